This is an optimization exercise on Yosys and OpenROAD, whose aim is small area and few clock cycles per item, not a production implementation.
Where RTL was checked, it was by simulation tests only, not by an equivalence proof against the original.
Order is by start time. A run may have started before the one above it ended, and the first run may already hold edits.
Not every run is shown, and edits may drop behaviour that the tests do not exercise.
Only the layout flow was run in runs 7 to 11; the RTL was not checked for function there.

==> design/flow/design.v <==
module ph_prod_sat (
  input  logic [35:0] p0,
  input  logic [35:0] p1,
  output logic [17:0] p,
  output logic        ovf
);
  logic [35:0] prod;
  always_comb begin
    prod = p0 + p1;
    ovf  = (prod[35:29] != 7'h00) && (prod[35:29] != 7'h7f);
    p    = ovf ? (prod[35] ? 18'h20000 : 18'h1ffff) : prod[29:12];
  end
endmodule
module ph_add_sat (
  input  logic [17:0] p,
  input  logic [17:0] c,
  output logic [17:0] a,
  output logic        ovf
);
  logic [18:0] s;
  always_comb begin
    s   = {p[17], p} + {c[17], c};
    ovf = s[18] ^ s[17];
    a   = ovf ? (s[18] ? 18'h20000 : 18'h1ffff) : s[17:0];
  end
endmodule
module poly_horner_pipe #(
  parameter int DATA_W   = 18,
  parameter int FRAC_W   = 12,
  parameter int DEGREE   = 4,
  parameter bit SATURATE = 1'b1,
  parameter logic [DATA_W*(DEGREE+1)-1:0] COEF_INIT =
    {18'h3f4ab, 18'h1ec5, 18'h3df43, 18'h1cc8, 18'h82}
) (
  input  logic                          clk,
  input  logic                          async_n,
  input  logic                          in_valid,
  output logic                          in_ready,
  input  logic [DATA_W-1:0]             x_in,
  input  logic                          coef_we,
  input  logic [$clog2(DEGREE+1)-1:0]   coef_addr,
  input  logic [DATA_W-1:0]             coef_wdata,
  input  logic                          coef_swap,
  output logic                          busy,
  output logic                          out_valid,
  input  logic                          out_ready,
  output logic [DATA_W-1:0]             y_out,
  output logic                          ovf_out
);
  logic [4:0][17:0] active, shadow, shadow_n;
  logic [4:0]       dirty, wr, commit;
  logic [3:0]       tok;
  logic             adv, accept;
  logic [4:1]       vld;
  logic [17:0]      pr1, pr2, pr3, pr4;
  logic             of1, of2, of3, of4;
  logic [17:0]      xr1, xr2, xr3;
  assign adv       = !vld[4] || out_ready;
  assign in_ready  = adv;
  assign accept    = in_valid && adv;
  assign busy      = |tok;
  assign out_valid = vld[4];
  always_comb begin
    for (int k = 0; k <= 4; k++) begin
      wr[k]       = coef_we && (coef_addr == 3'(k));
      shadow_n[k] = wr[k] ? coef_wdata : shadow[k];
    end
    commit[4] = coef_swap;
    commit[3] = tok[0] && adv;
    commit[2] = tok[1] && adv;
    commit[1] = tok[2] && adv;
    commit[0] = tok[3] && adv;
  end
  always_ff @(posedge clk or negedge async_n) begin
    if (!async_n) begin
      active <= COEF_INIT;
      dirty  <= '0;
      tok    <= '0;
    end else begin
      for (int k = 0; k <= 4; k++) begin
        if (commit[k] && (dirty[k] || wr[k])) active[k] <= shadow_n[k];
        if (commit[k])  dirty[k] <= 1'b0;
        else if (wr[k]) dirty[k] <= 1'b1;
      end
      if (adv) tok <= {tok[2:0], coef_swap};
      else if (coef_swap) tok[0] <= 1'b1;
    end
  end
  always_ff @(posedge clk) begin
    for (int k = 0; k <= 4; k++)
      if (wr[k]) shadow[k] <= coef_wdata;
  end
  logic [35:0] m1a, m1b, m2a, m2b, m3a, m3b, m4a, m4b;
  logic [17:0] p1, p2, p3, p4, a1, a2, a3, a4;
  logic        po1, po2, po3, po4, so1, so2, so3, so4;
  ph_booth_mul u_m1 (.a(x_in), .x(active[4]), .p0(m1a), .p1(m1b));
  ph_prod_sat  u_p1 (.p0(m1a), .p1(m1b), .p(p1), .ovf(po1));
  ph_add_sat   u_a1 (.p(pr1), .c(active[3]), .a(a1), .ovf(so1));
  ph_booth_mul u_m2 (.a(a1), .x(xr1), .p0(m2a), .p1(m2b));
  ph_prod_sat  u_p2 (.p0(m2a), .p1(m2b), .p(p2), .ovf(po2));
  ph_add_sat   u_a2 (.p(pr2), .c(active[2]), .a(a2), .ovf(so2));
  ph_booth_mul u_m3 (.a(a2), .x(xr2), .p0(m3a), .p1(m3b));
  ph_prod_sat  u_p3 (.p0(m3a), .p1(m3b), .p(p3), .ovf(po3));
  ph_add_sat   u_a3 (.p(pr3), .c(active[1]), .a(a3), .ovf(so3));
  ph_booth_mul u_m4 (.a(a3), .x(xr3), .p0(m4a), .p1(m4b));
  ph_prod_sat  u_p4 (.p0(m4a), .p1(m4b), .p(p4), .ovf(po4));
  ph_add_sat   u_a4 (.p(pr4), .c(active[0]), .a(a4), .ovf(so4));
  assign y_out   = a4;
  assign ovf_out = of4 | so4;
  always_ff @(posedge clk or negedge async_n) begin
    if (!async_n) vld <= '0;
    else if (adv) vld <= {vld[3:1], accept};
  end
  always_ff @(posedge clk) begin
    if (adv) begin
      pr1 <= p1;  of1 <= po1;
      pr2 <= p2;  of2 <= of1 | so1 | po2;
      pr3 <= p3;  of3 <= of2 | so2 | po3;
      pr4 <= p4;  of4 <= of3 | so3 | po4;
      xr1 <= x_in;
      xr2 <= xr1;
      xr3 <= xr2;
    end
  end
endmodule
module ph_booth_mul (
  input  logic [17:0] a,
  input  logic [17:0] x,
  output logic [35:0] p0,
  output logic [35:0] p1
);
  logic bo0;
  logic bt0;
  logic bn0;
  logic pp0_0;
  logic pp0_1;
  logic pp0_2;
  logic pp0_3;
  logic pp0_4;
  logic pp0_5;
  logic pp0_6;
  logic pp0_7;
  logic pp0_8;
  logic pp0_9;
  logic pp0_10;
  logic pp0_11;
  logic pp0_12;
  logic pp0_13;
  logic pp0_14;
  logic pp0_15;
  logic pp0_16;
  logic pp0_17;
  logic pp0_18;
  logic bo1;
  logic bt1;
  logic bn1;
  logic pp1_0;
  logic pp1_1;
  logic pp1_2;
  logic pp1_3;
  logic pp1_4;
  logic pp1_5;
  logic pp1_6;
  logic pp1_7;
  logic pp1_8;
  logic pp1_9;
  logic pp1_10;
  logic pp1_11;
  logic pp1_12;
  logic pp1_13;
  logic pp1_14;
  logic pp1_15;
  logic pp1_16;
  logic pp1_17;
  logic pp1_18;
  logic bo2;
  logic bt2;
  logic bn2;
  logic pp2_0;
  logic pp2_1;
  logic pp2_2;
  logic pp2_3;
  logic pp2_4;
  logic pp2_5;
  logic pp2_6;
  logic pp2_7;
  logic pp2_8;
  logic pp2_9;
  logic pp2_10;
  logic pp2_11;
  logic pp2_12;
  logic pp2_13;
  logic pp2_14;
  logic pp2_15;
  logic pp2_16;
  logic pp2_17;
  logic pp2_18;
  logic bo3;
  logic bt3;
  logic bn3;
  logic pp3_0;
  logic pp3_1;
  logic pp3_2;
  logic pp3_3;
  logic pp3_4;
  logic pp3_5;
  logic pp3_6;
  logic pp3_7;
  logic pp3_8;
  logic pp3_9;
  logic pp3_10;
  logic pp3_11;
  logic pp3_12;
  logic pp3_13;
  logic pp3_14;
  logic pp3_15;
  logic pp3_16;
  logic pp3_17;
  logic pp3_18;
  logic bo4;
  logic bt4;
  logic bn4;
  logic pp4_0;
  logic pp4_1;
  logic pp4_2;
  logic pp4_3;
  logic pp4_4;
  logic pp4_5;
  logic pp4_6;
  logic pp4_7;
  logic pp4_8;
  logic pp4_9;
  logic pp4_10;
  logic pp4_11;
  logic pp4_12;
  logic pp4_13;
  logic pp4_14;
  logic pp4_15;
  logic pp4_16;
  logic pp4_17;
  logic pp4_18;
  logic bo5;
  logic bt5;
  logic bn5;
  logic pp5_0;
  logic pp5_1;
  logic pp5_2;
  logic pp5_3;
  logic pp5_4;
  logic pp5_5;
  logic pp5_6;
  logic pp5_7;
  logic pp5_8;
  logic pp5_9;
  logic pp5_10;
  logic pp5_11;
  logic pp5_12;
  logic pp5_13;
  logic pp5_14;
  logic pp5_15;
  logic pp5_16;
  logic pp5_17;
  logic pp5_18;
  logic bo6;
  logic bt6;
  logic bn6;
  logic pp6_0;
  logic pp6_1;
  logic pp6_2;
  logic pp6_3;
  logic pp6_4;
  logic pp6_5;
  logic pp6_6;
  logic pp6_7;
  logic pp6_8;
  logic pp6_9;
  logic pp6_10;
  logic pp6_11;
  logic pp6_12;
  logic pp6_13;
  logic pp6_14;
  logic pp6_15;
  logic pp6_16;
  logic pp6_17;
  logic pp6_18;
  logic bo7;
  logic bt7;
  logic bn7;
  logic pp7_0;
  logic pp7_1;
  logic pp7_2;
  logic pp7_3;
  logic pp7_4;
  logic pp7_5;
  logic pp7_6;
  logic pp7_7;
  logic pp7_8;
  logic pp7_9;
  logic pp7_10;
  logic pp7_11;
  logic pp7_12;
  logic pp7_13;
  logic pp7_14;
  logic pp7_15;
  logic pp7_16;
  logic pp7_17;
  logic pp7_18;
  logic bo8;
  logic bt8;
  logic bn8;
  logic pp8_0;
  logic pp8_1;
  logic pp8_2;
  logic pp8_3;
  logic pp8_4;
  logic pp8_5;
  logic pp8_6;
  logic pp8_7;
  logic pp8_8;
  logic pp8_9;
  logic pp8_10;
  logic pp8_11;
  logic pp8_12;
  logic pp8_13;
  logic pp8_14;
  logic pp8_15;
  logic pp8_16;
  logic pp8_17;
  logic pp8_18;
  logic hs0;
  logic hc0;
  logic hs1;
  logic hc1;
  logic fs2;
  logic fc2;
  logic hs3;
  logic hc3;
  logic hs4;
  logic hc4;
  logic hs5;
  logic hc5;
  logic fs6;
  logic fc6;
  logic fs7;
  logic fc7;
  logic fs8;
  logic fc8;
  logic hs9;
  logic hc9;
  logic fs10;
  logic fc10;
  logic hs11;
  logic hc11;
  logic fs12;
  logic fc12;
  logic fs13;
  logic fc13;
  logic fs14;
  logic fc14;
  logic fs15;
  logic fc15;
  logic fs16;
  logic fc16;
  logic fs17;
  logic fc17;
  logic fs18;
  logic fc18;
  logic fs19;
  logic fc19;
  logic fs20;
  logic fc20;
  logic fs21;
  logic fc21;
  logic fs22;
  logic fc22;
  logic hs23;
  logic hc23;
  logic fs24;
  logic fc24;
  logic fs25;
  logic fc25;
  logic hs26;
  logic hc26;
  logic hs27;
  logic hc27;
  logic hs28;
  logic hc28;
  logic hs29;
  logic hc29;
  logic fs30;
  logic fc30;
  logic fs31;
  logic fc31;
  logic fs32;
  logic fc32;
  logic fs33;
  logic fc33;
  logic fs34;
  logic fc34;
  logic hs35;
  logic hc35;
  logic fs36;
  logic fc36;
  logic hs37;
  logic hc37;
  logic fs38;
  logic fc38;
  logic fs39;
  logic fc39;
  logic fs40;
  logic fc40;
  logic fs41;
  logic fc41;
  logic fs42;
  logic fc42;
  logic fs43;
  logic fc43;
  logic fs44;
  logic fc44;
  logic fs45;
  logic fc45;
  logic fs46;
  logic fc46;
  logic fs47;
  logic fc47;
  logic fs48;
  logic fc48;
  logic fs49;
  logic fc49;
  logic fs50;
  logic fc50;
  logic fs51;
  logic fc51;
  logic fs52;
  logic fc52;
  logic fs53;
  logic fc53;
  logic fs54;
  logic fc54;
  logic fs55;
  logic fc55;
  logic fs56;
  logic fc56;
  logic hs57;
  logic hc57;
  logic fs58;
  logic fc58;
  logic hs59;
  logic hc59;
  logic fs60;
  logic fc60;
  logic hs61;
  logic hc61;
  logic fs62;
  logic fc62;
  logic hs63;
  logic hc63;
  logic fs64;
  logic fc64;
  logic hs65;
  logic hc65;
  logic hs66;
  logic hc66;
  logic hs67;
  logic hc67;
  logic hs68;
  logic hc68;
  logic fs69;
  logic fc69;
  logic fs70;
  logic fc70;
  logic fs71;
  logic fc71;
  logic fs72;
  logic fc72;
  logic fs73;
  logic fc73;
  logic fs74;
  logic fc74;
  logic fs75;
  logic fc75;
  logic fs76;
  logic fc76;
  logic fs77;
  logic fc77;
  logic fs78;
  logic fc78;
  logic fs79;
  logic fc79;
  logic fs80;
  logic fc80;
  logic fs81;
  logic fc81;
  logic fs82;
  logic fc82;
  logic fs83;
  logic fc83;
  logic fs84;
  logic fc84;
  logic fs85;
  logic fc85;
  logic fs86;
  logic fc86;
  logic fs87;
  logic fc87;
  logic fs88;
  logic fc88;
  logic fs89;
  logic fc89;
  logic fs90;
  logic fc90;
  logic fs91;
  logic fc91;
  logic fs92;
  logic fc92;
  logic fs93;
  logic fc93;
  logic hs94;
  logic hc94;
  logic hs95;
  logic hc95;
  logic hs96;
  logic hc96;
  logic fs97;
  logic fc97;
  logic fs98;
  logic fc98;
  logic fs99;
  logic fc99;
  logic fs100;
  logic fc100;
  logic fs101;
  logic fc101;
  logic fs102;
  logic fc102;
  logic fs103;
  logic fc103;
  logic fs104;
  logic fc104;
  logic fs105;
  logic fc105;
  logic fs106;
  logic fc106;
  logic fs107;
  logic fc107;
  logic fs108;
  logic fc108;
  logic fs109;
  logic fc109;
  logic fs110;
  logic fc110;
  logic fs111;
  logic fc111;
  logic fs112;
  logic fc112;
  logic fs113;
  logic fc113;
  logic fs114;
  logic fc114;
  logic fs115;
  logic fc115;
  logic fs116;
  logic fc116;
  logic fs117;
  logic fc117;
  logic fs118;
  logic fc118;
  logic fs119;
  logic fc119;
  logic fs120;
  logic fc120;
  logic fs121;
  logic fc121;
  logic fs122;
  logic fc122;
  logic fs123;
  logic fc123;
  logic fs124;
  logic fc124;
  logic fs125;
  logic fc125;
  logic hs126;
  logic hc126;
  logic hs127;
  logic hc127;
  logic hs128;
  logic hc128;
  logic fs129;
  logic fc129;
  logic fs130;
  logic fc130;
  logic fs131;
  logic fc131;
  logic fs132;
  logic fc132;
  logic fs133;
  logic fc133;
  logic fs134;
  logic fc134;
  logic fs135;
  logic fc135;
  logic fs136;
  logic fc136;
  logic fs137;
  logic fc137;
  logic fs138;
  logic fc138;
  logic fs139;
  logic fc139;
  logic fs140;
  logic fc140;
  logic fs141;
  logic fc141;
  logic fs142;
  logic fc142;
  logic fs143;
  logic fc143;
  logic fs144;
  logic fc144;
  logic fs145;
  logic fc145;
  logic fs146;
  logic fc146;
  logic hs147;
  logic hc147;
  logic hs148;
  logic hc148;
  logic hs149;
  logic hc149;
  logic hs150;
  logic hc150;
  logic hs151;
  logic hc151;
  logic hs152;
  logic hc152;
  logic hs153;
  logic hc153;
  assign bo0 = x[0] ^ 1'b0;
  assign bt0 = (x[1] & ~x[0] & ~1'b0) | (~x[1] & x[0] & 1'b0);
  assign bn0 = x[1];
  assign pp0_0 = ((bo0 & a[0]) | (bt0 & 1'b0)) ^ bn0;
  assign pp0_1 = ((bo0 & a[1]) | (bt0 & a[0])) ^ bn0;
  assign pp0_2 = ((bo0 & a[2]) | (bt0 & a[1])) ^ bn0;
  assign pp0_3 = ((bo0 & a[3]) | (bt0 & a[2])) ^ bn0;
  assign pp0_4 = ((bo0 & a[4]) | (bt0 & a[3])) ^ bn0;
  assign pp0_5 = ((bo0 & a[5]) | (bt0 & a[4])) ^ bn0;
  assign pp0_6 = ((bo0 & a[6]) | (bt0 & a[5])) ^ bn0;
  assign pp0_7 = ((bo0 & a[7]) | (bt0 & a[6])) ^ bn0;
  assign pp0_8 = ((bo0 & a[8]) | (bt0 & a[7])) ^ bn0;
  assign pp0_9 = ((bo0 & a[9]) | (bt0 & a[8])) ^ bn0;
  assign pp0_10 = ((bo0 & a[10]) | (bt0 & a[9])) ^ bn0;
  assign pp0_11 = ((bo0 & a[11]) | (bt0 & a[10])) ^ bn0;
  assign pp0_12 = ((bo0 & a[12]) | (bt0 & a[11])) ^ bn0;
  assign pp0_13 = ((bo0 & a[13]) | (bt0 & a[12])) ^ bn0;
  assign pp0_14 = ((bo0 & a[14]) | (bt0 & a[13])) ^ bn0;
  assign pp0_15 = ((bo0 & a[15]) | (bt0 & a[14])) ^ bn0;
  assign pp0_16 = ((bo0 & a[16]) | (bt0 & a[15])) ^ bn0;
  assign pp0_17 = ((bo0 & a[17]) | (bt0 & a[16])) ^ bn0;
  assign pp0_18 = ~(((bo0 & a[17]) | (bt0 & a[17])) ^ bn0);
  assign bo1 = x[2] ^ x[1];
  assign bt1 = (x[3] & ~x[2] & ~x[1]) | (~x[3] & x[2] & x[1]);
  assign bn1 = x[3];
  assign pp1_0 = ((bo1 & a[0]) | (bt1 & 1'b0)) ^ bn1;
  assign pp1_1 = ((bo1 & a[1]) | (bt1 & a[0])) ^ bn1;
  assign pp1_2 = ((bo1 & a[2]) | (bt1 & a[1])) ^ bn1;
  assign pp1_3 = ((bo1 & a[3]) | (bt1 & a[2])) ^ bn1;
  assign pp1_4 = ((bo1 & a[4]) | (bt1 & a[3])) ^ bn1;
  assign pp1_5 = ((bo1 & a[5]) | (bt1 & a[4])) ^ bn1;
  assign pp1_6 = ((bo1 & a[6]) | (bt1 & a[5])) ^ bn1;
  assign pp1_7 = ((bo1 & a[7]) | (bt1 & a[6])) ^ bn1;
  assign pp1_8 = ((bo1 & a[8]) | (bt1 & a[7])) ^ bn1;
  assign pp1_9 = ((bo1 & a[9]) | (bt1 & a[8])) ^ bn1;
  assign pp1_10 = ((bo1 & a[10]) | (bt1 & a[9])) ^ bn1;
  assign pp1_11 = ((bo1 & a[11]) | (bt1 & a[10])) ^ bn1;
  assign pp1_12 = ((bo1 & a[12]) | (bt1 & a[11])) ^ bn1;
  assign pp1_13 = ((bo1 & a[13]) | (bt1 & a[12])) ^ bn1;
  assign pp1_14 = ((bo1 & a[14]) | (bt1 & a[13])) ^ bn1;
  assign pp1_15 = ((bo1 & a[15]) | (bt1 & a[14])) ^ bn1;
  assign pp1_16 = ((bo1 & a[16]) | (bt1 & a[15])) ^ bn1;
  assign pp1_17 = ((bo1 & a[17]) | (bt1 & a[16])) ^ bn1;
  assign pp1_18 = ~(((bo1 & a[17]) | (bt1 & a[17])) ^ bn1);
  assign bo2 = x[4] ^ x[3];
  assign bt2 = (x[5] & ~x[4] & ~x[3]) | (~x[5] & x[4] & x[3]);
  assign bn2 = x[5];
  assign pp2_0 = ((bo2 & a[0]) | (bt2 & 1'b0)) ^ bn2;
  assign pp2_1 = ((bo2 & a[1]) | (bt2 & a[0])) ^ bn2;
  assign pp2_2 = ((bo2 & a[2]) | (bt2 & a[1])) ^ bn2;
  assign pp2_3 = ((bo2 & a[3]) | (bt2 & a[2])) ^ bn2;
  assign pp2_4 = ((bo2 & a[4]) | (bt2 & a[3])) ^ bn2;
  assign pp2_5 = ((bo2 & a[5]) | (bt2 & a[4])) ^ bn2;
  assign pp2_6 = ((bo2 & a[6]) | (bt2 & a[5])) ^ bn2;
  assign pp2_7 = ((bo2 & a[7]) | (bt2 & a[6])) ^ bn2;
  assign pp2_8 = ((bo2 & a[8]) | (bt2 & a[7])) ^ bn2;
  assign pp2_9 = ((bo2 & a[9]) | (bt2 & a[8])) ^ bn2;
  assign pp2_10 = ((bo2 & a[10]) | (bt2 & a[9])) ^ bn2;
  assign pp2_11 = ((bo2 & a[11]) | (bt2 & a[10])) ^ bn2;
  assign pp2_12 = ((bo2 & a[12]) | (bt2 & a[11])) ^ bn2;
  assign pp2_13 = ((bo2 & a[13]) | (bt2 & a[12])) ^ bn2;
  assign pp2_14 = ((bo2 & a[14]) | (bt2 & a[13])) ^ bn2;
  assign pp2_15 = ((bo2 & a[15]) | (bt2 & a[14])) ^ bn2;
  assign pp2_16 = ((bo2 & a[16]) | (bt2 & a[15])) ^ bn2;
  assign pp2_17 = ((bo2 & a[17]) | (bt2 & a[16])) ^ bn2;
  assign pp2_18 = ~(((bo2 & a[17]) | (bt2 & a[17])) ^ bn2);
  assign bo3 = x[6] ^ x[5];
  assign bt3 = (x[7] & ~x[6] & ~x[5]) | (~x[7] & x[6] & x[5]);
  assign bn3 = x[7];
  assign pp3_0 = ((bo3 & a[0]) | (bt3 & 1'b0)) ^ bn3;
  assign pp3_1 = ((bo3 & a[1]) | (bt3 & a[0])) ^ bn3;
  assign pp3_2 = ((bo3 & a[2]) | (bt3 & a[1])) ^ bn3;
  assign pp3_3 = ((bo3 & a[3]) | (bt3 & a[2])) ^ bn3;
  assign pp3_4 = ((bo3 & a[4]) | (bt3 & a[3])) ^ bn3;
  assign pp3_5 = ((bo3 & a[5]) | (bt3 & a[4])) ^ bn3;
  assign pp3_6 = ((bo3 & a[6]) | (bt3 & a[5])) ^ bn3;
  assign pp3_7 = ((bo3 & a[7]) | (bt3 & a[6])) ^ bn3;
  assign pp3_8 = ((bo3 & a[8]) | (bt3 & a[7])) ^ bn3;
  assign pp3_9 = ((bo3 & a[9]) | (bt3 & a[8])) ^ bn3;
  assign pp3_10 = ((bo3 & a[10]) | (bt3 & a[9])) ^ bn3;
  assign pp3_11 = ((bo3 & a[11]) | (bt3 & a[10])) ^ bn3;
  assign pp3_12 = ((bo3 & a[12]) | (bt3 & a[11])) ^ bn3;
  assign pp3_13 = ((bo3 & a[13]) | (bt3 & a[12])) ^ bn3;
  assign pp3_14 = ((bo3 & a[14]) | (bt3 & a[13])) ^ bn3;
  assign pp3_15 = ((bo3 & a[15]) | (bt3 & a[14])) ^ bn3;
  assign pp3_16 = ((bo3 & a[16]) | (bt3 & a[15])) ^ bn3;
  assign pp3_17 = ((bo3 & a[17]) | (bt3 & a[16])) ^ bn3;
  assign pp3_18 = ~(((bo3 & a[17]) | (bt3 & a[17])) ^ bn3);
  assign bo4 = x[8] ^ x[7];
  assign bt4 = (x[9] & ~x[8] & ~x[7]) | (~x[9] & x[8] & x[7]);
  assign bn4 = x[9];
  assign pp4_0 = ((bo4 & a[0]) | (bt4 & 1'b0)) ^ bn4;
  assign pp4_1 = ((bo4 & a[1]) | (bt4 & a[0])) ^ bn4;
  assign pp4_2 = ((bo4 & a[2]) | (bt4 & a[1])) ^ bn4;
  assign pp4_3 = ((bo4 & a[3]) | (bt4 & a[2])) ^ bn4;
  assign pp4_4 = ((bo4 & a[4]) | (bt4 & a[3])) ^ bn4;
  assign pp4_5 = ((bo4 & a[5]) | (bt4 & a[4])) ^ bn4;
  assign pp4_6 = ((bo4 & a[6]) | (bt4 & a[5])) ^ bn4;
  assign pp4_7 = ((bo4 & a[7]) | (bt4 & a[6])) ^ bn4;
  assign pp4_8 = ((bo4 & a[8]) | (bt4 & a[7])) ^ bn4;
  assign pp4_9 = ((bo4 & a[9]) | (bt4 & a[8])) ^ bn4;
  assign pp4_10 = ((bo4 & a[10]) | (bt4 & a[9])) ^ bn4;
  assign pp4_11 = ((bo4 & a[11]) | (bt4 & a[10])) ^ bn4;
  assign pp4_12 = ((bo4 & a[12]) | (bt4 & a[11])) ^ bn4;
  assign pp4_13 = ((bo4 & a[13]) | (bt4 & a[12])) ^ bn4;
  assign pp4_14 = ((bo4 & a[14]) | (bt4 & a[13])) ^ bn4;
  assign pp4_15 = ((bo4 & a[15]) | (bt4 & a[14])) ^ bn4;
  assign pp4_16 = ((bo4 & a[16]) | (bt4 & a[15])) ^ bn4;
  assign pp4_17 = ((bo4 & a[17]) | (bt4 & a[16])) ^ bn4;
  assign pp4_18 = ~(((bo4 & a[17]) | (bt4 & a[17])) ^ bn4);
  assign bo5 = x[10] ^ x[9];
  assign bt5 = (x[11] & ~x[10] & ~x[9]) | (~x[11] & x[10] & x[9]);
  assign bn5 = x[11];
  assign pp5_0 = ((bo5 & a[0]) | (bt5 & 1'b0)) ^ bn5;
  assign pp5_1 = ((bo5 & a[1]) | (bt5 & a[0])) ^ bn5;
  assign pp5_2 = ((bo5 & a[2]) | (bt5 & a[1])) ^ bn5;
  assign pp5_3 = ((bo5 & a[3]) | (bt5 & a[2])) ^ bn5;
  assign pp5_4 = ((bo5 & a[4]) | (bt5 & a[3])) ^ bn5;
  assign pp5_5 = ((bo5 & a[5]) | (bt5 & a[4])) ^ bn5;
  assign pp5_6 = ((bo5 & a[6]) | (bt5 & a[5])) ^ bn5;
  assign pp5_7 = ((bo5 & a[7]) | (bt5 & a[6])) ^ bn5;
  assign pp5_8 = ((bo5 & a[8]) | (bt5 & a[7])) ^ bn5;
  assign pp5_9 = ((bo5 & a[9]) | (bt5 & a[8])) ^ bn5;
  assign pp5_10 = ((bo5 & a[10]) | (bt5 & a[9])) ^ bn5;
  assign pp5_11 = ((bo5 & a[11]) | (bt5 & a[10])) ^ bn5;
  assign pp5_12 = ((bo5 & a[12]) | (bt5 & a[11])) ^ bn5;
  assign pp5_13 = ((bo5 & a[13]) | (bt5 & a[12])) ^ bn5;
  assign pp5_14 = ((bo5 & a[14]) | (bt5 & a[13])) ^ bn5;
  assign pp5_15 = ((bo5 & a[15]) | (bt5 & a[14])) ^ bn5;
  assign pp5_16 = ((bo5 & a[16]) | (bt5 & a[15])) ^ bn5;
  assign pp5_17 = ((bo5 & a[17]) | (bt5 & a[16])) ^ bn5;
  assign pp5_18 = ~(((bo5 & a[17]) | (bt5 & a[17])) ^ bn5);
  assign bo6 = x[12] ^ x[11];
  assign bt6 = (x[13] & ~x[12] & ~x[11]) | (~x[13] & x[12] & x[11]);
  assign bn6 = x[13];
  assign pp6_0 = ((bo6 & a[0]) | (bt6 & 1'b0)) ^ bn6;
  assign pp6_1 = ((bo6 & a[1]) | (bt6 & a[0])) ^ bn6;
  assign pp6_2 = ((bo6 & a[2]) | (bt6 & a[1])) ^ bn6;
  assign pp6_3 = ((bo6 & a[3]) | (bt6 & a[2])) ^ bn6;
  assign pp6_4 = ((bo6 & a[4]) | (bt6 & a[3])) ^ bn6;
  assign pp6_5 = ((bo6 & a[5]) | (bt6 & a[4])) ^ bn6;
  assign pp6_6 = ((bo6 & a[6]) | (bt6 & a[5])) ^ bn6;
  assign pp6_7 = ((bo6 & a[7]) | (bt6 & a[6])) ^ bn6;
  assign pp6_8 = ((bo6 & a[8]) | (bt6 & a[7])) ^ bn6;
  assign pp6_9 = ((bo6 & a[9]) | (bt6 & a[8])) ^ bn6;
  assign pp6_10 = ((bo6 & a[10]) | (bt6 & a[9])) ^ bn6;
  assign pp6_11 = ((bo6 & a[11]) | (bt6 & a[10])) ^ bn6;
  assign pp6_12 = ((bo6 & a[12]) | (bt6 & a[11])) ^ bn6;
  assign pp6_13 = ((bo6 & a[13]) | (bt6 & a[12])) ^ bn6;
  assign pp6_14 = ((bo6 & a[14]) | (bt6 & a[13])) ^ bn6;
  assign pp6_15 = ((bo6 & a[15]) | (bt6 & a[14])) ^ bn6;
  assign pp6_16 = ((bo6 & a[16]) | (bt6 & a[15])) ^ bn6;
  assign pp6_17 = ((bo6 & a[17]) | (bt6 & a[16])) ^ bn6;
  assign pp6_18 = ~(((bo6 & a[17]) | (bt6 & a[17])) ^ bn6);
  assign bo7 = x[14] ^ x[13];
  assign bt7 = (x[15] & ~x[14] & ~x[13]) | (~x[15] & x[14] & x[13]);
  assign bn7 = x[15];
  assign pp7_0 = ((bo7 & a[0]) | (bt7 & 1'b0)) ^ bn7;
  assign pp7_1 = ((bo7 & a[1]) | (bt7 & a[0])) ^ bn7;
  assign pp7_2 = ((bo7 & a[2]) | (bt7 & a[1])) ^ bn7;
  assign pp7_3 = ((bo7 & a[3]) | (bt7 & a[2])) ^ bn7;
  assign pp7_4 = ((bo7 & a[4]) | (bt7 & a[3])) ^ bn7;
  assign pp7_5 = ((bo7 & a[5]) | (bt7 & a[4])) ^ bn7;
  assign pp7_6 = ((bo7 & a[6]) | (bt7 & a[5])) ^ bn7;
  assign pp7_7 = ((bo7 & a[7]) | (bt7 & a[6])) ^ bn7;
  assign pp7_8 = ((bo7 & a[8]) | (bt7 & a[7])) ^ bn7;
  assign pp7_9 = ((bo7 & a[9]) | (bt7 & a[8])) ^ bn7;
  assign pp7_10 = ((bo7 & a[10]) | (bt7 & a[9])) ^ bn7;
  assign pp7_11 = ((bo7 & a[11]) | (bt7 & a[10])) ^ bn7;
  assign pp7_12 = ((bo7 & a[12]) | (bt7 & a[11])) ^ bn7;
  assign pp7_13 = ((bo7 & a[13]) | (bt7 & a[12])) ^ bn7;
  assign pp7_14 = ((bo7 & a[14]) | (bt7 & a[13])) ^ bn7;
  assign pp7_15 = ((bo7 & a[15]) | (bt7 & a[14])) ^ bn7;
  assign pp7_16 = ((bo7 & a[16]) | (bt7 & a[15])) ^ bn7;
  assign pp7_17 = ((bo7 & a[17]) | (bt7 & a[16])) ^ bn7;
  assign pp7_18 = ~(((bo7 & a[17]) | (bt7 & a[17])) ^ bn7);
  assign bo8 = x[16] ^ x[15];
  assign bt8 = (x[17] & ~x[16] & ~x[15]) | (~x[17] & x[16] & x[15]);
  assign bn8 = x[17];
  assign pp8_0 = ((bo8 & a[0]) | (bt8 & 1'b0)) ^ bn8;
  assign pp8_1 = ((bo8 & a[1]) | (bt8 & a[0])) ^ bn8;
  assign pp8_2 = ((bo8 & a[2]) | (bt8 & a[1])) ^ bn8;
  assign pp8_3 = ((bo8 & a[3]) | (bt8 & a[2])) ^ bn8;
  assign pp8_4 = ((bo8 & a[4]) | (bt8 & a[3])) ^ bn8;
  assign pp8_5 = ((bo8 & a[5]) | (bt8 & a[4])) ^ bn8;
  assign pp8_6 = ((bo8 & a[6]) | (bt8 & a[5])) ^ bn8;
  assign pp8_7 = ((bo8 & a[7]) | (bt8 & a[6])) ^ bn8;
  assign pp8_8 = ((bo8 & a[8]) | (bt8 & a[7])) ^ bn8;
  assign pp8_9 = ((bo8 & a[9]) | (bt8 & a[8])) ^ bn8;
  assign pp8_10 = ((bo8 & a[10]) | (bt8 & a[9])) ^ bn8;
  assign pp8_11 = ((bo8 & a[11]) | (bt8 & a[10])) ^ bn8;
  assign pp8_12 = ((bo8 & a[12]) | (bt8 & a[11])) ^ bn8;
  assign pp8_13 = ((bo8 & a[13]) | (bt8 & a[12])) ^ bn8;
  assign pp8_14 = ((bo8 & a[14]) | (bt8 & a[13])) ^ bn8;
  assign pp8_15 = ((bo8 & a[15]) | (bt8 & a[14])) ^ bn8;
  assign pp8_16 = ((bo8 & a[16]) | (bt8 & a[15])) ^ bn8;
  assign pp8_17 = ((bo8 & a[17]) | (bt8 & a[16])) ^ bn8;
  assign pp8_18 = ~(((bo8 & a[17]) | (bt8 & a[17])) ^ bn8);
  assign hs0 = pp0_16 ^ pp1_14;
  assign hc0 = pp0_16 & pp1_14;
  assign hs1 = pp0_17 ^ pp1_15;
  assign hc1 = pp0_17 & pp1_15;
  assign fs2 = pp0_18 ^ pp1_16 ^ pp2_14;
  assign fc2 = (pp0_18 & pp1_16) | (pp0_18 & pp2_14) | (pp1_16 & pp2_14);
  assign hs3 = pp1_17 ^ pp2_15;
  assign hc3 = pp1_17 & pp2_15;
  assign hs4 = pp0_10 ^ pp1_8;
  assign hc4 = pp0_10 & pp1_8;
  assign hs5 = pp0_11 ^ pp1_9;
  assign hc5 = pp0_11 & pp1_9;
  assign fs6 = pp0_12 ^ pp1_10 ^ pp2_8;
  assign fc6 = (pp0_12 & pp1_10) | (pp0_12 & pp2_8) | (pp1_10 & pp2_8);
  assign fs7 = pp0_13 ^ pp1_11 ^ pp2_9;
  assign fc7 = (pp0_13 & pp1_11) | (pp0_13 & pp2_9) | (pp1_11 & pp2_9);
  assign fs8 = pp0_14 ^ pp1_12 ^ pp2_10;
  assign fc8 = (pp0_14 & pp1_12) | (pp0_14 & pp2_10) | (pp1_12 & pp2_10);
  assign hs9 = pp3_8 ^ pp4_6;
  assign hc9 = pp3_8 & pp4_6;
  assign fs10 = pp0_15 ^ pp1_13 ^ pp2_11;
  assign fc10 = (pp0_15 & pp1_13) | (pp0_15 & pp2_11) | (pp1_13 & pp2_11);
  assign hs11 = pp3_9 ^ pp4_7;
  assign hc11 = pp3_9 & pp4_7;
  assign fs12 = hs0 ^ pp2_12 ^ pp3_10;
  assign fc12 = (hs0 & pp2_12) | (hs0 & pp3_10) | (pp2_12 & pp3_10);
  assign fs13 = pp4_8 ^ pp5_6 ^ pp6_4;
  assign fc13 = (pp4_8 & pp5_6) | (pp4_8 & pp6_4) | (pp5_6 & pp6_4);
  assign fs14 = hs1 ^ pp2_13 ^ pp3_11;
  assign fc14 = (hs1 & pp2_13) | (hs1 & pp3_11) | (pp2_13 & pp3_11);
  assign fs15 = pp4_9 ^ pp5_7 ^ pp6_5;
  assign fc15 = (pp4_9 & pp5_7) | (pp4_9 & pp6_5) | (pp5_7 & pp6_5);
  assign fs16 = fs2 ^ pp3_12 ^ pp4_10;
  assign fc16 = (fs2 & pp3_12) | (fs2 & pp4_10) | (pp3_12 & pp4_10);
  assign fs17 = pp5_8 ^ pp6_6 ^ pp7_4;
  assign fc17 = (pp5_8 & pp6_6) | (pp5_8 & pp7_4) | (pp6_6 & pp7_4);
  assign fs18 = hs3 ^ pp3_13 ^ pp4_11;
  assign fc18 = (hs3 & pp3_13) | (hs3 & pp4_11) | (pp3_13 & pp4_11);
  assign fs19 = pp5_9 ^ pp6_7 ^ pp7_5;
  assign fc19 = (pp5_9 & pp6_7) | (pp5_9 & pp7_5) | (pp6_7 & pp7_5);
  assign fs20 = pp1_18 ^ pp2_16 ^ pp3_14;
  assign fc20 = (pp1_18 & pp2_16) | (pp1_18 & pp3_14) | (pp2_16 & pp3_14);
  assign fs21 = pp4_12 ^ pp5_10 ^ pp6_8;
  assign fc21 = (pp4_12 & pp5_10) | (pp4_12 & pp6_8) | (pp5_10 & pp6_8);
  assign fs22 = pp2_17 ^ pp3_15 ^ pp4_13;
  assign fc22 = (pp2_17 & pp3_15) | (pp2_17 & pp4_13) | (pp3_15 & pp4_13);
  assign hs23 = pp5_11 ^ pp6_9;
  assign hc23 = pp5_11 & pp6_9;
  assign fs24 = pp2_18 ^ pp3_16 ^ pp4_14;
  assign fc24 = (pp2_18 & pp3_16) | (pp2_18 & pp4_14) | (pp3_16 & pp4_14);
  assign fs25 = pp3_17 ^ pp4_15 ^ pp5_13;
  assign fc25 = (pp3_17 & pp4_15) | (pp3_17 & pp5_13) | (pp4_15 & pp5_13);
  assign hs26 = pp3_18 ^ pp4_16;
  assign hc26 = pp3_18 & pp4_16;
  assign hs27 = pp4_17 ^ pp5_15;
  assign hc27 = pp4_17 & pp5_15;
  assign hs28 = pp0_6 ^ pp1_4;
  assign hc28 = pp0_6 & pp1_4;
  assign hs29 = pp0_7 ^ pp1_5;
  assign hc29 = pp0_7 & pp1_5;
  assign fs30 = pp0_8 ^ pp1_6 ^ pp2_4;
  assign fc30 = (pp0_8 & pp1_6) | (pp0_8 & pp2_4) | (pp1_6 & pp2_4);
  assign fs31 = pp0_9 ^ pp1_7 ^ pp2_5;
  assign fc31 = (pp0_9 & pp1_7) | (pp0_9 & pp2_5) | (pp1_7 & pp2_5);
  assign fs32 = hs4 ^ pp2_6 ^ pp3_4;
  assign fc32 = (hs4 & pp2_6) | (hs4 & pp3_4) | (pp2_6 & pp3_4);
  assign fs33 = hs5 ^ pp2_7 ^ pp3_5;
  assign fc33 = (hs5 & pp2_7) | (hs5 & pp3_5) | (pp2_7 & pp3_5);
  assign fs34 = fs6 ^ pp3_6 ^ pp4_4;
  assign fc34 = (fs6 & pp3_6) | (fs6 & pp4_4) | (pp3_6 & pp4_4);
  assign hs35 = pp5_2 ^ pp6_0;
  assign hc35 = pp5_2 & pp6_0;
  assign fs36 = fs7 ^ pp3_7 ^ pp4_5;
  assign fc36 = (fs7 & pp3_7) | (fs7 & pp4_5) | (pp3_7 & pp4_5);
  assign hs37 = pp5_3 ^ pp6_1;
  assign hc37 = pp5_3 & pp6_1;
  assign fs38 = fs8 ^ hs9 ^ pp5_4;
  assign fc38 = (fs8 & hs9) | (fs8 & pp5_4) | (hs9 & pp5_4);
  assign fs39 = pp6_2 ^ pp7_0 ^ bn7;
  assign fc39 = (pp6_2 & pp7_0) | (pp6_2 & bn7) | (pp7_0 & bn7);
  assign fs40 = fs10 ^ hs11 ^ pp5_5;
  assign fc40 = (fs10 & hs11) | (fs10 & pp5_5) | (hs11 & pp5_5);
  assign fs41 = pp6_3 ^ pp7_1 ^ fc8;
  assign fc41 = (pp6_3 & pp7_1) | (pp6_3 & fc8) | (pp7_1 & fc8);
  assign fs42 = fs12 ^ fs13 ^ pp7_2;
  assign fc42 = (fs12 & fs13) | (fs12 & pp7_2) | (fs13 & pp7_2);
  assign fs43 = pp8_0 ^ bn8 ^ fc10;
  assign fc43 = (pp8_0 & bn8) | (pp8_0 & fc10) | (bn8 & fc10);
  assign fs44 = fs14 ^ fs15 ^ pp7_3;
  assign fc44 = (fs14 & fs15) | (fs14 & pp7_3) | (fs15 & pp7_3);
  assign fs45 = pp8_1 ^ hc0 ^ fc12;
  assign fc45 = (pp8_1 & hc0) | (pp8_1 & fc12) | (hc0 & fc12);
  assign fs46 = fs16 ^ fs17 ^ pp8_2;
  assign fc46 = (fs16 & fs17) | (fs16 & pp8_2) | (fs17 & pp8_2);
  assign fs47 = 1'b1 ^ hc1 ^ fc14;
  assign fc47 = (1'b1 & hc1) | (1'b1 & fc14) | (hc1 & fc14);
  assign fs48 = fs18 ^ fs19 ^ pp8_3;
  assign fc48 = (fs18 & fs19) | (fs18 & pp8_3) | (fs19 & pp8_3);
  assign fs49 = 1'b1 ^ fc2 ^ fc16;
  assign fc49 = (1'b1 & fc2) | (1'b1 & fc16) | (fc2 & fc16);
  assign fs50 = fs20 ^ fs21 ^ pp7_6;
  assign fc50 = (fs20 & fs21) | (fs20 & pp7_6) | (fs21 & pp7_6);
  assign fs51 = pp8_4 ^ hc3 ^ fc18;
  assign fc51 = (pp8_4 & hc3) | (pp8_4 & fc18) | (hc3 & fc18);
  assign fs52 = fs22 ^ hs23 ^ pp7_7;
  assign fc52 = (fs22 & hs23) | (fs22 & pp7_7) | (hs23 & pp7_7);
  assign fs53 = pp8_5 ^ 1'b1 ^ fc20;
  assign fc53 = (pp8_5 & 1'b1) | (pp8_5 & fc20) | (1'b1 & fc20);
  assign fs54 = fs24 ^ pp5_12 ^ pp6_10;
  assign fc54 = (fs24 & pp5_12) | (fs24 & pp6_10) | (pp5_12 & pp6_10);
  assign fs55 = pp7_8 ^ pp8_6 ^ fc22;
  assign fc55 = (pp7_8 & pp8_6) | (pp7_8 & fc22) | (pp8_6 & fc22);
  assign fs56 = fs25 ^ pp6_11 ^ pp7_9;
  assign fc56 = (fs25 & pp6_11) | (fs25 & pp7_9) | (pp6_11 & pp7_9);
  assign hs57 = pp8_7 ^ 1'b1;
  assign hc57 = pp8_7 & 1'b1;
  assign fs58 = hs26 ^ pp5_14 ^ pp6_12;
  assign fc58 = (hs26 & pp5_14) | (hs26 & pp6_12) | (pp5_14 & pp6_12);
  assign hs59 = pp7_10 ^ pp8_8;
  assign hc59 = pp7_10 & pp8_8;
  assign fs60 = hs27 ^ pp6_13 ^ pp7_11;
  assign fc60 = (hs27 & pp6_13) | (hs27 & pp7_11) | (pp6_13 & pp7_11);
  assign hs61 = pp8_9 ^ 1'b1;
  assign hc61 = pp8_9 & 1'b1;
  assign fs62 = pp4_18 ^ pp5_16 ^ pp6_14;
  assign fc62 = (pp4_18 & pp5_16) | (pp4_18 & pp6_14) | (pp5_16 & pp6_14);
  assign hs63 = pp7_12 ^ pp8_10;
  assign hc63 = pp7_12 & pp8_10;
  assign fs64 = pp5_17 ^ pp6_15 ^ pp7_13;
  assign fc64 = (pp5_17 & pp6_15) | (pp5_17 & pp7_13) | (pp6_15 & pp7_13);
  assign hs65 = pp5_18 ^ pp6_16;
  assign hc65 = pp5_18 & pp6_16;
  assign hs66 = pp6_17 ^ pp7_15;
  assign hc66 = pp6_17 & pp7_15;
  assign hs67 = pp0_4 ^ pp1_2;
  assign hc67 = pp0_4 & pp1_2;
  assign hs68 = pp0_5 ^ pp1_3;
  assign hc68 = pp0_5 & pp1_3;
  assign fs69 = hs28 ^ pp2_2 ^ pp3_0;
  assign fc69 = (hs28 & pp2_2) | (hs28 & pp3_0) | (pp2_2 & pp3_0);
  assign fs70 = hs29 ^ pp2_3 ^ pp3_1;
  assign fc70 = (hs29 & pp2_3) | (hs29 & pp3_1) | (pp2_3 & pp3_1);
  assign fs71 = fs30 ^ pp3_2 ^ pp4_0;
  assign fc71 = (fs30 & pp3_2) | (fs30 & pp4_0) | (pp3_2 & pp4_0);
  assign fs72 = fs31 ^ pp3_3 ^ pp4_1;
  assign fc72 = (fs31 & pp3_3) | (fs31 & pp4_1) | (pp3_3 & pp4_1);
  assign fs73 = fs32 ^ pp4_2 ^ pp5_0;
  assign fc73 = (fs32 & pp4_2) | (fs32 & pp5_0) | (pp4_2 & pp5_0);
  assign fs74 = fs33 ^ pp4_3 ^ pp5_1;
  assign fc74 = (fs33 & pp4_3) | (fs33 & pp5_1) | (pp4_3 & pp5_1);
  assign fs75 = fs34 ^ hs35 ^ bn6;
  assign fc75 = (fs34 & hs35) | (fs34 & bn6) | (hs35 & bn6);
  assign fs76 = fs36 ^ hs37 ^ fc6;
  assign fc76 = (fs36 & hs37) | (fs36 & fc6) | (hs37 & fc6);
  assign fs77 = fs38 ^ fs39 ^ fc7;
  assign fc77 = (fs38 & fs39) | (fs38 & fc7) | (fs39 & fc7);
  assign fs78 = fs40 ^ fs41 ^ hc9;
  assign fc78 = (fs40 & fs41) | (fs40 & hc9) | (fs41 & hc9);
  assign fs79 = fs42 ^ fs43 ^ hc11;
  assign fc79 = (fs42 & fs43) | (fs42 & hc11) | (fs43 & hc11);
  assign fs80 = fs44 ^ fs45 ^ fc13;
  assign fc80 = (fs44 & fs45) | (fs44 & fc13) | (fs45 & fc13);
  assign fs81 = fs46 ^ fs47 ^ fc15;
  assign fc81 = (fs46 & fs47) | (fs46 & fc15) | (fs47 & fc15);
  assign fs82 = fs48 ^ fs49 ^ fc17;
  assign fc82 = (fs48 & fs49) | (fs48 & fc17) | (fs49 & fc17);
  assign fs83 = fs50 ^ fs51 ^ fc19;
  assign fc83 = (fs50 & fs51) | (fs50 & fc19) | (fs51 & fc19);
  assign fs84 = fs52 ^ fs53 ^ fc21;
  assign fc84 = (fs52 & fs53) | (fs52 & fc21) | (fs53 & fc21);
  assign fs85 = fs54 ^ fs55 ^ hc23;
  assign fc85 = (fs54 & fs55) | (fs54 & hc23) | (fs55 & hc23);
  assign fs86 = fs56 ^ hs57 ^ fc24;
  assign fc86 = (fs56 & hs57) | (fs56 & fc24) | (hs57 & fc24);
  assign fs87 = fs58 ^ hs59 ^ fc25;
  assign fc87 = (fs58 & hs59) | (fs58 & fc25) | (hs59 & fc25);
  assign fs88 = fs60 ^ hs61 ^ hc26;
  assign fc88 = (fs60 & hs61) | (fs60 & hc26) | (hs61 & hc26);
  assign fs89 = fs62 ^ hs63 ^ hc27;
  assign fc89 = (fs62 & hs63) | (fs62 & hc27) | (hs63 & hc27);
  assign fs90 = fs64 ^ pp8_11 ^ 1'b1;
  assign fc90 = (fs64 & pp8_11) | (fs64 & 1'b1) | (pp8_11 & 1'b1);
  assign fs91 = hs65 ^ pp7_14 ^ pp8_12;
  assign fc91 = (hs65 & pp7_14) | (hs65 & pp8_12) | (pp7_14 & pp8_12);
  assign fs92 = hs66 ^ pp8_13 ^ 1'b1;
  assign fc92 = (hs66 & pp8_13) | (hs66 & 1'b1) | (pp8_13 & 1'b1);
  assign fs93 = pp6_18 ^ pp7_16 ^ pp8_14;
  assign fc93 = (pp6_18 & pp7_16) | (pp6_18 & pp8_14) | (pp7_16 & pp8_14);
  assign hs94 = pp7_17 ^ pp8_15;
  assign hc94 = pp7_17 & pp8_15;
  assign hs95 = pp0_2 ^ pp1_0;
  assign hc95 = pp0_2 & pp1_0;
  assign hs96 = pp0_3 ^ pp1_1;
  assign hc96 = pp0_3 & pp1_1;
  assign fs97 = hs67 ^ pp2_0 ^ bn2;
  assign fc97 = (hs67 & pp2_0) | (hs67 & bn2) | (pp2_0 & bn2);
  assign fs98 = hs68 ^ pp2_1 ^ hc67;
  assign fc98 = (hs68 & pp2_1) | (hs68 & hc67) | (pp2_1 & hc67);
  assign fs99 = fs69 ^ bn3 ^ hc68;
  assign fc99 = (fs69 & bn3) | (fs69 & hc68) | (bn3 & hc68);
  assign fs100 = fs70 ^ hc28 ^ fc69;
  assign fc100 = (fs70 & hc28) | (fs70 & fc69) | (hc28 & fc69);
  assign fs101 = fs71 ^ bn4 ^ hc29;
  assign fc101 = (fs71 & bn4) | (fs71 & hc29) | (bn4 & hc29);
  assign fs102 = fs72 ^ fc30 ^ fc71;
  assign fc102 = (fs72 & fc30) | (fs72 & fc71) | (fc30 & fc71);
  assign fs103 = fs73 ^ bn5 ^ fc31;
  assign fc103 = (fs73 & bn5) | (fs73 & fc31) | (bn5 & fc31);
  assign fs104 = fs74 ^ hc4 ^ fc32;
  assign fc104 = (fs74 & hc4) | (fs74 & fc32) | (hc4 & fc32);
  assign fs105 = fs75 ^ hc5 ^ fc33;
  assign fc105 = (fs75 & hc5) | (fs75 & fc33) | (hc5 & fc33);
  assign fs106 = fs76 ^ fc34 ^ hc35;
  assign fc106 = (fs76 & fc34) | (fs76 & hc35) | (fc34 & hc35);
  assign fs107 = fs77 ^ fc36 ^ hc37;
  assign fc107 = (fs77 & fc36) | (fs77 & hc37) | (fc36 & hc37);
  assign fs108 = fs78 ^ fc38 ^ fc39;
  assign fc108 = (fs78 & fc38) | (fs78 & fc39) | (fc38 & fc39);
  assign fs109 = fs79 ^ fc40 ^ fc41;
  assign fc109 = (fs79 & fc40) | (fs79 & fc41) | (fc40 & fc41);
  assign fs110 = fs80 ^ fc42 ^ fc43;
  assign fc110 = (fs80 & fc42) | (fs80 & fc43) | (fc42 & fc43);
  assign fs111 = fs81 ^ fc44 ^ fc45;
  assign fc111 = (fs81 & fc44) | (fs81 & fc45) | (fc44 & fc45);
  assign fs112 = fs82 ^ fc46 ^ fc47;
  assign fc112 = (fs82 & fc46) | (fs82 & fc47) | (fc46 & fc47);
  assign fs113 = fs83 ^ fc48 ^ fc49;
  assign fc113 = (fs83 & fc48) | (fs83 & fc49) | (fc48 & fc49);
  assign fs114 = fs84 ^ fc50 ^ fc51;
  assign fc114 = (fs84 & fc50) | (fs84 & fc51) | (fc50 & fc51);
  assign fs115 = fs85 ^ fc52 ^ fc53;
  assign fc115 = (fs85 & fc52) | (fs85 & fc53) | (fc52 & fc53);
  assign fs116 = fs86 ^ fc54 ^ fc55;
  assign fc116 = (fs86 & fc54) | (fs86 & fc55) | (fc54 & fc55);
  assign fs117 = fs87 ^ fc56 ^ hc57;
  assign fc117 = (fs87 & fc56) | (fs87 & hc57) | (fc56 & hc57);
  assign fs118 = fs88 ^ fc58 ^ hc59;
  assign fc118 = (fs88 & fc58) | (fs88 & hc59) | (fc58 & hc59);
  assign fs119 = fs89 ^ fc60 ^ hc61;
  assign fc119 = (fs89 & fc60) | (fs89 & hc61) | (fc60 & hc61);
  assign fs120 = fs90 ^ fc62 ^ hc63;
  assign fc120 = (fs90 & fc62) | (fs90 & hc63) | (fc62 & hc63);
  assign fs121 = fs91 ^ fc64 ^ fc90;
  assign fc121 = (fs91 & fc64) | (fs91 & fc90) | (fc64 & fc90);
  assign fs122 = fs92 ^ hc65 ^ fc91;
  assign fc122 = (fs92 & hc65) | (fs92 & fc91) | (hc65 & fc91);
  assign fs123 = fs93 ^ hc66 ^ fc92;
  assign fc123 = (fs93 & hc66) | (fs93 & fc92) | (hc66 & fc92);
  assign fs124 = hs94 ^ 1'b1 ^ fc93;
  assign fc124 = (hs94 & 1'b1) | (hs94 & fc93) | (1'b1 & fc93);
  assign fs125 = pp7_18 ^ pp8_16 ^ hc94;
  assign fc125 = (pp7_18 & pp8_16) | (pp7_18 & hc94) | (pp8_16 & hc94);
  assign hs126 = pp8_17 ^ 1'b1;
  assign hc126 = pp8_17 & 1'b1;
  assign hs127 = fs101 ^ fc70;
  assign hc127 = fs101 & fc70;
  assign hs128 = fs102 ^ fc101;
  assign hc128 = fs102 & fc101;
  assign fs129 = fs103 ^ fc72 ^ fc102;
  assign fc129 = (fs103 & fc72) | (fs103 & fc102) | (fc72 & fc102);
  assign fs130 = fs104 ^ fc73 ^ fc103;
  assign fc130 = (fs104 & fc73) | (fs104 & fc103) | (fc73 & fc103);
  assign fs131 = fs105 ^ fc74 ^ fc104;
  assign fc131 = (fs105 & fc74) | (fs105 & fc104) | (fc74 & fc104);
  assign fs132 = fs106 ^ fc75 ^ fc105;
  assign fc132 = (fs106 & fc75) | (fs106 & fc105) | (fc75 & fc105);
  assign fs133 = fs107 ^ fc76 ^ fc106;
  assign fc133 = (fs107 & fc76) | (fs107 & fc106) | (fc76 & fc106);
  assign fs134 = fs108 ^ fc77 ^ fc107;
  assign fc134 = (fs108 & fc77) | (fs108 & fc107) | (fc77 & fc107);
  assign fs135 = fs109 ^ fc78 ^ fc108;
  assign fc135 = (fs109 & fc78) | (fs109 & fc108) | (fc78 & fc108);
  assign fs136 = fs110 ^ fc79 ^ fc109;
  assign fc136 = (fs110 & fc79) | (fs110 & fc109) | (fc79 & fc109);
  assign fs137 = fs111 ^ fc80 ^ fc110;
  assign fc137 = (fs111 & fc80) | (fs111 & fc110) | (fc80 & fc110);
  assign fs138 = fs112 ^ fc81 ^ fc111;
  assign fc138 = (fs112 & fc81) | (fs112 & fc111) | (fc81 & fc111);
  assign fs139 = fs113 ^ fc82 ^ fc112;
  assign fc139 = (fs113 & fc82) | (fs113 & fc112) | (fc82 & fc112);
  assign fs140 = fs114 ^ fc83 ^ fc113;
  assign fc140 = (fs114 & fc83) | (fs114 & fc113) | (fc83 & fc113);
  assign fs141 = fs115 ^ fc84 ^ fc114;
  assign fc141 = (fs115 & fc84) | (fs115 & fc114) | (fc84 & fc114);
  assign fs142 = fs116 ^ fc85 ^ fc115;
  assign fc142 = (fs116 & fc85) | (fs116 & fc115) | (fc85 & fc115);
  assign fs143 = fs117 ^ fc86 ^ fc116;
  assign fc143 = (fs117 & fc86) | (fs117 & fc116) | (fc86 & fc116);
  assign fs144 = fs118 ^ fc87 ^ fc117;
  assign fc144 = (fs118 & fc87) | (fs118 & fc117) | (fc87 & fc117);
  assign fs145 = fs119 ^ fc88 ^ fc118;
  assign fc145 = (fs119 & fc88) | (fs119 & fc118) | (fc88 & fc118);
  assign fs146 = fs120 ^ fc89 ^ fc119;
  assign fc146 = (fs120 & fc89) | (fs120 & fc119) | (fc89 & fc119);
  assign hs147 = fs121 ^ fc120;
  assign hc147 = fs121 & fc120;
  assign hs148 = fs122 ^ fc121;
  assign hc148 = fs122 & fc121;
  assign hs149 = fs123 ^ fc122;
  assign hc149 = fs123 & fc122;
  assign hs150 = fs124 ^ fc123;
  assign hc150 = fs124 & fc123;
  assign hs151 = fs125 ^ fc124;
  assign hc151 = fs125 & fc124;
  assign hs152 = hs126 ^ fc125;
  assign hc152 = hs126 & fc125;
  assign hs153 = pp8_18 ^ hc126;
  assign hc153 = pp8_18 & hc126;
  assign p0[0] = pp0_0;
  assign p1[0] = bn0;
  assign p0[1] = pp0_1;
  assign p1[1] = 1'b0;
  assign p0[2] = hs95;
  assign p1[2] = bn1;
  assign p0[3] = hs96;
  assign p1[3] = hc95;
  assign p0[4] = fs97;
  assign p1[4] = hc96;
  assign p0[5] = fs98;
  assign p1[5] = fc97;
  assign p0[6] = fs99;
  assign p1[6] = fc98;
  assign p0[7] = fs100;
  assign p1[7] = fc99;
  assign p0[8] = hs127;
  assign p1[8] = fc100;
  assign p0[9] = hs128;
  assign p1[9] = hc127;
  assign p0[10] = fs129;
  assign p1[10] = hc128;
  assign p0[11] = fs130;
  assign p1[11] = fc129;
  assign p0[12] = fs131;
  assign p1[12] = fc130;
  assign p0[13] = fs132;
  assign p1[13] = fc131;
  assign p0[14] = fs133;
  assign p1[14] = fc132;
  assign p0[15] = fs134;
  assign p1[15] = fc133;
  assign p0[16] = fs135;
  assign p1[16] = fc134;
  assign p0[17] = fs136;
  assign p1[17] = fc135;
  assign p0[18] = fs137;
  assign p1[18] = fc136;
  assign p0[19] = fs138;
  assign p1[19] = fc137;
  assign p0[20] = fs139;
  assign p1[20] = fc138;
  assign p0[21] = fs140;
  assign p1[21] = fc139;
  assign p0[22] = fs141;
  assign p1[22] = fc140;
  assign p0[23] = fs142;
  assign p1[23] = fc141;
  assign p0[24] = fs143;
  assign p1[24] = fc142;
  assign p0[25] = fs144;
  assign p1[25] = fc143;
  assign p0[26] = fs145;
  assign p1[26] = fc144;
  assign p0[27] = fs146;
  assign p1[27] = fc145;
  assign p0[28] = hs147;
  assign p1[28] = fc146;
  assign p0[29] = hs148;
  assign p1[29] = hc147;
  assign p0[30] = hs149;
  assign p1[30] = hc148;
  assign p0[31] = hs150;
  assign p1[31] = hc149;
  assign p0[32] = hs151;
  assign p1[32] = hc150;
  assign p0[33] = hs152;
  assign p1[33] = hc151;
  assign p0[34] = hs153;
  assign p1[34] = hc152;
  assign p0[35] = 1'b1;
  assign p1[35] = hc153;
endmodule
==> design/flow/run.sh <==
#!/bin/bash
# synth_recipe.tcl (not shown) runs the flow's synth.tcl, then flattens the netlist and writes it again
# the make line also repeats each setting of config.mk as NAME=value (left out here)
make -C /OpenROAD-flow-scripts/flow DESIGN_CONFIG=/design/flow/config.mk WORK_HOME=/design/flow/orfs CLKGATE_MAP_FILE= SYNTH_SCRIPT=/design/flow/synth_recipe.tcl finish
==> design/flow/config.mk <==
export PLATFORM = sky130hd
export DESIGN_NAME = poly_horner_pipe
export DESIGN_NICKNAME = poly_horner_pipe
export VERILOG_FILES = /design/flow/design.v
export SDC_FILE = /design/flow/constraint.sdc
export NUM_CORES = 4
export LEC_CHECK = 0
export ABC_AREA = 1
export CAP_MARGIN = 20
export CORE_MARGIN = 2
export CORE_UTILIZATION = 40
export SLEW_MARGIN = 20
==> design/flow/constraint.sdc <==
create_clock -name core_clock -period 10.0 [get_ports {clk}]
set_input_delay 2.0000 -clock core_clock [delete_from_list [all_inputs] [get_ports {clk}]]
set_output_delay 2.0000 -clock core_clock [all_outputs]
set_load 0.01 [all_outputs]
==> flow_metrics.env, run 1 <==
export IMPL_drc=0
export IMPL_wl_per_cell_um=20.25
export IMPL_die_x_um=351.1
export IMPL_hold_viol=0
export IMPL_synthToLayoutAreaGrowth_pct=7.563
export IMPL_rows=127
export IMPL_synth_seq_cells=323
export IMPL_io_buffer_count=66
export IMPL_synth_cell_type_count=66
export IMPL_crit_path_end_kind="register"
export IMPL_drt_iter0_drc=4218
export IMPL_cp_required_ps=10300
export IMPL_dp_cells=7603
export IMPL_totalWireLength_um=155500
export IMPL_path_common_cell="nand2_1"
export IMPL_synth_cells=6103
export IMPL_clockBufferDepth=3
export IMPL_critPathLaunch="active[56]"
export IMPL_drtPass1Iterations=6
export IMPL_hp_start="shadow[78]"
export IMPL_clock_latency_ps=600
export IMPL_slowest_stage="nand2_1"
export IMPL_synth_edff_count=130
export IMPL_vias_per_cell=5.591
export IMPL_yosysWarnings=3
export IMPL_drive_gt1_share_pct=6.710
export IMPL_clk_pin_slew_ps=60
export IMPL_cts_root_buffer="clkbuf_16"
export IMPL_setup_worst_path_class="register to register"
export IMPL_seq_area_frac_synth_pct=17.30
export IMPL_maxCapViolations=0
export IMPL_antenna_found_initial=3
export IMPL_fin_skew_ps=54.30
export IMPL_ios=67
export IMPL_syn_avg_cell_area_um2=7.894
export IMPL_vias=42930
export IMPL_layout_common_cells="nand2_1, inv_1, xor2_1, o22ai_1, fa_1"
export IMPL_gp_congestion=0.9599
export IMPL_initial_core_util_pct=40.26
export IMPL_instances_no_fill=7678
export IMPL_ant_nets=0
export IMPL_setup_viol=0
export IMPL_place_hpwl_um=120700
export IMPL_fin_crit_sh_pct=92.74
export IMPL_dieArea_um2=123200
export IMPL_arrival_ps=9580
export IMPL_core_um2=119700
export IMPL_syn_nets=6954
export IMPL_worst_slew_pin_slew_ps=1071
export IMPL_hold_path_class="register to register"
export IMPL_netlist_area_um2=48180
export IMPL_r2r_start="active[56]"
export IMPL_final_max_slew_viol_count=0
export IMPL_relSlewSlack_pct=28.58
export IMPL_grt_ovfl_total=0
export IMPL_max_stage_delay_ps=670
export IMPL_status="complete, no violations"
export IMPL_numCtsBuffers=38
export IMPL_die_h_um=351.1
export IMPL_grt_max_degree=69
export IMPL_cts_tree="built"
export IMPL_clock_sinks=323
export IMPL_grt_pass1_wl_um=241900
export IMPL_track_usage_pct=24.98
export IMPL_final_period_minus_worst_setup_slack_ps=9274
export IMPL_final_nets=6887
export IMPL_num_antenna_cells=0
export IMPL_final_common_cell="nand2_1"
export IMPL_worst_path_max_fanout=18
export IMPL_first_global_vias=41870
export IMPL_synth_ff_type="edfxtp_1"
export IMPL_fmax_ghz=0.1078
export IMPL_cts_max_level=2
export IMPL_cp_start_kind="register"
export IMPL_async_flop_share_pct=31.89
==> repair_timing <==
action,in CTS,in global routing
resized for setup,0,7
setup endpoints to repair,0,18
hold buffers,0,0
setup buffers,0,5
==> synth_stat cells, types with 5 or more instances <==
master       n  share of area [%]
dfstp_2     40                2.2
nand3b_1     9               0.14
o21ai_1     37               0.38
a31oi_1     16               0.21
clkinv_1    53               0.41
dfxtp_1     90                3.7
buf_6        5               0.12
a21oi_1    278                2.9
buf_2        5              0.052
o21a_1      29               0.45
nor2_2       6              0.078
nand3_1    123                1.3
buf_1       30               0.23
nand2_4      6               0.14
xnor2_1     42               0.76
nand2_1   1000                7.8
mux2_2      77                1.8
fa_1       444                 18
o211ai_1    43               0.67
nand3_2     14               0.29
edfxtp_1   130                8.1
a21o_1      11               0.17
or2_2        9               0.12
a221oi_1     9               0.16
clkbuf_1   237                1.8
a211oi_1    14               0.22
ha_1       362                9.4
nor4_1       8               0.10
o22ai_1    554                7.2
inv_1      856                6.7
nor3_1      30               0.31
o21bai_1     9               0.14
nor2_1     340                2.6
and2_1       6              0.078
o21ai_0    333                3.5
inv_2       22               0.17
xor2_1     665                 12
nand3_4      6               0.22
a21boi_0     5              0.078
nand2_2     28               0.36
dfrtp_1     63                3.3
nand4_1     15               0.19
==> critical path: cells and delay by family (launching register included) <==
family / cells / cell delay (ps)
flip-flops: 1 / 530
adder cells (fa/ha/maj): 8 / 3470
XOR/XNOR: 3 / 650
AND/OR/NAND/NOR: 13 / 2120
AO/OA/AOI/OAI: 10 / 1680
buffers and inverters: 5 / 540
==> metrics by stage <==
stage	hold slack, ps	setup TNS (ps)	instance area (µm²)	setup WS (ps)	util (%)
finish	463.1	0	51820	726.3	43.31
global route	488.4	-0.2114	51820	-0.2114	43.31
CTS	463.7	0	51750	570.0	43.25
detailed placement	448.9	0	50510	609.5	42.22
global placement	439.9	0	50510	679.5	42.22
floorplan	420.6	0	48180	1218	-
==> logic make-up after synthesis <==
logic type | after synthesis | share of synthesized area (%)
adders and majority gates | 806 | 27.85
DFF | 323 | 17.30
buffers and inverters | 1215 | 9.643
xor gates and xnor gates | 710 | 12.98
muxes | 81 | 1.883
AOI/OAI and AO/OA | 1362 | 16.49
and+or+nand+nor | 1606 | 13.86
==> path summary, 6_finish.rpt <==
kind | endpoint | slack (ps) | cells after the start
max | pr2[4] | 730 | 39
min | shadow[78] | 460 | 2
min reg2reg | shadow[78] | 460 | 2
max reg2reg | pr2[4] | 730 | 39
max in group asynchronous | active[33] | 7250 | 2
min in group asynchronous | vld[1] | 1440 | 1
==> flip-flops by register name, summed over array words and instances (netlist names) <==
register and cells:
of2 1, dirty 5, tok 4, xr1 18, vld 4, pr2 18
pr3 18, pr1 18, of3 1, of4 1, pr4 18, xr2 18
shadow 90, active 90, xr3 18, of1 1
==> metal layers <==
metal / GRT usage (%) / share of wire [%] / vias up / wire (µm)
met3: 3.643 / 8.2 / 280 / 12720
met5: 0 / 0 / - / 0
met4: 7.261 / 3.0 / 0 / 4692
li1: - / - / 20010 / -
met1: 34.64 / 43 / 20800 / 66830
met2: 40.27 / 46 / 1837 / 71220
==> area by class of cell <==
| cell class | instances | area [µm²] |
|---|---|---|
| clock inverter | 16 | 142.6 |
| sequential | 323 | 8333 |
| clock buffer | 54 | 1094 |
| fill | 12170 | 67830 |
| timing repair buffer | 177 | 1491 |
| multi-input combinational | 4565 | 35240 |
| tap | 1612 | 2017 |
| inverter | 931 | 3503 |
Testbench counts, summed over its fixed seeds: cycles 16,032, items 16,000.
Power of run 1 is left out: the tool's default activity adds up to more than one toggle a clock period on the data nets, which glitch-free logic cannot reach.
==> run 2, diff against run 1 <==
==> design/flow/design.v (replaced) <==
module poly_horner_pipe #(
  parameter int DATA_W   = 18,
  parameter int FRAC_W   = 12,
  parameter int DEGREE   = 4,
  parameter bit SATURATE = 1'b1,
  parameter logic [DATA_W*(DEGREE+1)-1:0] COEF_INIT =
    {18'h3f4ab, 18'h1ec5, 18'h3df43, 18'h1cc8, 18'h82}
) (
  input  logic                          clk,
  input  logic                          async_n,
  input  logic                          in_valid,
  output logic                          in_ready,
  input  logic [DATA_W-1:0]             x_in,
  input  logic                          coef_we,
  input  logic [$clog2(DEGREE+1)-1:0]   coef_addr,
  input  logic [DATA_W-1:0]             coef_wdata,
  input  logic                          coef_swap,
  output logic                          busy,
  output logic                          out_valid,
  input  logic                          out_ready,
  output logic [DATA_W-1:0]             y_out,
  output logic                          ovf_out
);
  logic [4:0][17:0] active, shadow, shadow_n;
  logic [4:0]       dirty, wr, commit;
  logic [3:0]       tok;
  logic             adv, accept;
  logic [4:1]       vld;
  logic [17:0]      pr1, pr2, pr3, pr4;
  logic             of1, of2, of3, of4;
  logic [17:0]      xr1, xr2, xr3;
  assign adv       = !vld[4] || out_ready;
  assign in_ready  = adv;
  assign accept    = in_valid && adv;
  assign busy      = |tok;
  assign out_valid = vld[4];
  always_comb begin
    for (int k = 0; k <= 4; k++) begin
      wr[k]       = coef_we && (coef_addr == 3'(k));
      shadow_n[k] = wr[k] ? coef_wdata : shadow[k];
    end
    commit[4] = coef_swap;
    commit[3] = tok[0] && adv;
    commit[2] = tok[1] && adv;
    commit[1] = tok[2] && adv;
    commit[0] = tok[3] && adv;
  end
  always_ff @(posedge clk or negedge async_n) begin
    if (!async_n) begin
      active <= COEF_INIT;
      dirty  <= '0;
      tok    <= '0;
    end else begin
      for (int k = 0; k <= 4; k++) begin
        if (commit[k] && (dirty[k] || wr[k])) active[k] <= shadow_n[k];
        if (commit[k])  dirty[k] <= 1'b0;
        else if (wr[k]) dirty[k] <= 1'b1;
      end
      if (adv) tok <= {tok[2:0], coef_swap};
      else if (coef_swap) tok[0] <= 1'b1;
    end
  end
  always_ff @(posedge clk) begin
    for (int k = 0; k <= 4; k++)
      if (wr[k]) shadow[k] <= coef_wdata;
  end
  logic [17:0] p1, p2, p3, p4, na1, na2, na3, a4;
  logic        po1, po2, po3, po4, so1, so2, so3, so4;
  ph_mulsat   u_m1 (.na(~x_in), .x(active[4]), .p(p1), .po(po1));
  ph_addsat_n u_a1 (.p(pr1), .c(active[3]), .na(na1), .so(so1));
  ph_mulsat   u_m2 (.na(na1), .x(xr1), .p(p2), .po(po2));
  ph_addsat_n u_a2 (.p(pr2), .c(active[2]), .na(na2), .so(so2));
  ph_mulsat   u_m3 (.na(na2), .x(xr2), .p(p3), .po(po3));
  ph_addsat_n u_a3 (.p(pr3), .c(active[1]), .na(na3), .so(so3));
  ph_mulsat   u_m4 (.na(na3), .x(xr3), .p(p4), .po(po4));
  ph_addsat   u_a4 (.p(pr4), .c(active[0]), .a(a4), .so(so4));
  assign y_out   = a4;
  assign ovf_out = of4 | so4;
  always_ff @(posedge clk or negedge async_n) begin
    if (!async_n) vld <= '0;
    else if (adv) vld <= {vld[3:1], accept};
  end
  always_ff @(posedge clk) begin
    if (adv) begin
      pr1 <= p1;  of1 <= po1;
      pr2 <= p2;  of2 <= of1 | so1 | po2;
      pr3 <= p3;  of3 <= of2 | so2 | po3;
      pr4 <= p4;  of4 <= of3 | so3 | po4;
      xr1 <= x_in;
      xr2 <= xr1;
      xr3 <= xr2;
    end
  end
endmodule
module ph_fa (input logic a, b, c, output logic s, co);
  assign s  = a ^ b ^ c;
  assign co = (a & b) | (a & c) | (b & c);
endmodule
module ph_ha (input logic a, b, output logic s, co);
  assign s  = a ^ b;
  assign co = a & b;
endmodule
module ph_xor2 (input logic a, b, output logic y);
  assign y = a ^ b;
endmodule
module ph_xnor2 (input logic a, b, output logic y);
  assign y = ~(a ^ b);
endmodule
module ph_o22ai (input logic a1, a2, b1, b2, output logic y);
  assign y = ~((a1 | a2) & (b1 | b2));
endmodule
module ph_nand2 (input logic a, b, output logic y);
  assign y = ~(a & b);
endmodule
module ph_nor2 (input logic a, b, output logic y);
  assign y = ~(a | b);
endmodule
module ph_and2 (input logic a, b, output logic y);
  assign y = a & b;
endmodule
module ph_or2 (input logic a, b, output logic y);
  assign y = a | b;
endmodule
module ph_inv (input logic a, output logic y);
  assign y = ~a;
endmodule
module ph_a21o (input logic a1, a2, b1, output logic y);
  assign y = (a1 & a2) | b1;
endmodule
module ph_o21ai (input logic a1, a2, b1, output logic y);
  assign y = ~((a1 | a2) & b1);
endmodule
module ph_o21a (input logic a1, a2, b1, output logic y);
  assign y = (a1 | a2) & b1;
endmodule
module ph_mulsat (
  input  logic [17:0] na,
  input  logic [17:0] x,
  output logic [17:0] p,
  output logic po
);
  logic n1;
  logic n2;
  logic n3;
  logic n4;
  logic n5;
  logic n6;
  logic n7;
  logic n8;
  logic n9;
  logic n10;
  logic n11;
  logic n12;
  logic n13;
  logic n14;
  logic n15;
  logic n16;
  logic n17;
  logic n18;
  logic n19;
  logic n20;
  logic n21;
  logic n22;
  logic n23;
  logic n24;
  logic n25;
  logic n26;
  logic n27;
  logic n28;
  logic n29;
  logic n30;
  logic n31;
  logic n32;
  logic n33;
  logic n34;
  logic n35;
  logic n36;
  logic n37;
  logic n38;
  logic n39;
  logic n40;
  logic n41;
  logic n42;
  logic n43;
  logic n44;
  logic n45;
  logic n46;
  logic n47;
  logic n48;
  logic n49;
  logic n50;
  logic n51;
  logic n52;
  logic n53;
  logic n54;
  logic n55;
  logic n56;
  logic n57;
  logic n58;
  logic n59;
  logic n60;
  logic n61;
  logic n62;
  logic n63;
  logic n64;
  logic n65;
  logic n66;
  logic n67;
  logic n68;
  logic n69;
  logic n70;
  logic n71;
  logic n72;
  logic n73;
  logic n74;
  logic n75;
  logic n76;
  logic n77;
  logic n78;
  logic n79;
  logic n80;
  logic n81;
  logic n82;
  logic n83;
  logic n84;
  logic n85;
  logic n86;
  logic n87;
  logic n88;
  logic n89;
  logic n90;
  logic n91;
  logic n92;
  logic n93;
  logic n94;
  logic n95;
  logic n96;
  logic n97;
  logic n98;
  logic n99;
  logic n100;
  logic n101;
  logic n102;
  logic n103;
  logic n104;
  logic n105;
  logic n106;
  logic n107;
  logic n108;
  logic n109;
  logic n110;
  logic n111;
  logic n112;
  logic n113;
  logic n114;
  logic n115;
  logic n116;
  logic n117;
  logic n118;
  logic n119;
  logic n120;
  logic n121;
  logic n122;
  logic n123;
  logic n124;
  logic n125;
  logic n126;
  logic n127;
  logic n128;
  logic n129;
  logic n130;
  logic n131;
  logic n132;
  logic n133;
  logic n134;
  logic n135;
  logic n136;
  logic n137;
  logic n138;
  logic n139;
  logic n140;
  logic n141;
  logic n142;
  logic n143;
  logic n144;
  logic n145;
  logic n146;
  logic n147;
  logic n148;
  logic n149;
  logic n150;
  logic n151;
  logic n152;
  logic n153;
  logic n154;
  logic n155;
  logic n156;
  logic n157;
  logic n158;
  logic n159;
  logic n160;
  logic n161;
  logic n162;
  logic n163;
  logic n164;
  logic n165;
  logic n166;
  logic n167;
  logic n168;
  logic n169;
  logic n170;
  logic n171;
  logic n172;
  logic n173;
  logic n174;
  logic n175;
  logic n176;
  logic n177;
  logic n178;
  logic n179;
  logic n180;
  logic n181;
  logic n182;
  logic n183;
  logic n184;
  logic n185;
  logic n186;
  logic n187;
  logic n188;
  logic n189;
  logic n190;
  logic n191;
  logic n192;
  logic n193;
  logic n194;
  logic n195;
  logic n196;
  logic n197;
  logic n198;
  logic n199;
  logic n200;
  logic n201;
  logic n202;
  logic n203;
  logic n204;
  logic n205;
  logic n206;
  logic n207;
  logic n208;
  logic n209;
  logic n210;
  logic n211;
  logic n212;
  logic n213;
  logic n214;
  logic n215;
  logic n216;
  logic n217;
  logic n218;
  logic n219;
  logic n220;
  logic n221;
  logic n222;
  logic n223;
  logic n224;
  logic n225;
  logic n226;
  logic n227;
  logic n228;
  logic n229;
  logic n230;
  logic n231;
  logic n232;
  logic n233;
  logic n234;
  logic n235;
  logic n236;
  logic n237;
  logic n238;
  logic n239;
  logic n240;
  logic n241;
  logic n242;
  logic n243;
  logic n244;
  logic n245;
  logic n246;
  logic n247;
  logic n248;
  logic n249;
  logic n250;
  logic n251;
  logic n252;
  logic n253;
  logic n254;
  logic n255;
  logic n256;
  logic n257;
  logic n258;
  logic n259;
  logic n260;
  logic n261;
  logic n262;
  logic n263;
  logic n264;
  logic n265;
  logic n266;
  logic n267;
  logic n268;
  logic n269;
  logic n270;
  logic n271;
  logic n272;
  logic n273;
  logic n274;
  logic n275;
  logic n276;
  logic n277;
  logic n278;
  logic n279;
  logic n280;
  logic n281;
  logic n282;
  logic n283;
  logic n284;
  logic n285;
  logic n286;
  logic n287;
  logic n288;
  logic n289;
  logic n290;
  logic n291;
  logic n292;
  logic n293;
  logic n294;
  logic n295;
  logic n296;
  logic n297;
  logic n298;
  logic n299;
  logic n300;
  logic n301;
  logic n302;
  logic n303;
  logic n304;
  logic n305;
  logic n306;
  logic n307;
  logic n308;
  logic n309;
  logic n310;
  logic n311;
  logic n312;
  logic n313;
  logic n314;
  logic n315;
  logic n316;
  logic n317;
  logic n318;
  logic n319;
  logic n320;
  logic n321;
  logic n322;
  logic n323;
  logic n324;
  logic n325;
  logic n326;
  logic n327;
  logic n328;
  logic n329;
  logic n330;
  logic n331;
  logic n332;
  logic n333;
  logic n334;
  logic n335;
  logic n336;
  logic n337;
  logic n338;
  logic n339;
  logic n340;
  logic n341;
  logic n342;
  logic n343;
  logic n344;
  logic n345;
  logic n346;
  logic n347;
  logic n348;
  logic n349;
  logic n350;
  logic n351;
  logic n352;
  logic n353;
  logic n354;
  logic n355;
  logic n356;
  logic n357;
  logic n358;
  logic n359;
  logic n360;
  logic n361;
  logic n362;
  logic n363;
  logic n364;
  logic n365;
  logic n366;
  logic n367;
  logic n368;
  logic n369;
  logic n370;
  logic n371;
  logic n372;
  logic n373;
  logic n374;
  logic n375;
  logic n376;
  logic n377;
  logic n378;
  logic n379;
  logic n380;
  logic n381;
  logic n382;
  logic n383;
  logic n384;
  logic n385;
  logic n386;
  logic n387;
  logic n388;
  logic n389;
  logic n390;
  logic n391;
  logic n392;
  logic n393;
  logic n394;
  logic n395;
  logic n396;
  logic n397;
  logic n398;
  logic n399;
  logic n400;
  logic n401;
  logic n402;
  logic n403;
  logic n404;
  logic n405;
  logic n406;
  logic n407;
  logic n408;
  logic n409;
  logic n410;
  logic n411;
  logic n412;
  logic n413;
  logic n414;
  logic n415;
  logic n416;
  logic n417;
  logic n418;
  logic n419;
  logic n420;
  logic n421;
  logic n422;
  logic n423;
  logic n424;
  logic n425;
  logic n426;
  logic n427;
  logic n428;
  logic n429;
  logic n430;
  logic n431;
  logic n432;
  logic n433;
  logic n434;
  logic n435;
  logic n436;
  logic n437;
  logic n438;
  logic n439;
  logic n440;
  logic n441;
  logic n442;
  logic n443;
  logic n444;
  logic n445;
  logic n446;
  logic n447;
  logic n448;
  logic n449;
  logic n450;
  logic n451;
  logic n452;
  logic n453;
  logic n454;
  logic n455;
  logic n456;
  logic n457;
  logic n458;
  logic n459;
  logic n460;
  logic n461;
  logic n462;
  logic n463;
  logic n464;
  logic n465;
  logic n466;
  logic n467;
  logic n468;
  logic n469;
  logic n470;
  logic n471;
  logic n472;
  logic n473;
  logic n474;
  logic n475;
  logic n476;
  logic n477;
  logic n478;
  logic n479;
  logic n480;
  logic n481;
  logic n482;
  logic n483;
  logic n484;
  logic n485;
  logic n486;
  logic n487;
  logic n488;
  logic n489;
  logic n490;
  logic n491;
  logic n492;
  logic n493;
  logic n494;
  logic n495;
  logic n496;
  logic n497;
  logic n498;
  logic n499;
  logic n500;
  logic n501;
  logic n502;
  logic n503;
  logic n504;
  logic n505;
  logic n506;
  logic n507;
  logic n508;
  logic n509;
  logic n510;
  logic n511;
  logic n512;
  logic n513;
  logic n514;
  logic n515;
  logic n516;
  logic n517;
  logic n518;
  logic n519;
  logic n520;
  logic n521;
  logic n522;
  logic n523;
  logic n524;
  logic n525;
  logic n526;
  logic n527;
  logic n528;
  logic n529;
  logic n530;
  logic n531;
  logic n532;
  logic n533;
  logic n534;
  logic n535;
  logic n536;
  logic n537;
  logic n538;
  logic n539;
  logic n540;
  logic n541;
  logic n542;
  logic n543;
  logic n544;
  logic n545;
  logic n546;
  logic n547;
  logic n548;
  logic n549;
  logic n550;
  logic n551;
  logic n552;
  logic n553;
  logic n554;
  logic n555;
  logic n556;
  logic n557;
  logic n558;
  logic n559;
  logic n560;
  logic n561;
  logic n562;
  logic n563;
  logic n564;
  logic n565;
  logic n566;
  logic n567;
  logic n568;
  logic n569;
  logic n570;
  logic n571;
  logic n572;
  logic n573;
  logic n574;
  logic n575;
  logic n576;
  logic n577;
  logic n578;
  logic n579;
  logic n580;
  logic n581;
  logic n582;
  logic n583;
  logic n584;
  logic n585;
  logic n586;
  logic n587;
  logic n588;
  logic n589;
  logic n590;
  logic n591;
  logic n592;
  logic n593;
  logic n594;
  logic n595;
  logic n596;
  logic n597;
  logic n598;
  logic n599;
  logic n600;
  logic n601;
  logic n602;
  logic n603;
  logic n604;
  logic n605;
  logic n606;
  logic n607;
  logic n608;
  logic n609;
  logic n610;
  logic n611;
  logic n612;
  logic n613;
  logic n614;
  logic n615;
  logic n616;
  logic n617;
  logic n618;
  logic n619;
  logic n620;
  logic n621;
  logic n622;
  logic n623;
  logic n624;
  logic n625;
  logic n626;
  logic n627;
  logic n628;
  logic n629;
  logic n630;
  logic n631;
  logic n632;
  logic n633;
  logic n634;
  logic n635;
  logic n636;
  logic n637;
  logic n638;
  logic n639;
  logic n640;
  logic n641;
  logic n642;
  logic n643;
  logic n644;
  logic n645;
  logic n646;
  logic n647;
  logic n648;
  logic n649;
  logic n650;
  logic n651;
  logic n652;
  logic n653;
  logic n654;
  logic n655;
  logic n656;
  logic n657;
  logic n658;
  logic n659;
  logic n660;
  logic n661;
  logic n662;
  logic n663;
  logic n664;
  logic n665;
  logic n666;
  logic n667;
  logic n668;
  logic n669;
  logic n670;
  logic n671;
  logic n672;
  logic n673;
  logic n674;
  logic n675;
  logic n676;
  logic n677;
  logic n678;
  logic n679;
  logic n680;
  logic n681;
  logic n682;
  logic n683;
  logic n684;
  logic n685;
  logic n686;
  logic n687;
  logic n688;
  logic n689;
  logic n690;
  logic n691;
  logic n692;
  logic n693;
  logic n694;
  logic n695;
  logic n696;
  logic n697;
  logic n698;
  logic n699;
  logic n700;
  logic n701;
  logic n702;
  logic n703;
  logic n704;
  logic n705;
  logic n706;
  logic n707;
  logic n708;
  logic n709;
  logic n710;
  logic n711;
  logic n712;
  logic n713;
  logic n714;
  logic n715;
  logic n716;
  logic n717;
  logic n718;
  logic n719;
  logic n720;
  logic n721;
  logic n722;
  logic n723;
  logic n724;
  logic n725;
  logic n726;
  logic n727;
  logic n728;
  logic n729;
  logic n730;
  logic n731;
  logic n732;
  logic n733;
  logic n734;
  logic n735;
  logic n736;
  logic n737;
  logic n738;
  logic n739;
  logic n740;
  logic n741;
  logic n742;
  logic n743;
  logic n744;
  logic n745;
  logic n746;
  logic n747;
  logic n748;
  logic n749;
  logic n750;
  logic n751;
  logic n752;
  logic n753;
  logic n754;
  logic n755;
  logic n756;
  logic n757;
  logic n758;
  logic n759;
  logic n760;
  logic n761;
  logic n762;
  logic n763;
  logic n764;
  logic n765;
  logic n766;
  logic n767;
  logic n768;
  logic n769;
  logic n770;
  logic n771;
  logic n772;
  logic n773;
  logic n774;
  logic n775;
  logic n776;
  logic n777;
  logic n778;
  logic n779;
  logic n780;
  logic n781;
  logic n782;
  logic n783;
  logic n784;
  logic n785;
  logic n786;
  logic n787;
  logic n788;
  logic n789;
  logic n790;
  logic n791;
  logic n792;
  logic n793;
  logic n794;
  logic n795;
  logic n796;
  logic n797;
  logic n798;
  logic n799;
  logic n800;
  logic n801;
  logic n802;
  logic n803;
  logic n804;
  logic n805;
  logic n806;
  logic n807;
  logic n808;
  logic n809;
  logic n810;
  logic n811;
  logic n812;
  logic n813;
  logic n814;
  logic n815;
  logic n816;
  logic n817;
  logic n818;
  logic n819;
  logic n820;
  logic n821;
  logic n822;
  logic n823;
  logic n824;
  logic n826;
  logic n827;
  logic n828;
  logic n829;
  logic n830;
  logic n831;
  logic n832;
  logic n833;
  logic n834;
  logic n835;
  logic n837;
  logic n838;
  logic n839;
  ph_inv u0 (.a(x[0]), .y(n1));
  ph_xor2 u1 (.a(x[1]), .b(x[0]), .y(n2));
  ph_nand2 u2 (.a(n2), .b(n1), .y(n3));
  ph_nor2 u3 (.a(n1), .b(na[0]), .y(n4));
  ph_xor2 u4 (.a(n4), .b(x[1]), .y(n5));
  ph_o22ai u5 (.a1(n1), .a2(na[1]), .b1(n3), .b2(na[0]), .y(n6));
  ph_xor2 u6 (.a(n6), .b(x[1]), .y(n7));
  ph_o22ai u7 (.a1(n1), .a2(na[2]), .b1(n3), .b2(na[1]), .y(n8));
  ph_xor2 u8 (.a(n8), .b(x[1]), .y(n9));
  ph_o22ai u9 (.a1(n1), .a2(na[3]), .b1(n3), .b2(na[2]), .y(n10));
  ph_xor2 u10 (.a(n10), .b(x[1]), .y(n11));
  ph_o22ai u11 (.a1(n1), .a2(na[4]), .b1(n3), .b2(na[3]), .y(n12));
  ph_xor2 u12 (.a(n12), .b(x[1]), .y(n13));
  ph_o22ai u13 (.a1(n1), .a2(na[5]), .b1(n3), .b2(na[4]), .y(n14));
  ph_xor2 u14 (.a(n14), .b(x[1]), .y(n15));
  ph_o22ai u15 (.a1(n1), .a2(na[6]), .b1(n3), .b2(na[5]), .y(n16));
  ph_xor2 u16 (.a(n16), .b(x[1]), .y(n17));
  ph_o22ai u17 (.a1(n1), .a2(na[7]), .b1(n3), .b2(na[6]), .y(n18));
  ph_xor2 u18 (.a(n18), .b(x[1]), .y(n19));
  ph_o22ai u19 (.a1(n1), .a2(na[8]), .b1(n3), .b2(na[7]), .y(n20));
  ph_xor2 u20 (.a(n20), .b(x[1]), .y(n21));
  ph_o22ai u21 (.a1(n1), .a2(na[9]), .b1(n3), .b2(na[8]), .y(n22));
  ph_xor2 u22 (.a(n22), .b(x[1]), .y(n23));
  ph_o22ai u23 (.a1(n1), .a2(na[10]), .b1(n3), .b2(na[9]), .y(n24));
  ph_xor2 u24 (.a(n24), .b(x[1]), .y(n25));
  ph_o22ai u25 (.a1(n1), .a2(na[11]), .b1(n3), .b2(na[10]), .y(n26));
  ph_xor2 u26 (.a(n26), .b(x[1]), .y(n27));
  ph_o22ai u27 (.a1(n1), .a2(na[12]), .b1(n3), .b2(na[11]), .y(n28));
  ph_xor2 u28 (.a(n28), .b(x[1]), .y(n29));
  ph_o22ai u29 (.a1(n1), .a2(na[13]), .b1(n3), .b2(na[12]), .y(n30));
  ph_xor2 u30 (.a(n30), .b(x[1]), .y(n31));
  ph_o22ai u31 (.a1(n1), .a2(na[14]), .b1(n3), .b2(na[13]), .y(n32));
  ph_xor2 u32 (.a(n32), .b(x[1]), .y(n33));
  ph_o22ai u33 (.a1(n1), .a2(na[15]), .b1(n3), .b2(na[14]), .y(n34));
  ph_xor2 u34 (.a(n34), .b(x[1]), .y(n35));
  ph_o22ai u35 (.a1(n1), .a2(na[16]), .b1(n3), .b2(na[15]), .y(n36));
  ph_xor2 u36 (.a(n36), .b(x[1]), .y(n37));
  ph_o22ai u37 (.a1(n1), .a2(na[17]), .b1(n3), .b2(na[16]), .y(n38));
  ph_xor2 u38 (.a(n38), .b(x[1]), .y(n39));
  ph_o22ai u39 (.a1(n1), .a2(na[17]), .b1(n3), .b2(na[17]), .y(n40));
  ph_xnor2 u40 (.a(n40), .b(x[1]), .y(n41));
  ph_xnor2 u41 (.a(x[2]), .b(x[1]), .y(n42));
  ph_xor2 u42 (.a(x[3]), .b(x[2]), .y(n43));
  ph_nand2 u43 (.a(n43), .b(n42), .y(n44));
  ph_nor2 u44 (.a(n42), .b(na[0]), .y(n45));
  ph_xor2 u45 (.a(n45), .b(x[3]), .y(n46));
  ph_o22ai u46 (.a1(n42), .a2(na[1]), .b1(n44), .b2(na[0]), .y(n47));
  ph_xor2 u47 (.a(n47), .b(x[3]), .y(n48));
  ph_o22ai u48 (.a1(n42), .a2(na[2]), .b1(n44), .b2(na[1]), .y(n49));
  ph_xor2 u49 (.a(n49), .b(x[3]), .y(n50));
  ph_o22ai u50 (.a1(n42), .a2(na[3]), .b1(n44), .b2(na[2]), .y(n51));
  ph_xor2 u51 (.a(n51), .b(x[3]), .y(n52));
  ph_o22ai u52 (.a1(n42), .a2(na[4]), .b1(n44), .b2(na[3]), .y(n53));
  ph_xor2 u53 (.a(n53), .b(x[3]), .y(n54));
  ph_o22ai u54 (.a1(n42), .a2(na[5]), .b1(n44), .b2(na[4]), .y(n55));
  ph_xor2 u55 (.a(n55), .b(x[3]), .y(n56));
  ph_o22ai u56 (.a1(n42), .a2(na[6]), .b1(n44), .b2(na[5]), .y(n57));
  ph_xor2 u57 (.a(n57), .b(x[3]), .y(n58));
  ph_o22ai u58 (.a1(n42), .a2(na[7]), .b1(n44), .b2(na[6]), .y(n59));
  ph_xor2 u59 (.a(n59), .b(x[3]), .y(n60));
  ph_o22ai u60 (.a1(n42), .a2(na[8]), .b1(n44), .b2(na[7]), .y(n61));
  ph_xor2 u61 (.a(n61), .b(x[3]), .y(n62));
  ph_o22ai u62 (.a1(n42), .a2(na[9]), .b1(n44), .b2(na[8]), .y(n63));
  ph_xor2 u63 (.a(n63), .b(x[3]), .y(n64));
  ph_o22ai u64 (.a1(n42), .a2(na[10]), .b1(n44), .b2(na[9]), .y(n65));
  ph_xor2 u65 (.a(n65), .b(x[3]), .y(n66));
  ph_o22ai u66 (.a1(n42), .a2(na[11]), .b1(n44), .b2(na[10]), .y(n67));
  ph_xor2 u67 (.a(n67), .b(x[3]), .y(n68));
  ph_o22ai u68 (.a1(n42), .a2(na[12]), .b1(n44), .b2(na[11]), .y(n69));
  ph_xor2 u69 (.a(n69), .b(x[3]), .y(n70));
  ph_o22ai u70 (.a1(n42), .a2(na[13]), .b1(n44), .b2(na[12]), .y(n71));
  ph_xor2 u71 (.a(n71), .b(x[3]), .y(n72));
  ph_o22ai u72 (.a1(n42), .a2(na[14]), .b1(n44), .b2(na[13]), .y(n73));
  ph_xor2 u73 (.a(n73), .b(x[3]), .y(n74));
  ph_o22ai u74 (.a1(n42), .a2(na[15]), .b1(n44), .b2(na[14]), .y(n75));
  ph_xor2 u75 (.a(n75), .b(x[3]), .y(n76));
  ph_o22ai u76 (.a1(n42), .a2(na[16]), .b1(n44), .b2(na[15]), .y(n77));
  ph_xor2 u77 (.a(n77), .b(x[3]), .y(n78));
  ph_o22ai u78 (.a1(n42), .a2(na[17]), .b1(n44), .b2(na[16]), .y(n79));
  ph_xor2 u79 (.a(n79), .b(x[3]), .y(n80));
  ph_o22ai u80 (.a1(n42), .a2(na[17]), .b1(n44), .b2(na[17]), .y(n81));
  ph_xnor2 u81 (.a(n81), .b(x[3]), .y(n82));
  ph_xnor2 u82 (.a(x[4]), .b(x[3]), .y(n83));
  ph_xor2 u83 (.a(x[5]), .b(x[4]), .y(n84));
  ph_nand2 u84 (.a(n84), .b(n83), .y(n85));
  ph_nor2 u85 (.a(n83), .b(na[0]), .y(n86));
  ph_xor2 u86 (.a(n86), .b(x[5]), .y(n87));
  ph_o22ai u87 (.a1(n83), .a2(na[1]), .b1(n85), .b2(na[0]), .y(n88));
  ph_xor2 u88 (.a(n88), .b(x[5]), .y(n89));
  ph_o22ai u89 (.a1(n83), .a2(na[2]), .b1(n85), .b2(na[1]), .y(n90));
  ph_xor2 u90 (.a(n90), .b(x[5]), .y(n91));
  ph_o22ai u91 (.a1(n83), .a2(na[3]), .b1(n85), .b2(na[2]), .y(n92));
  ph_xor2 u92 (.a(n92), .b(x[5]), .y(n93));
  ph_o22ai u93 (.a1(n83), .a2(na[4]), .b1(n85), .b2(na[3]), .y(n94));
  ph_xor2 u94 (.a(n94), .b(x[5]), .y(n95));
  ph_o22ai u95 (.a1(n83), .a2(na[5]), .b1(n85), .b2(na[4]), .y(n96));
  ph_xor2 u96 (.a(n96), .b(x[5]), .y(n97));
  ph_o22ai u97 (.a1(n83), .a2(na[6]), .b1(n85), .b2(na[5]), .y(n98));
  ph_xor2 u98 (.a(n98), .b(x[5]), .y(n99));
  ph_o22ai u99 (.a1(n83), .a2(na[7]), .b1(n85), .b2(na[6]), .y(n100));
  ph_xor2 u100 (.a(n100), .b(x[5]), .y(n101));
  ph_o22ai u101 (.a1(n83), .a2(na[8]), .b1(n85), .b2(na[7]), .y(n102));
  ph_xor2 u102 (.a(n102), .b(x[5]), .y(n103));
  ph_o22ai u103 (.a1(n83), .a2(na[9]), .b1(n85), .b2(na[8]), .y(n104));
  ph_xor2 u104 (.a(n104), .b(x[5]), .y(n105));
  ph_o22ai u105 (.a1(n83), .a2(na[10]), .b1(n85), .b2(na[9]), .y(n106));
  ph_xor2 u106 (.a(n106), .b(x[5]), .y(n107));
  ph_o22ai u107 (.a1(n83), .a2(na[11]), .b1(n85), .b2(na[10]), .y(n108));
  ph_xor2 u108 (.a(n108), .b(x[5]), .y(n109));
  ph_o22ai u109 (.a1(n83), .a2(na[12]), .b1(n85), .b2(na[11]), .y(n110));
  ph_xor2 u110 (.a(n110), .b(x[5]), .y(n111));
  ph_o22ai u111 (.a1(n83), .a2(na[13]), .b1(n85), .b2(na[12]), .y(n112));
  ph_xor2 u112 (.a(n112), .b(x[5]), .y(n113));
  ph_o22ai u113 (.a1(n83), .a2(na[14]), .b1(n85), .b2(na[13]), .y(n114));
  ph_xor2 u114 (.a(n114), .b(x[5]), .y(n115));
  ph_o22ai u115 (.a1(n83), .a2(na[15]), .b1(n85), .b2(na[14]), .y(n116));
  ph_xor2 u116 (.a(n116), .b(x[5]), .y(n117));
  ph_o22ai u117 (.a1(n83), .a2(na[16]), .b1(n85), .b2(na[15]), .y(n118));
  ph_xor2 u118 (.a(n118), .b(x[5]), .y(n119));
  ph_o22ai u119 (.a1(n83), .a2(na[17]), .b1(n85), .b2(na[16]), .y(n120));
  ph_xor2 u120 (.a(n120), .b(x[5]), .y(n121));
  ph_o22ai u121 (.a1(n83), .a2(na[17]), .b1(n85), .b2(na[17]), .y(n122));
  ph_xnor2 u122 (.a(n122), .b(x[5]), .y(n123));
  ph_xnor2 u123 (.a(x[6]), .b(x[5]), .y(n124));
  ph_xor2 u124 (.a(x[7]), .b(x[6]), .y(n125));
  ph_nand2 u125 (.a(n125), .b(n124), .y(n126));
  ph_nor2 u126 (.a(n124), .b(na[0]), .y(n127));
  ph_xor2 u127 (.a(n127), .b(x[7]), .y(n128));
  ph_o22ai u128 (.a1(n124), .a2(na[1]), .b1(n126), .b2(na[0]), .y(n129));
  ph_xor2 u129 (.a(n129), .b(x[7]), .y(n130));
  ph_o22ai u130 (.a1(n124), .a2(na[2]), .b1(n126), .b2(na[1]), .y(n131));
  ph_xor2 u131 (.a(n131), .b(x[7]), .y(n132));
  ph_o22ai u132 (.a1(n124), .a2(na[3]), .b1(n126), .b2(na[2]), .y(n133));
  ph_xor2 u133 (.a(n133), .b(x[7]), .y(n134));
  ph_o22ai u134 (.a1(n124), .a2(na[4]), .b1(n126), .b2(na[3]), .y(n135));
  ph_xor2 u135 (.a(n135), .b(x[7]), .y(n136));
  ph_o22ai u136 (.a1(n124), .a2(na[5]), .b1(n126), .b2(na[4]), .y(n137));
  ph_xor2 u137 (.a(n137), .b(x[7]), .y(n138));
  ph_o22ai u138 (.a1(n124), .a2(na[6]), .b1(n126), .b2(na[5]), .y(n139));
  ph_xor2 u139 (.a(n139), .b(x[7]), .y(n140));
  ph_o22ai u140 (.a1(n124), .a2(na[7]), .b1(n126), .b2(na[6]), .y(n141));
  ph_xor2 u141 (.a(n141), .b(x[7]), .y(n142));
  ph_o22ai u142 (.a1(n124), .a2(na[8]), .b1(n126), .b2(na[7]), .y(n143));
  ph_xor2 u143 (.a(n143), .b(x[7]), .y(n144));
  ph_o22ai u144 (.a1(n124), .a2(na[9]), .b1(n126), .b2(na[8]), .y(n145));
  ph_xor2 u145 (.a(n145), .b(x[7]), .y(n146));
  ph_o22ai u146 (.a1(n124), .a2(na[10]), .b1(n126), .b2(na[9]), .y(n147));
  ph_xor2 u147 (.a(n147), .b(x[7]), .y(n148));
  ph_o22ai u148 (.a1(n124), .a2(na[11]), .b1(n126), .b2(na[10]), .y(n149));
  ph_xor2 u149 (.a(n149), .b(x[7]), .y(n150));
  ph_o22ai u150 (.a1(n124), .a2(na[12]), .b1(n126), .b2(na[11]), .y(n151));
  ph_xor2 u151 (.a(n151), .b(x[7]), .y(n152));
  ph_o22ai u152 (.a1(n124), .a2(na[13]), .b1(n126), .b2(na[12]), .y(n153));
  ph_xor2 u153 (.a(n153), .b(x[7]), .y(n154));
  ph_o22ai u154 (.a1(n124), .a2(na[14]), .b1(n126), .b2(na[13]), .y(n155));
  ph_xor2 u155 (.a(n155), .b(x[7]), .y(n156));
  ph_o22ai u156 (.a1(n124), .a2(na[15]), .b1(n126), .b2(na[14]), .y(n157));
  ph_xor2 u157 (.a(n157), .b(x[7]), .y(n158));
  ph_o22ai u158 (.a1(n124), .a2(na[16]), .b1(n126), .b2(na[15]), .y(n159));
  ph_xor2 u159 (.a(n159), .b(x[7]), .y(n160));
  ph_o22ai u160 (.a1(n124), .a2(na[17]), .b1(n126), .b2(na[16]), .y(n161));
  ph_xor2 u161 (.a(n161), .b(x[7]), .y(n162));
  ph_o22ai u162 (.a1(n124), .a2(na[17]), .b1(n126), .b2(na[17]), .y(n163));
  ph_xnor2 u163 (.a(n163), .b(x[7]), .y(n164));
  ph_xnor2 u164 (.a(x[8]), .b(x[7]), .y(n165));
  ph_xor2 u165 (.a(x[9]), .b(x[8]), .y(n166));
  ph_nand2 u166 (.a(n166), .b(n165), .y(n167));
  ph_nor2 u167 (.a(n165), .b(na[0]), .y(n168));
  ph_xor2 u168 (.a(n168), .b(x[9]), .y(n169));
  ph_o22ai u169 (.a1(n165), .a2(na[1]), .b1(n167), .b2(na[0]), .y(n170));
  ph_xor2 u170 (.a(n170), .b(x[9]), .y(n171));
  ph_o22ai u171 (.a1(n165), .a2(na[2]), .b1(n167), .b2(na[1]), .y(n172));
  ph_xor2 u172 (.a(n172), .b(x[9]), .y(n173));
  ph_o22ai u173 (.a1(n165), .a2(na[3]), .b1(n167), .b2(na[2]), .y(n174));
  ph_xor2 u174 (.a(n174), .b(x[9]), .y(n175));
  ph_o22ai u175 (.a1(n165), .a2(na[4]), .b1(n167), .b2(na[3]), .y(n176));
  ph_xor2 u176 (.a(n176), .b(x[9]), .y(n177));
  ph_o22ai u177 (.a1(n165), .a2(na[5]), .b1(n167), .b2(na[4]), .y(n178));
  ph_xor2 u178 (.a(n178), .b(x[9]), .y(n179));
  ph_o22ai u179 (.a1(n165), .a2(na[6]), .b1(n167), .b2(na[5]), .y(n180));
  ph_xor2 u180 (.a(n180), .b(x[9]), .y(n181));
  ph_o22ai u181 (.a1(n165), .a2(na[7]), .b1(n167), .b2(na[6]), .y(n182));
  ph_xor2 u182 (.a(n182), .b(x[9]), .y(n183));
  ph_o22ai u183 (.a1(n165), .a2(na[8]), .b1(n167), .b2(na[7]), .y(n184));
  ph_xor2 u184 (.a(n184), .b(x[9]), .y(n185));
  ph_o22ai u185 (.a1(n165), .a2(na[9]), .b1(n167), .b2(na[8]), .y(n186));
  ph_xor2 u186 (.a(n186), .b(x[9]), .y(n187));
  ph_o22ai u187 (.a1(n165), .a2(na[10]), .b1(n167), .b2(na[9]), .y(n188));
  ph_xor2 u188 (.a(n188), .b(x[9]), .y(n189));
  ph_o22ai u189 (.a1(n165), .a2(na[11]), .b1(n167), .b2(na[10]), .y(n190));
  ph_xor2 u190 (.a(n190), .b(x[9]), .y(n191));
  ph_o22ai u191 (.a1(n165), .a2(na[12]), .b1(n167), .b2(na[11]), .y(n192));
  ph_xor2 u192 (.a(n192), .b(x[9]), .y(n193));
  ph_o22ai u193 (.a1(n165), .a2(na[13]), .b1(n167), .b2(na[12]), .y(n194));
  ph_xor2 u194 (.a(n194), .b(x[9]), .y(n195));
  ph_o22ai u195 (.a1(n165), .a2(na[14]), .b1(n167), .b2(na[13]), .y(n196));
  ph_xor2 u196 (.a(n196), .b(x[9]), .y(n197));
  ph_o22ai u197 (.a1(n165), .a2(na[15]), .b1(n167), .b2(na[14]), .y(n198));
  ph_xor2 u198 (.a(n198), .b(x[9]), .y(n199));
  ph_o22ai u199 (.a1(n165), .a2(na[16]), .b1(n167), .b2(na[15]), .y(n200));
  ph_xor2 u200 (.a(n200), .b(x[9]), .y(n201));
  ph_o22ai u201 (.a1(n165), .a2(na[17]), .b1(n167), .b2(na[16]), .y(n202));
  ph_xor2 u202 (.a(n202), .b(x[9]), .y(n203));
  ph_o22ai u203 (.a1(n165), .a2(na[17]), .b1(n167), .b2(na[17]), .y(n204));
  ph_xnor2 u204 (.a(n204), .b(x[9]), .y(n205));
  ph_xnor2 u205 (.a(x[10]), .b(x[9]), .y(n206));
  ph_xor2 u206 (.a(x[11]), .b(x[10]), .y(n207));
  ph_nand2 u207 (.a(n207), .b(n206), .y(n208));
  ph_nor2 u208 (.a(n206), .b(na[0]), .y(n209));
  ph_xor2 u209 (.a(n209), .b(x[11]), .y(n210));
  ph_o22ai u210 (.a1(n206), .a2(na[1]), .b1(n208), .b2(na[0]), .y(n211));
  ph_xor2 u211 (.a(n211), .b(x[11]), .y(n212));
  ph_o22ai u212 (.a1(n206), .a2(na[2]), .b1(n208), .b2(na[1]), .y(n213));
  ph_xor2 u213 (.a(n213), .b(x[11]), .y(n214));
  ph_o22ai u214 (.a1(n206), .a2(na[3]), .b1(n208), .b2(na[2]), .y(n215));
  ph_xor2 u215 (.a(n215), .b(x[11]), .y(n216));
  ph_o22ai u216 (.a1(n206), .a2(na[4]), .b1(n208), .b2(na[3]), .y(n217));
  ph_xor2 u217 (.a(n217), .b(x[11]), .y(n218));
  ph_o22ai u218 (.a1(n206), .a2(na[5]), .b1(n208), .b2(na[4]), .y(n219));
  ph_xor2 u219 (.a(n219), .b(x[11]), .y(n220));
  ph_o22ai u220 (.a1(n206), .a2(na[6]), .b1(n208), .b2(na[5]), .y(n221));
  ph_xor2 u221 (.a(n221), .b(x[11]), .y(n222));
  ph_o22ai u222 (.a1(n206), .a2(na[7]), .b1(n208), .b2(na[6]), .y(n223));
  ph_xor2 u223 (.a(n223), .b(x[11]), .y(n224));
  ph_o22ai u224 (.a1(n206), .a2(na[8]), .b1(n208), .b2(na[7]), .y(n225));
  ph_xor2 u225 (.a(n225), .b(x[11]), .y(n226));
  ph_o22ai u226 (.a1(n206), .a2(na[9]), .b1(n208), .b2(na[8]), .y(n227));
  ph_xor2 u227 (.a(n227), .b(x[11]), .y(n228));
  ph_o22ai u228 (.a1(n206), .a2(na[10]), .b1(n208), .b2(na[9]), .y(n229));
  ph_xor2 u229 (.a(n229), .b(x[11]), .y(n230));
  ph_o22ai u230 (.a1(n206), .a2(na[11]), .b1(n208), .b2(na[10]), .y(n231));
  ph_xor2 u231 (.a(n231), .b(x[11]), .y(n232));
  ph_o22ai u232 (.a1(n206), .a2(na[12]), .b1(n208), .b2(na[11]), .y(n233));
  ph_xor2 u233 (.a(n233), .b(x[11]), .y(n234));
  ph_o22ai u234 (.a1(n206), .a2(na[13]), .b1(n208), .b2(na[12]), .y(n235));
  ph_xor2 u235 (.a(n235), .b(x[11]), .y(n236));
  ph_o22ai u236 (.a1(n206), .a2(na[14]), .b1(n208), .b2(na[13]), .y(n237));
  ph_xor2 u237 (.a(n237), .b(x[11]), .y(n238));
  ph_o22ai u238 (.a1(n206), .a2(na[15]), .b1(n208), .b2(na[14]), .y(n239));
  ph_xor2 u239 (.a(n239), .b(x[11]), .y(n240));
  ph_o22ai u240 (.a1(n206), .a2(na[16]), .b1(n208), .b2(na[15]), .y(n241));
  ph_xor2 u241 (.a(n241), .b(x[11]), .y(n242));
  ph_o22ai u242 (.a1(n206), .a2(na[17]), .b1(n208), .b2(na[16]), .y(n243));
  ph_xor2 u243 (.a(n243), .b(x[11]), .y(n244));
  ph_o22ai u244 (.a1(n206), .a2(na[17]), .b1(n208), .b2(na[17]), .y(n245));
  ph_xnor2 u245 (.a(n245), .b(x[11]), .y(n246));
  ph_xnor2 u246 (.a(x[12]), .b(x[11]), .y(n247));
  ph_xor2 u247 (.a(x[13]), .b(x[12]), .y(n248));
  ph_nand2 u248 (.a(n248), .b(n247), .y(n249));
  ph_nor2 u249 (.a(n247), .b(na[0]), .y(n250));
  ph_xor2 u250 (.a(n250), .b(x[13]), .y(n251));
  ph_o22ai u251 (.a1(n247), .a2(na[1]), .b1(n249), .b2(na[0]), .y(n252));
  ph_xor2 u252 (.a(n252), .b(x[13]), .y(n253));
  ph_o22ai u253 (.a1(n247), .a2(na[2]), .b1(n249), .b2(na[1]), .y(n254));
  ph_xor2 u254 (.a(n254), .b(x[13]), .y(n255));
  ph_o22ai u255 (.a1(n247), .a2(na[3]), .b1(n249), .b2(na[2]), .y(n256));
  ph_xor2 u256 (.a(n256), .b(x[13]), .y(n257));
  ph_o22ai u257 (.a1(n247), .a2(na[4]), .b1(n249), .b2(na[3]), .y(n258));
  ph_xor2 u258 (.a(n258), .b(x[13]), .y(n259));
  ph_o22ai u259 (.a1(n247), .a2(na[5]), .b1(n249), .b2(na[4]), .y(n260));
  ph_xor2 u260 (.a(n260), .b(x[13]), .y(n261));
  ph_o22ai u261 (.a1(n247), .a2(na[6]), .b1(n249), .b2(na[5]), .y(n262));
  ph_xor2 u262 (.a(n262), .b(x[13]), .y(n263));
  ph_o22ai u263 (.a1(n247), .a2(na[7]), .b1(n249), .b2(na[6]), .y(n264));
  ph_xor2 u264 (.a(n264), .b(x[13]), .y(n265));
  ph_o22ai u265 (.a1(n247), .a2(na[8]), .b1(n249), .b2(na[7]), .y(n266));
  ph_xor2 u266 (.a(n266), .b(x[13]), .y(n267));
  ph_o22ai u267 (.a1(n247), .a2(na[9]), .b1(n249), .b2(na[8]), .y(n268));
  ph_xor2 u268 (.a(n268), .b(x[13]), .y(n269));
  ph_o22ai u269 (.a1(n247), .a2(na[10]), .b1(n249), .b2(na[9]), .y(n270));
  ph_xor2 u270 (.a(n270), .b(x[13]), .y(n271));
  ph_o22ai u271 (.a1(n247), .a2(na[11]), .b1(n249), .b2(na[10]), .y(n272));
  ph_xor2 u272 (.a(n272), .b(x[13]), .y(n273));
  ph_o22ai u273 (.a1(n247), .a2(na[12]), .b1(n249), .b2(na[11]), .y(n274));
  ph_xor2 u274 (.a(n274), .b(x[13]), .y(n275));
  ph_o22ai u275 (.a1(n247), .a2(na[13]), .b1(n249), .b2(na[12]), .y(n276));
  ph_xor2 u276 (.a(n276), .b(x[13]), .y(n277));
  ph_o22ai u277 (.a1(n247), .a2(na[14]), .b1(n249), .b2(na[13]), .y(n278));
  ph_xor2 u278 (.a(n278), .b(x[13]), .y(n279));
  ph_o22ai u279 (.a1(n247), .a2(na[15]), .b1(n249), .b2(na[14]), .y(n280));
  ph_xor2 u280 (.a(n280), .b(x[13]), .y(n281));
  ph_o22ai u281 (.a1(n247), .a2(na[16]), .b1(n249), .b2(na[15]), .y(n282));
  ph_xor2 u282 (.a(n282), .b(x[13]), .y(n283));
  ph_o22ai u283 (.a1(n247), .a2(na[17]), .b1(n249), .b2(na[16]), .y(n284));
  ph_xor2 u284 (.a(n284), .b(x[13]), .y(n285));
  ph_o22ai u285 (.a1(n247), .a2(na[17]), .b1(n249), .b2(na[17]), .y(n286));
  ph_xnor2 u286 (.a(n286), .b(x[13]), .y(n287));
  ph_xnor2 u287 (.a(x[14]), .b(x[13]), .y(n288));
  ph_xor2 u288 (.a(x[15]), .b(x[14]), .y(n289));
  ph_nand2 u289 (.a(n289), .b(n288), .y(n290));
  ph_nor2 u290 (.a(n288), .b(na[0]), .y(n291));
  ph_xor2 u291 (.a(n291), .b(x[15]), .y(n292));
  ph_o22ai u292 (.a1(n288), .a2(na[1]), .b1(n290), .b2(na[0]), .y(n293));
  ph_xor2 u293 (.a(n293), .b(x[15]), .y(n294));
  ph_o22ai u294 (.a1(n288), .a2(na[2]), .b1(n290), .b2(na[1]), .y(n295));
  ph_xor2 u295 (.a(n295), .b(x[15]), .y(n296));
  ph_o22ai u296 (.a1(n288), .a2(na[3]), .b1(n290), .b2(na[2]), .y(n297));
  ph_xor2 u297 (.a(n297), .b(x[15]), .y(n298));
  ph_o22ai u298 (.a1(n288), .a2(na[4]), .b1(n290), .b2(na[3]), .y(n299));
  ph_xor2 u299 (.a(n299), .b(x[15]), .y(n300));
  ph_o22ai u300 (.a1(n288), .a2(na[5]), .b1(n290), .b2(na[4]), .y(n301));
  ph_xor2 u301 (.a(n301), .b(x[15]), .y(n302));
  ph_o22ai u302 (.a1(n288), .a2(na[6]), .b1(n290), .b2(na[5]), .y(n303));
  ph_xor2 u303 (.a(n303), .b(x[15]), .y(n304));
  ph_o22ai u304 (.a1(n288), .a2(na[7]), .b1(n290), .b2(na[6]), .y(n305));
  ph_xor2 u305 (.a(n305), .b(x[15]), .y(n306));
  ph_o22ai u306 (.a1(n288), .a2(na[8]), .b1(n290), .b2(na[7]), .y(n307));
  ph_xor2 u307 (.a(n307), .b(x[15]), .y(n308));
  ph_o22ai u308 (.a1(n288), .a2(na[9]), .b1(n290), .b2(na[8]), .y(n309));
  ph_xor2 u309 (.a(n309), .b(x[15]), .y(n310));
  ph_o22ai u310 (.a1(n288), .a2(na[10]), .b1(n290), .b2(na[9]), .y(n311));
  ph_xor2 u311 (.a(n311), .b(x[15]), .y(n312));
  ph_o22ai u312 (.a1(n288), .a2(na[11]), .b1(n290), .b2(na[10]), .y(n313));
  ph_xor2 u313 (.a(n313), .b(x[15]), .y(n314));
  ph_o22ai u314 (.a1(n288), .a2(na[12]), .b1(n290), .b2(na[11]), .y(n315));
  ph_xor2 u315 (.a(n315), .b(x[15]), .y(n316));
  ph_o22ai u316 (.a1(n288), .a2(na[13]), .b1(n290), .b2(na[12]), .y(n317));
  ph_xor2 u317 (.a(n317), .b(x[15]), .y(n318));
  ph_o22ai u318 (.a1(n288), .a2(na[14]), .b1(n290), .b2(na[13]), .y(n319));
  ph_xor2 u319 (.a(n319), .b(x[15]), .y(n320));
  ph_o22ai u320 (.a1(n288), .a2(na[15]), .b1(n290), .b2(na[14]), .y(n321));
  ph_xor2 u321 (.a(n321), .b(x[15]), .y(n322));
  ph_o22ai u322 (.a1(n288), .a2(na[16]), .b1(n290), .b2(na[15]), .y(n323));
  ph_xor2 u323 (.a(n323), .b(x[15]), .y(n324));
  ph_o22ai u324 (.a1(n288), .a2(na[17]), .b1(n290), .b2(na[16]), .y(n325));
  ph_xor2 u325 (.a(n325), .b(x[15]), .y(n326));
  ph_o22ai u326 (.a1(n288), .a2(na[17]), .b1(n290), .b2(na[17]), .y(n327));
  ph_xnor2 u327 (.a(n327), .b(x[15]), .y(n328));
  ph_xnor2 u328 (.a(x[16]), .b(x[15]), .y(n329));
  ph_xor2 u329 (.a(x[17]), .b(x[16]), .y(n330));
  ph_nand2 u330 (.a(n330), .b(n329), .y(n331));
  ph_nor2 u331 (.a(n329), .b(na[0]), .y(n332));
  ph_xor2 u332 (.a(n332), .b(x[17]), .y(n333));
  ph_o22ai u333 (.a1(n329), .a2(na[1]), .b1(n331), .b2(na[0]), .y(n334));
  ph_xor2 u334 (.a(n334), .b(x[17]), .y(n335));
  ph_o22ai u335 (.a1(n329), .a2(na[2]), .b1(n331), .b2(na[1]), .y(n336));
  ph_xor2 u336 (.a(n336), .b(x[17]), .y(n337));
  ph_o22ai u337 (.a1(n329), .a2(na[3]), .b1(n331), .b2(na[2]), .y(n338));
  ph_xor2 u338 (.a(n338), .b(x[17]), .y(n339));
  ph_o22ai u339 (.a1(n329), .a2(na[4]), .b1(n331), .b2(na[3]), .y(n340));
  ph_xor2 u340 (.a(n340), .b(x[17]), .y(n341));
  ph_o22ai u341 (.a1(n329), .a2(na[5]), .b1(n331), .b2(na[4]), .y(n342));
  ph_xor2 u342 (.a(n342), .b(x[17]), .y(n343));
  ph_o22ai u343 (.a1(n329), .a2(na[6]), .b1(n331), .b2(na[5]), .y(n344));
  ph_xor2 u344 (.a(n344), .b(x[17]), .y(n345));
  ph_o22ai u345 (.a1(n329), .a2(na[7]), .b1(n331), .b2(na[6]), .y(n346));
  ph_xor2 u346 (.a(n346), .b(x[17]), .y(n347));
  ph_o22ai u347 (.a1(n329), .a2(na[8]), .b1(n331), .b2(na[7]), .y(n348));
  ph_xor2 u348 (.a(n348), .b(x[17]), .y(n349));
  ph_o22ai u349 (.a1(n329), .a2(na[9]), .b1(n331), .b2(na[8]), .y(n350));
  ph_xor2 u350 (.a(n350), .b(x[17]), .y(n351));
  ph_o22ai u351 (.a1(n329), .a2(na[10]), .b1(n331), .b2(na[9]), .y(n352));
  ph_xor2 u352 (.a(n352), .b(x[17]), .y(n353));
  ph_o22ai u353 (.a1(n329), .a2(na[11]), .b1(n331), .b2(na[10]), .y(n354));
  ph_xor2 u354 (.a(n354), .b(x[17]), .y(n355));
  ph_o22ai u355 (.a1(n329), .a2(na[12]), .b1(n331), .b2(na[11]), .y(n356));
  ph_xor2 u356 (.a(n356), .b(x[17]), .y(n357));
  ph_o22ai u357 (.a1(n329), .a2(na[13]), .b1(n331), .b2(na[12]), .y(n358));
  ph_xor2 u358 (.a(n358), .b(x[17]), .y(n359));
  ph_o22ai u359 (.a1(n329), .a2(na[14]), .b1(n331), .b2(na[13]), .y(n360));
  ph_xor2 u360 (.a(n360), .b(x[17]), .y(n361));
  ph_o22ai u361 (.a1(n329), .a2(na[15]), .b1(n331), .b2(na[14]), .y(n362));
  ph_xor2 u362 (.a(n362), .b(x[17]), .y(n363));
  ph_o22ai u363 (.a1(n329), .a2(na[16]), .b1(n331), .b2(na[15]), .y(n364));
  ph_xor2 u364 (.a(n364), .b(x[17]), .y(n365));
  ph_o22ai u365 (.a1(n329), .a2(na[17]), .b1(n331), .b2(na[16]), .y(n366));
  ph_xor2 u366 (.a(n366), .b(x[17]), .y(n367));
  ph_o22ai u367 (.a1(n329), .a2(na[17]), .b1(n331), .b2(na[17]), .y(n368));
  ph_xnor2 u368 (.a(n368), .b(x[17]), .y(n369));
  ph_ha u369 (.a(x[17]), .b(n111), .s(n370), .co(n371));
  ph_ha u370 (.a(n113), .b(n150), .s(n372), .co(n373));
  ph_xnor2 u371 (.a(n115), .b(n152), .y(n374));
  ph_or2 u372 (.a(n115), .b(n152), .y(n375));
  ph_inv u373 (.a(n117), .y(n376));
  ph_ha u374 (.a(x[11]), .b(n136), .s(n377), .co(n378));
  ph_ha u375 (.a(n101), .b(n138), .s(n379), .co(n380));
  ph_fa u376 (.a(x[13]), .b(n103), .c(n140), .s(n381), .co(n382));
  ph_ha u377 (.a(n177), .b(n214), .s(n383), .co(n384));
  ph_fa u378 (.a(n105), .b(n142), .c(n179), .s(n385), .co(n386));
  ph_ha u379 (.a(n216), .b(n253), .s(n387), .co(n388));
  ph_fa u380 (.a(x[15]), .b(n107), .c(n144), .s(n389), .co(n390));
  ph_fa u381 (.a(n181), .b(n218), .c(n255), .s(n391), .co(n392));
  ph_ha u382 (.a(n292), .b(n33), .s(n393), .co(n394));
  ph_fa u383 (.a(n109), .b(n146), .c(n183), .s(n395), .co(n396));
  ph_fa u384 (.a(n220), .b(n257), .c(n294), .s(n397), .co(n398));
  ph_ha u385 (.a(n35), .b(n72), .s(n399), .co(n400));
  ph_fa u386 (.a(n148), .b(n185), .c(n222), .s(n401), .co(n402));
  ph_fa u387 (.a(n259), .b(n296), .c(n333), .s(n403), .co(n404));
  ph_fa u388 (.a(n37), .b(n74), .c(n370), .s(n405), .co(n406));
  ph_fa u389 (.a(n187), .b(n224), .c(n261), .s(n407), .co(n408));
  ph_fa u390 (.a(n298), .b(n335), .c(n39), .s(n409), .co(n410));
  ph_fa u391 (.a(n76), .b(n371), .c(n372), .s(n411), .co(n412));
  ph_fa u392 (.a(n189), .b(n226), .c(n263), .s(n413), .co(n414));
  ph_fa u393 (.a(n300), .b(n337), .c(n41), .s(n415), .co(n416));
  ph_fa u394 (.a(n78), .b(n373), .c(n374), .s(n417), .co(n418));
  ph_fa u395 (.a(n154), .b(n191), .c(n228), .s(n419), .co(n420));
  ph_fa u396 (.a(n265), .b(n302), .c(n339), .s(n421), .co(n422));
  ph_fa u397 (.a(n80), .b(n376), .c(n375), .s(n423), .co(n424));
  ph_fa u398 (.a(n119), .b(n156), .c(n193), .s(n425), .co(n426));
  ph_fa u399 (.a(n230), .b(n267), .c(n304), .s(n427), .co(n428));
  ph_fa u400 (.a(n341), .b(n82), .c(n117), .s(n429), .co(n430));
  ph_xnor2 u401 (.a(n121), .b(n158), .y(n431));
  ph_or2 u402 (.a(n121), .b(n158), .y(n432));
  ph_fa u403 (.a(n195), .b(n232), .c(n269), .s(n433), .co(n434));
  ph_ha u404 (.a(n306), .b(n343), .s(n435), .co(n436));
  ph_fa u405 (.a(n123), .b(n160), .c(n197), .s(n437), .co(n438));
  ph_fa u406 (.a(n234), .b(n271), .c(n308), .s(n439), .co(n440));
  ph_xnor2 u407 (.a(n162), .b(n199), .y(n441));
  ph_or2 u408 (.a(n162), .b(n199), .y(n442));
  ph_ha u409 (.a(n236), .b(n273), .s(n443), .co(n444));
  ph_fa u410 (.a(n164), .b(n201), .c(n238), .s(n445), .co(n446));
  ph_inv u411 (.a(n203), .y(n447));
  ph_ha u412 (.a(x[7]), .b(n128), .s(n448), .co(n449));
  ph_ha u413 (.a(n130), .b(n19), .s(n450), .co(n451));
  ph_fa u414 (.a(x[9]), .b(n132), .c(n169), .s(n452), .co(n453));
  ph_ha u415 (.a(n21), .b(n58), .s(n454), .co(n455));
  ph_fa u416 (.a(n134), .b(n171), .c(n23), .s(n456), .co(n457));
  ph_ha u417 (.a(n60), .b(n97), .s(n458), .co(n459));
  ph_fa u418 (.a(n173), .b(n210), .c(n25), .s(n460), .co(n461));
  ph_fa u419 (.a(n62), .b(n99), .c(n377), .s(n462), .co(n463));
  ph_fa u420 (.a(n175), .b(n212), .c(n27), .s(n464), .co(n465));
  ph_fa u421 (.a(n64), .b(n378), .c(n379), .s(n466), .co(n467));
  ph_fa u422 (.a(n251), .b(n29), .c(n66), .s(n468), .co(n469));
  ph_fa u423 (.a(n380), .b(n383), .c(n381), .s(n470), .co(n471));
  ph_fa u424 (.a(n31), .b(n68), .c(n384), .s(n472), .co(n473));
  ph_fa u425 (.a(n387), .b(n382), .c(n385), .s(n474), .co(n475));
  ph_fa u426 (.a(n70), .b(n388), .c(n393), .s(n476), .co(n477));
  ph_fa u427 (.a(n386), .b(n389), .c(n391), .s(n478), .co(n479));
  ph_fa u428 (.a(n394), .b(n399), .c(n390), .s(n480), .co(n481));
  ph_fa u429 (.a(n392), .b(n395), .c(n397), .s(n482), .co(n483));
  ph_fa u430 (.a(n400), .b(n396), .c(n398), .s(n484), .co(n485));
  ph_fa u431 (.a(n401), .b(n403), .c(n405), .s(n486), .co(n487));
  ph_fa u432 (.a(n402), .b(n404), .c(n407), .s(n488), .co(n489));
  ph_fa u433 (.a(n409), .b(n406), .c(n411), .s(n490), .co(n491));
  ph_fa u434 (.a(n408), .b(n410), .c(n413), .s(n492), .co(n493));
  ph_fa u435 (.a(n415), .b(n412), .c(n417), .s(n494), .co(n495));
  ph_fa u436 (.a(n414), .b(n416), .c(n419), .s(n496), .co(n497));
  ph_fa u437 (.a(n421), .b(n418), .c(n423), .s(n498), .co(n499));
  ph_fa u438 (.a(n420), .b(n422), .c(n425), .s(n500), .co(n501));
  ph_fa u439 (.a(n427), .b(n424), .c(n429), .s(n502), .co(n503));
  ph_fa u440 (.a(n435), .b(n426), .c(n428), .s(n504), .co(n505));
  ph_fa u441 (.a(n431), .b(n433), .c(n430), .s(n506), .co(n507));
  ph_fa u442 (.a(n345), .b(n436), .c(n432), .s(n508), .co(n509));
  ph_fa u443 (.a(n434), .b(n437), .c(n439), .s(n510), .co(n511));
  ph_fa u444 (.a(n310), .b(n347), .c(n443), .s(n512), .co(n513));
  ph_fa u445 (.a(n438), .b(n440), .c(n441), .s(n514), .co(n515));
  ph_fa u446 (.a(n275), .b(n312), .c(n349), .s(n516), .co(n517));
  ph_fa u447 (.a(n444), .b(n442), .c(n445), .s(n518), .co(n519));
  ph_fa u448 (.a(n240), .b(n277), .c(n314), .s(n520), .co(n521));
  ph_fa u449 (.a(n351), .b(n447), .c(n446), .s(n522), .co(n523));
  ph_fa u450 (.a(n205), .b(n242), .c(n279), .s(n524), .co(n525));
  ph_fa u451 (.a(n316), .b(n353), .c(n203), .s(n526), .co(n527));
  ph_xnor2 u452 (.a(n244), .b(n281), .y(n528));
  ph_or2 u453 (.a(n244), .b(n281), .y(n529));
  ph_ha u454 (.a(n318), .b(n355), .s(n530), .co(n531));
  ph_fa u455 (.a(n246), .b(n283), .c(n320), .s(n532), .co(n533));
  ph_inv u456 (.a(n285), .y(n534));
  ph_ha u457 (.a(x[5]), .b(n13), .s(n535), .co(n536));
  ph_ha u458 (.a(n15), .b(n52), .s(n537), .co(n538));
  ph_fa u459 (.a(n17), .b(n54), .c(n91), .s(n539), .co(n540));
  ph_fa u460 (.a(n56), .b(n93), .c(n449), .s(n541), .co(n542));
  ph_fa u461 (.a(n95), .b(n451), .c(n454), .s(n543), .co(n544));
  ph_fa u462 (.a(n455), .b(n458), .c(n453), .s(n545), .co(n546));
  ph_fa u463 (.a(n459), .b(n457), .c(n460), .s(n547), .co(n548));
  ph_fa u464 (.a(n461), .b(n464), .c(n463), .s(n549), .co(n550));
  ph_fa u465 (.a(n465), .b(n468), .c(n467), .s(n551), .co(n552));
  ph_fa u466 (.a(n469), .b(n472), .c(n471), .s(n553), .co(n554));
  ph_fa u467 (.a(n473), .b(n476), .c(n475), .s(n555), .co(n556));
  ph_fa u468 (.a(n477), .b(n479), .c(n480), .s(n557), .co(n558));
  ph_fa u469 (.a(n481), .b(n483), .c(n484), .s(n559), .co(n560));
  ph_fa u470 (.a(n485), .b(n488), .c(n487), .s(n561), .co(n562));
  ph_fa u471 (.a(n489), .b(n492), .c(n491), .s(n563), .co(n564));
  ph_fa u472 (.a(n493), .b(n496), .c(n495), .s(n565), .co(n566));
  ph_fa u473 (.a(n497), .b(n500), .c(n499), .s(n567), .co(n568));
  ph_fa u474 (.a(n501), .b(n504), .c(n503), .s(n569), .co(n570));
  ph_fa u475 (.a(n505), .b(n508), .c(n510), .s(n571), .co(n572));
  ph_fa u476 (.a(n509), .b(n512), .c(n511), .s(n573), .co(n574));
  ph_fa u477 (.a(n516), .b(n513), .c(n515), .s(n575), .co(n576));
  ph_fa u478 (.a(n517), .b(n520), .c(n519), .s(n577), .co(n578));
  ph_fa u479 (.a(n521), .b(n524), .c(n523), .s(n579), .co(n580));
  ph_fa u480 (.a(n530), .b(n525), .c(n528), .s(n581), .co(n582));
  ph_fa u481 (.a(n357), .b(n531), .c(n529), .s(n583), .co(n584));
  ph_fa u482 (.a(n322), .b(n359), .c(n534), .s(n585), .co(n586));
  ph_fa u483 (.a(n287), .b(n324), .c(n361), .s(n587), .co(n588));
  ph_inv u484 (.a(n326), .y(n589));
  ph_ha u485 (.a(x[3]), .b(n46), .s(n590), .co(n591));
  ph_ha u486 (.a(n11), .b(n48), .s(n592), .co(n593));
  ph_fa u487 (.a(n50), .b(n87), .c(n535), .s(n594), .co(n595));
  ph_fa u488 (.a(n89), .b(n536), .c(n537), .s(n596), .co(n597));
  ph_fa u489 (.a(n448), .b(n538), .c(n539), .s(n598), .co(n599));
  ph_fa u490 (.a(n450), .b(n540), .c(n541), .s(n600), .co(n601));
  ph_fa u491 (.a(n452), .b(n542), .c(n543), .s(n602), .co(n603));
  ph_fa u492 (.a(n456), .b(n544), .c(n545), .s(n604), .co(n605));
  ph_fa u493 (.a(n462), .b(n546), .c(n547), .s(n606), .co(n607));
  ph_fa u494 (.a(n466), .b(n548), .c(n549), .s(n608), .co(n609));
  ph_fa u495 (.a(n470), .b(n550), .c(n551), .s(n610), .co(n611));
  ph_fa u496 (.a(n474), .b(n552), .c(n553), .s(n612), .co(n613));
  ph_fa u497 (.a(n478), .b(n554), .c(n555), .s(n614), .co(n615));
  ph_fa u498 (.a(n482), .b(n556), .c(n557), .s(n616), .co(n617));
  ph_fa u499 (.a(n486), .b(n558), .c(n559), .s(n618), .co(n619));
  ph_fa u500 (.a(n490), .b(n560), .c(n561), .s(n620), .co(n621));
  ph_fa u501 (.a(n494), .b(n562), .c(n563), .s(n622), .co(n623));
  ph_fa u502 (.a(n498), .b(n564), .c(n565), .s(n624), .co(n625));
  ph_fa u503 (.a(n502), .b(n566), .c(n567), .s(n626), .co(n627));
  ph_fa u504 (.a(n506), .b(n568), .c(n569), .s(n628), .co(n629));
  ph_fa u505 (.a(n507), .b(n571), .c(n570), .s(n630), .co(n631));
  ph_fa u506 (.a(n514), .b(n572), .c(n573), .s(n632), .co(n633));
  ph_fa u507 (.a(n518), .b(n574), .c(n575), .s(n634), .co(n635));
  ph_fa u508 (.a(n522), .b(n576), .c(n577), .s(n636), .co(n637));
  ph_fa u509 (.a(n526), .b(n578), .c(n579), .s(n638), .co(n639));
  ph_fa u510 (.a(n527), .b(n581), .c(n580), .s(n640), .co(n641));
  ph_fa u511 (.a(n532), .b(n582), .c(n583), .s(n642), .co(n643));
  ph_fa u512 (.a(n533), .b(n584), .c(n585), .s(n644), .co(n645));
  ph_fa u513 (.a(n285), .b(n587), .c(n586), .s(n646), .co(n647));
  ph_fa u514 (.a(n363), .b(n589), .c(n588), .s(n648), .co(n649));
  ph_fa u515 (.a(n328), .b(n365), .c(n326), .s(n650), .co(n651));
  ph_inv u516 (.a(n367), .y(n652));
  ph_ha u517 (.a(x[1]), .b(n5), .s(n653), .co(n654));
  ph_ha u518 (.a(n590), .b(n9), .s(n655), .co(n656));
  ph_ha u519 (.a(n592), .b(n591), .s(n657), .co(n658));
  ph_ha u520 (.a(n594), .b(n593), .s(n659), .co(n660));
  ph_ha u521 (.a(n596), .b(n595), .s(n661), .co(n662));
  ph_ha u522 (.a(n598), .b(n597), .s(n663), .co(n664));
  ph_ha u523 (.a(n600), .b(n599), .s(n665), .co(n666));
  ph_ha u524 (.a(n602), .b(n601), .s(n667), .co(n668));
  ph_ha u525 (.a(n604), .b(n603), .s(n669), .co(n670));
  ph_ha u526 (.a(n606), .b(n605), .s(n671), .co(n672));
  ph_ha u527 (.a(n608), .b(n607), .s(n673), .co(n674));
  ph_ha u528 (.a(n610), .b(n609), .s(n675), .co(n676));
  ph_ha u529 (.a(n612), .b(n611), .s(n677), .co(n678));
  ph_ha u530 (.a(n614), .b(n613), .s(n679), .co(n680));
  ph_ha u531 (.a(n616), .b(n615), .s(n681), .co(n682));
  ph_ha u532 (.a(n618), .b(n617), .s(n683), .co(n684));
  ph_ha u533 (.a(n620), .b(n619), .s(n685), .co(n686));
  ph_ha u534 (.a(n622), .b(n621), .s(n687), .co(n688));
  ph_ha u535 (.a(n624), .b(n623), .s(n689), .co(n690));
  ph_ha u536 (.a(n626), .b(n625), .s(n691), .co(n692));
  ph_ha u537 (.a(n628), .b(n627), .s(n693), .co(n694));
  ph_ha u538 (.a(n630), .b(n629), .s(n695), .co(n696));
  ph_ha u539 (.a(n632), .b(n631), .s(n697), .co(n698));
  ph_ha u540 (.a(n634), .b(n633), .s(n699), .co(n700));
  ph_ha u541 (.a(n636), .b(n635), .s(n701), .co(n702));
  ph_ha u542 (.a(n638), .b(n637), .s(n703), .co(n704));
  ph_ha u543 (.a(n640), .b(n639), .s(n705), .co(n706));
  ph_ha u544 (.a(n642), .b(n641), .s(n707), .co(n708));
  ph_ha u545 (.a(n644), .b(n643), .s(n709), .co(n710));
  ph_ha u546 (.a(n646), .b(n645), .s(n711), .co(n712));
  ph_ha u547 (.a(n648), .b(n647), .s(n713), .co(n714));
  ph_ha u548 (.a(n650), .b(n649), .s(n715), .co(n716));
  ph_ha u549 (.a(n652), .b(n651), .s(n717), .co(n718));
  ph_ha u550 (.a(n369), .b(n367), .s(n719), .co(n720));
  ph_and2 u551 (.a(n673), .b(n671), .y(n721));
  ph_and2 u552 (.a(n669), .b(n667), .y(n722));
  ph_and2 u553 (.a(n721), .b(n722), .y(n723));
  ph_and2 u554 (.a(n665), .b(n663), .y(n724));
  ph_and2 u555 (.a(n661), .b(n659), .y(n725));
  ph_and2 u556 (.a(n724), .b(n725), .y(n726));
  ph_and2 u557 (.a(n657), .b(n655), .y(n727));
  ph_and2 u558 (.a(n7), .b(n654), .y(n728));
  ph_a21o u559 (.a1(n657), .a2(n656), .b1(n658), .y(n729));
  ph_a21o u560 (.a1(n727), .a2(n728), .b1(n729), .y(n730));
  ph_a21o u561 (.a1(n661), .a2(n660), .b1(n662), .y(n731));
  ph_a21o u562 (.a1(n665), .a2(n664), .b1(n666), .y(n732));
  ph_a21o u563 (.a1(n724), .a2(n731), .b1(n732), .y(n733));
  ph_a21o u564 (.a1(n726), .a2(n730), .b1(n733), .y(n734));
  ph_a21o u565 (.a1(n669), .a2(n668), .b1(n670), .y(n735));
  ph_a21o u566 (.a1(n673), .a2(n672), .b1(n674), .y(n736));
  ph_a21o u567 (.a1(n721), .a2(n735), .b1(n736), .y(n737));
  ph_a21o u568 (.a1(n723), .a2(n734), .b1(n737), .y(n738));
  ph_a21o u569 (.a1(n675), .a2(n738), .b1(n676), .y(n739));
  ph_and2 u570 (.a(n677), .b(n675), .y(n740));
  ph_a21o u571 (.a1(n677), .a2(n676), .b1(n678), .y(n741));
  ph_a21o u572 (.a1(n740), .a2(n738), .b1(n741), .y(n742));
  ph_a21o u573 (.a1(n679), .a2(n742), .b1(n680), .y(n743));
  ph_and2 u574 (.a(n681), .b(n679), .y(n744));
  ph_and2 u575 (.a(n744), .b(n740), .y(n745));
  ph_and2 u576 (.a(n745), .b(n723), .y(n746));
  ph_a21o u577 (.a1(n681), .a2(n680), .b1(n682), .y(n747));
  ph_a21o u578 (.a1(n744), .a2(n741), .b1(n747), .y(n748));
  ph_a21o u579 (.a1(n745), .a2(n737), .b1(n748), .y(n749));
  ph_a21o u580 (.a1(n746), .a2(n734), .b1(n749), .y(n750));
  ph_a21o u581 (.a1(n683), .a2(n750), .b1(n684), .y(n751));
  ph_and2 u582 (.a(n685), .b(n683), .y(n752));
  ph_a21o u583 (.a1(n685), .a2(n684), .b1(n686), .y(n753));
  ph_a21o u584 (.a1(n752), .a2(n750), .b1(n753), .y(n754));
  ph_a21o u585 (.a1(n687), .a2(n754), .b1(n688), .y(n755));
  ph_and2 u586 (.a(n689), .b(n687), .y(n756));
  ph_and2 u587 (.a(n756), .b(n752), .y(n757));
  ph_a21o u588 (.a1(n689), .a2(n688), .b1(n690), .y(n758));
  ph_a21o u589 (.a1(n756), .a2(n753), .b1(n758), .y(n759));
  ph_a21o u590 (.a1(n757), .a2(n750), .b1(n759), .y(n760));
  ph_a21o u591 (.a1(n691), .a2(n760), .b1(n692), .y(n761));
  ph_and2 u592 (.a(n693), .b(n691), .y(n762));
  ph_a21o u593 (.a1(n693), .a2(n692), .b1(n694), .y(n763));
  ph_a21o u594 (.a1(n762), .a2(n760), .b1(n763), .y(n764));
  ph_a21o u595 (.a1(n695), .a2(n764), .b1(n696), .y(n765));
  ph_and2 u596 (.a(n697), .b(n695), .y(n766));
  ph_and2 u597 (.a(n766), .b(n762), .y(n767));
  ph_and2 u598 (.a(n767), .b(n757), .y(n768));
  ph_a21o u599 (.a1(n697), .a2(n696), .b1(n698), .y(n769));
  ph_a21o u600 (.a1(n766), .a2(n763), .b1(n769), .y(n770));
  ph_a21o u601 (.a1(n767), .a2(n759), .b1(n770), .y(n771));
  ph_a21o u602 (.a1(n768), .a2(n750), .b1(n771), .y(n772));
  ph_a21o u603 (.a1(n699), .a2(n772), .b1(n700), .y(n773));
  ph_and2 u604 (.a(n701), .b(n699), .y(n774));
  ph_a21o u605 (.a1(n701), .a2(n700), .b1(n702), .y(n775));
  ph_a21o u606 (.a1(n774), .a2(n772), .b1(n775), .y(n776));
  ph_a21o u607 (.a1(n703), .a2(n776), .b1(n704), .y(n777));
  ph_and2 u608 (.a(n705), .b(n703), .y(n778));
  ph_and2 u609 (.a(n778), .b(n774), .y(n779));
  ph_a21o u610 (.a1(n705), .a2(n704), .b1(n706), .y(n780));
  ph_a21o u611 (.a1(n778), .a2(n775), .b1(n780), .y(n781));
  ph_a21o u612 (.a1(n779), .a2(n772), .b1(n781), .y(n782));
  ph_a21o u613 (.a1(n707), .a2(n782), .b1(n708), .y(n783));
  ph_and2 u614 (.a(n709), .b(n707), .y(n784));
  ph_a21o u615 (.a1(n709), .a2(n708), .b1(n710), .y(n785));
  ph_a21o u616 (.a1(n784), .a2(n782), .b1(n785), .y(n786));
  ph_a21o u617 (.a1(n711), .a2(n786), .b1(n712), .y(n787));
  ph_and2 u618 (.a(n713), .b(n711), .y(n788));
  ph_and2 u619 (.a(n788), .b(n784), .y(n789));
  ph_and2 u620 (.a(n789), .b(n779), .y(n790));
  ph_and2 u621 (.a(n790), .b(n768), .y(n791));
  ph_a21o u622 (.a1(n713), .a2(n712), .b1(n714), .y(n792));
  ph_a21o u623 (.a1(n788), .a2(n785), .b1(n792), .y(n793));
  ph_a21o u624 (.a1(n789), .a2(n781), .b1(n793), .y(n794));
  ph_a21o u625 (.a1(n790), .a2(n771), .b1(n794), .y(n795));
  ph_a21o u626 (.a1(n791), .a2(n750), .b1(n795), .y(n796));
  ph_a21o u627 (.a1(n715), .a2(n796), .b1(n716), .y(n797));
  ph_and2 u628 (.a(n717), .b(n715), .y(n798));
  ph_a21o u629 (.a1(n717), .a2(n716), .b1(n718), .y(n799));
  ph_a21o u630 (.a1(n798), .a2(n796), .b1(n799), .y(n800));
  ph_a21o u631 (.a1(n719), .a2(n800), .b1(n720), .y(n801));
  ph_xor2 u632 (.a(n675), .b(n738), .y(n802));
  ph_xor2 u633 (.a(n677), .b(n739), .y(n803));
  ph_xor2 u634 (.a(n679), .b(n742), .y(n804));
  ph_xor2 u635 (.a(n681), .b(n743), .y(n805));
  ph_xor2 u636 (.a(n683), .b(n750), .y(n806));
  ph_xor2 u637 (.a(n685), .b(n751), .y(n807));
  ph_xor2 u638 (.a(n687), .b(n754), .y(n808));
  ph_xor2 u639 (.a(n689), .b(n755), .y(n809));
  ph_xor2 u640 (.a(n691), .b(n760), .y(n810));
  ph_xor2 u641 (.a(n693), .b(n761), .y(n811));
  ph_xor2 u642 (.a(n695), .b(n764), .y(n812));
  ph_xor2 u643 (.a(n697), .b(n765), .y(n813));
  ph_xor2 u644 (.a(n699), .b(n772), .y(n814));
  ph_xor2 u645 (.a(n701), .b(n773), .y(n815));
  ph_xor2 u646 (.a(n703), .b(n776), .y(n816));
  ph_xor2 u647 (.a(n705), .b(n777), .y(n817));
  ph_xor2 u648 (.a(n707), .b(n782), .y(n818));
  ph_xor2 u649 (.a(n709), .b(n783), .y(n819));
  ph_xor2 u650 (.a(n711), .b(n786), .y(n820));
  ph_xor2 u651 (.a(n713), .b(n787), .y(n821));
  ph_xor2 u652 (.a(n715), .b(n796), .y(n822));
  ph_xor2 u653 (.a(n717), .b(n797), .y(n823));
  ph_xor2 u654 (.a(n719), .b(n800), .y(n824));
  ph_inv u655 (.a(n801), .y(p[17]));
  ph_xor2 u656 (.a(n819), .b(n820), .y(n826));
  ph_xor2 u657 (.a(n820), .b(n821), .y(n827));
  ph_xor2 u658 (.a(n821), .b(n822), .y(n828));
  ph_xor2 u659 (.a(n822), .b(n823), .y(n829));
  ph_xor2 u660 (.a(n823), .b(n824), .y(n830));
  ph_xor2 u661 (.a(n824), .b(p[17]), .y(n831));
  ph_or2 u662 (.a(n826), .b(n827), .y(n832));
  ph_or2 u663 (.a(n828), .b(n829), .y(n833));
  ph_or2 u664 (.a(n830), .b(n831), .y(n834));
  ph_or2 u665 (.a(n832), .b(n833), .y(n835));
  ph_or2 u666 (.a(n835), .b(n834), .y(po));
  ph_inv u667 (.a(p[17]), .y(n837));
  ph_and2 u668 (.a(po), .b(n837), .y(n838));
  ph_nand2 u669 (.a(po), .b(p[17]), .y(n839));
  ph_o21a u670 (.a1(n802), .a2(n838), .b1(n839), .y(p[0]));
  ph_o21a u671 (.a1(n803), .a2(n838), .b1(n839), .y(p[1]));
  ph_o21a u672 (.a1(n804), .a2(n838), .b1(n839), .y(p[2]));
  ph_o21a u673 (.a1(n805), .a2(n838), .b1(n839), .y(p[3]));
  ph_o21a u674 (.a1(n806), .a2(n838), .b1(n839), .y(p[4]));
  ph_o21a u675 (.a1(n807), .a2(n838), .b1(n839), .y(p[5]));
  ph_o21a u676 (.a1(n808), .a2(n838), .b1(n839), .y(p[6]));
  ph_o21a u677 (.a1(n809), .a2(n838), .b1(n839), .y(p[7]));
  ph_o21a u678 (.a1(n810), .a2(n838), .b1(n839), .y(p[8]));
  ph_o21a u679 (.a1(n811), .a2(n838), .b1(n839), .y(p[9]));
  ph_o21a u680 (.a1(n812), .a2(n838), .b1(n839), .y(p[10]));
  ph_o21a u681 (.a1(n813), .a2(n838), .b1(n839), .y(p[11]));
  ph_o21a u682 (.a1(n814), .a2(n838), .b1(n839), .y(p[12]));
  ph_o21a u683 (.a1(n815), .a2(n838), .b1(n839), .y(p[13]));
  ph_o21a u684 (.a1(n816), .a2(n838), .b1(n839), .y(p[14]));
  ph_o21a u685 (.a1(n817), .a2(n838), .b1(n839), .y(p[15]));
  ph_o21a u686 (.a1(n818), .a2(n838), .b1(n839), .y(p[16]));
endmodule
module ph_addsat_n (
  input  logic [17:0] p,
  input  logic [17:0] c,
  output logic [17:0] na,
  output logic so
);
  logic n1;
  logic n2;
  logic n3;
  logic n4;
  logic n5;
  logic n6;
  logic n7;
  logic n8;
  logic n9;
  logic n10;
  logic n11;
  logic n12;
  logic n13;
  logic n14;
  logic n15;
  logic n16;
  logic n17;
  logic n18;
  logic n19;
  logic n20;
  logic n21;
  logic n22;
  logic n23;
  logic n24;
  logic n25;
  logic n26;
  logic n27;
  logic n28;
  logic n29;
  logic n30;
  logic n31;
  logic n32;
  logic n33;
  logic n34;
  logic n35;
  logic n36;
  logic n37;
  logic n38;
  logic n39;
  logic n40;
  logic n41;
  logic n42;
  logic n43;
  logic n44;
  logic n45;
  logic n46;
  logic n47;
  logic n48;
  logic n49;
  logic n50;
  logic n51;
  logic n52;
  logic n53;
  logic n54;
  logic n55;
  logic n56;
  logic n57;
  logic n58;
  logic n59;
  logic n60;
  logic n61;
  logic n62;
  logic n63;
  logic n64;
  logic n65;
  logic n66;
  logic n67;
  logic n68;
  logic n69;
  logic n70;
  logic n71;
  logic n72;
  logic n73;
  logic n74;
  logic n75;
  logic n76;
  logic n77;
  logic n78;
  logic n79;
  logic n80;
  logic n81;
  logic n82;
  logic n83;
  logic n84;
  logic n85;
  logic n86;
  logic n87;
  logic n88;
  logic n89;
  logic n90;
  logic n91;
  logic n92;
  logic n93;
  logic n94;
  logic n96;
  logic n97;
  logic n98;
  logic n99;
  ph_ha u0 (.a(p[0]), .b(c[0]), .s(n1), .co(n2));
  ph_ha u1 (.a(p[1]), .b(c[1]), .s(n3), .co(n4));
  ph_ha u2 (.a(p[2]), .b(c[2]), .s(n5), .co(n6));
  ph_ha u3 (.a(p[3]), .b(c[3]), .s(n7), .co(n8));
  ph_ha u4 (.a(p[4]), .b(c[4]), .s(n9), .co(n10));
  ph_ha u5 (.a(p[5]), .b(c[5]), .s(n11), .co(n12));
  ph_ha u6 (.a(p[6]), .b(c[6]), .s(n13), .co(n14));
  ph_ha u7 (.a(p[7]), .b(c[7]), .s(n15), .co(n16));
  ph_ha u8 (.a(p[8]), .b(c[8]), .s(n17), .co(n18));
  ph_ha u9 (.a(p[9]), .b(c[9]), .s(n19), .co(n20));
  ph_ha u10 (.a(p[10]), .b(c[10]), .s(n21), .co(n22));
  ph_ha u11 (.a(p[11]), .b(c[11]), .s(n23), .co(n24));
  ph_ha u12 (.a(p[12]), .b(c[12]), .s(n25), .co(n26));
  ph_ha u13 (.a(p[13]), .b(c[13]), .s(n27), .co(n28));
  ph_ha u14 (.a(p[14]), .b(c[14]), .s(n29), .co(n30));
  ph_ha u15 (.a(p[15]), .b(c[15]), .s(n31), .co(n32));
  ph_ha u16 (.a(p[16]), .b(c[16]), .s(n33), .co(n34));
  ph_ha u17 (.a(p[17]), .b(c[17]), .s(n35), .co(n36));
  ph_a21o u18 (.a1(n3), .a2(n2), .b1(n4), .y(n37));
  ph_a21o u19 (.a1(n5), .a2(n37), .b1(n6), .y(n38));
  ph_and2 u20 (.a(n7), .b(n5), .y(n39));
  ph_a21o u21 (.a1(n7), .a2(n6), .b1(n8), .y(n40));
  ph_a21o u22 (.a1(n39), .a2(n37), .b1(n40), .y(n41));
  ph_a21o u23 (.a1(n9), .a2(n41), .b1(n10), .y(n42));
  ph_and2 u24 (.a(n11), .b(n9), .y(n43));
  ph_a21o u25 (.a1(n11), .a2(n10), .b1(n12), .y(n44));
  ph_a21o u26 (.a1(n43), .a2(n41), .b1(n44), .y(n45));
  ph_a21o u27 (.a1(n13), .a2(n45), .b1(n14), .y(n46));
  ph_and2 u28 (.a(n15), .b(n13), .y(n47));
  ph_and2 u29 (.a(n47), .b(n43), .y(n48));
  ph_a21o u30 (.a1(n15), .a2(n14), .b1(n16), .y(n49));
  ph_a21o u31 (.a1(n47), .a2(n44), .b1(n49), .y(n50));
  ph_a21o u32 (.a1(n48), .a2(n41), .b1(n50), .y(n51));
  ph_a21o u33 (.a1(n17), .a2(n51), .b1(n18), .y(n52));
  ph_and2 u34 (.a(n19), .b(n17), .y(n53));
  ph_a21o u35 (.a1(n19), .a2(n18), .b1(n20), .y(n54));
  ph_a21o u36 (.a1(n53), .a2(n51), .b1(n54), .y(n55));
  ph_a21o u37 (.a1(n21), .a2(n55), .b1(n22), .y(n56));
  ph_and2 u38 (.a(n23), .b(n21), .y(n57));
  ph_and2 u39 (.a(n57), .b(n53), .y(n58));
  ph_a21o u40 (.a1(n23), .a2(n22), .b1(n24), .y(n59));
  ph_a21o u41 (.a1(n57), .a2(n54), .b1(n59), .y(n60));
  ph_a21o u42 (.a1(n58), .a2(n51), .b1(n60), .y(n61));
  ph_a21o u43 (.a1(n25), .a2(n61), .b1(n26), .y(n62));
  ph_and2 u44 (.a(n27), .b(n25), .y(n63));
  ph_a21o u45 (.a1(n27), .a2(n26), .b1(n28), .y(n64));
  ph_a21o u46 (.a1(n63), .a2(n61), .b1(n64), .y(n65));
  ph_a21o u47 (.a1(n29), .a2(n65), .b1(n30), .y(n66));
  ph_and2 u48 (.a(n31), .b(n29), .y(n67));
  ph_and2 u49 (.a(n67), .b(n63), .y(n68));
  ph_and2 u50 (.a(n68), .b(n58), .y(n69));
  ph_a21o u51 (.a1(n31), .a2(n30), .b1(n32), .y(n70));
  ph_a21o u52 (.a1(n67), .a2(n64), .b1(n70), .y(n71));
  ph_a21o u53 (.a1(n68), .a2(n60), .b1(n71), .y(n72));
  ph_a21o u54 (.a1(n69), .a2(n51), .b1(n72), .y(n73));
  ph_a21o u55 (.a1(n33), .a2(n73), .b1(n34), .y(n74));
  ph_and2 u56 (.a(n35), .b(n33), .y(n75));
  ph_a21o u57 (.a1(n35), .a2(n34), .b1(n36), .y(n76));
  ph_a21o u58 (.a1(n75), .a2(n73), .b1(n76), .y(n77));
  ph_xor2 u59 (.a(n3), .b(n2), .y(n78));
  ph_xor2 u60 (.a(n5), .b(n37), .y(n79));
  ph_xor2 u61 (.a(n7), .b(n38), .y(n80));
  ph_xor2 u62 (.a(n9), .b(n41), .y(n81));
  ph_xor2 u63 (.a(n11), .b(n42), .y(n82));
  ph_xor2 u64 (.a(n13), .b(n45), .y(n83));
  ph_xor2 u65 (.a(n15), .b(n46), .y(n84));
  ph_xor2 u66 (.a(n17), .b(n51), .y(n85));
  ph_xor2 u67 (.a(n19), .b(n52), .y(n86));
  ph_xor2 u68 (.a(n21), .b(n55), .y(n87));
  ph_xor2 u69 (.a(n23), .b(n56), .y(n88));
  ph_xor2 u70 (.a(n25), .b(n61), .y(n89));
  ph_xor2 u71 (.a(n27), .b(n62), .y(n90));
  ph_xor2 u72 (.a(n29), .b(n65), .y(n91));
  ph_xor2 u73 (.a(n31), .b(n66), .y(n92));
  ph_xor2 u74 (.a(n33), .b(n73), .y(n93));
  ph_xor2 u75 (.a(n35), .b(n74), .y(n94));
  ph_xor2 u76 (.a(n77), .b(n74), .y(so));
  ph_xor2 u77 (.a(n35), .b(n77), .y(n96));
  ph_inv u78 (.a(n96), .y(n97));
  ph_and2 u79 (.a(so), .b(n97), .y(n98));
  ph_nand2 u80 (.a(so), .b(n96), .y(n99));
  ph_o21ai u81 (.a1(n1), .a2(n98), .b1(n99), .y(na[0]));
  ph_o21ai u82 (.a1(n78), .a2(n98), .b1(n99), .y(na[1]));
  ph_o21ai u83 (.a1(n79), .a2(n98), .b1(n99), .y(na[2]));
  ph_o21ai u84 (.a1(n80), .a2(n98), .b1(n99), .y(na[3]));
  ph_o21ai u85 (.a1(n81), .a2(n98), .b1(n99), .y(na[4]));
  ph_o21ai u86 (.a1(n82), .a2(n98), .b1(n99), .y(na[5]));
  ph_o21ai u87 (.a1(n83), .a2(n98), .b1(n99), .y(na[6]));
  ph_o21ai u88 (.a1(n84), .a2(n98), .b1(n99), .y(na[7]));
  ph_o21ai u89 (.a1(n85), .a2(n98), .b1(n99), .y(na[8]));
  ph_o21ai u90 (.a1(n86), .a2(n98), .b1(n99), .y(na[9]));
  ph_o21ai u91 (.a1(n87), .a2(n98), .b1(n99), .y(na[10]));
  ph_o21ai u92 (.a1(n88), .a2(n98), .b1(n99), .y(na[11]));
  ph_o21ai u93 (.a1(n89), .a2(n98), .b1(n99), .y(na[12]));
  ph_o21ai u94 (.a1(n90), .a2(n98), .b1(n99), .y(na[13]));
  ph_o21ai u95 (.a1(n91), .a2(n98), .b1(n99), .y(na[14]));
  ph_o21ai u96 (.a1(n92), .a2(n98), .b1(n99), .y(na[15]));
  ph_o21ai u97 (.a1(n93), .a2(n98), .b1(n99), .y(na[16]));
  ph_inv u98 (.a(n96), .y(na[17]));
endmodule
module ph_addsat (
  input  logic [17:0] p,
  input  logic [17:0] c,
  output logic [17:0] a,
  output logic so
);
  logic n1;
  logic n2;
  logic n3;
  logic n4;
  logic n5;
  logic n6;
  logic n7;
  logic n8;
  logic n9;
  logic n10;
  logic n11;
  logic n12;
  logic n13;
  logic n14;
  logic n15;
  logic n16;
  logic n17;
  logic n18;
  logic n19;
  logic n20;
  logic n21;
  logic n22;
  logic n23;
  logic n24;
  logic n25;
  logic n26;
  logic n27;
  logic n28;
  logic n29;
  logic n30;
  logic n31;
  logic n32;
  logic n33;
  logic n34;
  logic n35;
  logic n36;
  logic n37;
  logic n38;
  logic n39;
  logic n40;
  logic n41;
  logic n42;
  logic n43;
  logic n44;
  logic n45;
  logic n46;
  logic n47;
  logic n48;
  logic n49;
  logic n50;
  logic n51;
  logic n52;
  logic n53;
  logic n54;
  logic n55;
  logic n56;
  logic n57;
  logic n58;
  logic n59;
  logic n60;
  logic n61;
  logic n62;
  logic n63;
  logic n64;
  logic n65;
  logic n66;
  logic n67;
  logic n68;
  logic n69;
  logic n70;
  logic n71;
  logic n72;
  logic n73;
  logic n74;
  logic n75;
  logic n76;
  logic n77;
  logic n78;
  logic n79;
  logic n80;
  logic n81;
  logic n82;
  logic n83;
  logic n84;
  logic n85;
  logic n86;
  logic n87;
  logic n88;
  logic n89;
  logic n90;
  logic n91;
  logic n92;
  logic n93;
  logic n94;
  logic n97;
  logic n98;
  logic n99;
  ph_ha u0 (.a(p[0]), .b(c[0]), .s(n1), .co(n2));
  ph_ha u1 (.a(p[1]), .b(c[1]), .s(n3), .co(n4));
  ph_ha u2 (.a(p[2]), .b(c[2]), .s(n5), .co(n6));
  ph_ha u3 (.a(p[3]), .b(c[3]), .s(n7), .co(n8));
  ph_ha u4 (.a(p[4]), .b(c[4]), .s(n9), .co(n10));
  ph_ha u5 (.a(p[5]), .b(c[5]), .s(n11), .co(n12));
  ph_ha u6 (.a(p[6]), .b(c[6]), .s(n13), .co(n14));
  ph_ha u7 (.a(p[7]), .b(c[7]), .s(n15), .co(n16));
  ph_ha u8 (.a(p[8]), .b(c[8]), .s(n17), .co(n18));
  ph_ha u9 (.a(p[9]), .b(c[9]), .s(n19), .co(n20));
  ph_ha u10 (.a(p[10]), .b(c[10]), .s(n21), .co(n22));
  ph_ha u11 (.a(p[11]), .b(c[11]), .s(n23), .co(n24));
  ph_ha u12 (.a(p[12]), .b(c[12]), .s(n25), .co(n26));
  ph_ha u13 (.a(p[13]), .b(c[13]), .s(n27), .co(n28));
  ph_ha u14 (.a(p[14]), .b(c[14]), .s(n29), .co(n30));
  ph_ha u15 (.a(p[15]), .b(c[15]), .s(n31), .co(n32));
  ph_ha u16 (.a(p[16]), .b(c[16]), .s(n33), .co(n34));
  ph_ha u17 (.a(p[17]), .b(c[17]), .s(n35), .co(n36));
  ph_a21o u18 (.a1(n3), .a2(n2), .b1(n4), .y(n37));
  ph_a21o u19 (.a1(n5), .a2(n37), .b1(n6), .y(n38));
  ph_and2 u20 (.a(n7), .b(n5), .y(n39));
  ph_a21o u21 (.a1(n7), .a2(n6), .b1(n8), .y(n40));
  ph_a21o u22 (.a1(n39), .a2(n37), .b1(n40), .y(n41));
  ph_a21o u23 (.a1(n9), .a2(n41), .b1(n10), .y(n42));
  ph_and2 u24 (.a(n11), .b(n9), .y(n43));
  ph_a21o u25 (.a1(n11), .a2(n10), .b1(n12), .y(n44));
  ph_a21o u26 (.a1(n43), .a2(n41), .b1(n44), .y(n45));
  ph_a21o u27 (.a1(n13), .a2(n45), .b1(n14), .y(n46));
  ph_and2 u28 (.a(n15), .b(n13), .y(n47));
  ph_and2 u29 (.a(n47), .b(n43), .y(n48));
  ph_a21o u30 (.a1(n15), .a2(n14), .b1(n16), .y(n49));
  ph_a21o u31 (.a1(n47), .a2(n44), .b1(n49), .y(n50));
  ph_a21o u32 (.a1(n48), .a2(n41), .b1(n50), .y(n51));
  ph_a21o u33 (.a1(n17), .a2(n51), .b1(n18), .y(n52));
  ph_and2 u34 (.a(n19), .b(n17), .y(n53));
  ph_a21o u35 (.a1(n19), .a2(n18), .b1(n20), .y(n54));
  ph_a21o u36 (.a1(n53), .a2(n51), .b1(n54), .y(n55));
  ph_a21o u37 (.a1(n21), .a2(n55), .b1(n22), .y(n56));
  ph_and2 u38 (.a(n23), .b(n21), .y(n57));
  ph_and2 u39 (.a(n57), .b(n53), .y(n58));
  ph_a21o u40 (.a1(n23), .a2(n22), .b1(n24), .y(n59));
  ph_a21o u41 (.a1(n57), .a2(n54), .b1(n59), .y(n60));
  ph_a21o u42 (.a1(n58), .a2(n51), .b1(n60), .y(n61));
  ph_a21o u43 (.a1(n25), .a2(n61), .b1(n26), .y(n62));
  ph_and2 u44 (.a(n27), .b(n25), .y(n63));
  ph_a21o u45 (.a1(n27), .a2(n26), .b1(n28), .y(n64));
  ph_a21o u46 (.a1(n63), .a2(n61), .b1(n64), .y(n65));
  ph_a21o u47 (.a1(n29), .a2(n65), .b1(n30), .y(n66));
  ph_and2 u48 (.a(n31), .b(n29), .y(n67));
  ph_and2 u49 (.a(n67), .b(n63), .y(n68));
  ph_and2 u50 (.a(n68), .b(n58), .y(n69));
  ph_a21o u51 (.a1(n31), .a2(n30), .b1(n32), .y(n70));
  ph_a21o u52 (.a1(n67), .a2(n64), .b1(n70), .y(n71));
  ph_a21o u53 (.a1(n68), .a2(n60), .b1(n71), .y(n72));
  ph_a21o u54 (.a1(n69), .a2(n51), .b1(n72), .y(n73));
  ph_a21o u55 (.a1(n33), .a2(n73), .b1(n34), .y(n74));
  ph_and2 u56 (.a(n35), .b(n33), .y(n75));
  ph_a21o u57 (.a1(n35), .a2(n34), .b1(n36), .y(n76));
  ph_a21o u58 (.a1(n75), .a2(n73), .b1(n76), .y(n77));
  ph_xor2 u59 (.a(n3), .b(n2), .y(n78));
  ph_xor2 u60 (.a(n5), .b(n37), .y(n79));
  ph_xor2 u61 (.a(n7), .b(n38), .y(n80));
  ph_xor2 u62 (.a(n9), .b(n41), .y(n81));
  ph_xor2 u63 (.a(n11), .b(n42), .y(n82));
  ph_xor2 u64 (.a(n13), .b(n45), .y(n83));
  ph_xor2 u65 (.a(n15), .b(n46), .y(n84));
  ph_xor2 u66 (.a(n17), .b(n51), .y(n85));
  ph_xor2 u67 (.a(n19), .b(n52), .y(n86));
  ph_xor2 u68 (.a(n21), .b(n55), .y(n87));
  ph_xor2 u69 (.a(n23), .b(n56), .y(n88));
  ph_xor2 u70 (.a(n25), .b(n61), .y(n89));
  ph_xor2 u71 (.a(n27), .b(n62), .y(n90));
  ph_xor2 u72 (.a(n29), .b(n65), .y(n91));
  ph_xor2 u73 (.a(n31), .b(n66), .y(n92));
  ph_xor2 u74 (.a(n33), .b(n73), .y(n93));
  ph_xor2 u75 (.a(n35), .b(n74), .y(n94));
  ph_xor2 u76 (.a(n77), .b(n74), .y(so));
  ph_xor2 u77 (.a(n35), .b(n77), .y(a[17]));
  ph_inv u78 (.a(a[17]), .y(n97));
  ph_and2 u79 (.a(so), .b(n97), .y(n98));
  ph_nand2 u80 (.a(so), .b(a[17]), .y(n99));
  ph_o21a u81 (.a1(n1), .a2(n98), .b1(n99), .y(a[0]));
  ph_o21a u82 (.a1(n78), .a2(n98), .b1(n99), .y(a[1]));
  ph_o21a u83 (.a1(n79), .a2(n98), .b1(n99), .y(a[2]));
  ph_o21a u84 (.a1(n80), .a2(n98), .b1(n99), .y(a[3]));
  ph_o21a u85 (.a1(n81), .a2(n98), .b1(n99), .y(a[4]));
  ph_o21a u86 (.a1(n82), .a2(n98), .b1(n99), .y(a[5]));
  ph_o21a u87 (.a1(n83), .a2(n98), .b1(n99), .y(a[6]));
  ph_o21a u88 (.a1(n84), .a2(n98), .b1(n99), .y(a[7]));
  ph_o21a u89 (.a1(n85), .a2(n98), .b1(n99), .y(a[8]));
  ph_o21a u90 (.a1(n86), .a2(n98), .b1(n99), .y(a[9]));
  ph_o21a u91 (.a1(n87), .a2(n98), .b1(n99), .y(a[10]));
  ph_o21a u92 (.a1(n88), .a2(n98), .b1(n99), .y(a[11]));
  ph_o21a u93 (.a1(n89), .a2(n98), .b1(n99), .y(a[12]));
  ph_o21a u94 (.a1(n90), .a2(n98), .b1(n99), .y(a[13]));
  ph_o21a u95 (.a1(n91), .a2(n98), .b1(n99), .y(a[14]));
  ph_o21a u96 (.a1(n92), .a2(n98), .b1(n99), .y(a[15]));
  ph_o21a u97 (.a1(n93), .a2(n98), .b1(n99), .y(a[16]));
endmodule
--- a/design/flow/config.mk
+++ b/design/flow/config.mk
@@ -5,8 +5,9 @@
 export SDC_FILE = /design/flow/constraint.sdc
 export NUM_CORES = 4
 export LEC_CHECK = 0
-export ABC_AREA = 1
 export CAP_MARGIN = 20
 export CORE_MARGIN = 2
 export CORE_UTILIZATION = 40
 export SLEW_MARGIN = 20
+export SYNTH_HIERARCHICAL = 1
+export SYNTH_MINIMUM_KEEP_SIZE = 0
==> flow_metrics.env, run 2 <==
export IMPL_worstHoldEndpoint="shadow[44]"
export IMPL_seq_area_frac_synth_pct=19.64
export IMPL_final_nets=5035
export IMPL_post_cts_buffers=0
export IMPL_synth_cells=4062
export IMPL_setup_worst_path_class="register to register"
export IMPL_min_path_cells=2
export IMPL_synth_ff_type="edfxtp_1"
export IMPL_critical_path_top_delay_family="compound AO/OA/AOI/OAI gates"
export IMPL_r2r_end="pr4[1]"
export IMPL_drc=0
export IMPL_yosysWarnings=7
export IMPL_ios=67
export IMPL_hp_start="shadow[44]"
export IMPL_final_setup_tns_ps=0
export IMPL_vias=33120
export IMPL_worst_slew_pin_slew_ps=1004
export IMPL_dieArea_um2=108700
export IMPL_numCtsBuffers=38
export IMPL_fin_skew_ps=22.18
export IMPL_die_h_um=329.7
export IMPL_cts_hold_buf=0
export IMPL_crit_path_end_kind="register"
export IMPL_max_stage_delay_ps=830
export IMPL_num_antenna_cells=0
export IMPL_die_x_um=329.7
export IMPL_drive_gt1_share_pct=6.835
export IMPL_netlist_area_um2=42430
export IMPL_final_max_slew_viol_count=0
export IMPL_synth_seq_cells=323
export IMPL_antenna_found_initial=1
export IMPL_ant_nets=0
export IMPL_rsz0062_at_grt="false"
export IMPL_yosysTopAreaCellShare_pct=21.89
export IMPL_fin_crit_sh_pct=94.06
export IMPL_fmax_ghz=0.1063
export IMPL_status="complete, no violations"
export IMPL_arrival_ps=9730
export IMPL_path_common_cell="a21o_1"
export IMPL_rr_worst_depth=32
export IMPL_core_um2=105300
export IMPL_slowest_stage="o21ai_1"
export IMPL_totalWireLength_um=123700
export IMPL_clockBufferDepth=3
export IMPL_grt_max_degree=63
export IMPL_wl_per_cell_um=21.85
export IMPL_setup_viol=0
export IMPL_clock_sinks=323
export IMPL_cp_buffers_inverters=1
export IMPL_layout_common_cells="xor2_1, o22ai_1, fa_1, a21o_1, ha_1"
export IMPL_r2r_slack_ps=590
export IMPL_hold_path_class="register to register"
export IMPL_cts_root_buffer="clkbuf_16"
export IMPL_initial_core_util_pct=40.30
export IMPL_place_hpwl_um=87610
export IMPL_synth_area_top_cells="fa_1, xor2_1, o22ai_1"
export IMPL_gp_congestion=0.8940
export IMPL_final_common_cell="xor2_1"
export IMPL_cp_required_ps=10320
export IMPL_clock_latency_ps=580
export IMPL_io_buffer_count=66
export IMPL_first_global_vias=33590
export IMPL_r2r_start="active[21]"
export IMPL_worst_path_max_fanout=17
export IMPL_yosys_top_cells_count="xor2_1, o22ai_1, fa_1, a21o_1, ha_1"
export IMPL_synth_cell_type_count=41
export IMPL_cp_depth=32
export IMPL_cts_max_level=2
export IMPL_synthToLayoutAreaGrowth_pct=10.64
export IMPL_syn_avg_cell_area_um2=10.44
export IMPL_cts_repair_resize_count=0
export IMPL_yosys_area_top_type="fa_1"
export IMPL_syn_nets=4855
export IMPL_grt_ovfl_total=0
export IMPL_relSlewSlack_pct=32.89
export IMPL_maxCapViolations=0
export IMPL_rows=119
export IMPL_hold_viol=0
export IMPL_yosysMostFrequentCell="xor2_1"
export IMPL_cp_start_kind="register"
export IMPL_track_usage_pct=22.45
export IMPL_async_flop_share_pct=31.89
export IMPL_grt_pass1_wl_um=194000
export IMPL_clk_pin_slew_ps=60
export IMPL_final_period_minus_worst_setup_slack_ps=9406
export IMPL_drtPass1Iterations=6
export IMPL_vias_per_cell=5.848
export IMPL_cts_tree="built"
export IMPL_top_regs="active x90, shadow x90"
export IMPL_synth_edff_count=130
export IMPL_drt_iter0_drc=2865
[run 2: cells by family (layout without fill, tap and decap cells)]
| logic type | after synthesis | after routing | synth area share [%] |
|---|---|---|---|
| compound gates | 1194 | 1194 | 19.18 |
| xor+xnor | 956 | 956 | 19.74 |
| fa+ha+maj | 748 | 748 | 30.27 |
| buf+inv | 124 | 334 | 1.221 |
| flops | 323 | 323 | 19.64 |
| mux | 108 | 108 | 2.734 |
| simple gates | 609 | 609 | 7.220 |
[run 2: how the worst max path moves through the flow]
stage | from | end
2_1_floorplan | active[37] | pr3[0]
3_3_place_gp | active[21] | pr4[4]
3_5_place_dp | active[21] | pr4[3]
4_1_cts | active[37] | pr3[9]
5_1_grt | active[21] | pr4[2]
6_report | active[21] | pr4[1]
[run 2: layer usage]
metal	routed length [µm]	track usage, %	vias up
met5	0	0	-
met1	54560	31.01	16480
met2	57740	36.50	1353
met3	7783	2.871	242
li1	-	-	15040
met4	3636	7.253	0
[run 2: tightest hold or removal path, stage by stage (launching register included)]
cell and delay, ps:
dfxtp_1 300, nand2_1 50, nand2_1 40
[run 2: per-module statistics from Yosys (local to each module, per instance), excerpt]
module	cells inside	area (µm²)
ph_o21ai	1	5.005
ph_and2	1	6.256
ph_inv	1	3.754
ph_or2	1	6.256
ph_nand2	1	3.754
ph_a21o	1	7.507
poly_horner_pipe	923	12080
ph_o21a	1	7.507
ph_xnor2	1	8.758
ph_ha	1	12.51
ph_fa	1	20.02
ph_o22ai	1	6.256
ph_xor2	1	8.758
ph_nor2	1	3.754
[run 2: layout make-up]
type                    instances  area, µm²
clock inverters                25      325.3
well taps                    1391       1740
inverters                      58      222.7
multi-input cells            3615      33590
flip-flops and latches        323       8333
repair buffers                206       1709
fillers                     10060      58330
clock buffers                  45       1020
[run 2: metrics by stage]
stage	instance area (µm²)	setup WS (ps)	cells	util, %	hold WS [ps]
floorplan	42430	1321	4062	-	414.3
global placement	45600	732.5	5593	43.31	422.9
detailed placement	45600	660.5	5593	43.31	427.7
CTS	46940	637.9	5663	44.59	437.7
global route	46940	51.98	5663	44.59	450.6
finish	46940	593.6	5663	44.59	436.1
Testbench counts for the RTL of run 2, summed over its fixed seeds: cycles 16,032, items 16,000.
Power of run 2 is left out for the same reason.
==> run 3, diff against run 2 <==
--- a/design/flow/config.mk
+++ b/design/flow/config.mk
@@ -7,7 +7,9 @@
 export LEC_CHECK = 0
 export CAP_MARGIN = 20
 export CORE_MARGIN = 2
-export CORE_UTILIZATION = 40
+export CORE_UTILIZATION = 60
+export CTS_BUF_LIST = sky130_fd_sc_hd__clkbuf_8
+export CTS_CLUSTER_SIZE = 30
 export SLEW_MARGIN = 20
 export SYNTH_HIERARCHICAL = 1
 export SYNTH_MINIMUM_KEEP_SIZE = 0
==> flow_metrics.env, run 3 <==
export IMPL_highest_layer="met4"
export IMPL_synth_edff_count=130
export IMPL_place_hpwl_um=86130
export IMPL_synth_area_top_cells="fa_1, xor2_1, o22ai_1"
export IMPL_yosysTopAreaCellShare_pct=21.89
export IMPL_synth_ff_type="edfxtp_1"
export IMPL_die_h_um=269.9
export IMPL_vias_per_cell=6.327
export IMPL_final_max_slew_viol_count=0
export IMPL_worstHoldEndpoint="shadow[6]"
export IMPL_cts_max_level=2
export IMPL_top_regs="active x90, shadow x90"
export IMPL_fin_crit_sh_pct=94.59
export IMPL_layout_setup_ws_ps=540.8
export IMPL_worst_path_max_fanout=17
export IMPL_seq_area_frac_synth_pct=19.64
export IMPL_clock_sinks=323
export IMPL_fin_hold_ws_ps=434.9
export IMPL_cp_required_ps=10390
export IMPL_clk_pin_slew_ps=60
export IMPL_setup_viol=0
export IMPL_ios=67
export IMPL_vias=33270
export IMPL_drtPass1Iterations=7
export IMPL_synth_cell_type_count=41
export IMPL_async_flop_share_pct=31.89
export IMPL_cts_repair_resize_count=0
export IMPL_grt_ovfl_total=0
export IMPL_final_nets=5062
export IMPL_synth_cells=4062
export IMPL_final_period_minus_worst_setup_slack_ps=9459
export IMPL_gp_congestion=0.9277
export IMPL_setup_worst_path_class="register to register"
export IMPL_hold_viol=0
export IMPL_cts_hold_buf=0
export IMPL_synth_seq_cells=323
export IMPL_path_common_cell="a21o_1"
export IMPL_r2r_slack_ps=540
export IMPL_layout_common_cells="xor2_1, o22ai_1, fa_1, a21o_1, ha_1"
export IMPL_ant_nets=0
export IMPL_cts_tree="built"
export IMPL_hp_start="shadow[6]"
export IMPL_clock_latency_ps=680
export IMPL_antenna_found_initial=1
export IMPL_final_setup_tns_ps=0
export IMPL_wl_met1_um=51630
export IMPL_slowest_stage="o21ai_1"
export IMPL_synthToLayoutAreaGrowth_pct=9.010
export IMPL_fillers=5828
export IMPL_syn_nets=4855
export IMPL_track_usage_pct=33.23
export IMPL_cp_start_kind="register"
export IMPL_rows=97
export IMPL_clockBufferDepth=3
export IMPL_netlist_area_um2=42430
export IMPL_drive_gt1_share_pct=7.320
export IMPL_syn_avg_cell_area_um2=10.44
export IMPL_yosysMostFrequentCell="xor2_1"
export IMPL_relSlewSlack_pct=28.88
export IMPL_grt_max_degree=75
export IMPL_initial_core_util_pct=60.58
export IMPL_yosys_area_top_type="fa_1"
export IMPL_met2_length_um=56010
export IMPL_totalWireLength_um=121400
export IMPL_fin_skew_ps=71.65
export IMPL_maxCapViolations=0
export IMPL_rsz0062_at_grt="false"
export IMPL_r2r_start="active[56]"
export IMPL_wl_met3_um=9793
export IMPL_post_cts_buffers=0
export IMPL_r2r_end="pr2[3]"
export IMPL_yosysWarnings=7
export IMPL_wl_per_cell_um=23.10
export IMPL_numCtsBuffers=56
export IMPL_status="complete, no violations"
export IMPL_drc=0
export IMPL_final_common_cell="xor2_1"
export IMPL_min_path_cells=2
export IMPL_rr_worst_depth=32
export IMPL_drt_iter0_drc=2870
export IMPL_grt_pass1_wl_um=193000
export IMPL_max_stage_delay_ps=880
export IMPL_first_global_vias=34020
export IMPL_core_um2=70030
export IMPL_yosys_top_cells_count="xor2_1, o22ai_1, fa_1, a21o_1, ha_1"
export IMPL_fmax_ghz=0.1057
export IMPL_worst_slew_pin_slew_ps=1060
export IMPL_hold_path_class="register to register"
export IMPL_die_x_um=269.9
export IMPL_post_place_ws_ps=681.8
export IMPL_arrival_ps=9850
export IMPL_cts_root_buffer="clkbuf_8"
export IMPL_io_buffer_count=66
export IMPL_crit_path_end_kind="register"
export IMPL_dieArea_um2=72850
-- run 3: changes by cell type in the layout (fill, tap and decap cells not counted), sizes merged --
| cell | before | now |
|---|---|---|
| clkinv | 13 | 9 |
| inv | 63 | 87 |
| clkbuf | 45 | 64 |
| bufinv | 5 | 2 |
| buf | 141 | 150 |
| diode | 0 | 1 |
-- run 3: final cells by class --
class | instances | area (µm²) | share of cell area [%]
antenna | 1 | 2.502 | 0.005411
clock buffer | 64 | 880.8 | 1.905
clock inverter | 42 | 252.7 | 0.5465
inverter | 58 | 222.7 | 0.4816
multi-input combinational | 3615 | 33590 | 72.63
sequential | 323 | 8333 | 18.02
tap | 940 | 1176 | 2.543
timing repair buffer | 215 | 1789 | 3.869
-- run 3: kinds of logic (layout without fill, tap and decap cells) --
logic type               Yosys count  after routing  share of synthesized area (%)
AO/OA/AOI/OAI                   1194           1194                          19.18
XOR/XNOR                         956            956                          19.74
adder cells (fa/ha/maj)          748            748                          30.27
AND/OR/NAND/NOR                  609            609                          7.220
flip-flops                       323            323                          19.64
buffers and inverters            124            379                          1.221
multiplexers                     108            108                          2.734
other                              0              1                              0
-- run 3: per-module statistics from Yosys (local to each module, per instance), excerpt --
module    cells inside  copies in the design  area (µm²)  flip-flops and latches
ph_and2              1                   168       6.256                       0
ph_fa                1                   464       20.02                       0
ph_ha                1                   284       12.51                       0
ph_nand2             1                    44       3.754                       0
ph_nor2              1                    36       3.754                       0
ph_o21a              1                    85       7.507                       0
ph_o21ai             1                    51       5.005                       0
ph_o22ai             1                   648       6.256                       0
ph_xnor2             1                    84       8.758                       0
ph_xor2              1                   872       8.758                       0
-- run 3: layer usage --
layer	vias up	track usage, %
met4	0	11.23
met5	-	0
li1	15120	-
met2	1566	53.43
met3	255	5.494
met1	16320	45.74
-- run 3: worst max-delay path, delay by kind of cell (launching register included) --
kind / cells / cell delay (ps)
XOR/XNOR: 4 / 810
AND/OR/NAND/NOR: 8 / 1790
flip-flops: 1 / 530
AO/OA/AOI/OAI: 12 / 3040
adder cells (fa/ha/maj): 6 / 2590
buffers and inverters: 2 / 410
-- run 3: worst max-delay path by stage --
stage	start	to	slack, ps	depth (start not counted)
after CTS	active[56]	pr2[3]	640	32
after global routing	active[56]	pr2[2]	100	32
after global placement	active[56]	pr2[2]	670	32
final	active[56]	pr2[3]	540	32
after detailed placement	active[56]	pr2[6]	680	32
after floorplan	active[37]	pr3[0]	1320	32
-- run 3: metrics by stage --
stage / util, % / std cells / cell area [µm²]
CTS: 66.04 / 5257 / 46250
global placement: 64.42 / 5151 / 45110
finish: 66.04 / 5258 / 46250
floorplan: - / 4062 / 42430
global route: 66.04 / 5258 / 46250
detailed placement: 64.42 / 5151 / 45110
Power of run 3 is left out for the same reason.
==> run 4, diff against run 3 <==
==> design/flow/config.mk (replaced) <==
export PLATFORM = sky130hd
export DESIGN_NAME = poly_horner_pipe
export DESIGN_NICKNAME = poly_horner_pipe
export VERILOG_FILES = /design/flow/design.v
export SDC_FILE = /design/flow/constraint.sdc
export NUM_CORES = 4
export LEC_CHECK = 0
export CAP_MARGIN = 5
export CORE_MARGIN = 2
export CORE_UTILIZATION = 65
export GPL_TIMING_DRIVEN = 0
export SLEW_MARGIN = 5
export SYNTH_HIERARCHICAL = 1
export SYNTH_MINIMUM_KEEP_SIZE = 0
==> flow_metrics.env, run 4 <==
export IMPL_worst_path_max_fanout=17
export IMPL_antenna_found_initial=0
export IMPL_totalWireLength_um=119500
export IMPL_drtPass1Iterations=9
export IMPL_hold_viol=0
export IMPL_netlist_area_um2=42430
export IMPL_layout_setup_ws_ps=373.6
export IMPL_path_common_cell="a21o_1"
export IMPL_first_global_vias=34790
export IMPL_highest_layer="met4"
export IMPL_rsz0062_at_grt="false"
export IMPL_cts_root_buffer="clkbuf_16"
export IMPL_cp_buffers_inverters=1
export IMPL_cts_tree="built"
export IMPL_drive_gt1_share_pct=8.048
export IMPL_synth_cells=4062
export IMPL_ant_nets=0
export IMPL_r2r_end="pr3[1]"
export IMPL_max_stage_delay_ps=570
export IMPL_synthToLayoutAreaGrowth_pct=11.54
export IMPL_numCtsBuffers=37
export IMPL_yosysMostFrequentCell="xor2_1"
export IMPL_syn_nets=4855
export IMPL_clk_pin_slew_ps=60
export IMPL_drt_iter0_drc=2910
export IMPL_final_nets=5026
export IMPL_final_common_cell="xor2_1"
export IMPL_crit_path_end_kind="register"
export IMPL_status="complete, no violations"
export IMPL_rows=93
export IMPL_arrival_ps=9920
export IMPL_instances_no_fill=5117
export IMPL_drc=0
export IMPL_fin_crit_sh_pct=96.26
export IMPL_clock_sinks=323
export IMPL_r2r_slack_ps=370
export IMPL_cp_start_kind="register"
export IMPL_setup_worst_path_class="register to register"
export IMPL_track_usage_pct=35.69
export IMPL_vias=33710
export IMPL_wl_met1_um=48420
export IMPL_dieArea_um2=67330
export IMPL_final_period_minus_worst_setup_slack_ps=9626
export IMPL_fin_skew_ps=29.27
export IMPL_initial_core_util_pct=65.81
export IMPL_worst_slew_pin_slew_ps=1441
export IMPL_met2_length_um=56860
export IMPL_yosysWarnings=7
export IMPL_r2r_start="active[37]"
export IMPL_grt_max_degree=72
export IMPL_relSlewSlack_pct=3.952
export IMPL_synth_cell_type_count=41
export IMPL_final_max_slew_viol_count=0
export IMPL_cts_max_level=2
export IMPL_yosys_top_cells_count="xor2_1, o22ai_1, fa_1, a21o_1, ha_1"
export IMPL_cts_hold_buf=0
export IMPL_die_h_um=259.5
export IMPL_clock_latency_ps=560
export IMPL_synth_area_top_cells="fa_1, xor2_1, o22ai_1"
export IMPL_synth_seq_cells=323
export IMPL_critical_path_top_delay_family="compound AO/OA/AOI/OAI gates"
export IMPL_slowest_stage="o21ai_1"
export IMPL_fin_hold_ws_ps=435.5
export IMPL_async_flop_share_pct=31.89
export IMPL_setup_viol=0
export IMPL_layout_common_cells="xor2_1, o22ai_1, fa_1, a21o_1, ha_1"
export IMPL_yosys_area_top_type="fa_1"
export IMPL_synth_ff_type="edfxtp_1"
export IMPL_yosysTopAreaCellShare_pct=21.89
export IMPL_clockBufferDepth=3
export IMPL_hold_path_class="register to register"
export IMPL_fmax_ghz=0.1039
export IMPL_seq_area_frac_synth_pct=19.64
export IMPL_die_x_um=259.5
export IMPL_place_hpwl_um=85530
export IMPL_post_place_ws_ps=-157.1
export IMPL_fillers=4817
export IMPL_cp_required_ps=10290
export IMPL_syn_avg_cell_area_um2=10.44
export IMPL_worstHoldEndpoint="shadow[56]"
export IMPL_gp_congestion=0.8841
export IMPL_wl_met3_um=9901
export IMPL_wl_per_cell_um=23.36
export IMPL_synth_edff_count=130
export IMPL_num_antenna_cells=0
export IMPL_ios=67
export IMPL_min_path_cells=2
export IMPL_hp_start="shadow[56]"
export IMPL_top_regs="active x90, shadow x90"
export IMPL_dp_cells=5039
export IMPL_core_um2=64460
export IMPL_vias_per_cell=6.588
export IMPL_grt_pass1_wl_um=190900
export IMPL_io_buffer_count=48
export IMPL_maxCapViolations=0
export IMPL_rr_worst_depth=32
export IMPL_grt_ovfl_total=0
run 4: cell counts after synthesis:
No cell type changed its count.
run 4: Yosys stat by module (local to each module, per instance), a selection:
module,copies in the design,cell area [µm²],flops+latches,cells inside
ph_o21ai,51,5.005,0,1
ph_nand2,44,3.754,0,1
ph_inv,39,3.754,0,1
ph_fa,464,20.02,0,1
ph_nor2,36,3.754,0,1
ph_a21o,328,7.507,0,1
ph_o22ai,648,6.256,0,1
ph_ha,284,12.51,0,1
ph_and2,168,6.256,0,1
ph_xnor2,84,8.758,0,1
ph_o21a,85,7.507,0,1
poly_horner_pipe,1,12080,323,923
ph_or2,36,6.256,0,1
run 4: repair_timing:
action | CTS | global route
gates cloned | 0 | 0
setup endpoints to repair | 17 | 52
gates resized for setup | 2 | 25
setup buffers | 0 | 0
run 4: cell families (layout without fill, tap and decap cells):
| group | count (synthesis) | count (layout) | share of synthesized area, % |
|---|---|---|---|
| muxes | 108 | 108 | 2.734 |
| buffers and inverters | 124 | 324 | 1.221 |
| adders and majority gates | 748 | 748 | 30.27 |
| and+or+nand+nor | 609 | 609 | 7.220 |
| xor gates and xnor gates | 956 | 956 | 19.74 |
| AOI/OAI and AO/OA | 1194 | 1194 | 19.18 |
| DFF | 323 | 323 | 19.64 |
run 4: metal layers:
layer,GRT usage (%),vias up
met5,0,-
met4,12.72,0
met3,6.317,320
met2,58.53,1707
met1,47.70,16650
li1,-,15040
run 4: through the flow:
stage / instance area (µm²) / setup TNS [ps] / utilization (%)
after floorplan: 42430 / 0 / -
after global placement: 43980 / -12360 / 68.22
after detailed placement: 45520 / -2315 / 70.61
after CTS: 46920 / 0 / 72.78
after global routing: 47320 / 0 / 73.41
final: 47320 / 0 / 73.41
run 4: worst register-to-register path, delay by kind of cell, from the launching register on:
family	cells	cell delay, ps
adders and majority gates	6	2320
buffers and inverters	1	320
xor gates and xnor gates	4	870
and+or+nand+nor	8	2090
AOI/OAI and AO/OA	13	3240
DFF	1	560
run 4: worst max-delay path by stage:
stage / from / to / slack (ps) / cells after the start
after detailed placement: active[37] / pr3[0] / -160 / 32
after CTS: active[37] / pr3[0] / 120 / 32
final: active[37] / pr3[1] / 370 / 32
after global placement: active[81] / pr1[8] / -250 / 24
after floorplan: active[37] / pr3[0] / 1320 / 32
after global routing: active[21] / pr4[6] / 20 / 32
run 4: final cells by class:
cell class	instances	area, µm²	share of cell area, %
multi-input combinational	3615	34160	72.18
tap	855	1070	2.261
timing repair buffer	132	1846	3.900
sequential	323	8335	17.62
buffer	66	306.5	0.6478
clock buffer	49	1065	2.250
clock inverter	19	325.3	0.6875
inverter	58	217.7	0.4601
Power of run 4 is left out for the same reason.
==> run 5, diff against run 4 <==
==> design/flow/config.mk (replaced) <==
export PLATFORM = sky130hd
export DESIGN_NAME = poly_horner_pipe
export DESIGN_NICKNAME = poly_horner_pipe
export VERILOG_FILES = /design/flow/design.v
export SDC_FILE = /design/flow/constraint.sdc
export NUM_CORES = 4
export LEC_CHECK = 0
export CAP_MARGIN = 20
export CORE_MARGIN = 2
export CORE_UTILIZATION = 65
export CTS_BUF_LIST = sky130_fd_sc_hd__clkbuf_8
export CTS_CLUSTER_DIAMETER = 50
export CTS_CLUSTER_SIZE = 14
export SLEW_MARGIN = 20
export SYNTH_HIERARCHICAL = 1
export SYNTH_MINIMUM_KEEP_SIZE = 0
==> flow_metrics.env, run 5 <==
export IMPL_async_flop_share_pct=31.89
export IMPL_antenna_found_initial=1
export IMPL_die_h_um=259.5
export IMPL_worst_path_max_fanout=17
export IMPL_slowest_stage="o21ai_1"
export IMPL_drive_gt1_share_pct=7.095
export IMPL_dieArea_um2=67330
export IMPL_ios=67
export IMPL_rows=93
export IMPL_hold_path_class="register to register"
export IMPL_cts_hold_buf=0
export IMPL_layout_common_cells="xor2_1, o22ai_1, fa_1, a21o_1, ha_1"
export IMPL_vias=33660
export IMPL_rsz0062_at_grt="false"
export IMPL_critical_path_top_delay_family="compound AO/OA/AOI/OAI gates"
export IMPL_cp_required_ps=10360
export IMPL_cts_repair_resize_count=0
export IMPL_final_common_cell="xor2_1"
export IMPL_top_regs="active x90, shadow x90"
export IMPL_seq_area_um2=8333
export IMPL_synth_area_top_cells="fa_1, xor2_1, o22ai_1"
export IMPL_synth_cell_type_count=41
export IMPL_final_nets=5046
export IMPL_core_um2=64460
export IMPL_seq_area_frac_synth_pct=19.64
export IMPL_setup_worst_path_class="register to register"
export IMPL_arrival_ps=9900
export IMPL_yosysTopAreaCellShare_pct=21.89
export IMPL_min_path_cells=2
export IMPL_drt_iter0_drc=3017
export IMPL_path_common_cell="a21o_1"
export IMPL_clockBufferDepth=3
export IMPL_clk_pin_slew_ps=90
export IMPL_vias_per_cell=6.547
export IMPL_r2r_end="pr2[1]"
export IMPL_initial_core_util_pct=65.81
export IMPL_netlist_area_um2=42430
export IMPL_maxCapViolations=0
export IMPL_final_setup_tns_ps=0
export IMPL_fillers=5039
export IMPL_rr_worst_depth=33
export IMPL_cts_max_level=2
export IMPL_post_cts_buffers=0
export IMPL_status="complete, no violations"
export IMPL_syn_avg_cell_area_um2=10.44
export IMPL_worst_slew_pin_slew_ps=1127
export IMPL_place_hpwl_um=85730
export IMPL_yosysMostFrequentCell="xor2_1"
export IMPL_synth_ff_type="edfxtp_1"
export IMPL_relSlewSlack_pct=24.35
export IMPL_grt_max_degree=79
export IMPL_die_x_um=259.5
export IMPL_max_stage_delay_ps=710
export IMPL_track_usage_pct=36.12
export IMPL_multiInputGateArea_um2=33590
export IMPL_yosysWarnings=7
export IMPL_io_buffer_count=66
export IMPL_drtPass1Iterations=8
export IMPL_clock_latency_ps=630
export IMPL_fin_skew_ps=41.05
export IMPL_r2r_slack_ps=470
export IMPL_fin_crit_sh_pct=95.33
export IMPL_grt_ovfl_total=0
export IMPL_syn_nets=4855
export IMPL_grt_pass1_wl_um=191800
export IMPL_synth_edff_count=130
export IMPL_yosys_area_top_type="fa_1"
export IMPL_fmax_ghz=0.1049
export IMPL_first_global_vias=34470
export IMPL_synth_cells=4062
export IMPL_numCtsBuffers=40
export IMPL_cp_buffers_inverters=3
export IMPL_synth_seq_cells=323
export IMPL_yosys_top_cells_count="xor2_1, o22ai_1, fa_1, a21o_1, ha_1"
export IMPL_cts_tree="built"
export IMPL_drc=0
export IMPL_cp_start_kind="register"
export IMPL_hold_viol=0
export IMPL_crit_path_end_kind="register"
export IMPL_ant_nets=0
export IMPL_cts_root_buffer="clkbuf_8"
export IMPL_r2r_start="pr1[1]"
export IMPL_clock_sinks=323
export IMPL_totalWireLength_um=120900
export IMPL_setup_viol=0
export IMPL_final_max_slew_viol_count=0
export IMPL_gp_congestion=0.9240
export IMPL_worstHoldEndpoint="shadow[26]"
export IMPL_wl_per_cell_um=23.51
export IMPL_final_period_minus_worst_setup_slack_ps=9533
export IMPL_hp_start="shadow[26]"
export IMPL_synthToLayoutAreaGrowth_pct=8.078
## run 5: cell counts after synthesis
No cell type changed its count.
## run 5: final cells by class
type	instances	area share, %
clock buffers	41	1.231
inverters	58	0.4857
clock inverters	33	0.6385
multi-input cells	3615	73.26
well taps	855	2.333
flip-flops and latches	323	18.17
repair buffers	215	3.875
diodes	1	0.005457
## run 5: logic make-up (layout without fill, tap and decap cells)
group	Yosys count	after routing	share of synthesized area (%)
adder cells (fa/ha/maj)	748	748	30.27
AND/OR/NAND/NOR	609	609	7.220
multiplexers	108	108	2.734
flip-flops	323	323	19.64
XOR/XNOR	956	956	19.74
buffers and inverters	124	347	1.221
other	0	1	0
AO/OA/AOI/OAI	1194	1194	19.18
## run 5: worst register-to-register path: cells and delay by family (launching register included)
| kind | cells | cell delay [ps] |
|---|---|---|
| and+or+nand+nor | 7 | 1580 |
| DFF | 1 | 420 |
| xor gates and xnor gates | 4 | 840 |
| AOI/OAI and AO/OA | 13 | 3150 |
| adders and majority gates | 6 | 2670 |
| buffers and inverters | 3 | 630 |
## run 5: stage by stage
| step | cell area (µm²) | instances | util, % | hold WS, ps | setup slack, ps |
|---|---|---|---|---|---|
| CTS | 45850 | 5140 | 71.13 | 441.5 | 574.3 |
| detailed placement | 44990 | 5066 | 69.80 | 427.8 | 582.3 |
| global route | 45850 | 5141 | 71.13 | 454.8 | 82.80 |
| finish | 45850 | 5141 | 71.13 | 437.9 | 467.2 |
| global placement | 44990 | 5066 | 69.80 | 423.3 | 728.4 |
| floorplan | 42430 | 4062 | - | 414.3 | 1321 |
## run 5: per-module statistics from Yosys, one instance, submodules excluded, excerpt
module    cell area, µm²  times used  flip-flops and latches
ph_o21a            7.507          85                       0
ph_or2             6.256          36                       0
ph_ha              12.51         284                       0
ph_and2            6.256         168                       0
ph_o22ai           6.256         648                       0
ph_nand2           3.754          44                       0
ph_fa              20.02         464                       0
## run 5: worst max path at each step
stage | from | to | slack, ps | depth (start not counted)
after floorplan | active[37] | pr3[0] | 1320 | 32
after global placement | active[56] | pr2[1] | 730 | 33
after detailed placement | active[56] | pr2[1] | 580 | 33
after CTS | pr1[1] | pr2[1] | 570 | 33
after global routing | pr1[1] | pr2[1] | 80 | 33
final | pr1[1] | pr2[1] | 470 | 33
## run 5: per-layer routing
metal	share of wire (%)	track usage, %
met5	0	0
met4	3.8	13.07
met1	41	48.23
met2	47	58.99
met3	8.7	6.639
Power of run 5 is left out for the same reason.
==> run 6, diff against run 5 <==
--- a/design/flow/config.mk
+++ b/design/flow/config.mk
@@ -8,9 +8,9 @@
 export CAP_MARGIN = 20
 export CORE_MARGIN = 2
 export CORE_UTILIZATION = 65
-export CTS_BUF_LIST = sky130_fd_sc_hd__clkbuf_8
-export CTS_CLUSTER_DIAMETER = 50
-export CTS_CLUSTER_SIZE = 14
+export CTS_BUF_LIST = sky130_fd_sc_hd__clkbuf_4
+export CTS_CLUSTER_DIAMETER = 40
+export CTS_CLUSTER_SIZE = 8
 export SLEW_MARGIN = 20
 export SYNTH_HIERARCHICAL = 1
 export SYNTH_MINIMUM_KEEP_SIZE = 0
==> flow_metrics.env, run 6 <==
export IMPL_dieArea_um2=67330
export IMPL_vias=33770
export IMPL_yosysMostFrequentCell="xor2_1"
export IMPL_drive_gt1_share_pct=8.023
export IMPL_cts_repair_resize_count=0
export IMPL_drtPass1Iterations=9
export IMPL_ios=67
export IMPL_syn_nets=4855
export IMPL_wl_per_cell_um=23.44
export IMPL_numCtsBuffers=60
export IMPL_crit_path_end_kind="register"
export IMPL_final_period_minus_worst_setup_slack_ps=9622
export IMPL_path_common_cell="a21o_1"
export IMPL_initial_core_util_pct=65.81
export IMPL_slowest_stage="o21ai_1"
export IMPL_maxCapViolations=0
export IMPL_setup_viol=0
export IMPL_relSlewSlack_pct=23.03
export IMPL_yosys_top_cells_count="xor2_1, o22ai_1, fa_1, a21o_1, ha_1"
export IMPL_first_global_vias=34650
export IMPL_arrival_ps=10160
export IMPL_syn_avg_cell_area_um2=10.44
export IMPL_worst_path_max_fanout=17
export IMPL_clockBufferDepth=3
export IMPL_seq_area_frac_synth_pct=19.64
export IMPL_drc=0
export IMPL_cts_root_buffer="clkbuf_4"
export IMPL_gp_congestion=0.9240
export IMPL_cts_max_level=2
export IMPL_layout_common_cells="xor2_1, o22ai_1, fa_1, a21o_1, ha_1"
export IMPL_synth_edff_count=130
export IMPL_fin_skew_ps=104.2
export IMPL_rsz0062_at_grt="false"
export IMPL_max_stage_delay_ps=770
export IMPL_final_max_slew_viol_count=0
export IMPL_synthToLayoutAreaGrowth_pct=8.385
export IMPL_cp_required_ps=10540
export IMPL_async_flop_share_pct=31.89
export IMPL_hold_path_class="register to register"
export IMPL_drt_iter0_drc=2920
export IMPL_die_x_um=259.5
export IMPL_fmax_ghz=0.1039
export IMPL_post_cts_buffers=0
export IMPL_yosysWarnings=7
export IMPL_clk_pin_slew_ps=90
export IMPL_synth_cell_type_count=41
export IMPL_ant_nets=0
export IMPL_synth_ff_type="edfxtp_1"
export IMPL_clock_latency_ps=870
export IMPL_synth_seq_cells=323
export IMPL_synth_cells=4062
export IMPL_final_nets=5066
export IMPL_cp_start_kind="register"
export IMPL_track_usage_pct=36.23
export IMPL_final_setup_tns_ps=0
export IMPL_yosysTopAreaCellShare_pct=21.89
export IMPL_grt_pass1_wl_um=192200
export IMPL_cts_hold_buf=0
export IMPL_core_um2=64460
export IMPL_clock_sinks=323
export IMPL_cts_tree="built"
export IMPL_yosys_area_top_type="fa_1"
export IMPL_io_buffer_count=66
export IMPL_totalWireLength_um=121500
export IMPL_die_h_um=259.5
export IMPL_fin_crit_sh_pct=96.22
export IMPL_antenna_found_initial=1
export IMPL_place_hpwl_um=85730
export IMPL_grt_max_degree=79
export IMPL_final_common_cell="xor2_1"
export IMPL_top_regs="active x90, shadow x90"
export IMPL_setup_worst_path_class="register to register"
export IMPL_status="complete, no violations"
export IMPL_vias_per_cell=6.518
export IMPL_worst_slew_pin_slew_ps=1147
export IMPL_rows=93
export IMPL_grt_ovfl_total=0
export IMPL_netlist_area_um2=42430
export IMPL_hold_viol=0
export IMPL_synth_area_top_cells="fa_1, xor2_1, o22ai_1"
## run 6: worst max-delay path, delay by kind of cell, from the launching register on
kind / cells / cell delay, ps
AOI/OAI and AO/OA: 12 / 3050
adders and majority gates: 6 / 2620
and+or+nand+nor: 8 / 1790
xor gates and xnor gates: 4 / 840
buffers and inverters: 3 / 640
DFF: 1 / 410
## run 6: cell type report
cell class                      count  area, µm²
Multi-Input combinational cell   3615      33590
Fill cell                        5022      18480
Sequential cell                   323       8333
Timing Repair Buffer              215       1777
Tap cell                          855       1070
Clock buffer                       82      615.6
Clock inverter                     32      371.6
Inverter                           58      222.7
Antenna cell                        1      2.502
## run 6: path summary, 6_finish.rpt
path | startpoint | endpoint | slack (ps) | depth (start not counted)
hold / removal | shadow[26] | shadow[26] | 440 | 2
min in group asynchronous | async_n | active[6] | 1140 | 1
max in group asynchronous | async_n | active[59] | 7550 | 2
setup / recovery | active[55] | pr2[1] | 380 | 33
hold reg to reg | shadow[26] | shadow[26] | 440 | 2
setup reg to reg | active[55] | pr2[1] | 380 | 33
## run 6: metrics by stage
stage                     instance area (µm²)  utilization, %  worst slack (ps)  instances  hold WS, ps
after global placement                  44990           69.80             728.4       5066        423.3
after detailed placement                44990           69.80             582.3       5066        427.8
after global routing                    45980           71.33             21.17       5181        439.6
final                                   45980           71.33             377.9       5181        436.7
after floorplan                         42430               -              1321       4062        414.3
after CTS                               45980           71.33             524.1       5180        426.4
## run 6: metal layers
metal	track usage, %	share of wire, %	vias to the layer above
li1	-	-	15140
met1	48.36	40	16470
met2	58.99	47	1813
met3	6.717	9.0	351
met4	13.49	3.7	0
met5	0	0	-
## run 6: modules after synthesis (local to each module, per instance), a selection
module	times used	area [µm²]
ph_nor2	36	3.754
ph_fa	464	20.02
ph_or2	36	6.256
ph_and2	168	6.256
ph_xnor2	84	8.758
ph_xor2	872	8.758
ph_o21ai	51	5.005
ph_o22ai	648	6.256
ph_nand2	44	3.754
poly_horner_pipe	1	12080
ph_ha	284	12.51
ph_inv	39	3.754
ph_a21o	328	7.507
ph_o21a	85	7.507
## run 6: cell families (layout without fill, tap and decap cells)
logic type,after synthesis,count (layout),synth area share [%]
muxes,108,108,2.734
DFF,323,323,19.64
AOI/OAI and AO/OA,1194,1194,19.18
buffers and inverters,124,387,1.221
and+or+nand+nor,609,609,7.220
adders and majority gates,748,748,30.27
other,0,1,0
xor gates and xnor gates,956,956,19.74
Power of run 6 is left out for the same reason.
==> run 7, diff against run 6 <==
--- a/design/flow/design.v
+++ b/design/flow/design.v
@@ -64,15 +64,15 @@
     for (int k = 0; k <= 4; k++)
       if (wr[k]) shadow[k] <= coef_wdata;
   end
-  logic [17:0] p1, p2, p3, p4, na1, na2, na3, a4;
+  logic [17:0] p1, p2, p3, p4, na1, na2, na3, nb1, nb2, nb3, a4;
   logic        po1, po2, po3, po4, so1, so2, so3, so4;
-  ph_mulsat   u_m1 (.na(~x_in), .x(active[4]), .p(p1), .po(po1));
-  ph_addsat_n u_a1 (.p(pr1), .c(active[3]), .na(na1), .so(so1));
-  ph_mulsat   u_m2 (.na(na1), .x(xr1), .p(p2), .po(po2));
-  ph_addsat_n u_a2 (.p(pr2), .c(active[2]), .na(na2), .so(so2));
-  ph_mulsat   u_m3 (.na(na2), .x(xr2), .p(p3), .po(po3));
-  ph_addsat_n u_a3 (.p(pr3), .c(active[1]), .na(na3), .so(so3));
-  ph_mulsat   u_m4 (.na(na3), .x(xr3), .p(p4), .po(po4));
+  ph_mulsat   u_m1 (.na(~x_in), .nb(~x_in), .x(active[4]), .p(p1), .po(po1));
+  ph_addsat_n u_a1 (.p(pr1), .c(active[3]), .na(na1), .nb(nb1), .so(so1));
+  ph_mulsat   u_m2 (.na(na1), .nb(nb1), .x(xr1), .p(p2), .po(po2));
+  ph_addsat_n u_a2 (.p(pr2), .c(active[2]), .na(na2), .nb(nb2), .so(so2));
+  ph_mulsat   u_m3 (.na(na2), .nb(nb2), .x(xr2), .p(p3), .po(po3));
+  ph_addsat_n u_a3 (.p(pr3), .c(active[1]), .na(na3), .nb(nb3), .so(so3));
+  ph_mulsat   u_m4 (.na(na3), .nb(nb3), .x(xr3), .p(p4), .po(po4));
   ph_addsat   u_a4 (.p(pr4), .c(active[0]), .a(a4), .so(so4));
   assign y_out   = a4;
   assign ovf_out = of4 | so4;
@@ -135,6 +135,7 @@
 endmodule
 module ph_mulsat (
   input  logic [17:0] na,
+  input  logic [17:0] nb,
   input  logic [17:0] x,
   output logic [17:0] p,
   output logic po
@@ -1184,166 +1185,166 @@
   ph_xnor2 u205 (.a(x[10]), .b(x[9]), .y(n206));
   ph_xor2 u206 (.a(x[11]), .b(x[10]), .y(n207));
   ph_nand2 u207 (.a(n207), .b(n206), .y(n208));
-  ph_nor2 u208 (.a(n206), .b(na[0]), .y(n209));
+  ph_nor2 u208 (.a(n206), .b(nb[0]), .y(n209));
   ph_xor2 u209 (.a(n209), .b(x[11]), .y(n210));
-  ph_o22ai u210 (.a1(n206), .a2(na[1]), .b1(n208), .b2(na[0]), .y(n211));
+  ph_o22ai u210 (.a1(n206), .a2(nb[1]), .b1(n208), .b2(nb[0]), .y(n211));
   ph_xor2 u211 (.a(n211), .b(x[11]), .y(n212));
-  ph_o22ai u212 (.a1(n206), .a2(na[2]), .b1(n208), .b2(na[1]), .y(n213));
+  ph_o22ai u212 (.a1(n206), .a2(nb[2]), .b1(n208), .b2(nb[1]), .y(n213));
   ph_xor2 u213 (.a(n213), .b(x[11]), .y(n214));
-  ph_o22ai u214 (.a1(n206), .a2(na[3]), .b1(n208), .b2(na[2]), .y(n215));
+  ph_o22ai u214 (.a1(n206), .a2(nb[3]), .b1(n208), .b2(nb[2]), .y(n215));
   ph_xor2 u215 (.a(n215), .b(x[11]), .y(n216));
-  ph_o22ai u216 (.a1(n206), .a2(na[4]), .b1(n208), .b2(na[3]), .y(n217));
+  ph_o22ai u216 (.a1(n206), .a2(nb[4]), .b1(n208), .b2(nb[3]), .y(n217));
   ph_xor2 u217 (.a(n217), .b(x[11]), .y(n218));
-  ph_o22ai u218 (.a1(n206), .a2(na[5]), .b1(n208), .b2(na[4]), .y(n219));
+  ph_o22ai u218 (.a1(n206), .a2(nb[5]), .b1(n208), .b2(nb[4]), .y(n219));
   ph_xor2 u219 (.a(n219), .b(x[11]), .y(n220));
-  ph_o22ai u220 (.a1(n206), .a2(na[6]), .b1(n208), .b2(na[5]), .y(n221));
+  ph_o22ai u220 (.a1(n206), .a2(nb[6]), .b1(n208), .b2(nb[5]), .y(n221));
   ph_xor2 u221 (.a(n221), .b(x[11]), .y(n222));
-  ph_o22ai u222 (.a1(n206), .a2(na[7]), .b1(n208), .b2(na[6]), .y(n223));
+  ph_o22ai u222 (.a1(n206), .a2(nb[7]), .b1(n208), .b2(nb[6]), .y(n223));
   ph_xor2 u223 (.a(n223), .b(x[11]), .y(n224));
-  ph_o22ai u224 (.a1(n206), .a2(na[8]), .b1(n208), .b2(na[7]), .y(n225));
+  ph_o22ai u224 (.a1(n206), .a2(nb[8]), .b1(n208), .b2(nb[7]), .y(n225));
   ph_xor2 u225 (.a(n225), .b(x[11]), .y(n226));
-  ph_o22ai u226 (.a1(n206), .a2(na[9]), .b1(n208), .b2(na[8]), .y(n227));
+  ph_o22ai u226 (.a1(n206), .a2(nb[9]), .b1(n208), .b2(nb[8]), .y(n227));
   ph_xor2 u227 (.a(n227), .b(x[11]), .y(n228));
-  ph_o22ai u228 (.a1(n206), .a2(na[10]), .b1(n208), .b2(na[9]), .y(n229));
+  ph_o22ai u228 (.a1(n206), .a2(nb[10]), .b1(n208), .b2(nb[9]), .y(n229));
   ph_xor2 u229 (.a(n229), .b(x[11]), .y(n230));
-  ph_o22ai u230 (.a1(n206), .a2(na[11]), .b1(n208), .b2(na[10]), .y(n231));
+  ph_o22ai u230 (.a1(n206), .a2(nb[11]), .b1(n208), .b2(nb[10]), .y(n231));
   ph_xor2 u231 (.a(n231), .b(x[11]), .y(n232));
-  ph_o22ai u232 (.a1(n206), .a2(na[12]), .b1(n208), .b2(na[11]), .y(n233));
+  ph_o22ai u232 (.a1(n206), .a2(nb[12]), .b1(n208), .b2(nb[11]), .y(n233));
   ph_xor2 u233 (.a(n233), .b(x[11]), .y(n234));
-  ph_o22ai u234 (.a1(n206), .a2(na[13]), .b1(n208), .b2(na[12]), .y(n235));
+  ph_o22ai u234 (.a1(n206), .a2(nb[13]), .b1(n208), .b2(nb[12]), .y(n235));
   ph_xor2 u235 (.a(n235), .b(x[11]), .y(n236));
-  ph_o22ai u236 (.a1(n206), .a2(na[14]), .b1(n208), .b2(na[13]), .y(n237));
+  ph_o22ai u236 (.a1(n206), .a2(nb[14]), .b1(n208), .b2(nb[13]), .y(n237));
   ph_xor2 u237 (.a(n237), .b(x[11]), .y(n238));
-  ph_o22ai u238 (.a1(n206), .a2(na[15]), .b1(n208), .b2(na[14]), .y(n239));
+  ph_o22ai u238 (.a1(n206), .a2(nb[15]), .b1(n208), .b2(nb[14]), .y(n239));
   ph_xor2 u239 (.a(n239), .b(x[11]), .y(n240));
-  ph_o22ai u240 (.a1(n206), .a2(na[16]), .b1(n208), .b2(na[15]), .y(n241));
+  ph_o22ai u240 (.a1(n206), .a2(nb[16]), .b1(n208), .b2(nb[15]), .y(n241));
   ph_xor2 u241 (.a(n241), .b(x[11]), .y(n242));
-  ph_o22ai u242 (.a1(n206), .a2(na[17]), .b1(n208), .b2(na[16]), .y(n243));
+  ph_o22ai u242 (.a1(n206), .a2(nb[17]), .b1(n208), .b2(nb[16]), .y(n243));
   ph_xor2 u243 (.a(n243), .b(x[11]), .y(n244));
-  ph_o22ai u244 (.a1(n206), .a2(na[17]), .b1(n208), .b2(na[17]), .y(n245));
+  ph_o22ai u244 (.a1(n206), .a2(nb[17]), .b1(n208), .b2(nb[17]), .y(n245));
   ph_xnor2 u245 (.a(n245), .b(x[11]), .y(n246));
   ph_xnor2 u246 (.a(x[12]), .b(x[11]), .y(n247));
   ph_xor2 u247 (.a(x[13]), .b(x[12]), .y(n248));
   ph_nand2 u248 (.a(n248), .b(n247), .y(n249));
-  ph_nor2 u249 (.a(n247), .b(na[0]), .y(n250));
+  ph_nor2 u249 (.a(n247), .b(nb[0]), .y(n250));
   ph_xor2 u250 (.a(n250), .b(x[13]), .y(n251));
-  ph_o22ai u251 (.a1(n247), .a2(na[1]), .b1(n249), .b2(na[0]), .y(n252));
+  ph_o22ai u251 (.a1(n247), .a2(nb[1]), .b1(n249), .b2(nb[0]), .y(n252));
   ph_xor2 u252 (.a(n252), .b(x[13]), .y(n253));
-  ph_o22ai u253 (.a1(n247), .a2(na[2]), .b1(n249), .b2(na[1]), .y(n254));
+  ph_o22ai u253 (.a1(n247), .a2(nb[2]), .b1(n249), .b2(nb[1]), .y(n254));
   ph_xor2 u254 (.a(n254), .b(x[13]), .y(n255));
-  ph_o22ai u255 (.a1(n247), .a2(na[3]), .b1(n249), .b2(na[2]), .y(n256));
+  ph_o22ai u255 (.a1(n247), .a2(nb[3]), .b1(n249), .b2(nb[2]), .y(n256));
   ph_xor2 u256 (.a(n256), .b(x[13]), .y(n257));
-  ph_o22ai u257 (.a1(n247), .a2(na[4]), .b1(n249), .b2(na[3]), .y(n258));
+  ph_o22ai u257 (.a1(n247), .a2(nb[4]), .b1(n249), .b2(nb[3]), .y(n258));
   ph_xor2 u258 (.a(n258), .b(x[13]), .y(n259));
-  ph_o22ai u259 (.a1(n247), .a2(na[5]), .b1(n249), .b2(na[4]), .y(n260));
+  ph_o22ai u259 (.a1(n247), .a2(nb[5]), .b1(n249), .b2(nb[4]), .y(n260));
   ph_xor2 u260 (.a(n260), .b(x[13]), .y(n261));
-  ph_o22ai u261 (.a1(n247), .a2(na[6]), .b1(n249), .b2(na[5]), .y(n262));
+  ph_o22ai u261 (.a1(n247), .a2(nb[6]), .b1(n249), .b2(nb[5]), .y(n262));
   ph_xor2 u262 (.a(n262), .b(x[13]), .y(n263));
-  ph_o22ai u263 (.a1(n247), .a2(na[7]), .b1(n249), .b2(na[6]), .y(n264));
+  ph_o22ai u263 (.a1(n247), .a2(nb[7]), .b1(n249), .b2(nb[6]), .y(n264));
   ph_xor2 u264 (.a(n264), .b(x[13]), .y(n265));
-  ph_o22ai u265 (.a1(n247), .a2(na[8]), .b1(n249), .b2(na[7]), .y(n266));
+  ph_o22ai u265 (.a1(n247), .a2(nb[8]), .b1(n249), .b2(nb[7]), .y(n266));
   ph_xor2 u266 (.a(n266), .b(x[13]), .y(n267));
-  ph_o22ai u267 (.a1(n247), .a2(na[9]), .b1(n249), .b2(na[8]), .y(n268));
+  ph_o22ai u267 (.a1(n247), .a2(nb[9]), .b1(n249), .b2(nb[8]), .y(n268));
   ph_xor2 u268 (.a(n268), .b(x[13]), .y(n269));
-  ph_o22ai u269 (.a1(n247), .a2(na[10]), .b1(n249), .b2(na[9]), .y(n270));
+  ph_o22ai u269 (.a1(n247), .a2(nb[10]), .b1(n249), .b2(nb[9]), .y(n270));
   ph_xor2 u270 (.a(n270), .b(x[13]), .y(n271));
-  ph_o22ai u271 (.a1(n247), .a2(na[11]), .b1(n249), .b2(na[10]), .y(n272));
+  ph_o22ai u271 (.a1(n247), .a2(nb[11]), .b1(n249), .b2(nb[10]), .y(n272));
   ph_xor2 u272 (.a(n272), .b(x[13]), .y(n273));
-  ph_o22ai u273 (.a1(n247), .a2(na[12]), .b1(n249), .b2(na[11]), .y(n274));
+  ph_o22ai u273 (.a1(n247), .a2(nb[12]), .b1(n249), .b2(nb[11]), .y(n274));
   ph_xor2 u274 (.a(n274), .b(x[13]), .y(n275));
-  ph_o22ai u275 (.a1(n247), .a2(na[13]), .b1(n249), .b2(na[12]), .y(n276));
+  ph_o22ai u275 (.a1(n247), .a2(nb[13]), .b1(n249), .b2(nb[12]), .y(n276));
   ph_xor2 u276 (.a(n276), .b(x[13]), .y(n277));
-  ph_o22ai u277 (.a1(n247), .a2(na[14]), .b1(n249), .b2(na[13]), .y(n278));
+  ph_o22ai u277 (.a1(n247), .a2(nb[14]), .b1(n249), .b2(nb[13]), .y(n278));
   ph_xor2 u278 (.a(n278), .b(x[13]), .y(n279));
-  ph_o22ai u279 (.a1(n247), .a2(na[15]), .b1(n249), .b2(na[14]), .y(n280));
+  ph_o22ai u279 (.a1(n247), .a2(nb[15]), .b1(n249), .b2(nb[14]), .y(n280));
   ph_xor2 u280 (.a(n280), .b(x[13]), .y(n281));
-  ph_o22ai u281 (.a1(n247), .a2(na[16]), .b1(n249), .b2(na[15]), .y(n282));
+  ph_o22ai u281 (.a1(n247), .a2(nb[16]), .b1(n249), .b2(nb[15]), .y(n282));
   ph_xor2 u282 (.a(n282), .b(x[13]), .y(n283));
-  ph_o22ai u283 (.a1(n247), .a2(na[17]), .b1(n249), .b2(na[16]), .y(n284));
+  ph_o22ai u283 (.a1(n247), .a2(nb[17]), .b1(n249), .b2(nb[16]), .y(n284));
   ph_xor2 u284 (.a(n284), .b(x[13]), .y(n285));
-  ph_o22ai u285 (.a1(n247), .a2(na[17]), .b1(n249), .b2(na[17]), .y(n286));
+  ph_o22ai u285 (.a1(n247), .a2(nb[17]), .b1(n249), .b2(nb[17]), .y(n286));
   ph_xnor2 u286 (.a(n286), .b(x[13]), .y(n287));
   ph_xnor2 u287 (.a(x[14]), .b(x[13]), .y(n288));
   ph_xor2 u288 (.a(x[15]), .b(x[14]), .y(n289));
   ph_nand2 u289 (.a(n289), .b(n288), .y(n290));
-  ph_nor2 u290 (.a(n288), .b(na[0]), .y(n291));
+  ph_nor2 u290 (.a(n288), .b(nb[0]), .y(n291));
   ph_xor2 u291 (.a(n291), .b(x[15]), .y(n292));
-  ph_o22ai u292 (.a1(n288), .a2(na[1]), .b1(n290), .b2(na[0]), .y(n293));
+  ph_o22ai u292 (.a1(n288), .a2(nb[1]), .b1(n290), .b2(nb[0]), .y(n293));
   ph_xor2 u293 (.a(n293), .b(x[15]), .y(n294));
-  ph_o22ai u294 (.a1(n288), .a2(na[2]), .b1(n290), .b2(na[1]), .y(n295));
+  ph_o22ai u294 (.a1(n288), .a2(nb[2]), .b1(n290), .b2(nb[1]), .y(n295));
   ph_xor2 u295 (.a(n295), .b(x[15]), .y(n296));
-  ph_o22ai u296 (.a1(n288), .a2(na[3]), .b1(n290), .b2(na[2]), .y(n297));
+  ph_o22ai u296 (.a1(n288), .a2(nb[3]), .b1(n290), .b2(nb[2]), .y(n297));
   ph_xor2 u297 (.a(n297), .b(x[15]), .y(n298));
-  ph_o22ai u298 (.a1(n288), .a2(na[4]), .b1(n290), .b2(na[3]), .y(n299));
+  ph_o22ai u298 (.a1(n288), .a2(nb[4]), .b1(n290), .b2(nb[3]), .y(n299));
   ph_xor2 u299 (.a(n299), .b(x[15]), .y(n300));
-  ph_o22ai u300 (.a1(n288), .a2(na[5]), .b1(n290), .b2(na[4]), .y(n301));
+  ph_o22ai u300 (.a1(n288), .a2(nb[5]), .b1(n290), .b2(nb[4]), .y(n301));
   ph_xor2 u301 (.a(n301), .b(x[15]), .y(n302));
-  ph_o22ai u302 (.a1(n288), .a2(na[6]), .b1(n290), .b2(na[5]), .y(n303));
+  ph_o22ai u302 (.a1(n288), .a2(nb[6]), .b1(n290), .b2(nb[5]), .y(n303));
   ph_xor2 u303 (.a(n303), .b(x[15]), .y(n304));
-  ph_o22ai u304 (.a1(n288), .a2(na[7]), .b1(n290), .b2(na[6]), .y(n305));
+  ph_o22ai u304 (.a1(n288), .a2(nb[7]), .b1(n290), .b2(nb[6]), .y(n305));
   ph_xor2 u305 (.a(n305), .b(x[15]), .y(n306));
-  ph_o22ai u306 (.a1(n288), .a2(na[8]), .b1(n290), .b2(na[7]), .y(n307));
+  ph_o22ai u306 (.a1(n288), .a2(nb[8]), .b1(n290), .b2(nb[7]), .y(n307));
   ph_xor2 u307 (.a(n307), .b(x[15]), .y(n308));
-  ph_o22ai u308 (.a1(n288), .a2(na[9]), .b1(n290), .b2(na[8]), .y(n309));
+  ph_o22ai u308 (.a1(n288), .a2(nb[9]), .b1(n290), .b2(nb[8]), .y(n309));
   ph_xor2 u309 (.a(n309), .b(x[15]), .y(n310));
-  ph_o22ai u310 (.a1(n288), .a2(na[10]), .b1(n290), .b2(na[9]), .y(n311));
+  ph_o22ai u310 (.a1(n288), .a2(nb[10]), .b1(n290), .b2(nb[9]), .y(n311));
   ph_xor2 u311 (.a(n311), .b(x[15]), .y(n312));
-  ph_o22ai u312 (.a1(n288), .a2(na[11]), .b1(n290), .b2(na[10]), .y(n313));
+  ph_o22ai u312 (.a1(n288), .a2(nb[11]), .b1(n290), .b2(nb[10]), .y(n313));
   ph_xor2 u313 (.a(n313), .b(x[15]), .y(n314));
-  ph_o22ai u314 (.a1(n288), .a2(na[12]), .b1(n290), .b2(na[11]), .y(n315));
+  ph_o22ai u314 (.a1(n288), .a2(nb[12]), .b1(n290), .b2(nb[11]), .y(n315));
   ph_xor2 u315 (.a(n315), .b(x[15]), .y(n316));
-  ph_o22ai u316 (.a1(n288), .a2(na[13]), .b1(n290), .b2(na[12]), .y(n317));
+  ph_o22ai u316 (.a1(n288), .a2(nb[13]), .b1(n290), .b2(nb[12]), .y(n317));
   ph_xor2 u317 (.a(n317), .b(x[15]), .y(n318));
-  ph_o22ai u318 (.a1(n288), .a2(na[14]), .b1(n290), .b2(na[13]), .y(n319));
+  ph_o22ai u318 (.a1(n288), .a2(nb[14]), .b1(n290), .b2(nb[13]), .y(n319));
   ph_xor2 u319 (.a(n319), .b(x[15]), .y(n320));
-  ph_o22ai u320 (.a1(n288), .a2(na[15]), .b1(n290), .b2(na[14]), .y(n321));
+  ph_o22ai u320 (.a1(n288), .a2(nb[15]), .b1(n290), .b2(nb[14]), .y(n321));
   ph_xor2 u321 (.a(n321), .b(x[15]), .y(n322));
-  ph_o22ai u322 (.a1(n288), .a2(na[16]), .b1(n290), .b2(na[15]), .y(n323));
+  ph_o22ai u322 (.a1(n288), .a2(nb[16]), .b1(n290), .b2(nb[15]), .y(n323));
   ph_xor2 u323 (.a(n323), .b(x[15]), .y(n324));
-  ph_o22ai u324 (.a1(n288), .a2(na[17]), .b1(n290), .b2(na[16]), .y(n325));
+  ph_o22ai u324 (.a1(n288), .a2(nb[17]), .b1(n290), .b2(nb[16]), .y(n325));
   ph_xor2 u325 (.a(n325), .b(x[15]), .y(n326));
-  ph_o22ai u326 (.a1(n288), .a2(na[17]), .b1(n290), .b2(na[17]), .y(n327));
+  ph_o22ai u326 (.a1(n288), .a2(nb[17]), .b1(n290), .b2(nb[17]), .y(n327));
   ph_xnor2 u327 (.a(n327), .b(x[15]), .y(n328));
   ph_xnor2 u328 (.a(x[16]), .b(x[15]), .y(n329));
   ph_xor2 u329 (.a(x[17]), .b(x[16]), .y(n330));
   ph_nand2 u330 (.a(n330), .b(n329), .y(n331));
-  ph_nor2 u331 (.a(n329), .b(na[0]), .y(n332));
+  ph_nor2 u331 (.a(n329), .b(nb[0]), .y(n332));
   ph_xor2 u332 (.a(n332), .b(x[17]), .y(n333));
-  ph_o22ai u333 (.a1(n329), .a2(na[1]), .b1(n331), .b2(na[0]), .y(n334));
+  ph_o22ai u333 (.a1(n329), .a2(nb[1]), .b1(n331), .b2(nb[0]), .y(n334));
   ph_xor2 u334 (.a(n334), .b(x[17]), .y(n335));
-  ph_o22ai u335 (.a1(n329), .a2(na[2]), .b1(n331), .b2(na[1]), .y(n336));
+  ph_o22ai u335 (.a1(n329), .a2(nb[2]), .b1(n331), .b2(nb[1]), .y(n336));
   ph_xor2 u336 (.a(n336), .b(x[17]), .y(n337));
-  ph_o22ai u337 (.a1(n329), .a2(na[3]), .b1(n331), .b2(na[2]), .y(n338));
+  ph_o22ai u337 (.a1(n329), .a2(nb[3]), .b1(n331), .b2(nb[2]), .y(n338));
   ph_xor2 u338 (.a(n338), .b(x[17]), .y(n339));
-  ph_o22ai u339 (.a1(n329), .a2(na[4]), .b1(n331), .b2(na[3]), .y(n340));
+  ph_o22ai u339 (.a1(n329), .a2(nb[4]), .b1(n331), .b2(nb[3]), .y(n340));
   ph_xor2 u340 (.a(n340), .b(x[17]), .y(n341));
-  ph_o22ai u341 (.a1(n329), .a2(na[5]), .b1(n331), .b2(na[4]), .y(n342));
+  ph_o22ai u341 (.a1(n329), .a2(nb[5]), .b1(n331), .b2(nb[4]), .y(n342));
   ph_xor2 u342 (.a(n342), .b(x[17]), .y(n343));
-  ph_o22ai u343 (.a1(n329), .a2(na[6]), .b1(n331), .b2(na[5]), .y(n344));
+  ph_o22ai u343 (.a1(n329), .a2(nb[6]), .b1(n331), .b2(nb[5]), .y(n344));
   ph_xor2 u344 (.a(n344), .b(x[17]), .y(n345));
-  ph_o22ai u345 (.a1(n329), .a2(na[7]), .b1(n331), .b2(na[6]), .y(n346));
+  ph_o22ai u345 (.a1(n329), .a2(nb[7]), .b1(n331), .b2(nb[6]), .y(n346));
   ph_xor2 u346 (.a(n346), .b(x[17]), .y(n347));
-  ph_o22ai u347 (.a1(n329), .a2(na[8]), .b1(n331), .b2(na[7]), .y(n348));
+  ph_o22ai u347 (.a1(n329), .a2(nb[8]), .b1(n331), .b2(nb[7]), .y(n348));
   ph_xor2 u348 (.a(n348), .b(x[17]), .y(n349));
-  ph_o22ai u349 (.a1(n329), .a2(na[9]), .b1(n331), .b2(na[8]), .y(n350));
+  ph_o22ai u349 (.a1(n329), .a2(nb[9]), .b1(n331), .b2(nb[8]), .y(n350));
   ph_xor2 u350 (.a(n350), .b(x[17]), .y(n351));
-  ph_o22ai u351 (.a1(n329), .a2(na[10]), .b1(n331), .b2(na[9]), .y(n352));
+  ph_o22ai u351 (.a1(n329), .a2(nb[10]), .b1(n331), .b2(nb[9]), .y(n352));
   ph_xor2 u352 (.a(n352), .b(x[17]), .y(n353));
-  ph_o22ai u353 (.a1(n329), .a2(na[11]), .b1(n331), .b2(na[10]), .y(n354));
+  ph_o22ai u353 (.a1(n329), .a2(nb[11]), .b1(n331), .b2(nb[10]), .y(n354));
   ph_xor2 u354 (.a(n354), .b(x[17]), .y(n355));
-  ph_o22ai u355 (.a1(n329), .a2(na[12]), .b1(n331), .b2(na[11]), .y(n356));
+  ph_o22ai u355 (.a1(n329), .a2(nb[12]), .b1(n331), .b2(nb[11]), .y(n356));
   ph_xor2 u356 (.a(n356), .b(x[17]), .y(n357));
-  ph_o22ai u357 (.a1(n329), .a2(na[13]), .b1(n331), .b2(na[12]), .y(n358));
+  ph_o22ai u357 (.a1(n329), .a2(nb[13]), .b1(n331), .b2(nb[12]), .y(n358));
   ph_xor2 u358 (.a(n358), .b(x[17]), .y(n359));
-  ph_o22ai u359 (.a1(n329), .a2(na[14]), .b1(n331), .b2(na[13]), .y(n360));
+  ph_o22ai u359 (.a1(n329), .a2(nb[14]), .b1(n331), .b2(nb[13]), .y(n360));
   ph_xor2 u360 (.a(n360), .b(x[17]), .y(n361));
-  ph_o22ai u361 (.a1(n329), .a2(na[15]), .b1(n331), .b2(na[14]), .y(n362));
+  ph_o22ai u361 (.a1(n329), .a2(nb[15]), .b1(n331), .b2(nb[14]), .y(n362));
   ph_xor2 u362 (.a(n362), .b(x[17]), .y(n363));
-  ph_o22ai u363 (.a1(n329), .a2(na[16]), .b1(n331), .b2(na[15]), .y(n364));
+  ph_o22ai u363 (.a1(n329), .a2(nb[16]), .b1(n331), .b2(nb[15]), .y(n364));
   ph_xor2 u364 (.a(n364), .b(x[17]), .y(n365));
-  ph_o22ai u365 (.a1(n329), .a2(na[17]), .b1(n331), .b2(na[16]), .y(n366));
+  ph_o22ai u365 (.a1(n329), .a2(nb[17]), .b1(n331), .b2(nb[16]), .y(n366));
   ph_xor2 u366 (.a(n366), .b(x[17]), .y(n367));
-  ph_o22ai u367 (.a1(n329), .a2(na[17]), .b1(n331), .b2(na[17]), .y(n368));
+  ph_o22ai u367 (.a1(n329), .a2(nb[17]), .b1(n331), .b2(nb[17]), .y(n368));
   ph_xnor2 u368 (.a(n368), .b(x[17]), .y(n369));
   ph_ha u369 (.a(x[17]), .b(n111), .s(n370), .co(n371));
   ph_ha u370 (.a(n113), .b(n150), .s(n372), .co(n373));
@@ -1668,6 +1669,7 @@
   input  logic [17:0] p,
   input  logic [17:0] c,
   output logic [17:0] na,
+  output logic [17:0] nb,
   output logic so
 );
   logic n1;
@@ -1850,23 +1852,41 @@
   ph_and2 u79 (.a(so), .b(n97), .y(n98));
   ph_nand2 u80 (.a(so), .b(n96), .y(n99));
   ph_o21ai u81 (.a1(n1), .a2(n98), .b1(n99), .y(na[0]));
-  ph_o21ai u82 (.a1(n78), .a2(n98), .b1(n99), .y(na[1]));
-  ph_o21ai u83 (.a1(n79), .a2(n98), .b1(n99), .y(na[2]));
-  ph_o21ai u84 (.a1(n80), .a2(n98), .b1(n99), .y(na[3]));
-  ph_o21ai u85 (.a1(n81), .a2(n98), .b1(n99), .y(na[4]));
-  ph_o21ai u86 (.a1(n82), .a2(n98), .b1(n99), .y(na[5]));
-  ph_o21ai u87 (.a1(n83), .a2(n98), .b1(n99), .y(na[6]));
-  ph_o21ai u88 (.a1(n84), .a2(n98), .b1(n99), .y(na[7]));
-  ph_o21ai u89 (.a1(n85), .a2(n98), .b1(n99), .y(na[8]));
-  ph_o21ai u90 (.a1(n86), .a2(n98), .b1(n99), .y(na[9]));
-  ph_o21ai u91 (.a1(n87), .a2(n98), .b1(n99), .y(na[10]));
-  ph_o21ai u92 (.a1(n88), .a2(n98), .b1(n99), .y(na[11]));
-  ph_o21ai u93 (.a1(n89), .a2(n98), .b1(n99), .y(na[12]));
-  ph_o21ai u94 (.a1(n90), .a2(n98), .b1(n99), .y(na[13]));
-  ph_o21ai u95 (.a1(n91), .a2(n98), .b1(n99), .y(na[14]));
-  ph_o21ai u96 (.a1(n92), .a2(n98), .b1(n99), .y(na[15]));
-  ph_o21ai u97 (.a1(n93), .a2(n98), .b1(n99), .y(na[16]));
-  ph_inv u98 (.a(n96), .y(na[17]));
+  ph_o21ai u82 (.a1(n1), .a2(n98), .b1(n99), .y(nb[0]));
+  ph_o21ai u83 (.a1(n78), .a2(n98), .b1(n99), .y(na[1]));
+  ph_o21ai u84 (.a1(n78), .a2(n98), .b1(n99), .y(nb[1]));
+  ph_o21ai u85 (.a1(n79), .a2(n98), .b1(n99), .y(na[2]));
+  ph_o21ai u86 (.a1(n79), .a2(n98), .b1(n99), .y(nb[2]));
+  ph_o21ai u87 (.a1(n80), .a2(n98), .b1(n99), .y(na[3]));
+  ph_o21ai u88 (.a1(n80), .a2(n98), .b1(n99), .y(nb[3]));
+  ph_o21ai u89 (.a1(n81), .a2(n98), .b1(n99), .y(na[4]));
+  ph_o21ai u90 (.a1(n81), .a2(n98), .b1(n99), .y(nb[4]));
+  ph_o21ai u91 (.a1(n82), .a2(n98), .b1(n99), .y(na[5]));
+  ph_o21ai u92 (.a1(n82), .a2(n98), .b1(n99), .y(nb[5]));
+  ph_o21ai u93 (.a1(n83), .a2(n98), .b1(n99), .y(na[6]));
+  ph_o21ai u94 (.a1(n83), .a2(n98), .b1(n99), .y(nb[6]));
+  ph_o21ai u95 (.a1(n84), .a2(n98), .b1(n99), .y(na[7]));
+  ph_o21ai u96 (.a1(n84), .a2(n98), .b1(n99), .y(nb[7]));
+  ph_o21ai u97 (.a1(n85), .a2(n98), .b1(n99), .y(na[8]));
+  ph_o21ai u98 (.a1(n85), .a2(n98), .b1(n99), .y(nb[8]));
+  ph_o21ai u99 (.a1(n86), .a2(n98), .b1(n99), .y(na[9]));
+  ph_o21ai u100 (.a1(n86), .a2(n98), .b1(n99), .y(nb[9]));
+  ph_o21ai u101 (.a1(n87), .a2(n98), .b1(n99), .y(na[10]));
+  ph_o21ai u102 (.a1(n87), .a2(n98), .b1(n99), .y(nb[10]));
+  ph_o21ai u103 (.a1(n88), .a2(n98), .b1(n99), .y(na[11]));
+  ph_o21ai u104 (.a1(n88), .a2(n98), .b1(n99), .y(nb[11]));
+  ph_o21ai u105 (.a1(n89), .a2(n98), .b1(n99), .y(na[12]));
+  ph_o21ai u106 (.a1(n89), .a2(n98), .b1(n99), .y(nb[12]));
+  ph_o21ai u107 (.a1(n90), .a2(n98), .b1(n99), .y(na[13]));
+  ph_o21ai u108 (.a1(n90), .a2(n98), .b1(n99), .y(nb[13]));
+  ph_o21ai u109 (.a1(n91), .a2(n98), .b1(n99), .y(na[14]));
+  ph_o21ai u110 (.a1(n91), .a2(n98), .b1(n99), .y(nb[14]));
+  ph_o21ai u111 (.a1(n92), .a2(n98), .b1(n99), .y(na[15]));
+  ph_o21ai u112 (.a1(n92), .a2(n98), .b1(n99), .y(nb[15]));
+  ph_o21ai u113 (.a1(n93), .a2(n98), .b1(n99), .y(na[16]));
+  ph_o21ai u114 (.a1(n93), .a2(n98), .b1(n99), .y(nb[16]));
+  ph_inv u115 (.a(n96), .y(na[17]));
+  ph_inv u116 (.a(n96), .y(nb[17]));
 endmodule
 module ph_addsat (
   input  logic [17:0] p,
--- a/design/flow/config.mk
+++ b/design/flow/config.mk
@@ -8,9 +8,9 @@
 export CAP_MARGIN = 20
 export CORE_MARGIN = 2
 export CORE_UTILIZATION = 65
-export CTS_BUF_LIST = sky130_fd_sc_hd__clkbuf_4
-export CTS_CLUSTER_DIAMETER = 40
-export CTS_CLUSTER_SIZE = 8
+export CTS_BUF_LIST = sky130_fd_sc_hd__clkbuf_8
+export CTS_CLUSTER_DIAMETER = 50
+export CTS_CLUSTER_SIZE = 14
 export SLEW_MARGIN = 20
 export SYNTH_HIERARCHICAL = 1
 export SYNTH_MINIMUM_KEEP_SIZE = 0
==> flow_metrics.env, run 7 <==
export IMPL_synth_seq_cells=323
export IMPL_drtPass1Iterations=6
export IMPL_crit_path_end_kind="register"
export IMPL_place_hpwl_um=87340
export IMPL_rows=93
export IMPL_fin_crit_sh_pct=95.57
export IMPL_seq_area_frac_synth_pct=19.52
export IMPL_post_place_ws_ps=509.4
export IMPL_totalWireLength_um=118700
export IMPL_fin_hold_ws_ps=438.8
export IMPL_r2r_start="active[37]"
export IMPL_multiInputGateArea_um2=33870
export IMPL_antenna_found_initial=5
export IMPL_seq_area_um2=8333
export IMPL_top_regs="active x90, shadow x90"
export IMPL_cts_hold_buf=0
export IMPL_core_um2=64700
export IMPL_cts_tree="built"
export IMPL_hp_start="shadow[53]"
export IMPL_fin_skew_ps=50.94
export IMPL_grt_pass1_wl_um=185900
export IMPL_hold_viol=0
export IMPL_layout_common_cells="xor2_1, o22ai_1, fa_1, a21o_1, ha_1"
export IMPL_netlist_area_um2=42690
export IMPL_r2r_slack_ps=440
export IMPL_path_common_cell="a21o_1"
export IMPL_initial_core_util_pct=65.99
export IMPL_arrival_ps=9910
export IMPL_synth_cells=4116
export IMPL_synthToLayoutAreaGrowth_pct=7.875
export IMPL_track_usage_pct=35.00
export IMPL_clk_pin_slew_ps=90
export IMPL_synth_edff_count=130
export IMPL_yosysTopAreaCellShare_pct=21.76
export IMPL_status="complete, no violations"
export IMPL_setup_viol=0
export IMPL_syn_avg_cell_area_um2=10.37
export IMPL_final_nets=5086
export IMPL_final_max_slew_viol_count=0
export IMPL_worst_slew_pin_slew_ps=964.9
export IMPL_max_stage_delay_ps=690
export IMPL_fmax_ghz=0.1046
export IMPL_cts_root_buffer="clkbuf_8"
export IMPL_final_period_minus_worst_setup_slack_ps=9557
export IMPL_die_h_um=260.3
export IMPL_synth_area_top_cells="fa_1, xor2_1, o22ai_1"
export IMPL_first_global_vias=33400
export IMPL_drive_gt1_share_pct=6.850
export IMPL_slowest_stage="o21ai_1"
export IMPL_synth_cell_type_count=41
export IMPL_fillers=5102
export IMPL_yosysMostFrequentCell="xor2_1"
export IMPL_dpl_cell_area_um2=45180
export IMPL_clockBufferDepth=3
export IMPL_die_x_um=260.3
export IMPL_drc=0
export IMPL_async_flop_share_pct=31.89
export IMPL_io_buffer_count=66
export IMPL_drt_iter0_drc=3376
export IMPL_rsz0062_at_grt="false"
export IMPL_synth_ff_type="edfxtp_1"
export IMPL_syn_nets=4909
export IMPL_worst_path_max_fanout=32
export IMPL_relSlewSlack_pct=35.52
export IMPL_grt_ovfl_total=0
export IMPL_yosysWarnings=7
export IMPL_numCtsBuffers=37
export IMPL_yosys_area_top_type="fa_1"
export IMPL_cp_required_ps=10350
export IMPL_critPathLaunch="active[37]"
export IMPL_wl_per_cell_um=22.92
export IMPL_cts_max_level=2
export IMPL_layout_setup_ws_ps=443.2
export IMPL_hold_path_class="register to register"
export IMPL_maxCapViolations=0
export IMPL_cp_start_kind="register"
export IMPL_clock_latency_ps=610
export IMPL_ios=67
export IMPL_grt_max_degree=68
export IMPL_yosys_top_cells_count="xor2_1, o22ai_1, fa_1, a21o_1, ha_1"
export IMPL_vias=33550
export IMPL_ant_nets=0
export IMPL_vias_per_cell=6.478
export IMPL_clock_sinks=323
export IMPL_final_cell_area_um2=46050
export IMPL_gp_congestion=0.9682
export IMPL_setup_worst_path_class="register to register"
export IMPL_final_setup_tns_ps=0
export IMPL_final_common_cell="xor2_1"
export IMPL_dieArea_um2=67750
-- run 7: cell count changes after synthesis, sizes merged --
cell	before	now
inv	58	61
o21ai	52	103
-- run 7: path summary, 6_finish.rpt --
kind,to,depth (start not counted)
setup / recovery,pr3[11],31
hold / removal,shadow[53],2
setup reg to reg,pr3[11],31
hold reg to reg,shadow[53],2
max in group asynchronous,active[55],2
min in group asynchronous,active[12],1
-- run 7: logic make-up after synthesis --
logic type / count (synthesis) / share of synthesized area [%]
AO/OA/AOI/OAI: 1245 / 19.66
XOR/XNOR: 956 / 19.61
adder cells (fa/ha/maj): 748 / 30.08
buffers and inverters: 127 / 1.240
flip-flops: 323 / 19.52
multiplexers: 108 / 2.717
AND/OR/NAND/NOR: 609 / 7.175
-- run 7: layout make-up --
class	count	area share, %
clock inverters	26	0.6086
multi-input cells	3666	73.55
clock buffers	41	1.225
well taps	855	2.323
flip-flops and latches	323	18.09
diodes	3	0.01630
repair buffers	204	3.679
inverters	61	0.5080
-- run 7: layer usage --
layer  up-vias  track usage (%)  share of wire [%]
li1      15230                -                  -
met1     16320            46.86                 41
met2      1650            56.61                 46
met3       340            6.605                8.6
met4         6            13.43                4.1
met5         -                0              0.036
-- run 7: worst max-delay path: cells and delay by family (launching register included) --
kind | cells | cell delay [ps]
DFF | 1 | 550
and+or+nand+nor | 5 | 1680
adders and majority gates | 7 | 2710
AOI/OAI and AO/OA | 15 | 3490
xor gates and xnor gates | 4 | 860
-- run 7: Yosys stat by module, one instance, submodules excluded, excerpt --
module	area (µm²)	cells	times used
poly_horner_pipe	12080	923	1
ph_fa	20.02	1	464
ph_xnor2	8.758	1	84
ph_xor2	8.758	1	872
ph_o21a	7.507	1	85
ph_a21o	7.507	1	328
ph_or2	6.256	1	36
ph_and2	6.256	1	168
ph_o22ai	6.256	1	648
ph_o21ai	5.005	1	102
ph_inv	3.754	1	42
ph_nand2	3.754	1	44
ph_nor2	3.754	1	36
-- run 7: per-stage QoR --
stage,utilization (%),cells
finish,71.18,5179
detailed placement,69.83,5109
floorplan,-,4116
global route,71.18,5178
global placement,69.83,5109
CTS,71.13,5176
-- run 7: what timing repair did --
item,in CTS,in global routing
endpoints found under the setup margin,0,34
setup buffers,0,0
gates resized for setup,0,7
Power of run 7 is left out for the same reason.
==> run 8, diff against run 7 <==
--- a/design/flow/config.mk
+++ b/design/flow/config.mk
@@ -8,9 +8,9 @@
 export CAP_MARGIN = 20
 export CORE_MARGIN = 2
 export CORE_UTILIZATION = 65
-export CTS_BUF_LIST = sky130_fd_sc_hd__clkbuf_8
-export CTS_CLUSTER_DIAMETER = 50
-export CTS_CLUSTER_SIZE = 14
+export CTS_BUF_LIST = sky130_fd_sc_hd__clkbuf_16
+export CTS_CLUSTER_DIAMETER = 100
+export CTS_CLUSTER_SIZE = 30
 export SLEW_MARGIN = 20
 export SYNTH_HIERARCHICAL = 1
 export SYNTH_MINIMUM_KEEP_SIZE = 0
==> flow_metrics.env, run 8 <==
export IMPL_worst_path_max_fanout=32
export IMPL_slowest_stage="nand2_1"
export IMPL_final_period_minus_worst_setup_slack_ps=9616
export IMPL_arrival_ps=9960
export IMPL_min_path_cells=2
export IMPL_hp_start="shadow[34]"
export IMPL_fin_util_pct=70.97
export IMPL_drtPass1Iterations=8
export IMPL_grt_max_degree=68
export IMPL_final_setup_tns_ps=0
export IMPL_async_flop_share_pct=31.89
export IMPL_rows=93
export IMPL_totalWireLength_um=118600
export IMPL_ant_nets=0
export IMPL_fmax_ghz=0.1040
export IMPL_vias=33490
export IMPL_top_regs="active x90, shadow x90"
export IMPL_yosysTopAreaCellShare_pct=21.76
export IMPL_drc=0
export IMPL_die_x_um=260.3
export IMPL_die_h_um=260.3
export IMPL_r2r_start="active[37]"
export IMPL_first_global_vias=33260
export IMPL_cts_max_level=1
export IMPL_synth_cell_type_count=41
export IMPL_antenna_found_initial=3
export IMPL_synth_area_top_cells="fa_1, xor2_1, o22ai_1"
export IMPL_drt_iter0_drc=3406
export IMPL_place_hpwl_um=87340
export IMPL_core_um2=64700
export IMPL_worstHoldEndpoint="shadow[34]"
export IMPL_r2r_end="pr3[9]"
export IMPL_clk_pin_slew_ps=110
export IMPL_initial_core_util_pct=65.99
export IMPL_worst_slew_pin_slew_ps=969.8
export IMPL_cts_tree="built"
export IMPL_status="complete, no violations"
export IMPL_seq_area_frac_synth_pct=19.52
export IMPL_multiInputGateArea_um2=33880
export IMPL_synth_ff_type="edfxtp_1"
export IMPL_syn_nets=4909
export IMPL_dieArea_um2=67750
export IMPL_yosys_area_top_type="fa_1"
export IMPL_final_cell_area_um2=45910
export IMPL_io_buffer_count=66
export IMPL_grt_pass1_wl_um=185800
export IMPL_hold_viol=0
export IMPL_final_common_cell="xor2_1"
export IMPL_numCtsBuffers=19
export IMPL_setup_worst_path_class="register to register"
export IMPL_cp_buffers_inverters=0
export IMPL_track_usage_pct=34.94
export IMPL_layout_common_cells="xor2_1, o22ai_1, fa_1, a21o_1, ha_1"
export IMPL_rr_worst_depth=31
export IMPL_vias_per_cell=6.510
export IMPL_r2r_slack_ps=380
export IMPL_netlist_area_um2=42690
export IMPL_path_common_cell="a21o_1"
export IMPL_crit_path_end_kind="register"
export IMPL_clock_sinks=323
export IMPL_dpl_cell_area_um2=45180
export IMPL_gp_congestion=0.9682
export IMPL_wl_per_cell_um=23.06
export IMPL_synth_cells=4116
export IMPL_grt_ovfl_total=0
export IMPL_yosys_top_cells_count="xor2_1, o22ai_1, fa_1, a21o_1, ha_1"
export IMPL_cp_start_kind="register"
export IMPL_clockBufferDepth=3
export IMPL_fillers=5115
export IMPL_maxCapViolations=0
export IMPL_yosysWarnings=7
export IMPL_yosysMostFrequentCell="xor2_1"
export IMPL_fin_skew_ps=51.19
export IMPL_max_stage_delay_ps=670
export IMPL_cp_required_ps=10340
export IMPL_setup_viol=0
export IMPL_rsz0062_at_grt="false"
export IMPL_critical_path_top_delay_family="compound AO/OA/AOI/OAI gates"
export IMPL_hold_path_class="register to register"
export IMPL_synth_edff_count=130
export IMPL_synthToLayoutAreaGrowth_pct=7.547
export IMPL_cts_hold_buf=0
export IMPL_seq_area_um2=8333
export IMPL_drive_gt1_share_pct=6.228
export IMPL_clock_latency_ps=570
export IMPL_relSlewSlack_pct=35.19
export IMPL_synth_seq_cells=323
export IMPL_cts_root_buffer="clkbuf_16"
export IMPL_syn_avg_cell_area_um2=10.37
export IMPL_post_cts_buffers=0
export IMPL_final_nets=5068
export IMPL_fin_crit_sh_pct=96.16
export IMPL_ios=67
export IMPL_final_max_slew_viol_count=0
[run 8: worst max path at each step]
stage                    to  cells after the start        from
floorplan            pr3[0]                     32  active[37]
global placement    pr3[15]                     31  active[37]
detailed placement   pr3[9]                     31  active[37]
CTS                  pr3[9]                     31  active[37]
global route         pr2[2]                     31  active[56]
finish               pr3[9]                     31  active[37]
[run 8: worst min-delay path, stage by stage (launching register included)]
cell and delay [ps]:
dfxtp_1 320, nand2_1 50, nand2_1 40
[run 8: layout make-up]
type | count | share of cell area, %
Multi-Input combinational cell | 3666 | 73.78
Sequential cell | 323 | 18.15
Timing Repair Buffer | 204 | 3.690
Tap cell | 855 | 2.330
Clock buffer | 20 | 1.090
Inverter | 61 | 0.5096
Clock inverter | 13 | 0.4360
Antenna cell | 3 | 0.01635
[run 8: timing repair]
item / 4_1_cts / 5_1_grt
hold endpoints to repair: 0 / 0
endpoints found under the setup margin: 0 / 35
resized for setup: 0 / 8
[run 8: through the flow]
step	instances	hold slack, ps	setup slack (ps)
final	5145	442.8	383.6
after global routing	5143	455.8	33.61
after CTS	5142	444.2	490.2
after detailed placement	5109	427.8	509.4
after global placement	5109	423.0	728.7
after floorplan	4116	414.3	1304
[run 8: cell families after synthesis]
family	after synthesis	share of synthesized area [%]
flip-flops	323	19.52
adder cells (fa/ha/maj)	748	30.08
XOR/XNOR	956	19.61
AO/OA/AOI/OAI	1245	19.66
buffers and inverters	127	1.240
AND/OR/NAND/NOR	609	7.175
multiplexers	108	2.717
[run 8: Yosys stat by module (local to each module, per instance), a selection]
| module | copies in the design | cells inside | flops+latches | area [µm²] |
|---|---|---|---|---|
| ph_nor2 | 36 | 1 | 0 | 3.754 |
| ph_o21a | 85 | 1 | 0 | 7.507 |
| ph_o22ai | 648 | 1 | 0 | 6.256 |
| ph_ha | 284 | 1 | 0 | 12.51 |
| ph_nand2 | 44 | 1 | 0 | 3.754 |
| ph_inv | 42 | 1 | 0 | 3.754 |
| ph_and2 | 168 | 1 | 0 | 6.256 |
| ph_xnor2 | 84 | 1 | 0 | 8.758 |
| ph_o21ai | 102 | 1 | 0 | 5.005 |
| ph_fa | 464 | 1 | 0 | 20.02 |
[run 8: metal layers]
layer / share of wire, % / routed length, µm / track usage [%] / up-vias
met5: 0.019 / 22 / 0 / -
met4: 4.2 / 5006 / 13.68 / 4
met3: 8.5 / 10120 / 6.527 / 300
met2: 47 / 55270 / 56.26 / 1604
met1: 41 / 48210 / 46.93 / 16400
li1: - / - / - / 15190
Power of run 8 is left out for the same reason.
==> run 9, diff against run 8 <==
--- a/design/flow/config.mk
+++ b/design/flow/config.mk
@@ -8,9 +8,9 @@
 export CAP_MARGIN = 20
 export CORE_MARGIN = 2
 export CORE_UTILIZATION = 65
-export CTS_BUF_LIST = sky130_fd_sc_hd__clkbuf_16
-export CTS_CLUSTER_DIAMETER = 100
-export CTS_CLUSTER_SIZE = 30
+export CTS_BUF_LIST = sky130_fd_sc_hd__clkbuf_8 sky130_fd_sc_hd__clkbuf_16
+export CTS_CLUSTER_DIAMETER = 60
+export CTS_CLUSTER_SIZE = 20
 export SLEW_MARGIN = 20
 export SYNTH_HIERARCHICAL = 1
 export SYNTH_MINIMUM_KEEP_SIZE = 0
==> flow_metrics.env, run 9 <==
export IMPL_wl_met1_um=48420
export IMPL_seq_area_um2=8333
export IMPL_fin_skew_ps=39.88
export IMPL_rows=93
export IMPL_setup_viol=0
export IMPL_cts_root_buffer="clkbuf_16"
export IMPL_syn_nets=4909
export IMPL_first_global_vias=33410
export IMPL_clock_latency_ps=590
export IMPL_hold_viol=0
export IMPL_async_flop_share_pct=31.89
export IMPL_grt_max_degree=68
export IMPL_wl_per_cell_um=23.01
export IMPL_drc=0
export IMPL_dpl_cell_area_um2=45180
export IMPL_grt_ovfl_total=0
export IMPL_synth_area_top_cells="fa_1, xor2_1, o22ai_1"
export IMPL_rr_worst_depth=31
export IMPL_vias_per_cell=6.501
export IMPL_yosysTopAreaCellShare_pct=21.76
export IMPL_clockBufferDepth=3
export IMPL_max_stage_delay_ps=660
export IMPL_gp_congestion=0.9682
export IMPL_r2r_slack_ps=390
export IMPL_worstHoldEndpoint="shadow[20]"
export IMPL_min_path_cells=2
export IMPL_cts_max_level=1
export IMPL_arrival_ps=9940
export IMPL_met2_length_um=55180
export IMPL_final_cell_area_um2=46130
export IMPL_yosysWarnings=7
export IMPL_worst_path_max_fanout=32
export IMPL_cp_start_kind="register"
export IMPL_hp_start="shadow[20]"
export IMPL_final_common_cell="xor2_1"
export IMPL_setup_worst_path_class="register to register"
export IMPL_drtPass1Iterations=6
export IMPL_final_max_slew_viol_count=0
export IMPL_r2r_end="pr3[1]"
export IMPL_layout_common_cells="xor2_1, o22ai_1, fa_1, a21o_1, ha_1"
export IMPL_clk_pin_slew_ps=80
export IMPL_netlist_area_um2=42690
export IMPL_clock_sinks=323
export IMPL_status="complete, no violations"
export IMPL_synth_cells=4116
export IMPL_fmax_ghz=0.1041
export IMPL_antenna_found_initial=4
export IMPL_final_period_minus_worst_setup_slack_ps=9608
export IMPL_initial_core_util_pct=65.99
export IMPL_vias=33540
export IMPL_synth_ff_type="edfxtp_1"
export IMPL_drt_iter0_drc=3302
export IMPL_core_um2=64700
export IMPL_wl_met3_um=9942
export IMPL_yosysMostFrequentCell="xor2_1"
export IMPL_critPathLaunch="active[37]"
export IMPL_syn_avg_cell_area_um2=10.37
export IMPL_grt_pass1_wl_um=186100
export IMPL_relSlewSlack_pct=35.85
export IMPL_slowest_stage="nand2_1"
export IMPL_yosys_area_top_type="fa_1"
export IMPL_seq_area_frac_synth_pct=19.52
export IMPL_synthToLayoutAreaGrowth_pct=8.054
export IMPL_worst_slew_pin_slew_ps=960.0
export IMPL_final_nets=5075
export IMPL_ios=67
export IMPL_numCtsBuffers=26
export IMPL_highest_layer="met5"
export IMPL_fin_crit_sh_pct=96.08
export IMPL_cts_tree="built"
export IMPL_totalWireLength_um=118700
export IMPL_top_regs="active x90, shadow x90"
export IMPL_fin_util_pct=71.30
export IMPL_post_cts_buffers=0
export IMPL_yosys_top_cells_count="xor2_1, o22ai_1, fa_1, a21o_1, ha_1"
export IMPL_final_setup_tns_ps=0
export IMPL_crit_path_end_kind="register"
export IMPL_track_usage_pct=34.94
export IMPL_place_hpwl_um=87340
export IMPL_r2r_start="active[37]"
export IMPL_die_h_um=260.3
export IMPL_fillers=5073
export IMPL_io_buffer_count=66
export IMPL_cp_required_ps=10330
export IMPL_synth_edff_count=130
export IMPL_maxCapViolations=0
export IMPL_path_common_cell="a21o_1"
export IMPL_ant_nets=0
export IMPL_synth_cell_type_count=41
export IMPL_multiInputGateArea_um2=33870
export IMPL_rsz0062_at_grt="false"
export IMPL_dieArea_um2=67750
export IMPL_drive_gt1_share_pct=6.485
export IMPL_die_x_um=260.3
export IMPL_synth_seq_cells=323
export IMPL_hold_path_class="register to register"
==> run 9: cell types whose count changed in the layout (fill, tap and decap cells not counted), moves of 2 or more <==
cell	change
clkbuf_16	+8
clkinv_16	-4
clkbuf_8	+3
clkinv_8	+3
inv_1	+2
inv_12	+2
inv_8	+2
==> run 9: worst max-delay path by stage <==
stage              end  slack [ps]  cells after the start
2_1_floorplan   pr3[0]        1300                     32
6_report        pr3[1]         390                     31
3_5_place_dp    pr3[9]         510                     31
4_1_cts         pr3[1]         470                     31
3_3_place_gp   pr3[15]         730                     31
5_1_grt         pr2[2]         0.8                     31
==> run 9: cells by family after synthesis <==
group / count (synthesis) / synth area share, %
flops: 323 / 19.52
mux: 108 / 2.717
buf+inv: 127 / 1.240
fa+ha+maj: 748 / 30.08
simple gates: 609 / 7.175
compound gates: 1245 / 19.66
xor+xnor: 956 / 19.61
==> run 9: worst max-delay path: cells and delay by family, from the launching register on <==
family                   cells  cell delay, ps
XOR/XNOR                     4             950
AND/OR/NAND/NOR              7            2040
AO/OA/AOI/OAI               14            3370
flip-flops                   1             540
adder cells (fa/ha/maj)      6            2440
==> run 9: cell type report <==
type,count,share of cell area (%)
clock inverter,17,0.3879
antenna,3,0.01627
sequential,323,18.06
timing repair buffer,204,3.672
multi-input combinational,3666,73.42
inverter,61,0.5072
tap,855,2.319
clock buffer,31,1.608
==> run 9: per-stage QoR <==
step	setup WS, ps	hold slack (ps)	cells
global placement	728.7	423.0	5109
CTS	472.0	440.6	5157
detailed placement	509.4	427.8	5109
floorplan	1304	414.3	4116
finish	392.2	438.6	5160
global route	0.7985	452.6	5158
==> run 9: what timing repair did <==
action / 4_1_cts / 5_1_grt
setup endpoints to repair: 0 / 22
hold buffers: 0 / 0
resized for setup: 0 / 7
hold endpoints to repair: 0 / 0
==> run 9: metal layers <==
metal  vias to the layer above  global-route usage (%)
li1                      15220                       -
met1                     16350                   46.73
met2                      1635                   56.63
met3                       334                   6.439
met4                         4                   13.56
met5                         -                       0
==> run 9: per-module statistics from Yosys (local to each module, per instance), a selection <==
module    flip-flops and latches  cells  times used
ph_ha                          0      1         284
ph_nand2                       0      1          44
ph_o22ai                       0      1         648
ph_inv                         0      1          42
ph_o21a                        0      1          85
ph_or2                         0      1          36
Power of run 9 is left out for the same reason.
## Run 10: large edit since run 9, in outline
design/flow/design.v: 2092 -> 2204 lines; modules unchanged: 13
  poly_horner_pipe: edited, 94 -> 94 lines
  ph_mulsat: edited, 1532 -> 1591 lines, shown in part
  ph_addsat_n: edited, 223 -> 240 lines
  ph_addsat: edited, 202 -> 238 lines
==> module poly_horner_pipe, changes in run 10 <==
@@ -64,15 +64,15 @@
     for (int k = 0; k <= 4; k++)
       if (wr[k]) shadow[k] <= coef_wdata;
   end
-  logic [17:0] p1, p2, p3, p4, na1, na2, na3, nb1, nb2, nb3, a4;
+  logic [17:0] p1, p2, p3, p4, na1, na2, na3, a4;
   logic        po1, po2, po3, po4, so1, so2, so3, so4;
-  ph_mulsat   u_m1 (.na(~x_in), .nb(~x_in), .x(active[4]), .p(p1), .po(po1));
-  ph_addsat_n u_a1 (.p(pr1), .c(active[3]), .na(na1), .nb(nb1), .so(so1));
-  ph_mulsat   u_m2 (.na(na1), .nb(nb1), .x(xr1), .p(p2), .po(po2));
-  ph_addsat_n u_a2 (.p(pr2), .c(active[2]), .na(na2), .nb(nb2), .so(so2));
-  ph_mulsat   u_m3 (.na(na2), .nb(nb2), .x(xr2), .p(p3), .po(po3));
-  ph_addsat_n u_a3 (.p(pr3), .c(active[1]), .na(na3), .nb(nb3), .so(so3));
-  ph_mulsat   u_m4 (.na(na3), .nb(nb3), .x(xr3), .p(p4), .po(po4));
+  ph_mulsat   u_m1 (.na(~x_in), .x(active[4]), .p(p1), .po(po1));
+  ph_addsat_n u_a1 (.p(pr1), .c(active[3]), .na(na1), .so(so1));
+  ph_mulsat   u_m2 (.na(na1), .x(xr1), .p(p2), .po(po2));
+  ph_addsat_n u_a2 (.p(pr2), .c(active[2]), .na(na2), .so(so2));
+  ph_mulsat   u_m3 (.na(na2), .x(xr2), .p(p3), .po(po3));
+  ph_addsat_n u_a3 (.p(pr3), .c(active[1]), .na(na3), .so(so3));
+  ph_mulsat   u_m4 (.na(na3), .x(xr3), .p(p4), .po(po4));
   ph_addsat   u_a4 (.p(pr4), .c(active[0]), .a(a4), .so(so4));
   assign y_out   = a4;
   assign ovf_out = of4 | so4;
==> module ph_mulsat, changes in run 10, first 56 of 673 lines <==
@@ -1,6 +1,5 @@
 module ph_mulsat (
   input  logic [17:0] na,
-  input  logic [17:0] nb,
   input  logic [17:0] x,
   output logic [17:0] p,
   output logic po
@@ -829,6 +828,7 @@
   logic n822;
   logic n823;
   logic n824;
+  logic n825;
   logic n826;
   logic n827;
   logic n828;
@@ -839,9 +839,21 @@
   logic n833;
   logic n834;
   logic n835;
+  logic n836;
   logic n837;
-  logic n838;
   logic n839;
+  logic n840;
+  logic n841;
+  logic n842;
+  logic n843;
+  logic n844;
+  logic n845;
+  logic n846;
+  logic n847;
+  logic n848;
+  logic n850;
+  logic n851;
+  logic n852;
   ph_inv u0 (.a(x[0]), .y(n1));
   ph_xor2 u1 (.a(x[1]), .b(x[0]), .y(n2));
   ph_nand2 u2 (.a(n2), .b(n1), .y(n3));
@@ -1050,166 +1062,166 @@
   ph_xnor2 u205 (.a(x[10]), .b(x[9]), .y(n206));
   ph_xor2 u206 (.a(x[11]), .b(x[10]), .y(n207));
   ph_nand2 u207 (.a(n207), .b(n206), .y(n208));
-  ph_nor2 u208 (.a(n206), .b(nb[0]), .y(n209));
+  ph_nor2 u208 (.a(n206), .b(na[0]), .y(n209));
   ph_xor2 u209 (.a(n209), .b(x[11]), .y(n210));
-  ph_o22ai u210 (.a1(n206), .a2(nb[1]), .b1(n208), .b2(nb[0]), .y(n211));
+  ph_o22ai u210 (.a1(n206), .a2(na[1]), .b1(n208), .b2(na[0]), .y(n211));
   ph_xor2 u211 (.a(n211), .b(x[11]), .y(n212));
-  ph_o22ai u212 (.a1(n206), .a2(nb[2]), .b1(n208), .b2(nb[1]), .y(n213));
+  ph_o22ai u212 (.a1(n206), .a2(na[2]), .b1(n208), .b2(na[1]), .y(n213));
   ph_xor2 u213 (.a(n213), .b(x[11]), .y(n214));
-  ph_o22ai u214 (.a1(n206), .a2(nb[3]), .b1(n208), .b2(nb[2]), .y(n215));
+  ph_o22ai u214 (.a1(n206), .a2(na[3]), .b1(n208), .b2(na[2]), .y(n215));
   ph_xor2 u215 (.a(n215), .b(x[11]), .y(n216));
-  ph_o22ai u216 (.a1(n206), .a2(nb[4]), .b1(n208), .b2(nb[3]), .y(n217));
+  ph_o22ai u216 (.a1(n206), .a2(na[4]), .b1(n208), .b2(na[3]), .y(n217));
==> module ph_addsat_n as of run 10 <==
module ph_addsat_n (
  input  logic [17:0] p,
  input  logic [17:0] c,
  output logic [17:0] na,
  output logic so
);
  logic n1;
  logic n2;
  logic n3;
  logic n4;
  logic n5;
  logic n6;
  logic n7;
  logic n8;
  logic n9;
  logic n10;
  logic n11;
  logic n12;
  logic n13;
  logic n14;
  logic n15;
  logic n16;
  logic n17;
  logic n18;
  logic n19;
  logic n20;
  logic n21;
  logic n22;
  logic n23;
  logic n24;
  logic n25;
  logic n26;
  logic n27;
  logic n28;
  logic n29;
  logic n30;
  logic n31;
  logic n32;
  logic n33;
  logic n34;
  logic n35;
  logic n36;
  logic n37;
  logic n38;
  logic n39;
  logic n40;
  logic n41;
  logic n42;
  logic n43;
  logic n44;
  logic n45;
  logic n46;
  logic n47;
  logic n48;
  logic n49;
  logic n50;
  logic n51;
  logic n52;
  logic n53;
  logic n54;
  logic n55;
  logic n56;
  logic n57;
  logic n58;
  logic n59;
  logic n60;
  logic n61;
  logic n62;
  logic n63;
  logic n64;
  logic n65;
  logic n66;
  logic n67;
  logic n68;
  logic n69;
  logic n70;
  logic n71;
  logic n72;
  logic n73;
  logic n74;
  logic n75;
  logic n76;
  logic n77;
  logic n78;
  logic n79;
  logic n80;
  logic n81;
  logic n82;
  logic n83;
  logic n84;
  logic n85;
  logic n86;
  logic n87;
  logic n88;
  logic n89;
  logic n90;
  logic n91;
  logic n92;
  logic n93;
  logic n94;
  logic n95;
  logic n96;
  logic n97;
  logic n98;
  logic n99;
  logic n100;
  logic n101;
  logic n102;
  logic n103;
  logic n105;
  logic n106;
  logic n107;
  logic n108;
  ph_nand2 u0 (.a(p[0]), .b(c[0]), .y(n1));
  ph_xnor2 u1 (.a(p[0]), .b(c[0]), .y(n2));
  ph_nand2 u2 (.a(p[1]), .b(c[1]), .y(n3));
  ph_xnor2 u3 (.a(p[1]), .b(c[1]), .y(n4));
  ph_nand2 u4 (.a(p[2]), .b(c[2]), .y(n5));
  ph_xnor2 u5 (.a(p[2]), .b(c[2]), .y(n6));
  ph_nand2 u6 (.a(p[3]), .b(c[3]), .y(n7));
  ph_xnor2 u7 (.a(p[3]), .b(c[3]), .y(n8));
  ph_nand2 u8 (.a(p[4]), .b(c[4]), .y(n9));
  ph_xnor2 u9 (.a(p[4]), .b(c[4]), .y(n10));
  ph_nand2 u10 (.a(p[5]), .b(c[5]), .y(n11));
  ph_xnor2 u11 (.a(p[5]), .b(c[5]), .y(n12));
  ph_nand2 u12 (.a(p[6]), .b(c[6]), .y(n13));
  ph_xnor2 u13 (.a(p[6]), .b(c[6]), .y(n14));
  ph_nand2 u14 (.a(p[7]), .b(c[7]), .y(n15));
  ph_xnor2 u15 (.a(p[7]), .b(c[7]), .y(n16));
  ph_nand2 u16 (.a(p[8]), .b(c[8]), .y(n17));
  ph_xnor2 u17 (.a(p[8]), .b(c[8]), .y(n18));
  ph_nand2 u18 (.a(p[9]), .b(c[9]), .y(n19));
  ph_xnor2 u19 (.a(p[9]), .b(c[9]), .y(n20));
  ph_nand2 u20 (.a(p[10]), .b(c[10]), .y(n21));
  ph_xnor2 u21 (.a(p[10]), .b(c[10]), .y(n22));
  ph_nand2 u22 (.a(p[11]), .b(c[11]), .y(n23));
  ph_xnor2 u23 (.a(p[11]), .b(c[11]), .y(n24));
  ph_nand2 u24 (.a(p[12]), .b(c[12]), .y(n25));
  ph_xnor2 u25 (.a(p[12]), .b(c[12]), .y(n26));
  ph_nand2 u26 (.a(p[13]), .b(c[13]), .y(n27));
  ph_xnor2 u27 (.a(p[13]), .b(c[13]), .y(n28));
  ph_nand2 u28 (.a(p[14]), .b(c[14]), .y(n29));
  ph_xnor2 u29 (.a(p[14]), .b(c[14]), .y(n30));
  ph_nand2 u30 (.a(p[15]), .b(c[15]), .y(n31));
  ph_xnor2 u31 (.a(p[15]), .b(c[15]), .y(n32));
  ph_nand2 u32 (.a(p[16]), .b(c[16]), .y(n33));
  ph_xnor2 u33 (.a(p[16]), .b(c[16]), .y(n34));
  ph_nand2 u34 (.a(p[17]), .b(c[17]), .y(n35));
  ph_xnor2 u35 (.a(p[17]), .b(c[17]), .y(n36));
  ph_o21ai u36 (.a1(n4), .a2(n1), .b1(n3), .y(n37));
  ph_inv u37 (.a(n37), .y(n38));
  ph_o21ai u38 (.a1(n6), .a2(n38), .b1(n5), .y(n39));
  ph_o21ai u39 (.a1(n8), .a2(n5), .b1(n7), .y(n40));
  ph_nor2 u40 (.a(n8), .b(n6), .y(n41));
  ph_a21o u41 (.a1(n41), .a2(n37), .b1(n40), .y(n42));
  ph_inv u42 (.a(n42), .y(n43));
  ph_o21ai u43 (.a1(n10), .a2(n43), .b1(n9), .y(n44));
  ph_o21ai u44 (.a1(n12), .a2(n9), .b1(n11), .y(n45));
  ph_nor2 u45 (.a(n12), .b(n10), .y(n46));
  ph_a21o u46 (.a1(n46), .a2(n42), .b1(n45), .y(n47));
  ph_inv u47 (.a(n47), .y(n48));
  ph_o21ai u48 (.a1(n14), .a2(n48), .b1(n13), .y(n49));
  ph_o21ai u49 (.a1(n16), .a2(n13), .b1(n15), .y(n50));
  ph_nor2 u50 (.a(n16), .b(n14), .y(n51));
  ph_a21o u51 (.a1(n51), .a2(n45), .b1(n50), .y(n52));
  ph_and2 u52 (.a(n51), .b(n46), .y(n53));
  ph_a21o u53 (.a1(n53), .a2(n42), .b1(n52), .y(n54));
  ph_inv u54 (.a(n54), .y(n55));
  ph_o21ai u55 (.a1(n18), .a2(n55), .b1(n17), .y(n56));
  ph_o21ai u56 (.a1(n20), .a2(n17), .b1(n19), .y(n57));
  ph_nor2 u57 (.a(n20), .b(n18), .y(n58));
  ph_a21o u58 (.a1(n58), .a2(n54), .b1(n57), .y(n59));
  ph_inv u59 (.a(n59), .y(n60));
  ph_o21ai u60 (.a1(n22), .a2(n60), .b1(n21), .y(n61));
  ph_o21ai u61 (.a1(n24), .a2(n21), .b1(n23), .y(n62));
  ph_nor2 u62 (.a(n24), .b(n22), .y(n63));
  ph_a21o u63 (.a1(n63), .a2(n57), .b1(n62), .y(n64));
  ph_and2 u64 (.a(n63), .b(n58), .y(n65));
  ph_a21o u65 (.a1(n65), .a2(n54), .b1(n64), .y(n66));
  ph_inv u66 (.a(n66), .y(n67));
  ph_o21ai u67 (.a1(n26), .a2(n67), .b1(n25), .y(n68));
  ph_o21ai u68 (.a1(n28), .a2(n25), .b1(n27), .y(n69));
  ph_nor2 u69 (.a(n28), .b(n26), .y(n70));
  ph_a21o u70 (.a1(n70), .a2(n66), .b1(n69), .y(n71));
  ph_inv u71 (.a(n71), .y(n72));
  ph_o21ai u72 (.a1(n30), .a2(n72), .b1(n29), .y(n73));
  ph_o21ai u73 (.a1(n32), .a2(n29), .b1(n31), .y(n74));
  ph_nor2 u74 (.a(n32), .b(n30), .y(n75));
  ph_a21o u75 (.a1(n75), .a2(n69), .b1(n74), .y(n76));
  ph_and2 u76 (.a(n75), .b(n70), .y(n77));
  ph_a21o u77 (.a1(n77), .a2(n64), .b1(n76), .y(n78));
  ph_and2 u78 (.a(n77), .b(n65), .y(n79));
  ph_a21o u79 (.a1(n79), .a2(n54), .b1(n78), .y(n80));
  ph_inv u80 (.a(n80), .y(n81));
  ph_o21ai u81 (.a1(n34), .a2(n81), .b1(n33), .y(n82));
  ph_o21ai u82 (.a1(n36), .a2(n33), .b1(n35), .y(n83));
  ph_nor2 u83 (.a(n36), .b(n34), .y(n84));
  ph_a21o u84 (.a1(n84), .a2(n80), .b1(n83), .y(n85));
  ph_inv u85 (.a(n2), .y(n86));
  ph_xor2 u86 (.a(n4), .b(n1), .y(n87));
  ph_xnor2 u87 (.a(n6), .b(n37), .y(n88));
  ph_xnor2 u88 (.a(n8), .b(n39), .y(n89));
  ph_xnor2 u89 (.a(n10), .b(n42), .y(n90));
  ph_xnor2 u90 (.a(n12), .b(n44), .y(n91));
  ph_xnor2 u91 (.a(n14), .b(n47), .y(n92));
  ph_xnor2 u92 (.a(n16), .b(n49), .y(n93));
  ph_xnor2 u93 (.a(n18), .b(n54), .y(n94));
  ph_xnor2 u94 (.a(n20), .b(n56), .y(n95));
  ph_xnor2 u95 (.a(n22), .b(n59), .y(n96));
  ph_xnor2 u96 (.a(n24), .b(n61), .y(n97));
  ph_xnor2 u97 (.a(n26), .b(n66), .y(n98));
  ph_xnor2 u98 (.a(n28), .b(n68), .y(n99));
  ph_xnor2 u99 (.a(n30), .b(n71), .y(n100));
  ph_xnor2 u100 (.a(n32), .b(n73), .y(n101));
  ph_xnor2 u101 (.a(n34), .b(n80), .y(n102));
  ph_xnor2 u102 (.a(n36), .b(n82), .y(n103));
  ph_xor2 u103 (.a(n85), .b(n82), .y(so));
  ph_xnor2 u104 (.a(n36), .b(n85), .y(n105));
  ph_inv u105 (.a(n105), .y(n106));
  ph_and2 u106 (.a(so), .b(n106), .y(n107));
  ph_nand2 u107 (.a(so), .b(n105), .y(n108));
  ph_o21ai u108 (.a1(n86), .a2(n107), .b1(n108), .y(na[0]));
  ph_o21ai u109 (.a1(n87), .a2(n107), .b1(n108), .y(na[1]));
  ph_o21ai u110 (.a1(n88), .a2(n107), .b1(n108), .y(na[2]));
  ph_o21ai u111 (.a1(n89), .a2(n107), .b1(n108), .y(na[3]));
  ph_o21ai u112 (.a1(n90), .a2(n107), .b1(n108), .y(na[4]));
  ph_o21ai u113 (.a1(n91), .a2(n107), .b1(n108), .y(na[5]));
  ph_o21ai u114 (.a1(n92), .a2(n107), .b1(n108), .y(na[6]));
  ph_o21ai u115 (.a1(n93), .a2(n107), .b1(n108), .y(na[7]));
  ph_o21ai u116 (.a1(n94), .a2(n107), .b1(n108), .y(na[8]));
  ph_o21ai u117 (.a1(n95), .a2(n107), .b1(n108), .y(na[9]));
  ph_o21ai u118 (.a1(n96), .a2(n107), .b1(n108), .y(na[10]));
  ph_o21ai u119 (.a1(n97), .a2(n107), .b1(n108), .y(na[11]));
  ph_o21ai u120 (.a1(n98), .a2(n107), .b1(n108), .y(na[12]));
  ph_o21ai u121 (.a1(n99), .a2(n107), .b1(n108), .y(na[13]));
  ph_o21ai u122 (.a1(n100), .a2(n107), .b1(n108), .y(na[14]));
  ph_o21ai u123 (.a1(n101), .a2(n107), .b1(n108), .y(na[15]));
  ph_o21ai u124 (.a1(n102), .a2(n107), .b1(n108), .y(na[16]));
  ph_inv u125 (.a(n105), .y(na[17]));
endmodule
==> module ph_addsat as of run 10 <==
module ph_addsat (
  input  logic [17:0] p,
  input  logic [17:0] c,
  output logic [17:0] a,
  output logic so
);
  logic n1;
  logic n2;
  logic n3;
  logic n4;
  logic n5;
  logic n6;
  logic n7;
  logic n8;
  logic n9;
  logic n10;
  logic n11;
  logic n12;
  logic n13;
  logic n14;
  logic n15;
  logic n16;
  logic n17;
  logic n18;
  logic n19;
  logic n20;
  logic n21;
  logic n22;
  logic n23;
  logic n24;
  logic n25;
  logic n26;
  logic n27;
  logic n28;
  logic n29;
  logic n30;
  logic n31;
  logic n32;
  logic n33;
  logic n34;
  logic n35;
  logic n36;
  logic n37;
  logic n38;
  logic n39;
  logic n40;
  logic n41;
  logic n42;
  logic n43;
  logic n44;
  logic n45;
  logic n46;
  logic n47;
  logic n48;
  logic n49;
  logic n50;
  logic n51;
  logic n52;
  logic n53;
  logic n54;
  logic n55;
  logic n56;
  logic n57;
  logic n58;
  logic n59;
  logic n60;
  logic n61;
  logic n62;
  logic n63;
  logic n64;
  logic n65;
  logic n66;
  logic n67;
  logic n68;
  logic n69;
  logic n70;
  logic n71;
  logic n72;
  logic n73;
  logic n74;
  logic n75;
  logic n76;
  logic n77;
  logic n78;
  logic n79;
  logic n80;
  logic n81;
  logic n82;
  logic n83;
  logic n84;
  logic n85;
  logic n86;
  logic n87;
  logic n88;
  logic n89;
  logic n90;
  logic n91;
  logic n92;
  logic n93;
  logic n94;
  logic n95;
  logic n96;
  logic n97;
  logic n98;
  logic n99;
  logic n100;
  logic n101;
  logic n102;
  logic n103;
  logic n106;
  logic n107;
  logic n108;
  ph_nand2 u0 (.a(p[0]), .b(c[0]), .y(n1));
  ph_xnor2 u1 (.a(p[0]), .b(c[0]), .y(n2));
  ph_nand2 u2 (.a(p[1]), .b(c[1]), .y(n3));
  ph_xnor2 u3 (.a(p[1]), .b(c[1]), .y(n4));
  ph_nand2 u4 (.a(p[2]), .b(c[2]), .y(n5));
  ph_xnor2 u5 (.a(p[2]), .b(c[2]), .y(n6));
  ph_nand2 u6 (.a(p[3]), .b(c[3]), .y(n7));
  ph_xnor2 u7 (.a(p[3]), .b(c[3]), .y(n8));
  ph_nand2 u8 (.a(p[4]), .b(c[4]), .y(n9));
  ph_xnor2 u9 (.a(p[4]), .b(c[4]), .y(n10));
  ph_nand2 u10 (.a(p[5]), .b(c[5]), .y(n11));
  ph_xnor2 u11 (.a(p[5]), .b(c[5]), .y(n12));
  ph_nand2 u12 (.a(p[6]), .b(c[6]), .y(n13));
  ph_xnor2 u13 (.a(p[6]), .b(c[6]), .y(n14));
  ph_nand2 u14 (.a(p[7]), .b(c[7]), .y(n15));
  ph_xnor2 u15 (.a(p[7]), .b(c[7]), .y(n16));
  ph_nand2 u16 (.a(p[8]), .b(c[8]), .y(n17));
  ph_xnor2 u17 (.a(p[8]), .b(c[8]), .y(n18));
  ph_nand2 u18 (.a(p[9]), .b(c[9]), .y(n19));
  ph_xnor2 u19 (.a(p[9]), .b(c[9]), .y(n20));
  ph_nand2 u20 (.a(p[10]), .b(c[10]), .y(n21));
  ph_xnor2 u21 (.a(p[10]), .b(c[10]), .y(n22));
  ph_nand2 u22 (.a(p[11]), .b(c[11]), .y(n23));
  ph_xnor2 u23 (.a(p[11]), .b(c[11]), .y(n24));
  ph_nand2 u24 (.a(p[12]), .b(c[12]), .y(n25));
  ph_xnor2 u25 (.a(p[12]), .b(c[12]), .y(n26));
  ph_nand2 u26 (.a(p[13]), .b(c[13]), .y(n27));
  ph_xnor2 u27 (.a(p[13]), .b(c[13]), .y(n28));
  ph_nand2 u28 (.a(p[14]), .b(c[14]), .y(n29));
  ph_xnor2 u29 (.a(p[14]), .b(c[14]), .y(n30));
  ph_nand2 u30 (.a(p[15]), .b(c[15]), .y(n31));
  ph_xnor2 u31 (.a(p[15]), .b(c[15]), .y(n32));
  ph_nand2 u32 (.a(p[16]), .b(c[16]), .y(n33));
  ph_xnor2 u33 (.a(p[16]), .b(c[16]), .y(n34));
  ph_nand2 u34 (.a(p[17]), .b(c[17]), .y(n35));
  ph_xnor2 u35 (.a(p[17]), .b(c[17]), .y(n36));
  ph_o21ai u36 (.a1(n4), .a2(n1), .b1(n3), .y(n37));
  ph_inv u37 (.a(n37), .y(n38));
  ph_o21ai u38 (.a1(n6), .a2(n38), .b1(n5), .y(n39));
  ph_o21ai u39 (.a1(n8), .a2(n5), .b1(n7), .y(n40));
  ph_nor2 u40 (.a(n8), .b(n6), .y(n41));
  ph_a21o u41 (.a1(n41), .a2(n37), .b1(n40), .y(n42));
  ph_inv u42 (.a(n42), .y(n43));
  ph_o21ai u43 (.a1(n10), .a2(n43), .b1(n9), .y(n44));
  ph_o21ai u44 (.a1(n12), .a2(n9), .b1(n11), .y(n45));
  ph_nor2 u45 (.a(n12), .b(n10), .y(n46));
  ph_a21o u46 (.a1(n46), .a2(n42), .b1(n45), .y(n47));
  ph_inv u47 (.a(n47), .y(n48));
  ph_o21ai u48 (.a1(n14), .a2(n48), .b1(n13), .y(n49));
  ph_o21ai u49 (.a1(n16), .a2(n13), .b1(n15), .y(n50));
  ph_nor2 u50 (.a(n16), .b(n14), .y(n51));
  ph_a21o u51 (.a1(n51), .a2(n45), .b1(n50), .y(n52));
  ph_and2 u52 (.a(n51), .b(n46), .y(n53));
  ph_a21o u53 (.a1(n53), .a2(n42), .b1(n52), .y(n54));
  ph_inv u54 (.a(n54), .y(n55));
  ph_o21ai u55 (.a1(n18), .a2(n55), .b1(n17), .y(n56));
  ph_o21ai u56 (.a1(n20), .a2(n17), .b1(n19), .y(n57));
  ph_nor2 u57 (.a(n20), .b(n18), .y(n58));
  ph_a21o u58 (.a1(n58), .a2(n54), .b1(n57), .y(n59));
  ph_inv u59 (.a(n59), .y(n60));
  ph_o21ai u60 (.a1(n22), .a2(n60), .b1(n21), .y(n61));
  ph_o21ai u61 (.a1(n24), .a2(n21), .b1(n23), .y(n62));
  ph_nor2 u62 (.a(n24), .b(n22), .y(n63));
  ph_a21o u63 (.a1(n63), .a2(n57), .b1(n62), .y(n64));
  ph_and2 u64 (.a(n63), .b(n58), .y(n65));
  ph_a21o u65 (.a1(n65), .a2(n54), .b1(n64), .y(n66));
  ph_inv u66 (.a(n66), .y(n67));
  ph_o21ai u67 (.a1(n26), .a2(n67), .b1(n25), .y(n68));
  ph_o21ai u68 (.a1(n28), .a2(n25), .b1(n27), .y(n69));
  ph_nor2 u69 (.a(n28), .b(n26), .y(n70));
  ph_a21o u70 (.a1(n70), .a2(n66), .b1(n69), .y(n71));
  ph_inv u71 (.a(n71), .y(n72));
  ph_o21ai u72 (.a1(n30), .a2(n72), .b1(n29), .y(n73));
  ph_o21ai u73 (.a1(n32), .a2(n29), .b1(n31), .y(n74));
  ph_nor2 u74 (.a(n32), .b(n30), .y(n75));
  ph_a21o u75 (.a1(n75), .a2(n69), .b1(n74), .y(n76));
  ph_and2 u76 (.a(n75), .b(n70), .y(n77));
  ph_a21o u77 (.a1(n77), .a2(n64), .b1(n76), .y(n78));
  ph_and2 u78 (.a(n77), .b(n65), .y(n79));
  ph_a21o u79 (.a1(n79), .a2(n54), .b1(n78), .y(n80));
  ph_inv u80 (.a(n80), .y(n81));
  ph_o21ai u81 (.a1(n34), .a2(n81), .b1(n33), .y(n82));
  ph_o21ai u82 (.a1(n36), .a2(n33), .b1(n35), .y(n83));
  ph_nor2 u83 (.a(n36), .b(n34), .y(n84));
  ph_a21o u84 (.a1(n84), .a2(n80), .b1(n83), .y(n85));
  ph_inv u85 (.a(n2), .y(n86));
  ph_xor2 u86 (.a(n4), .b(n1), .y(n87));
  ph_xnor2 u87 (.a(n6), .b(n37), .y(n88));
  ph_xnor2 u88 (.a(n8), .b(n39), .y(n89));
  ph_xnor2 u89 (.a(n10), .b(n42), .y(n90));
  ph_xnor2 u90 (.a(n12), .b(n44), .y(n91));
  ph_xnor2 u91 (.a(n14), .b(n47), .y(n92));
  ph_xnor2 u92 (.a(n16), .b(n49), .y(n93));
  ph_xnor2 u93 (.a(n18), .b(n54), .y(n94));
  ph_xnor2 u94 (.a(n20), .b(n56), .y(n95));
  ph_xnor2 u95 (.a(n22), .b(n59), .y(n96));
  ph_xnor2 u96 (.a(n24), .b(n61), .y(n97));
  ph_xnor2 u97 (.a(n26), .b(n66), .y(n98));
  ph_xnor2 u98 (.a(n28), .b(n68), .y(n99));
  ph_xnor2 u99 (.a(n30), .b(n71), .y(n100));
  ph_xnor2 u100 (.a(n32), .b(n73), .y(n101));
  ph_xnor2 u101 (.a(n34), .b(n80), .y(n102));
  ph_xnor2 u102 (.a(n36), .b(n82), .y(n103));
  ph_xor2 u103 (.a(n85), .b(n82), .y(so));
  ph_xnor2 u104 (.a(n36), .b(n85), .y(a[17]));
  ph_inv u105 (.a(a[17]), .y(n106));
  ph_and2 u106 (.a(so), .b(n106), .y(n107));
  ph_nand2 u107 (.a(so), .b(a[17]), .y(n108));
  ph_o21a u108 (.a1(n86), .a2(n107), .b1(n108), .y(a[0]));
  ph_o21a u109 (.a1(n87), .a2(n107), .b1(n108), .y(a[1]));
  ph_o21a u110 (.a1(n88), .a2(n107), .b1(n108), .y(a[2]));
  ph_o21a u111 (.a1(n89), .a2(n107), .b1(n108), .y(a[3]));
  ph_o21a u112 (.a1(n90), .a2(n107), .b1(n108), .y(a[4]));
  ph_o21a u113 (.a1(n91), .a2(n107), .b1(n108), .y(a[5]));
  ph_o21a u114 (.a1(n92), .a2(n107), .b1(n108), .y(a[6]));
  ph_o21a u115 (.a1(n93), .a2(n107), .b1(n108), .y(a[7]));
  ph_o21a u116 (.a1(n94), .a2(n107), .b1(n108), .y(a[8]));
  ph_o21a u117 (.a1(n95), .a2(n107), .b1(n108), .y(a[9]));
  ph_o21a u118 (.a1(n96), .a2(n107), .b1(n108), .y(a[10]));
  ph_o21a u119 (.a1(n97), .a2(n107), .b1(n108), .y(a[11]));
  ph_o21a u120 (.a1(n98), .a2(n107), .b1(n108), .y(a[12]));
  ph_o21a u121 (.a1(n99), .a2(n107), .b1(n108), .y(a[13]));
  ph_o21a u122 (.a1(n100), .a2(n107), .b1(n108), .y(a[14]));
  ph_o21a u123 (.a1(n101), .a2(n107), .b1(n108), .y(a[15]));
  ph_o21a u124 (.a1(n102), .a2(n107), .b1(n108), .y(a[16]));
endmodule
==> design/flow/config.mk (replaced) <==
export PLATFORM = sky130hd
export DESIGN_NAME = poly_horner_pipe
export DESIGN_NICKNAME = poly_horner_pipe
export VERILOG_FILES = /design/flow/design.v
export SDC_FILE = /design/flow/constraint.sdc
export NUM_CORES = 4
export LEC_CHECK = 0
export CAP_MARGIN = 20
export CORE_MARGIN = 2
export CORE_UTILIZATION = 75
export CTS_BUF_LIST = sky130_fd_sc_hd__clkbuf_16
export CTS_CLUSTER_DIAMETER = 80
export CTS_CLUSTER_SIZE = 24
export SLEW_MARGIN = 20
export SYNTH_HIERARCHICAL = 1
export SYNTH_MINIMUM_KEEP_SIZE = 0
==> flow_metrics.env, run 10 <==
export IMPL_status="complete, no violations"
export IMPL_die_x_um=240.7
export IMPL_post_cts_buffers=0
export IMPL_yosys_area_top_type="fa_1"
export IMPL_worst_path_max_fanout=17
export IMPL_drive_gt1_share_pct=5.781
export IMPL_final_period_minus_worst_setup_slack_ps=9528
export IMPL_clock_latency_ps=580
export IMPL_first_global_vias=35530
export IMPL_fin_skew_ps=45.74
export IMPL_fin_util_pct=81.69
export IMPL_wl_per_cell_um=22.71
export IMPL_top_regs="active x90, shadow x90"
export IMPL_final_common_cell="xor2_1"
export IMPL_yosysWarnings=7
export IMPL_clock_sinks=323
export IMPL_seq_area_frac_synth_pct=19.83
export IMPL_cp_required_ps=10310
export IMPL_totalWireLength_um=120000
export IMPL_fmax_ghz=0.1050
export IMPL_maxCapViolations=0
export IMPL_seq_area_um2=8333
export IMPL_die_h_um=240.7
export IMPL_yosysTopAreaCellShare_pct=22.10
export IMPL_place_hpwl_um=83640
export IMPL_io_buffer_count=66
export IMPL_syn_nets=4939
export IMPL_max_stage_delay_ps=1010
export IMPL_track_usage_pct=41.20
export IMPL_drt_iter0_drc=4087
export IMPL_yosysMostFrequentCell="xor2_1"
export IMPL_drtPass1Iterations=6
export IMPL_layout_common_cells="xor2_1, o22ai_1, nand2_1, fa_1, xnor2_1"
export IMPL_vias_per_cell=6.780
export IMPL_hold_path_class="register to register"
export IMPL_instances_no_fill=5281
export IMPL_clk_pin_slew_ps=100
export IMPL_cts_root_buffer="clkbuf_16"
export IMPL_cts_hold_buf=0
export IMPL_final_cell_area_um2=45090
export IMPL_synthToLayoutAreaGrowth_pct=7.290
export IMPL_worst_slew_pin_slew_ps=1196
export IMPL_fin_crit_sh_pct=95.28
export IMPL_drc=0
export IMPL_synth_ff_type="edfxtp_1"
export IMPL_crit_path_end_kind="register"
export IMPL_vias=35810
export IMPL_setup_worst_path_class="register to register"
export IMPL_gp_congestion=0.9530
export IMPL_dieArea_um2=57950
export IMPL_path_common_cell="a21o_1"
export IMPL_synth_cells=4354
export IMPL_relSlewSlack_pct=19.75
export IMPL_numCtsBuffers=21
export IMPL_grt_max_degree=66
export IMPL_syn_avg_cell_area_um2=9.653
export IMPL_netlist_area_um2=42030
export IMPL_async_flop_share_pct=31.89
export IMPL_fillers=3656
export IMPL_core_um2=55200
export IMPL_final_setup_tns_ps=0
export IMPL_slowest_stage="o21ai_1"
export IMPL_setup_viol=0
export IMPL_final_nets=5102
export IMPL_synth_cell_type_count=41
export IMPL_ant_nets=0
export IMPL_multiInputGateArea_um2=32870
export IMPL_yosys_top_cells_count="xor2_1, o22ai_1, nand2_1, fa_1, xnor2_1"
export IMPL_grt_pass1_wl_um=189100
export IMPL_rows=86
export IMPL_synth_seq_cells=323
export IMPL_rsz0062_at_grt="false"
export IMPL_synth_edff_count=130
export IMPL_final_max_slew_viol_count=0
export IMPL_grt_ovfl_total=0
export IMPL_synth_area_top_cells="fa_1, xor2_1, o22ai_1"
export IMPL_dpl_cell_area_um2=44400
export IMPL_initial_core_util_pct=76.14
export IMPL_ios=67
export IMPL_cp_start_kind="register"
export IMPL_arrival_ps=9840
export IMPL_cts_tree="built"
export IMPL_dp_cells=5242
export IMPL_cts_max_level=1
export IMPL_clockBufferDepth=3
export IMPL_antenna_found_initial=1
export IMPL_hold_viol=0
## run 10: cell count changes after synthesis, moves of 129 or more
cell and delta:
a21o_1 -180, ha_1 -208, nand2_1 +208, o21ai_1 +129, xnor2_1 +360, xor2_1 -156
## run 10: cell families (layout without fill, tap and decap cells)
group | count (synthesis) | after routing | share of synthesized area, %
xor+xnor | 1160 | 1160 | 24.17
simple gates | 817 | 817 | 8.574
buf+inv | 212 | 390 | 2.018
fa+ha+maj | 540 | 540 | 24.36
flops | 323 | 323 | 19.83
mux | 108 | 108 | 2.760
compound gates | 1194 | 1194 | 18.29
other cells | 0 | 1 | 0
## run 10: worst paths after layout
| check | from | end | slack (ps) | cells past startpoint |
|---|---|---|---|---|
| max in group asynchronous | async_n | active[49] | 7320 | 2 |
| setup reg to reg | active[37] | pr3[2] | 470 | 33 |
| hold / removal | shadow[16] | shadow[16] | 440 | 2 |
| min in group asynchronous | async_n | active[14] | 1460 | 1 |
| setup / recovery | active[37] | pr3[2] | 470 | 33 |
| hold reg to reg | shadow[16] | shadow[16] | 440 | 2 |
## run 10: modules after synthesis, one instance, submodules excluded, a selection
module / times used / cells / flip-flops and latches / cell area [µm²]
ph_xor2: 716 / 1 / 0 / 8.758
ph_o21a: 85 / 1 / 0 / 7.507
ph_and2: 72 / 1 / 0 / 6.256
poly_horner_pipe: 1 / 923 / 323 / 12080
ph_nor2: 132 / 1 / 0 / 3.754
ph_or2: 36 / 1 / 0 / 6.256
ph_o22ai: 648 / 1 / 0 / 6.256
ph_xnor2: 444 / 1 / 0 / 8.758
ph_nand2: 252 / 1 / 0 / 3.754
ph_inv: 127 / 1 / 0 / 3.754
ph_fa: 464 / 1 / 0 / 20.02
ph_o21ai: 231 / 1 / 0 / 5.005
ph_ha: 76 / 1 / 0 / 12.51
ph_a21o: 148 / 1 / 0 / 7.507
## run 10: repair_timing
| item | 4_1_cts | 5_1_grt |
|---|---|---|
| setup endpoints to repair | 0 | 17 |
| gates resized for setup | 0 | 1 |
| hold endpoints to repair | 0 | 0 |
## run 10: area by class of cell
type / count / area share, %
clock buffers: 21 / 1.165
diodes: 1 / 0.005549
repair buffers: 206 / 3.790
inverters: 146 / 1.226
well taps: 748 / 2.075
multi-input cells: 3819 / 72.90
flip-flops and latches: 323 / 18.48
clock inverters: 17 / 0.3607
## run 10: routing by layer
layer	global-route usage (%)	vias up	wire, µm
met5	0	-	0
met4	18.65	0	6034
met3	8.235	549	12710
met2	67.02	2409	56010
met1	53.60	17240	45210
li1	-	15610	-
## run 10: worst max-delay path, delay by kind of cell, from the launching register on
family / cells / cell delay [ps]
AOI/OAI and AO/OA: 13 / 3560
adders and majority gates: 4 / 1910
and+or+nand+nor: 8 / 1790
xor gates and xnor gates: 6 / 1330
DFF: 1 / 570
buffers and inverters: 2 / 120
## run 10: per-stage QoR
step                hold slack, ps  worst slack (ps)
floorplan                    414.3              1625
detailed placement           428.1             713.9
finish                       441.3             472.0
CTS                          442.7             678.4
global placement             422.9             872.5
global route                 459.7             32.48
Power of run 10 is left out for the same reason.
==> run 11, diff against run 10 <==
==> design/flow/config.mk (replaced) <==
export PLATFORM = sky130hd
export DESIGN_NAME = poly_horner_pipe
export DESIGN_NICKNAME = poly_horner_pipe
export VERILOG_FILES = /design/flow/design.v
export SDC_FILE = /design/flow/constraint.sdc
export NUM_CORES = 4
export LEC_CHECK = 0
export CAP_MARGIN = 20
export CORE_MARGIN = 2
export CORE_UTILIZATION = 65
export CTS_BUF_LIST = sky130_fd_sc_hd__clkbuf_8
export CTS_CLUSTER_DIAMETER = 50
export CTS_CLUSTER_SIZE = 14
export SLEW_MARGIN = 20
export SYNTH_HIERARCHICAL = 1
export SYNTH_MINIMUM_KEEP_SIZE = 0
==> flow_metrics.env, run 11 <==
export IMPL_seq_area_frac_synth_pct=19.83
export IMPL_layout_setup_ws_ps=495.3
export IMPL_drtPass1Iterations=6
export IMPL_fin_skew_ps=29.52
export IMPL_cp_required_ps=10380
export IMPL_final_period_minus_worst_setup_slack_ps=9505
export IMPL_final_cell_area_um2=45420
export IMPL_ant_nets=0
export IMPL_clockBufferDepth=3
export IMPL_ios=67
export IMPL_synth_cell_type_count=41
export IMPL_rsz0062_at_grt="false"
export IMPL_cts_root_buffer="clkbuf_8"
export IMPL_final_nets=5119
export IMPL_hp_start="shadow[30]"
export IMPL_final_common_cell="xor2_1"
export IMPL_totalWireLength_um=120900
export IMPL_synth_area_top_cells="fa_1, xor2_1, o22ai_1"
export IMPL_synthToLayoutAreaGrowth_pct=8.064
export IMPL_synth_seq_cells=323
export IMPL_r2r_slack_ps=500
export IMPL_first_global_vias=34940
export IMPL_relSlewSlack_pct=24.05
export IMPL_synth_cells=4354
export IMPL_layout_common_cells="xor2_1, o22ai_1, nand2_1, fa_1, xnor2_1"
export IMPL_core_um2=64230
export IMPL_die_x_um=258.3
export IMPL_path_common_cell="a21o_1"
export IMPL_min_path_cells=2
export IMPL_post_cts_buffers=0
export IMPL_status="complete, no violations"
export IMPL_async_flop_share_pct=31.89
export IMPL_top_regs="active x90, shadow x90"
export IMPL_vias=34680
export IMPL_synth_ff_type="edfxtp_1"
export IMPL_place_hpwl_um=84680
export IMPL_hold_path_class="register to register"
export IMPL_r2r_end="pr2[9]"
export IMPL_worst_slew_pin_slew_ps=1132
export IMPL_clk_pin_slew_ps=90
export IMPL_yosysWarnings=7
export IMPL_cts_tree="built"
export IMPL_final_setup_tns_ps=0
export IMPL_arrival_ps=9890
export IMPL_drive_gt1_share_pct=6.418
export IMPL_initial_core_util_pct=65.44
export IMPL_clock_sinks=323
export IMPL_dpl_cell_area_um2=44520
export IMPL_grt_pass1_wl_um=191600
export IMPL_drt_iter0_drc=3261
export IMPL_vias_per_cell=6.397
export IMPL_cts_hold_buf=0
export IMPL_setup_worst_path_class="register to register"
export IMPL_syn_avg_cell_area_um2=9.653
export IMPL_grt_max_degree=62
export IMPL_clock_latency_ps=630
export IMPL_netlist_area_um2=42030
export IMPL_final_max_slew_viol_count=0
export IMPL_post_place_ws_ps=705.3
export IMPL_maxCapViolations=0
export IMPL_antenna_found_initial=1
export IMPL_slowest_stage="o21ai_1"
export IMPL_die_h_um=258.3
export IMPL_fin_crit_sh_pct=95.05
export IMPL_rr_worst_depth=34
export IMPL_r2r_start="active[56]"
export IMPL_cp_start_kind="register"
export IMPL_grt_ovfl_total=0
export IMPL_crit_path_end_kind="register"
export IMPL_syn_nets=4939
export IMPL_max_stage_delay_ps=910
export IMPL_track_usage_pct=36.16
export IMPL_setup_viol=0
export IMPL_yosys_area_top_type="fa_1"
export IMPL_drc=0
export IMPL_numCtsBuffers=39
export IMPL_gp_congestion=0.9242
export IMPL_fmax_ghz=0.1052
export IMPL_io_buffer_count=66
export IMPL_cts_repair_resize_count=0
export IMPL_worst_path_max_fanout=17
export IMPL_dieArea_um2=66710
export IMPL_hold_viol=0
export IMPL_rows=93
export IMPL_cts_max_level=2
export IMPL_synth_edff_count=130
export IMPL_worstHoldEndpoint="shadow[30]"
export IMPL_wl_per_cell_um=22.31
export IMPL_yosysTopAreaCellShare_pct=22.10
export IMPL_yosysMostFrequentCell="xor2_1"
export IMPL_yosys_top_cells_count="xor2_1, o22ai_1, nand2_1, fa_1, xnor2_1"
[run 11: cell type report]
type,instances,area [µm²]
fillers,5196,18810
clock inverters,30,316.6
diodes,1,2.502
flip-flops and latches,323,8333
repair buffers,205,1702
inverters,146,553.0
clock buffers,42,578.1
well taps,855,1070
multi-input cells,3819,32870
[run 11: worst max-delay path by stage]
stage               start       to  cells after the start  slack (ps)
2_1_floorplan  active[37]   pr3[0]                     33        1620
3_3_place_gp   active[56]  pr2[15]                     34         870
3_5_place_dp   active[56]   pr2[9]                     34         710
4_1_cts        active[56]   pr2[9]                     34         680
5_1_grt        active[54]   pr2[6]                     34          80
6_report       active[56]   pr2[9]                     34         500
[run 11: Yosys stat by module, one instance, submodules excluded, excerpt]
module / cells inside / flops+latches
ph_fa: 1 / 0
ph_a21o: 1 / 0
ph_xor2: 1 / 0
ph_xnor2: 1 / 0
ph_nand2: 1 / 0
ph_inv: 1 / 0
ph_nor2: 1 / 0
[run 11: routing by layer]
layer  wire length (µm)  GRT usage [%]  vias up
met5                  0              0        -
met4               4537          14.31        0
met3               9981          5.869      306
met2              56860          59.01     1738
met1              49550          48.51    16970
li1                   -              -    15660
[run 11: kinds of logic (layout without fill, tap and decap cells)]
group / count (synthesis) / count (layout) / share of synthesized area [%]
AO/OA/AOI/OAI: 1194 / 1194 / 18.29
XOR/XNOR: 1160 / 1160 / 24.17
flip-flops: 323 / 323 / 19.83
AND/OR/NAND/NOR: 817 / 817 / 8.574
buffers and inverters: 212 / 423 / 2.018
other: 0 / 1 / 0
adder cells (fa/ha/maj): 540 / 540 / 24.36
multiplexers: 108 / 108 / 2.760
[run 11: worst max-delay path, delay by kind of cell (launching register included)]
family	cells	cell delay, ps
compound gates	12	3140
fa+ha+maj	4	1950
simple gates	9	1740
xor+xnor	6	1420
flops	1	560
buf+inv	3	460
[run 11: metrics by stage]
stage	hold slack, ps	cells	utilization [%]
2_1_floorplan	414.3	4354	-
3_3_place_gp	423.0	5348	69.32
6_report	441.2	5421	70.71
3_5_place_dp	427.9	5348	69.32
5_1_grt	455.5	5421	70.71
4_1_cts	441.5	5420	70.71
Power of run 11 is left out for the same reason.
==> run 12, diff against run 11 <==
--- a/design/flow/design.v
+++ b/design/flow/design.v
@@ -21,8 +21,9 @@
   output logic [DATA_W-1:0]             y_out,
   output logic                          ovf_out
 );
-  logic [4:0][17:0] active, shadow, shadow_n;
-  logic [4:0]       dirty, wr, commit;
+  logic [4:0][17:0] active, shadow;
+  logic [17:0]      c4_new;
+  logic [4:0]       dirty, wr, commit, ld;
   logic [3:0]       tok;
   logic             adv, accept;
   logic [4:1]       vld;
@@ -35,15 +36,15 @@
   assign busy      = |tok;
   assign out_valid = vld[4];
   always_comb begin
-    for (int k = 0; k <= 4; k++) begin
-      wr[k]       = coef_we && (coef_addr == 3'(k));
-      shadow_n[k] = wr[k] ? coef_wdata : shadow[k];
-    end
+    for (int k = 0; k <= 4; k++) wr[k] = coef_we && (coef_addr == 3'(k));
     commit[4] = coef_swap;
     commit[3] = tok[0] && adv;
     commit[2] = tok[1] && adv;
     commit[1] = tok[2] && adv;
     commit[0] = tok[3] && adv;
+    for (int k = 0; k < 4; k++) ld[k] = commit[k] && dirty[k];
+    ld[4]  = coef_swap && (dirty[4] || wr[4]);
+    c4_new = wr[4] ? coef_wdata : shadow[4];
   end
   always_ff @(posedge clk or negedge async_n) begin
     if (!async_n) begin
@@ -51,8 +52,10 @@
       dirty  <= '0;
       tok    <= '0;
     end else begin
+      for (int k = 0; k < 4; k++)
+        if (ld[k]) active[k] <= shadow[k];
+      if (ld[4]) active[4] <= c4_new;
       for (int k = 0; k <= 4; k++) begin
-        if (commit[k] && (dirty[k] || wr[k])) active[k] <= shadow_n[k];
         if (commit[k])  dirty[k] <= 1'b0;
         else if (wr[k]) dirty[k] <= 1'b1;
       end
==> design/flow/config.mk (replaced) <==
export PLATFORM = sky130hd
export DESIGN_NAME = poly_horner_pipe
export DESIGN_NICKNAME = poly_horner_pipe
export VERILOG_FILES = /design/flow/design.v
export SDC_FILE = /design/flow/constraint.sdc
export NUM_CORES = 4
export LEC_CHECK = 0
export CAP_MARGIN = 20
export CORE_MARGIN = 2
export CORE_UTILIZATION = 82
export CTS_BUF_LIST = sky130_fd_sc_hd__clkbuf_16
export CTS_CLUSTER_DIAMETER = 80
export CTS_CLUSTER_SIZE = 24
export SLEW_MARGIN = 20
export SYNTH_HIERARCHICAL = 1
export SYNTH_MINIMUM_KEEP_SIZE = 0
==> flow_metrics.env, run 12 <==
export IMPL_synth_compound_area_share_pct=17.39
export IMPL_met2_length_um=56230
export IMPL_initial_core_util_pct=82.51
export IMPL_final_common_cell="xor2_1"
export IMPL_final_max_slew_viol_count=0
export IMPL_dieArea_um2=51980
export IMPL_top_regs="active x90, shadow x90"
export IMPL_synth_ff_type="edfxtp_1"
export IMPL_yosysTopAreaCellShare_pct=22.58
export IMPL_wl_per_cell_um=24.88
export IMPL_dp_cells=4905
export IMPL_async_flop_share_pct=31.89
export IMPL_totalWireLength_um=122900
export IMPL_core_um2=49860
export IMPL_ios=67
export IMPL_rsz0062_at_grt="false"
export IMPL_cts_hold_buf=0
export IMPL_seq_area_frac_synth_pct=22.01
export IMPL_max_stage_delay_ps=1060
export IMPL_cts_tree="built"
export IMPL_grt_pass1_wl_um=195100
export IMPL_die_x_um=228.0
export IMPL_synthSimpleGateAreaFrac_pct=7.031
export IMPL_first_global_vias=36700
export IMPL_drive_gt1_share_pct=6.676
export IMPL_yosys_area_top_type="fa_1"
export IMPL_syn_nets=4644
export IMPL_synth_comb_area_leader="adder cells"
export IMPL_highest_layer="met5"
export IMPL_clock_latency_ps=570
export IMPL_synth_seq_cells=323
export IMPL_vias=35660
export IMPL_worst_slew_pin_slew_ps=1293
export IMPL_die_h_um=228.0
export IMPL_cp_buffers_inverters=2
export IMPL_synth_cells=4059
export IMPL_synth_area_top_cells="fa_1, xor2_1, edfxtp_1"
export IMPL_wl_met1_um=41960
export IMPL_place_hpwl_um=84150
export IMPL_ant_nets=0
export IMPL_final_setup_tns_ps=0
export IMPL_worst_path_max_fanout=17
export IMPL_final_period_minus_worst_setup_slack_ps=9548
export IMPL_final_nets=4840
export IMPL_gp_congestion=0.9904
export IMPL_drt_iter0_drc=4951
export IMPL_synth_fa_ha_area_share_pct=24.89
export IMPL_grt_max_degree=74
export IMPL_yosys_top_cells_count="xor2_1, o22ai_1, fa_1, xnor2_1, nand2_1"
export IMPL_track_usage_pct=47.21
export IMPL_fin_skew_ps=42.57
export IMPL_synthMuxAreaShare_pct=2.062
export IMPL_wl_met3_um=15870
export IMPL_drtPass1Iterations=9
export IMPL_fin_util_pct=88.57
export IMPL_relSlewSlack_pct=13.22
export IMPL_post_cts_buffers=0
export IMPL_syn_avg_cell_area_um2=10.14
export IMPL_vias_per_cell=7.216
export IMPL_setup_worst_path_class="register to register"
export IMPL_synthToLayoutAreaGrowth_pct=7.341
export IMPL_cp_required_ps=10300
export IMPL_netlist_area_um2=41140
export IMPL_io_buffer_count=66
export IMPL_rows=82
export IMPL_maxCapViolations=0
export IMPL_synth_cell_type_count=41
export IMPL_fillers=2562
export IMPL_drc=0
export IMPL_synthXorXnorAreaFrac_pct=24.69
export IMPL_fin_crit_sh_pct=95.48
export IMPL_fmax_ghz=0.1047
export IMPL_clockBufferDepth=3
export IMPL_arrival_ps=9850
export IMPL_instances_no_fill=4942
export IMPL_clk_pin_slew_ps=100
export IMPL_hold_path_class="register to register"
export IMPL_antenna_found_initial=1
export IMPL_clock_sinks=323
export IMPL_numCtsBuffers=20
export IMPL_path_common_cell="a21o_1"
export IMPL_yosysMostFrequentCell="xor2_1"
export IMPL_cts_repair_resize_count=0
export IMPL_cp_start_kind="register"
export IMPL_synth_edff_count=202
export IMPL_grt_ovfl_total=0
export IMPL_cts_max_level=1
export IMPL_yosysWarnings=7
export IMPL_layout_common_cells="xor2_1, o22ai_1, fa_1, xnor2_1, nand2_1"
export IMPL_critical_path_top_delay_family="compound AO/OA/AOI/OAI gates"
export IMPL_slowest_stage="o21ai_1"
export IMPL_setup_viol=0
export IMPL_cts_root_buffer="clkbuf_16"
export IMPL_crit_path_end_kind="register"
export IMPL_status="complete, no violations"
export IMPL_hold_viol=0
[run 12: cell families (layout without fill, tap and decap cells)]
kind of cell | count (synthesis) | count (layout)
DFF | 323 | 323
muxes | 72 | 72
other | 0 | 1
AOI/OAI and AO/OA | 1135 | 1135
buffers and inverters | 188 | 398
and+or+nand+nor | 641 | 641
adders and majority gates | 540 | 540
xor gates and xnor gates | 1160 | 1160
[run 12: worst register-to-register path: cells and delay by family, from the launching register on]
family          cells  cell delay [ps]
buf+inv             2              130
fa+ha+maj           4             2030
flops               1              430
xor+xnor            6             1590
simple gates        9             2030
compound gates     11             3070
[run 12: modules after synthesis (local to each module, per instance), a selection]
module | flops+latches | cells inside | copies in the design
ph_fa | 0 | 1 | 464
ph_xnor2 | 0 | 1 | 444
ph_xor2 | 0 | 1 | 716
ph_a21o | 0 | 1 | 148
ph_o21a | 0 | 1 | 85
ph_o22ai | 0 | 1 | 648
ph_or2 | 0 | 1 | 36
ph_and2 | 0 | 1 | 72
ph_o21ai | 0 | 1 | 231
ph_inv | 0 | 1 | 127
ph_nor2 | 0 | 1 | 132
ph_nand2 | 0 | 1 | 252
[run 12: through the flow]
stage / cell area (µm²) / hold WS, ps / setup WS (ps)
after global placement: 43510 / 429.8 / 1010
final: 44160 / 454.1 / 452.0
after detailed placement: 43510 / 437.3 / 758.4
after global routing: 44160 / 471.3 / 59.36
after CTS: 44160 / 453.7 / 688.4
after floorplan: 41140 / 422.2 / 1628
[run 12: worst paths after layout]
path,to,slack (ps),startpoint,cells past startpoint
worst max-delay path,pr2[14],450,active[68],32
worst min-delay path,shadow[87],450,shadow[87],2
worst max register to register,pr2[14],450,active[68],32
worst min register to register,shadow[87],450,shadow[87],2
max in group asynchronous,active[58],7250,async_n,2
min in group asynchronous,active[10],1380,async_n,1
[run 12: cell type report]
class	instances	area [µm²]	area share [%]
inverter	164	620.6	1.405
multi-input combinational	3548	31350	70.97
clock buffer	20	500.5	1.133
timing repair buffer	198	1649	3.734
clock inverter	16	151.4	0.3428
tap	672	840.8	1.904
sequential	323	9054	20.50
antenna	1	2.502	0.005666
[run 12: routing by layer]
layer	GRT usage, %	up-vias
li1	-	14790
met1	59.28	16870
met2	75.33	3127
met3	10.88	866
met4	28.13	2
met5	0.3676	-
Testbench counts for the RTL of run 12, summed over its fixed seeds: cycles 16,032, items 16,000.
Power of run 12 is left out for the same reason.
==> run 13, diff against run 12 <==
--- a/design/flow/config.mk
+++ b/design/flow/config.mk
@@ -7,7 +7,7 @@
 export LEC_CHECK = 0
 export CAP_MARGIN = 20
 export CORE_MARGIN = 2
-export CORE_UTILIZATION = 82
+export CORE_UTILIZATION = 75
 export CTS_BUF_LIST = sky130_fd_sc_hd__clkbuf_16
 export CTS_CLUSTER_DIAMETER = 80
 export CTS_CLUSTER_SIZE = 24
==> flow_metrics.env, run 13 <==
export IMPL_fin_skew_ps=33.89
export IMPL_grt_ovfl_total=0
export IMPL_seq_area_frac_synth_pct=22.01
export IMPL_yosysWarnings=7
export IMPL_top_regs="active x90, shadow x90"
export IMPL_final_nets=4840
export IMPL_drtPass1Iterations=7
export IMPL_gp_congestion=0.9444
export IMPL_yosys_area_top_type="fa_1"
export IMPL_yosysTopAreaCellShare_pct=22.58
export IMPL_clock_latency_ps=550
export IMPL_final_common_cell="xor2_1"
export IMPL_rows=85
export IMPL_hold_viol=0
export IMPL_io_buffer_count=66
export IMPL_clockBufferDepth=3
export IMPL_cts_root_buffer="clkbuf_16"
export IMPL_hold_path_class="register to register"
export IMPL_yosysMostFrequentCell="xor2_1"
export IMPL_fin_crit_sh_pct=94.65
export IMPL_setup_worst_path_class="register to register"
export IMPL_place_hpwl_um=81080
export IMPL_die_h_um=238.2
export IMPL_cp_start_kind="register"
export IMPL_ios=67
export IMPL_max_stage_delay_ps=820
export IMPL_slowest_stage="o21ai_1"
export IMPL_grt_pass1_wl_um=184000
export IMPL_synth_cells=4059
export IMPL_vias_per_cell=6.866
export IMPL_drc=0
export IMPL_async_flop_share_pct=31.89
export IMPL_worst_slew_pin_slew_ps=1020
export IMPL_synth_seq_cells=323
export IMPL_maxCapViolations=0
export IMPL_final_setup_tns_ps=0
export IMPL_vias=34100
export IMPL_antenna_found_initial=2
export IMPL_rsz0062_at_grt="false"
export IMPL_cts_hold_buf=0
export IMPL_synth_edff_count=202
export IMPL_clk_pin_slew_ps=100
export IMPL_initial_core_util_pct=76.15
export IMPL_wl_per_cell_um=23.26
export IMPL_grt_max_degree=81
export IMPL_totalWireLength_um=115500
export IMPL_die_x_um=238.2
export IMPL_track_usage_pct=40.83
export IMPL_syn_nets=4644
export IMPL_numCtsBuffers=20
export IMPL_cts_repair_resize_count=0
export IMPL_yosys_top_cells_count="xor2_1, o22ai_1, fa_1, xnor2_1, nand2_1"
export IMPL_status="complete, no violations"
export IMPL_cp_required_ps=10310
export IMPL_cts_max_level=1
export IMPL_syn_avg_cell_area_um2=10.14
export IMPL_final_period_minus_worst_setup_slack_ps=9465
export IMPL_synth_cell_type_count=41
export IMPL_synth_ff_type="edfxtp_1"
export IMPL_first_global_vias=34580
export IMPL_relSlewSlack_pct=31.57
export IMPL_layout_common_cells="xor2_1, o22ai_1, fa_1, xnor2_1, nand2_1"
export IMPL_synth_area_top_cells="fa_1, xor2_1, edfxtp_1"
export IMPL_worst_path_max_fanout=17
export IMPL_crit_path_end_kind="register"
export IMPL_clock_sinks=323
export IMPL_setup_viol=0
export IMPL_netlist_area_um2=41140
export IMPL_core_um2=54030
export IMPL_drt_iter0_drc=3857
export IMPL_drive_gt1_share_pct=6.676
export IMPL_dieArea_um2=56750
export IMPL_path_common_cell="a21o_1"
export IMPL_post_cts_buffers=0
export IMPL_ant_nets=0
export IMPL_cts_tree="built"
export IMPL_final_max_slew_viol_count=0
export IMPL_synthToLayoutAreaGrowth_pct=7.426
export IMPL_fmax_ghz=0.1057
export IMPL_arrival_ps=9770
[run 13: cell counts after synthesis]
No cell type changed its count.
[run 13: cell type report]
class | count | area, µm²
multi-input combinational | 3548 | 31350
fill | 3475 | 9828
sequential | 323 | 9054
timing repair buffer | 198 | 1653
tap | 696 | 870.8
inverter | 164 | 620.6
clock buffer | 21 | 525.5
clock inverter | 15 | 127.6
antenna | 1 | 2.502
[run 13: critical path: cells and delay by family, from the launching register on]
| kind | cells | cell delay [ps] |
|---|---|---|
| AO/OA/AOI/OAI | 13 | 3170 |
| XOR/XNOR | 6 | 1380 |
| adder cells (fa/ha/maj) | 4 | 2040 |
| buffers and inverters | 3 | 470 |
| flip-flops | 1 | 580 |
| AND/OR/NAND/NOR | 7 | 1550 |
[run 13: per-stage QoR]
step                util (%)  std cells  instance area, µm²  hold slack [ps]  worst slack [ps]
global route           81.80       4965               44200            457.2             107.6
detailed placement     80.59       4929               43540            433.3             841.0
CTS                    81.80       4965               44190            448.3             712.1
finish                 81.81       4966               44200            447.4             534.9
global placement       80.59       4929               43540            429.8             865.6
floorplan                  -       4059               41140            422.2              1628
[run 13: routing by layer]
layer	share of wire, %	wire length (µm)	up-vias	global-route usage, %
met3	10	11980	490	7.346
met4	5.1	5926	2	18.71
met2	46	53680	2258	66.32
li1	-	-	14780	-
met5	0.016	19	-	0
met1	38	43900	16570	53.86
[run 13: final timing paths]
check                            from         end  slack, ps  depth (start not counted)
min in group asynchronous     async_n  active[17]       1510                          1
min                        shadow[77]  shadow[77]        450                          2
max in group asynchronous     async_n  active[26]       7290                          2
max reg2reg                active[56]     pr2[11]        530                         33
min reg2reg                shadow[77]  shadow[77]        450                          2
max                        active[56]     pr2[11]        530                         33
[run 13: Yosys stat by module, one instance, submodules excluded, a selection]
module / cells / times used / cell area [µm²]
poly_horner_pipe: 628 / 1 / 11190
ph_fa: 1 / 464 / 20.02
ph_ha: 1 / 76 / 12.51
ph_xnor2: 1 / 444 / 8.758
ph_xor2: 1 / 716 / 8.758
ph_a21o: 1 / 148 / 7.507
ph_o21a: 1 / 85 / 7.507
ph_and2: 1 / 72 / 6.256
ph_o22ai: 1 / 648 / 6.256
ph_or2: 1 / 36 / 6.256
ph_o21ai: 1 / 231 / 5.005
ph_inv: 1 / 127 / 3.754
ph_nand2: 1 / 252 / 3.754
ph_nor2: 1 / 132 / 3.754
[run 13: cell families (layout without fill, tap and decap cells)]
| group | Yosys count | in the layout | share of synthesized area, % |
|---|---|---|---|
| AOI/OAI and AO/OA | 1135 | 1135 | 17.39 |
| xor gates and xnor gates | 1160 | 1160 | 24.69 |
| adders and majority gates | 540 | 540 | 24.89 |
| buffers and inverters | 188 | 398 | 1.934 |
| DFF | 323 | 323 | 22.01 |
| muxes | 72 | 72 | 2.062 |
| other | 0 | 1 | 0 |
| and+or+nand+nor | 641 | 641 | 7.031 |
Power of run 13 is left out for the same reason.
## Run 14: large edit since run 13, in outline
design/flow/design.v: 2207 -> 2237 lines; modules unchanged: 15
  ph_mulsat: edited, 1591 -> 1625 lines, shown in part
  ph_addsat_n: edited, 240 -> 236 lines
==> module ph_mulsat, changes in run 14, first 55 of 1512 lines <==
@@ -841,6 +841,7 @@
   logic n835;
   logic n836;
   logic n837;
+  logic n838;
   logic n839;
   logic n840;
   logic n841;
@@ -851,741 +852,774 @@
   logic n846;
   logic n847;
   logic n848;
+  logic n849;
   logic n850;
   logic n851;
   logic n852;
+  logic n853;
+  logic n854;
+  logic n856;
+  logic n857;
+  logic n858;
+  logic n859;
+  logic n860;
+  logic n861;
+  logic n862;
+  logic n863;
+  logic n864;
+  logic n865;
+  logic n867;
+  logic n868;
+  logic n869;
   ph_inv u0 (.a(x[0]), .y(n1));
   ph_xor2 u1 (.a(x[1]), .b(x[0]), .y(n2));
   ph_nand2 u2 (.a(n2), .b(n1), .y(n3));
-  ph_nor2 u3 (.a(n1), .b(na[0]), .y(n4));
-  ph_xor2 u4 (.a(n4), .b(x[1]), .y(n5));
-  ph_o22ai u5 (.a1(n1), .a2(na[1]), .b1(n3), .b2(na[0]), .y(n6));
-  ph_xor2 u6 (.a(n6), .b(x[1]), .y(n7));
-  ph_o22ai u7 (.a1(n1), .a2(na[2]), .b1(n3), .b2(na[1]), .y(n8));
-  ph_xor2 u8 (.a(n8), .b(x[1]), .y(n9));
-  ph_o22ai u9 (.a1(n1), .a2(na[3]), .b1(n3), .b2(na[2]), .y(n10));
-  ph_xor2 u10 (.a(n10), .b(x[1]), .y(n11));
-  ph_o22ai u11 (.a1(n1), .a2(na[4]), .b1(n3), .b2(na[3]), .y(n12));
-  ph_xor2 u12 (.a(n12), .b(x[1]), .y(n13));
-  ph_o22ai u13 (.a1(n1), .a2(na[5]), .b1(n3), .b2(na[4]), .y(n14));
-  ph_xor2 u14 (.a(n14), .b(x[1]), .y(n15));
-  ph_o22ai u15 (.a1(n1), .a2(na[6]), .b1(n3), .b2(na[5]), .y(n16));
-  ph_xor2 u16 (.a(n16), .b(x[1]), .y(n17));
-  ph_o22ai u17 (.a1(n1), .a2(na[7]), .b1(n3), .b2(na[6]), .y(n18));
-  ph_xor2 u18 (.a(n18), .b(x[1]), .y(n19));
-  ph_o22ai u19 (.a1(n1), .a2(na[8]), .b1(n3), .b2(na[7]), .y(n20));
-  ph_xor2 u20 (.a(n20), .b(x[1]), .y(n21));
-  ph_o22ai u21 (.a1(n1), .a2(na[9]), .b1(n3), .b2(na[8]), .y(n22));
-  ph_xor2 u22 (.a(n22), .b(x[1]), .y(n23));
-  ph_o22ai u23 (.a1(n1), .a2(na[10]), .b1(n3), .b2(na[9]), .y(n24));
==> module ph_addsat_n, changes in run 14 <==
@@ -106,11 +106,9 @@
   logic n100;
   logic n101;
   logic n102;
-  logic n103;
-  logic n105;
+  logic n104;
   logic n106;
   logic n107;
-  logic n108;
   ph_nand2 u0 (.a(p[0]), .b(c[0]), .y(n1));
   ph_xnor2 u1 (.a(p[0]), .b(c[0]), .y(n2));
   ph_nand2 u2 (.a(p[1]), .b(c[1]), .y(n3));
@@ -196,45 +194,43 @@
   ph_o21ai u82 (.a1(n36), .a2(n33), .b1(n35), .y(n83));
   ph_nor2 u83 (.a(n36), .b(n34), .y(n84));
   ph_a21o u84 (.a1(n84), .a2(n80), .b1(n83), .y(n85));
-  ph_inv u85 (.a(n2), .y(n86));
-  ph_xor2 u86 (.a(n4), .b(n1), .y(n87));
-  ph_xnor2 u87 (.a(n6), .b(n37), .y(n88));
-  ph_xnor2 u88 (.a(n8), .b(n39), .y(n89));
-  ph_xnor2 u89 (.a(n10), .b(n42), .y(n90));
-  ph_xnor2 u90 (.a(n12), .b(n44), .y(n91));
-  ph_xnor2 u91 (.a(n14), .b(n47), .y(n92));
-  ph_xnor2 u92 (.a(n16), .b(n49), .y(n93));
-  ph_xnor2 u93 (.a(n18), .b(n54), .y(n94));
-  ph_xnor2 u94 (.a(n20), .b(n56), .y(n95));
-  ph_xnor2 u95 (.a(n22), .b(n59), .y(n96));
-  ph_xnor2 u96 (.a(n24), .b(n61), .y(n97));
-  ph_xnor2 u97 (.a(n26), .b(n66), .y(n98));
-  ph_xnor2 u98 (.a(n28), .b(n68), .y(n99));
-  ph_xnor2 u99 (.a(n30), .b(n71), .y(n100));
-  ph_xnor2 u100 (.a(n32), .b(n73), .y(n101));
-  ph_xnor2 u101 (.a(n34), .b(n80), .y(n102));
-  ph_xnor2 u102 (.a(n36), .b(n82), .y(n103));
-  ph_xor2 u103 (.a(n85), .b(n82), .y(so));
-  ph_xnor2 u104 (.a(n36), .b(n85), .y(n105));
-  ph_inv u105 (.a(n105), .y(n106));
-  ph_and2 u106 (.a(so), .b(n106), .y(n107));
-  ph_nand2 u107 (.a(so), .b(n105), .y(n108));
-  ph_o21ai u108 (.a1(n86), .a2(n107), .b1(n108), .y(na[0]));
-  ph_o21ai u109 (.a1(n87), .a2(n107), .b1(n108), .y(na[1]));
-  ph_o21ai u110 (.a1(n88), .a2(n107), .b1(n108), .y(na[2]));
-  ph_o21ai u111 (.a1(n89), .a2(n107), .b1(n108), .y(na[3]));
-  ph_o21ai u112 (.a1(n90), .a2(n107), .b1(n108), .y(na[4]));
-  ph_o21ai u113 (.a1(n91), .a2(n107), .b1(n108), .y(na[5]));
-  ph_o21ai u114 (.a1(n92), .a2(n107), .b1(n108), .y(na[6]));
-  ph_o21ai u115 (.a1(n93), .a2(n107), .b1(n108), .y(na[7]));
-  ph_o21ai u116 (.a1(n94), .a2(n107), .b1(n108), .y(na[8]));
-  ph_o21ai u117 (.a1(n95), .a2(n107), .b1(n108), .y(na[9]));
-  ph_o21ai u118 (.a1(n96), .a2(n107), .b1(n108), .y(na[10]));
-  ph_o21ai u119 (.a1(n97), .a2(n107), .b1(n108), .y(na[11]));
-  ph_o21ai u120 (.a1(n98), .a2(n107), .b1(n108), .y(na[12]));
-  ph_o21ai u121 (.a1(n99), .a2(n107), .b1(n108), .y(na[13]));
-  ph_o21ai u122 (.a1(n100), .a2(n107), .b1(n108), .y(na[14]));
-  ph_o21ai u123 (.a1(n101), .a2(n107), .b1(n108), .y(na[15]));
-  ph_o21ai u124 (.a1(n102), .a2(n107), .b1(n108), .y(na[16]));
-  ph_inv u125 (.a(n105), .y(na[17]));
+  ph_xnor2 u85 (.a(n4), .b(n1), .y(n86));
+  ph_xor2 u86 (.a(n6), .b(n37), .y(n87));
+  ph_xor2 u87 (.a(n8), .b(n39), .y(n88));
+  ph_xor2 u88 (.a(n10), .b(n42), .y(n89));
+  ph_xor2 u89 (.a(n12), .b(n44), .y(n90));
+  ph_xor2 u90 (.a(n14), .b(n47), .y(n91));
+  ph_xor2 u91 (.a(n16), .b(n49), .y(n92));
+  ph_xor2 u92 (.a(n18), .b(n54), .y(n93));
+  ph_xor2 u93 (.a(n20), .b(n56), .y(n94));
+  ph_xor2 u94 (.a(n22), .b(n59), .y(n95));
+  ph_xor2 u95 (.a(n24), .b(n61), .y(n96));
+  ph_xor2 u96 (.a(n26), .b(n66), .y(n97));
+  ph_xor2 u97 (.a(n28), .b(n68), .y(n98));
+  ph_xor2 u98 (.a(n30), .b(n71), .y(n99));
+  ph_xor2 u99 (.a(n32), .b(n73), .y(n100));
+  ph_xor2 u100 (.a(n34), .b(n80), .y(n101));
+  ph_xor2 u101 (.a(n36), .b(n82), .y(n102));
+  ph_xor2 u102 (.a(n85), .b(n82), .y(so));
+  ph_xnor2 u103 (.a(n36), .b(n85), .y(n104));
+  ph_inv u104 (.a(n104), .y(na[17]));
+  ph_and2 u105 (.a(so), .b(n104), .y(n106));
+  ph_nand2 u106 (.a(so), .b(na[17]), .y(n107));
+  ph_a21o u107 (.a1(n2), .a2(n107), .b1(n106), .y(na[0]));
+  ph_a21o u108 (.a1(n86), .a2(n107), .b1(n106), .y(na[1]));
+  ph_a21o u109 (.a1(n87), .a2(n107), .b1(n106), .y(na[2]));
+  ph_a21o u110 (.a1(n88), .a2(n107), .b1(n106), .y(na[3]));
+  ph_a21o u111 (.a1(n89), .a2(n107), .b1(n106), .y(na[4]));
+  ph_a21o u112 (.a1(n90), .a2(n107), .b1(n106), .y(na[5]));
+  ph_a21o u113 (.a1(n91), .a2(n107), .b1(n106), .y(na[6]));
+  ph_a21o u114 (.a1(n92), .a2(n107), .b1(n106), .y(na[7]));
+  ph_a21o u115 (.a1(n93), .a2(n107), .b1(n106), .y(na[8]));
+  ph_a21o u116 (.a1(n94), .a2(n107), .b1(n106), .y(na[9]));
+  ph_a21o u117 (.a1(n95), .a2(n107), .b1(n106), .y(na[10]));
+  ph_a21o u118 (.a1(n96), .a2(n107), .b1(n106), .y(na[11]));
+  ph_a21o u119 (.a1(n97), .a2(n107), .b1(n106), .y(na[12]));
+  ph_a21o u120 (.a1(n98), .a2(n107), .b1(n106), .y(na[13]));
+  ph_a21o u121 (.a1(n99), .a2(n107), .b1(n106), .y(na[14]));
+  ph_a21o u122 (.a1(n100), .a2(n107), .b1(n106), .y(na[15]));
+  ph_a21o u123 (.a1(n101), .a2(n107), .b1(n106), .y(na[16]));
 endmodule
--- a/design/flow/config.mk
+++ b/design/flow/config.mk
@@ -9,8 +9,8 @@
 export CORE_MARGIN = 2
 export CORE_UTILIZATION = 75
 export CTS_BUF_LIST = sky130_fd_sc_hd__clkbuf_16
-export CTS_CLUSTER_DIAMETER = 80
-export CTS_CLUSTER_SIZE = 24
+export CTS_CLUSTER_DIAMETER = 90
+export CTS_CLUSTER_SIZE = 28
 export SLEW_MARGIN = 20
 export SYNTH_HIERARCHICAL = 1
 export SYNTH_MINIMUM_KEEP_SIZE = 0
==> flow_metrics.env, run 14 <==
export IMPL_hold_path_class="register to register"
export IMPL_drc=0
export IMPL_synth_area_top_cells="fa_1, xnor2_1, edfxtp_1"
export IMPL_synth_cell_type_count=41
export IMPL_synth_seq_cells=323
export IMPL_post_cts_buffers=0
export IMPL_drtPass1Iterations=9
export IMPL_fin_hold_ws_ps=451.3
export IMPL_clk_pin_slew_ps=110
export IMPL_rsz0062_at_grt="false"
export IMPL_vias=34110
export IMPL_cts_root_buffer="clkbuf_16"
export IMPL_clock_sinks=323
export IMPL_cts_max_level=1
export IMPL_antenna_found_initial=4
export IMPL_fmax_ghz=0.1046
export IMPL_grt_pass1_wl_um=184300
export IMPL_synth_ff_type="edfxtp_1"
export IMPL_dieArea_um2=57240
export IMPL_final_setup_tns_ps=0
export IMPL_worst_slew_pin_slew_ps=1179
export IMPL_arrival_ps=9830
export IMPL_vias_per_cell=6.872
export IMPL_worst_path_max_fanout=18
export IMPL_synthSimpleGateAreaFrac_pct=6.970
export IMPL_core_um2=54880
export IMPL_clock_latency_ps=520
export IMPL_hold_viol=0
export IMPL_track_usage_pct=41.16
export IMPL_setup_worst_path_class="register to register"
export IMPL_yosys_area_top_type="fa_1"
export IMPL_gp_congestion=1.011
export IMPL_numCtsBuffers=17
export IMPL_synthXorXnorAreaFrac_pct=24.48
export IMPL_grt_ovfl_total=0
export IMPL_ant_nets=0
export IMPL_cp_start_kind="register"
export IMPL_ios=67
export IMPL_clockBufferDepth=3
export IMPL_drive_gt1_share_pct=5.049
export IMPL_fin_skew_ps=19.74
export IMPL_slowest_stage="a21o_1"
export IMPL_die_x_um=239.2
export IMPL_io_buffer_count=66
export IMPL_place_hpwl_um=83930
export IMPL_maxCapViolations=0
export IMPL_cts_tree="built"
export IMPL_setup_viol=0
export IMPL_final_nets=4832
export IMPL_synthToLayoutAreaGrowth_pct=5.912
export IMPL_syn_avg_cell_area_um2=10.07
export IMPL_final_max_slew_viol_count=0
export IMPL_drt_iter0_drc=4256
export IMPL_totalWireLength_um=116500
export IMPL_synthMuxAreaShare_pct=2.044
export IMPL_cts_hold_buf=0
export IMPL_final_common_cell="xnor2_1"
export IMPL_synth_fa_ha_area_share_pct=24.67
export IMPL_rows=86
export IMPL_synth_cells=4121
export IMPL_crit_path_end_kind="register"
export IMPL_yosysTopAreaCellShare_pct=22.38
export IMPL_layout_common_cells="xnor2_1, o22ai_1, fa_1, nand2_1, inv_1"
export IMPL_netlist_area_um2=41500
export IMPL_synth_edff_count=202
export IMPL_cp_required_ps=10270
export IMPL_syn_nets=4706
export IMPL_first_global_vias=33650
export IMPL_die_h_um=239.2
export IMPL_synth_compound_area_share_pct=17.54
export IMPL_top_regs="active x90, shadow x90"
export IMPL_wl_per_cell_um=23.48
export IMPL_grt_max_degree=74
export IMPL_synth_comb_area_leader="adder cells"
export IMPL_status="complete, no violations"
export IMPL_async_flop_share_pct=31.89
export IMPL_path_common_cell="a21o_1"
export IMPL_initial_core_util_pct=75.63
export IMPL_cts_repair_resize_count=0
export IMPL_final_period_minus_worst_setup_slack_ps=9559
export IMPL_yosysWarnings=7
export IMPL_relSlewSlack_pct=21.34
export IMPL_seq_area_frac_synth_pct=21.81
export IMPL_fin_util_pct=80.10
export IMPL_yosysMostFrequentCell="xnor2_1"
export IMPL_max_stage_delay_ps=720
export IMPL_fin_crit_sh_pct=95.59
export IMPL_yosys_top_cells_count="xnor2_1, o22ai_1, fa_1, nand2_1, inv_1"
[run 14: cell count changes in the layout (fill, tap and decap cells not counted), moves of 2 or more]
cell,delta
xor2_1,-538
inv_16,-2
inv_1,+60
a21o_1,+51
o21ai_1,-51
xnor2_1,+538
clkinv_8,+2
buf_4,-67
clkbuf_16,-4
[run 14: per-layer routing]
metal	vias to the layer above	routed length (µm)	track usage, %
met3	528	12270	7.399
li1	14800	-	-
met1	16490	43930	55.58
met4	4	6634	18.07
met5	-	30	0
met2	2275	53680	65.66
[run 14: kinds of logic after synthesis]
logic type | Yosys count
flops | 323
fa+ha+maj | 540
mux | 72
simple gates | 641
buf+inv | 250
compound gates | 1135
xor+xnor | 1160
[run 14: metrics by stage]
step                      cell area, µm²  cells  worst slack [ps]
after floorplan                    41500   4121              1567
after global placement             43400   4931             848.3
after detailed placement           43400   4931             663.5
after CTS                          43940   4961             628.6
after global routing               43950   4962             28.01
final                              43960   4963             440.9
[run 14: worst max-delay path: cells and delay by family, from the launching register on]
kind | cells | cell delay [ps]
adder cells (fa/ha/maj) | 4 | 1970
AO/OA/AOI/OAI | 14 | 3530
XOR/XNOR | 5 | 1150
AND/OR/NAND/NOR | 8 | 1970
flip-flops | 1 | 580
buffers and inverters | 2 | 110
[run 14: worst paths after layout]
path | startpoint | end | slack (ps) | cells past startpoint
worst max register to register | active[36] | pr3[14] | 440 | 33
worst min register to register | shadow[72] | shadow[72] | 450 | 2
min in group asynchronous | async_n | active[81] | 1410 | 1
worst min-delay path | shadow[72] | shadow[72] | 450 | 2
worst max-delay path | active[36] | pr3[14] | 440 | 33
max in group asynchronous | async_n | active[31] | 7310 | 2
[run 14: area by class of cell]
type,instances,area (µm²)
timing repair buffer,131,1154
antenna,1,2.502
sequential,323,9054
fill,3755,10920
tap,704,880.8
multi-input combinational,3548,31470
inverter,226,853.3
clock inverter,13,115.1
clock buffer,17,425.4
[run 14: modules after synthesis (local to each module, per instance), a selection]
module    flip-flops and latches  cells inside  cell area [µm²]  copies in the design
ph_xor2                        0             1            8.758                   178
ph_xnor2                       0             1            8.758                   982
ph_a21o                        0             1            7.507                   199
ph_o21a                        0             1            7.507                    85
ph_and2                        0             1            6.256                    72
ph_o21ai                       0             1            5.005                   180
ph_inv                         0             1            3.754                   189
ph_nor2                        0             1            3.754                   132
Testbench counts for the RTL of run 14, summed over its fixed seeds: cycles 16,032, items 16,000.
Power of run 14 is left out for the same reason.
==> run 15, diff against run 14 <==
--- a/design/flow/config.mk
+++ b/design/flow/config.mk
@@ -9,8 +9,8 @@
 export CORE_MARGIN = 2
 export CORE_UTILIZATION = 75
 export CTS_BUF_LIST = sky130_fd_sc_hd__clkbuf_16
-export CTS_CLUSTER_DIAMETER = 90
-export CTS_CLUSTER_SIZE = 28
+export CTS_CLUSTER_DIAMETER = 80
+export CTS_CLUSTER_SIZE = 24
 export SLEW_MARGIN = 20
 export SYNTH_HIERARCHICAL = 1
 export SYNTH_MINIMUM_KEEP_SIZE = 0
==> flow_metrics.env, run 15 <==
export IMPL_status="complete, no violations"
export IMPL_core_um2=54880
export IMPL_yosys_area_top_type="fa_1"
export IMPL_vias=33890
export IMPL_cp_start_kind="register"
export IMPL_gp_congestion=1.011
export IMPL_final_max_slew_viol_count=0
export IMPL_grt_ovfl_total=0
export IMPL_rr_worst_depth=33
export IMPL_hold_viol=0
export IMPL_io_buffer_count=66
export IMPL_drt_iter0_drc=4175
export IMPL_first_global_vias=33680
export IMPL_clockBufferDepth=3
export IMPL_yosysWarnings=7
export IMPL_synth_seq_cells=323
export IMPL_cts_hold_buf=0
export IMPL_setup_viol=0
export IMPL_layout_setup_ws_ps=432.3
export IMPL_track_usage_pct=41.30
export IMPL_ios=67
export IMPL_worst_slew_pin_slew_ps=1165
export IMPL_fin_hold_ws_ps=446.8
export IMPL_die_x_um=239.2
export IMPL_final_period_minus_worst_setup_slack_ps=9568
export IMPL_slowest_stage="a21o_1"
export IMPL_grt_max_degree=74
export IMPL_cts_tree="built"
export IMPL_yosys_top_cells_count="xnor2_1, o22ai_1, fa_1, nand2_1, inv_1"
export IMPL_synth_ff_type="edfxtp_1"
export IMPL_max_stage_delay_ps=740
export IMPL_rsz0062_at_grt="false"
export IMPL_fmax_ghz=0.1045
export IMPL_cts_max_level=1
export IMPL_post_place_ws_ps=663.5
export IMPL_vias_per_cell=6.825
export IMPL_wl_per_cell_um=23.56
export IMPL_final_cell_area_um2=43980
export IMPL_initial_core_util_pct=75.63
export IMPL_clock_sinks=323
export IMPL_top_regs="active x90, shadow x90"
export IMPL_synthToLayoutAreaGrowth_pct=5.960
export IMPL_crit_path_end_kind="register"
export IMPL_die_h_um=239.2
export IMPL_yosysTopAreaCellShare_pct=22.38
export IMPL_grt_pass1_wl_um=184600
export IMPL_cts_repair_resize_count=0
export IMPL_path_common_cell="a21o_1"
export IMPL_place_hpwl_um=83930
export IMPL_drtPass1Iterations=10
export IMPL_synth_cell_type_count=41
export IMPL_post_cts_buffers=0
export IMPL_worst_path_max_fanout=18
export IMPL_final_nets=4833
export IMPL_maxCapViolations=0
export IMPL_final_setup_tns_ps=0
export IMPL_numCtsBuffers=19
export IMPL_final_common_cell="xnor2_1"
export IMPL_async_flop_share_pct=31.89
export IMPL_hold_path_class="register to register"
export IMPL_relSlewSlack_pct=22.22
export IMPL_totalWireLength_um=117000
export IMPL_clk_pin_slew_ps=100
export IMPL_antenna_found_initial=5
export IMPL_fin_crit_sh_pct=95.68
export IMPL_syn_nets=4706
export IMPL_dieArea_um2=57240
export IMPL_layout_common_cells="xnor2_1, o22ai_1, fa_1, nand2_1, inv_1"
export IMPL_netlist_area_um2=41500
export IMPL_setup_worst_path_class="register to register"
export IMPL_fin_skew_ps=16.74
export IMPL_drive_gt1_share_pct=5.023
export IMPL_synth_edff_count=202
export IMPL_syn_avg_cell_area_um2=10.07
export IMPL_ant_nets=0
export IMPL_drc=0
export IMPL_min_path_cells=2
export IMPL_yosysMostFrequentCell="xnor2_1"
export IMPL_synth_area_top_cells="fa_1, xnor2_1, edfxtp_1"
export IMPL_seq_area_frac_synth_pct=21.81
export IMPL_synth_cells=4121
export IMPL_clock_latency_ps=540
export IMPL_cts_root_buffer="clkbuf_16"
export IMPL_dpl_cell_area_um2=43400
export IMPL_cp_required_ps=10290
export IMPL_rows=86
export IMPL_arrival_ps=9850
==> run 15: cells by family (layout without fill, tap and decap cells) <==
logic type	Yosys count	after routing	share of synthesized area [%]
other	0	1	0
AOI/OAI and AO/OA	1135	1135	17.54
DFF	323	323	21.81
adders and majority gates	540	540	24.67
xor gates and xnor gates	1160	1160	24.48
muxes	72	72	2.044
and+or+nand+nor	641	641	6.970
buffers and inverters	250	389	2.478
==> run 15: per-layer routing <==
layer / wire length, µm / GRT usage (%) / up-vias
li1: - / - / 14780
met1: 43930 / 55.47 / 16380
met2: 53490 / 65.46 / 2195
met3: 12550 / 8.102 / 528
met4: 6973 / 18.69 / 4
met5: 27 / 0 / -
==> run 15: final timing paths <==
path                       startpoint  slack [ps]    endpoint
max                        active[36]         430     pr3[14]
min reg2reg                shadow[88]         450  shadow[88]
min in group asynchronous     async_n        1400  active[76]
max in group asynchronous     async_n        7310  active[22]
min                        shadow[88]         450  shadow[88]
max reg2reg                active[36]         430     pr3[14]
==> run 15: stage by stage <==
stage	std cells	util [%]
floorplan	4121	-
global placement	4931	79.08
detailed placement	4931	79.08
CTS	4964	80.13
global route	4964	80.13
finish	4965	80.14
==> run 15: area by class of cell <==
class	instances	area [µm²]
antenna	1	2.502
clock buffer	19	475.5
clock inverter	14	100.1
fill	3740	10900
inverter	226	853.3
multi-input combinational	3548	31470
sequential	323	9054
tap	704	880.8
timing repair buffer	130	1139
==> run 15: modules after synthesis, one instance, submodules excluded, a selection <==
| module | flip-flops and latches | cells |
|---|---|---|
| ph_a21o | 0 | 1 |
| ph_fa | 0 | 1 |
| ph_nand2 | 0 | 1 |
| ph_nor2 | 0 | 1 |
| ph_o21ai | 0 | 1 |
| ph_xor2 | 0 | 1 |
| poly_horner_pipe | 323 | 628 |
==> run 15: worst max-delay path: cells and delay by family, from the launching register on <==
kind                       cells  cell delay, ps
AOI/OAI and AO/OA             14            3540
adders and majority gates      4            1970
and+or+nand+nor                8            1950
xor gates and xnor gates       5            1150
DFF                            1             570
buffers and inverters          2             110
Power of run 15 is left out for the same reason.
==> run 16, diff against run 15 <==
--- a/design/flow/design.v
+++ b/design/flow/design.v
@@ -130,6 +130,9 @@
 module ph_a21o (input logic a1, a2, b1, output logic y);
   assign y = (a1 & a2) | b1;
 endmodule
+module ph_a21oi (input logic a1, a2, b1, output logic y);
+  assign y = ~((a1 & a2) | b1);
+endmodule
 module ph_o21ai (input logic a1, a2, b1, output logic y);
   assign y = ~((a1 | a2) & b1);
 endmodule
@@ -991,24 +994,19 @@
   logic n847;
   logic n848;
   logic n849;
-  logic n850;
   logic n851;
   logic n852;
   logic n853;
   logic n854;
+  logic n855;
   logic n856;
   logic n857;
   logic n858;
   logic n859;
   logic n860;
-  logic n861;
   logic n862;
   logic n863;
   logic n864;
-  logic n865;
-  logic n867;
-  logic n868;
-  logic n869;
   ph_inv u0 (.a(x[0]), .y(n1));
   ph_xor2 u1 (.a(x[1]), .b(x[0]), .y(n2));
   ph_nand2 u2 (.a(n2), .b(n1), .y(n3));
@@ -1614,152 +1612,147 @@
   ph_o21ai u602 (.a1(n691), .a2(n688), .b1(n690), .y(n738));
   ph_nor2 u603 (.a(n691), .b(n689), .y(n739));
   ph_o21ai u604 (.a1(n687), .a2(n684), .b1(n686), .y(n740));
-  ph_a21o u605 (.a1(n739), .a2(n740), .b1(n738), .y(n741));
+  ph_a21oi u605 (.a1(n739), .a2(n740), .b1(n738), .y(n741));
   ph_nor2 u606 (.a(n687), .b(n685), .y(n742));
-  ph_and2 u607 (.a(n739), .b(n742), .y(n743));
+  ph_nand2 u607 (.a(n739), .b(n742), .y(n743));
   ph_o21ai u608 (.a1(n683), .a2(n680), .b1(n682), .y(n744));
   ph_nor2 u609 (.a(n683), .b(n681), .y(n745));
   ph_o21ai u610 (.a1(n679), .a2(n676), .b1(n678), .y(n746));
-  ph_a21o u611 (.a1(n745), .a2(n746), .b1(n744), .y(n747));
+  ph_a21oi u611 (.a1(n745), .a2(n746), .b1(n744), .y(n747));
   ph_nor2 u612 (.a(n679), .b(n677), .y(n748));
-  ph_and2 u613 (.a(n745), .b(n748), .y(n749));
+  ph_nand2 u613 (.a(n745), .b(n748), .y(n749));
   ph_o21ai u614 (.a1(n675), .a2(n672), .b1(n674), .y(n750));
   ph_nor2 u615 (.a(n675), .b(n673), .y(n751));
   ph_inv u616 (.a(n670), .y(n752));
   ph_and2 u617 (.a(n8), .b(n752), .y(n753));
-  ph_a21o u618 (.a1(n751), .a2(n753), .b1(n750), .y(n754));
-  ph_a21o u619 (.a1(n749), .a2(n754), .b1(n747), .y(n755));
-  ph_a21o u620 (.a1(n743), .a2(n755), .b1(n741), .y(n756));
-  ph_inv u621 (.a(n756), .y(n757));
-  ph_o21ai u622 (.a1(n693), .a2(n757), .b1(n692), .y(n758));
-  ph_o21ai u623 (.a1(n695), .a2(n692), .b1(n694), .y(n759));
-  ph_nor2 u624 (.a(n695), .b(n693), .y(n760));
-  ph_a21o u625 (.a1(n760), .a2(n756), .b1(n759), .y(n761));
-  ph_inv u626 (.a(n761), .y(n762));
+  ph_a21oi u618 (.a1(n751), .a2(n753), .b1(n750), .y(n754));
+  ph_o21ai u619 (.a1(n749), .a2(n754), .b1(n747), .y(n755));
+  ph_inv u620 (.a(n755), .y(n756));
+  ph_o21ai u621 (.a1(n743), .a2(n756), .b1(n741), .y(n757));
+  ph_inv u622 (.a(n757), .y(n758));
+  ph_o21ai u623 (.a1(n693), .a2(n758), .b1(n692), .y(n759));
+  ph_o21ai u624 (.a1(n695), .a2(n692), .b1(n694), .y(n760));
+  ph_nor2 u625 (.a(n695), .b(n693), .y(n761));
+  ph_a21oi u626 (.a1(n761), .a2(n757), .b1(n760), .y(n762));
   ph_o21ai u627 (.a1(n697), .a2(n762), .b1(n696), .y(n763));
   ph_o21ai u628 (.a1(n699), .a2(n696), .b1(n698), .y(n764));
   ph_nor2 u629 (.a(n699), .b(n697), .y(n765));
-  ph_a21o u630 (.a1(n765), .a2(n759), .b1(n764), .y(n766));
-  ph_and2 u631 (.a(n765), .b(n760), .y(n767));
-  ph_a21o u632 (.a1(n767), .a2(n741), .b1(n766), .y(n768));
-  ph_and2 u633 (.a(n767), .b(n743), .y(n769));
-  ph_a21o u634 (.a1(n769), .a2(n755), .b1(n768), .y(n770));
-  ph_inv u635 (.a(n770), .y(n771));
-  ph_o21ai u636 (.a1(n701), .a2(n771), .b1(n700), .y(n772));
-  ph_o21ai u637 (.a1(n703), .a2(n700), .b1(n702), .y(n773));
-  ph_nor2 u638 (.a(n703), .b(n701), .y(n774));
-  ph_a21o u639 (.a1(n774), .a2(n770), .b1(n773), .y(n775));
-  ph_inv u640 (.a(n775), .y(n776));
-  ph_o21ai u641 (.a1(n705), .a2(n776), .b1(n704), .y(n777));
-  ph_o21ai u642 (.a1(n707), .a2(n704), .b1(n706), .y(n778));
-  ph_nor2 u643 (.a(n707), .b(n705), .y(n779));
-  ph_a21o u644 (.a1(n779), .a2(n773), .b1(n778), .y(n780));
-  ph_and2 u645 (.a(n779), .b(n774), .y(n781));
-  ph_a21o u646 (.a1(n781), .a2(n770), .b1(n780), .y(n782));
-  ph_inv u647 (.a(n782), .y(n783));
-  ph_o21ai u648 (.a1(n709), .a2(n783), .b1(n708), .y(n784));
-  ph_o21ai u649 (.a1(n711), .a2(n708), .b1(n710), .y(n785));
-  ph_nor2 u650 (.a(n711), .b(n709), .y(n786));
-  ph_a21o u651 (.a1(n786), .a2(n782), .b1(n785), .y(n787));
-  ph_inv u652 (.a(n787), .y(n788));
-  ph_o21ai u653 (.a1(n713), .a2(n788), .b1(n712), .y(n789));
-  ph_o21ai u654 (.a1(n715), .a2(n712), .b1(n714), .y(n790));
-  ph_nor2 u655 (.a(n715), .b(n713), .y(n791));
-  ph_a21o u656 (.a1(n791), .a2(n785), .b1(n790), .y(n792));
-  ph_and2 u657 (.a(n791), .b(n786), .y(n793));
-  ph_a21o u658 (.a1(n793), .a2(n780), .b1(n792), .y(n794));
-  ph_and2 u659 (.a(n793), .b(n781), .y(n795));
-  ph_a21o u660 (.a1(n795), .a2(n770), .b1(n794), .y(n796));
-  ph_inv u661 (.a(n796), .y(n797));
-  ph_o21ai u662 (.a1(n717), .a2(n797), .b1(n716), .y(n798));
-  ph_o21ai u663 (.a1(n719), .a2(n716), .b1(n718), .y(n799));
-  ph_nor2 u664 (.a(n719), .b(n717), .y(n800));
-  ph_a21o u665 (.a1(n800), .a2(n796), .b1(n799), .y(n801));
-  ph_inv u666 (.a(n801), .y(n802));
-  ph_o21ai u667 (.a1(n721), .a2(n802), .b1(n720), .y(n803));
-  ph_o21ai u668 (.a1(n723), .a2(n720), .b1(n722), .y(n804));
-  ph_nor2 u669 (.a(n723), .b(n721), .y(n805));
-  ph_a21o u670 (.a1(n805), .a2(n799), .b1(n804), .y(n806));
-  ph_and2 u671 (.a(n805), .b(n800), .y(n807));
-  ph_a21o u672 (.a1(n807), .a2(n796), .b1(n806), .y(n808));
-  ph_inv u673 (.a(n808), .y(n809));
-  ph_o21ai u674 (.a1(n725), .a2(n809), .b1(n724), .y(n810));
-  ph_o21ai u675 (.a1(n727), .a2(n724), .b1(n726), .y(n811));
-  ph_nor2 u676 (.a(n727), .b(n725), .y(n812));
-  ph_a21o u677 (.a1(n812), .a2(n808), .b1(n811), .y(n813));
-  ph_inv u678 (.a(n813), .y(n814));
-  ph_o21ai u679 (.a1(n729), .a2(n814), .b1(n728), .y(n815));
-  ph_o21ai u680 (.a1(n731), .a2(n728), .b1(n730), .y(n816));
-  ph_nor2 u681 (.a(n731), .b(n729), .y(n817));
-  ph_a21o u682 (.a1(n817), .a2(n811), .b1(n816), .y(n818));
-  ph_and2 u683 (.a(n817), .b(n812), .y(n819));
-  ph_a21o u684 (.a1(n819), .a2(n806), .b1(n818), .y(n820));
-  ph_and2 u685 (.a(n819), .b(n807), .y(n821));
-  ph_a21o u686 (.a1(n821), .a2(n794), .b1(n820), .y(n822));
-  ph_and2 u687 (.a(n821), .b(n795), .y(n823));
-  ph_a21o u688 (.a1(n823), .a2(n770), .b1(n822), .y(n824));
-  ph_inv u689 (.a(n824), .y(n825));
-  ph_o21ai u690 (.a1(n733), .a2(n825), .b1(n732), .y(n826));
-  ph_o21ai u691 (.a1(n735), .a2(n732), .b1(n734), .y(n827));
-  ph_nor2 u692 (.a(n735), .b(n733), .y(n828));
-  ph_a21o u693 (.a1(n828), .a2(n824), .b1(n827), .y(n829));
-  ph_inv u694 (.a(n829), .y(n830));
-  ph_o21ai u695 (.a1(n737), .a2(n830), .b1(n736), .y(n831));
-  ph_xnor2 u696 (.a(n693), .b(n756), .y(n832));
-  ph_xnor2 u697 (.a(n695), .b(n758), .y(n833));
-  ph_xnor2 u698 (.a(n697), .b(n761), .y(n834));
-  ph_xnor2 u699 (.a(n699), .b(n763), .y(n835));
-  ph_xnor2 u700 (.a(n701), .b(n770), .y(n836));
-  ph_xnor2 u701 (.a(n703), .b(n772), .y(n837));
-  ph_xnor2 u702 (.a(n705), .b(n775), .y(n838));
-  ph_xnor2 u703 (.a(n707), .b(n777), .y(n839));
-  ph_xnor2 u704 (.a(n709), .b(n782), .y(n840));
-  ph_xnor2 u705 (.a(n711), .b(n784), .y(n841));
-  ph_xnor2 u706 (.a(n713), .b(n787), .y(n842));
-  ph_xnor2 u707 (.a(n715), .b(n789), .y(n843));
-  ph_xnor2 u708 (.a(n717), .b(n796), .y(n844));
-  ph_xnor2 u709 (.a(n719), .b(n798), .y(n845));
-  ph_xnor2 u710 (.a(n721), .b(n801), .y(n846));
-  ph_xnor2 u711 (.a(n723), .b(n803), .y(n847));
-  ph_xnor2 u712 (.a(n725), .b(n808), .y(n848));
-  ph_xnor2 u713 (.a(n727), .b(n810), .y(n849));
-  ph_xnor2 u714 (.a(n729), .b(n813), .y(n850));
-  ph_xnor2 u715 (.a(n731), .b(n815), .y(n851));
-  ph_xnor2 u716 (.a(n733), .b(n824), .y(n852));
-  ph_xnor2 u717 (.a(n735), .b(n826), .y(n853));
-  ph_xnor2 u718 (.a(n737), .b(n829), .y(n854));
-  ph_inv u719 (.a(n831), .y(p[17]));
-  ph_xor2 u720 (.a(n849), .b(n850), .y(n856));
-  ph_xor2 u721 (.a(n850), .b(n851), .y(n857));
-  ph_xor2 u722 (.a(n851), .b(n852), .y(n858));
-  ph_xor2 u723 (.a(n852), .b(n853), .y(n859));
-  ph_xor2 u724 (.a(n853), .b(n854), .y(n860));
-  ph_xor2 u725 (.a(n854), .b(p[17]), .y(n861));
-  ph_or2 u726 (.a(n856), .b(n857), .y(n862));
-  ph_or2 u727 (.a(n858), .b(n859), .y(n863));
-  ph_or2 u728 (.a(n860), .b(n861), .y(n864));
-  ph_or2 u729 (.a(n862), .b(n863), .y(n865));
-  ph_or2 u730 (.a(n865), .b(n864), .y(po));
-  ph_inv u731 (.a(p[17]), .y(n867));
-  ph_and2 u732 (.a(po), .b(n867), .y(n868));
-  ph_nand2 u733 (.a(po), .b(p[17]), .y(n869));
-  ph_o21a u734 (.a1(n832), .a2(n868), .b1(n869), .y(p[0]));
-  ph_o21a u735 (.a1(n833), .a2(n868), .b1(n869), .y(p[1]));
-  ph_o21a u736 (.a1(n834), .a2(n868), .b1(n869), .y(p[2]));
-  ph_o21a u737 (.a1(n835), .a2(n868), .b1(n869), .y(p[3]));
-  ph_o21a u738 (.a1(n836), .a2(n868), .b1(n869), .y(p[4]));
-  ph_o21a u739 (.a1(n837), .a2(n868), .b1(n869), .y(p[5]));
-  ph_o21a u740 (.a1(n838), .a2(n868), .b1(n869), .y(p[6]));
-  ph_o21a u741 (.a1(n839), .a2(n868), .b1(n869), .y(p[7]));
-  ph_o21a u742 (.a1(n840), .a2(n868), .b1(n869), .y(p[8]));
-  ph_o21a u743 (.a1(n841), .a2(n868), .b1(n869), .y(p[9]));
-  ph_o21a u744 (.a1(n842), .a2(n868), .b1(n869), .y(p[10]));
-  ph_o21a u745 (.a1(n843), .a2(n868), .b1(n869), .y(p[11]));
-  ph_o21a u746 (.a1(n844), .a2(n868), .b1(n869), .y(p[12]));
-  ph_o21a u747 (.a1(n845), .a2(n868), .b1(n869), .y(p[13]));
-  ph_o21a u748 (.a1(n846), .a2(n868), .b1(n869), .y(p[14]));
-  ph_o21a u749 (.a1(n847), .a2(n868), .b1(n869), .y(p[15]));
-  ph_o21a u750 (.a1(n848), .a2(n868), .b1(n869), .y(p[16]));
+  ph_a21oi u630 (.a1(n765), .a2(n760), .b1(n764), .y(n766));
+  ph_nand2 u631 (.a(n765), .b(n761), .y(n767));
+  ph_o21ai u632 (.a1(n767), .a2(n741), .b1(n766), .y(n768));
+  ph_nor2 u633 (.a(n767), .b(n743), .y(n769));
+  ph_a21oi u634 (.a1(n769), .a2(n755), .b1(n768), .y(n770));
+  ph_o21ai u635 (.a1(n701), .a2(n770), .b1(n700), .y(n771));
+  ph_o21ai u636 (.a1(n703), .a2(n700), .b1(n702), .y(n772));
+  ph_nor2 u637 (.a(n703), .b(n701), .y(n773));
+  ph_inv u638 (.a(n770), .y(n774));
+  ph_a21oi u639 (.a1(n773), .a2(n774), .b1(n772), .y(n775));
+  ph_o21ai u640 (.a1(n705), .a2(n775), .b1(n704), .y(n776));
+  ph_o21ai u641 (.a1(n707), .a2(n704), .b1(n706), .y(n777));
+  ph_nor2 u642 (.a(n707), .b(n705), .y(n778));
+  ph_a21oi u643 (.a1(n778), .a2(n772), .b1(n777), .y(n779));
+  ph_nand2 u644 (.a(n778), .b(n773), .y(n780));
+  ph_o21ai u645 (.a1(n780), .a2(n770), .b1(n779), .y(n781));
+  ph_inv u646 (.a(n781), .y(n782));
+  ph_o21ai u647 (.a1(n709), .a2(n782), .b1(n708), .y(n783));
+  ph_o21ai u648 (.a1(n711), .a2(n708), .b1(n710), .y(n784));
+  ph_nor2 u649 (.a(n711), .b(n709), .y(n785));
+  ph_a21oi u650 (.a1(n785), .a2(n781), .b1(n784), .y(n786));
+  ph_o21ai u651 (.a1(n713), .a2(n786), .b1(n712), .y(n787));
+  ph_o21ai u652 (.a1(n715), .a2(n712), .b1(n714), .y(n788));
+  ph_nor2 u653 (.a(n715), .b(n713), .y(n789));
+  ph_a21oi u654 (.a1(n789), .a2(n784), .b1(n788), .y(n790));
+  ph_nand2 u655 (.a(n789), .b(n785), .y(n791));
+  ph_o21ai u656 (.a1(n791), .a2(n779), .b1(n790), .y(n792));
+  ph_nor2 u657 (.a(n791), .b(n780), .y(n793));
+  ph_a21oi u658 (.a1(n793), .a2(n774), .b1(n792), .y(n794));
+  ph_o21ai u659 (.a1(n717), .a2(n794), .b1(n716), .y(n795));
+  ph_o21ai u660 (.a1(n719), .a2(n716), .b1(n718), .y(n796));
+  ph_nor2 u661 (.a(n719), .b(n717), .y(n797));
+  ph_inv u662 (.a(n794), .y(n798));
+  ph_a21oi u663 (.a1(n797), .a2(n798), .b1(n796), .y(n799));
+  ph_o21ai u664 (.a1(n721), .a2(n799), .b1(n720), .y(n800));
+  ph_o21ai u665 (.a1(n723), .a2(n720), .b1(n722), .y(n801));
+  ph_nor2 u666 (.a(n723), .b(n721), .y(n802));
+  ph_a21oi u667 (.a1(n802), .a2(n796), .b1(n801), .y(n803));
+  ph_nand2 u668 (.a(n802), .b(n797), .y(n804));
+  ph_o21ai u669 (.a1(n804), .a2(n794), .b1(n803), .y(n805));
+  ph_inv u670 (.a(n805), .y(n806));
+  ph_o21ai u671 (.a1(n725), .a2(n806), .b1(n724), .y(n807));
+  ph_o21ai u672 (.a1(n727), .a2(n724), .b1(n726), .y(n808));
+  ph_nor2 u673 (.a(n727), .b(n725), .y(n809));
+  ph_a21oi u674 (.a1(n809), .a2(n805), .b1(n808), .y(n810));
+  ph_o21ai u675 (.a1(n729), .a2(n810), .b1(n728), .y(n811));
+  ph_o21ai u676 (.a1(n731), .a2(n728), .b1(n730), .y(n812));
+  ph_nor2 u677 (.a(n731), .b(n729), .y(n813));
+  ph_a21oi u678 (.a1(n813), .a2(n808), .b1(n812), .y(n814));
+  ph_nand2 u679 (.a(n813), .b(n809), .y(n815));
+  ph_o21ai u680 (.a1(n815), .a2(n803), .b1(n814), .y(n816));
+  ph_nor2 u681 (.a(n815), .b(n804), .y(n817));
+  ph_a21oi u682 (.a1(n817), .a2(n792), .b1(n816), .y(n818));
+  ph_nand2 u683 (.a(n817), .b(n793), .y(n819));
+  ph_o21ai u684 (.a1(n819), .a2(n770), .b1(n818), .y(n820));
+  ph_inv u685 (.a(n820), .y(n821));
+  ph_o21ai u686 (.a1(n733), .a2(n821), .b1(n732), .y(n822));
+  ph_o21ai u687 (.a1(n735), .a2(n732), .b1(n734), .y(n823));
+  ph_nor2 u688 (.a(n735), .b(n733), .y(n824));
+  ph_a21oi u689 (.a1(n824), .a2(n820), .b1(n823), .y(n825));
+  ph_o21ai u690 (.a1(n737), .a2(n825), .b1(n736), .y(n826));
+  ph_xnor2 u691 (.a(n693), .b(n757), .y(n827));
+  ph_xnor2 u692 (.a(n695), .b(n759), .y(n828));
+  ph_xor2 u693 (.a(n697), .b(n762), .y(n829));
+  ph_xnor2 u694 (.a(n699), .b(n763), .y(n830));
+  ph_xor2 u695 (.a(n701), .b(n770), .y(n831));
+  ph_xnor2 u696 (.a(n703), .b(n771), .y(n832));
+  ph_xor2 u697 (.a(n705), .b(n775), .y(n833));
+  ph_xnor2 u698 (.a(n707), .b(n776), .y(n834));
+  ph_xnor2 u699 (.a(n709), .b(n781), .y(n835));
+  ph_xnor2 u700 (.a(n711), .b(n783), .y(n836));
+  ph_xor2 u701 (.a(n713), .b(n786), .y(n837));
+  ph_xnor2 u702 (.a(n715), .b(n787), .y(n838));
+  ph_xor2 u703 (.a(n717), .b(n794), .y(n839));
+  ph_xnor2 u704 (.a(n719), .b(n795), .y(n840));
+  ph_xor2 u705 (.a(n721), .b(n799), .y(n841));
+  ph_xnor2 u706 (.a(n723), .b(n800), .y(n842));
+  ph_xnor2 u707 (.a(n725), .b(n805), .y(n843));
+  ph_xnor2 u708 (.a(n727), .b(n807), .y(n844));
+  ph_xor2 u709 (.a(n729), .b(n810), .y(n845));
+  ph_xnor2 u710 (.a(n731), .b(n811), .y(n846));
+  ph_xnor2 u711 (.a(n733), .b(n820), .y(n847));
+  ph_xnor2 u712 (.a(n735), .b(n822), .y(n848));
+  ph_xor2 u713 (.a(n737), .b(n825), .y(n849));
+  ph_inv u714 (.a(n826), .y(p[17]));
+  ph_xor2 u715 (.a(n844), .b(n845), .y(n851));
+  ph_xor2 u716 (.a(n845), .b(n846), .y(n852));
+  ph_xor2 u717 (.a(n846), .b(n847), .y(n853));
+  ph_xor2 u718 (.a(n847), .b(n848), .y(n854));
+  ph_xor2 u719 (.a(n848), .b(n849), .y(n855));
+  ph_xor2 u720 (.a(n849), .b(p[17]), .y(n856));
+  ph_or2 u721 (.a(n851), .b(n852), .y(n857));
+  ph_or2 u722 (.a(n853), .b(n854), .y(n858));
+  ph_or2 u723 (.a(n855), .b(n856), .y(n859));
+  ph_or2 u724 (.a(n857), .b(n858), .y(n860));
+  ph_or2 u725 (.a(n860), .b(n859), .y(po));
+  ph_inv u726 (.a(p[17]), .y(n862));
+  ph_and2 u727 (.a(po), .b(n862), .y(n863));
+  ph_nand2 u728 (.a(po), .b(p[17]), .y(n864));
+  ph_o21a u729 (.a1(n827), .a2(n863), .b1(n864), .y(p[0]));
+  ph_o21a u730 (.a1(n828), .a2(n863), .b1(n864), .y(p[1]));
+  ph_o21a u731 (.a1(n829), .a2(n863), .b1(n864), .y(p[2]));
+  ph_o21a u732 (.a1(n830), .a2(n863), .b1(n864), .y(p[3]));
+  ph_o21a u733 (.a1(n831), .a2(n863), .b1(n864), .y(p[4]));
+  ph_o21a u734 (.a1(n832), .a2(n863), .b1(n864), .y(p[5]));
+  ph_o21a u735 (.a1(n833), .a2(n863), .b1(n864), .y(p[6]));
+  ph_o21a u736 (.a1(n834), .a2(n863), .b1(n864), .y(p[7]));
+  ph_o21a u737 (.a1(n835), .a2(n863), .b1(n864), .y(p[8]));
+  ph_o21a u738 (.a1(n836), .a2(n863), .b1(n864), .y(p[9]));
+  ph_o21a u739 (.a1(n837), .a2(n863), .b1(n864), .y(p[10]));
+  ph_o21a u740 (.a1(n838), .a2(n863), .b1(n864), .y(p[11]));
+  ph_o21a u741 (.a1(n839), .a2(n863), .b1(n864), .y(p[12]));
+  ph_o21a u742 (.a1(n840), .a2(n863), .b1(n864), .y(p[13]));
+  ph_o21a u743 (.a1(n841), .a2(n863), .b1(n864), .y(p[14]));
+  ph_o21a u744 (.a1(n842), .a2(n863), .b1(n864), .y(p[15]));
+  ph_o21a u745 (.a1(n843), .a2(n863), .b1(n864), .y(p[16]));
 endmodule
 module ph_addsat_n (
   input  logic [17:0] p,
@@ -1866,12 +1859,9 @@
   logic n97;
   logic n98;
   logic n99;
-  logic n100;
   logic n101;
-  logic n102;
+  logic n103;
   logic n104;
-  logic n106;
-  logic n107;
   ph_nand2 u0 (.a(p[0]), .b(c[0]), .y(n1));
   ph_xnor2 u1 (.a(p[0]), .b(c[0]), .y(n2));
   ph_nand2 u2 (.a(p[1]), .b(c[1]), .y(n3));
@@ -1913,89 +1903,86 @@
   ph_o21ai u38 (.a1(n6), .a2(n38), .b1(n5), .y(n39));
   ph_o21ai u39 (.a1(n8), .a2(n5), .b1(n7), .y(n40));
   ph_nor2 u40 (.a(n8), .b(n6), .y(n41));
-  ph_a21o u41 (.a1(n41), .a2(n37), .b1(n40), .y(n42));
-  ph_inv u42 (.a(n42), .y(n43));
-  ph_o21ai u43 (.a1(n10), .a2(n43), .b1(n9), .y(n44));
-  ph_o21ai u44 (.a1(n12), .a2(n9), .b1(n11), .y(n45));
-  ph_nor2 u45 (.a(n12), .b(n10), .y(n46));
-  ph_a21o u46 (.a1(n46), .a2(n42), .b1(n45), .y(n47));
-  ph_inv u47 (.a(n47), .y(n48));
-  ph_o21ai u48 (.a1(n14), .a2(n48), .b1(n13), .y(n49));
-  ph_o21ai u49 (.a1(n16), .a2(n13), .b1(n15), .y(n50));
-  ph_nor2 u50 (.a(n16), .b(n14), .y(n51));
-  ph_a21o u51 (.a1(n51), .a2(n45), .b1(n50), .y(n52));
-  ph_and2 u52 (.a(n51), .b(n46), .y(n53));
-  ph_a21o u53 (.a1(n53), .a2(n42), .b1(n52), .y(n54));
-  ph_inv u54 (.a(n54), .y(n55));
-  ph_o21ai u55 (.a1(n18), .a2(n55), .b1(n17), .y(n56));
-  ph_o21ai u56 (.a1(n20), .a2(n17), .b1(n19), .y(n57));
-  ph_nor2 u57 (.a(n20), .b(n18), .y(n58));
-  ph_a21o u58 (.a1(n58), .a2(n54), .b1(n57), .y(n59));
-  ph_inv u59 (.a(n59), .y(n60));
-  ph_o21ai u60 (.a1(n22), .a2(n60), .b1(n21), .y(n61));
-  ph_o21ai u61 (.a1(n24), .a2(n21), .b1(n23), .y(n62));
-  ph_nor2 u62 (.a(n24), .b(n22), .y(n63));
-  ph_a21o u63 (.a1(n63), .a2(n57), .b1(n62), .y(n64));
-  ph_and2 u64 (.a(n63), .b(n58), .y(n65));
-  ph_a21o u65 (.a1(n65), .a2(n54), .b1(n64), .y(n66));
-  ph_inv u66 (.a(n66), .y(n67));
-  ph_o21ai u67 (.a1(n26), .a2(n67), .b1(n25), .y(n68));
-  ph_o21ai u68 (.a1(n28), .a2(n25), .b1(n27), .y(n69));
-  ph_nor2 u69 (.a(n28), .b(n26), .y(n70));
-  ph_a21o u70 (.a1(n70), .a2(n66), .b1(n69), .y(n71));
-  ph_inv u71 (.a(n71), .y(n72));
-  ph_o21ai u72 (.a1(n30), .a2(n72), .b1(n29), .y(n73));
-  ph_o21ai u73 (.a1(n32), .a2(n29), .b1(n31), .y(n74));
-  ph_nor2 u74 (.a(n32), .b(n30), .y(n75));
-  ph_a21o u75 (.a1(n75), .a2(n69), .b1(n74), .y(n76));
-  ph_and2 u76 (.a(n75), .b(n70), .y(n77));
-  ph_a21o u77 (.a1(n77), .a2(n64), .b1(n76), .y(n78));
-  ph_and2 u78 (.a(n77), .b(n65), .y(n79));
-  ph_a21o u79 (.a1(n79), .a2(n54), .b1(n78), .y(n80));
-  ph_inv u80 (.a(n80), .y(n81));
-  ph_o21ai u81 (.a1(n34), .a2(n81), .b1(n33), .y(n82));
-  ph_o21ai u82 (.a1(n36), .a2(n33), .b1(n35), .y(n83));
-  ph_nor2 u83 (.a(n36), .b(n34), .y(n84));
-  ph_a21o u84 (.a1(n84), .a2(n80), .b1(n83), .y(n85));
-  ph_xnor2 u85 (.a(n4), .b(n1), .y(n86));
-  ph_xor2 u86 (.a(n6), .b(n37), .y(n87));
-  ph_xor2 u87 (.a(n8), .b(n39), .y(n88));
-  ph_xor2 u88 (.a(n10), .b(n42), .y(n89));
-  ph_xor2 u89 (.a(n12), .b(n44), .y(n90));
-  ph_xor2 u90 (.a(n14), .b(n47), .y(n91));
-  ph_xor2 u91 (.a(n16), .b(n49), .y(n92));
-  ph_xor2 u92 (.a(n18), .b(n54), .y(n93));
-  ph_xor2 u93 (.a(n20), .b(n56), .y(n94));
-  ph_xor2 u94 (.a(n22), .b(n59), .y(n95));
-  ph_xor2 u95 (.a(n24), .b(n61), .y(n96));
-  ph_xor2 u96 (.a(n26), .b(n66), .y(n97));
-  ph_xor2 u97 (.a(n28), .b(n68), .y(n98));
-  ph_xor2 u98 (.a(n30), .b(n71), .y(n99));
-  ph_xor2 u99 (.a(n32), .b(n73), .y(n100));
-  ph_xor2 u100 (.a(n34), .b(n80), .y(n101));
-  ph_xor2 u101 (.a(n36), .b(n82), .y(n102));
-  ph_xor2 u102 (.a(n85), .b(n82), .y(so));
-  ph_xnor2 u103 (.a(n36), .b(n85), .y(n104));
-  ph_inv u104 (.a(n104), .y(na[17]));
-  ph_and2 u105 (.a(so), .b(n104), .y(n106));
-  ph_nand2 u106 (.a(so), .b(na[17]), .y(n107));
-  ph_a21o u107 (.a1(n2), .a2(n107), .b1(n106), .y(na[0]));
-  ph_a21o u108 (.a1(n86), .a2(n107), .b1(n106), .y(na[1]));
-  ph_a21o u109 (.a1(n87), .a2(n107), .b1(n106), .y(na[2]));
-  ph_a21o u110 (.a1(n88), .a2(n107), .b1(n106), .y(na[3]));
-  ph_a21o u111 (.a1(n89), .a2(n107), .b1(n106), .y(na[4]));
-  ph_a21o u112 (.a1(n90), .a2(n107), .b1(n106), .y(na[5]));
-  ph_a21o u113 (.a1(n91), .a2(n107), .b1(n106), .y(na[6]));
-  ph_a21o u114 (.a1(n92), .a2(n107), .b1(n106), .y(na[7]));
-  ph_a21o u115 (.a1(n93), .a2(n107), .b1(n106), .y(na[8]));
-  ph_a21o u116 (.a1(n94), .a2(n107), .b1(n106), .y(na[9]));
-  ph_a21o u117 (.a1(n95), .a2(n107), .b1(n106), .y(na[10]));
-  ph_a21o u118 (.a1(n96), .a2(n107), .b1(n106), .y(na[11]));
-  ph_a21o u119 (.a1(n97), .a2(n107), .b1(n106), .y(na[12]));
-  ph_a21o u120 (.a1(n98), .a2(n107), .b1(n106), .y(na[13]));
-  ph_a21o u121 (.a1(n99), .a2(n107), .b1(n106), .y(na[14]));
-  ph_a21o u122 (.a1(n100), .a2(n107), .b1(n106), .y(na[15]));
-  ph_a21o u123 (.a1(n101), .a2(n107), .b1(n106), .y(na[16]));
+  ph_a21oi u41 (.a1(n41), .a2(n37), .b1(n40), .y(n42));
+  ph_o21ai u42 (.a1(n10), .a2(n42), .b1(n9), .y(n43));
+  ph_o21ai u43 (.a1(n12), .a2(n9), .b1(n11), .y(n44));
+  ph_nor2 u44 (.a(n12), .b(n10), .y(n45));
+  ph_inv u45 (.a(n42), .y(n46));
+  ph_a21oi u46 (.a1(n45), .a2(n46), .b1(n44), .y(n47));
+  ph_o21ai u47 (.a1(n14), .a2(n47), .b1(n13), .y(n48));
+  ph_o21ai u48 (.a1(n16), .a2(n13), .b1(n15), .y(n49));
+  ph_nor2 u49 (.a(n16), .b(n14), .y(n50));
+  ph_a21oi u50 (.a1(n50), .a2(n44), .b1(n49), .y(n51));
+  ph_nand2 u51 (.a(n50), .b(n45), .y(n52));
+  ph_o21ai u52 (.a1(n52), .a2(n42), .b1(n51), .y(n53));
+  ph_inv u53 (.a(n53), .y(n54));
+  ph_o21ai u54 (.a1(n18), .a2(n54), .b1(n17), .y(n55));
+  ph_o21ai u55 (.a1(n20), .a2(n17), .b1(n19), .y(n56));
+  ph_nor2 u56 (.a(n20), .b(n18), .y(n57));
+  ph_a21oi u57 (.a1(n57), .a2(n53), .b1(n56), .y(n58));
+  ph_o21ai u58 (.a1(n22), .a2(n58), .b1(n21), .y(n59));
+  ph_o21ai u59 (.a1(n24), .a2(n21), .b1(n23), .y(n60));
+  ph_nor2 u60 (.a(n24), .b(n22), .y(n61));
+  ph_a21oi u61 (.a1(n61), .a2(n56), .b1(n60), .y(n62));
+  ph_nand2 u62 (.a(n61), .b(n57), .y(n63));
+  ph_o21ai u63 (.a1(n63), .a2(n54), .b1(n62), .y(n64));
+  ph_inv u64 (.a(n64), .y(n65));
+  ph_o21ai u65 (.a1(n26), .a2(n65), .b1(n25), .y(n66));
+  ph_o21ai u66 (.a1(n28), .a2(n25), .b1(n27), .y(n67));
+  ph_nor2 u67 (.a(n28), .b(n26), .y(n68));
+  ph_a21oi u68 (.a1(n68), .a2(n64), .b1(n67), .y(n69));
+  ph_o21ai u69 (.a1(n30), .a2(n69), .b1(n29), .y(n70));
+  ph_o21ai u70 (.a1(n32), .a2(n29), .b1(n31), .y(n71));
+  ph_nor2 u71 (.a(n32), .b(n30), .y(n72));
+  ph_a21oi u72 (.a1(n72), .a2(n67), .b1(n71), .y(n73));
+  ph_nand2 u73 (.a(n72), .b(n68), .y(n74));
+  ph_o21ai u74 (.a1(n74), .a2(n62), .b1(n73), .y(n75));
+  ph_nor2 u75 (.a(n74), .b(n63), .y(n76));
+  ph_a21oi u76 (.a1(n76), .a2(n53), .b1(n75), .y(n77));
+  ph_o21ai u77 (.a1(n34), .a2(n77), .b1(n33), .y(n78));
+  ph_o21ai u78 (.a1(n36), .a2(n33), .b1(n35), .y(n79));
+  ph_nor2 u79 (.a(n36), .b(n34), .y(n80));
+  ph_inv u80 (.a(n77), .y(n81));
+  ph_a21oi u81 (.a1(n80), .a2(n81), .b1(n79), .y(n82));
+  ph_xnor2 u82 (.a(n4), .b(n1), .y(n83));
+  ph_xor2 u83 (.a(n6), .b(n37), .y(n84));
+  ph_xor2 u84 (.a(n8), .b(n39), .y(n85));
+  ph_xnor2 u85 (.a(n10), .b(n42), .y(n86));
+  ph_xor2 u86 (.a(n12), .b(n43), .y(n87));
+  ph_xnor2 u87 (.a(n14), .b(n47), .y(n88));
+  ph_xor2 u88 (.a(n16), .b(n48), .y(n89));
+  ph_xor2 u89 (.a(n18), .b(n53), .y(n90));
+  ph_xor2 u90 (.a(n20), .b(n55), .y(n91));
+  ph_xnor2 u91 (.a(n22), .b(n58), .y(n92));
+  ph_xor2 u92 (.a(n24), .b(n59), .y(n93));
+  ph_xor2 u93 (.a(n26), .b(n64), .y(n94));
+  ph_xor2 u94 (.a(n28), .b(n66), .y(n95));
+  ph_xnor2 u95 (.a(n30), .b(n69), .y(n96));
+  ph_xor2 u96 (.a(n32), .b(n70), .y(n97));
+  ph_xnor2 u97 (.a(n34), .b(n77), .y(n98));
+  ph_xor2 u98 (.a(n36), .b(n78), .y(n99));
+  ph_xnor2 u99 (.a(n82), .b(n78), .y(so));
+  ph_xor2 u100 (.a(n36), .b(n82), .y(n101));
+  ph_inv u101 (.a(n101), .y(na[17]));
+  ph_and2 u102 (.a(so), .b(n101), .y(n103));
+  ph_nand2 u103 (.a(so), .b(na[17]), .y(n104));
+  ph_a21o u104 (.a1(n2), .a2(n104), .b1(n103), .y(na[0]));
+  ph_a21o u105 (.a1(n83), .a2(n104), .b1(n103), .y(na[1]));
+  ph_a21o u106 (.a1(n84), .a2(n104), .b1(n103), .y(na[2]));
+  ph_a21o u107 (.a1(n85), .a2(n104), .b1(n103), .y(na[3]));
+  ph_a21o u108 (.a1(n86), .a2(n104), .b1(n103), .y(na[4]));
+  ph_a21o u109 (.a1(n87), .a2(n104), .b1(n103), .y(na[5]));
+  ph_a21o u110 (.a1(n88), .a2(n104), .b1(n103), .y(na[6]));
+  ph_a21o u111 (.a1(n89), .a2(n104), .b1(n103), .y(na[7]));
+  ph_a21o u112 (.a1(n90), .a2(n104), .b1(n103), .y(na[8]));
+  ph_a21o u113 (.a1(n91), .a2(n104), .b1(n103), .y(na[9]));
+  ph_a21o u114 (.a1(n92), .a2(n104), .b1(n103), .y(na[10]));
+  ph_a21o u115 (.a1(n93), .a2(n104), .b1(n103), .y(na[11]));
+  ph_a21o u116 (.a1(n94), .a2(n104), .b1(n103), .y(na[12]));
+  ph_a21o u117 (.a1(n95), .a2(n104), .b1(n103), .y(na[13]));
+  ph_a21o u118 (.a1(n96), .a2(n104), .b1(n103), .y(na[14]));
+  ph_a21o u119 (.a1(n97), .a2(n104), .b1(n103), .y(na[15]));
+  ph_a21o u120 (.a1(n98), .a2(n104), .b1(n103), .y(na[16]));
 endmodule
 module ph_addsat (
   input  logic [17:0] p,
@@ -2103,12 +2090,9 @@
   logic n98;
   logic n99;
   logic n100;
-  logic n101;
-  logic n102;
   logic n103;
-  logic n106;
-  logic n107;
-  logic n108;
+  logic n104;
+  logic n105;
   ph_nand2 u0 (.a(p[0]), .b(c[0]), .y(n1));
   ph_xnor2 u1 (.a(p[0]), .b(c[0]), .y(n2));
   ph_nand2 u2 (.a(p[1]), .b(c[1]), .y(n3));
@@ -2150,88 +2134,85 @@
   ph_o21ai u38 (.a1(n6), .a2(n38), .b1(n5), .y(n39));
   ph_o21ai u39 (.a1(n8), .a2(n5), .b1(n7), .y(n40));
   ph_nor2 u40 (.a(n8), .b(n6), .y(n41));
-  ph_a21o u41 (.a1(n41), .a2(n37), .b1(n40), .y(n42));
-  ph_inv u42 (.a(n42), .y(n43));
-  ph_o21ai u43 (.a1(n10), .a2(n43), .b1(n9), .y(n44));
-  ph_o21ai u44 (.a1(n12), .a2(n9), .b1(n11), .y(n45));
-  ph_nor2 u45 (.a(n12), .b(n10), .y(n46));
-  ph_a21o u46 (.a1(n46), .a2(n42), .b1(n45), .y(n47));
-  ph_inv u47 (.a(n47), .y(n48));
-  ph_o21ai u48 (.a1(n14), .a2(n48), .b1(n13), .y(n49));
-  ph_o21ai u49 (.a1(n16), .a2(n13), .b1(n15), .y(n50));
-  ph_nor2 u50 (.a(n16), .b(n14), .y(n51));
-  ph_a21o u51 (.a1(n51), .a2(n45), .b1(n50), .y(n52));
-  ph_and2 u52 (.a(n51), .b(n46), .y(n53));
-  ph_a21o u53 (.a1(n53), .a2(n42), .b1(n52), .y(n54));
-  ph_inv u54 (.a(n54), .y(n55));
-  ph_o21ai u55 (.a1(n18), .a2(n55), .b1(n17), .y(n56));
-  ph_o21ai u56 (.a1(n20), .a2(n17), .b1(n19), .y(n57));
-  ph_nor2 u57 (.a(n20), .b(n18), .y(n58));
-  ph_a21o u58 (.a1(n58), .a2(n54), .b1(n57), .y(n59));
-  ph_inv u59 (.a(n59), .y(n60));
-  ph_o21ai u60 (.a1(n22), .a2(n60), .b1(n21), .y(n61));
-  ph_o21ai u61 (.a1(n24), .a2(n21), .b1(n23), .y(n62));
-  ph_nor2 u62 (.a(n24), .b(n22), .y(n63));
-  ph_a21o u63 (.a1(n63), .a2(n57), .b1(n62), .y(n64));
-  ph_and2 u64 (.a(n63), .b(n58), .y(n65));
-  ph_a21o u65 (.a1(n65), .a2(n54), .b1(n64), .y(n66));
-  ph_inv u66 (.a(n66), .y(n67));
-  ph_o21ai u67 (.a1(n26), .a2(n67), .b1(n25), .y(n68));
-  ph_o21ai u68 (.a1(n28), .a2(n25), .b1(n27), .y(n69));
-  ph_nor2 u69 (.a(n28), .b(n26), .y(n70));
-  ph_a21o u70 (.a1(n70), .a2(n66), .b1(n69), .y(n71));
-  ph_inv u71 (.a(n71), .y(n72));
-  ph_o21ai u72 (.a1(n30), .a2(n72), .b1(n29), .y(n73));
-  ph_o21ai u73 (.a1(n32), .a2(n29), .b1(n31), .y(n74));
-  ph_nor2 u74 (.a(n32), .b(n30), .y(n75));
-  ph_a21o u75 (.a1(n75), .a2(n69), .b1(n74), .y(n76));
-  ph_and2 u76 (.a(n75), .b(n70), .y(n77));
-  ph_a21o u77 (.a1(n77), .a2(n64), .b1(n76), .y(n78));
-  ph_and2 u78 (.a(n77), .b(n65), .y(n79));
-  ph_a21o u79 (.a1(n79), .a2(n54), .b1(n78), .y(n80));
-  ph_inv u80 (.a(n80), .y(n81));
-  ph_o21ai u81 (.a1(n34), .a2(n81), .b1(n33), .y(n82));
-  ph_o21ai u82 (.a1(n36), .a2(n33), .b1(n35), .y(n83));
-  ph_nor2 u83 (.a(n36), .b(n34), .y(n84));
-  ph_a21o u84 (.a1(n84), .a2(n80), .b1(n83), .y(n85));
-  ph_inv u85 (.a(n2), .y(n86));
-  ph_xor2 u86 (.a(n4), .b(n1), .y(n87));
-  ph_xnor2 u87 (.a(n6), .b(n37), .y(n88));
-  ph_xnor2 u88 (.a(n8), .b(n39), .y(n89));
-  ph_xnor2 u89 (.a(n10), .b(n42), .y(n90));
-  ph_xnor2 u90 (.a(n12), .b(n44), .y(n91));
-  ph_xnor2 u91 (.a(n14), .b(n47), .y(n92));
-  ph_xnor2 u92 (.a(n16), .b(n49), .y(n93));
-  ph_xnor2 u93 (.a(n18), .b(n54), .y(n94));
-  ph_xnor2 u94 (.a(n20), .b(n56), .y(n95));
-  ph_xnor2 u95 (.a(n22), .b(n59), .y(n96));
-  ph_xnor2 u96 (.a(n24), .b(n61), .y(n97));
-  ph_xnor2 u97 (.a(n26), .b(n66), .y(n98));
-  ph_xnor2 u98 (.a(n28), .b(n68), .y(n99));
-  ph_xnor2 u99 (.a(n30), .b(n71), .y(n100));
-  ph_xnor2 u100 (.a(n32), .b(n73), .y(n101));
-  ph_xnor2 u101 (.a(n34), .b(n80), .y(n102));
-  ph_xnor2 u102 (.a(n36), .b(n82), .y(n103));
-  ph_xor2 u103 (.a(n85), .b(n82), .y(so));
-  ph_xnor2 u104 (.a(n36), .b(n85), .y(a[17]));
-  ph_inv u105 (.a(a[17]), .y(n106));
-  ph_and2 u106 (.a(so), .b(n106), .y(n107));
-  ph_nand2 u107 (.a(so), .b(a[17]), .y(n108));
-  ph_o21a u108 (.a1(n86), .a2(n107), .b1(n108), .y(a[0]));
-  ph_o21a u109 (.a1(n87), .a2(n107), .b1(n108), .y(a[1]));
-  ph_o21a u110 (.a1(n88), .a2(n107), .b1(n108), .y(a[2]));
-  ph_o21a u111 (.a1(n89), .a2(n107), .b1(n108), .y(a[3]));
-  ph_o21a u112 (.a1(n90), .a2(n107), .b1(n108), .y(a[4]));
-  ph_o21a u113 (.a1(n91), .a2(n107), .b1(n108), .y(a[5]));
-  ph_o21a u114 (.a1(n92), .a2(n107), .b1(n108), .y(a[6]));
-  ph_o21a u115 (.a1(n93), .a2(n107), .b1(n108), .y(a[7]));
-  ph_o21a u116 (.a1(n94), .a2(n107), .b1(n108), .y(a[8]));
-  ph_o21a u117 (.a1(n95), .a2(n107), .b1(n108), .y(a[9]));
-  ph_o21a u118 (.a1(n96), .a2(n107), .b1(n108), .y(a[10]));
-  ph_o21a u119 (.a1(n97), .a2(n107), .b1(n108), .y(a[11]));
-  ph_o21a u120 (.a1(n98), .a2(n107), .b1(n108), .y(a[12]));
-  ph_o21a u121 (.a1(n99), .a2(n107), .b1(n108), .y(a[13]));
-  ph_o21a u122 (.a1(n100), .a2(n107), .b1(n108), .y(a[14]));
-  ph_o21a u123 (.a1(n101), .a2(n107), .b1(n108), .y(a[15]));
-  ph_o21a u124 (.a1(n102), .a2(n107), .b1(n108), .y(a[16]));
+  ph_a21oi u41 (.a1(n41), .a2(n37), .b1(n40), .y(n42));
+  ph_o21ai u42 (.a1(n10), .a2(n42), .b1(n9), .y(n43));
+  ph_o21ai u43 (.a1(n12), .a2(n9), .b1(n11), .y(n44));
+  ph_nor2 u44 (.a(n12), .b(n10), .y(n45));
+  ph_inv u45 (.a(n42), .y(n46));
+  ph_a21oi u46 (.a1(n45), .a2(n46), .b1(n44), .y(n47));
+  ph_o21ai u47 (.a1(n14), .a2(n47), .b1(n13), .y(n48));
+  ph_o21ai u48 (.a1(n16), .a2(n13), .b1(n15), .y(n49));
+  ph_nor2 u49 (.a(n16), .b(n14), .y(n50));
+  ph_a21oi u50 (.a1(n50), .a2(n44), .b1(n49), .y(n51));
+  ph_nand2 u51 (.a(n50), .b(n45), .y(n52));
+  ph_o21ai u52 (.a1(n52), .a2(n42), .b1(n51), .y(n53));
+  ph_inv u53 (.a(n53), .y(n54));
+  ph_o21ai u54 (.a1(n18), .a2(n54), .b1(n17), .y(n55));
+  ph_o21ai u55 (.a1(n20), .a2(n17), .b1(n19), .y(n56));
+  ph_nor2 u56 (.a(n20), .b(n18), .y(n57));
+  ph_a21oi u57 (.a1(n57), .a2(n53), .b1(n56), .y(n58));
+  ph_o21ai u58 (.a1(n22), .a2(n58), .b1(n21), .y(n59));
+  ph_o21ai u59 (.a1(n24), .a2(n21), .b1(n23), .y(n60));
+  ph_nor2 u60 (.a(n24), .b(n22), .y(n61));
+  ph_a21oi u61 (.a1(n61), .a2(n56), .b1(n60), .y(n62));
+  ph_nand2 u62 (.a(n61), .b(n57), .y(n63));
+  ph_o21ai u63 (.a1(n63), .a2(n54), .b1(n62), .y(n64));
+  ph_inv u64 (.a(n64), .y(n65));
+  ph_o21ai u65 (.a1(n26), .a2(n65), .b1(n25), .y(n66));
+  ph_o21ai u66 (.a1(n28), .a2(n25), .b1(n27), .y(n67));
+  ph_nor2 u67 (.a(n28), .b(n26), .y(n68));
+  ph_a21oi u68 (.a1(n68), .a2(n64), .b1(n67), .y(n69));
+  ph_o21ai u69 (.a1(n30), .a2(n69), .b1(n29), .y(n70));
+  ph_o21ai u70 (.a1(n32), .a2(n29), .b1(n31), .y(n71));
+  ph_nor2 u71 (.a(n32), .b(n30), .y(n72));
+  ph_a21oi u72 (.a1(n72), .a2(n67), .b1(n71), .y(n73));
+  ph_nand2 u73 (.a(n72), .b(n68), .y(n74));
+  ph_o21ai u74 (.a1(n74), .a2(n62), .b1(n73), .y(n75));
+  ph_nor2 u75 (.a(n74), .b(n63), .y(n76));
+  ph_a21oi u76 (.a1(n76), .a2(n53), .b1(n75), .y(n77));
+  ph_o21ai u77 (.a1(n34), .a2(n77), .b1(n33), .y(n78));
+  ph_o21ai u78 (.a1(n36), .a2(n33), .b1(n35), .y(n79));
+  ph_nor2 u79 (.a(n36), .b(n34), .y(n80));
+  ph_inv u80 (.a(n77), .y(n81));
+  ph_a21oi u81 (.a1(n80), .a2(n81), .b1(n79), .y(n82));
+  ph_inv u82 (.a(n2), .y(n83));
+  ph_xor2 u83 (.a(n4), .b(n1), .y(n84));
+  ph_xnor2 u84 (.a(n6), .b(n37), .y(n85));
+  ph_xnor2 u85 (.a(n8), .b(n39), .y(n86));
+  ph_xor2 u86 (.a(n10), .b(n42), .y(n87));
+  ph_xnor2 u87 (.a(n12), .b(n43), .y(n88));
+  ph_xor2 u88 (.a(n14), .b(n47), .y(n89));
+  ph_xnor2 u89 (.a(n16), .b(n48), .y(n90));
+  ph_xnor2 u90 (.a(n18), .b(n53), .y(n91));
+  ph_xnor2 u91 (.a(n20), .b(n55), .y(n92));
+  ph_xor2 u92 (.a(n22), .b(n58), .y(n93));
+  ph_xnor2 u93 (.a(n24), .b(n59), .y(n94));
+  ph_xnor2 u94 (.a(n26), .b(n64), .y(n95));
+  ph_xnor2 u95 (.a(n28), .b(n66), .y(n96));
+  ph_xor2 u96 (.a(n30), .b(n69), .y(n97));
+  ph_xnor2 u97 (.a(n32), .b(n70), .y(n98));
+  ph_xor2 u98 (.a(n34), .b(n77), .y(n99));
+  ph_xnor2 u99 (.a(n36), .b(n78), .y(n100));
+  ph_xnor2 u100 (.a(n82), .b(n78), .y(so));
+  ph_xor2 u101 (.a(n36), .b(n82), .y(a[17]));
+  ph_inv u102 (.a(a[17]), .y(n103));
+  ph_and2 u103 (.a(so), .b(n103), .y(n104));
+  ph_nand2 u104 (.a(so), .b(a[17]), .y(n105));
+  ph_o21a u105 (.a1(n83), .a2(n104), .b1(n105), .y(a[0]));
+  ph_o21a u106 (.a1(n84), .a2(n104), .b1(n105), .y(a[1]));
+  ph_o21a u107 (.a1(n85), .a2(n104), .b1(n105), .y(a[2]));
+  ph_o21a u108 (.a1(n86), .a2(n104), .b1(n105), .y(a[3]));
+  ph_o21a u109 (.a1(n87), .a2(n104), .b1(n105), .y(a[4]));
+  ph_o21a u110 (.a1(n88), .a2(n104), .b1(n105), .y(a[5]));
+  ph_o21a u111 (.a1(n89), .a2(n104), .b1(n105), .y(a[6]));
+  ph_o21a u112 (.a1(n90), .a2(n104), .b1(n105), .y(a[7]));
+  ph_o21a u113 (.a1(n91), .a2(n104), .b1(n105), .y(a[8]));
+  ph_o21a u114 (.a1(n92), .a2(n104), .b1(n105), .y(a[9]));
+  ph_o21a u115 (.a1(n93), .a2(n104), .b1(n105), .y(a[10]));
+  ph_o21a u116 (.a1(n94), .a2(n104), .b1(n105), .y(a[11]));
+  ph_o21a u117 (.a1(n95), .a2(n104), .b1(n105), .y(a[12]));
+  ph_o21a u118 (.a1(n96), .a2(n104), .b1(n105), .y(a[13]));
+  ph_o21a u119 (.a1(n97), .a2(n104), .b1(n105), .y(a[14]));
+  ph_o21a u120 (.a1(n98), .a2(n104), .b1(n105), .y(a[15]));
+  ph_o21a u121 (.a1(n99), .a2(n104), .b1(n105), .y(a[16]));
 endmodule
==> flow_metrics.env, run 16 <==
export IMPL_clockBufferDepth=3
export IMPL_io_buffer_count=66
export IMPL_fin_skew_ps=29.28
export IMPL_netlist_area_um2=41250
export IMPL_yosysWarnings=7
export IMPL_numCtsBuffers=19
export IMPL_drive_gt1_share_pct=7.239
export IMPL_worst_path_max_fanout=18
export IMPL_grt_max_degree=75
export IMPL_critPathLaunch="active[37]"
export IMPL_synth_edff_count=202
export IMPL_yosysMostFrequentCell="xnor2_1"
export IMPL_drc=0
export IMPL_die_x_um=238.5
export IMPL_multiInputGateArea_um2=31340
export IMPL_cp_required_ps=10310
export IMPL_synthToLayoutAreaGrowth_pct=5.735
export IMPL_fmax_ghz=0.1066
export IMPL_fin_crit_sh_pct=93.84
export IMPL_synth_ff_type="edfxtp_1"
export IMPL_layout_common_cells="xnor2_1, o22ai_1, fa_1, nand2_1, o21ai_1"
export IMPL_core_um2=54130
export IMPL_worstSetupEndpoint="pr3[1]"
export IMPL_hold_viol=0
export IMPL_seq_area_um2=9054
export IMPL_synth_comb_area_leader="adder cells"
export IMPL_clk_pin_slew_ps=90
export IMPL_ant_nets=0
export IMPL_r2r_end="pr3[1]"
export IMPL_worst_slew_pin_slew_ps=1158
export IMPL_final_period_minus_worst_setup_slack_ps=9384
export IMPL_yosys_area_top_type="fa_1"
export IMPL_die_h_um=238.5
export IMPL_synth_area_top_cells="fa_1, xnor2_1, edfxtp_1"
export IMPL_synth_compound_area_share_pct=17.70
export IMPL_synth_cells=4089
export IMPL_synthSimpleGateAreaFrac_pct=6.648
export IMPL_cts_root_buffer="clkbuf_16"
export IMPL_post_cts_buffers=0
export IMPL_antenna_found_initial=0
export IMPL_vias=33750
export IMPL_clock_latency_ps=560
export IMPL_final_max_slew_viol_count=0
export IMPL_crit_path_end_kind="register"
export IMPL_yosysTopAreaCellShare_pct=22.52
export IMPL_setup_viol=0
export IMPL_maxCapViolations=0
export IMPL_status="complete, no violations"
export IMPL_final_common_cell="xnor2_1"
export IMPL_slowest_stage="a21o_1"
export IMPL_track_usage_pct=41.03
export IMPL_syn_avg_cell_area_um2=10.09
export IMPL_top_regs="active x90, shadow x90"
export IMPL_clock_sinks=323
export IMPL_relSlewSlack_pct=22.74
export IMPL_setup_worst_path_class="register to register"
export IMPL_place_hpwl_um=83590
export IMPL_synth_fa_ha_area_share_pct=24.82
export IMPL_synth_seq_cells=323
export IMPL_grt_pass1_wl_um=183100
export IMPL_dieArea_um2=56900
export IMPL_wl_per_cell_um=23.56
export IMPL_cp_start_kind="register"
export IMPL_first_global_vias=33440
export IMPL_hold_path_class="register to register"
export IMPL_max_stage_delay_ps=680
export IMPL_drt_iter0_drc=4000
export IMPL_synthMuxAreaShare_pct=2.056
export IMPL_cts_tree="built"
export IMPL_path_common_cell="a21oi_2"
export IMPL_r2r_slack_ps=620
export IMPL_final_nets=4785
export IMPL_totalWireLength_um=115700
export IMPL_final_setup_tns_ps=0
export IMPL_synthXorXnorAreaFrac_pct=24.63
export IMPL_arrival_ps=9700
export IMPL_seq_area_frac_synth_pct=21.95
export IMPL_fillers=3633
export IMPL_ios=67
export IMPL_gp_congestion=1.002
export IMPL_syn_nets=4674
export IMPL_initial_core_util_pct=76.21
export IMPL_async_flop_share_pct=31.89
export IMPL_cts_hold_buf=0
export IMPL_grt_ovfl_total=0
export IMPL_rsz0062_at_grt="false"
export IMPL_cts_max_level=1
export IMPL_num_antenna_cells=0
export IMPL_synth_cell_type_count=42
export IMPL_drtPass1Iterations=8
export IMPL_rr_worst_depth=34
export IMPL_vias_per_cell=6.876
export IMPL_cts_repair_resize_count=0
export IMPL_r2r_start="active[37]"
export IMPL_rows=85
export IMPL_yosys_top_cells_count="xnor2_1, o22ai_1, fa_1, nand2_1, o21ai_1"
==> run 16: changes by cell type in the layout (fill, tap and decap cells not counted), sizes merged <==
cell	previous run	this run
a21o	200	52
a21oi	3	107
and2	73	13
buf	65	49
clkinv	1	3
diode	1	0
inv	239	206
nand2	324	368
nor2	137	153
o21ai	180	224
xnor2	982	960
xor2	178	200
==> run 16: worst min-delay path by stage <==
stage | endpoint | cells after the start | startpoint | slack (ps)
final | shadow[80] | 2 | shadow[80] | 450
after global routing | shadow[80] | 2 | shadow[80] | 460
after CTS | shadow[80] | 2 | shadow[80] | 450
after detailed placement | shadow[80] | 2 | shadow[80] | 440
after global placement | shadow[73] | 2 | shadow[73] | 430
after floorplan | shadow[72] | 2 | shadow[72] | 420
==> run 16: logic make-up (layout without fill, tap and decap cells) <==
logic type	after synthesis	after routing
fa+ha+maj	540	540
flops	323	323
mux	72	72
xor+xnor	1160	1160
buf+inv	218	342
simple gates	641	641
compound gates	1135	1135
==> run 16: layer usage <==
layer	GRT usage [%]	wire length, µm	up-vias
met5	0	0	-
met4	20.98	7188	0
met3	8.164	12440	518
met2	64.21	52590	2221
met1	54.86	43460	16330
li1	-	-	14680
==> run 16: critical path: cells and delay by family (launching register included) <==
family | cells | cell delay [ps]
AOI/OAI and AO/OA | 15 | 3510
xor gates and xnor gates | 6 | 1260
adders and majority gates | 4 | 1890
buffers and inverters | 3 | 300
DFF | 1 | 550
and+or+nand+nor | 6 | 1630
==> run 16: per-module statistics from Yosys (local to each module, per instance), excerpt <==
module            cells  copies in the design  area [µm²]  flip-flops and latches
ph_o21a               1                    85       7.507                       0
ph_or2                1                    36       6.256                       0
ph_a21o               1                    51       7.507                       0
ph_o21ai              1                   224       5.005                       0
ph_fa                 1                   464       20.02                       0
ph_nand2              1                   296       3.754                       0
ph_xnor2              1                   960       8.758                       0
poly_horner_pipe    628                     1       11190                     323
ph_a21oi              1                   104       8.758                       0
ph_ha                 1                    76       12.51                       0
ph_o22ai              1                   648       6.256                       0
ph_inv                1                   157       3.754                       0
ph_and2               1                    12       6.256                       0
ph_xor2               1                   200       8.758                       0
ph_nor2               1                   148       3.754                       0
==> run 16: layout make-up <==
cell class / instances / area share, %
flip-flops and latches: 323 / 20.76
clock inverters: 15 / 0.2696
multi-input cells: 3548 / 71.85
repair buffers: 114 / 2.352
well taps: 696 / 1.996
inverters: 194 / 1.681
clock buffers: 19 / 1.090
==> run 16: metrics by stage <==
step                      instances  utilization [%]  cell area (µm²)  setup WS (ps)  hold WS (ps)
after floorplan                4089                -            41250           1667         422.2
after global placement         4874            79.45            43010           1059         429.4
after detailed placement       4874            79.45            43010          822.8         436.9
after CTS                      4908            80.55            43600          765.9         450.1
after global routing           4909            80.58            43620          82.76         457.1
final                          4909            80.58            43620          615.7         449.4
Testbench counts for the RTL of run 16, summed over its fixed seeds: cycles 16,032, items 16,000.
Power of run 16 is left out for the same reason.
==> run 17, diff against run 16 <==
--- a/design/flow/design.v
+++ b/design/flow/design.v
@@ -22,8 +22,8 @@
   output logic                          ovf_out
 );
   logic [4:0][17:0] active, shadow;
-  logic [17:0]      c4_new;
   logic [4:0]       dirty, wr, commit, ld;
+  logic             c4pend;      
   logic [3:0]       tok;
   logic             adv, accept;
   logic [4:1]       vld;
@@ -31,8 +31,8 @@
   logic             of1, of2, of3, of4;
   logic [17:0]      xr1, xr2, xr3;
   assign adv       = !vld[4] || out_ready;
-  assign in_ready  = adv;
-  assign accept    = in_valid && adv;
+  assign in_ready  = adv && !c4pend;
+  assign accept    = in_valid && in_ready;
   assign busy      = |tok;
   assign out_valid = vld[4];
   always_comb begin
@@ -43,18 +43,19 @@
     commit[1] = tok[2] && adv;
     commit[0] = tok[3] && adv;
     for (int k = 0; k < 4; k++) ld[k] = commit[k] && dirty[k];
-    ld[4]  = coef_swap && (dirty[4] || wr[4]);
-    c4_new = wr[4] ? coef_wdata : shadow[4];
+    ld[4] = (coef_swap && dirty[4] && !wr[4]) || c4pend;
   end
   always_ff @(posedge clk or negedge async_n) begin
     if (!async_n) begin
       active <= COEF_INIT;
+      c4pend <= 1'b0;
       dirty  <= '0;
       tok    <= '0;
     end else begin
       for (int k = 0; k < 4; k++)
         if (ld[k]) active[k] <= shadow[k];
-      if (ld[4]) active[4] <= c4_new;
+      if (ld[4]) active[4] <= shadow[4];
+      c4pend <= coef_swap && wr[4];
       for (int k = 0; k <= 4; k++) begin
         if (commit[k])  dirty[k] <= 1'b0;
         else if (wr[k]) dirty[k] <= 1'b1;
==> flow_metrics.env, run 17 <==
export IMPL_r2r_end="pr3[6]"
export IMPL_rsz0062_at_grt="false"
export IMPL_cts_max_level=1
export IMPL_maxCapViolations=0
export IMPL_synth_cells=3948
export IMPL_numCtsBuffers=19
export IMPL_cp_required_ps=10280
export IMPL_relSlewSlack_pct=17.89
export IMPL_clock_sinks=324
export IMPL_synth_fa_ha_area_share_pct=25.08
export IMPL_final_setup_tns_ps=0
export IMPL_synth_cell_type_count=39
export IMPL_hp_start="shadow[44]"
export IMPL_yosys_top_cells_count="xnor2_1, o22ai_1, fa_1, nand2_1, o21ai_1"
export IMPL_yosys_area_top_type="fa_1"
export IMPL_r2r_slack_ps=490
export IMPL_crit_path_end_kind="register"
export IMPL_totalWireLength_um=126900
export IMPL_yosysTopAreaCellShare_pct=22.75
export IMPL_fin_crit_sh_pct=95.08
export IMPL_clockBufferDepth=3
export IMPL_seq_area_frac_synth_pct=22.68
export IMPL_grt_use_met2_pct=71.79
export IMPL_synth_compound_area_share_pct=17.52
export IMPL_cts_hold_buf=0
export IMPL_synthToLayoutAreaGrowth_pct=6.267
export IMPL_place_hpwl_um=90340
export IMPL_netlist_area_um2=40830
export IMPL_synthMuxAreaShare_pct=2.592
export IMPL_gp_congestion=0.9895
export IMPL_final_nets=4675
export IMPL_worst_slew_pin_slew_ps=1230
export IMPL_final_common_cell="xnor2_1"
export IMPL_die_h_um=237.3
export IMPL_vias_per_cell=7.163
export IMPL_clock_latency_ps=540
export IMPL_core_um2=53810
export IMPL_hold_path_class="register to register"
export IMPL_synth_seq_cells=324
export IMPL_instances_no_fill=4801
export IMPL_max_stage_delay_ps=680
export IMPL_final_period_minus_worst_setup_slack_ps=9508
export IMPL_ios=67
export IMPL_yosysWarnings=7
export IMPL_fmax_ghz=0.1052
export IMPL_antenna_found_initial=1
export IMPL_status="complete, no violations"
export IMPL_busiest_layer="met2"
export IMPL_clk_pin_slew_ps=90
export IMPL_dieArea_um2=56330
export IMPL_drc=0
export IMPL_syn_nets=4533
export IMPL_slowest_stage="a21o_1"
export IMPL_io_buffer_count=66
export IMPL_syn_avg_cell_area_um2=10.34
export IMPL_yosysMostFrequentCell="xnor2_1"
export IMPL_top_regs="active x90, shadow x90"
export IMPL_drt_iter0_drc=4395
export IMPL_vias=34390
export IMPL_ant_nets=0
export IMPL_synthSimpleGateAreaFrac_pct=5.421
export IMPL_grt_pass1_wl_um=197500
export IMPL_fin_util_pct=80.63
export IMPL_initial_core_util_pct=75.88
export IMPL_rr_worst_depth=33
export IMPL_synthXorXnorAreaFrac_pct=24.88
export IMPL_setup_viol=0
export IMPL_dp_cells=4762
export IMPL_cts_root_buffer="clkbuf_16"
export IMPL_r2r_start="active[38]"
export IMPL_synth_edff_count=220
export IMPL_synth_area_top_cells="fa_1, xnor2_1, edfxtp_1"
export IMPL_track_usage_pct=44.96
export IMPL_wl_per_cell_um=26.43
export IMPL_hold_viol=0
export IMPL_grt_max_degree=82
export IMPL_met3_usage_pct=10.49
export IMPL_fin_skew_ps=33.13
export IMPL_worst_path_max_fanout=18
export IMPL_die_x_um=237.3
export IMPL_drtPass1Iterations=8
export IMPL_first_global_vias=35630
export IMPL_min_path_cells=1
export IMPL_grtUsageMet1_pct=56.65
export IMPL_arrival_ps=9790
export IMPL_synth_ff_type="edfxtp_1"
export IMPL_setup_worst_path_class="register to register"
export IMPL_synth_comb_area_leader="adder cells"
export IMPL_path_common_cell="a21oi_2"
export IMPL_rows=85
export IMPL_drive_gt1_share_pct=8.262
export IMPL_cp_start_kind="register"
export IMPL_worstHoldEndpoint="active[44]"
export IMPL_async_flop_share_pct=32.10
export IMPL_cts_tree="built"
export IMPL_final_max_slew_viol_count=0
export IMPL_layout_common_cells="xnor2_1, o22ai_1, fa_1, nand2_1, o21ai_1"
export IMPL_post_cts_buffers=0
export IMPL_grt_ovfl_total=0
## run 17: per-layer routing
metal  vias up  wire length, µm
met5         -                0
met4         0             8657
met3       697            15780
met2      2815            58480
met1     16590            43980
li1      14290                -
## run 17: stage by stage
step / setup slack (ps) / hold WS (ps) / cell area, µm²
floorplan: 1667 / 430.0 / 40830
global placement: 1113 / 439.5 / 42750
detailed placement: 721.8 / 464.5 / 42750
CTS: 644.8 / 479.8 / 43340
global route: 7.106 / 491.8 / 43390
finish: 492.0 / 476.8 / 43390
## run 17: cell type report
cell class	instances	area [µm²]
well taps	696	870.8
repair buffers	129	1146
flip-flops and latches	324	9259
diodes	2	5.005
multi-input cells	3440	30850
clock buffers	19	475.5
inverters	176	665.6
fillers	3319	10420
clock inverters	15	117.6
## run 17: cell families (layout without fill, tap and decap cells)
logic type / count (synthesis) / in the layout
buffers and inverters: 184 / 339
and+or+nand+nor: 532 / 532
AOI/OAI and AO/OA: 1118 / 1118
muxes: 90 / 90
adders and majority gates: 540 / 540
xor gates and xnor gates: 1160 / 1160
other: 0 / 2
DFF: 324 / 324
## run 17: what timing repair did
item	CTS	global route
endpoints found under the setup margin	0	17
endpoints found under the hold margin	0	0
resized for setup	0	5
## run 17: worst max-delay path: cells and delay by family (launching register included)
kind,cells,cell delay [ps]
buf+inv,2,200
fa+ha+maj,4,1860
compound gates,15,3470
xor+xnor,6,1570
simple gates,6,1710
flops,1,430
## run 17: worst max path at each step
stage                     startpoint  cells past startpoint     end  slack, ps
after floorplan           active[37]                     34  pr3[0]       1670
after global placement    active[37]                     33  pr3[1]       1110
after detailed placement  active[38]                     33  pr3[6]        720
after CTS                 active[39]                     33  pr3[8]        640
after global routing      active[39]                     33  pr3[4]          7
final                     active[38]                     33  pr3[6]        490
## run 17: Yosys stat by module, one instance, submodules excluded, excerpt
module / times used / flip-flops and latches
poly_horner_pipe: 1 / 324
ph_fa: 464 / 0
ph_ha: 76 / 0
ph_xor2: 200 / 0
ph_xnor2: 960 / 0
ph_a21o: 51 / 0
ph_or2: 36 / 0
ph_o22ai: 648 / 0
ph_o21ai: 224 / 0
ph_nor2: 148 / 0
Testbench counts for the RTL of run 17, summed over its fixed seeds: cycles 16,032, items 16,000.
Power of run 17 is left out for the same reason.
==> run 18: too many edits to list; what changed since run 17 <==
design/flow/design.v: 2219 -> 3876 lines; modules unchanged: 16
  poly_horner_pipe: edited, 98 -> 103 lines
  ph_mulsat1: new, 1634 lines, shown in part
  ph_mulsat: edited, 1615 -> 1633 lines, not shown
==> module poly_horner_pipe, changes in run 18 <==
@@ -70,7 +70,12 @@
   end
   logic [17:0] p1, p2, p3, p4, na1, na2, na3, a4;
   logic        po1, po2, po3, po4, so1, so2, so3, so4;
-  ph_mulsat   u_m1 (.na(~x_in), .x(active[4]), .p(p1), .po(po1));
+  logic [17:0] nxa, nxb;
+  for (genvar i = 0; i < 18; i++) begin : g_nx
+    ph_inv u_nxa (.a(x_in[i]), .y(nxa[i]));
+    ph_inv u_nxb (.a(x_in[i]), .y(nxb[i]));
+  end
+  ph_mulsat1  u_m1 (.na(nxa), .nb(nxb), .x(active[4]), .p(p1), .po(po1));
   ph_addsat_n u_a1 (.p(pr1), .c(active[3]), .na(na1), .so(so1));
   ph_mulsat   u_m2 (.na(na1), .x(xr1), .p(p2), .po(po2));
   ph_addsat_n u_a2 (.p(pr2), .c(active[2]), .na(na2), .so(so2));
==> module ph_mulsat1 as of run 18, first 133 of 1634 lines <==
module ph_mulsat1 (
  input  logic [17:0] na,
  input  logic [17:0] nb,
  input  logic [17:0] x,
  output logic [17:0] p,
  output logic po
);
  logic n1;
  logic n2;
  logic n3;
  logic n4;
  logic n5;
  logic n6;
  logic n7;
  logic n8;
  logic n9;
  logic n10;
  logic n11;
  logic n12;
  logic n13;
  logic n14;
  logic n15;
  logic n16;
  logic n17;
  logic n18;
  logic n19;
  logic n20;
  logic n21;
  logic n22;
  logic n23;
  logic n24;
  logic n25;
  logic n26;
  logic n27;
  logic n28;
  logic n29;
  logic n30;
  logic n31;
  logic n32;
  logic n33;
  logic n34;
  logic n35;
  logic n36;
  logic n37;
  logic n38;
  logic n39;
  logic n40;
  logic n41;
  logic n42;
  logic n43;
  logic n44;
  logic n45;
  logic n46;
  logic n47;
  logic n48;
  logic n49;
  logic n50;
  logic n51;
  logic n52;
  logic n53;
  logic n54;
  logic n55;
  logic n56;
  logic n57;
  logic n58;
  logic n59;
  logic n60;
  logic n61;
  logic n62;
  logic n63;
  logic n64;
  logic n65;
  logic n66;
  logic n67;
  logic n68;
  logic n69;
  logic n70;
  logic n71;
  logic n72;
  logic n73;
  logic n74;
  logic n75;
  logic n76;
  logic n77;
  logic n78;
  logic n79;
  logic n80;
  logic n81;
  logic n82;
  logic n83;
  logic n84;
  logic n85;
  logic n86;
  logic n87;
  logic n88;
  logic n89;
  logic n90;
  logic n91;
  logic n92;
  logic n93;
  logic n94;
  logic n95;
  logic n96;
  logic n97;
  logic n98;
  logic n99;
  logic n100;
  logic n101;
  logic n102;
  logic n103;
  logic n104;
  logic n105;
  logic n106;
  logic n107;
  logic n108;
  logic n109;
  logic n110;
  logic n111;
  logic n112;
  logic n113;
  logic n114;
  logic n115;
  logic n116;
  logic n117;
  logic n118;
  logic n119;
  logic n120;
  logic n121;
  logic n122;
  logic n123;
  logic n124;
  logic n125;
  logic n126;
==> flow_metrics.env, run 18 <==
export IMPL_track_usage_pct=40.37
export IMPL_critPathLaunch="pr1[3]"
export IMPL_max_stage_delay_ps=650
export IMPL_yosysWarnings=7
export IMPL_drc=0
export IMPL_clockBufferDepth=3
export IMPL_ant_nets=0
export IMPL_synth_comb_area_leader="adder cells"
export IMPL_clock_latency_ps=560
export IMPL_syn_avg_cell_area_um2=10.25
export IMPL_synth_cell_type_count=39
export IMPL_syn_nets=4587
export IMPL_fin_skew_ps=32.23
export IMPL_synthMuxAreaShare_pct=2.580
export IMPL_fin_crit_sh_pct=95.09
export IMPL_cts_max_level=1
export IMPL_dpl_cell_area_um2=42720
export IMPL_die_x_um=237.9
export IMPL_synth_cells=4002
export IMPL_highest_layer="met4"
export IMPL_yosysMostFrequentCell="xnor2_1"
export IMPL_worst_path_max_fanout=18
export IMPL_clk_pin_slew_ps=100
export IMPL_met2_length_um=52630
export IMPL_wl_per_cell_um=23.57
export IMPL_slowest_stage="a21o_1"
export IMPL_final_cell_area_um2=43390
export IMPL_drt_iter0_drc=3522
export IMPL_hold_path_class="register to register"
export IMPL_synth_compound_area_share_pct=17.43
export IMPL_top_regs="active x90, shadow x90"
export IMPL_clock_sinks=324
export IMPL_setup_viol=0
export IMPL_synth_fa_ha_area_share_pct=24.95
export IMPL_hp_start="shadow[34]"
export IMPL_cp_required_ps=10290
export IMPL_rr_worst_depth=34
export IMPL_io_buffer_count=66
export IMPL_vias=32950
export IMPL_r2r_slack_ps=490
export IMPL_arrival_ps=9800
export IMPL_yosys_top_cells_count="xnor2_1, o22ai_1, fa_1, nand2_1, inv_1"
export IMPL_core_um2=53920
export IMPL_yosysTopAreaCellShare_pct=22.64
export IMPL_crit_path_end_kind="register"
export IMPL_grt_ovfl_total=0
export IMPL_gp_congestion=0.9794
export IMPL_async_flop_share_pct=32.10
export IMPL_synth_ff_type="edfxtp_1"
export IMPL_worstSetupEndpoint="pr2[15]"
export IMPL_hold_viol=0
export IMPL_worst_slew_pin_slew_ps=1046
export IMPL_wl_met1_um=42690
export IMPL_final_common_cell="xnor2_1"
export IMPL_die_h_um=237.9
export IMPL_initial_core_util_pct=76.10
export IMPL_rsz0062_at_grt="false"
export IMPL_final_period_minus_worst_setup_slack_ps=9509
export IMPL_yosys_area_top_type="fa_1"
export IMPL_numCtsBuffers=20
export IMPL_final_nets=4696
export IMPL_first_global_vias=32660
export IMPL_cts_tree="built"
export IMPL_antenna_found_initial=2
export IMPL_relSlewSlack_pct=30.24
export IMPL_drtPass1Iterations=8
export IMPL_synth_area_top_cells="fa_1, xnor2_1, edfxtp_1"
export IMPL_fin_util_pct=80.48
export IMPL_cts_root_buffer="clkbuf_16"
export IMPL_grt_pass1_wl_um=178800
export IMPL_fmax_ghz=0.1052
export IMPL_ios=67
export IMPL_rows=85
export IMPL_totalWireLength_um=113700
export IMPL_wl_met3_um=11270
export IMPL_r2r_end="pr2[15]"
export IMPL_final_setup_tns_ps=0
export IMPL_path_common_cell="a21oi_2"
export IMPL_synthXorXnorAreaFrac_pct=24.76
export IMPL_cts_hold_buf=0
export IMPL_seq_area_frac_synth_pct=22.56
export IMPL_dieArea_um2=56600
export IMPL_layout_common_cells="xnor2_1, o22ai_1, fa_1, nand2_1, inv_1"
export IMPL_r2r_start="pr1[3]"
export IMPL_synth_seq_cells=324
export IMPL_setup_worst_path_class="register to register"
export IMPL_maxCapViolations=0
export IMPL_grt_max_degree=74
export IMPL_cp_start_kind="register"
export IMPL_vias_per_cell=6.831
export IMPL_final_max_slew_viol_count=0
export IMPL_drive_gt1_share_pct=7.564
export IMPL_synthSimpleGateAreaFrac_pct=5.394
export IMPL_fin_hold_ws_ps=459.5
export IMPL_synthToLayoutAreaGrowth_pct=5.751
export IMPL_synth_edff_count=220
export IMPL_netlist_area_um2=41030
export IMPL_place_hpwl_um=84040
export IMPL_status="complete, no violations"
## run 18: cell types whose count changed in the layout (fill, tap and decap cells not counted), moves of 2 or more
cell and delta:
buf_8 -2, buf_4 -32, a21o_2 +5, inv_6 -3, inv_1 +56, a21o_1 -5
## run 18: cell type report
cell class,instances,area [µm²]
multi-input cells,3440,30860
fillers,3577,10530
flip-flops and latches,324,9259
repair buffers,95,875.8
well taps,696,870.8
inverters,230,868.3
clock buffers,20,500.5
clock inverters,16,152.6
diodes,3,7.507
## run 18: timing repair
action	4_1_cts	5_1_grt
endpoints found under the setup margin	0	31
setup buffers	0	0
resized for setup	0	11
endpoints found under the hold margin	0	0
## run 18: per-module statistics from Yosys (local to each module, per instance), a selection
module,copies in the design,cell area (µm²)
ph_o21ai,224,5.005
ph_o22ai,648,6.256
poly_horner_pipe,1,10700
ph_ha,76,12.51
ph_a21oi,104,8.758
ph_xor2,200,8.758
ph_or2,36,6.256
ph_a21o,51,7.507
ph_fa,464,20.02
ph_nand2,296,3.754
ph_and2,12,6.256
ph_o21a,85,7.507
ph_nor2,148,3.754
ph_inv,229,3.754
## run 18: worst max-delay path, delay by kind of cell, from the launching register on
kind                       cells  cell delay (ps)
adders and majority gates      4             1920
AOI/OAI and AO/OA             14             3280
and+or+nand+nor                7             1740
DFF                            1              430
xor gates and xnor gates       6             1550
buffers and inverters          3              290
## run 18: logic make-up (layout without fill, tap and decap cells)
kind of cell | Yosys count | count (layout)
xor gates and xnor gates | 1160 | 1160
AOI/OAI and AO/OA | 1118 | 1118
adders and majority gates | 540 | 540
and+or+nand+nor | 532 | 532
DFF | 324 | 324
buffers and inverters | 238 | 361
muxes | 90 | 90
other | 0 | 3
## run 18: per-layer routing
metal | track usage (%) | vias up
li1 | - | 14320
met1 | 53.67 | 16010
met2 | 64.77 | 2128
met3 | 6.490 | 490
met4 | 20.58 | 0
met5 | 0 | -
## run 18: per-stage QoR
step	setup WS (ps)	std cells
after floorplan	1670	4002
after global placement	961.5	4785
after detailed placement	673.1	4785
after CTS	544.9	4821
after global routing	12.64	4821
final	490.8	4824
## run 18: worst min-delay path by stage
stage,endpoint,depth (start not counted)
4_1_cts,active[74],1
6_report,active[34],1
3_3_place_gp,vld[3],2
5_1_grt,active[74],1
3_5_place_dp,vld[4],1
2_1_floorplan,vld[3],2
Testbench counts for the RTL of run 18, summed over its fixed seeds: cycles 16,032, items 16,000.
Power of run 18 is left out for the same reason.

[re-timing with driven ports]
Ports are ideal in the flow. The routed layouts listed here were re-timed in OpenROAD.
Step 1 (the two cells are an assumption about what drives the block):
set clk [get_ports {clk}]
set_driving_cell -lib_cell sky130_fd_sc_hd__clkbuf_16 $clk
set_driving_cell -lib_cell sky130_fd_sc_hd__buf_2 [delete_from_list [all_inputs] $clk]
Step 2 moves the port delays by t, midway between the first and last clock arrival at a register: inputs arrive t later, outputs are due t later. That takes back most of the time a late clock gives input paths.
Slacks: ideal / step 1 / step 2; pairs: ideal / step 1.
run	t, ns	slack for setup (ns)	worst slew at a driven data input, ns	pins driven straight from the clock port
run 1	0.643	0.726 / 0.726 / 0.463	0.04	1
run 2	0.633	0.594 / 0.594 / 0.594	0.06	1
run 3	0.704	0.541 / 0.541 / 0.541	0.07	1
run 4	0.613	0.374 / 0.374 / 0.374	0.04	1
run 5	0.676	0.467 / 0.467 / 0.467	0.07	1
run 6	0.881	0.378 / 0.378 / 0.378	0.06	1
run 7	0.635	0.443 / 0.443 / 0.443	0.15	1
run 8	0.618	0.384 / 0.384 / 0.384	0.15	1
run 9	0.631	0.392 / 0.392 / 0.392	0.14	1
run 10	0.613	0.472 / 0.472 / 0.472	0.06	1
run 11	0.679	0.495 / 0.495 / 0.495	0.06	1
run 12	0.611	0.452 / 0.452 / 0.452	0.05	1
run 13	0.593	0.535 / 0.535 / 0.535	0.06	1
run 14	0.567	0.441 / 0.441 / 0.441	0.05	1
run 15	0.575	0.432 / 0.432 / 0.432	0.05	1
run 16	0.597	0.616 / 0.616 / 0.616	0.05	1
run 17	0.573	0.492 / 0.492 / 0.492	0.08	1
run 18	0.603	0.491 / 0.491 / 0.491	0.05	1
After both steps setup and hold are still met in every run listed. For run 1, which loses most, drivers alone change the setup slack by 0.000 ns; drivers and shift together by -0.263 ns.
